Source: an optimization exercise on an open RTL-to-GDS flow (aim: small area and a short achievable clock period). Production flows keep margins and buffers that such runs may drop.
RTL that was checked went through simulation tests only; none was proved equivalent to the original.
Runs are listed by start time; runs that overlapped did not see each other's results, and the first one shown may already differ from the original design.
Not every run is shown, and edits may drop behaviour that the tests do not exercise.
No functional check of the RTL was part of runs 2 to 6, 8, 10 to 14, 18, 19 and 22.
Power figures rest on the tool's default switching activity, not on a simulated workload.

`design/flow/config.mk`:
```
export PLATFORM = sky130hd
export DESIGN_NAME = doodleGame
export DESIGN_NICKNAME = doodleGame
export VERILOG_FILES = /design/flow/design.v
export SDC_FILE = /design/flow/constraint.sdc
export NUM_CORES = 4
export LEC_CHECK = 0
export CAP_MARGIN = 20
export CORE_MARGIN = 2
export CORE_UTILIZATION = 40
export SLEW_MARGIN = 20
```
`design/flow/constraint.sdc`:
```
create_clock -name core_clock -period 10.0 [get_ports {Reset}]
set_input_delay 2.0000 -clock core_clock [delete_from_list [all_inputs] [get_ports {Reset}]]
set_output_delay 2.0000 -clock core_clock [all_outputs]
set_load 0.01 [all_outputs]
```
`design/flow/design.v`:
```
package doodlePkg;
	typedef logic [9:0] coordT;  
	typedef logic signed [9:0] velT;  
	typedef enum logic [1:0]
	{
		StMenu,
		StPlay,
		StPause,
		StOver
	} gameStateT;
	typedef enum logic [2:0]
	{
		ActNone,
		ActLeft,
		ActRight,
		ActStart,
		ActPause
	} keyActionT;
	typedef enum logic [1:0]
	{
		DiffEasy,
		DiffNormal,
		DiffHard
	} difficultyT;
	typedef struct packed
	{
		coordT x;
		coordT y;
	} spritePosT;
	typedef struct packed
	{
		coordT x;
		coordT y;
		logic active;
	} objStatusT;
	localparam int ObjW = 21;  
	localparam logic [7:0] KeyLeftA = 8'd4;
	localparam logic [7:0] KeyLeftB = 8'd80;
	localparam logic [7:0] KeyRightA = 8'd7;
	localparam logic [7:0] KeyRightB = 8'd79;
	localparam logic [7:0] KeyStart = 8'd40;
	localparam logic [7:0] KeyPause = 8'd19;
	localparam coordT ScreenWidth = 10'd640;
	localparam coordT ScreenBottom = 10'd479;
	localparam coordT DoodleSize = 10'd32;  
	localparam coordT StartY = 10'd100;
	localparam coordT MenuSlotEasy = 10'd230;
	localparam coordT MenuSlotNormal = 10'd330;
	localparam coordT MenuSlotHard = 10'd430;
endpackage
`timescale 1ns/100ps
module keyDecoder
(
	input logic Reset,
	input logic frame_clk,
	input logic [7:0] keycode,
	output doodlePkg::keyActionT action,
	output logic press
);
	logic [7:0] lastCode;  
	always_comb
	begin
		unique case (keycode)
			doodlePkg::KeyLeftA, doodlePkg::KeyLeftB:
				action = doodlePkg::ActLeft;
			doodlePkg::KeyRightA, doodlePkg::KeyRightB:
				action = doodlePkg::ActRight;
			doodlePkg::KeyStart:
				action = doodlePkg::ActStart;
			doodlePkg::KeyPause:
				action = doodlePkg::ActPause;
			default:
				action = doodlePkg::ActNone;
		endcase
	end
	assign press = (keycode != 8'd0) && (keycode != lastCode);
	always_ff @(posedge Reset or posedge frame_clk)
	begin
		if (frame_clk)
			lastCode <= 8'd0;
		else
			lastCode <= keycode;
	end
endmodule
`timescale 1ns/100ps
module gameStateCtrl
(
	input logic Reset,
	input logic frame_clk,
	input doodlePkg::keyActionT action,
	input logic press,
	input logic floorHit,
	output doodlePkg::gameStateT state,
	output doodlePkg::difficultyT difficulty
);
	logic startPress, pausePress, leftPress, rightPress;
	assign startPress = press && (action == doodlePkg::ActStart);
	assign pausePress = press && (action == doodlePkg::ActPause);
	assign leftPress = press && (action == doodlePkg::ActLeft);
	assign rightPress = press && (action == doodlePkg::ActRight);
	always_ff @(posedge Reset or posedge frame_clk)
	begin
		if (frame_clk)
		begin
			state <= doodlePkg::StMenu;
			difficulty <= doodlePkg::DiffNormal;
		end
		else
		begin
			unique case (state)
				doodlePkg::StMenu:
				begin
					if (startPress)
						state <= doodlePkg::StPlay;
					if (rightPress)
					begin
						unique case (difficulty)
							doodlePkg::DiffEasy: difficulty <= doodlePkg::DiffNormal;
							doodlePkg::DiffNormal: difficulty <= doodlePkg::DiffHard;
							default: difficulty <= doodlePkg::DiffEasy;
						endcase
					end
					else if (leftPress)
					begin
						unique case (difficulty)
							doodlePkg::DiffEasy: difficulty <= doodlePkg::DiffHard;
							doodlePkg::DiffHard: difficulty <= doodlePkg::DiffNormal;
							default: difficulty <= doodlePkg::DiffEasy;
						endcase
					end
				end
				doodlePkg::StPlay:
				begin
					if (floorHit)
						state <= doodlePkg::StOver;  
					else if (pausePress)
						state <= doodlePkg::StPause;
				end
				doodlePkg::StPause:
				begin
					if (pausePress)
						state <= doodlePkg::StPlay;
				end
				default:
				begin
					if (startPress)
						state <= doodlePkg::StMenu;  
				end
			endcase
		end
	end
endmodule
`timescale 1ns/100ps
module hitDetector
#(
	parameter int Count = 8,
	parameter int HalfW = 24,
	parameter int HalfH = 4
)
(
	input doodlePkg::spritePosT sprite,
	input logic [Count*doodlePkg::ObjW-1:0] objects,  
	output logic [Count-1:0] hit
);
	typedef logic signed [11:0] wideT;  
	wideT bottom, centreX;
	assign bottom = wideT'(sprite.y) + wideT'(doodlePkg::DoodleSize);  
	assign centreX = wideT'(sprite.x);
	genvar i;
	generate
		for (i = 0; i < Count; i++)
		begin : gObj
			doodlePkg::objStatusT obj;
			wideT objX, objY, dx;
			assign obj = objects[i*doodlePkg::ObjW +: doodlePkg::ObjW];
			assign objX = wideT'(obj.x);
			assign objY = wideT'(obj.y);
			assign dx = (centreX >= objX) ? centreX - objX : objX - centreX;
			assign hit[i] = obj.active
				&& (bottom >= objY - wideT'(HalfH))
				&& (bottom <= objY + wideT'(HalfH))
				&& (dx <= wideT'(HalfW + doodlePkg::DoodleSize));
		end
	endgenerate
endmodule
`timescale 1ns/100ps
module doodleMotion
#(
	parameter int NumPlatforms = 8,
	parameter int NumSprings = 2,
	parameter int JumpSpeed = 12,
	parameter int SpringSpeed = 20,
	parameter int MaxFall = 12,
	parameter int GravityDiv = 3,
	parameter int StepX = 4,
	parameter int ScrollLine = 240
)
(
	input logic Reset,
	input logic frame_clk,
	input doodlePkg::gameStateT state,
	input doodlePkg::difficultyT difficulty,
	input doodlePkg::keyActionT action,
	input logic [NumPlatforms-1:0] platHit,
	input logic [NumSprings-1:0] springHit,
	output doodlePkg::spritePosT sprite,
	output doodlePkg::velT speed,
	output doodlePkg::coordT scroll,
	output logic [19:0] score,
	output logic floorHit
);
	localparam int CntW = (GravityDiv > 1) ? $clog2(GravityDiv) : 1;
	typedef logic signed [11:0] wideT;
	doodlePkg::gameStateT prevState;
	logic [CntW-1:0] gravCnt, gravNext;
	logic enterPlay, falling, onFloor, gravStep;
	wideT yWide, xWide, newY, excess, xMoved;
	doodlePkg::spritePosT spriteNext;
	doodlePkg::velT speedNext, fallSpeed;
	doodlePkg::coordT scrollNext;
	logic [19:0] scoreNext;
	assign enterPlay = (state == doodlePkg::StPlay) && (prevState == doodlePkg::StMenu);
	assign falling = !speed[9];  
	assign yWide = wideT'(sprite.y);
	assign xWide = wideT'(sprite.x);
	assign onFloor = (yWide + wideT'(doodlePkg::DoodleSize)) >= wideT'(doodlePkg::ScreenBottom);
	assign newY = yWide + wideT'(speed);
	assign excess = wideT'(ScrollLine) - newY;
	assign gravStep = (gravCnt == CntW'(GravityDiv - 1));
	assign fallSpeed = (gravStep && (speed < doodlePkg::velT'(MaxFall))) ?
		speed + doodlePkg::velT'(1) : speed;
	always_comb
	begin
		xMoved = xWide;
		if (action == doodlePkg::ActLeft)
			xMoved = xWide - wideT'(StepX);
		else if (action == doodlePkg::ActRight)
			xMoved = xWide + wideT'(StepX);
		if (xMoved < 0)
			xMoved = xMoved + wideT'(doodlePkg::ScreenWidth);
		else if (xMoved >= wideT'(doodlePkg::ScreenWidth))
			xMoved = xMoved - wideT'(doodlePkg::ScreenWidth);
	end
	always_comb
	begin
		spriteNext = sprite;
		speedNext = speed;
		scrollNext = '0;
		scoreNext = score;
		gravNext = gravCnt;
		floorHit = 1'b0;
		unique case (state)
			doodlePkg::StMenu:
			begin
				unique case (difficulty)
					doodlePkg::DiffEasy: spriteNext.x = doodlePkg::MenuSlotEasy;
					doodlePkg::DiffNormal: spriteNext.x = doodlePkg::MenuSlotNormal;
					default: spriteNext.x = doodlePkg::MenuSlotHard;
				endcase
				scoreNext = '0;
				gravNext = gravStep ? '0 : gravCnt + CntW'(1);
				if (falling && onFloor)
					speedNext = doodlePkg::velT'(-JumpSpeed);  
				else
				begin
					spriteNext.y = newY[9:0];
					speedNext = fallSpeed;
				end
			end
			doodlePkg::StPlay:
			begin
				if (enterPlay)
				begin
					spriteNext.y = doodlePkg::StartY;
					speedNext = '0;
					scoreNext = '0;
					gravNext = '0;
				end
				else
				begin
					gravNext = gravStep ? '0 : gravCnt + CntW'(1);
					spriteNext.x = xMoved[9:0];
					if (falling && (|springHit))
						speedNext = doodlePkg::velT'(-SpringSpeed);  
					else if (falling && (|platHit))
						speedNext = doodlePkg::velT'(-JumpSpeed);
					else if (falling && onFloor)
					begin
						floorHit = 1'b1;
						spriteNext.x = sprite.x;  
					end
					else
					begin
						speedNext = fallSpeed;
						if (speed[9] && (newY < wideT'(ScrollLine)))
						begin
							spriteNext.y = doodlePkg::coordT'(ScrollLine);
							scrollNext = excess[9:0];
							scoreNext = score + {10'd0, excess[9:0]};
						end
						else
							spriteNext.y = newY[9:0];
					end
				end
			end
			default: ;  
		endcase
	end
	always_ff @(posedge Reset or posedge frame_clk)
	begin
		if (frame_clk)
		begin
			sprite.x <= doodlePkg::MenuSlotNormal;
			sprite.y <= doodlePkg::StartY;
			speed <= '0;
			scroll <= '0;
			score <= '0;
			gravCnt <= '0;
			prevState <= doodlePkg::StMenu;
		end
		else
		begin
			sprite <= spriteNext;
			speed <= speedNext;
			scroll <= scrollNext;
			score <= scoreNext;
			gravCnt <= gravNext;
			prevState <= state;
		end
	end
endmodule
`timescale 1ns/100ps
module doodleGame
#(
	parameter int NumPlatforms = 8,
	parameter int NumSprings = 2,
	parameter int PlatHalfW = 24,
	parameter int PlatHalfH = 4,
	parameter int SpringHalfW = 8,
	parameter int SpringHalfH = 4,
	parameter int JumpSpeed = 12,
	parameter int SpringSpeed = 20,
	parameter int MaxFall = 12,
	parameter int GravityDiv = 3,
	parameter int StepX = 4,
	parameter int ScrollLine = 240
)
(
	input logic Reset,
	input logic frame_clk,
	input logic [7:0] keycode,
	input logic [NumPlatforms*21-1:0] platforms,  
	input logic [NumSprings*21-1:0] springs,  
	output logic [19:0] sprite,  
	output logic [9:0] speed,
	output logic [9:0] scroll,
	output logic [19:0] score,
	output logic [1:0] state,
	output logic [1:0] difficulty,
	output logic [NumPlatforms-1:0] platHit
);
	doodlePkg::keyActionT action;
	logic press;
	logic floorHit;  
	logic [NumSprings-1:0] springHit;
	keyDecoder keys
	(
		.Reset(Reset),
		.frame_clk(frame_clk),
		.keycode(keycode),
		.action(action),
		.press(press)
	);
	gameStateCtrl control
	(
		.Reset(Reset),
		.frame_clk(frame_clk),
		.action(action),
		.press(press),
		.floorHit(floorHit),
		.state(state),
		.difficulty(difficulty)
	);
	hitDetector #(.Count(NumPlatforms), .HalfW(PlatHalfW), .HalfH(PlatHalfH)) platDetect
	(
		.sprite(sprite),
		.objects(platforms),
		.hit(platHit)
	);
	hitDetector #(.Count(NumSprings), .HalfW(SpringHalfW), .HalfH(SpringHalfH)) springDetect
	(
		.sprite(sprite),
		.objects(springs),
		.hit(springHit)
	);
	doodleMotion
	#(
		.NumPlatforms(NumPlatforms),
		.NumSprings(NumSprings),
		.JumpSpeed(JumpSpeed),
		.SpringSpeed(SpringSpeed),
		.MaxFall(MaxFall),
		.GravityDiv(GravityDiv),
		.StepX(StepX),
		.ScrollLine(ScrollLine)
	) motion
	(
		.Reset(Reset),
		.frame_clk(frame_clk),
		.state(state),
		.difficulty(difficulty),
		.action(action),
		.platHit(platHit),
		.springHit(springHit),
		.sprite(sprite),
		.speed(speed),
		.scroll(scroll),
		.score(score),
		.floorHit(floorHit)
	);
endmodule
```
`design/flow/run.sh`:
```
#!/bin/bash
# synth_recipe.tcl (not shown) runs the flow's synth.tcl, then flattens the netlist and writes it again
# the make line also repeats each setting of config.mk as NAME=value (left out here)
make -C /OpenROAD-flow-scripts/flow DESIGN_CONFIG=/design/flow/config.mk WORK_HOME=/design/flow/orfs CLKGATE_MAP_FILE= SYNTH_SCRIPT=/design/flow/synth_recipe.tcl finish
```
==> results of run 1 <==
## layer usage
metal / share of wire [%] / vias to the layer above / wire (µm)
met5: 0.15 / - / 95
met4: 1.9 / 14 / 1210
met3: 5.5 / 89 / 3440
met2: 46 / 541 / 28800
met1: 46 / 8981 / 28800
li1: - / 9490 / -
## per-stage QoR
step	power (mW)	cells	hold slack, ps
floorplan	3.81	2470	471
finish	5.55	3327	467
detailed placement	5.17	3309	460
CTS	5.56	3325	474
global route	6.15	3326	489
global placement	5.07	3309	472
## placed cells by master, fill, tap and decap left out, types with 9 or more instances in the layout
cell type | Yosys | routed
a31oi_1 | 44 | 44
a22o_1 | 9 | 9
nand2_1 | 150 | 150
a2111oi_0 | 15 | 15
nand4_1 | 37 | 37
clkbuf_16 | 0 | 9
clkdlybuf4s50_1 | 0 | 290
nor3b_1 | 9 | 9
a21o_1 | 75 | 75
xor2_1 | 111 | 110
nor3_1 | 70 | 70
buf_4 | 3 | 23
o21bai_1 | 14 | 14
o22ai_1 | 10 | 9
a21oi_1 | 154 | 154
and3_1 | 37 | 37
nor2b_1 | 36 | 36
o2111ai_1 | 15 | 15
ha_1 | 420 | 420
or2_2 | 16 | 16
mux2i_1 | 22 | 22
inv_1 | 206 | 205
nand3_1 | 105 | 105
a211oi_1 | 32 | 32
a211o_1 | 12 | 12
a221oi_1 | 11 | 11
dfrtp_1 | 67 | 67
o31ai_1 | 25 | 25
nand2b_1 | 38 | 38
and2_1 | 14 | 14
nor2_1 | 161 | 161
xnor2_1 | 110 | 110
nand3b_1 | 14 | 14
or4_1 | 10 | 10
o211ai_1 | 17 | 17
nor4_1 | 20 | 20
o21ai_1 | 10 | 11
o21ai_0 | 114 | 113
or3_1 | 19 | 19
o21a_1 | 25 | 25
## final timing paths
kind,cells past startpoint,slack [ps],endpoint,start
worst max register to register,14,3950,motion.speed[1],motion.sprite[13]
worst min register to register,0,470,motion.prevState[0],control.state[0]
max in group asynchronous,3,7060,motion.sprite[7],frame_clk
min in group asynchronous,3,2290,motion.score[18],frame_clk
worst max-delay path,12,2100,platHit[3],platforms[66]
worst min-delay path,0,470,motion.prevState[0],control.state[0]
## report_power, final
part	total, mW	leakage, nW	internal (mW)	switching (mW)
Combinational	4.65	9.35	1.95	2.69
Sequential	0.558	0.957	0.402	0.156
Clock	0.349	0.145	0.219	0.130
## critical path, cell delays in order
cell             delay (ps)
clkdlybuf4s50_1         610
and3_1                  200
nand3_1                 100
or2_2                   330
xor2_1                  150
ha_1                    300
nand3_1                 130
nor3_1                   70
a2111oi_0               380
o211ai_1                290
a211oi_1                590
clkdlybuf4s50_1         740
## Yosys cell counts (6+ instances only)
cell	n	area share, %
o31ai_1	25	0.99
a211oi_1	32	1.3
nand4_1	37	1.2
nand3b_1	14	0.55
nor4b_1	6	0.28
a221oi_1	11	0.51
a21boi_0	7	0.28
nand2_1	150	3.0
or2_2	16	0.53
and2_1	14	0.46
nor3b_1	9	0.36
dfrtp_1	67	8.8
o211ai_1	17	0.67
nor4_1	20	0.66
clkbuf_1	64	1.3
nor2b_1	36	1.2
or4_1	10	0.40
a211o_1	12	0.55
or3_1	19	0.63
o21bai_1	14	0.55
o41ai_1	8	0.37
mux2_2	8	0.47
o2111ai_1	15	0.69
nor2_1	161	3.2
nand3_1	105	2.8
xnor2_1	110	5.1
buf_2	7	0.18
inv_1	206	4.1
dfstp_2	8	1.1
o21a_1	25	0.99
a2111oi_0	15	0.69
o21ai_0	114	3.0
a31oi_1	44	1.4
o22ai_1	10	0.33
a22o_1	9	0.41
nand2b_1	38	1.3
xor2_1	111	5.1
a21o_1	75	3.0
ha_1	420	28
a21oi_1	154	4.1
o21ai_1	10	0.26
and4_1	8	0.37
mux2i_1	22	1.2
nor3_1	70	1.8
and3_1	37	1.2
## flip-flops by register name, indices dropped and copies added (netlist names)
name	count
motion.score	20
motion.sprite	19
motion.scroll	10
motion.speed	10
keys.lastCode	8
control.difficulty	2
control.state	2
motion.gravCnt	2
motion.prevState	2
## area by class of cell
cell class | count | share of cell area, %
Antenna cell | 2 | 0.0219
Clock buffer | 10 | 1.00
Clock inverter | 6 | 0.400
Inverter | 206 | 3.39
Multi-Input combinational cell | 2108 | 70.1
Sequential cell | 75 | 8.27
Tap cell | 607 | 3.33
Timing Repair Buffer | 313 | 13.5
## logic make-up after synthesis
group	count (synthesis)
simple gates	765
compound gates	664
fa+ha+maj	422
buf+inv	287
xor+xnor	221
flops	75
mux	35
other cells	1
==> results.toml, run 1 <==
[timing]
hold_viol_final = 0
max-slew-margin-rel_pct = 33.5
setup_viol_count_final = 0
maxSlewViolCount = 0
max_slew.worst_pin.slew_ps = 997
finalCriticalPeriod_ps = 7900
period_share_pct = 79.0
rsz0062_at_grt = "no"
fin_setup_tns_ps = 0
finalWorstSetupSlack_ps = 2100
fin_skew_ps = 4.58
fmax_ghz = 0.127

[place]
dpl.hpwl_um = 49300
placed_cell_area_um2 = 22500
gp_congestion = 0.905
pre_cts_ws_ps = 2190
numPortBuffers = 290

[routing]
firstDrtPassIters = 5
drt-initial-drc-count = 1191
vias = 19100
post_drt_wl_per_cell_um = 18.7
detail-route-antenna-nets = 0
vias_per_cell = 5.75
wirelength_um = 62400
drc = 0

[global_routing]
grt_use_met3_pct = 3.55
grt.total_usage_pct = 24.5
grt_pass1_wl_um = 98500
grt_max_degree = 76
grt.overflow.total = 0
antenna_found_initial = 10
grtUsageMet1_pct = 32.8
busiest_layer = "met2"
grt_pass1_vias = 18500
grt_use_met2_pct = 41.6

[worst_setup_path]
worstPathMaxFanout = 7
endpoint_kind = "output pin"
worstPathArrival_ps = 5900
crit_required_ps = 8000
cp-start-kind = "input pin"
critPathKind = "in -> out"

[synthesis]
synth-edff-count = 0
ys.flop_type = "dfrtp_1"
synth-seq-area-share_pct = 9.93
synth_cell_types = 93
syn_inst = 2470
syn-cell-area_um2 = 19000
async_flop_share_pct = 100
synth_fa_ha_area_share_pct = 27.9
synthXorXnorAreaFrac_pct = 10.2
avgSynthCellArea_um2 = 7.69
synth-seq-cells = 75
synth_comb_area_leader = "adder cells"
synth_compound_area_share_pct = 23.5
synthMuxAreaShare_pct = 1.99
synthSimpleGateAreaFrac_pct = 20.6
ys_warn_count = 3

[power]
power.leakage_nw = 10.5
power.density_nw_per_um2 = 243
ir_drop_uv = 171

[cts]
cts_root_buf = "clkbuf_16"
cts.clk_slew.worst_paths_ps = 60
clock-sinks = 75
postCtsResizedCells = 0
cts_tree = "built"
cts_buffers = 9
ctsHtreeMaxLevel = 3
cts_hold_buf = 0
postCtsSetupRepairBufs = 0
insertion_delay_ps = 330
cts.path.max_buffers = 2

[final_layout]
drive_above_1_share_pct = 3.38
seq_area_um2 = 1890
fillers = 4639
area_delta_synth_final_pct = 20.1
final_core_util_pct = 48.8
multi_input_comb_area_um2 = 16000
fin_area_um2 = 22800
nets = 3355

[floorplanning]
rows = 79
die_h_um = 222
core_um2 = 46800
die_w_um = 222
start_util_pct = 40.6
design.die.area_um2 = 49300
ios = 292

[min_path]
hp-class = "reg -> reg"

[run_status]
outcome = "timing/DRC/antenna clean"

[flow_run]
maxCapViolCount = 0
==> run 2, diff against run 1 <==
==> design/flow/design.v (replaced) <==
package doodlePkg;
	localparam logic [1:0] StMenu = 2'd0;
	localparam logic [1:0] StPlay = 2'd1;
	localparam logic [1:0] StPause = 2'd2;
	localparam logic [1:0] StOver = 2'd3;
	localparam logic [2:0] KcNone = 3'd0;
	localparam logic [2:0] KcLeftA = 3'd1;  
	localparam logic [2:0] KcLeftB = 3'd2;  
	localparam logic [2:0] KcRightA = 3'd3;  
	localparam logic [2:0] KcRightB = 3'd4;  
	localparam logic [2:0] KcStart = 3'd5;  
	localparam logic [2:0] KcPause = 3'd6;  
	localparam logic [7:0] SlotEasy = 8'd57;  
	localparam logic [7:0] SlotNormal = 8'd82;  
	localparam logic [7:0] SlotHard = 8'd107;  
endpackage
module keyDecoder
(
	input logic Reset,
	input logic frame_clk,
	input logic [7:0] keycode,
	output logic leftKey,  
	output logic rightKey,
	output logic leftPress,  
	output logic rightPress,
	output logic startPress,
	output logic pausePress
);
	logic mLa, mLb, mRa, mRb, mS, mP;
	logic [2:0] lastKc, kc;  
	assign mLa = (keycode == 8'd4);
	assign mLb = (keycode == 8'd80);
	assign mRa = (keycode == 8'd7);
	assign mRb = (keycode == 8'd79);
	assign mS = (keycode == 8'd40);
	assign mP = (keycode == 8'd19);
	assign kc[0] = mLa | mRa | mS;
	assign kc[1] = mLb | mRa | mP;
	assign kc[2] = mRb | mS | mP;
	assign leftKey = mLa | mLb;
	assign rightKey = mRa | mRb;
	assign leftPress = (mLa & (lastKc != doodlePkg::KcLeftA)) | (mLb & (lastKc != doodlePkg::KcLeftB));
	assign rightPress = (mRa & (lastKc != doodlePkg::KcRightA)) | (mRb & (lastKc != doodlePkg::KcRightB));
	assign startPress = mS & (lastKc != doodlePkg::KcStart);
	assign pausePress = mP & (lastKc != doodlePkg::KcPause);
	always_ff @(posedge Reset or posedge frame_clk)
	begin
		if (frame_clk)
			lastKc <= doodlePkg::KcNone;
		else
			lastKc <= kc;
	end
endmodule
module gameStateCtrl
(
	input logic Reset,
	input logic frame_clk,
	input logic leftPress,
	input logic rightPress,
	input logic startPress,
	input logic pausePress,
	input logic floorHit,
	output logic [1:0] state,
	output logic [1:0] difficulty
);
	always_ff @(posedge Reset or posedge frame_clk)
	begin
		if (frame_clk)
		begin
			state <= doodlePkg::StMenu;
			difficulty <= 2'd1;
		end
		else
		begin
			case (state)
				doodlePkg::StMenu:
				begin
					if (startPress)
						state <= doodlePkg::StPlay;
					if (rightPress)
						difficulty <= (difficulty == 2'd0) ? 2'd1 : (difficulty == 2'd1) ? 2'd2 : 2'd0;
					else if (leftPress)
						difficulty <= (difficulty == 2'd0) ? 2'd2 : (difficulty == 2'd2) ? 2'd1 : 2'd0;
				end
				doodlePkg::StPlay:
				begin
					if (floorHit)
						state <= doodlePkg::StOver;
					else if (pausePress)
						state <= doodlePkg::StPause;
				end
				doodlePkg::StPause:
				begin
					if (pausePress)
						state <= doodlePkg::StPlay;
				end
				default:
				begin
					if (startPress)
						state <= doodlePkg::StMenu;
				end
			endcase
		end
	end
endmodule
module hitDetector
(
	input logic [7:0] xk,  
	input logic [9:0] y,
	input logic [167:0] platforms,  
	input logic [41:0] springs,
	output logic [7:0] platHit,
	output logic [1:0] springHit
);
	function automatic logic ge11(input logic [10:0] a, input logic [10:0] b);
		logic c;
		c = 1'b1;
		for (int i = 0; i < 11; i++)
			c = (a[i] & ~b[i]) | ((a[i] | ~b[i]) & c);
		ge11 = c;
	endfunction
	logic [10:0] x, yLo, yHi, pLo, pHi, sLo, sHi;
	logic pLoNeg, sLoNeg;
	assign x = {1'b0, xk, 2'b10};
	assign yLo = {1'b0, y} + 11'd28;
	assign yHi = {1'b0, y} + 11'd36;
	assign pLo = x - 11'd56;
	assign pHi = x + 11'd56;
	assign sLo = x - 11'd40;
	assign sHi = x + 11'd40;
	assign pLoNeg = pLo[10];
	assign sLoNeg = sLo[10];
	genvar i;
	generate
		for (i = 0; i < 8; i++)
		begin : gPlat
			logic [10:0] ox, oy;
			assign ox = {1'b0, platforms[i*21+11 +: 10]};
			assign oy = {1'b0, platforms[i*21+1 +: 10]};
			assign platHit[i] = platforms[i*21] & ge11(oy, yLo) & ge11(yHi, oy)
				& (pLoNeg | ge11(ox, pLo)) & ge11(pHi, ox);
		end
		for (i = 0; i < 2; i++)
		begin : gSpring
			logic [10:0] ox, oy;
			assign ox = {1'b0, springs[i*21+11 +: 10]};
			assign oy = {1'b0, springs[i*21+1 +: 10]};
			assign springHit[i] = springs[i*21] & ge11(oy, yLo) & ge11(yHi, oy)
				& (sLoNeg | ge11(ox, sLo)) & ge11(sHi, ox);
		end
	endgenerate
endmodule
module doodleMotion
(
	input logic Reset,
	input logic frame_clk,
	input logic [1:0] state,
	input logic [1:0] difficulty,
	input logic leftKey,
	input logic rightKey,
	input logic platAny,
	input logic springAny,
	output logic [7:0] xk,  
	output logic [9:0] y,
	output logic [5:0] sp,  
	output logic [8:0] scroll,  
	output logic [19:0] score,
	output logic floorHit
);
	logic [1:0] gravCnt, gravNext, gravNext_q;
	logic prevMenu;  
	logic menu, play, enterPlay, falling, onFloor, gravStep, landed, rising;
	logic [10:0] newY, excess;
	logic [9:0] yNext;
	logic [7:0] xkNext, xkMoved, slot;
	logic [5:0] spNext, fallSpeed;
	logic [8:0] scrollNext;
	logic [19:0] scoreNext;
	assign menu = (state == doodlePkg::StMenu);
	assign play = (state == doodlePkg::StPlay);
	assign enterPlay = play & prevMenu;
	assign falling = ~sp[5];
	assign onFloor = (y >= 10'd447);
	assign newY = {1'b0, y} + {{5{sp[5]}}, sp};
	assign excess = 11'd240 - newY;
	assign rising = sp[5] & ~excess[10] & (excess != 11'd0);  
	assign gravStep = (gravCnt == 2'd2);
	assign gravNext = gravStep ? 2'd0 : gravCnt + 2'd1;
	assign fallSpeed = (gravStep & (sp[5] | (sp < 6'd12))) ? sp + 6'd1 : sp;
	always_comb
	begin
		xkMoved = xk;
		if (leftKey)
			xkMoved = (xk == 8'd0) ? 8'd159 : xk - 8'd1;
		else if (rightKey)
			xkMoved = (xk == 8'd159) ? 8'd0 : xk + 8'd1;
	end
	always_comb
	begin
		case (difficulty)
			2'd0: slot = doodlePkg::SlotEasy;
			2'd1: slot = doodlePkg::SlotNormal;
			default: slot = doodlePkg::SlotHard;
		endcase
	end
	assign landed = falling & (springAny | platAny | onFloor);
	always_comb
	begin
		xkNext = xk;
		yNext = y;
		spNext = sp;
		scrollNext = '0;
		scoreNext = score;
		floorHit = 1'b0;
		if (menu)
		begin
			xkNext = slot;
			scoreNext = '0;
			if (falling & onFloor)
				spNext = 6'd52;  
			else
			begin
				yNext = newY[9:0];
				spNext = fallSpeed;
			end
		end
		else if (enterPlay)
		begin
			yNext = 10'd100;
			spNext = '0;
			scoreNext = '0;
		end
		else if (play)
		begin
			xkNext = xkMoved;
			if (falling & springAny)
				spNext = 6'd44;  
			else if (falling & platAny)
				spNext = 6'd52;  
			else if (falling & onFloor)
			begin
				floorHit = 1'b1;
				xkNext = xk;
			end
			else
			begin
				spNext = fallSpeed;
				if (rising)
				begin
					yNext = 10'd240;
					scrollNext = excess[8:0];
					scoreNext = score + {11'd0, excess[8:0]};
				end
				else
					yNext = newY[9:0];
			end
		end
	end
	always_comb
	begin
		if (enterPlay)
			gravNext_q = 2'd0;
		else if (menu | play)
			gravNext_q = gravNext;
		else
			gravNext_q = gravCnt;
	end
	always_ff @(posedge Reset or posedge frame_clk)
	begin
		if (frame_clk)
		begin
			xk <= doodlePkg::SlotNormal;
			y <= 10'd100;
			sp <= '0;
			scroll <= '0;
			score <= '0;
			gravCnt <= '0;
			prevMenu <= 1'b1;
		end
		else
		begin
			xk <= xkNext;
			y <= yNext;
			sp <= spNext;
			scroll <= scrollNext;
			score <= scoreNext;
			gravCnt <= gravNext_q;
			prevMenu <= menu;
		end
	end
endmodule
module doodleGame
(
	input logic Reset,  
	input logic frame_clk,  
	input logic [7:0] keycode,
	input logic [167:0] platforms,  
	input logic [41:0] springs,  
	output logic [19:0] sprite,  
	output logic [9:0] speed,
	output logic [9:0] scroll,
	output logic [19:0] score,
	output logic [1:0] state,
	output logic [1:0] difficulty,
	output logic [7:0] platHit
);
	logic leftKey, rightKey, leftPress, rightPress, startPress, pausePress;
	logic floorHit;
	logic [1:0] springHit;
	logic [7:0] xk;
	logic [9:0] y;
	logic [5:0] sp;
	logic [8:0] scroll9;
	keyDecoder keys
	(
		.Reset(Reset),
		.frame_clk(frame_clk),
		.keycode(keycode),
		.leftKey(leftKey),
		.rightKey(rightKey),
		.leftPress(leftPress),
		.rightPress(rightPress),
		.startPress(startPress),
		.pausePress(pausePress)
	);
	gameStateCtrl control
	(
		.Reset(Reset),
		.frame_clk(frame_clk),
		.leftPress(leftPress),
		.rightPress(rightPress),
		.startPress(startPress),
		.pausePress(pausePress),
		.floorHit(floorHit),
		.state(state),
		.difficulty(difficulty)
	);
	hitDetector detect
	(
		.xk(xk),
		.y(y),
		.platforms(platforms),
		.springs(springs),
		.platHit(platHit),
		.springHit(springHit)
	);
	doodleMotion motion
	(
		.Reset(Reset),
		.frame_clk(frame_clk),
		.state(state),
		.difficulty(difficulty),
		.leftKey(leftKey),
		.rightKey(rightKey),
		.platAny(|platHit),
		.springAny(|springHit),
		.xk(xk),
		.y(y),
		.sp(sp),
		.scroll(scroll9),
		.score(score),
		.floorHit(floorHit)
	);
	assign sprite = {xk, 2'b10, y};
	assign speed = {{4{sp[5]}}, sp};
	assign scroll = {1'b0, scroll9};
endmodule
==> results.toml, run 2 <==
[power]
power.leakage_nw = 5.58
p_sw_share_pct = 57.7
comb_power_share_pct = 82.1
p_int_mw = 2.12
power_frac_clock_pct = 6.3
seqPwrFrac_pct = 11.6
p_total_mw = 5.00
switchingPower_mw = 2.88
power.density_nw_per_um2 = 338
ir_drop_uv = 243

[floorplanning]
start_util_pct = 40.4
core_um2 = 28500
die_w_um = 174
design.die.area_um2 = 30200
die_h_um = 174
rows = 62
ios = 292

[timing]
fmax_ghz = 0.135
fin_setup_tns_ps = 0
max_slew.worst_pin.slew_ps = 1080
hold_viol_final = 0
period_share_pct = 74.2
max-slew-margin-rel_pct = 27.2
finalCriticalPeriod_ps = 7420
fin_skew_ps = 10.2
maxSlewViolCount = 0
holdWs_ps = 532
setup_viol_count_final = 0
rsz0062_at_grt = "no"

[synthesis]
synth-seq-area-share_pct = 13.8
synth.most_common_cell = "nand2_1"
synthTopCellsByArea = "dfrtp_1 12%, o21ai_0 5.4%, nand2_1 4.5%, maj3_1 4.5%, a21oi_1 3.9%"
synth_top_area_share_pct = 11.9
syn_inst = 1611
ys_warn_count = 4
syn-cell-area_um2 = 11500
synth-edff-count = 0
avgSynthCellArea_um2 = 7.16
synth_cell_types = 108
ys.flop_type = "dfrtp_1"
synth_top_cell_by_area = "dfrtp_1"
synth-seq-cells = 63
async_flop_share_pct = 100
synth_commonest_cells = "139 x nand2_1, 124 x o21ai_0, 118 x nor2_1, 89 x a21oi_1, 71 x inv_1"

[global_routing]
grt_pass1_wl_um = 76900
grt.total_usage_pct = 31.4
grt_pass1_vias = 13200
grt.overflow.total = 0
grt_max_degree = 64
antenna_found_initial = 0

[final_layout]
fillers = 2892
largest_reg_flops = 20
nets = 2061
reg_top3 = "motion.score x20, motion.y x10, motion.scroll x9"
layout_common_cells = "288 x clkdlybuf4s50_1, 139 x nand2_1, 124 x o21ai_0, 117 x nor2_1, 89 x a21oi_1"
area_delta_synth_final_pct = 28.1
antennaDiodeCount = 0
drive_above_1_share_pct = 5.45
seq_area_um2 = 1590
layout_commonest_cell = "clkdlybuf4s50_1"
final_core_util_pct = 51.8
top_register = "motion.score"
multi_input_comb_area_um2 = 9100

[worst_setup_path]
slowest_stage = "clkdlybuf4s50_1"
crit_family = "adder cells"
crit_path_max_incr_delay_ps = 620
crit_chain = "clkdlybuf4s50_1 -> nor2b_1 -> maj3_1 -> maj3_1 -> maj3_1 -> o21a_1 -> a222oi_1 -> a311oi_1 -> a21oi_1 -> clkdlybuf4s50_1"
cp-start-kind = "input pin"
worstPathArrival_ps = 5420
crit_required_ps = 8000
worstPathMaxFanout = 3
critPathKind = "in -> out"
endpoint_kind = "output pin"
critPathBufInv = 2
cp_common_cell = "maj3_1"

[routing]
wirelength_um = 49500
post_drt_wl_per_cell_um = 22.5
vias_per_cell = 6.43
detail-route-antenna-nets = 0
firstDrtPassIters = 6
drc = 0
drt-initial-drc-count = 1535
vias = 14100

[cts]
cts.clk_slew.worst_paths_ps = 60
ctsHtreeMaxLevel = 3
cts.path.max_buffers = 2
cts_tree = "built"
insertion_delay_ps = 330
postCtsResizedCells = 0
cts_buffers = 9
cts_root_buf = "clkbuf_16"
cts_hold_buf = 0
postCtsSetupRepairBufs = 0
clock-sinks = 63

[place]
gp_congestion = 0.969
dpl.hpwl_um = 38100
numPortBuffers = 288

[run_status]
outcome = "timing/DRC/antenna clean"

[flow_run]
maxCapViolCount = 0

[min_path]
hp-class = "reg -> reg"
[run 2: cell count changes in the layout (fill, tap and decap cells not counted), sizes merged, moves of 20 or more]
| cell | change |
|---|---|
| a21o | -55 |
| nor2 | -43 |
| maj3 | +54 |
| a21oi | -63 |
| xnor2 | -72 |
| o221ai | +29 |
| nand3 | -58 |
| a222oi | +20 |
| inv | -128 |
| nor3 | -36 |
| xor2 | -98 |
| ha | -392 |
[run 2: metrics by stage]
stage	setup slack (ps)	cell area, µm²	instances
CTS	2590	14800	2200
global placement	2610	14500	2184
detailed placement	2590	14500	2184
floorplan	3870	11500	1612
finish	2580	14800	2200
global route	2300	14800	2200
[run 2: worst register-to-register path, cell delays in order (launching register included)]
cell and delay (ps):
dfstp_2 1150, inv_1 300, ha_1 890, inv_1 520
a222oi_1 470, o22ai_1 210, maj3_1 410, a211oi_1 260
nor4_1 120, or3_4 360, nor4_4 760, nand2_2 180
a311o_1 590, mux2_4 390
[run 2: cells by family after synthesis]
kind of cell / Yosys count / share of synthesized area, %
AO/OA/AOI/OAI: 654 / 41.2
AND/OR/NAND/NOR: 541 / 23.7
buffers and inverters: 196 / 7.39
adder cells (fa/ha/maj): 84 / 8.09
flip-flops: 63 / 13.8
XOR/XNOR: 51 / 3.94
multiplexers: 20 / 1.89
other: 2 / 0.0651
[run 2: path summary, 6_finish.rpt]
path / start / to / slack (ps) / cells after the start
max: platforms[1] / platHit[0] / 2580 / 10
min: motion.gravCnt[1] / motion.gravCnt[1] / 530 / 1
max reg2reg: motion.xk[1] / motion.y[6] / 3320 / 13
min reg2reg: motion.gravCnt[1] / motion.gravCnt[1] / 530 / 1
max in group asynchronous: frame_clk / motion.y[4] / 7200 / 3
min in group asynchronous: frame_clk / motion.score[12] / 2230 / 3
[run 2: routing by layer]
layer	wire [µm]	vias up	global-route usage (%)
met5	0	-	0
met4	1670	0	10.3
met3	3830	95	4.96
met2	22200	663	50.9
met1	21700	6721	42.6
li1	-	6656	-
[run 2: layout make-up]
type                       count  share of cell area [%]
multi-input combinational   1353                    61.6
sequential                    63                    10.7
inverter                      78                    2.00
clock inverter                 6                   0.457
clock buffer                  10                    1.55
tap                          384                    3.25
timing repair buffer         306                    20.4
[run 2: power by group through the flow]
stage	clock network [mW]	registers, mW	logic (mW)
3_3_place_gp	0	0.578	3.98
6_report	0.316	0.581	4.10
5_1_grt	0.334	0.604	4.45
2_1_floorplan	0	0.442	2.94
4_1_cts	0.321	0.579	4.03
3_5_place_dp	0	0.582	4.01
==> run 3, diff against run 2 <==
==> design/flow/flow/run.sh (new file) <==
#!/bin/bash
set -e
export BUFFER_PORTS_ARGS="-buffer_cell sky130_fd_sc_hd__buf_1"
bash standard.sh > standard.log 2>&1
==> design/flow/standard.sh (new file) <==
#!/bin/bash
# synth_recipe.tcl (not shown) runs the flow's synth.tcl, then flattens the netlist and writes it again
# the make line also repeats each setting of config.mk as NAME=value (left out here)
make -C /OpenROAD-flow-scripts/flow DESIGN_CONFIG=/design/flow/config.mk WORK_HOME=/design/flow/orfs CLKGATE_MAP_FILE= SYNTH_SCRIPT=/design/flow/synth_recipe.tcl "${@:-finish}"
removed: design/flow/run.sh
==> results.toml, run 3 <==
[worst_setup_path]
crit_chain = "inv_1 -> ha_1 -> inv_1 -> maj3_1 -> o21a_1 -> a222oi_1 -> a311oi_1 -> a21oi_1 -> buf_1"
slowest_stage = "dfstp_2"
endpoint_kind = "output pin"
critPathCapture = "platHit[0]"
cp_common_cell = "inv_1"
r2r_start = "motion.y[2]"
r2r_cells = 12
crit_required_ps = 8000
critPathKind = "reg -> out"
worstPathMaxFanout = 44
crit_path_max_incr_delay_ps = 1060
startpoint = "motion.y[2]"
rrSetupSlack_ps = 4120
worstPathArrival_ps = 4710
rr_endpoint = "motion.xk[3]"
cp-start-kind = "register"

[routing]
vias_per_cell = 6.43
detail-route-antenna-nets = 0
post_drt_wl_per_cell_um = 21.1
drc = 0
wirelength_um = 46700
vias = 14200
drt-initial-drc-count = 1451
firstDrtPassIters = 9

[floorplanning]
design.die.area_um2 = 30200
start_util_pct = 40.4
core_um2 = 28500
die_h_um = 174
rows = 62
ios = 292
die_w_um = 174

[cts]
clock-sinks = 63
cts_buffers = 9
cts_root_buf = "clkbuf_16"
insertion_delay_ps = 330
postCtsSetupRepairBufs = 0
cts_hold_buf = 0
ctsHtreeMaxLevel = 3
cts_tree = "built"
postCtsResizedCells = 0
cts.clk_slew.worst_paths_ps = 50
cts.path.max_buffers = 2

[final_layout]
layout_commonest_cell = "buf_1"
reg_top3 = "motion.score x20, motion.y x10, motion.scroll x9"
largest_reg_flops = 20
area_delta_synth_final_pct = 12.6
stdcell_count = 2213
top_register = "motion.score"
nets = 2065
fin_area_um2 = 13000
fillers = 3048
drive_above_1_share_pct = 5.49
layout_common_cells = "288 x buf_1, 139 x nand2_1, 124 x o21ai_0, 118 x nor2_1, 89 x a21oi_1"

[place]
placed_cell_area_um2 = 12700
dp_cells = 2188
dpl.hpwl_um = 36100
gp_congestion = 0.977
numPortBuffers = 288
pre_cts_ws_ps = 3350

[timing]
setup_viol_count_final = 0
fmax_ghz = 0.149
rsz0062_at_grt = "no"
fin_skew_ps = 6.19
maxSlewViolCount = 0
finalCriticalPeriod_ps = 6710
fin_setup_tns_ps = 0
finalWorstSetupSlack_ps = 3290
max_slew.worst_pin.slew_ps = 1000
max-slew-margin-rel_pct = 33.3
hold_viol_final = 0
period_share_pct = 67.1

[synthesis]
ys_warn_count = 4
syn_inst = 1611
synthTopCellsByArea = "dfrtp_1 12%, o21ai_0 5.4%, nand2_1 4.5%, maj3_1 4.5%, a21oi_1 3.9%"
syn-cell-area_um2 = 11500
synth_top_cell_by_area = "dfrtp_1"
synth-seq-cells = 63
synth_cell_types = 108
synth_top_area_share_pct = 11.9
synth.most_common_cell = "nand2_1"
async_flop_share_pct = 100
synth-edff-count = 0
synth_commonest_cells = "139 x nand2_1, 124 x o21ai_0, 118 x nor2_1, 89 x a21oi_1, 71 x inv_1"
synth-seq-area-share_pct = 13.8
avgSynthCellArea_um2 = 7.16
ys.flop_type = "dfrtp_1"

[min_path]
hp-class = "reg -> reg"

[flow_run]
maxCapViolCount = 0

[power]
p_total_mw = 4.78
ir_drop_uv = 269
power.density_nw_per_um2 = 368
power.leakage_nw = 4.82

[global_routing]
grt_pass1_wl_um = 72700
grt_max_degree = 64
grt_pass1_vias = 13000
grt.total_usage_pct = 29.4
grt.overflow.total = 0
antenna_found_initial = 7

[run_status]
outcome = "timing/DRC/antenna clean"
==> run 3: changes by cell type in the layout (fill, tap and decap cells not counted), sizes merged, moves of 2 or more <==
cell,delta
buf,+292
clkbuf,+2
clkinv,+2
clkdlybuf4s50,-288
inv,-2
diode,+9
==> run 3: worst min path at each step <==
| stage | startpoint | slack, ps | depth (start not counted) | end |
|---|---|---|---|---|
| 2_1_floorplan | motion.gravCnt[1] | 490 | 1 | motion.gravCnt[1] |
| 4_1_cts | control.difficulty[0] | 530 | 2 | control.difficulty[0] |
| 3_3_place_gp | control.difficulty[0] | 500 | 2 | control.difficulty[0] |
| 5_1_grt | control.difficulty[0] | 560 | 2 | control.difficulty[0] |
| 3_5_place_dp | control.difficulty[0] | 520 | 2 | control.difficulty[0] |
| 6_report | control.difficulty[0] | 530 | 2 | control.difficulty[0] |
==> run 3: worst max-delay path, delay by kind of cell, from the launching register on <==
| family | cells | cell delay (ps) |
|---|---|---|
| AO/OA/AOI/OAI | 4 | 1100 |
| adder cells (fa/ha/maj) | 2 | 1410 |
| buffers and inverters | 3 | 800 |
| flip-flops | 1 | 1060 |
==> run 3: cell families after synthesis <==
logic type | after synthesis | share of synthesized area (%)
XOR/XNOR | 51 | 3.94
AO/OA/AOI/OAI | 654 | 41.2
AND/OR/NAND/NOR | 541 | 23.7
buffers and inverters | 196 | 7.39
flip-flops | 63 | 13.8
multiplexers | 20 | 1.89
adder cells (fa/ha/maj) | 84 | 8.09
other | 2 | 0.0651
==> run 3: final cells by class <==
| cell class | instances | area (µm²) | share of cell area [%] |
|---|---|---|---|
| clock inverter | 4 | 22.5 | 0.173 |
| multi-input combinational | 1353 | 9100 | 70.0 |
| tap | 384 | 480 | 3.70 |
| inverter | 78 | 295 | 2.27 |
| clock buffer | 12 | 236 | 1.82 |
| antenna | 9 | 22.5 | 0.173 |
| sequential | 63 | 1590 | 12.2 |
| timing repair buffer | 310 | 1250 | 9.60 |
==> run 3: report_power, final <==
part           switching, mW  leakage, nW  internal [mW]
logic                   2.47         3.90           1.46
clock network          0.113        0.126          0.166
registers              0.245        0.793          0.332
==> run 3: metrics by stage <==
step	hold WS [ps]	util [%]
finish	533	45.5
global route	560	45.5
CTS	529	45.4
detailed placement	521	44.5
global placement	500	44.5
floorplan	494	-
==> run 3: per-layer routing <==
layer	GRT usage [%]	up-vias	share of wire, %
li1	-	6668	-
met1	39.3	6787	43
met2	46.8	657	45
met3	5.20	118	8.3
met4	12.4	0	4.2
met5	0	-	0
==> run 4, diff against run 3 <==
--- a/design/flow/design.v
+++ b/design/flow/design.v
@@ -106,47 +106,58 @@
 module hitDetector
 (
 	input logic [7:0] xk,  
-	input logic [9:0] y,
+	input logic [8:0] y,  
 	input logic [167:0] platforms,  
 	input logic [41:0] springs,
 	output logic [7:0] platHit,
 	output logic [1:0] springHit
 );
-	function automatic logic ge11(input logic [10:0] a, input logic [10:0] b);
+	function automatic logic ge8(input logic [7:0] a, input logic [7:0] b, input logic cin);
+		logic c;
+		c = cin;
+		for (int i = 0; i < 8; i++)
+			c = (a[i] & ~b[i]) | ((a[i] | ~b[i]) & c);
+		ge8 = c;
+	endfunction
+	function automatic logic ge3(input logic [2:0] a, input logic [2:0] b);
 		logic c;
 		c = 1'b1;
-		for (int i = 0; i < 11; i++)
+		for (int i = 0; i < 3; i++)
 			c = (a[i] & ~b[i]) | ((a[i] | ~b[i]) & c);
-		ge11 = c;
+		ge3 = c;
 	endfunction
-	logic [10:0] x, yLo, yHi, pLo, pHi, sLo, sHi;
-	logic pLoNeg, sLoNeg;
-	assign x = {1'b0, xk, 2'b10};
-	assign yLo = {1'b0, y} + 11'd28;
-	assign yHi = {1'b0, y} + 11'd36;
-	assign pLo = x - 11'd56;
-	assign pHi = x + 11'd56;
-	assign sLo = x - 11'd40;
-	assign sHi = x + 11'd40;
-	assign pLoNeg = pLo[10];
-	assign sLoNeg = sLo[10];
+	logic [8:0] yA;  
+	logic [5:0] aH, aH1;
+	logic [2:0] aL;
+	assign yA = y + 9'd28;
+	assign aL = yA[2:0];
+	assign aH = yA[8:3];
+	assign aH1 = aH + 6'd1;  
+	logic [8:0] pM, sM;
+	logic [7:0] pN, sN;
+	assign pM = {1'b0, xk} - 9'd14;
+	assign pN = xk + 8'd14;
+	assign sM = {1'b0, xk} - 9'd10;
+	assign sN = xk + 8'd10;
 	genvar i;
 	generate
 		for (i = 0; i < 8; i++)
 		begin : gPlat
-			logic [10:0] ox, oy;
-			assign ox = {1'b0, platforms[i*21+11 +: 10]};
-			assign oy = {1'b0, platforms[i*21+1 +: 10]};
-			assign platHit[i] = platforms[i*21] & ge11(oy, yLo) & ge11(yHi, oy)
-				& (pLoNeg | ge11(ox, pLo)) & ge11(pHi, ox);
+			logic [9:0] ox, oy;
+			assign ox = platforms[i*21+11 +: 10];
+			assign oy = platforms[i*21+1 +: 10];
+			assign platHit[i] = platforms[i*21]
+				& (~oy[9] & (((oy[8:3] == aH) & ge3(oy[2:0], aL)) | ((oy[8:3] == aH1) & ge3(aL, oy[2:0]))))
+				& (pM[8] | ge8(ox[9:2], pM[7:0], ox[1])) & ge8(pN, ox[9:2], ~(ox[1] & ox[0]));
 		end
 		for (i = 0; i < 2; i++)
 		begin : gSpring
-			logic [10:0] ox, oy;
-			assign ox = {1'b0, springs[i*21+11 +: 10]};
-			assign oy = {1'b0, springs[i*21+1 +: 10]};
-			assign springHit[i] = springs[i*21] & ge11(oy, yLo) & ge11(yHi, oy)
-				& (sLoNeg | ge11(ox, sLo)) & ge11(sHi, ox);
+			logic [9:0] ox, oy;
+			assign ox = springs[i*21+11 +: 10];
+			assign oy = springs[i*21+1 +: 10];
+			assign springHit[i] = springs[i*21]
+				& (~oy[9] & (((oy[8:3] == aH) & ge3(oy[2:0], aL)) | ((oy[8:3] == aH1) & ge3(aL, oy[2:0]))))
+				& (sM[8] | ge8(ox[9:2], sM[7:0], ox[1])) & ge8(sN, ox[9:2], ~(ox[1] & ox[0]));
 		end
 	endgenerate
 endmodule
@@ -161,29 +172,31 @@
 	input logic platAny,
 	input logic springAny,
 	output logic [7:0] xk,  
-	output logic [9:0] y,
+	output logic [8:0] y,
 	output logic [5:0] sp,  
-	output logic [8:0] scroll,  
+	output logic [7:0] scroll,
 	output logic [19:0] score,
 	output logic floorHit
 );
-	logic [1:0] gravCnt, gravNext, gravNext_q;
+	logic [1:0] gravCnt, gravNext;
 	logic prevMenu;  
-	logic menu, play, enterPlay, falling, onFloor, gravStep, landed, rising;
-	logic [10:0] newY, excess;
-	logic [9:0] yNext;
+	logic menu, play, enterPlay, falling, onFloor, gravStep, rising, doScroll;
+	logic [9:0] newY;  
+	logic [7:0] excess;
+	logic [8:0] lowSum;
+	logic [8:0] yNext;
 	logic [7:0] xkNext, xkMoved, slot;
 	logic [5:0] spNext, fallSpeed;
-	logic [8:0] scrollNext;
+	logic [7:0] scrollNext;
 	logic [19:0] scoreNext;
 	assign menu = (state == doodlePkg::StMenu);
 	assign play = (state == doodlePkg::StPlay);
 	assign enterPlay = play & prevMenu;
 	assign falling = ~sp[5];
-	assign onFloor = (y >= 10'd447);
-	assign newY = {1'b0, y} + {{5{sp[5]}}, sp};
-	assign excess = 11'd240 - newY;
-	assign rising = sp[5] & ~excess[10] & (excess != 11'd0);  
+	assign onFloor = (y >= 9'd447);
+	assign newY = {1'b0, y} + {{4{sp[5]}}, sp};
+	assign rising = sp[5] & (newY[9] | (newY[8:0] < 9'd240));  
+	assign excess = 8'd240 - 8'({{2{sp[5]}}, sp}) - y[7:0];
 	assign gravStep = (gravCnt == 2'd2);
 	assign gravNext = gravStep ? 2'd0 : gravCnt + 2'd1;
 	assign fallSpeed = (gravStep & (sp[5] | (sp < 6'd12))) ? sp + 6'd1 : sp;
@@ -203,32 +216,29 @@
 			default: slot = doodlePkg::SlotHard;
 		endcase
 	end
-	assign landed = falling & (springAny | platAny | onFloor);
+	assign lowSum = {1'b0, score[7:0]} + {1'b0, excess};
+	assign doScroll = play & ~prevMenu & ~(falling & (springAny | platAny | onFloor)) & rising;
 	always_comb
 	begin
 		xkNext = xk;
 		yNext = y;
 		spNext = sp;
-		scrollNext = '0;
-		scoreNext = score;
 		floorHit = 1'b0;
 		if (menu)
 		begin
 			xkNext = slot;
-			scoreNext = '0;
 			if (falling & onFloor)
 				spNext = 6'd52;  
 			else
 			begin
-				yNext = newY[9:0];
+				yNext = newY[8:0];
 				spNext = fallSpeed;
 			end
 		end
 		else if (enterPlay)
 		begin
-			yNext = 10'd100;
+			yNext = 9'd100;
 			spNext = '0;
-			scoreNext = '0;
 		end
 		else if (play)
 		begin
@@ -245,32 +255,19 @@
 			else
 			begin
 				spNext = fallSpeed;
-				if (rising)
-				begin
-					yNext = 10'd240;
-					scrollNext = excess[8:0];
-					scoreNext = score + {11'd0, excess[8:0]};
-				end
-				else
-					yNext = newY[9:0];
+				yNext = rising ? 9'd240 : newY[8:0];
 			end
 		end
 	end
-	always_comb
-	begin
-		if (enterPlay)
-			gravNext_q = 2'd0;
-		else if (menu | play)
-			gravNext_q = gravNext;
-		else
-			gravNext_q = gravCnt;
-	end
+	assign scrollNext = doScroll ? excess : 8'd0;
+	assign scoreNext = (menu | enterPlay) ? 20'd0 :
+		doScroll ? {score[19:8] + {11'd0, lowSum[8]}, lowSum[7:0]} : score;
 	always_ff @(posedge Reset or posedge frame_clk)
 	begin
 		if (frame_clk)
 		begin
 			xk <= doodlePkg::SlotNormal;
-			y <= 10'd100;
+			y <= 9'd100;
 			sp <= '0;
 			scroll <= '0;
 			score <= '0;
@@ -284,7 +281,10 @@
 			sp <= spNext;
 			scroll <= scrollNext;
 			score <= scoreNext;
-			gravCnt <= gravNext_q;
+			if (enterPlay)
+				gravCnt <= 2'd0;
+			else if (menu | play)
+				gravCnt <= gravNext;
 			prevMenu <= menu;
 		end
 	end
@@ -308,9 +308,9 @@
 	logic floorHit;
 	logic [1:0] springHit;
 	logic [7:0] xk;
-	logic [9:0] y;
+	logic [8:0] y;
 	logic [5:0] sp;
-	logic [8:0] scroll9;
+	logic [7:0] scroll8;
 	keyDecoder keys
 	(
 		.Reset(Reset),
@@ -357,11 +357,11 @@
 		.xk(xk),
 		.y(y),
 		.sp(sp),
-		.scroll(scroll9),
+		.scroll(scroll8),
 		.score(score),
 		.floorHit(floorHit)
 	);
-	assign sprite = {xk, 2'b10, y};
+	assign sprite = {xk, 2'b10, 1'b0, y};
 	assign speed = {{4{sp[5]}}, sp};
-	assign scroll = {1'b0, scroll9};
+	assign scroll = {2'b00, scroll8};
 endmodule
==> results.toml, run 4 <==
[run_status]
outcome = "timing/DRC/antenna clean"

[final_layout]
reg_top3 = "motion.score x20, motion.y x9"
final_core_util_pct = 46.1
layout_commonest_cell = "buf_1"
area_delta_synth_final_pct = 13.9
largest_reg_flops = 20
drive_above_1_share_pct = 4.94
layout_common_cells = "286 x buf_1, 110 x a21oi_1, 95 x nor2_1, 94 x nand2_1, 94 x xnor2_1"
nets = 1813
top_register = "motion.score"

[timing]
setup_viol_count_final = 0
fmax_ghz = 0.142
hold_viol_final = 0
holdWs_ps = 525
finalWorstSetupSlack_ps = 2950
fin_skew_ps = 5.73
rsz0062_at_grt = "no"
period_share_pct = 70.5
max-slew-margin-rel_pct = 34.8
max_slew.worst_pin.slew_ps = 974
maxSlewViolCount = 0
fin_setup_tns_ps = 0
finalCriticalPeriod_ps = 7050

[worst_setup_path]
cp-start-kind = "register"
crit_required_ps = 8000
rr_endpoint = "motion.y[3]"
crit_path_max_incr_delay_ps = 940
crit_chain = "inv_1 -> ha_1 -> inv_1 -> ha_1 -> xnor2_1 -> xnor2_2 -> o22ai_1 -> a2111oi_2 -> nand4_1 -> a2111oi_1 -> buf_1"
rrSetupSlack_ps = 3690
crit_family = "compound AO/OA/AOI/OAI gates"
slowest_stage = "dfstp_2"
r2r_cells = 13
critPathBufInv = 3
endpoint_kind = "output pin"
worstPathMaxFanout = 35
critPathKind = "reg -> out"
r2r_start = "motion.xk[1]"
worstPathArrival_ps = 5050
worst-path-stages = 11

[floorplanning]
rows = 58
design.die.area_um2 = 26600
core_um2 = 25000
die_w_um = 163
start_util_pct = 40.5
ios = 292
die_h_um = 163

[synthesis]
syn-cell-area_um2 = 10100
async_flop_share_pct = 100
synth_cell_types = 101
synth.most_common_cell = "a21oi_1"
ys_warn_count = 4
avgSynthCellArea_um2 = 7.56
synth-seq-cells = 61
synth_top_cell_by_area = "dfrtp_1"
ys.flop_type = "dfrtp_1"
synth-edff-count = 0
synth-seq-area-share_pct = 15.2
synth_top_area_share_pct = 13.1
syn_inst = 1340
synth_commonest_cells = "110 x a21oi_1, 95 x nor2_1, 94 x nand2_1, 94 x xnor2_1, 76 x o21ai_0"
synthTopCellsByArea = "dfrtp_1 13%, xnor2_1 8.1%, a21oi_1 5.4%, xor2_1 4.9%, ha_1 4.4%"

[cts]
insertion_delay_ps = 330
postCtsResizedCells = 0
ctsHtreeMaxLevel = 3
cts_buffers = 9
clock-sinks = 61
cts.clk_slew.worst_paths_ps = 50
cts.path.max_buffers = 2
postCtsSetupRepairBufs = 0
cts_hold_buf = 0
cts_root_buf = "clkbuf_16"
cts_tree = "built"

[routing]
detail-route-antenna-nets = 0
post_drt_wl_per_cell_um = 18.8
vias = 11000
vias_per_cell = 5.84
firstDrtPassIters = 6
drc = 0
drt-initial-drc-count = 918
wirelength_um = 35600

[global_routing]
grt_pass1_wl_um = 54100
grt_max_degree = 62
grt_pass1_vias = 9822
antenna_found_initial = 0
grt.overflow.total = 0
grt.total_usage_pct = 25.5

[flow_run]
maxCapViolCount = 0

[place]
pre_cts_ws_ps = 3400
numPortBuffers = 286
gp_congestion = 0.916
dpl.hpwl_um = 28000

[min_path]
whs_path_depth = 1
whs_endpoint = "motion.score[18]"
hp-start = "motion.score[18]"
hp-class = "reg -> reg"

[power]
power.density_nw_per_um2 = 351
ir_drop_uv = 218
power.leakage_nw = 4.38
p_total_mw = 4.05
run 4: area by class of cell:
class | count | area (µm²)
fillers | 2614 | 13500
repair buffers | 301 | 1190
inverters | 54 | 203
multi-input cells | 1127 | 7890
clock buffers | 9 | 225
clock inverters | 7 | 75.1
diodes | 1 | 2.50
flip-flops and latches | 61 | 1540
well taps | 330 | 413
run 4: per-stage QoR:
step                      cells  instance area, µm²
after detailed placement   1873               11200
after global placement     1873               11200
after floorplan            1343               10100
after global routing       1889               11500
final                      1890               11500
after CTS                  1889               11500
run 4: cell families after synthesis:
logic type | after synthesis | synth area share (%)
AO/OA/AOI/OAI | 452 | 30.1
XOR/XNOR | 164 | 15.8
adder cells (fa/ha/maj) | 75 | 8.60
buffers and inverters | 155 | 7.00
flip-flops | 61 | 15.2
multiplexers | 16 | 1.68
other | 2 | 0.0741
AND/OR/NAND/NOR | 415 | 21.6
run 4: per-layer routing:
| layer | track usage (%) | vias to the layer above | share of wire, % |
|---|---|---|---|
| met5 | 0 | - | 0 |
| met4 | 4.79 | 0 | 1.4 |
| met3 | 4.24 | 33 | 6.7 |
| met2 | 40.5 | 436 | 45 |
| met1 | 36.5 | 5169 | 46 |
| li1 | - | 5398 | - |
run 4: worst reg2reg max path, stage by stage (launching register included):
cell	delay [ps]
dfstp_2	1070
inv_1	240
ha_1	720
clkinv_1	610
a22o_1	360
o22ai_1	180
a2111oi_0	150
a2111oi_0	680
a2111oi_2	100
nor4_1	650
nand2b_1	230
a31oi_1	340
and2_1	470
mux2_2	380
run 4: how the worst max path moves through the flow:
stage | slack [ps] | to | start
finish | 2950 | platHit[3] | motion.y[2]
global placement | 3510 | platHit[3] | motion.y[2]
detailed placement | 3400 | platHit[3] | motion.y[2]
global route | 2730 | platHit[3] | motion.y[2]
CTS | 3050 | platHit[3] | motion.y[2]
floorplan | 3860 | platHit[3] | motion.y[2]
run 4: where the power goes:
group	switching (mW)	internal (mW)
clock	0.118	0.193
sequential	0.235	0.332
combinational	1.84	1.34
total	2.19	1.86
==> run 5, diff against run 4 <==
--- a/design/flow/design.v
+++ b/design/flow/design.v
@@ -196,17 +196,17 @@
 	assign onFloor = (y >= 9'd447);
 	assign newY = {1'b0, y} + {{4{sp[5]}}, sp};
 	assign rising = sp[5] & (newY[9] | (newY[8:0] < 9'd240));  
-	assign excess = 8'd240 - 8'({{2{sp[5]}}, sp}) - y[7:0];
+	assign excess = 8'd240 - newY[7:0];
 	assign gravStep = (gravCnt == 2'd2);
 	assign gravNext = gravStep ? 2'd0 : gravCnt + 2'd1;
 	assign fallSpeed = (gravStep & (sp[5] | (sp < 6'd12))) ? sp + 6'd1 : sp;
 	always_comb
 	begin
-		xkMoved = xk;
-		if (leftKey)
-			xkMoved = (xk == 8'd0) ? 8'd159 : xk - 8'd1;
-		else if (rightKey)
-			xkMoved = (xk == 8'd159) ? 8'd0 : xk + 8'd1;
+		xkMoved = xk + {{7{leftKey}}, leftKey | rightKey};
+		if (leftKey & (xk == 8'd0))
+			xkMoved = 8'd159;
+		else if (~leftKey & rightKey & (xk == 8'd159))
+			xkMoved = 8'd0;
 	end
 	always_comb
 	begin
--- a/design/flow/config.mk
+++ b/design/flow/config.mk
@@ -8,4 +8,5 @@
 export CAP_MARGIN = 20
 export CORE_MARGIN = 2
 export CORE_UTILIZATION = 40
+export SETUP_SLACK_MARGIN = 3
 export SLEW_MARGIN = 20
==> results.toml, run 5 <==
[place]
dp_cells = 1903
dpl.hpwl_um = 29200
numPortBuffers = 286
pre_cts_ws_ps = 3250
gp_congestion = 0.895
placed_cell_area_um2 = 11600

[worst_setup_path]
r2r_cells = 14
worstPathArrival_ps = 4620
endpoint_kind = "output pin"
r2r_start = "motion.xk[1]"
rr_endpoint = "motion.xk[3]"
crit_required_ps = 8000
cp-start-kind = "register"
worstPathMaxFanout = 48
rrSetupSlack_ps = 4560
critPathKind = "reg -> out"

[final_layout]
stdcell_count = 1921
fillers = 2619
nets = 1840
largest_reg_flops = 20
area_delta_synth_final_pct = 14.7
layout_commonest_cell = "buf_1"
reg_top3 = "motion.score x20, motion.y x9"
top_register = "motion.score"
drive_above_1_share_pct = 5.16
fin_area_um2 = 11900
layout_common_cells = "286 x buf_1, 103 x nand2_1, 96 x a21oi_1, 92 x xnor2_1, 85 x nor2_1"

[synthesis]
syn-cell-area_um2 = 10400
async_flop_share_pct = 100
synth-seq-cells = 61
synth-edff-count = 0
ys_warn_count = 4
synth_top_area_share_pct = 12.8
ys.flop_type = "dfrtp_1"
syn_inst = 1353
avgSynthCellArea_um2 = 7.66
synth_top_cell_by_area = "dfrtp_1"
synthTopCellsByArea = "dfrtp_1 13%, xnor2_1 7.9%, a21oi_1 4.6%, xor2_1 4.4%, ha_1 4.0%"
synth_commonest_cells = "103 x nand2_1, 96 x a21oi_1, 94 x xnor2_1, 85 x nor2_1, 72 x o21ai_0"
synth_cell_types = 102
synth-seq-area-share_pct = 14.8
synth.most_common_cell = "nand2_1"

[routing]
vias = 11400
detail-route-antenna-nets = 0
post_drt_wl_per_cell_um = 19.2
drc = 0
vias_per_cell = 5.95
drt-initial-drc-count = 931
wirelength_um = 36900
firstDrtPassIters = 5

[timing]
maxSlewViolCount = 0
max-slew-margin-rel_pct = 32.1
setup_viol_count_final = 0
period_share_pct = 66.2
finalWorstSetupSlack_ps = 3380
fin_skew_ps = 8.06
fin_setup_tns_ps = 0
finalCriticalPeriod_ps = 6620
max_slew.worst_pin.slew_ps = 1020
fmax_ghz = 0.151
rsz0062_at_grt = "no"
hold_viol_final = 0

[power]
ir_drop_uv = 193
p_int_mw = 1.81
power.density_nw_per_um2 = 334
comb_power_share_pct = 79.5
seqPwrFrac_pct = 12.7
power_frac_clock_pct = 7.8
switchingPower_mw = 2.15
p_sw_share_pct = 54.3
power.leakage_nw = 4.49

[global_routing]
grt_max_degree = 62
grt.overflow.total = 0
grt_pass1_vias = 10700
grt_pass1_wl_um = 56500
antenna_found_initial = 3
grt.total_usage_pct = 26.3

[cts]
cts_buffers = 9
cts_root_buf = "clkbuf_16"
insertion_delay_ps = 340
postCtsSetupRepairBufs = 0
cts_hold_buf = 0
ctsHtreeMaxLevel = 3
clock-sinks = 61
cts.clk_slew.worst_paths_ps = 50
cts_tree = "built"
cts.path.max_buffers = 2

[min_path]
whs_endpoint = "motion.gravCnt[0]"
hp-class = "reg -> reg"
hp-start = "motion.gravCnt[1]"
whs_path_depth = 1

[flow_run]
maxCapViolCount = 0

[floorplanning]
core_um2 = 25300
rows = 58
design.die.area_um2 = 27200
die_w_um = 165
die_h_um = 165
start_util_pct = 40.9
ios = 292

[run_status]
outcome = "timing/DRC/antenna clean"
[run 5: cell types whose count changed after synthesis, moves of 8 or more]
cell,previous run,this run
a21oi_1,110,96
and2_1,18,27
inv_1,49,58
nand2_1,94,103
nand2b_1,20,28
nor2_1,95,85
nor2b_1,12,22
o21bai_1,18,10
o22ai_1,36,26
[run 5: routing by layer]
layer | GRT usage, % | vias to the layer above | part of all wire, %
met2 | 46.2 | 407 | 49
met5 | 0 | - | 0.065
li1 | - | 5545 | -
met3 | 3.44 | 61 | 5.7
met1 | 33.7 | 5404 | 43
met4 | 7.27 | 4 | 2.5
[run 5: worst max-delay path: stages (launching register included)]
cell	delay [ps]
dfstp_2	510
buf_4	410
inv_1	160
ha_1	870
clkinv_1	540
a222oi_1	440
a21boi_1	120
maj3_2	330
a221o_1	260
a221o_1	330
and3_1	160
buf_1	120
[run 5: cell families (layout without fill, tap and decap cells)]
kind of cell             after synthesis  count (layout)  synth area share [%]
AO/OA/AOI/OAI                        450             450                  31.0
AND/OR/NAND/NOR                      449             449                  22.7
XOR/XNOR                             163             163                  15.9
buffers and inverters                145             378                  6.36
adder cells (fa/ha/maj)               74              74                  8.26
flip-flops                            61              61                  14.8
multiplexers                           9               9                 0.990
other                                  2               7                0.0725
[run 5: power by group through the flow]
| stage | registers, mW | logic (mW) | clock network, mW |
|---|---|---|---|
| after detailed placement | 0.499 | 3.08 | 0 |
| after global placement | 0.497 | 3.07 | 0 |
| after CTS | 0.497 | 3.12 | 0.313 |
| final | 0.503 | 3.15 | 0.310 |
| after global routing | 0.522 | 3.45 | 0.325 |
| after floorplan | 0.411 | 2.48 | 0 |
[run 5: how the worst max path moves through the flow]
stage                            end          from  cells after the start  slack [ps]
final                     platHit[2]  motion.xk[1]                     11        3380
after CTS                 platHit[6]   motion.y[2]                     13        3130
after floorplan           platHit[6]  motion.xk[1]                     18        4210
after global routing      platHit[6]   motion.y[2]                     13        3120
after global placement    platHit[6]   motion.y[2]                     13        3280
after detailed placement  platHit[6]   motion.y[2]                     13        3250
[run 5: area by class of cell]
class | count | area, µm² | share of cell area [%]
multi-input cells | 1150 | 8220 | 69.1
flip-flops and latches | 61 | 1540 | 13.0
repair buffers | 301 | 1190 | 9.98
well taps | 330 | 413 | 3.47
clock buffers | 12 | 246 | 2.07
inverters | 61 | 229 | 1.93
clock inverters | 4 | 47.5 | 0.400
diodes | 2 | 5.00 | 0.0421
[run 5: through the flow]
step / util (%) / hold WS [ps] / total power [mW]
3_5_place_dp: 45.6 / 493 / 3.58
5_1_grt: 46.9 / 532 / 4.30
3_3_place_gp: 45.6 / 491 / 3.56
4_1_cts: 46.8 / 500 / 3.93
6_report: 46.9 / 492 / 3.96
2_1_floorplan: - / 461 / 2.89
[run 5: timing repair]
| item | 4_1_cts | 5_1_grt |
|---|---|---|
| pin swaps | 0 | 0 |
| gates resized for setup | 1 | 2 |
| setup endpoints to repair | 4 | 5 |
==> run 6, diff against run 5 <==
--- a/design/flow/config.mk
+++ b/design/flow/config.mk
@@ -8,5 +8,5 @@
 export CAP_MARGIN = 20
 export CORE_MARGIN = 2
 export CORE_UTILIZATION = 40
-export SETUP_SLACK_MARGIN = 3
+export SETUP_SLACK_MARGIN = 5
 export SLEW_MARGIN = 20
==> results.toml, run 6 <==
[run_status]
outcome = "timing/DRC/antenna clean"

[timing]
max-slew-margin-rel_pct = 27.4
rsz0062_at_grt = "yes"
fin_skew_ps = 7.10
maxSlewViolCount = 0
setup_viol_count_final = 0
fmax_ghz = 0.171
finalCriticalPeriod_ps = 5850
fin_setup_tns_ps = 0
hold_viol_final = 0
period_share_pct = 58.5
max_slew.worst_pin.slew_ps = 1080
holdWs_ps = 507

[synthesis]
synth_cell_types = 102
ys_warn_count = 4
synth.most_common_cell = "nand2_1"
async_flop_share_pct = 100
synth_commonest_cells = "103 x nand2_1, 96 x a21oi_1, 94 x xnor2_1, 85 x nor2_1, 72 x o21ai_0"
synth-seq-cells = 61
synth_top_cell_by_area = "dfrtp_1"
syn_inst = 1353
synth_top_area_share_pct = 12.8
ys.flop_type = "dfrtp_1"
avgSynthCellArea_um2 = 7.66
synth-seq-area-share_pct = 14.8
synthTopCellsByArea = "dfrtp_1 13%, xnor2_1 7.9%, a21oi_1 4.6%, xor2_1 4.4%, ha_1 4.0%"
synth-edff-count = 0
syn-cell-area_um2 = 10400

[routing]
firstDrtPassIters = 6
vias = 11600
wirelength_um = 37200
vias_per_cell = 5.98
post_drt_wl_per_cell_um = 19.2
drc = 0
detail-route-antenna-nets = 0
drt-initial-drc-count = 863

[worst_setup_path]
worstPathArrival_ps = 3850
crit_required_ps = 8000
critPathKind = "in -> out"
endpoint_kind = "output pin"
startpoint = "platforms[57]"
cp-start-kind = "input pin"
r2r_start = "motion.xk[1]"
worstPathMaxFanout = 3

[global_routing]
grt.total_usage_pct = 26.3
grt_max_degree = 62
grt_pass1_wl_um = 57000
grt_pass1_vias = 10900
grt.overflow.total = 0
antenna_found_initial = 2

[final_layout]
layout_commonest_cell = "buf_1"
layout_common_cells = "266 x buf_1, 103 x nand2_1, 90 x a21oi_1, 88 x xnor2_1, 84 x nor2_1"
top_register = "motion.score"
antennaDiodeCount = 0
fillers = 2568
largest_reg_flops = 20
area_delta_synth_final_pct = 22.3
drive_above_1_share_pct = 12.5
nets = 1860
multi_input_comb_area_um2 = 8680
seq_area_um2 = 1550
reg_top3 = "motion.score x20, motion.y x9"

[floorplanning]
design.die.area_um2 = 27200
core_um2 = 25300
start_util_pct = 40.9
die_w_um = 165
die_h_um = 165
rows = 58
ios = 292

[min_path]
hp-start = "motion.gravCnt[1]"
hp-class = "reg -> reg"

[flow_run]
maxCapViolCount = 0

[cts]
clock-sinks = 61
cts_buffers = 9
cts_tree = "built"
ctsHtreeMaxLevel = 3
cts_root_buf = "clkbuf_16"
cts.path.max_buffers = 2
cts_hold_buf = 0
insertion_delay_ps = 340
cts.clk_slew.worst_paths_ps = 50

[power]
power.leakage_nw = 4.85
power.density_nw_per_um2 = 340
ir_drop_uv = 184

[place]
gp_congestion = 0.920
numPortBuffers = 286
dpl.hpwl_um = 28900
==> run 6: report_power, final <==
part,total (mW),internal [mW],leakage (nW),switching [mW]
clock,0.355,0.245,0.172,0.110
combinational,3.46,1.47,3.89,1.99
sequential,0.499,0.317,0.785,0.182
total,4.31,2.03,4.85,2.28
==> run 6: per-stage QoR <==
step / instances / total power [mW] / setup WS (ps) / instance area, µm² / util (%)
2_1_floorplan: 1356 / 2.99 / 4430 / 10600 / -
3_3_place_gp: 1903 / 3.63 / 3870 / 11700 / 46.2
3_5_place_dp: 1903 / 3.66 / 3830 / 11700 / 46.2
4_1_cts: 1930 / 4.21 / 4120 / 12500 / 49.2
5_1_grt: 1939 / 4.66 / 4100 / 12700 / 50.0
6_report: 1939 / 4.31 / 4150 / 12700 / 50.0
==> run 6: layer usage <==
layer | GRT usage [%] | vias up | wire (µm)
met1 | 34.2 | 5511 | 16100
met3 | 3.01 | 76 | 2120
li1 | - | 5586 | -
met5 | 0 | - | 27
met2 | 45.4 | 413 | 17800
met4 | 8.85 | 4 | 1130
==> run 6: cells by family (layout without fill, tap and decap cells) <==
logic type / Yosys count / after routing / synth area share, %
AO/OA/AOI/OAI: 450 / 450 / 31.0
other: 2 / 5 / 0.0725
multiplexers: 9 / 9 / 0.990
AND/OR/NAND/NOR: 449 / 449 / 22.7
XOR/XNOR: 163 / 163 / 15.9
adder cells (fa/ha/maj): 74 / 74 / 8.26
buffers and inverters: 145 / 398 / 6.36
flip-flops: 61 / 61 / 14.8
==> run 6: path summary, 6_finish.rpt <==
kind                                     endpoint  slack, ps  cells after the start
worst max-delay path                   platHit[2]       4150                      9
worst min-delay path            motion.gravCnt[0]        510                      1
worst max register to register        motion.y[7]       5330                     15
worst min register to register  motion.gravCnt[0]        510                      1
max in group asynchronous             motion.y[0]       7560                      3
min in group asynchronous        motion.score[19]       1870                      3
==> run 6: repair_timing <==
action / in CTS / in global routing
gates cloned: 0 / 1
endpoints found under the setup margin: 25 / 27
resized for setup: 74 / 33
setup buffers: 11 / 8
pin swaps: 37 / 20
==> run 6: layout make-up <==
cell class	instances	area share (%)
tap	330	3.26
clock inverter	3	0.513
clock buffer	13	2.21
timing repair buffer	321	11.4
multi-input combinational	1150	68.5
inverter	61	1.91
sequential	61	12.2
==> run 6: worst max-delay path: stages <==
cell and delay (ps):
buf_6 100, nand2b_4 120, maj3_2 290, a21boi_2 150
maj3_2 320, a221o_1 270, a221o_1 310, and3_4 160
buf_6 110
==> run 7, diff against run 6 <==
==> design/flow/design.v (replaced) <==
package doodlePkg;
	localparam logic [1:0] StMenu = 2'd0;
	localparam logic [1:0] StPlay = 2'd1;
	localparam logic [1:0] StPause = 2'd2;
	localparam logic [1:0] StOver = 2'd3;
	localparam logic [2:0] KcNone = 3'd0;
	localparam logic [2:0] KcLeftA = 3'd1;  
	localparam logic [2:0] KcLeftB = 3'd2;  
	localparam logic [2:0] KcRightA = 3'd3;  
	localparam logic [2:0] KcRightB = 3'd4;  
	localparam logic [2:0] KcStart = 3'd5;  
	localparam logic [2:0] KcPause = 3'd6;  
	localparam logic [7:0] SlotEasy = 8'd57;  
	localparam logic [7:0] SlotNormal = 8'd82;  
	localparam logic [7:0] SlotHard = 8'd107;  
endpackage
module keyDecoder
(
	input logic [7:0] keycode,
	input logic [2:0] lastKc,
	output logic [2:0] kc,  
	output logic leftKey,  
	output logic rightKey,
	output logic leftPress,  
	output logic rightPress,
	output logic startPress,
	output logic pausePress
);
	logic mLa, mLb, mRa, mRb, mS, mP;
	assign mLa = (keycode == 8'd4);
	assign mLb = (keycode == 8'd80);
	assign mRa = (keycode == 8'd7);
	assign mRb = (keycode == 8'd79);
	assign mS = (keycode == 8'd40);
	assign mP = (keycode == 8'd19);
	assign kc[0] = mLa | mRa | mS;
	assign kc[1] = mLb | mRa | mP;
	assign kc[2] = mRb | mS | mP;
	assign leftKey = mLa | mLb;
	assign rightKey = mRa | mRb;
	assign leftPress = (mLa & (lastKc != doodlePkg::KcLeftA)) | (mLb & (lastKc != doodlePkg::KcLeftB));
	assign rightPress = (mRa & (lastKc != doodlePkg::KcRightA)) | (mRb & (lastKc != doodlePkg::KcRightB));
	assign startPress = mS & (lastKc != doodlePkg::KcStart);
	assign pausePress = mP & (lastKc != doodlePkg::KcPause);
endmodule
module gameStateCtrl
(
	input logic [1:0] state,
	input logic [1:0] difficulty,
	input logic leftPress,
	input logic rightPress,
	input logic startPress,
	input logic pausePress,
	input logic floorHit,
	output logic [1:0] stateNext,
	output logic [1:0] difficultyNext
);
	always_comb
	begin
		stateNext = state;
		difficultyNext = difficulty;
		case (state)
			doodlePkg::StMenu:
			begin
				if (startPress)
					stateNext = doodlePkg::StPlay;
				if (rightPress)
					difficultyNext = (difficulty == 2'd0) ? 2'd1 : (difficulty == 2'd1) ? 2'd2 : 2'd0;
				else if (leftPress)
					difficultyNext = (difficulty == 2'd0) ? 2'd2 : (difficulty == 2'd2) ? 2'd1 : 2'd0;
			end
			doodlePkg::StPlay:
			begin
				if (floorHit)
					stateNext = doodlePkg::StOver;
				else if (pausePress)
					stateNext = doodlePkg::StPause;
			end
			doodlePkg::StPause:
			begin
				if (pausePress)
					stateNext = doodlePkg::StPlay;
			end
			default:
			begin
				if (startPress)
					stateNext = doodlePkg::StMenu;
			end
		endcase
	end
endmodule
module geTree8
(
	input logic [7:0] a,
	input logic [7:0] nb,
	input logic cin,
	output logic ge
);
	logic [7:0] g, p;
	logic [3:0] g2, p2;
	logic [1:0] g4, p4;
	logic g8, p8;
	assign g = a & nb;
	assign p = a | nb;
	genvar i;
	generate
		for (i = 0; i < 4; i++)
		begin : gL1
			assign g2[i] = g[2*i+1] | (p[2*i+1] & g[2*i]);
			assign p2[i] = p[2*i+1] & p[2*i];
		end
		for (i = 0; i < 2; i++)
		begin : gL2
			assign g4[i] = g2[2*i+1] | (p2[2*i+1] & g2[2*i]);
			assign p4[i] = p2[2*i+1] & p2[2*i];
		end
	endgenerate
	assign g8 = g4[1] | (p4[1] & g4[0]);
	assign p8 = p4[1] & p4[0];
	assign ge = g8 | (p8 & cin);
endmodule
module ge3
(
	input logic [2:0] a,
	input logic [2:0] nb,
	output logic ge
);
	logic c1, c2;
	assign c1 = a[0] | nb[0];
	assign c2 = (a[1] & nb[1]) | ((a[1] | nb[1]) & c1);
	assign ge = (a[2] & nb[2]) | ((a[2] | nb[2]) & c2);
endmodule
module gt3
(
	input logic [2:0] a,
	input logic [2:0] nb,
	output logic gt
);
	logic c1, c2;
	assign c1 = a[0] & nb[0];
	assign c2 = (a[1] & nb[1]) | ((a[1] | nb[1]) & c1);
	assign gt = (a[2] & nb[2]) | ((a[2] | nb[2]) & c2);
endmodule
module eq6
(
	input logic [5:0] a,
	input logic [5:0] b,
	input logic z,
	output logic eq
);
	assign eq = ~z & (a == b);
endmodule
module objHit
(
	input logic [20:0] obj,  
	input logic [5:0] aH,  
	input logic [5:0] aH1,  
	input logic [2:0] aL,  
	input logic [2:0] naL,  
	input logic mNeg,  
	input logic [7:0] nm,  
	input logic [7:0] nn,  
	output logic hit
);
	logic [9:0] ox, oy;
	logic loOk, hiFail, geL, gtL, eqA, eqB;
	assign ox = obj[20:11];
	assign oy = obj[10:1];
	eq6 cEqA (.a(oy[8:3]), .b(aH), .z(oy[9]), .eq(eqA));
	eq6 cEqB (.a(oy[8:3]), .b(aH1), .z(oy[9]), .eq(eqB));
	ge3 cGeL (.a(oy[2:0]), .nb(naL), .ge(geL));
	gt3 cGtL (.a(oy[2:0]), .nb(naL), .gt(gtL));  
	geTree8 cLo (.a(ox[9:2]), .nb(nm), .cin(ox[1]), .ge(loOk));
	geTree8 cHi (.a(ox[9:2]), .nb(nn), .cin(ox[1] & ox[0]), .ge(hiFail));
	assign hit = obj[0] & ((eqA & geL) | (eqB & ~gtL)) & (mNeg | loOk) & ~hiFail;
endmodule
module hitDetector
(
	input logic [7:0] xk,  
	input logic [8:0] y,  
	input logic [167:0] platforms,  
	input logic [41:0] springs,
	output logic [7:0] platHit,
	output logic [1:0] springHit
);
	logic [8:0] yA;  
	logic [5:0] aH, aH1;
	logic [2:0] aL;
	assign yA = y + 9'd28;
	assign aL = yA[2:0];
	assign aH = yA[8:3];
	assign aH1 = aH + 6'd1;  
	logic [8:0] pM, sM;
	logic [7:0] pN, sN;
	assign pM = {1'b0, xk} - 9'd14;
	assign pN = xk + 8'd14;
	assign sM = {1'b0, xk} - 9'd10;
	assign sN = xk + 8'd10;
	genvar i;
	generate
		for (i = 0; i < 8; i++)
		begin : gPlat
			objHit test (.obj(platforms[i*21 +: 21]), .aH(aH), .aH1(aH1), .aL(aL), .naL(~aL),
				.mNeg(pM[8]), .nm(~pM[7:0]), .nn(~pN), .hit(platHit[i]));
		end
		for (i = 0; i < 2; i++)
		begin : gSpring
			objHit test (.obj(springs[i*21 +: 21]), .aH(aH), .aH1(aH1), .aL(aL), .naL(~aL),
				.mNeg(sM[8]), .nm(~sM[7:0]), .nn(~sN), .hit(springHit[i]));
		end
	endgenerate
endmodule
module doodleMotion
(
	input logic [1:0] state,
	input logic [1:0] difficulty,
	input logic leftKey,
	input logic rightKey,
	input logic platAny,
	input logic springAny,
	input logic [7:0] xk,  
	input logic [8:0] y,
	input logic [5:0] sp,  
	input logic [19:0] score,
	input logic [1:0] gravCnt,
	input logic prevMenu,  
	output logic [7:0] xkNext,
	output logic [8:0] yNext,
	output logic [5:0] spNext,
	output logic [7:0] scrollNext,
	output logic [19:0] scoreNext,
	output logic [1:0] gravCntNext,
	output logic floorHit
);
	logic [1:0] gravNext;
	logic menu, play, enterPlay, falling, onFloor, gravStep, rising, doScroll;
	logic [9:0] newY;  
	logic [7:0] excess;
	logic [8:0] lowSum;
	logic [7:0] xkMoved, slot;
	logic [5:0] fallSpeed;
	assign menu = (state == doodlePkg::StMenu);
	assign play = (state == doodlePkg::StPlay);
	assign enterPlay = play & prevMenu;
	assign falling = ~sp[5];
	assign onFloor = (y >= 9'd447);
	assign newY = {1'b0, y} + {{4{sp[5]}}, sp};
	assign rising = sp[5] & (newY[9] | (newY[8:0] < 9'd240));  
	assign excess = 8'd240 - newY[7:0];
	assign gravStep = (gravCnt == 2'd2);
	assign gravNext = gravStep ? 2'd0 : gravCnt + 2'd1;
	assign fallSpeed = (gravStep & (sp[5] | (sp < 6'd12))) ? sp + 6'd1 : sp;
	always_comb
	begin
		xkMoved = xk + {{7{leftKey}}, leftKey | rightKey};
		if (leftKey & (xk == 8'd0))
			xkMoved = 8'd159;
		else if (~leftKey & rightKey & (xk == 8'd159))
			xkMoved = 8'd0;
	end
	always_comb
	begin
		case (difficulty)
			2'd0: slot = doodlePkg::SlotEasy;
			2'd1: slot = doodlePkg::SlotNormal;
			default: slot = doodlePkg::SlotHard;
		endcase
	end
	assign lowSum = {1'b0, score[7:0]} + {1'b0, excess};
	assign doScroll = play & ~prevMenu & ~(falling & (springAny | platAny | onFloor)) & rising;
	always_comb
	begin
		xkNext = xk;
		yNext = y;
		spNext = sp;
		floorHit = 1'b0;
		if (menu)
		begin
			xkNext = slot;
			if (falling & onFloor)
				spNext = 6'd52;  
			else
			begin
				yNext = newY[8:0];
				spNext = fallSpeed;
			end
		end
		else if (enterPlay)
		begin
			yNext = 9'd100;
			spNext = '0;
		end
		else if (play)
		begin
			xkNext = xkMoved;
			if (falling & springAny)
				spNext = 6'd44;  
			else if (falling & platAny)
				spNext = 6'd52;  
			else if (falling & onFloor)
			begin
				floorHit = 1'b1;
				xkNext = xk;
			end
			else
			begin
				spNext = fallSpeed;
				yNext = rising ? 9'd240 : newY[8:0];
			end
		end
	end
	assign scrollNext = doScroll ? excess : 8'd0;
	assign scoreNext = (menu | enterPlay) ? 20'd0 :
		doScroll ? {score[19:8] + {11'd0, lowSum[8]}, lowSum[7:0]} : score;
	assign gravCntNext = enterPlay ? 2'd0 : (menu | play) ? gravNext : gravCnt;
endmodule
module doodleGame
(
	input logic Reset,  
	input logic frame_clk,  
	input logic [7:0] keycode,
	input logic [167:0] platforms,  
	input logic [41:0] springs,  
	output logic [19:0] sprite,  
	output logic [9:0] speed,
	output logic [9:0] scroll,
	output logic [19:0] score,
	output logic [1:0] state,
	output logic [1:0] difficulty,
	output logic [7:0] platHit
);
	logic [2:0] lastKc, kc;
	logic [7:0] xk, xkNext;
	logic [8:0] y, yNext;
	logic [5:0] sp, spNext;
	logic [7:0] scroll8, scrollNext;
	logic [19:0] scoreNext;
	logic [1:0] gravCnt, gravCntNext, stateNext, difficultyNext;
	logic prevMenu;
	logic leftKey, rightKey, leftPress, rightPress, startPress, pausePress;
	logic floorHit;
	logic [1:0] springHit;
	keyDecoder keys
	(
		.keycode(keycode),
		.lastKc(lastKc),
		.kc(kc),
		.leftKey(leftKey),
		.rightKey(rightKey),
		.leftPress(leftPress),
		.rightPress(rightPress),
		.startPress(startPress),
		.pausePress(pausePress)
	);
	gameStateCtrl control
	(
		.state(state),
		.difficulty(difficulty),
		.leftPress(leftPress),
		.rightPress(rightPress),
		.startPress(startPress),
		.pausePress(pausePress),
		.floorHit(floorHit),
		.stateNext(stateNext),
		.difficultyNext(difficultyNext)
	);
	hitDetector detect
	(
		.xk(xk),
		.y(y),
		.platforms(platforms),
		.springs(springs),
		.platHit(platHit),
		.springHit(springHit)
	);
	doodleMotion motion
	(
		.state(state),
		.difficulty(difficulty),
		.leftKey(leftKey),
		.rightKey(rightKey),
		.platAny(|platHit),
		.springAny(|springHit),
		.xk(xk),
		.y(y),
		.sp(sp),
		.score(score),
		.gravCnt(gravCnt),
		.prevMenu(prevMenu),
		.xkNext(xkNext),
		.yNext(yNext),
		.spNext(spNext),
		.scrollNext(scrollNext),
		.scoreNext(scoreNext),
		.gravCntNext(gravCntNext),
		.floorHit(floorHit)
	);
	always_ff @(posedge Reset or posedge frame_clk)
	begin
		if (frame_clk)
		begin
			lastKc <= doodlePkg::KcNone;
			state <= doodlePkg::StMenu;
			difficulty <= 2'd1;
			xk <= doodlePkg::SlotNormal;
			y <= 9'd100;
			sp <= '0;
			scroll8 <= '0;
			score <= '0;
			gravCnt <= '0;
			prevMenu <= 1'b1;
		end
		else
		begin
			lastKc <= kc;
			state <= stateNext;
			difficulty <= difficultyNext;
			xk <= xkNext;
			y <= yNext;
			sp <= spNext;
			scroll8 <= scrollNext;
			score <= scoreNext;
			gravCnt <= gravCntNext;
			prevMenu <= (state == doodlePkg::StMenu);
		end
	end
	assign sprite = {xk, 2'b10, 1'b0, y};
	assign speed = {{4{sp[5]}}, sp};
	assign scroll = {2'b00, scroll8};
endmodule
--- a/design/flow/config.mk
+++ b/design/flow/config.mk
@@ -7,6 +7,8 @@
 export LEC_CHECK = 0
 export CAP_MARGIN = 20
 export CORE_MARGIN = 2
-export CORE_UTILIZATION = 40
+export CORE_UTILIZATION = 60
 export SETUP_SLACK_MARGIN = 5
 export SLEW_MARGIN = 20
+export SYNTH_HIERARCHICAL = 1
+export SYNTH_MINIMUM_KEEP_SIZE = 0
==> results.toml, run 7 <==
[run_status]
outcome = "timing/DRC/antenna clean"

[global_routing]
grt_max_degree = 62
grt_use_met3_pct = 6.17
grt.overflow.total = 0
antenna_found_initial = 1
busiest_layer = "met2"
grt.total_usage_pct = 37.1
grt_pass1_vias = 10700
grt_use_met2_pct = 64.7
grt_pass1_wl_um = 53200
grtUsageMet1_pct = 43.7

[routing]
post_drt_wl_per_cell_um = 19.3
vias_per_cell = 6.63
vias = 11700
drt-initial-drc-count = 1139
drc = 0
wirelength_um = 34000
firstDrtPassIters = 6
detail-route-antenna-nets = 0

[final_layout]
seq_area_um2 = 1540
drive_above_1_share_pct = 14.2
reg_top3 = "score x20, y x9"
layout_common_cells = "278 x buf_1, 141 x xor2_1, 140 x nor2_1, 85 x a21oi_1, 69 x nand2_1"
fillers = 1269
nets = 1798
multi_input_comb_area_um2 = 8290
area_delta_synth_final_pct = 22.9
largest_reg_flops = 20
top_register = "score"
layout_commonest_cell = "buf_1"

[synthesis]
synthTopCellsByArea = "dfrtp_1 14%, xor2_1 13%, nor2_1 5.4%, a21oi_1 4.5%, ha_1 4.2%"
syn_inst = 1234
synth.most_common_cell = "xor2_1"
avgSynthCellArea_um2 = 7.89
synth-seq-area-share_pct = 15.8
synth-seq-cells = 61
ys.flop_type = "dfrtp_1"
synth_top_cell_by_area = "dfrtp_1"
synth-edff-count = 0
synth_cell_types = 89
ys_warn_count = 9
synth_commonest_cells = "146 x xor2_1, 141 x nor2_1, 87 x a21oi_1, 72 x nand2_1, 66 x o22ai_1"
synth_top_area_share_pct = 13.6
async_flop_share_pct = 100
syn-cell-area_um2 = 9730

[cts]
cts_root_buf = "clkbuf_16"
cts_buffers = 9
clock-sinks = 61
ctsHtreeMaxLevel = 3
cts_tree = "built"
cts.path.max_buffers = 2
cts.clk_slew.worst_paths_ps = 50
insertion_delay_ps = 330
cts_hold_buf = 0

[worst_setup_path]
worstPathMaxFanout = 4
cp-start-kind = "register"
crit_chain = "inv_4 -> ha_4 -> nor2b_4 -> or3_4 -> a211oi_4 -> xnor2_4 -> buf_6 -> xor2_1 -> or4_1 -> nor4_2 -> nand2b_1 -> a2111oi_4 -> clkbuf_2"
crit_path_max_incr_delay_ps = 650
slowest_stage = "dfstp_4"
crit_family = "simple AND/OR/NAND/NOR gates"
critPathKind = "reg -> out"
endpoint_kind = "output pin"
critPathBufInv = 3
crit_required_ps = 8000
worstPathArrival_ps = 3860

[place]
numPortBuffers = 286
gp_congestion = 0.914
dpl.hpwl_um = 24400
pre_cts_ws_ps = 3680

[timing]
fin_skew_ps = 7.25
hold_viol_final = 0
finalWorstSetupSlack_ps = 4140
fin_setup_tns_ps = 0
fmax_ghz = 0.171
period_share_pct = 58.6
max-slew-margin-rel_pct = 31.4
finalCriticalPeriod_ps = 5860
maxSlewViolCount = 0
max_slew.worst_pin.slew_ps = 1020
rsz0062_at_grt = "yes"
setup_viol_count_final = 0

[floorplanning]
design.die.area_um2 = 17300
die_w_um = 131
core_um2 = 15900
die_h_um = 131
ios = 292
rows = 46
start_util_pct = 61.3

[power]
ir_drop_uv = 260
power.density_nw_per_um2 = 370
power.leakage_nw = 4.50

[flow_run]
maxCapViolCount = 0

[min_path]
hp-class = "reg -> reg"
-- run 7: cell types whose count changed after synthesis, sizes merged, moves of 23 or more --
cell	before	now
xor2	53	146
xnor2	96	22
nor2	87	142
nand3	53	12
o22ai	26	66
nand2	106	73
buf	50	18
a22oi	14	41
or4	5	28
-- run 7: layer usage --
metal  up-vias  share of wire [%]
met2       633                 49
met4         0                5.2
met1      5544                 38
met5         -                  0
li1       5377                  -
met3       142                8.1
-- run 7: path summary, 6_finish.rpt --
check / from / endpoint / slack, ps / cells after the start
max: y[2] / platHit[5] / 4140 / 13
min: gravCnt[0] / gravCnt[1] / 540 / 1
max reg2reg: y[2] / xk[6] / 5110 / 20
min reg2reg: gravCnt[0] / gravCnt[1] / 540 / 1
max in group asynchronous: frame_clk / y[3] / 7540 / 3
min in group asynchronous: frame_clk / lastKc[0] / 1880 / 3
-- run 7: timing repair --
item                                    CTS  global route
setup buffers                            24             1
endpoints found under the setup margin   33            26
cloned                                    1             0
endpoints found under the hold margin     0             0
gates resized for setup                  33            23
pin swaps                                12             9
-- run 7: logic make-up after synthesis --
logic type | after synthesis | share of synthesized area (%)
AND/OR/NAND/NOR | 393 | 21.8
AO/OA/AOI/OAI | 475 | 35.6
adder cells (fa/ha/maj) | 56 | 7.17
multiplexers | 8 | 0.848
other | 2 | 0.0771
buffers and inverters | 71 | 3.53
XOR/XNOR | 168 | 15.2
flip-flops | 61 | 15.8
-- run 7: modules after synthesis, one instance, submodules excluded --
module / flops+latches / times used
doodleMotion: 0 / 1
doodleGame: 61 / 1
hitDetector: 0 / 1
keyDecoder: 0 / 1
gameStateCtrl: 0 / 1
geTree8: 0 / 20
eq6: 0 / 20
objHit: 0 / 10
ge3: 0 / 10
gt3: 0 / 10
-- run 7: stage by stage --
step | cell area, µm² | power, mW | hold slack (ps) | instances | utilization, %
after floorplan | 9970 | 3.03 | 475 | 1237 | -
after global placement | 11200 | 3.62 | 516 | 1720 | 70.7
after detailed placement | 11200 | 3.70 | 523 | 1720 | 70.7
after CTS | 11800 | 4.28 | 539 | 1761 | 74.5
after global routing | 12000 | 4.74 | 571 | 1763 | 75.3
final | 12000 | 4.42 | 542 | 1765 | 75.3
-- run 7: layout make-up --
class	count	share of cell area (%)
multi-input combinational	1105	69.3
timing repair inverter	1	0.0628
clock inverter	5	0.230
timing repair buffer	324	11.8
antenna	2	0.0418
tap	216	2.26
clock buffer	11	1.95
sequential	61	12.9
inverter	40	1.39
-- run 7: report_power, final --
part           leakage (nW)  switching (mW)  total [mW]  internal, mW
Sequential            0.790           0.166       0.484         0.318
Clock                 0.129           0.107       0.273         0.166
Combinational          3.58            2.18        3.67          1.48
Total                  4.50            2.46        4.42          1.97
==> run 8, diff against run 7 <==
--- a/design/flow/design.v
+++ b/design/flow/design.v
@@ -89,11 +89,66 @@
 		endcase
 	end
 endmodule
+module bitEq6
+(
+	input logic [5:0] a,
+	input logic [5:0] b,
+	output logic [5:0] eq
+);
+	assign eq = ~(a ^ b);
+endmodule
+module nand3Cell
+(
+	input logic a,
+	input logic b,
+	input logic c,
+	output logic y
+);
+	assign y = ~(a & b & c);
+endmodule
+module nor3Cell
+(
+	input logic a,
+	input logic b,
+	input logic c,
+	output logic y
+);
+	assign y = ~(a | b | c);
+endmodule
+module aoi22Cell
+(
+	input logic a,
+	input logic b,
+	input logic c,
+	input logic d,
+	output logic y
+);
+	assign y = ~((a & b) | (c & d));
+endmodule
+module aoi211Cell
+(
+	input logic a,
+	input logic b,
+	input logic c,
+	input logic d,
+	output logic y
+);
+	assign y = ~((a & b) | c | d);
+endmodule
+module nand2bCell
+(
+	input logic a,
+	input logic bn,
+	output logic y
+);
+	assign y = ~(a & ~bn);
+endmodule
 module geTree8
 (
 	input logic [7:0] a,
 	input logic [7:0] nb,
-	input logic cin,
+	input logic c1,
+	input logic c0,
 	output logic ge
 );
 	logic [7:0] g, p;
@@ -117,7 +172,18 @@
 	endgenerate
 	assign g8 = g4[1] | (p4[1] & g4[0]);
 	assign p8 = p4[1] & p4[0];
-	assign ge = g8 | (p8 & cin);
+	assign ge = g8 | (p8 & c1 & c0);
+endmodule
+module ltTree8
+(
+	input logic [7:0] a,
+	input logic [7:0] nb,
+	input logic c,
+	output logic lt
+);
+	logic ge;
+	geTree8 t (.a(a), .nb(nb), .c1(c), .c0(1'b1), .ge(ge));
+	assign lt = ~ge;
 endmodule
 module ge3
 (
@@ -130,49 +196,48 @@
 	assign c2 = (a[1] & nb[1]) | ((a[1] | nb[1]) & c1);
 	assign ge = (a[2] & nb[2]) | ((a[2] | nb[2]) & c2);
 endmodule
-module gt3
+module le3
 (
 	input logic [2:0] a,
 	input logic [2:0] nb,
-	output logic gt
+	output logic le
 );
 	logic c1, c2;
 	assign c1 = a[0] & nb[0];
 	assign c2 = (a[1] & nb[1]) | ((a[1] | nb[1]) & c1);
-	assign gt = (a[2] & nb[2]) | ((a[2] | nb[2]) & c2);
-endmodule
-module eq6
-(
-	input logic [5:0] a,
-	input logic [5:0] b,
-	input logic z,
-	output logic eq
-);
-	assign eq = ~z & (a == b);
+	assign le = ~((a[2] & nb[2]) | ((a[2] | nb[2]) & c2));
 endmodule
 module objHit
 (
 	input logic [20:0] obj,  
 	input logic [5:0] aH,  
 	input logic [5:0] aH1,  
-	input logic [2:0] aL,  
 	input logic [2:0] naL,  
-	input logic mNeg,  
+	input logic nmNeg,  
 	input logic [7:0] nm,  
 	input logic [7:0] nn,  
 	output logic hit
 );
 	logic [9:0] ox, oy;
-	logic loOk, hiFail, geL, gtL, eqA, eqB;
+	logic [5:0] xa, xb;
+	logic nA1, nA2, nB1, nB2, off, eqA, eqB, geL, leL, nY, loFail, hiFail;
 	assign ox = obj[20:11];
 	assign oy = obj[10:1];
-	eq6 cEqA (.a(oy[8:3]), .b(aH), .z(oy[9]), .eq(eqA));
-	eq6 cEqB (.a(oy[8:3]), .b(aH1), .z(oy[9]), .eq(eqB));
+	bitEq6 cXa (.a(oy[8:3]), .b(aH), .eq(xa));
+	bitEq6 cXb (.a(oy[8:3]), .b(aH1), .eq(xb));
+	nand3Cell cA1 (.a(xa[0]), .b(xa[1]), .c(xa[2]), .y(nA1));
+	nand3Cell cA2 (.a(xa[3]), .b(xa[4]), .c(xa[5]), .y(nA2));
+	nand3Cell cB1 (.a(xb[0]), .b(xb[1]), .c(xb[2]), .y(nB1));
+	nand3Cell cB2 (.a(xb[3]), .b(xb[4]), .c(xb[5]), .y(nB2));
+	nand2bCell cOff (.a(obj[0]), .bn(oy[9]), .y(off));  
+	nor3Cell cEqA (.a(nA1), .b(nA2), .c(off), .y(eqA));
+	nor3Cell cEqB (.a(nB1), .b(nB2), .c(off), .y(eqB));
 	ge3 cGeL (.a(oy[2:0]), .nb(naL), .ge(geL));
-	gt3 cGtL (.a(oy[2:0]), .nb(naL), .gt(gtL));  
-	geTree8 cLo (.a(ox[9:2]), .nb(nm), .cin(ox[1]), .ge(loOk));
-	geTree8 cHi (.a(ox[9:2]), .nb(nn), .cin(ox[1] & ox[0]), .ge(hiFail));
-	assign hit = obj[0] & ((eqA & geL) | (eqB & ~gtL)) & (mNeg | loOk) & ~hiFail;
+	le3 cLeL (.a(oy[2:0]), .nb(naL), .le(leL));
+	aoi22Cell cY (.a(eqA), .b(geL), .c(eqB), .d(leL), .y(nY));
+	ltTree8 cLo (.a(ox[9:2]), .nb(nm), .c(ox[1]), .lt(loFail));
+	geTree8 cHi (.a(ox[9:2]), .nb(nn), .c1(ox[1]), .c0(ox[0]), .ge(hiFail));
+	aoi211Cell cHit (.a(nmNeg), .b(loFail), .c(nY), .d(hiFail), .y(hit));
 endmodule
 module hitDetector
 (
@@ -200,16 +265,84 @@
 	generate
 		for (i = 0; i < 8; i++)
 		begin : gPlat
-			objHit test (.obj(platforms[i*21 +: 21]), .aH(aH), .aH1(aH1), .aL(aL), .naL(~aL),
-				.mNeg(pM[8]), .nm(~pM[7:0]), .nn(~pN), .hit(platHit[i]));
+			objHit test (.obj(platforms[i*21 +: 21]), .aH(aH), .aH1(aH1), .naL(~aL),
+				.nmNeg(~pM[8]), .nm(~pM[7:0]), .nn(~pN), .hit(platHit[i]));
 		end
 		for (i = 0; i < 2; i++)
 		begin : gSpring
-			objHit test (.obj(springs[i*21 +: 21]), .aH(aH), .aH1(aH1), .aL(aL), .naL(~aL),
-				.mNeg(sM[8]), .nm(~sM[7:0]), .nn(~sN), .hit(springHit[i]));
+			objHit test (.obj(springs[i*21 +: 21]), .aH(aH), .aH1(aH1), .naL(~aL),
+				.nmNeg(~sM[8]), .nm(~sM[7:0]), .nn(~sN), .hit(springHit[i]));
 		end
 	endgenerate
 endmodule
+module motionNewY
+(
+	input logic [8:0] y,
+	input logic [5:0] sp,
+	output logic [8:0] newY
+);
+	assign newY = y + {{3{sp[5]}}, sp};
+endmodule
+module motionExcess
+(
+	input logic [8:0] newY,
+	output logic below,
+	output logic [7:0] excess
+);
+	assign below = (newY < 9'd240);
+	assign excess = 8'd240 - newY[7:0];
+endmodule
+module motionScore
+(
+	input logic [19:0] score,
+	input logic [7:0] excess,
+	input logic clear,
+	input logic add,
+	output logic [19:0] scoreNext
+);
+	logic [8:0] lowSum;
+	logic [11:0] highSum;
+	assign lowSum = {1'b0, score[7:0]} + {1'b0, excess};
+	assign highSum = score[19:8] + {11'd0, lowSum[8]};
+	assign scoreNext = clear ? 20'd0 : add ? {highSum, lowSum[7:0]} : score;
+endmodule
+module motionX
+(
+	input logic [7:0] xk,
+	input logic [1:0] difficulty,
+	input logic leftKey,
+	input logic rightKey,
+	input logic toSlot,
+	input logic steer,
+	output logic [7:0] xkNext
+);
+	logic [7:0] xkMoved, slot;
+	always_comb
+	begin
+		xkMoved = xk + {{7{leftKey}}, leftKey | rightKey};
+		if (leftKey & (xk == 8'd0))
+			xkMoved = 8'd159;
+		else if (~leftKey & rightKey & (xk == 8'd159))
+			xkMoved = 8'd0;
+	end
+	always_comb
+	begin
+		case (difficulty)
+			2'd0: slot = doodlePkg::SlotEasy;
+			2'd1: slot = doodlePkg::SlotNormal;
+			default: slot = doodlePkg::SlotHard;
+		endcase
+	end
+	assign xkNext = toSlot ? slot : steer ? xkMoved : xk;
+endmodule
+module motionFall
+(
+	input logic [5:0] sp,
+	input logic gravStep,
+	output logic [5:0] fallSpeed
+);
+	assign fallSpeed = (gravStep & (sp[5] | (sp < 6'd12))) ? sp + 6'd1 : sp;
+endmodule
 module doodleMotion
 (
 	input logic [1:0] state,
@@ -232,56 +365,42 @@
 	output logic [1:0] gravCntNext,
 	output logic floorHit
 );
-	logic [1:0] gravNext;
-	logic menu, play, enterPlay, falling, onFloor, gravStep, rising, doScroll;
-	logic [9:0] newY;  
+	logic menu, play, enterPlay, move, falling, onFloor, gravStep, below, rising, doScroll;
+	logic bounce, landed;
+	logic [8:0] newY;
 	logic [7:0] excess;
-	logic [8:0] lowSum;
-	logic [7:0] xkMoved, slot;
 	logic [5:0] fallSpeed;
 	assign menu = (state == doodlePkg::StMenu);
 	assign play = (state == doodlePkg::StPlay);
 	assign enterPlay = play & prevMenu;
+	assign move = play & ~prevMenu;  
 	assign falling = ~sp[5];
 	assign onFloor = (y >= 9'd447);
-	assign newY = {1'b0, y} + {{4{sp[5]}}, sp};
-	assign rising = sp[5] & (newY[9] | (newY[8:0] < 9'd240));  
-	assign excess = 8'd240 - newY[7:0];
 	assign gravStep = (gravCnt == 2'd2);
-	assign gravNext = gravStep ? 2'd0 : gravCnt + 2'd1;
-	assign fallSpeed = (gravStep & (sp[5] | (sp < 6'd12))) ? sp + 6'd1 : sp;
-	always_comb
-	begin
-		xkMoved = xk + {{7{leftKey}}, leftKey | rightKey};
-		if (leftKey & (xk == 8'd0))
-			xkMoved = 8'd159;
-		else if (~leftKey & rightKey & (xk == 8'd159))
-			xkMoved = 8'd0;
-	end
-	always_comb
-	begin
-		case (difficulty)
-			2'd0: slot = doodlePkg::SlotEasy;
-			2'd1: slot = doodlePkg::SlotNormal;
-			default: slot = doodlePkg::SlotHard;
-		endcase
-	end
-	assign lowSum = {1'b0, score[7:0]} + {1'b0, excess};
-	assign doScroll = play & ~prevMenu & ~(falling & (springAny | platAny | onFloor)) & rising;
+	motionNewY addY (.y(y), .sp(sp), .newY(newY));
+	motionExcess ex (.newY(newY), .below(below), .excess(excess));
+	motionFall fall (.sp(sp), .gravStep(gravStep), .fallSpeed(fallSpeed));
+	assign rising = sp[5] & below;  
+	assign bounce = falling & onFloor;  
+	assign landed = falling & (springAny | platAny | onFloor);
+	assign floorHit = move & falling & ~springAny & ~platAny & onFloor;
+	assign doScroll = move & ~landed & rising;
+	motionX mx (.xk(xk), .difficulty(difficulty), .leftKey(leftKey), .rightKey(rightKey),
+		.toSlot(menu), .steer(move & ~floorHit), .xkNext(xkNext));
+	motionScore ms (.score(score), .excess(excess), .clear(menu | enterPlay), .add(doScroll),
+		.scoreNext(scoreNext));
+	assign scrollNext = doScroll ? excess : 8'd0;
 	always_comb
 	begin
-		xkNext = xk;
 		yNext = y;
 		spNext = sp;
-		floorHit = 1'b0;
 		if (menu)
 		begin
-			xkNext = slot;
-			if (falling & onFloor)
+			if (bounce)
 				spNext = 6'd52;  
 			else
 			begin
-				yNext = newY[8:0];
+				yNext = newY;
 				spNext = fallSpeed;
 			end
 		end
@@ -290,29 +409,20 @@
 			yNext = 9'd100;
 			spNext = '0;
 		end
-		else if (play)
+		else if (move)
 		begin
-			xkNext = xkMoved;
 			if (falling & springAny)
 				spNext = 6'd44;  
 			else if (falling & platAny)
 				spNext = 6'd52;  
-			else if (falling & onFloor)
-			begin
-				floorHit = 1'b1;
-				xkNext = xk;
-			end
-			else
+			else if (~(falling & onFloor))
 			begin
 				spNext = fallSpeed;
-				yNext = rising ? 9'd240 : newY[8:0];
+				yNext = rising ? 9'd240 : newY;
 			end
 		end
 	end
-	assign scrollNext = doScroll ? excess : 8'd0;
-	assign scoreNext = (menu | enterPlay) ? 20'd0 :
-		doScroll ? {score[19:8] + {11'd0, lowSum[8]}, lowSum[7:0]} : score;
-	assign gravCntNext = enterPlay ? 2'd0 : (menu | play) ? gravNext : gravCnt;
+	assign gravCntNext = enterPlay ? 2'd0 : (menu | play) ? (gravStep ? 2'd0 : gravCnt + 2'd1) : gravCnt;
 endmodule
 module doodleGame
 (
--- a/design/flow/config.mk
+++ b/design/flow/config.mk
@@ -7,7 +7,7 @@
 export LEC_CHECK = 0
 export CAP_MARGIN = 20
 export CORE_MARGIN = 2
-export CORE_UTILIZATION = 60
+export CORE_UTILIZATION = 40
 export SETUP_SLACK_MARGIN = 5
 export SLEW_MARGIN = 20
 export SYNTH_HIERARCHICAL = 1
==> results.toml, run 8 <==
[place]
numPortBuffers = 286
dpl.hpwl_um = 25700
dp_cells = 1858
pre_cts_ws_ps = 3970
gp_congestion = 0.839

[worst_setup_path]
critPathKind = "in -> out"
r2r_cells = 21
r2r_start = "y[2]"
rrSetupSlack_ps = 5320
cp-start-kind = "input pin"
worstPathArrival_ps = 3520
crit_required_ps = 8000
rr_endpoint = "xk[6]"
crit_chain = "buf_8 -> buf_4 -> a222oi_1 -> nand2_1 -> o21ai_2 -> o21ai_1 -> maj3_2 -> inv_1 -> a211oi_4 -> buf_2"
slowest_stage = "a222oi_1"
endpoint_kind = "output pin"
crit_path_max_incr_delay_ps = 310
critPathCapture = "platHit[5]"
worstPathMaxFanout = 3
startpoint = "platforms[122]"

[global_routing]
grtUsageMet1_pct = 33.3
grt_max_degree = 62
grt_pass1_wl_um = 55300
antenna_found_initial = 4
busiest_layer = "met2"
grt_pass1_vias = 10500
grt.overflow.total = 0
grt_use_met3_pct = 3.58
grt.total_usage_pct = 25.8
grt_use_met2_pct = 44.9

[cts]
ctsHtreeMaxLevel = 3
cts_buffers = 9
insertion_delay_ps = 330
cts.path.max_buffers = 2
clock-sinks = 61
cts_hold_buf = 0
cts_tree = "built"
cts.clk_slew.worst_paths_ps = 50
cts_root_buf = "clkbuf_16"

[routing]
vias = 11400
wirelength_um = 35400
drt-initial-drc-count = 885
detail-route-antenna-nets = 0
drc = 0
post_drt_wl_per_cell_um = 18.5
vias_per_cell = 5.95
firstDrtPassIters = 6

[timing]
maxSlewViolCount = 0
hold_viol_final = 0
finalWorstSetupSlack_ps = 4480
period_share_pct = 55.2
finalCriticalPeriod_ps = 5520
fin_skew_ps = 9.62
holdWs_ps = 521
fmax_ghz = 0.181
max-slew-margin-rel_pct = 32.9
fin_setup_tns_ps = 0
rsz0062_at_grt = "yes"
setup_viol_count_final = 0
max_slew.worst_pin.slew_ps = 999

[power]
p_sw_share_pct = 51.8
power.leakage_nw = 4.37
p_int_mw = 2.10
ir_drop_uv = 169
seqPwrFrac_pct = 10.6
comb_power_share_pct = 81.2
p_total_mw = 4.35
power.density_nw_per_um2 = 342
power_frac_clock_pct = 8.2
switchingPower_mw = 2.25

[synthesis]
ys_warn_count = 10
synthXorXnorAreaFrac_pct = 15.6
synth-edff-count = 0
avgSynthCellArea_um2 = 7.96
synth-seq-cells = 61
synth_top_area_share_pct = 13.3
synth_cell_types = 102
synth.most_common_cell = "xnor2_1"
synthMuxAreaShare_pct = 1.08
synth_commonest_cells = "152 x xnor2_1, 104 x o21ai_0, 82 x a21oi_1, 75 x nand2_1, 54 x nor2_1"
syn-cell-area_um2 = 9980
synthSimpleGateAreaFrac_pct = 17.5
synth_compound_area_share_pct = 39.6
ys.flop_type = "dfrtp_1"
synth_fa_ha_area_share_pct = 6.75
synthTopCellsByArea = "xnor2_1 13%, dfrtp_1 13%, o21ai_0 5.2%, a21oi_1 4.1%, ha_1 3.9%"
syn_inst = 1253
synth-seq-area-share_pct = 15.4
synth_comb_area_leader = "compound AO/OA/AOI/OAI gates"
synth_top_cell_by_area = "xnor2_1"
async_flop_share_pct = 100

[run_status]
outcome = "timing/DRC/antenna clean"

[final_layout]
nets = 1839
stdcell_count = 1916
layout_commonest_cell = "buf_1"
reg_top3 = "score x20, y x9"
area_delta_synth_final_pct = 27.3
top_register = "score"
drive_above_1_share_pct = 17.5
largest_reg_flops = 20
layout_common_cells = "243 x buf_1, 147 x xnor2_1, 100 x o21ai_0, 81 x a21oi_1, 74 x nand2_1"

[floorplanning]
ios = 292
die_w_um = 162
design.die.area_um2 = 26200
die_h_um = 162
rows = 57
core_um2 = 24400
start_util_pct = 40.9

[min_path]
hp-class = "reg -> reg"

[flow_run]
maxCapViolCount = 0
[run 8: layout make-up]
| class | count | area [µm²] |
|---|---|---|
| diodes | 2 | 5.00 |
| clock buffers | 12 | 246 |
| clock inverters | 4 | 95.1 |
| fillers | 2424 | 11700 |
| inverters | 45 | 179 |
| multi-input cells | 1130 | 8490 |
| flip-flops and latches | 61 | 1550 |
| well taps | 324 | 405 |
| repair buffers | 335 | 1710 |
| repair inverters | 3 | 22.5 |
[run 8: worst min-delay path by stage]
stage / startpoint / end / slack [ps] / cells past startpoint
after floorplan: gravCnt[1] / gravCnt[1] / 490 / 1
after global placement: gravCnt[0] / gravCnt[1] / 500 / 1
after detailed placement: gravCnt[0] / gravCnt[1] / 510 / 1
after CTS: gravCnt[0] / gravCnt[1] / 520 / 1
after global routing: gravCnt[0] / gravCnt[1] / 550 / 1
final: gravCnt[0] / gravCnt[1] / 520 / 1
[run 8: power groups by stage]
stage	clock network (mW)	registers (mW)	logic (mW)
3_3_place_gp	0	0.503	3.13
6_report	0.357	0.460	3.53
5_1_grt	0.376	0.474	3.85
3_5_place_dp	0	0.507	3.17
2_1_floorplan	0	0.452	2.51
4_1_cts	0.364	0.465	3.48
[run 8: what timing repair did]
item,4_1_cts,5_1_grt
endpoints found under the hold margin,0,0
gates resized for setup,79,29
endpoints found under the setup margin,33,16
pin swaps,40,29
cloned,3,0
setup buffers,30,7
[run 8: through the flow]
step	utilization (%)	cell area, µm²
floorplan	-	10300
global placement	47.8	11700
detailed placement	47.9	11700
CTS	51.5	12600
global route	52.1	12700
finish	52.1	12700
[run 8: worst max-delay path: cells and delay by family]
family	cells	cell delay, ps
adders and majority gates	1	300
buffers and inverters	4	500
and+or+nand+nor	1	110
AOI/OAI and AO/OA	4	610
[run 8: metal layers]
metal  part of all wire, %  wire length, µm
met2                    48            17100
met4                   2.2              784
met3                   6.3             2250
met5                 0.082               29
met1                    43            15300
[run 8: kinds of logic after synthesis]
group,Yosys count
AND/OR/NAND/NOR,310
AO/OA/AOI/OAI,553
other,12
adder cells (fa/ha/maj),54
XOR/XNOR,178
multiplexers,10
buffers and inverters,75
flip-flops,61
[run 8: modules after synthesis (local to each module, per instance), a selection]
module | flops+latches | cells | copies in the design
nand2bCell | 0 | 1 | 10
motionX | 0 | 66 | 1
doodleMotion | 0 | 121 | 1
doodleGame | 61 | 78 | 1
bitEq6 | 0 | 6 | 20
geTree8 | 0 | 18 | 20
gameStateCtrl | 0 | 19 | 1
ltTree8 | 0 | 2 | 10
le3 | 0 | 3 | 10
==> run 9, diff against run 8 <==
==> design/flow/design.v: back to that of run 7 <==
==> results.toml, run 9 <==
[run_status]
outcome = "timing/DRC/antenna clean"

[final_layout]
drive_above_1_share_pct = 15.8
reg_top3 = "score x20, y x9"
fillers = 2417
area_delta_synth_final_pct = 26.4
nets = 1817
top_register = "score"
antennaDiodeCount = 0
layout_commonest_cell = "buf_1"
largest_reg_flops = 20
layout_common_cells = "272 x buf_1, 141 x xor2_1, 140 x nor2_1, 85 x a21oi_1, 68 x nand2_1"
final_core_util_pct = 51.0

[power]
power.density_nw_per_um2 = 369
ir_drop_uv = 212
power.leakage_nw = 4.62

[synthesis]
synth_top_area_share_pct = 13.6
syn-cell-area_um2 = 9730
async_flop_share_pct = 100
synth_cell_types = 89
syn_inst = 1234
avgSynthCellArea_um2 = 7.89
synth-seq-area-share_pct = 15.8
synth-seq-cells = 61
ys_warn_count = 9
synth.most_common_cell = "xor2_1"
synth_commonest_cells = "146 x xor2_1, 141 x nor2_1, 87 x a21oi_1, 72 x nand2_1, 66 x o22ai_1"
synthTopCellsByArea = "dfrtp_1 14%, xor2_1 13%, nor2_1 5.4%, a21oi_1 4.5%, ha_1 4.2%"
synth_top_cell_by_area = "dfrtp_1"
synth-edff-count = 0
ys.flop_type = "dfrtp_1"

[floorplanning]
die_w_um = 160
ios = 292
core_um2 = 24100
die_h_um = 160
start_util_pct = 40.4
rows = 57
design.die.area_um2 = 25600

[timing]
hold_viol_final = 0
finalCriticalPeriod_ps = 5800
finalWorstSetupSlack_ps = 4200
rsz0062_at_grt = "yes"
setup_viol_count_final = 0
max_slew.worst_pin.slew_ps = 904
fin_setup_tns_ps = 0
period_share_pct = 58.0
max-slew-margin-rel_pct = 39.3
maxSlewViolCount = 0
fmax_ghz = 0.172
fin_skew_ps = 8.75

[worst_setup_path]
cp-start-kind = "input pin"
critPathKind = "in -> out"
crit_required_ps = 8000
crit_path_max_incr_delay_ps = 540
worstPathMaxFanout = 2
worstPathArrival_ps = 3800
r2r_start = "y[2]"
slowest_stage = "or4_4"
endpoint_kind = "output pin"
startpoint = "platforms[111]"
crit_chain = "buf_6 -> xor2_1 -> or4_4 -> nor4_4 -> nand2_2 -> a2111oi_4 -> buf_2"

[routing]
firstDrtPassIters = 5
drt-initial-drc-count = 868
detail-route-antenna-nets = 0
post_drt_wl_per_cell_um = 19.0
drc = 0
wirelength_um = 36000
vias = 11300
vias_per_cell = 5.99

[global_routing]
grt.overflow.total = 0
grt_max_degree = 72
grt.total_usage_pct = 26.5
antenna_found_initial = 0
grt_pass1_wl_um = 55700
grt_pass1_vias = 10500

[cts]
cts.clk_slew.worst_paths_ps = 60
cts_root_buf = "clkbuf_16"
cts.path.max_buffers = 2
cts_buffers = 9
ctsHtreeMaxLevel = 3
cts_tree = "built"
clock-sinks = 61
insertion_delay_ps = 330

[place]
pre_cts_ws_ps = 3630
gp_congestion = 0.886
dpl.hpwl_um = 26500
numPortBuffers = 286

[min_path]
hp-start = "gravCnt[0]"
hp-class = "reg -> reg"

[flow_run]
maxCapViolCount = 0
==> run 9: layout make-up <==
type	count	area, µm²	share of cell area, %
inverter	40	164	1.33
timing repair buffer	343	1560	12.7
clock inverter	1	5.00	0.0407
tap	324	405	3.30
timing repair inverter	1	7.51	0.0610
clock buffer	15	268	2.18
multi-input combinational	1105	8350	67.9
sequential	61	1540	12.5
==> run 9: worst paths after layout <==
kind,depth (start not counted),end,slack [ps]
min,1,gravCnt[1],540
max,7,platHit[5],4200
max in group asynchronous,3,y[4],7530
max reg2reg,23,y[3],5160
min in group asynchronous,3,lastKc[0],1880
min reg2reg,1,gravCnt[1],540
==> run 9: metal layers <==
metal	track usage [%]	vias to the layer above	wire, µm
met2	46.4	440	17400
met1	33.5	5386	15200
met5	0	-	0
met4	10.2	0	1330
met3	2.75	79	2010
li1	-	5409	-
==> run 9: cells by family after synthesis <==
family                     share of synthesized area [%]
xor gates and xnor gates                            15.2
buffers and inverters                               3.53
AOI/OAI and AO/OA                                   35.6
adders and majority gates                           7.17
muxes                                              0.848
other                                             0.0771
DFF                                                 15.8
and+or+nand+nor                                     21.8
==> run 9: per-stage QoR <==
stage                     total power, mW  instance area, µm²  cells  hold WS (ps)
after floorplan                      3.03                9970   1237           475
after global placement               3.72               11400   1833           510
after detailed placement             3.78               11400   1833           525
after CTS                            4.40               12100   1880           544
after global routing                 4.89               12300   1890           572
final                                4.54               12300   1890           537
==> run 9: timing repair <==
action / CTS / global route
cloned: 0 / 1
pin swaps: 18 / 21
hold buffers: 0 / 0
resized for setup: 44 / 32
endpoints found under the setup margin: 33 / 26
setup buffers: 31 / 9
==> run 9: Yosys stat by module, one instance, submodules excluded <==
module         copies in the design  area, µm²  flops+latches  cells inside
doodleGame                        1       1640             61            78
doodleMotion                      1       2670              0           394
eq6                              20       72.6              0             8
gameStateCtrl                     1        128              0            19
ge3                              10       22.5              0             4
geTree8                          20        109              0            16
gt3                              10       22.5              0             4
hitDetector                       1        587              0            88
keyDecoder                        1        239              0            35
objHit                           10       38.8              0             6
==> run 9: worst max-delay path: cells and delay by family <==
kind / cells / cell delay [ps]
buffers and inverters: 2 / 300
xor gates and xnor gates: 1 / 140
and+or+nand+nor: 3 / 940
AOI/OAI and AO/OA: 1 / 430
==> run 9: power breakdown <==
part	internal (mW)	switching (mW)	leakage [nW]
combinational	1.54	2.25	3.70
sequential	0.318	0.144	0.789
clock	0.181	0.108	0.134
==> run 10, diff against run 9 <==
==> design/flow/design.v: back to that of run 8 <==
--- a/design/flow/config.mk
+++ b/design/flow/config.mk
@@ -8,7 +8,8 @@
 export CAP_MARGIN = 20
 export CORE_MARGIN = 2
 export CORE_UTILIZATION = 40
-export SETUP_SLACK_MARGIN = 5
+export CTS_BUF_LIST = sky130_fd_sc_hd__clkbuf_4
+export SETUP_SLACK_MARGIN = 4
 export SLEW_MARGIN = 20
 export SYNTH_HIERARCHICAL = 1
 export SYNTH_MINIMUM_KEEP_SIZE = 0
==> results.toml, run 10 <==
[routing]
post_drt_wl_per_cell_um = 18.6
wirelength_um = 35300
vias_per_cell = 5.90
vias = 11200
drc = 0
drt-initial-drc-count = 908
detail-route-antenna-nets = 0
firstDrtPassIters = 9

[synthesis]
ys.flop_type = "dfrtp_1"
synth_cell_types = 102
syn-cell-area_um2 = 9980
synthTopCellsByArea = "xnor2_1 13%, dfrtp_1 13%, o21ai_0 5.2%, a21oi_1 4.1%, ha_1 3.9%"
synth_top_area_share_pct = 13.3
synth.most_common_cell = "xnor2_1"
synth-seq-area-share_pct = 15.4
ys_warn_count = 10
synth-edff-count = 0
async_flop_share_pct = 100
syn_inst = 1253
avgSynthCellArea_um2 = 7.96
synth-seq-cells = 61
synth_top_cell_by_area = "xnor2_1"
synth_commonest_cells = "152 x xnor2_1, 104 x o21ai_0, 82 x a21oi_1, 75 x nand2_1, 54 x nor2_1"

[timing]
fin_skew_ps = 11.9
rsz0062_at_grt = "no"
setup_viol_count_final = 0
hold_viol_final = 0
finalCriticalPeriod_ps = 5740
period_share_pct = 57.4
max_slew.worst_pin.slew_ps = 1070
max-slew-margin-rel_pct = 28.1
maxSlewViolCount = 0
fin_setup_tns_ps = 0
fmax_ghz = 0.174

[cts]
ctsHtreeMaxLevel = 3
cts.path.max_buffers = 2
clock-sinks = 61
insertion_delay_ps = 420
cts_tree = "built"
cts.clk_slew.worst_paths_ps = 110
cts_buffers = 9
cts_root_buf = "clkbuf_4"

[floorplanning]
ios = 292
start_util_pct = 40.9
design.die.area_um2 = 26200
die_h_um = 162
die_w_um = 162
core_um2 = 24400
rows = 57

[worst_setup_path]
worstPathArrival_ps = 3740
startpoint = "y[2]"
critPathBufInv = 2
r2r_cells = 18
crit_path_max_incr_delay_ps = 680
worst-path-stages = 12
critPathKind = "reg -> out"
crit_chain = "inv_1 -> ha_4 -> nor2b_1 -> or3_4 -> a211oi_4 -> xor2_4 -> xnor2_1 -> nand3_1 -> nor3_2 -> a22oi_2 -> a211oi_2 -> buf_1"
endpoint_kind = "output pin"
crit_required_ps = 8000
worstPathMaxFanout = 8
r2r_start = "y[2]"
slowest_stage = "dfstp_4"
crit_family = "simple AND/OR/NAND/NOR gates"
cp-start-kind = "register"

[final_layout]
layout_common_cells = "286 x buf_1, 148 x xnor2_1, 103 x o21ai_0, 82 x a21oi_1, 74 x nand2_1"
drive_above_1_share_pct = 12.1
nets = 1821
area_delta_synth_final_pct = 19.0
reg_top3 = "score x20, y x9"
top_register = "score"
largest_reg_flops = 20
layout_commonest_cell = "buf_1"

[min_path]
hp-start = "score[4]"
whs_path_depth = 2
hp-class = "reg -> reg"

[power]
p_total_mw = 3.94
power.density_nw_per_um2 = 332
ir_drop_uv = 248
power.leakage_nw = 3.95

[place]
dpl.hpwl_um = 26100
numPortBuffers = 286
gp_congestion = 0.885

[global_routing]
grt.total_usage_pct = 25.6
grt.overflow.total = 0
antenna_found_initial = 3
grt_max_degree = 62
grt_pass1_vias = 10100
grt_pass1_wl_um = 54600

[flow_run]
maxCapViolCount = 0

[run_status]
outcome = "timing/DRC/antenna clean"
==> run 10: cell count changes after synthesis, sizes merged, moves of 35 or more <==
cell,previous run,this run
nor2,142,56
o31ai,3,47
o21ai,85,150
o22ai,66,23
nand3,12,47
xor2,146,26
xnor2,22,152
==> run 10: power breakdown <==
group          total (mW)  switching [mW]  leakage, nW  internal [mW]
registers           0.461           0.152        0.795          0.310
logic                3.33            1.91         3.09           1.41
clock network       0.149          0.0922       0.0662         0.0572
==> run 10: final cells by class <==
class | count | area, µm²
Fill cell | 2532 | 12500
Multi-Input combinational cell | 1130 | 8270
Sequential cell | 61 | 1540
Timing Repair Buffer | 317 | 1330
Tap cell | 324 | 405
Inverter | 45 | 176
Clock buffer | 12 | 90.1
Timing Repair inverter | 3 | 22.5
Clock inverter | 4 | 17.5
Antenna cell | 3 | 7.51
==> run 10: path summary, 6_finish.rpt <==
check                              to  slack [ps]
setup / recovery           platHit[5]        4260
hold / removal               score[4]         540
setup reg to reg                xk[6]        5010
hold reg to reg              score[4]         540
max in group asynchronous    score[2]        7720
min in group asynchronous   score[15]        1770
==> run 10: per-module statistics from Yosys, one instance, submodules excluded, a selection <==
module | area (µm²) | cells inside
ge3 | 22.5 | 4
doodleMotion | 782 | 121
ltTree8 | 7.51 | 2
nand3Cell | 5.00 | 1
motionNewY | 345 | 41
aoi211Cell | 12.5 | 1
bitEq6 | 52.6 | 6
hitDetector | 578 | 88
doodleGame | 1640 | 78
le3 | 38.8 | 3
motionExcess | 138 | 19
nand2bCell | 6.26 | 1
aoi22Cell | 12.5 | 1
==> run 10: metal layers <==
layer | global-route usage (%) | routed length (µm) | up-vias
met3 | 3.32 | 2490 | 58
met5 | 0 | 12 | -
met1 | 34.1 | 15200 | 5220
met2 | 43.1 | 16800 | 447
met4 | 8.05 | 847 | 2
li1 | - | - | 5475
==> run 10: cell families (layout without fill, tap and decap cells) <==
kind of cell / count (synthesis) / in the layout / synth area share, %
other: 12 / 28 / 0.451
AO/OA/AOI/OAI: 553 / 553 / 39.6
buffers and inverters: 75 / 381 / 3.59
AND/OR/NAND/NOR: 310 / 310 / 17.5
flip-flops: 61 / 61 / 15.4
adder cells (fa/ha/maj): 54 / 54 / 6.75
multiplexers: 10 / 10 / 1.08
XOR/XNOR: 178 / 178 / 15.6
==> run 10: repair_timing <==
item / CTS / global route
setup endpoints to repair: 28 / 8
setup buffers: 10 / 5
pin swaps: 3 / 2
resized for setup: 13 / 7
hold buffers: 0 / 0
gates cloned: 2 / 1
==> run 10: through the flow <==
| step | area [µm²] | util, % | instances | setup WS, ps | hold WS (ps) |
|---|---|---|---|---|---|
| 5_1_grt | 11900 | 48.6 | 1897 | 4030 | 573 |
| 4_1_cts | 11800 | 48.2 | 1890 | 4060 | 544 |
| 3_3_place_gp | 11500 | 47.1 | 1862 | 3290 | 513 |
| 6_report | 11900 | 48.7 | 1899 | 4260 | 535 |
| 2_1_floorplan | 10000 | - | 1266 | 4040 | 495 |
| 3_5_place_dp | 11500 | 47.1 | 1862 | 3070 | 518 |
==> run 10: worst reg2reg max path, stage by stage, from the launching register on <==
cell and delay [ps]:
dfstp_4 680, inv_1 80, ha_4 170, nor2b_1 160
or3_4 410, a211oi_4 330, xor2_4 290, xnor2_1 150
nand3_1 110, nor3_2 310, a22oi_2 110, a211oi_2 320
nor4_1 100, nand2_1 260, nor2_1 130, a21oi_1 570
o41ai_4 270, nor3b_1 300, a221o_1 190
==> run 11, diff against run 10 <==
--- a/design/flow/design.v
+++ b/design/flow/design.v
@@ -242,16 +242,14 @@
 module hitDetector
 (
 	input logic [7:0] xk,  
-	input logic [8:0] y,  
+	input logic [8:0] yA,  
 	input logic [167:0] platforms,  
 	input logic [41:0] springs,
 	output logic [7:0] platHit,
 	output logic [1:0] springHit
 );
-	logic [8:0] yA;  
 	logic [5:0] aH, aH1;
 	logic [2:0] aL;
-	assign yA = y + 9'd28;
 	assign aL = yA[2:0];
 	assign aH = yA[8:3];
 	assign aH1 = aH + 6'd1;  
@@ -289,8 +287,8 @@
 	output logic below,
 	output logic [7:0] excess
 );
-	assign below = (newY < 9'd240);
-	assign excess = 8'd240 - newY[7:0];
+	assign below = (newY < 9'd268);
+	assign excess = 8'd12 - newY[7:0];  
 endmodule
 module motionScore
 (
@@ -316,15 +314,24 @@
 	input logic steer,
 	output logic [7:0] xkNext
 );
-	logic [7:0] xkMoved, slot;
+	logic [7:0] tog, slot;
+	logic upAll, dnAll, wrapLo, wrapHi, goLeft, goRight;
+	logic [7:0] ones, zeros;
+	assign goLeft = steer & leftKey;
+	assign goRight = steer & ~leftKey & rightKey;
 	always_comb
 	begin
-		xkMoved = xk + {{7{leftKey}}, leftKey | rightKey};
-		if (leftKey & (xk == 8'd0))
-			xkMoved = 8'd159;
-		else if (~leftKey & rightKey & (xk == 8'd159))
-			xkMoved = 8'd0;
+		ones[0] = 1'b1;
+		zeros[0] = 1'b1;
+		for (int i = 1; i < 8; i++)
+		begin
+			ones[i] = ones[i-1] & xk[i-1];
+			zeros[i] = zeros[i-1] & ~xk[i-1];
+		end
 	end
+	assign wrapLo = goLeft & (xk == 8'd0);
+	assign wrapHi = goRight & (xk == 8'd159);
+	assign tog = ({8{goRight}} & ones) | ({8{goLeft}} & zeros);
 	always_comb
 	begin
 		case (difficulty)
@@ -333,7 +340,7 @@
 			default: slot = doodlePkg::SlotHard;
 		endcase
 	end
-	assign xkNext = toSlot ? slot : steer ? xkMoved : xk;
+	assign xkNext = toSlot ? slot : wrapLo ? 8'd159 : wrapHi ? 8'd0 : xk ^ tog;
 endmodule
 module motionFall
 (
@@ -352,7 +359,7 @@
 	input logic platAny,
 	input logic springAny,
 	input logic [7:0] xk,  
-	input logic [8:0] y,
+	input logic [8:0] y,  
 	input logic [5:0] sp,  
 	input logic [19:0] score,
 	input logic [1:0] gravCnt,
@@ -375,7 +382,7 @@
 	assign enterPlay = play & prevMenu;
 	assign move = play & ~prevMenu;  
 	assign falling = ~sp[5];
-	assign onFloor = (y >= 9'd447);
+	assign onFloor = (y >= 9'd475);  
 	assign gravStep = (gravCnt == 2'd2);
 	motionNewY addY (.y(y), .sp(sp), .newY(newY));
 	motionExcess ex (.newY(newY), .below(below), .excess(excess));
@@ -406,7 +413,7 @@
 		end
 		else if (enterPlay)
 		begin
-			yNext = 9'd100;
+			yNext = 9'd128;  
 			spNext = '0;
 		end
 		else if (move)
@@ -418,7 +425,7 @@
 			else if (~(falling & onFloor))
 			begin
 				spNext = fallSpeed;
-				yNext = rising ? 9'd240 : newY;
+				yNext = rising ? 9'd268 : newY;  
 			end
 		end
 	end
@@ -441,7 +448,7 @@
 );
 	logic [2:0] lastKc, kc;
 	logic [7:0] xk, xkNext;
-	logic [8:0] y, yNext;
+	logic [8:0] ya, yNext;  
 	logic [5:0] sp, spNext;
 	logic [7:0] scroll8, scrollNext;
 	logic [19:0] scoreNext;
@@ -477,7 +484,7 @@
 	hitDetector detect
 	(
 		.xk(xk),
-		.y(y),
+		.yA(ya),
 		.platforms(platforms),
 		.springs(springs),
 		.platHit(platHit),
@@ -492,7 +499,7 @@
 		.platAny(|platHit),
 		.springAny(|springHit),
 		.xk(xk),
-		.y(y),
+		.y(ya),
 		.sp(sp),
 		.score(score),
 		.gravCnt(gravCnt),
@@ -513,7 +520,7 @@
 			state <= doodlePkg::StMenu;
 			difficulty <= 2'd1;
 			xk <= doodlePkg::SlotNormal;
-			y <= 9'd100;
+			ya <= 9'd128;  
 			sp <= '0;
 			scroll8 <= '0;
 			score <= '0;
@@ -526,7 +533,7 @@
 			state <= stateNext;
 			difficulty <= difficultyNext;
 			xk <= xkNext;
-			y <= yNext;
+			ya <= yNext;
 			sp <= spNext;
 			scroll8 <= scrollNext;
 			score <= scoreNext;
@@ -534,7 +541,7 @@
 			prevMenu <= (state == doodlePkg::StMenu);
 		end
 	end
-	assign sprite = {xk, 2'b10, 1'b0, y};
+	assign sprite = {xk, 2'b10, 1'b0, ya - 9'd28};
 	assign speed = {{4{sp[5]}}, sp};
 	assign scroll = {2'b00, scroll8};
 endmodule
--- a/design/flow/config.mk
+++ b/design/flow/config.mk
@@ -8,7 +8,7 @@
 export CAP_MARGIN = 20
 export CORE_MARGIN = 2
 export CORE_UTILIZATION = 40
-export CTS_BUF_LIST = sky130_fd_sc_hd__clkbuf_4
+export CTS_BUF_LIST = sky130_fd_sc_hd__clkbuf_4 sky130_fd_sc_hd__clkbuf_8
 export SETUP_SLACK_MARGIN = 4
 export SLEW_MARGIN = 20
 export SYNTH_HIERARCHICAL = 1
==> results.toml, run 11 <==
[timing]
max-slew-margin-rel_pct = 28.7
max_slew.worst_pin.slew_ps = 1060
fin_setup_tns_ps = 0
fmax_ghz = 0.173
rsz0062_at_grt = "no"
period_share_pct = 57.7
hold_viol_final = 0
finalCriticalPeriod_ps = 5770
finalWorstSetupSlack_ps = 4230
fin_skew_ps = 16.2
setup_viol_count_final = 0
maxSlewViolCount = 0

[power]
comb_power_share_pct = 80.7
p_sw_share_pct = 55.8
p_int_mw = 1.59
power_frac_clock_pct = 5.7
switchingPower_mw = 2.00
power.leakage_nw = 3.89
ir_drop_uv = 156
seqPwrFrac_pct = 13.6
power.density_nw_per_um2 = 305

[routing]
post_drt_wl_per_cell_um = 18.8
vias_per_cell = 5.98
vias = 11200
wirelength_um = 35300
firstDrtPassIters = 5
detail-route-antenna-nets = 0
drt-initial-drc-count = 978
drc = 0

[synthesis]
synth_cell_types = 106
syn_inst = 1247
synth_commonest_cells = "148 x xnor2_1, 108 x o21ai_0, 72 x a21oi_1, 63 x nand2_1, 63 x nand3_1"
synth_top_area_share_pct = 13.7
synth_top_cell_by_area = "dfrtp_1"
synth-seq-area-share_pct = 15.3
synth-seq-cells = 61
synthTopCellsByArea = "dfrtp_1 14%, xnor2_1 13%, o21ai_0 5.4%, a21oi_1 3.6%, o31ai_1 3.3%"
ys_warn_count = 10
syn-cell-area_um2 = 10000
ys.flop_type = "dfrtp_1"
avgSynthCellArea_um2 = 8.05
synth.most_common_cell = "xnor2_1"
synth-edff-count = 0
async_flop_share_pct = 100

[run_status]
outcome = "timing/DRC/antenna clean"

[worst_setup_path]
cp-start-kind = "register"
crit_path_max_incr_delay_ps = 930
worstPathMaxFanout = 19
slowest_stage = "dfstp_2"
worstPathArrival_ps = 3770
crit_family = "flip-flops"
endpoint_kind = "output pin"
critPathBufInv = 2
crit_chain = "and3_1 -> nand3_1 -> xnor2_1 -> buf_4 -> xnor2_1 -> nand3_1 -> nor3_2 -> a22oi_2 -> a211oi_2 -> buf_1"
critPathKind = "reg -> out"
crit_required_ps = 8000

[min_path]
hp-class = "reg -> reg"

[floorplanning]
rows = 57
start_util_pct = 41.1
die_h_um = 162
die_w_um = 162
core_um2 = 24500
design.die.area_um2 = 26400
ios = 292

[cts]
cts_root_buf = "clkbuf_8"
cts.clk_slew.worst_paths_ps = 80
ctsHtreeMaxLevel = 3
cts_hold_buf = 0
insertion_delay_ps = 360
cts_buffers = 9
cts_tree = "built"
clock-sinks = 61
cts.path.max_buffers = 2

[global_routing]
grt_max_degree = 62
grt_pass1_wl_um = 54500
grt_pass1_vias = 10200
grt.total_usage_pct = 25.5
antenna_found_initial = 0
grt.overflow.total = 0

[final_layout]
area_delta_synth_final_pct = 17.0
largest_reg_flops = 20
stdcell_count = 1879
layout_commonest_cell = "buf_1"
layout_common_cells = "286 x buf_1, 145 x xnor2_1, 108 x o21ai_0, 72 x a21oi_1"
nets = 1793
reg_top3 = "score x20, ya x9"
fin_area_um2 = 11700
final_core_util_pct = 48.0
drive_above_1_share_pct = 11.7
top_register = "score"

[place]
placed_cell_area_um2 = 11500
numPortBuffers = 286
gp_congestion = 0.869
dp_cells = 1859
dpl.hpwl_um = 26400
pre_cts_ws_ps = 4240

[flow_run]
maxCapViolCount = 0
==> run 11: power groups by stage <==
stage                     Combinational [mW]  Sequential, mW  Clock (mW)
after floorplan                         2.14           0.478           0
after global placement                  2.81           0.498           0
after detailed placement                2.85           0.500           0
after CTS                               2.86           0.497       0.208
after global routing                    3.20           0.503       0.218
final                                   2.90           0.488       0.203
==> run 11: layout make-up <==
| class | count | area, µm² |
|---|---|---|
| fillers | 2528 | 12700 |
| clock buffers | 10 | 138 |
| multi-input cells | 1127 | 8210 |
| inverters | 38 | 143 |
| flip-flops and latches | 61 | 1540 |
| clock inverters | 6 | 38.8 |
| diodes | 3 | 7.51 |
| well taps | 324 | 405 |
| repair buffers | 310 | 1270 |
==> run 11: cell families (layout without fill, tap and decap cells) <==
kind of cell	Yosys count	in the layout	share of synthesized area [%]
buffers and inverters	72	364	3.74
DFF	61	61	15.3
other	12	28	0.449
xor gates and xnor gates	177	177	15.4
and+or+nand+nor	314	314	18.4
muxes	15	15	1.63
adders and majority gates	46	46	5.63
AOI/OAI and AO/OA	550	550	39.4
==> run 11: what timing repair did <==
item                       4_1_cts  5_1_grt
setup endpoints to repair        8        7
gates resized for setup          1        0
setup buffers                    0        1
==> run 11: worst register-to-register path, delay by kind of cell, from the launching register on <==
kind	cells	cell delay, ps
DFF	1	800
AOI/OAI and AO/OA	8	1850
and+or+nand+nor	5	970
buffers and inverters	6	1060
adders and majority gates	2	580
==> run 11: modules after synthesis, one instance, submodules excluded, a selection <==
module | cell area [µm²] | flops+latches | cells
motionScore | 772 | 0 | 110
ge3 | 22.5 | 0 | 4
doodleGame | 1750 | 61 | 91
ltTree8 | 7.51 | 0 | 2
keyDecoder | 239 | 0 | 35
geTree8 | 115 | 0 | 18
motionExcess | 138 | 0 | 22
nand2bCell | 6.26 | 0 | 1
motionFall | 138 | 0 | 18
gameStateCtrl | 128 | 0 | 19
hitDetector | 488 | 0 | 67
nor3Cell | 10.0 | 0 | 1
le3 | 38.8 | 0 | 3
motionX | 443 | 0 | 59
nand3Cell | 5.00 | 0 | 1
doodleMotion | 850 | 0 | 125
==> run 11: final timing paths <==
| kind | from | endpoint | slack [ps] | cells after the start |
|---|---|---|---|---|
| hold reg to reg | score[3] | score[3] | 530 | 2 |
| hold / removal | score[3] | score[3] | 530 | 2 |
| max in group asynchronous | frame_clk | ya[8] | 7620 | 3 |
| setup / recovery | ya[7] | platHit[6] | 4230 | 10 |
| min in group asynchronous | frame_clk | score[16] | 1840 | 3 |
| setup reg to reg | xk[1] | xk[5] | 4610 | 21 |
==> run 11: stage by stage <==
step | hold WS (ps) | power (mW)
2_1_floorplan | 495 | 2.62
3_3_place_gp | 516 | 3.31
3_5_place_dp | 513 | 3.35
4_1_cts | 531 | 3.56
5_1_grt | 573 | 3.92
6_report | 532 | 3.59
==> run 11: per-layer routing <==
layer / GRT usage (%) / vias up / wire [µm]
met3: 3.67 / 49 / 2830
met2: 41.7 / 449 / 16400
met1: 34.4 / 5307 / 15100
met4: 8.89 / 0 / 945
met5: 0 / - / 0
li1: - / 5438 / -
==> run 12, diff against run 11 <==
--- a/design/flow/design.v
+++ b/design/flow/design.v
@@ -242,14 +242,16 @@
 module hitDetector
 (
 	input logic [7:0] xk,  
-	input logic [8:0] yA,  
+	input logic [8:0] y,  
 	input logic [167:0] platforms,  
 	input logic [41:0] springs,
 	output logic [7:0] platHit,
 	output logic [1:0] springHit
 );
+	logic [8:0] yA;  
 	logic [5:0] aH, aH1;
 	logic [2:0] aL;
+	assign yA = y + 9'd28;
 	assign aL = yA[2:0];
 	assign aH = yA[8:3];
 	assign aH1 = aH + 6'd1;  
@@ -287,8 +289,8 @@
 	output logic below,
 	output logic [7:0] excess
 );
-	assign below = (newY < 9'd268);
-	assign excess = 8'd12 - newY[7:0];  
+	assign below = (newY < 9'd240);
+	assign excess = 8'd240 - newY[7:0];
 endmodule
 module motionScore
 (
@@ -359,7 +361,7 @@
 	input logic platAny,
 	input logic springAny,
 	input logic [7:0] xk,  
-	input logic [8:0] y,  
+	input logic [8:0] y,
 	input logic [5:0] sp,  
 	input logic [19:0] score,
 	input logic [1:0] gravCnt,
@@ -367,7 +369,7 @@
 	output logic [7:0] xkNext,
 	output logic [8:0] yNext,
 	output logic [5:0] spNext,
-	output logic [7:0] scrollNext,
+	output logic scrollingNext,  
 	output logic [19:0] scoreNext,
 	output logic [1:0] gravCntNext,
 	output logic floorHit
@@ -382,7 +384,7 @@
 	assign enterPlay = play & prevMenu;
 	assign move = play & ~prevMenu;  
 	assign falling = ~sp[5];
-	assign onFloor = (y >= 9'd475);  
+	assign onFloor = (y >= 9'd447);
 	assign gravStep = (gravCnt == 2'd2);
 	motionNewY addY (.y(y), .sp(sp), .newY(newY));
 	motionExcess ex (.newY(newY), .below(below), .excess(excess));
@@ -396,7 +398,7 @@
 		.toSlot(menu), .steer(move & ~floorHit), .xkNext(xkNext));
 	motionScore ms (.score(score), .excess(excess), .clear(menu | enterPlay), .add(doScroll),
 		.scoreNext(scoreNext));
-	assign scrollNext = doScroll ? excess : 8'd0;
+	assign scrollingNext = doScroll;
 	always_comb
 	begin
 		yNext = y;
@@ -413,7 +415,7 @@
 		end
 		else if (enterPlay)
 		begin
-			yNext = 9'd128;  
+			yNext = 9'd100;
 			spNext = '0;
 		end
 		else if (move)
@@ -425,7 +427,7 @@
 			else if (~(falling & onFloor))
 			begin
 				spNext = fallSpeed;
-				yNext = rising ? 9'd268 : newY;  
+				yNext = doScroll ? {1'b0, excess} : newY;  
 			end
 		end
 	end
@@ -448,9 +450,9 @@
 );
 	logic [2:0] lastKc, kc;
 	logic [7:0] xk, xkNext;
-	logic [8:0] ya, yNext;  
+	logic [8:0] y, yReg, yNext;
+	logic scrolling, scrollingNext;
 	logic [5:0] sp, spNext;
-	logic [7:0] scroll8, scrollNext;
 	logic [19:0] scoreNext;
 	logic [1:0] gravCnt, gravCntNext, stateNext, difficultyNext;
 	logic prevMenu;
@@ -484,7 +486,7 @@
 	hitDetector detect
 	(
 		.xk(xk),
-		.yA(ya),
+		.y(y),
 		.platforms(platforms),
 		.springs(springs),
 		.platHit(platHit),
@@ -499,7 +501,7 @@
 		.platAny(|platHit),
 		.springAny(|springHit),
 		.xk(xk),
-		.y(ya),
+		.y(y),
 		.sp(sp),
 		.score(score),
 		.gravCnt(gravCnt),
@@ -507,7 +509,7 @@
 		.xkNext(xkNext),
 		.yNext(yNext),
 		.spNext(spNext),
-		.scrollNext(scrollNext),
+		.scrollingNext(scrollingNext),
 		.scoreNext(scoreNext),
 		.gravCntNext(gravCntNext),
 		.floorHit(floorHit)
@@ -520,9 +522,9 @@
 			state <= doodlePkg::StMenu;
 			difficulty <= 2'd1;
 			xk <= doodlePkg::SlotNormal;
-			ya <= 9'd128;  
+			yReg <= 9'd100;
+			scrolling <= 1'b0;
 			sp <= '0;
-			scroll8 <= '0;
 			score <= '0;
 			gravCnt <= '0;
 			prevMenu <= 1'b1;
@@ -533,15 +535,16 @@
 			state <= stateNext;
 			difficulty <= difficultyNext;
 			xk <= xkNext;
-			ya <= yNext;
+			yReg <= yNext;
+			scrolling <= scrollingNext;
 			sp <= spNext;
-			scroll8 <= scrollNext;
 			score <= scoreNext;
 			gravCnt <= gravCntNext;
 			prevMenu <= (state == doodlePkg::StMenu);
 		end
 	end
-	assign sprite = {xk, 2'b10, 1'b0, ya - 9'd28};
+	assign sprite = {xk, 2'b10, 1'b0, y};
 	assign speed = {{4{sp[5]}}, sp};
-	assign scroll = {2'b00, scroll8};
+	assign y = scrolling ? 9'd240 : yReg;
+	assign scroll = scrolling ? {2'b00, yReg[7:0]} : 10'd0;
 endmodule
==> results.toml, run 12 <==
[power]
power.density_nw_per_um2 = 367
comb_power_share_pct = 87.3
power_frac_clock_pct = 3.1
seqPwrFrac_pct = 9.6
switchingPower_mw = 2.37
p_sw_share_pct = 54.6
ir_drop_uv = 230
power.leakage_nw = 3.82
p_total_mw = 4.34
p_int_mw = 1.97

[routing]
drt-initial-drc-count = 982
post_drt_wl_per_cell_um = 19.0
vias_per_cell = 6.03
drc = 0
detail-route-antenna-nets = 0
vias = 11400
wirelength_um = 35900
firstDrtPassIters = 7

[global_routing]
grt_pass1_wl_um = 55500
grt_pass1_vias = 10400
antenna_found_initial = 8
grt.overflow.total = 0
grt_max_degree = 55
grt.total_usage_pct = 26.1

[timing]
max_slew.worst_pin.slew_ps = 1190
setup_viol_count_final = 0
hold_viol_final = 0
period_share_pct = 58.2
fin_skew_ps = 9.89
rsz0062_at_grt = "no"
fmax_ghz = 0.172
finalCriticalPeriod_ps = 5820
fin_setup_tns_ps = 0
finalWorstSetupSlack_ps = 4180
max-slew-margin-rel_pct = 20.4
maxSlewViolCount = 0

[worst_setup_path]
critPathKind = "reg -> out"
crit_required_ps = 8000
r2r_cells = 20
worstPathArrival_ps = 3820
endpoint_kind = "output pin"
rrSetupSlack_ps = 4370
cp-start-kind = "register"
rr_endpoint = "xk[6]"
worstPathMaxFanout = 19
r2r_start = "scrolling"

[place]
placed_cell_area_um2 = 11400
dp_cells = 1856
pre_cts_ws_ps = 2850
gp_congestion = 0.958
numPortBuffers = 286
dpl.hpwl_um = 26200

[synthesis]
synth-edff-count = 0
avgSynthCellArea_um2 = 7.93
synth_fa_ha_area_share_pct = 5.70
synth-seq-cells = 54
synth-seq-area-share_pct = 13.7
synthXorXnorAreaFrac_pct = 15.5
async_flop_share_pct = 100
synthTopCellsByArea = "xnor2_1 13%, dfrtp_1 12%, o21ai_0 5.4%, a21oi_1 4.0%, o31ai_1 3.3%"
synth_comb_area_leader = "compound AO/OA/AOI/OAI gates"
synth_top_area_share_pct = 13.4
synthSimpleGateAreaFrac_pct = 19.4
synthMuxAreaShare_pct = 2.38
synth.most_common_cell = "xnor2_1"
synth_commonest_cells = "152 x xnor2_1, 108 x o21ai_0, 80 x a21oi_1, 68 x nand2_1, 52 x nand3_1"
ys_warn_count = 10
syn-cell-area_um2 = 9920
syn_inst = 1251
synth_cell_types = 104
ys.flop_type = "dfrtp_1"
synth_compound_area_share_pct = 39.0
synth_top_cell_by_area = "xnor2_1"

[floorplanning]
die_h_um = 162
ios = 292
design.die.area_um2 = 26100
rows = 57
die_w_um = 162
core_um2 = 24300
start_util_pct = 40.8

[run_status]
outcome = "timing/DRC/antenna clean"

[min_path]
whs_endpoint = "gravCnt[1]"
hp-class = "reg -> reg"
hp-start = "gravCnt[0]"
whs_path_depth = 1

[flow_run]
maxCapViolCount = 0

[cts]
cts.clk_slew.worst_paths_ps = 100
cts_buffers = 5
cts_tree = "built"
cts_root_buf = "clkbuf_8"
cts.path.max_buffers = 2
insertion_delay_ps = 320
ctsHtreeMaxLevel = 2
cts_hold_buf = 0
clock-sinks = 54

[final_layout]
layout_common_cells = "286 x buf_1, 147 x xnor2_1, 107 x o21ai_0, 79 x a21oi_1, 67 x nand2_1"
stdcell_count = 1890
layout_commonest_cell = "buf_1"
top_register = "score"
reg_top3 = "score x20, yReg x9, xk x8"
fin_area_um2 = 11800
nets = 1805
largest_reg_flops = 20
area_delta_synth_final_pct = 19.3
drive_above_1_share_pct = 13.8
==> run 12: changes by cell type in the layout (fill, tap and decap cells not counted), moves of 5 or more <==
| cell | delta |
|---|---|
| nand2b_1 | -5 |
| and2_2 | +6 |
| xor2_1 | -7 |
| nand3_1 | -11 |
| a21oi_1 | +7 |
| a31oi_1 | -8 |
| mux2i_1 | +5 |
| and3_1 | -6 |
| dfrtp_1 | -10 |
| nor3_1 | +5 |
==> run 12: power by group through the flow <==
| stage | registers (mW) | logic, mW | clock network, mW |
|---|---|---|---|
| finish | 0.415 | 3.79 | 0.135 |
| global route | 0.431 | 4.14 | 0.146 |
| CTS | 0.425 | 3.66 | 0.140 |
| detailed placement | 0.424 | 3.43 | 0 |
| global placement | 0.421 | 3.38 | 0 |
| floorplan | 0.365 | 2.71 | 0 |
==> run 12: per-layer routing <==
| metal | up-vias | track usage, % | wire [µm] |
|---|---|---|---|
| li1 | 5460 | - | - |
| met1 | 5421 | 34.4 | 15500 |
| met2 | 443 | 43.7 | 16900 |
| met3 | 60 | 3.70 | 2510 |
| met4 | 4 | 8.89 | 929 |
| met5 | - | 0 | 27 |
==> run 12: through the flow <==
stage	hold slack (ps)	util (%)
floorplan	493	-
global placement	509	46.8
detailed placement	513	46.9
CTS	539	48.2
global route	552	48.7
finish	536	48.7
==> run 12: logic make-up (layout without fill, tap and decap cells) <==
family / count (synthesis) / count (layout)
adder cells (fa/ha/maj): 46 / 46
AND/OR/NAND/NOR: 323 / 325
XOR/XNOR: 176 / 176
buffers and inverters: 73 / 367
other: 12 / 31
multiplexers: 22 / 22
AO/OA/AOI/OAI: 545 / 545
flip-flops: 54 / 54
==> run 12: layout make-up <==
| class | count | area, µm² |
|---|---|---|
| clock buffers | 6 | 82.6 |
| fillers | 2477 | 12500 |
| flip-flops and latches | 54 | 1370 |
| clock inverters | 2 | 12.5 |
| inverters | 42 | 175 |
| multi-input cells | 1139 | 8430 |
| diodes | 6 | 15.0 |
| repair inverters | 3 | 20.0 |
| well taps | 324 | 405 |
| repair buffers | 314 | 1330 |
==> run 12: per-module statistics from Yosys (local to each module, per instance), excerpt <==
| module | cells | copies in the design |
|---|---|---|
| geTree8 | 18 | 20 |
| motionScore | 110 | 1 |
| nand2bCell | 1 | 10 |
| hitDetector | 88 | 1 |
| motionFall | 18 | 1 |
| aoi22Cell | 1 | 10 |
| le3 | 3 | 10 |
| nand3Cell | 1 | 40 |
| nor3Cell | 1 | 20 |
| aoi211Cell | 1 | 10 |
==> run 12: worst max-delay path by stage <==
stage / endpoint / slack, ps / cells past startpoint / startpoint
final: platHit[5] / 4180 / 13 / scrolling
after global routing: platHit[6] / 3970 / 11 / scrolling
after CTS: platHit[5] / 4010 / 15 / scrolling
after detailed placement: xk[6] / 2850 / 21 / scrolling
after global placement: platHit[5] / 3110 / 14 / scrolling
after floorplan: platHit[3] / 4050 / 12 / yReg[2]
==> run 12: timing repair <==
action,CTS,global route
resized for setup,15,9
setup buffers,11,4
cloned,3,2
pin swaps,3,1
endpoints found under the setup margin,30,13
==> run 12: worst max-delay path: stages (launching register included) <==
cell and delay [ps]:
dfrtp_2 530, and2b_4 320, buf_4 250, nor3_1 100
xnor2_1 330, inv_1 430, xnor2_4 280, buf_4 210
xnor2_1 160, nand3_1 100, nor3_2 180, a22oi_2 110
a211oi_2 290, buf_1 200
==> run 13, diff against run 12 <==
--- a/design/flow/design.v
+++ b/design/flow/design.v
@@ -242,16 +242,14 @@
 module hitDetector
 (
 	input logic [7:0] xk,  
-	input logic [8:0] y,  
+	input logic [8:0] yA,  
 	input logic [167:0] platforms,  
 	input logic [41:0] springs,
 	output logic [7:0] platHit,
 	output logic [1:0] springHit
 );
-	logic [8:0] yA;  
 	logic [5:0] aH, aH1;
 	logic [2:0] aL;
-	assign yA = y + 9'd28;
 	assign aL = yA[2:0];
 	assign aH = yA[8:3];
 	assign aH1 = aH + 6'd1;  
@@ -281,7 +279,18 @@
 	input logic [5:0] sp,
 	output logic [8:0] newY
 );
-	assign newY = y + {{3{sp[5]}}, sp};
+	logic [9:0] c;
+	assign c[0] = 1'b0;
+	genvar i;
+	generate
+		for (i = 0; i < 9; i++)
+		begin : gBit
+			logic b;
+			assign b = sp[(i < 5) ? i : 5];
+			assign newY[i] = y[i] ^ b ^ c[i];
+			assign c[i+1] = (y[i] & b) | (y[i] & c[i]) | (b & c[i]);
+		end
+	endgenerate
 endmodule
 module motionExcess
 (
@@ -289,22 +298,8 @@
 	output logic below,
 	output logic [7:0] excess
 );
-	assign below = (newY < 9'd240);
-	assign excess = 8'd240 - newY[7:0];
-endmodule
-module motionScore
-(
-	input logic [19:0] score,
-	input logic [7:0] excess,
-	input logic clear,
-	input logic add,
-	output logic [19:0] scoreNext
-);
-	logic [8:0] lowSum;
-	logic [11:0] highSum;
-	assign lowSum = {1'b0, score[7:0]} + {1'b0, excess};
-	assign highSum = score[19:8] + {11'd0, lowSum[8]};
-	assign scoreNext = clear ? 20'd0 : add ? {highSum, lowSum[7:0]} : score;
+	assign below = (newY < 9'd268);
+	assign excess = 8'd12 - newY[7:0];  
 endmodule
 module motionX
 (
@@ -361,16 +356,15 @@
 	input logic platAny,
 	input logic springAny,
 	input logic [7:0] xk,  
-	input logic [8:0] y,
+	input logic [8:0] y,  
 	input logic [5:0] sp,  
-	input logic [19:0] score,
 	input logic [1:0] gravCnt,
 	input logic prevMenu,  
 	output logic [7:0] xkNext,
 	output logic [8:0] yNext,
 	output logic [5:0] spNext,
-	output logic scrollingNext,  
-	output logic [19:0] scoreNext,
+	output logic [7:0] scrollNext,
+	output logic clearScore,  
 	output logic [1:0] gravCntNext,
 	output logic floorHit
 );
@@ -384,7 +378,7 @@
 	assign enterPlay = play & prevMenu;
 	assign move = play & ~prevMenu;  
 	assign falling = ~sp[5];
-	assign onFloor = (y >= 9'd447);
+	assign onFloor = (y >= 9'd475);  
 	assign gravStep = (gravCnt == 2'd2);
 	motionNewY addY (.y(y), .sp(sp), .newY(newY));
 	motionExcess ex (.newY(newY), .below(below), .excess(excess));
@@ -396,9 +390,8 @@
 	assign doScroll = move & ~landed & rising;
 	motionX mx (.xk(xk), .difficulty(difficulty), .leftKey(leftKey), .rightKey(rightKey),
 		.toSlot(menu), .steer(move & ~floorHit), .xkNext(xkNext));
-	motionScore ms (.score(score), .excess(excess), .clear(menu | enterPlay), .add(doScroll),
-		.scoreNext(scoreNext));
-	assign scrollingNext = doScroll;
+	assign clearScore = menu | enterPlay;
+	assign scrollNext = doScroll ? excess : 8'd0;
 	always_comb
 	begin
 		yNext = y;
@@ -415,7 +408,7 @@
 		end
 		else if (enterPlay)
 		begin
-			yNext = 9'd100;
+			yNext = 9'd128;  
 			spNext = '0;
 		end
 		else if (move)
@@ -427,7 +420,7 @@
 			else if (~(falling & onFloor))
 			begin
 				spNext = fallSpeed;
-				yNext = doScroll ? {1'b0, excess} : newY;  
+				yNext = rising ? 9'd268 : newY;  
 			end
 		end
 	end
@@ -450,10 +443,11 @@
 );
 	logic [2:0] lastKc, kc;
 	logic [7:0] xk, xkNext;
-	logic [8:0] y, yReg, yNext;
-	logic scrolling, scrollingNext;
+	logic [8:0] ya, yNext;  
 	logic [5:0] sp, spNext;
-	logic [19:0] scoreNext;
+	logic [7:0] scroll8, scrollNext;
+	logic [19:0] scoreBase;  
+	logic clearScore;
 	logic [1:0] gravCnt, gravCntNext, stateNext, difficultyNext;
 	logic prevMenu;
 	logic leftKey, rightKey, leftPress, rightPress, startPress, pausePress;
@@ -486,7 +480,7 @@
 	hitDetector detect
 	(
 		.xk(xk),
-		.y(y),
+		.yA(ya),
 		.platforms(platforms),
 		.springs(springs),
 		.platHit(platHit),
@@ -501,16 +495,15 @@
 		.platAny(|platHit),
 		.springAny(|springHit),
 		.xk(xk),
-		.y(y),
+		.y(ya),
 		.sp(sp),
-		.score(score),
 		.gravCnt(gravCnt),
 		.prevMenu(prevMenu),
 		.xkNext(xkNext),
 		.yNext(yNext),
 		.spNext(spNext),
-		.scrollingNext(scrollingNext),
-		.scoreNext(scoreNext),
+		.scrollNext(scrollNext),
+		.clearScore(clearScore),
 		.gravCntNext(gravCntNext),
 		.floorHit(floorHit)
 	);
@@ -522,10 +515,10 @@
 			state <= doodlePkg::StMenu;
 			difficulty <= 2'd1;
 			xk <= doodlePkg::SlotNormal;
-			yReg <= 9'd100;
-			scrolling <= 1'b0;
+			ya <= 9'd128;  
 			sp <= '0;
-			score <= '0;
+			scroll8 <= '0;
+			scoreBase <= '0;
 			gravCnt <= '0;
 			prevMenu <= 1'b1;
 		end
@@ -535,16 +528,42 @@
 			state <= stateNext;
 			difficulty <= difficultyNext;
 			xk <= xkNext;
-			yReg <= yNext;
-			scrolling <= scrollingNext;
+			ya <= yNext;
 			sp <= spNext;
-			score <= scoreNext;
+			scroll8 <= scrollNext;
+			scoreBase <= clearScore ? 20'd0 : score;
 			gravCnt <= gravCntNext;
 			prevMenu <= (state == doodlePkg::StMenu);
 		end
 	end
-	assign sprite = {xk, 2'b10, 1'b0, y};
+	scoreAdd addScore (.base(scoreBase), .step(scroll8), .score(score));
+	logic [8:0] yOut;
+	ySub28 outY (.ya(ya), .y(yOut));
+	assign sprite = {xk, 2'b10, 1'b0, yOut};
 	assign speed = {{4{sp[5]}}, sp};
-	assign y = scrolling ? 9'd240 : yReg;
-	assign scroll = scrolling ? {2'b00, yReg[7:0]} : 10'd0;
+	assign scroll = {2'b00, scroll8};
+endmodule
+module scoreAdd
+(
+	input logic [19:0] base,
+	input logic [7:0] step,
+	output logic [19:0] score
+);
+	logic [8:0] low;
+	logic [11:0] carry;
+	assign low = {1'b0, base[7:0]} + {1'b0, step};
+	always_comb
+	begin
+		carry[0] = low[8];
+		for (int i = 1; i < 12; i++)
+			carry[i] = carry[i-1] & base[8+i-1];
+	end
+	assign score = {base[19:8] ^ carry, low[7:0]};
+endmodule
+module ySub28
+(
+	input logic [8:0] ya,
+	output logic [8:0] y
+);
+	assign y = ya - 9'd28;
 endmodule
--- a/design/flow/config.mk
+++ b/design/flow/config.mk
@@ -9,7 +9,7 @@
 export CORE_MARGIN = 2
 export CORE_UTILIZATION = 40
 export CTS_BUF_LIST = sky130_fd_sc_hd__clkbuf_4 sky130_fd_sc_hd__clkbuf_8
-export SETUP_SLACK_MARGIN = 4
+export SETUP_SLACK_MARGIN = 4.5
 export SLEW_MARGIN = 20
 export SYNTH_HIERARCHICAL = 1
 export SYNTH_MINIMUM_KEEP_SIZE = 0
==> results.toml, run 13 <==
[synthesis]
synthSimpleGateAreaFrac_pct = 17.4
syn_inst = 1161
synth-edff-count = 0
synth_top_cell_by_area = "dfrtp_1"
synth.most_common_cell = "xnor2_1"
synth-seq-cells = 61
ys.flop_type = "dfrtp_1"
synth_compound_area_share_pct = 39.8
synth_comb_area_leader = "compound AO/OA/AOI/OAI gates"
synth_top_area_share_pct = 14.3
ys_warn_count = 11
synth_cell_types = 102
syn-cell-area_um2 = 9610
synth-seq-area-share_pct = 16.0
synthMuxAreaShare_pct = 0.482
synthXorXnorAreaFrac_pct = 14.9
avgSynthCellArea_um2 = 8.28
synth_fa_ha_area_share_pct = 7.39
synth_commonest_cells = "136 x xnor2_1, 100 x o21ai_0, 77 x a21oi_1, 55 x dfrtp_1, 53 x nand2_1"
synthTopCellsByArea = "dfrtp_1 14%, xnor2_1 12%, o21ai_0 5.2%, a21oi_1 4.0%, ha_1 3.4%"
async_flop_share_pct = 100

[power]
power.leakage_nw = 4.14
seqPwrFrac_pct = 14.7
p_total_mw = 3.15
power.density_nw_per_um2 = 263
power_frac_clock_pct = 8.2
p_sw_share_pct = 52.1
switchingPower_mw = 1.64
ir_drop_uv = 151
comb_power_share_pct = 77.1
p_int_mw = 1.51

[final_layout]
largest_reg_flops = 20
top_register = "scoreBase"
drive_above_1_share_pct = 19.0
layout_common_cells = "231 x buf_1, 131 x xnor2_1, 99 x o21ai_0, 76 x a21oi_1"
layout_commonest_cell = "buf_1"
area_delta_synth_final_pct = 24.6
fillers = 2384
nets = 1736
reg_top3 = "scoreBase x20, ya x9"

[global_routing]
grt_pass1_wl_um = 50800
grt.total_usage_pct = 24.3
grt_pass1_vias = 9552
grt.overflow.total = 0
grt_max_degree = 62
antenna_found_initial = 2

[timing]
fin_setup_tns_ps = 0
hold_viol_final = 0
maxSlewViolCount = 0
period_share_pct = 57.6
finalCriticalPeriod_ps = 5760
fin_skew_ps = 17.4
rsz0062_at_grt = "yes"
fmax_ghz = 0.174
setup_viol_count_final = 0
max_slew.worst_pin.slew_ps = 953
max-slew-margin-rel_pct = 36.0

[place]
dpl.hpwl_um = 24200
gp_congestion = 0.893
numPortBuffers = 286

[routing]
post_drt_wl_per_cell_um = 18.1
firstDrtPassIters = 6
vias_per_cell = 5.83
wirelength_um = 32700
drc = 0
vias = 10500
drt-initial-drc-count = 707
detail-route-antenna-nets = 0

[cts]
cts_buffers = 9
cts.path.max_buffers = 2
cts_hold_buf = 0
insertion_delay_ps = 370
ctsHtreeMaxLevel = 3
cts.clk_slew.worst_paths_ps = 80
cts_tree = "built"
cts_root_buf = "clkbuf_8"
clock-sinks = 61

[worst_setup_path]
crit_required_ps = 8000
worstPathArrival_ps = 3760
worstPathMaxFanout = 2
critPathKind = "reg -> out"
cp-start-kind = "register"
endpoint_kind = "output pin"

[floorplanning]
ios = 292
rows = 56
core_um2 = 23500
design.die.area_um2 = 25300
start_util_pct = 40.8
die_w_um = 159
die_h_um = 159

[run_status]
outcome = "timing/DRC/antenna clean"

[flow_run]
maxCapViolCount = 0

[min_path]
hp-class = "reg -> reg"
-- run 13: changes by cell type after synthesis, sizes merged, moves of 9 or more --
| cell | previous run | this run |
|---|---|---|
| nor2 | 50 | 29 |
| nor2b | 9 | 28 |
| xnor2 | 152 | 136 |
| nand2 | 69 | 55 |
| mux2i | 15 | 2 |
| nor3 | 42 | 32 |
| dfrtp | 46 | 55 |
-- run 13: cell type report --
cell class,count,area (µm²),area share [%]
multi-input combinational,1046,8080,67.4
sequential,61,1540,12.9
antenna,3,7.51,0.0627
inverter,40,150,1.25
clock buffer,12,159,1.33
timing repair buffer,324,1570,13.1
tap,319,399,3.33
clock inverter,4,70.1,0.585
-- run 13: worst paths after layout --
path	depth (start not counted)	start	to	slack [ps]
min in group asynchronous	3	frame_clk	lastKc[0]	1840
worst min register to register	1	gravCnt[1]	gravCnt[1]	530
worst min-delay path	1	gravCnt[1]	gravCnt[1]	530
max in group asynchronous	3	frame_clk	xk[2]	7600
worst max-delay path	19	scoreBase[0]	score[19]	4240
worst max register to register	14	ya[0]	ya[2]	5080
-- run 13: metal layers --
layer / vias up / wire (µm) / part of all wire, % / global-route usage (%)
met5: - / 0 / 0 / 0
met4: 0 / 426 / 1.3 / 5.50
met3: 35 / 2030 / 6.2 / 4.06
met2: 372 / 15800 / 48 / 42.2
met1: 4959 / 14400 / 44 / 31.8
li1: 5178 / - / - / -
-- run 13: logic make-up (layout without fill, tap and decap cells) --
logic type | count (synthesis) | after routing
XOR/XNOR | 162 | 162
AO/OA/AOI/OAI | 531 | 531
AND/OR/NAND/NOR | 270 | 270
other | 12 | 28
multiplexers | 4 | 4
buffers and inverters | 67 | 380
flip-flops | 61 | 61
adder cells (fa/ha/maj) | 54 | 54
-- run 13: per-stage QoR --
stage	instance area, µm²	util (%)	hold slack [ps]	setup WS, ps	cells
global route	12000	50.9	552	4130	1808
detailed placement	11200	47.4	517	4220	1773
finish	12000	50.9	528	4240	1809
global placement	11200	47.4	520	4290	1773
floorplan	9700	-	495	4530	1174
CTS	11700	49.7	531	4190	1795
-- run 13: repair_timing --
item                       4_1_cts  5_1_grt
setup endpoints to repair       14       13
setup buffers                    6       11
pin swaps                       22       50
resized for setup               58       92
-- run 13: power groups by stage --
stage / Sequential, mW / Combinational [mW] / Clock, mW
global placement: 0.483 / 2.29 / 0
global route: 0.476 / 2.67 / 0.276
CTS: 0.472 / 2.36 / 0.263
finish: 0.463 / 2.43 / 0.259
detailed placement: 0.484 / 2.31 / 0
floorplan: 0.478 / 1.74 / 0
-- run 13: worst max-delay path: stages (launching register included) --
cell and delay (ps):
dfrtp_1 380, ha_2 190, fa_2 360, a21oi_2 180
nor2_2 60, nor2_2 110, o21ai_2 80, ha_2 190
ha_4 160, ha_4 160, ha_4 150, ha_4 150
ha_4 150, ha_4 150, ha_4 150, ha_4 160
ha_4 160, ha_4 150, xor2_2 130, buf_2 140
-- run 13: Yosys stat by module, one instance, submodules excluded, excerpt --
module / cells inside / copies in the design / area (µm²) / flip-flops and latches
doodleMotion: 104 / 1 / 727 / 0
ge3: 4 / 10 / 22.5 / 0
geTree8: 18 / 20 / 115 / 0
hitDetector: 67 / 1 / 488 / 0
le3: 3 / 10 / 38.8 / 0
ltTree8: 2 / 10 / 7.51 / 0
nand3Cell: 1 / 40 / 5.00 / 0
nor3Cell: 1 / 20 / 10.0 / 0
==> run 14, diff against run 13 <==
--- a/design/flow/design.v
+++ b/design/flow/design.v
@@ -507,33 +507,43 @@
 		.gravCntNext(gravCntNext),
 		.floorHit(floorHit)
 	);
+	localparam logic [1:0] DiffRst = 2'd1;
+	localparam logic [8:0] YaRst = 9'd128;  
+	logic [1:0] diffQ;
+	logic [7:0] xkQ;
+	logic [8:0] yaQ;
+	logic notPrevMenu;
+	assign difficulty = diffQ ^ DiffRst;
+	assign xk = xkQ ^ doodlePkg::SlotNormal;
+	assign ya = yaQ ^ YaRst;
+	assign prevMenu = ~notPrevMenu;
 	always_ff @(posedge Reset or posedge frame_clk)
 	begin
 		if (frame_clk)
 		begin
 			lastKc <= doodlePkg::KcNone;
 			state <= doodlePkg::StMenu;
-			difficulty <= 2'd1;
-			xk <= doodlePkg::SlotNormal;
-			ya <= 9'd128;  
+			diffQ <= '0;
+			xkQ <= '0;
+			yaQ <= '0;
 			sp <= '0;
 			scroll8 <= '0;
 			scoreBase <= '0;
 			gravCnt <= '0;
-			prevMenu <= 1'b1;
+			notPrevMenu <= 1'b0;
 		end
 		else
 		begin
 			lastKc <= kc;
 			state <= stateNext;
-			difficulty <= difficultyNext;
-			xk <= xkNext;
-			ya <= yNext;
+			diffQ <= difficultyNext ^ DiffRst;
+			xkQ <= xkNext ^ doodlePkg::SlotNormal;
+			yaQ <= yNext ^ YaRst;
 			sp <= spNext;
 			scroll8 <= scrollNext;
 			scoreBase <= clearScore ? 20'd0 : score;
 			gravCnt <= gravCntNext;
-			prevMenu <= (state == doodlePkg::StMenu);
+			notPrevMenu <= (state != doodlePkg::StMenu);
 		end
 	end
 	scoreAdd addScore (.base(scoreBase), .step(scroll8), .score(score));
==> results.toml, run 14 <==
[cts]
clock-sinks = 61
cts.path.max_buffers = 2
cts.clk_slew.worst_paths_ps = 70
cts_root_buf = "clkbuf_8"
ctsHtreeMaxLevel = 3
cts_buffers = 9
insertion_delay_ps = 350
cts_tree = "built"
cts_hold_buf = 0

[timing]
maxSlewViolCount = 0
fmax_ghz = 0.174
rsz0062_at_grt = "yes"
fin_setup_tns_ps = 0
hold_viol_final = 0
fin_skew_ps = 15.0
setup_viol_count_final = 0
finalCriticalPeriod_ps = 5730
max-slew-margin-rel_pct = 30.0
max_slew.worst_pin.slew_ps = 1050
period_share_pct = 57.3

[worst_setup_path]
crit_chain = "ha_4 -> fa_2 -> a21oi_2 -> nor2_1 -> nor2_2 -> o21ai_2 -> ha_2 -> ha_4 -> ha_4 -> ha_4 -> ha_4 -> ha_4 -> ha_4 -> ha_4 -> ha_4 -> ha_4 -> ha_4 -> xor2_2 -> buf_2"
slowest_stage = "dfrtp_1"
rrSetupSlack_ps = 4930
cp-start-kind = "register"
crit_required_ps = 8000
crit_path_max_incr_delay_ps = 410
cp_common_cell = "ha_4"
startpoint = "scroll8[0]"
endpoint_kind = "output pin"
r2r_cells = 22
worstPathMaxFanout = 2
r2r_start = "xkQ[1]"
critPathKind = "reg -> out"
worstPathArrival_ps = 3730
rr_endpoint = "xkQ[4]"

[place]
dpl.hpwl_um = 23800
gp_congestion = 0.891
numPortBuffers = 286

[floorplanning]
ios = 292
start_util_pct = 41.1
rows = 56
design.die.area_um2 = 25500
die_w_um = 160
die_h_um = 160
core_um2 = 23600

[routing]
firstDrtPassIters = 7
wirelength_um = 33100
vias = 10700
detail-route-antenna-nets = 0
drc = 0
vias_per_cell = 5.84
post_drt_wl_per_cell_um = 18.1
drt-initial-drc-count = 959

[synthesis]
syn-cell-area_um2 = 9700
synth_cell_types = 101
synth_top_area_share_pct = 15.7
synth-edff-count = 0
avgSynthCellArea_um2 = 8.23
synth_top_cell_by_area = "dfrtp_1"
syn_inst = 1178
synthTopCellsByArea = "dfrtp_1 16%, xnor2_1 12%, o21ai_0 5.2%, a21oi_1 3.9%, ha_1 3.4%"
synth.most_common_cell = "xnor2_1"
synth_commonest_cells = "136 x xnor2_1, 100 x o21ai_0, 76 x a21oi_1, 61 x dfrtp_1, 53 x nand2_1"
synth-seq-cells = 61
async_flop_share_pct = 100
ys.flop_type = "dfrtp_1"
ys_warn_count = 11
synth-seq-area-share_pct = 15.7

[global_routing]
grt.overflow.total = 0
grt_pass1_wl_um = 51600
antenna_found_initial = 3
grt.total_usage_pct = 24.6
grt_pass1_vias = 9762
grt_max_degree = 62

[min_path]
hp-start = "gravCnt[0]"
whs_endpoint = "gravCnt[1]"
hp-class = "reg -> reg"
whs_path_depth = 1

[final_layout]
largest_reg_flops = 20
final_core_util_pct = 51.1
reg_top3 = "scoreBase x20, yaQ x9"
layout_commonest_cell = "buf_1"
layout_common_cells = "233 x buf_1, 132 x xnor2_1, 98 x o21ai_0, 75 x a21oi_1, 58 x dfrtp_1"
area_delta_synth_final_pct = 24.4
drive_above_1_share_pct = 19.2
nets = 1756
top_register = "scoreBase"

[power]
p_total_mw = 3.16
power.leakage_nw = 4.18
ir_drop_uv = 147
power.density_nw_per_um2 = 262

[flow_run]
maxCapViolCount = 0

[run_status]
outcome = "timing/DRC/antenna clean"
-- run 14: cell count changes in the layout (fill, tap and decap cells not counted), sizes merged --
cell      before  now
xor2          25   26
clkinvlp       0    8
bufinv         2    1
diode          3    1
clkbuf        34   30
buf          302  309
nor2          29   28
dfrtp         55   61
xnor2        136  137
or2            6    7
inv           40   48
dfstp          6    0
-- run 14: worst max-delay path by stage --
stage	endpoint	slack (ps)	depth (start not counted)
floorplan	score[19]	4530	18
global placement	xkQ[4]	3840	22
detailed placement	xkQ[4]	3690	22
CTS	score[19]	4170	19
global route	score[19]	4120	19
finish	score[19]	4270	19
-- run 14: where the power goes --
group / leakage [nW] / internal, mW / switching, mW
registers: 0.798 / 0.296 / 0.126
logic: 3.29 / 1.05 / 1.46
clock network: 0.0943 / 0.121 / 0.103
total: 4.18 / 1.47 / 1.69
-- run 14: worst max-delay path: cells and delay by family, from the launching register on --
family,cells,cell delay (ps)
buffers and inverters,1,140
DFF,1,410
adders and majority gates,13,2250
and+or+nand+nor,2,180
xor gates and xnor gates,1,140
AOI/OAI and AO/OA,2,240
-- run 14: final cells by class --
| class | count | area (µm²) |
|---|---|---|
| clock buffers | 10 | 138 |
| flip-flops and latches | 61 | 1530 |
| fillers | 2341 | 11500 |
| inverters | 51 | 203 |
| well taps | 319 | 399 |
| repair buffers | 329 | 1590 |
| diodes | 1 | 2.50 |
| multi-input cells | 1048 | 8130 |
| clock inverters | 6 | 62.6 |
| repair inverters | 2 | 12.5 |
-- run 14: stage by stage --
| step | hold slack, ps | area, µm² | setup WS, ps | instances |
|---|---|---|---|---|
| global placement | 515 | 11200 | 3840 | 1782 |
| detailed placement | 527 | 11200 | 3690 | 1782 |
| floorplan | 495 | 9780 | 4530 | 1191 |
| global route | 558 | 12100 | 4120 | 1826 |
| CTS | 543 | 11700 | 4170 | 1812 |
| finish | 536 | 12100 | 4270 | 1827 |
-- run 14: layer usage --
layer / part of all wire [%] / global-route usage (%) / up-vias
met4: 1.5 / 5.50 / 4
met2: 48 / 41.5 / 401
met3: 7.1 / 4.03 / 45
li1: - / - / 5202
met1: 44 / 32.9 / 5022
met5: 0.082 / 0 / -
-- run 14: logic make-up after synthesis --
family | count (synthesis) | synth area share [%]
flip-flops | 61 | 15.7
AND/OR/NAND/NOR | 270 | 17.3
multiplexers | 4 | 0.477
AO/OA/AOI/OAI | 531 | 39.5
other | 12 | 0.464
XOR/XNOR | 162 | 14.8
buffers and inverters | 84 | 4.44
adder cells (fa/ha/maj) | 54 | 7.33
-- run 14: repair_timing --
| action | CTS | global route |
|---|---|---|
| setup buffers | 12 | 12 |
| gates cloned | 2 | 2 |
| resized for setup | 55 | 97 |
| setup endpoints to repair | 45 | 19 |
| pin swaps | 21 | 49 |
| endpoints found under the hold margin | 0 | 0 |
-- run 14: Yosys stat by module, one instance, submodules excluded, excerpt --
module        cells inside  cell area [µm²]
aoi211Cell               1             12.5
motionFall              18              138
aoi22Cell                1             12.5
nor3Cell                 1             10.0
motionExcess            22              138
le3                      3             38.8
nand2bCell               1             6.26
motionNewY               9              176
ySub28                  13              109
ltTree8                  2             7.51
==> run 15, diff against run 14 <==
--- a/design/flow/design.v
+++ b/design/flow/design.v
@@ -125,16 +125,6 @@
 );
 	assign y = ~((a & b) | (c & d));
 endmodule
-module aoi211Cell
-(
-	input logic a,
-	input logic b,
-	input logic c,
-	input logic d,
-	output logic y
-);
-	assign y = ~((a & b) | c | d);
-endmodule
 module nand2bCell
 (
 	input logic a,
@@ -143,47 +133,54 @@
 );
 	assign y = ~(a & ~bn);
 endmodule
-module geTree8
+module gNand2 (input logic a, input logic b, output logic y); assign y = ~(a & b); endmodule
+module gNor2 (input logic a, input logic b, output logic y); assign y = ~(a | b); endmodule
+module gOai21 (input logic a1, input logic a2, input logic b1, output logic y); assign y = ~((a1 | a2) & b1); endmodule
+module gAoi21 (input logic a1, input logic a2, input logic b1, output logic y); assign y = ~((a1 & a2) | b1); endmodule
+module gAoi31 (input logic a1, input logic a2, input logic a3, input logic b1, output logic y); assign y = ~((a1 & a2 & a3) | b1); endmodule
+module ltTree8
 (
 	input logic [7:0] a,
 	input logic [7:0] nb,
 	input logic c1,
 	input logic c0,
-	output logic ge
+	output logic lt
 );
-	logic [7:0] g, p;
+	logic [7:0] gn, pn;
 	logic [3:0] g2, p2;
-	logic [1:0] g4, p4;
+	logic [1:0] g4n, p4n;
 	logic g8, p8;
-	assign g = a & nb;
-	assign p = a | nb;
 	genvar i;
 	generate
+		for (i = 0; i < 8; i++)
+		begin : gL0
+			gNand2 cg (.a(a[i]), .b(nb[i]), .y(gn[i]));
+			gNor2 cp (.a(a[i]), .b(nb[i]), .y(pn[i]));
+		end
 		for (i = 0; i < 4; i++)
 		begin : gL1
-			assign g2[i] = g[2*i+1] | (p[2*i+1] & g[2*i]);
-			assign p2[i] = p[2*i+1] & p[2*i];
+			gOai21 cg (.a1(pn[2*i+1]), .a2(gn[2*i]), .b1(gn[2*i+1]), .y(g2[i]));
+			gNor2 cp (.a(pn[2*i+1]), .b(pn[2*i]), .y(p2[i]));
 		end
 		for (i = 0; i < 2; i++)
 		begin : gL2
-			assign g4[i] = g2[2*i+1] | (p2[2*i+1] & g2[2*i]);
-			assign p4[i] = p2[2*i+1] & p2[2*i];
+			gAoi21 cg (.a1(p2[2*i+1]), .a2(g2[2*i]), .b1(g2[2*i+1]), .y(g4n[i]));
+			gNand2 cp (.a(p2[2*i+1]), .b(p2[2*i]), .y(p4n[i]));
 		end
 	endgenerate
-	assign g8 = g4[1] | (p4[1] & g4[0]);
-	assign p8 = p4[1] & p4[0];
-	assign ge = g8 | (p8 & c1 & c0);
-endmodule
-module ltTree8
-(
-	input logic [7:0] a,
-	input logic [7:0] nb,
-	input logic c,
-	output logic lt
+	gOai21 cg8 (.a1(p4n[1]), .a2(g4n[0]), .b1(g4n[1]), .y(g8));
+	gNor2 cp8 (.a(p4n[1]), .b(p4n[0]), .y(p8));
+	gAoi31 cOut (.a1(p8), .a2(c1), .a3(c0), .b1(g8), .y(lt));
+endmodule
+module hitCombine
+(
+	input logic nY,
+	input logic hiOk,
+	input logic nmNeg,
+	input logic loFail,
+	output logic hit
 );
-	logic ge;
-	geTree8 t (.a(a), .nb(nb), .c1(c), .c0(1'b1), .ge(ge));
-	assign lt = ~ge;
+	assign hit = ~nY & hiOk & ~(nmNeg & loFail);
 endmodule
 module ge3
 (
@@ -220,7 +217,7 @@
 );
 	logic [9:0] ox, oy;
 	logic [5:0] xa, xb;
-	logic nA1, nA2, nB1, nB2, off, eqA, eqB, geL, leL, nY, loFail, hiFail;
+	logic nA1, nA2, nB1, nB2, off, eqA, eqB, geL, leL, nY, loFail, hiOk;
 	assign ox = obj[20:11];
 	assign oy = obj[10:1];
 	bitEq6 cXa (.a(oy[8:3]), .b(aH), .eq(xa));
@@ -235,9 +232,9 @@
 	ge3 cGeL (.a(oy[2:0]), .nb(naL), .ge(geL));
 	le3 cLeL (.a(oy[2:0]), .nb(naL), .le(leL));
 	aoi22Cell cY (.a(eqA), .b(geL), .c(eqB), .d(leL), .y(nY));
-	ltTree8 cLo (.a(ox[9:2]), .nb(nm), .c(ox[1]), .lt(loFail));
-	geTree8 cHi (.a(ox[9:2]), .nb(nn), .c1(ox[1]), .c0(ox[0]), .ge(hiFail));
-	aoi211Cell cHit (.a(nmNeg), .b(loFail), .c(nY), .d(hiFail), .y(hit));
+	ltTree8 cLo (.a(ox[9:2]), .nb(nm), .c1(ox[1]), .c0(1'b1), .lt(loFail));
+	ltTree8 cHi (.a(ox[9:2]), .nb(nn), .c1(ox[1]), .c0(ox[0]), .lt(hiOk));
+	hitCombine cHit (.nY(nY), .hiOk(hiOk), .nmNeg(nmNeg), .loFail(loFail), .hit(hit));
 endmodule
 module hitDetector
 (
@@ -252,7 +249,20 @@
 	logic [2:0] aL;
 	assign aL = yA[2:0];
 	assign aH = yA[8:3];
-	assign aH1 = aH + 6'd1;  
+	genvar k;
+	generate
+		for (k = 0; k < 6; k++)
+		begin : gInc
+			if (k == 0)
+			begin : gB0
+				assign aH1[0] = ~aH[0];
+			end
+			else
+			begin : gBk
+				assign aH1[k] = aH[k] ^ (&aH[k-1:0]);
+			end
+		end
+	endgenerate
 	logic [8:0] pM, sM;
 	logic [7:0] pN, sN;
 	assign pM = {1'b0, xk} - 9'd14;
@@ -562,12 +572,14 @@
 	logic [8:0] low;
 	logic [11:0] carry;
 	assign low = {1'b0, base[7:0]} + {1'b0, step};
-	always_comb
-	begin
-		carry[0] = low[8];
-		for (int i = 1; i < 12; i++)
-			carry[i] = carry[i-1] & base[8+i-1];
-	end
+	assign carry[0] = low[8];
+	genvar k;
+	generate
+		for (k = 1; k < 12; k++)
+		begin : gCarry
+			assign carry[k] = low[8] & (&base[8+k-1:8]);
+		end
+	endgenerate
 	assign score = {base[19:8] ^ carry, low[7:0]};
 endmodule
 module ySub28
--- a/design/flow/config.mk
+++ b/design/flow/config.mk
@@ -9,7 +9,7 @@
 export CORE_MARGIN = 2
 export CORE_UTILIZATION = 40
 export CTS_BUF_LIST = sky130_fd_sc_hd__clkbuf_4 sky130_fd_sc_hd__clkbuf_8
-export SETUP_SLACK_MARGIN = 4.5
+export SETUP_SLACK_MARGIN = 5
 export SLEW_MARGIN = 20
 export SYNTH_HIERARCHICAL = 1
 export SYNTH_MINIMUM_KEEP_SIZE = 0
==> results.toml, run 15 <==
[run_status]
outcome = "timing/DRC/antenna clean"

[worst_setup_path]
cp-start-kind = "input pin"
worstPathArrival_ps = 3310
critPathKind = "in -> out"
worstPathMaxFanout = 2
endpoint_kind = "output pin"
rr_endpoint = "yaQ[6]"
rrSetupSlack_ps = 5190
crit_required_ps = 8000
r2r_cells = 14
r2r_start = "sp[0]"

[global_routing]
grt_max_degree = 62
busiest_layer = "met2"
grt.total_usage_pct = 25.4
grt.overflow.total = 0
grt_pass1_wl_um = 54200
grt_use_met3_pct = 3.81
grt_use_met2_pct = 42.2
antenna_found_initial = 1
grtUsageMet1_pct = 34.0
grt_pass1_vias = 10500

[synthesis]
synth-edff-count = 0
syn-cell-area_um2 = 10100
synth_top_cell_by_area = "dfrtp_1"
ys.flop_type = "dfrtp_1"
synth-seq-area-share_pct = 15.1
synth.most_common_cell = "nor2_1"
avgSynthCellArea_um2 = 6.97
synth-seq-cells = 61
async_flop_share_pct = 100
synthTopCellsByArea = "dfrtp_1 15%, xnor2_1 12%, nor2_1 11%, nand2_1 8.7%, o21ai_1 5.1%"
synth_top_area_share_pct = 15.1
synth_cell_types = 99
ys_warn_count = 10
synth_commonest_cells = "289 x nor2_1, 234 x nand2_1, 144 x xnor2_1, 103 x o21ai_1, 61 x dfrtp_1"
syn_inst = 1454

[final_layout]
largest_reg_flops = 20
area_delta_synth_final_pct = 30.7
layout_common_cells = "240 x nor2_1, 232 x nand2_1, 188 x buf_1, 106 x xnor2_1, 92 x o21ai_1"
reg_top3 = "scoreBase x20, yaQ x9"
top_register = "scoreBase"
layout_commonest_cell = "nor2_1"
drive_above_1_share_pct = 25.4
fillers = 2449
nets = 2030

[timing]
fmax_ghz = 0.188
setup_viol_count_final = 0
fin_setup_tns_ps = 0
maxSlewViolCount = 0
max-slew-margin-rel_pct = 37.0
finalWorstSetupSlack_ps = 4690
fin_skew_ps = 10.1
finalCriticalPeriod_ps = 5310
hold_viol_final = 0
max_slew.worst_pin.slew_ps = 944
period_share_pct = 53.1
rsz0062_at_grt = "yes"

[routing]
drt-initial-drc-count = 981
vias_per_cell = 5.52
detail-route-antenna-nets = 0
vias = 11700
post_drt_wl_per_cell_um = 17.0
wirelength_um = 36100
firstDrtPassIters = 5
drc = 0

[floorplanning]
design.die.area_um2 = 26600
rows = 58
start_util_pct = 40.4
die_w_um = 163
die_h_um = 163
ios = 292
core_um2 = 25000

[cts]
cts_tree = "built"
cts.path.max_buffers = 2
clock-sinks = 61
ctsHtreeMaxLevel = 3
cts_hold_buf = 0
cts.clk_slew.worst_paths_ps = 80
cts_buffers = 9
cts_root_buf = "clkbuf_8"
insertion_delay_ps = 360

[power]
power.leakage_nw = 5.21
power.density_nw_per_um2 = 268
ir_drop_uv = 189
p_total_mw = 3.55

[min_path]
whs_path_depth = 1
hp-class = "reg -> reg"
whs_endpoint = "gravCnt[1]"
hp-start = "gravCnt[0]"

[flow_run]
maxCapViolCount = 0

[place]
gp_congestion = 0.918
pre_cts_ws_ps = 4160
numPortBuffers = 286
dpl.hpwl_um = 25800
## run 15: changes by cell type after synthesis, sizes merged, moves of 5 or more
cell | previous run | this run
nor2 | 28 | 289
nand2 | 55 | 235
o31ai | 42 | 2
a31oi | 50 | 29
a222oi | 20 | 0
a22oi | 51 | 31
maj3 | 20 | 0
o21ai | 146 | 127
a211oi | 36 | 18
o211ai | 25 | 7
xnor2 | 136 | 144
ha | 26 | 19
nand4 | 4 | 10
a21oi | 78 | 83
## run 15: critical path, cell delays in order
cell and delay, ps:
buf_6 100, xnor2_1 220, nand3_2 120, nor3_4 250, a22oi_2 140, a211oi_2 280
buf_2 200
## run 15: logic make-up after synthesis
logic type,after synthesis,share of synthesized area (%)
AOI/OAI and AO/OA,382,28.1
other,12,0.445
DFF,61,15.1
and+or+nand+nor,714,33.0
muxes,3,0.358
buffers and inverters,83,4.10
xor gates and xnor gates,172,15.0
adders and majority gates,27,3.93
## run 15: repair_timing
action,4_1_cts,5_1_grt
endpoints found under the setup margin,40,20
cloned,3,2
setup buffers,13,22
pin swaps,83,83
gates resized for setup,141,195
## run 15: how the worst max path moves through the flow
| stage | start | depth (start not counted) | endpoint | slack (ps) |
|---|---|---|---|---|
| 3_5_place_dp | xkQ[1] | 20 | xkQ[4] | 4160 |
| 5_1_grt | platforms[6] | 7 | platHit[0] | 4660 |
| 6_report | platforms[6] | 7 | platHit[0] | 4690 |
| 2_1_floorplan | xkQ[1] | 9 | platHit[3] | 5050 |
| 4_1_cts | platforms[46] | 7 | platHit[2] | 4740 |
| 3_3_place_gp | xkQ[1] | 23 | xkQ[4] | 4270 |
## run 15: layer usage
metal | routed length (µm) | up-vias
met5 | 0 | -
met4 | 962 | 0
met3 | 2640 | 69
met2 | 17100 | 481
met1 | 15400 | 5453
li1 | - | 5707
## run 15: through the flow
| stage | cell area, µm² | util [%] | hold slack, ps | instances |
|---|---|---|---|---|
| 2_1_floorplan | 10100 | - | 495 | 1457 |
| 3_3_place_gp | 11600 | 46.2 | 502 | 2062 |
| 3_5_place_dp | 11600 | 46.3 | 512 | 2062 |
| 4_1_cts | 12400 | 49.3 | 533 | 2094 |
| 5_1_grt | 13200 | 52.9 | 565 | 2119 |
| 6_report | 13200 | 52.9 | 527 | 2120 |
## run 15: per-module statistics from Yosys (local to each module, per instance), a selection
module,copies in the design,flip-flops and latches
doodleGame,1,61
ge3,10,0
gNor2,260,0
gOai21,100,0
gAoi21,40,0
nand3Cell,40,0
hitDetector,1,0
gNand2,200,0
motionFall,1,0
motionExcess,1,0
hitCombine,10,0
## run 15: cell type report
type                            count  area (µm²)  share of cell area (%)
Clock buffer                        9         124                   0.936
Antenna cell                        2        5.00                  0.0378
Timing Repair Buffer              343        1860                    14.0
Clock inverter                      7        75.1                   0.567
Inverter                           50         206                    1.56
Sequential cell                    61        1530                    11.6
Timing Repair inverter              3        22.5                   0.170
Multi-Input combinational cell   1315        9000                    68.0
Tap cell                          330         413                    3.12
## run 15: power by group
group	leakage [nW]	switching [mW]	internal, mW
clock network	0.0919	0.111	0.116
logic	4.32	1.74	1.18
registers	0.797	0.0993	0.297
==> run 16, diff against run 15 <==
--- a/design/flow/config.mk
+++ b/design/flow/config.mk
@@ -9,7 +9,7 @@
 export CORE_MARGIN = 2
 export CORE_UTILIZATION = 40
 export CTS_BUF_LIST = sky130_fd_sc_hd__clkbuf_4 sky130_fd_sc_hd__clkbuf_8
-export SETUP_SLACK_MARGIN = 5
+export SETUP_SLACK_MARGIN = 4.5
 export SLEW_MARGIN = 20
 export SYNTH_HIERARCHICAL = 1
 export SYNTH_MINIMUM_KEEP_SIZE = 0
==> results.toml, run 16 <==
[run_status]
outcome = "timing/DRC/antenna clean"

[floorplanning]
design.die.area_um2 = 26600
rows = 58
die_h_um = 163
start_util_pct = 40.4
ios = 292
core_um2 = 25000
die_w_um = 163

[routing]
wirelength_um = 33900
vias = 11300
drc = 0
detail-route-antenna-nets = 0
post_drt_wl_per_cell_um = 16.3
vias_per_cell = 5.40
firstDrtPassIters = 5
drt-initial-drc-count = 724

[place]
dp_cells = 2063
numPortBuffers = 286
pre_cts_ws_ps = 4530
dpl.hpwl_um = 25900
gp_congestion = 0.879

[synthesis]
ys.flop_type = "dfrtp_1"
synthTopCellsByArea = "dfrtp_1 15%, xnor2_1 12%, nor2_1 11%, nand2_1 8.7%, o21ai_1 5.1%"
async_flop_share_pct = 100
synth_top_area_share_pct = 15.1
syn_inst = 1454
avgSynthCellArea_um2 = 6.97
synth_cell_types = 99
synth-edff-count = 0
syn-cell-area_um2 = 10100
synth.most_common_cell = "nor2_1"
synth_top_cell_by_area = "dfrtp_1"
synth_commonest_cells = "289 x nor2_1, 234 x nand2_1, 144 x xnor2_1, 103 x o21ai_1, 61 x dfrtp_1"
ys_warn_count = 10
synth-seq-area-share_pct = 15.1
synth-seq-cells = 61

[flow_run]
maxCapViolCount = 0

[global_routing]
grt_max_degree = 62
grt.total_usage_pct = 24.8
grt_pass1_vias = 10300
grt.overflow.total = 0
grt_pass1_wl_um = 53300
antenna_found_initial = 0

[final_layout]
area_delta_synth_final_pct = 17.8
final_core_util_pct = 47.6
layout_commonest_cell = "nor2_1"
top_register = "scoreBase"
fillers = 2581
largest_reg_flops = 20
reg_top3 = "scoreBase x20, yaQ x9"
drive_above_1_share_pct = 11.6
stdcell_count = 2085
layout_common_cells = "289 x nor2_1, 286 x buf_1, 234 x nand2_1, 144 x xnor2_1, 103 x o21ai_1"
nets = 1995

[timing]
fmax_ghz = 0.188
max-slew-margin-rel_pct = 41.9
rsz0062_at_grt = "no"
finalCriticalPeriod_ps = 5320
hold_viol_final = 0
finalWorstSetupSlack_ps = 4680
setup_viol_count_final = 0
max_slew.worst_pin.slew_ps = 867
maxSlewViolCount = 0
fin_setup_tns_ps = 0
fin_skew_ps = 10.1
period_share_pct = 53.2

[cts]
cts_tree = "built"
clock-sinks = 61
cts.path.max_buffers = 2
cts.clk_slew.worst_paths_ps = 70
ctsHtreeMaxLevel = 3
insertion_delay_ps = 350
cts_buffers = 9
cts_hold_buf = 0
cts_root_buf = "clkbuf_8"

[worst_setup_path]
cp-start-kind = "input pin"
worstPathMaxFanout = 4
crit_required_ps = 8000
endpoint_kind = "output pin"
rrSetupSlack_ps = 5160
critPathKind = "in -> out"
worstPathArrival_ps = 3320

[power]
ir_drop_uv = 158
p_total_mw = 3.22
power.leakage_nw = 4.42
power.density_nw_per_um2 = 270

[min_path]
hp-class = "reg -> reg"
==> run 16: where the power goes <==
part / leakage, nW / internal [mW] / total [mW] / switching, mW
sequential: 0.799 / 0.296 / 0.382 / 0.0867
clock: 0.110 / 0.143 / 0.249 / 0.106
combinational: 3.51 / 1.01 / 2.58 / 1.57
total: 4.42 / 1.45 / 3.22 / 1.76
==> run 16: cells by family (layout without fill, tap and decap cells) <==
kind of cell               after synthesis  after routing  synth area share (%)
buffers and inverters                   83            379                  4.10
DFF                                     61             61                  15.1
adders and majority gates               27             27                  3.93
other                                   12             17                 0.445
and+or+nand+nor                        714            714                  33.0
xor gates and xnor gates               172            172                  15.0
muxes                                    3              3                 0.358
AOI/OAI and AO/OA                      382            382                  28.1
==> run 16: metal layers <==
metal / GRT usage (%) / share of wire (%)
met4: 6.76 / 1.9
met3: 4.65 / 6.7
met1: 33.4 / 45
met5: 0 / 0
met2: 40.7 / 46
==> run 16: critical path, stage by stage <==
cell and delay (ps):
buf_1 120, nor2_1 160, nor2_1 90, a21oi_2 140
o21ai_1 70, a31oi_1 140, inv_1 70, a211oi_2 320
buf_1 210
==> run 16: final cells by class <==
type,count,area [µm²],share of cell area [%]
Timing Repair inverter,1,7.51,0.0629
Antenna cell,2,5.00,0.0420
Tap cell,330,413,3.46
Clock buffer,10,131,1.10
Multi-Input combinational cell,1313,8280,69.4
Sequential cell,61,1530,12.8
Timing Repair Buffer,312,1280,10.7
Inverter,50,195,1.64
Clock inverter,6,86.3,0.724
==> run 16: worst paths after layout <==
kind                                     start    endpoint  cells past startpoint
worst min register to register      gravCnt[1]  gravCnt[1]                      1
max in group asynchronous            frame_clk      xkQ[2]                      3
worst min-delay path                gravCnt[1]  gravCnt[1]                      1
worst max-delay path            platforms[142]  platHit[6]                      9
min in group asynchronous            frame_clk    diffQ[0]                      3
worst max register to register          yaQ[0]      yaQ[6]                     14
==> run 16: Yosys stat by module, one instance, submodules excluded, a selection <==
module        cells inside  times used  area [µm²]
doodleGame             117           1        1860
doodleMotion           104           1         727
scoreAdd                72           1         567
motionFall              18           1         138
ySub28                  13           1         109
bitEq6                   6          20        52.6
hitCombine               2          10        16.3
nand3Cell                1          40        5.00
gOai21                   1         100        5.00
objHit                   1          10        3.75
==> run 16: through the flow <==
stage	hold slack (ps)	cell area (µm²)
after floorplan	495	10100
after global placement	503	11600
after detailed placement	521	11600
after CTS	541	11800
after global routing	568	11900
final	537	11900
==> run 16: timing repair <==
item                                    CTS  global route
resized for setup                         7             9
endpoints found under the setup margin    8            10
setup buffers                             0             3
cloned                                    1             0
==> run 17, diff against run 16 <==
==> design/flow/flow/run.sh (replaced) <==
#!/bin/bash
set -e
export BUFFER_PORTS_ARGS="-buffer_cell sky130_fd_sc_hd__buf_1"
export RECOVER_POWER=100
bash standard.sh > standard.log 2>&1
==> results.toml, run 17 <==
[run_status]
outcome = "failed layout checks"
so.violations = "max-capacitance violations, max-slew violations"

[floorplanning]
die_w_um = 163
rows = 58
design.die.area_um2 = 26600
die_h_um = 163
core_um2 = 25000
start_util_pct = 40.4
ios = 292

[synthesis]
syn_inst = 1454
synth-seq-area-share_pct = 15.1
avgSynthCellArea_um2 = 6.97
synthTopCellsByArea = "dfrtp_1 15%, xnor2_1 12%, nor2_1 11%, nand2_1 8.7%, o21ai_1 5.1%"
ys_warn_count = 10
synth_top_area_share_pct = 15.1
synth.most_common_cell = "nor2_1"
synth_top_cell_by_area = "dfrtp_1"
synth_commonest_cells = "289 x nor2_1, 234 x nand2_1, 144 x xnor2_1, 103 x o21ai_1, 61 x dfrtp_1"
synth_cell_types = 99
ys.flop_type = "dfrtp_1"
synth-seq-cells = 61
synth-edff-count = 0
async_flop_share_pct = 100
syn-cell-area_um2 = 10100

[power]
ir_drop_uv = 158
switchingPower_mw = 1.74
comb_power_share_pct = 80.2
p_int_mw = 1.45
p_total_mw = 3.19
power.density_nw_per_um2 = 270
p_sw_share_pct = 54.7
power_frac_clock_pct = 7.8
power.leakage_nw = 4.38
seqPwrFrac_pct = 12.0

[cts]
ctsHtreeMaxLevel = 3
cts_root_buf = "clkbuf_8"
cts.clk_slew.worst_paths_ps = 70
cts.path.max_buffers = 2
clock-sinks = 61
cts_tree = "built"
cts_hold_buf = 0
insertion_delay_ps = 350
cts_buffers = 9

[global_routing]
grt_pass1_wl_um = 53300
antenna_found_initial = 0
grt_pass1_vias = 10300
grt_max_degree = 62
grt.overflow.total = 0
grt.total_usage_pct = 24.8

[place]
numPortBuffers = 286
placed_cell_area_um2 = 11600
dpl.hpwl_um = 25900
gp_congestion = 0.879
dp_cells = 2063
pre_cts_ws_ps = 4530

[timing]
fmax_ghz = 0.139
fin_skew_ps = 11.5
setup_viol_count_final = 0
finalWorstSetupSlack_ps = 2780
hold_viol_final = 0
max_slew.worst_pin.slew_ps = 3480
rsz0062_at_grt = "no"
fin_setup_tns_ps = 0
holdWs_ps = 537
max-slew-margin-rel_pct = -132
finalCriticalPeriod_ps = 7220
maxSlewViolCount = 115
period_share_pct = 72.2

[routing]
drt-initial-drc-count = 782
post_drt_wl_per_cell_um = 16.3
firstDrtPassIters = 7
vias_per_cell = 5.41
drc = 0
wirelength_um = 33900
vias = 11300
detail-route-antenna-nets = 0

[worst_setup_path]
rr_endpoint = "xkQ[1]"
r2r_cells = 24
slowest_stage = "clkbuf_1"
r2r_start = "xkQ[1]"
endpoint_kind = "output pin"
worstPathMaxFanout = 52
crit_required_ps = 8000
crit_chain = "inv_1 -> clkbuf_1 -> inv_1 -> ha_4 -> nand2b_1 -> nand4_1 -> xor2_4 -> nor2_1 -> nor2_1 -> a21oi_2 -> o21ai_1 -> a31oi_1 -> inv_1 -> a211oi_1 -> buf_1"
critPathKind = "reg -> out"
crit_path_max_incr_delay_ps = 1670
cp-start-kind = "register"
cp_common_cell = "inv_1"
rrSetupSlack_ps = 2940
worstPathArrival_ps = 5220

[min_path]
whs_endpoint = "gravCnt[1]"
hp-class = "reg -> reg"
hp-start = "gravCnt[1]"
whs_path_depth = 1

[final_layout]
drive_above_1_share_pct = 10.3
largest_reg_flops = 20
layout_common_cells = "289 x nor2_1, 286 x buf_1, 234 x nand2_1, 144 x xnor2_1, 102 x o21ai_1"
nets = 1995
area_delta_synth_final_pct = 16.4
final_core_util_pct = 47.1
top_register = "scoreBase"
fin_area_um2 = 11800
stdcell_count = 2085
reg_top3 = "scoreBase x20, yaQ x9"
layout_commonest_cell = "nor2_1"

[flow_run]
maxCapViolCount = 3
run 17: modules after synthesis, one instance, submodules excluded, a selection:
| module | flip-flops and latches | times used |
|---|---|---|
| ySub28 | 0 | 1 |
| bitEq6 | 0 | 20 |
| gAoi21 | 0 | 40 |
| motionExcess | 0 | 1 |
| doodleMotion | 0 | 1 |
| nand3Cell | 0 | 40 |
| le3 | 0 | 10 |
| hitCombine | 0 | 10 |
| objHit | 0 | 10 |
| gAoi31 | 0 | 20 |
run 17: how the worst max path moves through the flow:
stage,startpoint,end,cells past startpoint
global placement,xkQ[1],platHit[7],15
CTS,xkQ[1],platHit[2],15
detailed placement,xkQ[1],platHit[2],12
global route,xkQ[1],xkQ[1],24
floorplan,xkQ[1],platHit[3],10
finish,xkQ[1],platHit[2],15
run 17: layer usage:
layer	wire [µm]	GRT usage, %	up-vias
li1	-	-	5638
met1	15400	33.4	5241
met2	15500	40.7	354
met3	2430	4.65	49
met4	663	6.76	0
met5	0	0	-
run 17: logic make-up (layout without fill, tap and decap cells):
kind of cell,after synthesis,in the layout,synth area share (%)
mux,3,3,0.358
xor+xnor,172,172,15.0
flops,61,61,15.1
fa+ha+maj,27,27,3.93
simple gates,714,714,33.0
other cells,12,17,0.445
buf+inv,83,379,4.10
compound gates,382,382,28.1
run 17: power groups by stage:
stage	Combinational, mW	Clock (mW)	Sequential (mW)
after floorplan	1.88	0	0.418
after global placement	2.48	0	0.384
after detailed placement	2.52	0	0.384
after CTS	2.55	0.256	0.381
after global routing	2.85	0.266	0.394
final	2.56	0.249	0.382
run 17: critical path: cells and delay by family, from the launching register on:
family,cells,cell delay [ps]
XOR/XNOR,1,310
buffers and inverters,5,2380
AND/OR/NAND/NOR,4,590
flip-flops,1,360
adder cells (fa/ha/maj),1,330
AO/OA/AOI/OAI,4,910
run 17: what timing repair did:
item | in CTS | in global routing
setup endpoints to repair | 8 | 10
gates cloned | 1 | 0
pin swaps | 0 | 0
resized for setup | 7 | 9
setup buffers | 0 | 3
run 17: cell type report:
cell class	count	area, µm²
sequential	61	1530
tap	330	413
clock inverter	6	86.3
timing repair buffer	312	1250
clock buffer	10	131
fill	2600	13200
multi-input combinational	1313	8180
antenna	2	5.00
timing repair inverter	1	7.51
inverter	50	195
==> run 18, diff against run 17 <==
--- a/design/flow/design.v
+++ b/design/flow/design.v
@@ -115,15 +115,15 @@
 );
 	assign y = ~(a | b | c);
 endmodule
-module aoi22Cell
+module yCombine
 (
 	input logic a,
 	input logic b,
 	input logic c,
-	input logic d,
+	input logic dn,
 	output logic y
 );
-	assign y = ~((a & b) | (c & d));
+	assign y = ~((a & b) | (c & ~dn));
 endmodule
 module nand2bCell
 (
@@ -172,15 +172,50 @@
 	gNor2 cp8 (.a(p4n[1]), .b(p4n[0]), .y(p8));
 	gAoi31 cOut (.a1(p8), .a2(c1), .a3(c0), .b1(g8), .y(lt));
 endmodule
+module gAo31 (input logic a1, input logic a2, input logic a3, input logic b1, output logic y); assign y = (a1 & a2 & a3) | b1; endmodule
+module geTree8
+(
+	input logic [7:0] a,
+	input logic [7:0] nb,
+	input logic c1,
+	input logic c0,
+	output logic ge
+);
+	logic [7:0] gn, pn;
+	logic [3:0] g2, p2;
+	logic [1:0] g4n, p4n;
+	logic g8, p8;
+	genvar i;
+	generate
+		for (i = 0; i < 8; i++)
+		begin : gL0
+			gNand2 cg (.a(a[i]), .b(nb[i]), .y(gn[i]));
+			gNor2 cp (.a(a[i]), .b(nb[i]), .y(pn[i]));
+		end
+		for (i = 0; i < 4; i++)
+		begin : gL1
+			gOai21 cg (.a1(pn[2*i+1]), .a2(gn[2*i]), .b1(gn[2*i+1]), .y(g2[i]));
+			gNor2 cp (.a(pn[2*i+1]), .b(pn[2*i]), .y(p2[i]));
+		end
+		for (i = 0; i < 2; i++)
+		begin : gL2
+			gAoi21 cg (.a1(p2[2*i+1]), .a2(g2[2*i]), .b1(g2[2*i+1]), .y(g4n[i]));
+			gNand2 cp (.a(p2[2*i+1]), .b(p2[2*i]), .y(p4n[i]));
+		end
+	endgenerate
+	gOai21 cg8 (.a1(p4n[1]), .a2(g4n[0]), .b1(g4n[1]), .y(g8));
+	gNor2 cp8 (.a(p4n[1]), .b(p4n[0]), .y(p8));
+	gAo31 cOut (.a1(p8), .a2(c1), .a3(c0), .b1(g8), .y(ge));
+endmodule
 module hitCombine
 (
 	input logic nY,
-	input logic hiOk,
+	input logic hiFail,
 	input logic nmNeg,
 	input logic loFail,
 	output logic hit
 );
-	assign hit = ~nY & hiOk & ~(nmNeg & loFail);
+	assign hit = ~((nmNeg & loFail) | nY | hiFail);
 endmodule
 module ge3
 (
@@ -193,16 +228,16 @@
 	assign c2 = (a[1] & nb[1]) | ((a[1] | nb[1]) & c1);
 	assign ge = (a[2] & nb[2]) | ((a[2] | nb[2]) & c2);
 endmodule
-module le3
+module gt3
 (
 	input logic [2:0] a,
 	input logic [2:0] nb,
-	output logic le
+	output logic gt
 );
 	logic c1, c2;
 	assign c1 = a[0] & nb[0];
 	assign c2 = (a[1] & nb[1]) | ((a[1] | nb[1]) & c1);
-	assign le = ~((a[2] & nb[2]) | ((a[2] | nb[2]) & c2));
+	assign gt = (a[2] & nb[2]) | ((a[2] | nb[2]) & c2);
 endmodule
 module objHit
 (
@@ -217,7 +252,7 @@
 );
 	logic [9:0] ox, oy;
 	logic [5:0] xa, xb;
-	logic nA1, nA2, nB1, nB2, off, eqA, eqB, geL, leL, nY, loFail, hiOk;
+	logic nA1, nA2, nB1, nB2, off, eqA, eqB, geL, gtL, nY, loFail, hiFail;
 	assign ox = obj[20:11];
 	assign oy = obj[10:1];
 	bitEq6 cXa (.a(oy[8:3]), .b(aH), .eq(xa));
@@ -230,11 +265,11 @@
 	nor3Cell cEqA (.a(nA1), .b(nA2), .c(off), .y(eqA));
 	nor3Cell cEqB (.a(nB1), .b(nB2), .c(off), .y(eqB));
 	ge3 cGeL (.a(oy[2:0]), .nb(naL), .ge(geL));
-	le3 cLeL (.a(oy[2:0]), .nb(naL), .le(leL));
-	aoi22Cell cY (.a(eqA), .b(geL), .c(eqB), .d(leL), .y(nY));
+	gt3 cGtL (.a(oy[2:0]), .nb(naL), .gt(gtL));
+	yCombine cY (.a(eqA), .b(geL), .c(eqB), .dn(gtL), .y(nY));
 	ltTree8 cLo (.a(ox[9:2]), .nb(nm), .c1(ox[1]), .c0(1'b1), .lt(loFail));
-	ltTree8 cHi (.a(ox[9:2]), .nb(nn), .c1(ox[1]), .c0(ox[0]), .lt(hiOk));
-	hitCombine cHit (.nY(nY), .hiOk(hiOk), .nmNeg(nmNeg), .loFail(loFail), .hit(hit));
+	geTree8 cHi (.a(ox[9:2]), .nb(nn), .c1(ox[1]), .c0(ox[0]), .ge(hiFail));
+	hitCombine cHit (.nY(nY), .hiFail(hiFail), .nmNeg(nmNeg), .loFail(loFail), .hit(hit));
 endmodule
 module hitDetector
 (
@@ -321,24 +356,31 @@
 	input logic steer,
 	output logic [7:0] xkNext
 );
-	logic [7:0] tog, slot;
-	logic upAll, dnAll, wrapLo, wrapHi, goLeft, goRight;
-	logic [7:0] ones, zeros;
+	logic [8:0] ones, zeros;
+	logic [7:0] tog, slot, kill;
+	logic goLeft, goRight, wrapLo, wrapHi;
 	assign goLeft = steer & leftKey;
 	assign goRight = steer & ~leftKey & rightKey;
-	always_comb
-	begin
-		ones[0] = 1'b1;
-		zeros[0] = 1'b1;
-		for (int i = 1; i < 8; i++)
-		begin
-			ones[i] = ones[i-1] & xk[i-1];
-			zeros[i] = zeros[i-1] & ~xk[i-1];
+	genvar i;
+	generate
+		for (i = 0; i <= 8; i++)
+		begin : gRun
+			if (i == 0)
+			begin : gZ
+				assign ones[0] = 1'b1;
+				assign zeros[0] = 1'b1;
+			end
+			else
+			begin : gN
+				assign ones[i] = &xk[i-1:0];
+				assign zeros[i] = ~|xk[i-1:0];
+			end
 		end
-	end
-	assign wrapLo = goLeft & (xk == 8'd0);
+	endgenerate
+	assign tog = ({8{goRight}} & ones[7:0]) | ({8{goLeft}} & zeros[7:0]);
+	assign wrapLo = goLeft & zeros[8];
 	assign wrapHi = goRight & (xk == 8'd159);
-	assign tog = ({8{goRight}} & ones) | ({8{goLeft}} & zeros);
+	assign kill = {wrapHi, wrapLo, wrapLo | wrapHi, 5'd0};
 	always_comb
 	begin
 		case (difficulty)
@@ -347,7 +389,7 @@
 			default: slot = doodlePkg::SlotHard;
 		endcase
 	end
-	assign xkNext = toSlot ? slot : wrapLo ? 8'd159 : wrapHi ? 8'd0 : xk ^ tog;
+	assign xkNext = toSlot ? slot : ((xk ^ tog) & ~kill);
 endmodule
 module motionFall
 (
==> design/flow/flow/run.sh (replaced) <==
#!/bin/bash
set -e
export BUFFER_PORTS_ARGS="-buffer_cell sky130_fd_sc_hd__buf_1"
bash standard.sh > standard.log 2>&1
==> results.toml, run 18 <==
[final_layout]
top_register = "scoreBase"
reg_top3 = "scoreBase x20, yaQ x9"
seq_area_um2 = 1530
nets = 2004
layout_commonest_cell = "nor2_1"
layout_common_cells = "290 x nor2_1, 286 x buf_1, 243 x nand2_1, 144 x xnor2_1, 114 x o21ai_1"
final_core_util_pct = 47.9
drive_above_1_share_pct = 10.2
multi_input_comb_area_um2 = 8060
largest_reg_flops = 20
fillers = 2616
area_delta_synth_final_pct = 17.4

[floorplanning]
die_h_um = 162
rows = 57
start_util_pct = 40.8
die_w_um = 162
design.die.area_um2 = 26200
ios = 292
core_um2 = 24400

[timing]
fin_setup_tns_ps = 0
max-slew-margin-rel_pct = 37.3
maxSlewViolCount = 0
finalWorstSetupSlack_ps = 4710
finalCriticalPeriod_ps = 5290
fin_skew_ps = 9.28
max_slew.worst_pin.slew_ps = 935
rsz0062_at_grt = "no"
hold_viol_final = 0
fmax_ghz = 0.189
period_share_pct = 52.9
setup_viol_count_final = 0

[run_status]
outcome = "timing/DRC/antenna clean"

[routing]
vias = 11300
drt-initial-drc-count = 954
detail-route-antenna-nets = 0
wirelength_um = 33500
firstDrtPassIters = 6
drc = 0
vias_per_cell = 5.40
post_drt_wl_per_cell_um = 16.1

[global_routing]
grt_pass1_wl_um = 53200
grt.overflow.total = 0
grt_use_met2_pct = 41.5
antenna_found_initial = 5
busiest_layer = "met2"
grt_max_degree = 62
grt_use_met3_pct = 5.06
grt.total_usage_pct = 25.0
grt_pass1_vias = 10400
grtUsageMet1_pct = 33.3

[synthesis]
synth_top_cell_by_area = "dfrtp_1"
syn_inst = 1461
synth-seq-cells = 61
synth_cell_types = 95
avgSynthCellArea_um2 = 6.81
synth_commonest_cells = "290 x nor2_1, 243 x nand2_1, 144 x xnor2_1, 114 x o21ai_1, 61 x dfrtp_1"
async_flop_share_pct = 100
synth.most_common_cell = "nor2_1"
synth_top_area_share_pct = 15.3
ys.flop_type = "dfrtp_1"
synth-seq-area-share_pct = 15.3
synthTopCellsByArea = "dfrtp_1 15%, xnor2_1 13%, nor2_1 11%, nand2_1 9.2%, o21ai_1 5.7%"
ys_warn_count = 10
synth-edff-count = 0
syn-cell-area_um2 = 9950

[place]
pre_cts_ws_ps = 4650
dpl.hpwl_um = 25800
numPortBuffers = 286
gp_congestion = 0.857

[cts]
cts.path.max_buffers = 2
cts_buffers = 9
cts_hold_buf = 0
cts.clk_slew.worst_paths_ps = 80
clock-sinks = 61
ctsHtreeMaxLevel = 3
insertion_delay_ps = 360
cts_tree = "built"
cts_root_buf = "clkbuf_8"

[power]
ir_drop_uv = 176
power.density_nw_per_um2 = 266
power.leakage_nw = 4.43

[min_path]
hp-class = "reg -> reg"

[flow_run]
maxCapViolCount = 0

[worst_setup_path]
critPathKind = "in -> out"
worstPathArrival_ps = 3290
crit_required_ps = 8000
rrSetupSlack_ps = 5140
endpoint_kind = "output pin"
cp-start-kind = "input pin"
worstPathMaxFanout = 2
==> run 18: routing by layer <==
metal / share of wire, % / up-vias
met5: 0 / -
met4: 2.2 / 0
met3: 7.3 / 52
met2: 46 / 374
met1: 44 / 5197
li1: - / 5660
==> run 18: critical path: stages <==
cell and delay [ps]:
buf_1 140, xnor2_1 150, nand3_1 120, nor3_2 230, a22oi_2 140, a211oi_2 310
buf_1 190
==> run 18: cells by family (layout without fill, tap and decap cells) <==
kind of cell             count (synthesis)  in the layout  synth area share (%)
AO/OA/AOI/OAI                          377            377                  26.4
XOR/XNOR                               174            174                  15.5
adder cells (fa/ha/maj)                 27             27                  4.00
buffers and inverters                   83            380                  4.09
flip-flops                              61             61                  15.3
multiplexers                             6              6                 0.717
other                                   12             19                 0.453
AND/OR/NAND/NOR                        721            721                  33.6
==> run 18: timing repair <==
item,in CTS,in global routing
setup buffers,0,5
pin swaps,0,0
setup endpoints to repair,8,11
endpoints found under the hold margin,0,0
gates resized for setup,2,6
cloned,0,1
==> run 18: report_power, final <==
part | internal (mW) | switching (mW) | leakage (nW) | total, mW
registers | 0.295 | 0.0977 | 0.802 | 0.393
clock network | 0.126 | 0.104 | 0.101 | 0.230
logic | 0.969 | 1.51 | 3.53 | 2.48
==> run 18: metrics by stage <==
step / cells / hold slack, ps / total power, mW / cell area, µm²
4_1_cts: 2079 / 525 / 3.08 / 11600
3_3_place_gp: 2064 / 503 / 2.80 / 11400
2_1_floorplan: 1464 / 495 / 2.24 / 9960
5_1_grt: 2086 / 554 / 3.41 / 11700
6_report: 2089 / 524 / 3.11 / 11700
3_5_place_dp: 2064 / 518 / 2.83 / 11400
==> run 18: layout make-up <==
cell class	instances	share of cell area, %
inverter	52	1.74
timing repair buffer	312	10.9
clock inverter	4	0.407
tap	324	3.47
sequential	61	13.1
multi-input combinational	1320	69.0
antenna	4	0.0857
clock buffer	11	1.30
timing repair inverter	1	0.0643
==> run 18: final timing paths <==
check	startpoint	end	depth (start not counted)
worst max-delay path	platforms[51]	platHit[2]	7
worst min-delay path	gravCnt[0]	gravCnt[1]	1
worst max register to register	xkQ[2]	xkQ[6]	19
worst min register to register	gravCnt[0]	gravCnt[1]	1
max in group asynchronous	frame_clk	yaQ[4]	3
min in group asynchronous	frame_clk	scoreBase[15]	3
==> run 18: Yosys stat by module, one instance, submodules excluded, excerpt <==
module	flops+latches	cell area, µm²	cells
gNand2	0	3.75	1
scoreAdd	0	567	72
gAoi21	0	8.76	1
motionFall	0	138	18
ySub28	0	109	13
doodleMotion	0	727	104
nand2bCell	0	6.26	1
keyDecoder	0	239	35
motionX	0	407	56
motionNewY	0	176	9
objHit	0	3.75	1
==> run 19, diff against run 18 <==
--- a/design/flow/design.v
+++ b/design/flow/design.v
@@ -144,6 +144,8 @@
 	input logic [7:0] nb,
 	input logic c1,
 	input logic c0,
+	input logic g2lo,  
+	input logic p2lo,
 	output logic lt
 );
 	logic [7:0] gn, pn;
@@ -152,12 +154,12 @@
 	logic g8, p8;
 	genvar i;
 	generate
-		for (i = 0; i < 8; i++)
+		for (i = 2; i < 8; i++)
 		begin : gL0
 			gNand2 cg (.a(a[i]), .b(nb[i]), .y(gn[i]));
 			gNor2 cp (.a(a[i]), .b(nb[i]), .y(pn[i]));
 		end
-		for (i = 0; i < 4; i++)
+		for (i = 1; i < 4; i++)
 		begin : gL1
 			gOai21 cg (.a1(pn[2*i+1]), .a2(gn[2*i]), .b1(gn[2*i+1]), .y(g2[i]));
 			gNor2 cp (.a(pn[2*i+1]), .b(pn[2*i]), .y(p2[i]));
@@ -168,6 +170,8 @@
 			gNand2 cp (.a(p2[2*i+1]), .b(p2[2*i]), .y(p4n[i]));
 		end
 	endgenerate
+	assign g2[0] = g2lo;
+	assign p2[0] = p2lo;
 	gOai21 cg8 (.a1(p4n[1]), .a2(g4n[0]), .b1(g4n[1]), .y(g8));
 	gNor2 cp8 (.a(p4n[1]), .b(p4n[0]), .y(p8));
 	gAoi31 cOut (.a1(p8), .a2(c1), .a3(c0), .b1(g8), .y(lt));
@@ -179,6 +183,8 @@
 	input logic [7:0] nb,
 	input logic c1,
 	input logic c0,
+	input logic g2lo,  
+	input logic p2lo,
 	output logic ge
 );
 	logic [7:0] gn, pn;
@@ -187,12 +193,12 @@
 	logic g8, p8;
 	genvar i;
 	generate
-		for (i = 0; i < 8; i++)
+		for (i = 2; i < 8; i++)
 		begin : gL0
 			gNand2 cg (.a(a[i]), .b(nb[i]), .y(gn[i]));
 			gNor2 cp (.a(a[i]), .b(nb[i]), .y(pn[i]));
 		end
-		for (i = 0; i < 4; i++)
+		for (i = 1; i < 4; i++)
 		begin : gL1
 			gOai21 cg (.a1(pn[2*i+1]), .a2(gn[2*i]), .b1(gn[2*i+1]), .y(g2[i]));
 			gNor2 cp (.a(pn[2*i+1]), .b(pn[2*i]), .y(p2[i]));
@@ -203,6 +209,8 @@
 			gNand2 cp (.a(p2[2*i+1]), .b(p2[2*i]), .y(p4n[i]));
 		end
 	endgenerate
+	assign g2[0] = g2lo;
+	assign p2[0] = p2lo;
 	gOai21 cg8 (.a1(p4n[1]), .a2(g4n[0]), .b1(g4n[1]), .y(g8));
 	gNor2 cp8 (.a(p4n[1]), .b(p4n[0]), .y(p8));
 	gAo31 cOut (.a1(p8), .a2(c1), .a3(c0), .b1(g8), .y(ge));
@@ -217,6 +225,21 @@
 );
 	assign hit = ~((nmNeg & loFail) | nY | hiFail);
 endmodule
+module pairGP
+(
+	input logic [1:0] a,
+	input logic [1:0] nb,
+	output logic g2,
+	output logic p2
+);
+	logic [1:0] gn, pn;
+	gNand2 cg0 (.a(a[0]), .b(nb[0]), .y(gn[0]));
+	gNor2 cp0 (.a(a[0]), .b(nb[0]), .y(pn[0]));
+	gNand2 cg1 (.a(a[1]), .b(nb[1]), .y(gn[1]));
+	gNor2 cp1 (.a(a[1]), .b(nb[1]), .y(pn[1]));
+	gOai21 cg (.a1(pn[1]), .a2(gn[0]), .b1(gn[1]), .y(g2));
+	gNor2 cp (.a(pn[1]), .b(pn[0]), .y(p2));
+endmodule
 module ge3
 (
 	input logic [2:0] a,
@@ -267,8 +290,10 @@
 	ge3 cGeL (.a(oy[2:0]), .nb(naL), .ge(geL));
 	gt3 cGtL (.a(oy[2:0]), .nb(naL), .gt(gtL));
 	yCombine cY (.a(eqA), .b(geL), .c(eqB), .dn(gtL), .y(nY));
-	ltTree8 cLo (.a(ox[9:2]), .nb(nm), .c1(ox[1]), .c0(1'b1), .lt(loFail));
-	geTree8 cHi (.a(ox[9:2]), .nb(nn), .c1(ox[1]), .c0(ox[0]), .ge(hiFail));
+	logic g2lo, p2lo;
+	pairGP cPair (.a(ox[3:2]), .nb(nm[1:0]), .g2(g2lo), .p2(p2lo));
+	ltTree8 cLo (.a(ox[9:2]), .nb(nm), .c1(ox[1]), .c0(1'b1), .g2lo(g2lo), .p2lo(p2lo), .lt(loFail));
+	geTree8 cHi (.a(ox[9:2]), .nb(nn), .c1(ox[1]), .c0(ox[0]), .g2lo(g2lo), .p2lo(p2lo), .ge(hiFail));
 	hitCombine cHit (.nY(nY), .hiFail(hiFail), .nmNeg(nmNeg), .loFail(loFail), .hit(hit));
 endmodule
 module hitDetector
==> results.toml, run 19 <==
[timing]
period_share_pct = 52.9
hold_viol_final = 0
fmax_ghz = 0.189
max_slew.worst_pin.slew_ps = 891
max-slew-margin-rel_pct = 40.3
rsz0062_at_grt = "no"
fin_skew_ps = 14.6
finalCriticalPeriod_ps = 5290
maxSlewViolCount = 0
finalWorstSetupSlack_ps = 4710
setup_viol_count_final = 0
fin_setup_tns_ps = 0

[routing]
detail-route-antenna-nets = 0
drt-initial-drc-count = 887
wirelength_um = 32300
vias = 11000
post_drt_wl_per_cell_um = 15.9
drc = 0
vias_per_cell = 5.41
firstDrtPassIters = 8

[worst_setup_path]
slowest_stage = "o21ai_1"
r2r_cells = 14
r2r_start = "yaQ[0]"
rr_endpoint = "yaQ[2]"
rrSetupSlack_ps = 5170
worstPathMaxFanout = 2
cp-start-kind = "input pin"
crit_path_max_incr_delay_ps = 360
crit_chain = "buf_1 -> nand2_1 -> o21ai_1 -> a21oi_2 -> o21ai_1 -> a31oi_1 -> a211oi_2 -> buf_1"
endpoint_kind = "output pin"
crit_required_ps = 8000
worstPathArrival_ps = 3290
critPathKind = "in -> out"

[place]
pre_cts_ws_ps = 4690
numPortBuffers = 286
placed_cell_area_um2 = 11200
gp_congestion = 0.920
dpl.hpwl_um = 24600

[global_routing]
grt.overflow.total = 0
grt.total_usage_pct = 24.1
grt_pass1_vias = 9873
grt_use_met2_pct = 39.5
grtUsageMet1_pct = 33.4
grt_pass1_wl_um = 50200
antenna_found_initial = 0
grt_use_met3_pct = 3.56
busiest_layer = "met2"
grt_max_degree = 62

[cts]
cts_hold_buf = 0
cts.path.max_buffers = 2
cts_tree = "built"
cts_buffers = 9
ctsHtreeMaxLevel = 3
cts_root_buf = "clkbuf_8"
insertion_delay_ps = 360
clock-sinks = 61
cts.clk_slew.worst_paths_ps = 70

[power]
p_total_mw = 3.09
p_int_mw = 1.40
power.leakage_nw = 4.34
ir_drop_uv = 146
p_sw_share_pct = 54.6
power.density_nw_per_um2 = 270
power_frac_clock_pct = 8.5
comb_power_share_pct = 79.2
switchingPower_mw = 1.69
seqPwrFrac_pct = 12.3

[synthesis]
synth-edff-count = 0
synth_top_area_share_pct = 15.7
synth_commonest_cells = "260 x nor2_1, 223 x nand2_1, 144 x xnor2_1, 104 x o21ai_1, 61 x dfrtp_1"
avgSynthCellArea_um2 = 6.93
synthSimpleGateAreaFrac_pct = 32.5
synthTopCellsByArea = "dfrtp_1 16%, xnor2_1 13%, nor2_1 10%, nand2_1 8.6%, o21ai_1 5.4%"
async_flop_share_pct = 100
ys_warn_count = 10
synth_comb_area_leader = "simple AND/OR/NAND/NOR gates"
syn_inst = 1401
synth_cell_types = 95
synth_fa_ha_area_share_pct = 4.10
synthMuxAreaShare_pct = 0.734
synth_compound_area_share_pct = 26.5
synth.most_common_cell = "nor2_1"
syn-cell-area_um2 = 9720
synth-seq-area-share_pct = 15.7
synthXorXnorAreaFrac_pct = 15.8
ys.flop_type = "dfrtp_1"
synth_top_cell_by_area = "dfrtp_1"
synth-seq-cells = 61

[final_layout]
reg_top3 = "scoreBase x20, yaQ x9"
area_delta_synth_final_pct = 18.1
nets = 1944
layout_commonest_cell = "buf_1"
drive_above_1_share_pct = 10.5
largest_reg_flops = 20
final_core_util_pct = 47.6
layout_common_cells = "286 x buf_1, 260 x nor2_1, 223 x nand2_1, 144 x xnor2_1, 104 x o21ai_1"
fillers = 2556
fin_area_um2 = 11500
top_register = "scoreBase"

[floorplanning]
ios = 292
start_util_pct = 40.3
die_h_um = 160
core_um2 = 24100
design.die.area_um2 = 25600
rows = 57
die_w_um = 160

[min_path]
whs_path_depth = 1
whs_endpoint = "gravCnt[1]"
hp-class = "reg -> reg"
hp-start = "gravCnt[0]"

[flow_run]
maxCapViolCount = 0

[run_status]
outcome = "timing/DRC/antenna clean"
## run 19: cell types whose count changed in the layout (fill, tap and decap cells not counted), moves of 2 or more
cell,delta
clkinv_2,-2
o21ai_1,-10
nand2_1,-20
clkinvlp_4,+2
inv_1,+2
inv_2,-2
nor2_1,-30
xor2_2,-2
## run 19: worst max path at each step
stage / from / end
detailed placement: platforms[55] / platHit[2]
global placement: yaQ[7] / platHit[7]
global route: yaQ[3] / platHit[7]
floorplan: platforms[77] / platHit[3]
finish: platforms[55] / platHit[2]
CTS: yaQ[7] / platHit[7]
## run 19: layer usage
layer,vias to the layer above,share of wire (%)
li1,5453,-
met1,5083,46
met2,402,46
met3,46,6.2
met4,0,1.9
met5,-,0
## run 19: logic make-up (layout without fill, tap and decap cells)
| group | Yosys count | after routing |
|---|---|---|
| DFF | 61 | 61 |
| muxes | 6 | 6 |
| adders and majority gates | 27 | 27 |
| and+or+nand+nor | 671 | 671 |
| other | 12 | 18 |
| buffers and inverters | 83 | 381 |
| xor gates and xnor gates | 174 | 174 |
| AOI/OAI and AO/OA | 367 | 367 |
## run 19: per-module statistics from Yosys (local to each module, per instance), excerpt
module	flops+latches	cells	cell area, µm²	times used
scoreAdd	0	72	567	1
gNor2	0	1	3.75	230
nand3Cell	0	1	5.00	40
doodleMotion	0	104	727	1
yCombine	0	2	16.3	10
gAo31	0	1	8.76	10
ge3	0	4	22.5	10
motionX	0	56	407	1
gOai21	0	1	5.00	90
nand2bCell	0	1	6.26	10
hitCombine	0	1	12.5	10
gNand2	0	1	3.75	180
ySub28	0	13	109	1
hitDetector	0	66	453	1
nor3Cell	0	1	10.0	20
## run 19: timing repair
item / 4_1_cts / 5_1_grt
endpoints found under the setup margin: 8 / 7
gates cloned: 0 / 1
gates resized for setup: 3 / 4
setup buffers: 0 / 3
## run 19: power by group through the flow
stage / Combinational [mW] / Clock (mW) / Sequential [mW]
after floorplan: 1.78 / 0 / 0.417
after global placement: 2.38 / 0 / 0.381
after detailed placement: 2.41 / 0 / 0.382
after CTS: 2.42 / 0.268 / 0.379
after global routing: 2.72 / 0.280 / 0.391
final: 2.45 / 0.262 / 0.381
## run 19: layout make-up
cell class,instances,area (µm²),area share [%]
inverters,52,203,1.77
clock inverters,5,82.6,0.720
diodes,3,7.51,0.0654
clock buffers,11,151,1.32
repair inverters,1,7.51,0.0654
well taps,324,405,3.53
multi-input cells,1260,7830,68.2
flip-flops and latches,61,1530,13.3
repair buffers,312,1270,11.1
## run 19: worst max-delay path, delay by kind of cell
family,cells,cell delay (ps)
simple gates,1,60
buf+inv,2,280
compound gates,5,960
## run 19: metrics by stage
step                instances  hold slack (ps)
floorplan                1404              495
global placement         2006              504
detailed placement       2006              522
CTS                      2022              539
global route             2026              556
finish                   2029              536
==> run 20, diff against run 19 <==
--- a/design/flow/design.v
+++ b/design/flow/design.v
@@ -422,7 +422,22 @@
 	input logic gravStep,
 	output logic [5:0] fallSpeed
 );
-	assign fallSpeed = (gravStep & (sp[5] | (sp < 6'd12))) ? sp + 6'd1 : sp;
+	logic inc;
+	assign inc = gravStep & (sp[5] | ~(sp[3] & sp[2]));
+	genvar k;
+	generate
+		for (k = 0; k < 6; k++)
+		begin : gInc
+			if (k == 0)
+			begin : gB0
+				assign fallSpeed[0] = sp[0] ^ inc;
+			end
+			else
+			begin : gBk
+				assign fallSpeed[k] = sp[k] ^ (inc & (&sp[k-1:0]));
+			end
+		end
+	endgenerate
 endmodule
 module doodleMotion
 (
@@ -469,40 +484,46 @@
 		.toSlot(menu), .steer(move & ~floorHit), .xkNext(xkNext));
 	assign clearScore = menu | enterPlay;
 	assign scrollNext = doScroll ? excess : 8'd0;
-	always_comb
-	begin
-		yNext = y;
-		spNext = sp;
-		if (menu)
-		begin
-			if (bounce)
-				spNext = 6'd52;  
-			else
-			begin
-				yNext = newY;
-				spNext = fallSpeed;
-			end
-		end
-		else if (enterPlay)
-		begin
-			yNext = 9'd128;  
-			spNext = '0;
-		end
-		else if (move)
-		begin
-			if (falling & springAny)
-				spNext = 6'd44;  
-			else if (falling & platAny)
-				spNext = 6'd52;  
-			else if (~(falling & onFloor))
-			begin
-				spNext = fallSpeed;
-				yNext = rising ? 9'd268 : newY;  
-			end
-		end
-	end
+	logic yNew, yLine, yStart, spFall, sp12, sp20, spZero;
+	assign yNew = (menu & ~bounce) | (move & ~landed & ~rising);
+	assign yLine = doScroll;  
+	assign yStart = enterPlay;  
+	assign spFall = (menu & ~bounce) | (move & ~landed);
+	assign sp12 = (menu & bounce) | (move & falling & ~springAny & platAny);
+	assign sp20 = move & falling & springAny;
+	assign spZero = enterPlay;
+	selY sy (.y(y), .newY(newY), .selNew(yNew), .selLine(yLine), .selStart(yStart), .yNext(yNext));
+	selSpeed ss (.sp(sp), .fallSpeed(fallSpeed), .selFall(spFall), .sel12(sp12), .sel20(sp20),
+		.selZero(spZero), .spNext(spNext));
 	assign gravCntNext = enterPlay ? 2'd0 : (menu | play) ? (gravStep ? 2'd0 : gravCnt + 2'd1) : gravCnt;
 endmodule
+module selY
+(
+	input logic [8:0] y,
+	input logic [8:0] newY,
+	input logic selNew,
+	input logic selLine,
+	input logic selStart,
+	output logic [8:0] yNext
+);
+	logic hold;
+	assign hold = ~(selNew | selLine | selStart);
+	assign yNext = ({9{selNew}} & newY) | ({9{hold}} & y) | ({9{selLine}} & 9'd268) | ({9{selStart}} & 9'd128);
+endmodule
+module selSpeed
+(
+	input logic [5:0] sp,
+	input logic [5:0] fallSpeed,
+	input logic selFall,
+	input logic sel12,
+	input logic sel20,
+	input logic selZero,
+	output logic [5:0] spNext
+);
+	logic hold;
+	assign hold = ~(selFall | sel12 | sel20 | selZero);
+	assign spNext = ({6{selFall}} & fallSpeed) | ({6{hold}} & sp) | ({6{sel12}} & 6'd52) | ({6{sel20}} & 6'd44);
+endmodule
 module doodleGame
 (
 	input logic Reset,  
==> results.toml, run 20 <==
[run_status]
outcome = "timing/DRC/antenna clean"

[global_routing]
grt_max_degree = 62
grt_pass1_vias = 9417
grt.overflow.total = 0
grt.total_usage_pct = 24.2
antenna_found_initial = 5
grt_pass1_wl_um = 48200

[final_layout]
largest_reg_flops = 20
layout_common_cells = "286 x buf_1, 266 x nor2_1, 218 x nand2_1, 143 x xnor2_1, 103 x o21ai_1"
top_register = "scoreBase"
layout_commonest_cell = "buf_1"
drive_above_1_share_pct = 10.9
reg_top3 = "scoreBase x20, yaQ x9"
nets = 1906
fin_area_um2 = 11200
area_delta_synth_final_pct = 17.9

[cts]
ctsHtreeMaxLevel = 3
cts_buffers = 9
cts_root_buf = "clkbuf_8"
postCtsSetupRepairBufs = 0
insertion_delay_ps = 350
cts_tree = "built"
clock-sinks = 61
cts.clk_slew.worst_paths_ps = 70
cts.path.max_buffers = 2

[place]
placed_cell_area_um2 = 10900
dpl.hpwl_um = 24500
numPortBuffers = 286
gp_congestion = 0.925
pre_cts_ws_ps = 4490

[worst_setup_path]
critPathKind = "in -> out"
worstPathMaxFanout = 2
worstPathArrival_ps = 3270
crit_path_max_incr_delay_ps = 270
rrSetupSlack_ps = 4790
slowest_stage = "nor3_2"
critPathCapture = "platHit[2]"
endpoint_kind = "output pin"
rr_endpoint = "yaQ[8]"
r2r_start = "sp[0]"
crit_required_ps = 8000
cp_common_cell = "buf_1"
r2r_cells = 16
crit_chain = "buf_1 -> xnor2_1 -> nand3_1 -> nor3_2 -> a22oi_2 -> a211oi_2 -> buf_1"
startpoint = "platforms[49]"
cp-start-kind = "input pin"

[timing]
maxSlewViolCount = 0
max_slew.worst_pin.slew_ps = 908
hold_viol_final = 0
fin_skew_ps = 9.89
setup_viol_count_final = 0
finalWorstSetupSlack_ps = 4730
rsz0062_at_grt = "no"
fmax_ghz = 0.190
max-slew-margin-rel_pct = 39.3
period_share_pct = 52.7
fin_setup_tns_ps = 0
finalCriticalPeriod_ps = 5270

[routing]
post_drt_wl_per_cell_um = 15.8
wl_met3_um = 2230
wirelength_um = 31400
vias = 10600
detail-route-antenna-nets = 0
dr.max_layer_used = "met5"
dr_wl_met2_um = 14500
firstDrtPassIters = 5
wl_met1_um = 13900
drt-initial-drc-count = 697
drc = 0
vias_per_cell = 5.33

[power]
p_int_mw = 1.40
p_sw_share_pct = 54.6
power.leakage_nw = 4.27
power_frac_clock_pct = 7.0
power.density_nw_per_um2 = 274
comb_power_share_pct = 80.1
switchingPower_mw = 1.68
seqPwrFrac_pct = 12.9
ir_drop_uv = 203

[synthesis]
synth_top_cell_by_area = "dfrtp_1"
ys_warn_count = 9
synth-seq-cells = 61
synth_commonest_cells = "266 x nor2_1, 218 x nand2_1, 143 x xnor2_1, 103 x o21ai_1, 61 x dfrtp_1"
ys.flop_type = "dfrtp_1"
synth_top_area_share_pct = 16.0
avgSynthCellArea_um2 = 6.96
async_flop_share_pct = 100
synth-edff-count = 0
synth_cell_types = 88
synth-seq-area-share_pct = 16.0
synth.most_common_cell = "nor2_1"
syn_inst = 1366
syn-cell-area_um2 = 9510
synthTopCellsByArea = "dfrtp_1 16%, xnor2_1 13%, nor2_1 10%, nand2_1 8.6%, o21ai_1 5.4%"

[flow_run]
maxCapViolCount = 0

[floorplanning]
die_h_um = 158
start_util_pct = 40.7
rows = 56
core_um2 = 23400
die_w_um = 158
ios = 292
design.die.area_um2 = 25000

[min_path]
hp-class = "reg -> reg"
whs_path_depth = 2
[run 20: changes by cell type in the layout (fill, tap and decap cells not counted), sizes merged, moves of 3 or more]
cell	before	now
a21oi	81	72
nor2	260	268
o21ai	128	120
a221o	1	7
a31oi	19	13
and2b	1	7
inv	50	44
nand2	223	219
a21o	6	3
a221oi	5	2
buf	312	309
[run 20: worst min path at each step]
stage,startpoint,to,slack (ps)
2_1_floorplan,xkQ[5],xkQ[5],530
3_3_place_gp,gravCnt[0],gravCnt[1],550
3_5_place_dp,gravCnt[0],gravCnt[1],570
4_1_cts,gravCnt[0],gravCnt[1],580
5_1_grt,gravCnt[1],gravCnt[1],600
6_report,gravCnt[0],gravCnt[1],570
[run 20: what timing repair did]
action,CTS,global route
cloned,1,0
endpoints found under the setup margin,11,8
hold buffers,0,0
resized for setup,3,4
[run 20: logic make-up (layout without fill, tap and decap cells)]
logic type                 after synthesis  in the layout  synth area share, %
AOI/OAI and AO/OA                      333            333                 24.8
xor gates and xnor gates               174            174                 16.2
adders and majority gates               27             27                 4.18
buffers and inverters                   77            372                 4.25
DFF                                     61             61                 16.0
muxes                                    4              4                0.473
other                                   12             20                0.473
and+or+nand+nor                        678            678                 33.6
[run 20: per-module statistics from Yosys (local to each module, per instance), excerpt]
| module | copies in the design | flops+latches | cells inside |
|---|---|---|---|
| gameStateCtrl | 1 | 0 | 19 |
| gNand2 | 180 | 0 | 1 |
| motionFall | 1 | 0 | 14 |
| doodleGame | 1 | 61 | 117 |
| gOai21 | 90 | 0 | 1 |
| motionExcess | 1 | 0 | 22 |
| motionNewY | 1 | 0 | 9 |
| objHit | 10 | 0 | 1 |
| hitCombine | 10 | 0 | 1 |
| doodleMotion | 1 | 0 | 40 |
| selSpeed | 1 | 0 | 15 |
| ySub28 | 1 | 0 | 13 |
[run 20: per-layer routing]
| metal | global-route usage (%) | vias to the layer above |
|---|---|---|
| li1 | - | 5293 |
| met1 | 32.1 | 4929 |
| met2 | 40.3 | 329 |
| met3 | 4.79 | 51 |
| met4 | 6.01 | 2 |
| met5 | 0 | - |
[run 20: stage by stage]
step                      power (mW)  hold WS, ps  std cells  util (%)
after floorplan                 2.25          530       1369         -
after global placement          2.79          547       1965      46.7
after detailed placement        2.83          566       1965      46.7
after CTS                       3.06          576       1982      47.6
after global routing            3.38          603       1986      47.9
final                           3.07          573       1988      47.9
[run 20: final cells by class]
class,count,area (µm²)
diodes,5,12.5
repair inverters,1,7.51
clock inverters,4,31.3
multi-input cells,1231,7650
well taps,319,399
repair buffers,309,1250
clock buffers,12,165
flip-flops and latches,61,1530
fillers,2485,12200
inverters,46,176
[run 20: critical path: cells and delay by family]
family | cells | cell delay [ps]
buf+inv | 2 | 340
compound gates | 2 | 400
xor+xnor | 1 | 130
simple gates | 2 | 400
[run 20: power groups by stage]
stage	Clock [mW]	Combinational, mW	Sequential, mW
3_3_place_gp	0	2.39	0.400
3_5_place_dp	0	2.43	0.400
6_report	0.216	2.46	0.395
5_1_grt	0.231	2.74	0.407
2_1_floorplan	0	1.83	0.416
4_1_cts	0.220	2.44	0.395
==> run 21, diff against run 20 <==
--- a/design/flow/config.mk
+++ b/design/flow/config.mk
@@ -9,7 +9,7 @@
 export CORE_MARGIN = 2
 export CORE_UTILIZATION = 40
 export CTS_BUF_LIST = sky130_fd_sc_hd__clkbuf_4 sky130_fd_sc_hd__clkbuf_8
-export SETUP_SLACK_MARGIN = 4.5
+export SETUP_SLACK_MARGIN = 4.3
 export SLEW_MARGIN = 20
 export SYNTH_HIERARCHICAL = 1
 export SYNTH_MINIMUM_KEEP_SIZE = 0
==> results.toml, run 21 <==
[floorplanning]
rows = 56
ios = 292
design.die.area_um2 = 25000
core_um2 = 23400
die_w_um = 158
start_util_pct = 40.7
die_h_um = 158

[timing]
fin_setup_tns_ps = 0
max_slew.worst_pin.slew_ps = 889
max-slew-margin-rel_pct = 40.5
period_share_pct = 54.1
finalCriticalPeriod_ps = 5410
hold_viol_final = 0
maxSlewViolCount = 0
holdWs_ps = 576
setup_viol_count_final = 0
fin_skew_ps = 10.2
fmax_ghz = 0.185
rsz0062_at_grt = "no"

[global_routing]
grt.overflow.total = 0
grt.total_usage_pct = 24.0
grt_pass1_vias = 9392
antenna_found_initial = 5
grt_pass1_wl_um = 48000
grt_max_degree = 62

[routing]
detail-route-antenna-nets = 0
post_drt_wl_per_cell_um = 15.7
vias_per_cell = 5.31
wirelength_um = 31200
drt-initial-drc-count = 656
vias = 10500
drc = 0
firstDrtPassIters = 5

[worst_setup_path]
endpoint_kind = "output pin"
worstPathMaxFanout = 18
worstPathArrival_ps = 3410
crit_required_ps = 8000
critPathKind = "reg -> out"
cp-start-kind = "register"

[place]
gp_congestion = 0.925
numPortBuffers = 286
placed_cell_area_um2 = 10900
dpl.hpwl_um = 24500

[final_layout]
top_register = "scoreBase"
fin_area_um2 = 11200
drive_above_1_share_pct = 10.8
area_delta_synth_final_pct = 17.5
layout_common_cells = "286 x buf_1, 266 x nor2_1, 218 x nand2_1, 143 x xnor2_1, 103 x o21ai_1"
largest_reg_flops = 20
nets = 1905
reg_top3 = "scoreBase x20, yaQ x9"
layout_commonest_cell = "buf_1"

[cts]
ctsHtreeMaxLevel = 3
cts_buffers = 9
cts_tree = "built"
cts.path.max_buffers = 2
cts.clk_slew.worst_paths_ps = 70
clock-sinks = 61
cts_root_buf = "clkbuf_8"
cts_hold_buf = 0
insertion_delay_ps = 350

[synthesis]
avgSynthCellArea_um2 = 6.96
ys_warn_count = 9
syn_inst = 1366
synth_top_cell_by_area = "dfrtp_1"
synth-seq-area-share_pct = 16.0
synth_top_area_share_pct = 16.0
synth.most_common_cell = "nor2_1"
synth_commonest_cells = "266 x nor2_1, 218 x nand2_1, 143 x xnor2_1, 103 x o21ai_1, 61 x dfrtp_1"
synth-edff-count = 0
synthTopCellsByArea = "dfrtp_1 16%, xnor2_1 13%, nor2_1 10%, nand2_1 8.6%, o21ai_1 5.4%"
syn-cell-area_um2 = 9510
async_flop_share_pct = 100
ys.flop_type = "dfrtp_1"
synth-seq-cells = 61
synth_cell_types = 88

[power]
power_frac_clock_pct = 7.1
ir_drop_uv = 205
switchingPower_mw = 1.67
seqPwrFrac_pct = 12.9
power.density_nw_per_um2 = 273
p_sw_share_pct = 54.6
p_total_mw = 3.05
comb_power_share_pct = 80.0
power.leakage_nw = 4.27
p_int_mw = 1.39

[run_status]
outcome = "timing/DRC/antenna clean"

[min_path]
hp-class = "reg -> reg"

[flow_run]
maxCapViolCount = 0
run 21: per-module statistics from Yosys, one instance, submodules excluded, excerpt:
module         times used  flip-flops and latches  cells
gNand2                180                       0      1
motionX                 1                       0     56
motionExcess            1                       0     22
nor3Cell               20                       0      1
ge3                    10                       0      4
ySub28                  1                       0     13
hitCombine             10                       0      1
nand2bCell             10                       0      1
selSpeed                1                       0     15
keyDecoder              1                       0     35
gt3                    10                       0      4
motionNewY              1                       0      9
hitDetector             1                       0     66
gAo31                  10                       0      1
gameStateCtrl           1                       0     19
run 21: power by group through the flow:
stage	Sequential (mW)	Clock (mW)	Combinational [mW]
after global routing	0.407	0.231	2.72
after global placement	0.400	0	2.39
after CTS	0.395	0.220	2.44
after detailed placement	0.400	0	2.43
after floorplan	0.416	0	1.83
final	0.395	0.216	2.44
run 21: metal layers:
metal	global-route usage (%)	wire length [µm]	vias up
met3	4.79	2150	44
li1	-	-	5285
met4	6.01	694	2
met5	0	12	-
met1	31.9	13900	4887
met2	40.0	14500	331
run 21: logic make-up (layout without fill, tap and decap cells):
| kind of cell | Yosys count | in the layout | share of synthesized area, % |
|---|---|---|---|
| and+or+nand+nor | 678 | 678 | 33.6 |
| buffers and inverters | 77 | 371 | 4.25 |
| muxes | 4 | 4 | 0.473 |
| adders and majority gates | 27 | 27 | 4.18 |
| xor gates and xnor gates | 174 | 174 | 16.2 |
| DFF | 61 | 61 | 16.0 |
| other | 12 | 20 | 0.473 |
| AOI/OAI and AO/OA | 333 | 333 | 24.8 |
run 21: final timing paths:
path,start,end,slack [ps],cells after the start
max,yaQ[3],platHit[2],4590,12
min,gravCnt[0],gravCnt[1],580,2
max reg2reg,sp[0],yaQ[8],4770,16
min reg2reg,gravCnt[0],gravCnt[1],580,2
max in group asynchronous,frame_clk,scoreBase[10],7620,3
min in group asynchronous,frame_clk,scoreBase[15],1840,3
run 21: layout make-up:
| type | instances | area [µm²] |
|---|---|---|
| diodes | 5 | 12.5 |
| inverters | 46 | 176 |
| flip-flops and latches | 61 | 1530 |
| clock buffers | 12 | 165 |
| multi-input cells | 1231 | 7610 |
| repair buffers | 309 | 1250 |
| fillers | 2486 | 12200 |
| well taps | 319 | 399 |
| clock inverters | 4 | 31.3 |
run 21: repair_timing:
item,in CTS,in global routing
endpoints found under the setup margin,0,14
gates resized for setup,0,2
setup buffers,0,0
hold endpoints to repair,0,0
run 21: through the flow:
| stage | utilization (%) | worst slack (ps) | instances |
|---|---|---|---|
| 2_1_floorplan | - | 5090 | 1369 |
| 3_3_place_gp | 46.7 | 4610 | 1965 |
| 3_5_place_dp | 46.7 | 4490 | 1965 |
| 4_1_cts | 47.6 | 4320 | 1981 |
| 5_1_grt | 47.7 | 4310 | 1985 |
| 6_report | 47.7 | 4590 | 1987 |
run 21: critical path, cell delays in order (launching register included):
cell	delay, ps
dfrtp_1	360
buf_4	230
ha_1	260
and3_1	160
ha_1	190
xor2_1	490
buf_4	290
xnor2_1	130
nand3_1	110
nor3_2	270
a22oi_2	100
a211oi_2	260
buf_1	200
==> run 22, diff against run 21 <==
--- a/design/flow/design.v
+++ b/design/flow/design.v
@@ -106,24 +106,18 @@
 );
 	assign y = ~(a & b & c);
 endmodule
-module nor3Cell
-(
-	input logic a,
-	input logic b,
-	input logic c,
-	output logic y
-);
-	assign y = ~(a | b | c);
-endmodule
 module yCombine
 (
-	input logic a,
-	input logic b,
-	input logic c,
-	input logic dn,
-	output logic y
+	input logic nA1,
+	input logic nA2,
+	input logic nB1,
+	input logic nB2,
+	input logic off,
+	input logic geL,
+	input logic gtL,
+	output logic nY
 );
-	assign y = ~((a & b) | (c & ~dn));
+	assign nY = ~((~(nA1 | nA2 | off) & geL) | (~(nB1 | nB2 | off) & ~gtL));
 endmodule
 module nand2bCell
 (
@@ -275,7 +269,7 @@
 );
 	logic [9:0] ox, oy;
 	logic [5:0] xa, xb;
-	logic nA1, nA2, nB1, nB2, off, eqA, eqB, geL, gtL, nY, loFail, hiFail;
+	logic nA1, nA2, nB1, nB2, off, geL, gtL, nY, loFail, hiFail;
 	assign ox = obj[20:11];
 	assign oy = obj[10:1];
 	bitEq6 cXa (.a(oy[8:3]), .b(aH), .eq(xa));
@@ -285,11 +279,9 @@
 	nand3Cell cB1 (.a(xb[0]), .b(xb[1]), .c(xb[2]), .y(nB1));
 	nand3Cell cB2 (.a(xb[3]), .b(xb[4]), .c(xb[5]), .y(nB2));
 	nand2bCell cOff (.a(obj[0]), .bn(oy[9]), .y(off));  
-	nor3Cell cEqA (.a(nA1), .b(nA2), .c(off), .y(eqA));
-	nor3Cell cEqB (.a(nB1), .b(nB2), .c(off), .y(eqB));
 	ge3 cGeL (.a(oy[2:0]), .nb(naL), .ge(geL));
 	gt3 cGtL (.a(oy[2:0]), .nb(naL), .gt(gtL));
-	yCombine cY (.a(eqA), .b(geL), .c(eqB), .dn(gtL), .y(nY));
+	yCombine cY (.nA1(nA1), .nA2(nA2), .nB1(nB1), .nB2(nB2), .off(off), .geL(geL), .gtL(gtL), .nY(nY));
 	logic g2lo, p2lo;
 	pairGP cPair (.a(ox[3:2]), .nb(nm[1:0]), .g2(g2lo), .p2(p2lo));
 	ltTree8 cLo (.a(ox[9:2]), .nb(nm), .c1(ox[1]), .c0(1'b1), .g2lo(g2lo), .p2lo(p2lo), .lt(loFail));
--- a/design/flow/config.mk
+++ b/design/flow/config.mk
@@ -9,7 +9,7 @@
 export CORE_MARGIN = 2
 export CORE_UTILIZATION = 40
 export CTS_BUF_LIST = sky130_fd_sc_hd__clkbuf_4 sky130_fd_sc_hd__clkbuf_8
-export SETUP_SLACK_MARGIN = 4.3
+export SETUP_SLACK_MARGIN = 4.5
 export SLEW_MARGIN = 20
 export SYNTH_HIERARCHICAL = 1
 export SYNTH_MINIMUM_KEEP_SIZE = 0
==> results.toml, run 22 <==
[run_status]
outcome = "timing/DRC/antenna clean"

[worst_setup_path]
worstPathMaxFanout = 2
endpoint_kind = "output pin"
worstPathArrival_ps = 3320
crit_required_ps = 8000
r2r_cells = 16
critPathKind = "in -> out"
cp-start-kind = "input pin"

[synthesis]
avgSynthCellArea_um2 = 6.93
synth-seq-area-share_pct = 16.2
synthTopCellsByArea = "dfrtp_1 16%, xnor2_1 13%, nor2_1 11%, nand2_1 8.7%, o21ai_1 5.5%"
synth_commonest_cells = "276 x nor2_1, 218 x nand2_1, 143 x xnor2_1, 103 x o21ai_1, 61 x dfrtp_1"
synth_top_cell_by_area = "dfrtp_1"
ys_warn_count = 9
synth-edff-count = 0
synth.most_common_cell = "nor2_1"
async_flop_share_pct = 100
synth_cell_types = 86
syn_inst = 1356
ys.flop_type = "dfrtp_1"
synth_top_area_share_pct = 16.2
syn-cell-area_um2 = 9400
synth-seq-cells = 61

[routing]
vias = 10500
drc = 0
post_drt_wl_per_cell_um = 15.8
detail-route-antenna-nets = 0
wirelength_um = 31200
drt-initial-drc-count = 616
vias_per_cell = 5.34
firstDrtPassIters = 7

[floorplanning]
start_util_pct = 40.4
ios = 292
die_w_um = 157
die_h_um = 157
design.die.area_um2 = 24700
core_um2 = 23300
rows = 56

[timing]
period_share_pct = 53.2
max_slew.worst_pin.slew_ps = 924
hold_viol_final = 0
setup_viol_count_final = 0
finalCriticalPeriod_ps = 5320
fmax_ghz = 0.188
finalWorstSetupSlack_ps = 4680
max-slew-margin-rel_pct = 38.2
rsz0062_at_grt = "no"
fin_skew_ps = 8.90
maxSlewViolCount = 0
fin_setup_tns_ps = 0

[cts]
cts_tree = "built"
cts_buffers = 9
insertion_delay_ps = 350
cts.clk_slew.worst_paths_ps = 70
clock-sinks = 61
cts_root_buf = "clkbuf_8"
cts.path.max_buffers = 2
ctsHtreeMaxLevel = 3
cts_hold_buf = 0

[global_routing]
grtUsageMet1_pct = 31.7
busiest_layer = "met2"
grt_pass1_vias = 9646
grt_pass1_wl_um = 48000
grt.overflow.total = 0
grt.total_usage_pct = 24.3
grt_use_met3_pct = 4.46
antenna_found_initial = 2
grt_max_degree = 62
grt_use_met2_pct = 41.2

[final_layout]
nets = 1895
area_delta_synth_final_pct = 18.2
layout_common_cells = "286 x buf_1, 276 x nor2_1, 218 x nand2_1, 143 x xnor2_1, 103 x o21ai_1"
drive_above_1_share_pct = 9.86
largest_reg_flops = 20
layout_commonest_cell = "buf_1"
top_register = "scoreBase"
reg_top3 = "scoreBase x20, yaQ x9"

[flow_run]
maxCapViolCount = 0

[place]
gp_congestion = 0.863
pre_cts_ws_ps = 4400
numPortBuffers = 286
dpl.hpwl_um = 24100

[power]
ir_drop_uv = 223
power.density_nw_per_um2 = 278
power.leakage_nw = 4.24

[min_path]
whs_path_depth = 2
hp-class = "reg -> reg"
-- run 22: cell types whose count changed in the layout (fill, tap and decap cells not counted), moves of 2 or more --
cell     change
inv_1       -10
nor4b_2     +10
nor3_2      -20
nor4_1      +10
nor2_1      +10
xor2_4       +2
a22oi_2     -10
diode_2      -4
xor2_1       -2
-- run 22: critical path, stage by stage --
cell and delay (ps):
buf_1 180, xnor2_1 150, nand3_1 130, nor4_1 280, nor2_1 130, a211oi_2 230
buf_1 220
-- run 22: cell type report --
type	count	area, µm²
Antenna cell	1	2.50
Clock buffer	11	151
Clock inverter	5	58.8
Fill cell	2488	12200
Inverter	36	139
Multi-Input combinational cell	1231	7580
Sequential cell	61	1530
Tap cell	319	399
Timing Repair Buffer	308	1240
Timing Repair inverter	1	7.51
-- run 22: per-module statistics from Yosys (local to each module, per instance), a selection --
module,copies in the design,area [µm²],flip-flops and latches
ge3,10,22.5,0
gNand2,180,3.75,0
motionExcess,1,138,0
bitEq6,20,52.6,0
hitCombine,10,12.5,0
selSpeed,1,118,0
yCombine,10,25.0,0
gt3,10,22.5,0
scoreAdd,1,567,0
doodleMotion,1,267,0
hitDetector,1,453,0
-- run 22: kinds of logic (layout without fill, tap and decap cells) --
group                    count (synthesis)  in the layout  share of synthesized area, %
flip-flops                              61             61                          16.2
AO/OA/AOI/OAI                          323            323                          23.8
multiplexers                             4              4                         0.479
other                                   12             16                         0.479
AND/OR/NAND/NOR                        688            688                          34.5
XOR/XNOR                               174            174                          16.4
adder cells (fa/ha/maj)                 27             27                          4.23
buffers and inverters                   67            361                          3.90
-- run 22: timing repair --
action / 4_1_cts / 5_1_grt
setup buffers: 0 / 0
cloned: 0 / 1
gates resized for setup: 4 / 7
setup endpoints to repair: 10 / 8
-- run 22: power breakdown --
part	internal (mW)	leakage, nW	switching, mW
Clock	0.129	0.102	0.106
Sequential	0.299	0.796	0.100
Combinational	0.988	3.34	1.46
Total	1.42	4.24	1.67
-- run 22: worst paths after layout --
| path | start | endpoint | slack [ps] |
|---|---|---|---|
| min | gravCnt[0] | gravCnt[1] | 560 |
| max | platforms[131] | platHit[6] | 4680 |
| min in group asynchronous | frame_clk | scoreBase[12] | 1840 |
| max reg2reg | sp[0] | yaQ[3] | 4910 |
| max in group asynchronous | frame_clk | yaQ[5] | 7570 |
| min reg2reg | gravCnt[0] | gravCnt[1] | 560 |
-- run 22: metrics by stage --
step	area [µm²]	power [mW]	cells	utilization, %	hold slack (ps)
4_1_cts	11000	3.06	1971	47.5	564
6_report	11100	3.08	1973	47.8	559
3_5_place_dp	10800	2.81	1955	46.5	554
3_3_place_gp	10800	2.77	1955	46.5	548
5_1_grt	11100	3.39	1972	47.8	620
2_1_floorplan	9410	2.23	1359	-	530
-- run 22: metal layers --
metal  up-vias  part of all wire, %
met4         4                  1.9
met5         -                 0.11
met1      4883                   44
li1       5257                    -
met2       354                   47
met3        43                  7.2
==> run 23, diff against run 22 <==
--- a/design/flow/design.v
+++ b/design/flow/design.v
@@ -132,6 +132,26 @@
 module gOai21 (input logic a1, input logic a2, input logic b1, output logic y); assign y = ~((a1 | a2) & b1); endmodule
 module gAoi21 (input logic a1, input logic a2, input logic b1, output logic y); assign y = ~((a1 & a2) | b1); endmodule
 module gAoi31 (input logic a1, input logic a2, input logic a3, input logic b1, output logic y); assign y = ~((a1 & a2 & a3) | b1); endmodule
+module treeTop
+#(
+	parameter bit Invert = 1
+)
+(
+	input logic [3:0] g2,
+	input logic [3:0] p2,
+	input logic c1,
+	input logic c0,
+	output logic y
+);
+	logic [1:0] g4, p4;
+	logic ge;
+	assign g4[0] = g2[1] | (p2[1] & g2[0]);
+	assign p4[0] = p2[1] & p2[0];
+	assign g4[1] = g2[3] | (p2[3] & g2[2]);
+	assign p4[1] = p2[3] & p2[2];
+	assign ge = g4[1] | (p4[1] & g4[0]) | (p4[1] & p4[0] & c1 & c0);
+	assign y = Invert ? ~ge : ge;
+endmodule
 module ltTree8
 (
 	input logic [7:0] a,
@@ -144,8 +164,6 @@
 );
 	logic [7:0] gn, pn;
 	logic [3:0] g2, p2;
-	logic [1:0] g4n, p4n;
-	logic g8, p8;
 	genvar i;
 	generate
 		for (i = 2; i < 8; i++)
@@ -158,19 +176,11 @@
 			gOai21 cg (.a1(pn[2*i+1]), .a2(gn[2*i]), .b1(gn[2*i+1]), .y(g2[i]));
 			gNor2 cp (.a(pn[2*i+1]), .b(pn[2*i]), .y(p2[i]));
 		end
-		for (i = 0; i < 2; i++)
-		begin : gL2
-			gAoi21 cg (.a1(p2[2*i+1]), .a2(g2[2*i]), .b1(g2[2*i+1]), .y(g4n[i]));
-			gNand2 cp (.a(p2[2*i+1]), .b(p2[2*i]), .y(p4n[i]));
-		end
 	endgenerate
 	assign g2[0] = g2lo;
 	assign p2[0] = p2lo;
-	gOai21 cg8 (.a1(p4n[1]), .a2(g4n[0]), .b1(g4n[1]), .y(g8));
-	gNor2 cp8 (.a(p4n[1]), .b(p4n[0]), .y(p8));
-	gAoi31 cOut (.a1(p8), .a2(c1), .a3(c0), .b1(g8), .y(lt));
+	treeTop #(.Invert(1)) cTop (.g2(g2), .p2(p2), .c1(c1), .c0(c0), .y(lt));
 endmodule
-module gAo31 (input logic a1, input logic a2, input logic a3, input logic b1, output logic y); assign y = (a1 & a2 & a3) | b1; endmodule
 module geTree8
 (
 	input logic [7:0] a,
@@ -183,8 +193,6 @@
 );
 	logic [7:0] gn, pn;
 	logic [3:0] g2, p2;
-	logic [1:0] g4n, p4n;
-	logic g8, p8;
 	genvar i;
 	generate
 		for (i = 2; i < 8; i++)
@@ -197,17 +205,10 @@
 			gOai21 cg (.a1(pn[2*i+1]), .a2(gn[2*i]), .b1(gn[2*i+1]), .y(g2[i]));
 			gNor2 cp (.a(pn[2*i+1]), .b(pn[2*i]), .y(p2[i]));
 		end
-		for (i = 0; i < 2; i++)
-		begin : gL2
-			gAoi21 cg (.a1(p2[2*i+1]), .a2(g2[2*i]), .b1(g2[2*i+1]), .y(g4n[i]));
-			gNand2 cp (.a(p2[2*i+1]), .b(p2[2*i]), .y(p4n[i]));
-		end
 	endgenerate
 	assign g2[0] = g2lo;
 	assign p2[0] = p2lo;
-	gOai21 cg8 (.a1(p4n[1]), .a2(g4n[0]), .b1(g4n[1]), .y(g8));
-	gNor2 cp8 (.a(p4n[1]), .b(p4n[0]), .y(p8));
-	gAo31 cOut (.a1(p8), .a2(c1), .a3(c0), .b1(g8), .y(ge));
+	treeTop #(.Invert(0)) cTop (.g2(g2), .p2(p2), .c1(c1), .c0(c0), .y(ge));
 endmodule
 module hitCombine
 (
--- a/design/flow/config.mk
+++ b/design/flow/config.mk
@@ -9,7 +9,7 @@
 export CORE_MARGIN = 2
 export CORE_UTILIZATION = 40
 export CTS_BUF_LIST = sky130_fd_sc_hd__clkbuf_4 sky130_fd_sc_hd__clkbuf_8
-export SETUP_SLACK_MARGIN = 4.5
+export SETUP_SLACK_MARGIN = 4.7
 export SLEW_MARGIN = 20
 export SYNTH_HIERARCHICAL = 1
 export SYNTH_MINIMUM_KEEP_SIZE = 0
==> results.toml, run 23 <==
[global_routing]
grt.overflow.total = 0
grt_pass1_wl_um = 46400
grt_use_met3_pct = 4.04
grt_pass1_vias = 9386
grt.total_usage_pct = 23.5
grt_use_met2_pct = 39.2
antenna_found_initial = 2
grtUsageMet1_pct = 31.1
grt_max_degree = 41
busiest_layer = "met2"

[final_layout]
drive_above_1_share_pct = 17.0
nets = 1864
layout_commonest_cell = "nor2_1"
top_register = "scoreBase"
area_delta_synth_final_pct = 26.0
fin_area_um2 = 11600
largest_reg_flops = 20
layout_common_cells = "241 x nor2_1, 230 x buf_1, 198 x nand2_1, 112 x xnor2_1, 89 x o21ai_1"
reg_top3 = "scoreBase x20, yaQ x9"

[routing]
drt-initial-drc-count = 731
detail-route-antenna-nets = 0
firstDrtPassIters = 5
wirelength_um = 30100
vias = 10300
vias_per_cell = 5.39
post_drt_wl_per_cell_um = 15.8
drc = 0

[timing]
maxSlewViolCount = 0
period_share_pct = 53.1
rsz0062_at_grt = "yes"
fin_setup_tns_ps = 0
hold_viol_final = 0
fmax_ghz = 0.188
fin_skew_ps = 9.55
holdWs_ps = 561
max_slew.worst_pin.slew_ps = 867
setup_viol_count_final = 0
finalWorstSetupSlack_ps = 4690
max-slew-margin-rel_pct = 42.0
finalCriticalPeriod_ps = 5310

[worst_setup_path]
crit_path_max_incr_delay_ps = 310
endpoint_kind = "output pin"
worstPathMaxFanout = 2
cp_common_cell = "buf_2"
critPathKind = "in -> out"
cp-start-kind = "input pin"
slowest_stage = "nor4_2"
crit_required_ps = 8000
r2r_cells = 16
crit_chain = "buf_2 -> xnor2_1 -> nand3_1 -> nor4_2 -> nor2_2 -> a211oi_2 -> buf_2"
worstPathArrival_ps = 3310
r2r_start = "yaQ[0]"
startpoint = "platforms[48]"

[run_status]
outcome = "timing/DRC/antenna clean"

[synthesis]
synth_top_cell_by_area = "dfrtp_1"
syn_inst = 1316
syn-cell-area_um2 = 9180
synth_commonest_cells = "256 x nor2_1, 198 x nand2_1, 143 x xnor2_1, 93 x o21ai_1, 69 x a21oi_1"
async_flop_share_pct = 100
ys.flop_type = "dfrtp_1"
ys_warn_count = 9
synth.most_common_cell = "nor2_1"
avgSynthCellArea_um2 = 6.97
synth_top_area_share_pct = 16.6
synth_cell_types = 86
synth-seq-area-share_pct = 16.6
synthTopCellsByArea = "dfrtp_1 17%, xnor2_1 14%, nor2_1 10%, nand2_1 8.1%, o21ai_1 5.1%"
synth-seq-cells = 61
synth-edff-count = 0

[cts]
cts_tree = "built"
cts.clk_slew.worst_paths_ps = 70
cts_root_buf = "clkbuf_8"
cts.path.max_buffers = 2
ctsHtreeMaxLevel = 3
cts_buffers = 9
clock-sinks = 61
insertion_delay_ps = 350

[power]
comb_power_share_pct = 77.8
power.leakage_nw = 4.64
seqPwrFrac_pct = 13.6
switchingPower_mw = 1.67
p_sw_share_pct = 52.4
p_int_mw = 1.51
p_total_mw = 3.18
power_frac_clock_pct = 8.6
ir_drop_uv = 196
power.density_nw_per_um2 = 275

[floorplanning]
die_h_um = 155
start_util_pct = 40.7
design.die.area_um2 = 24200
rows = 55
die_w_um = 155
ios = 292
core_um2 = 22600

[place]
dpl.hpwl_um = 22700
numPortBuffers = 286
placed_cell_area_um2 = 10500
gp_congestion = 0.944
pre_cts_ws_ps = 4450

[min_path]
whs_path_depth = 2
hp-class = "reg -> reg"
hp-start = "gravCnt[0]"

[flow_run]
maxCapViolCount = 0
-- run 23: cell types whose count changed after synthesis, sizes merged --
cell,delta
nand2,-20
nor2,-20
a211oi,+10
a31oi,-10
nand4,+10
o21ai,-10
-- run 23: repair_timing --
item                                    CTS  global route
endpoints found under the setup margin   12            13
gates resized for setup                  33           160
hold buffers                              0             0
setup buffers                             1             8
pin swaps                                12            51
cloned                                    1             2
-- run 23: Yosys stat by module (local to each module, per instance), a selection --
module | copies in the design | cells | area, µm² | flops+latches
gNand2 | 140 | 1 | 3.75 | 0
yCombine | 10 | 3 | 25.0 | 0
objHit | 10 | 1 | 3.75 | 0
hitCombine | 10 | 1 | 12.5 | 0
motionNewY | 1 | 9 | 176 | 0
gOai21 | 70 | 1 | 5.00 | 0
-- run 23: critical path: cells and delay by family --
kind                   cells  cell delay (ps)
XOR/XNOR                   1              170
buffers and inverters      2              330
AO/OA/AOI/OAI              1              270
AND/OR/NAND/NOR            3              540
-- run 23: power by group through the flow --
stage / Sequential (mW) / Combinational, mW / Clock [mW]
3_3_place_gp: 0.424 / 2.22 / 0
2_1_floorplan: 0.416 / 1.71 / 0
4_1_cts: 0.427 / 2.29 / 0.280
6_report: 0.432 / 2.47 / 0.273
5_1_grt: 0.443 / 2.75 / 0.291
3_5_place_dp: 0.426 / 2.25 / 0
-- run 23: through the flow --
stage	util, %	instances
final	51.2	1908
after CTS	48.3	1896
after global routing	51.2	1908
after floorplan	-	1319
after detailed placement	46.7	1879
after global placement	46.7	1879
-- run 23: cell families (layout without fill, tap and decap cells) --
family	count (synthesis)	in the layout	synth area share, %
and+or+nand+nor	658	658	34.4
AOI/OAI and AO/OA	313	313	22.9
xor gates and xnor gates	174	174	16.8
buffers and inverters	67	369	4.00
DFF	61	61	16.6
adders and majority gates	27	27	4.34
other	12	17	0.491
muxes	4	4	0.491
-- run 23: final timing paths --
check                      slack, ps             to
max reg2reg                     4920         yaQ[2]
min in group asynchronous       1720  scoreBase[15]
max in group asynchronous       7380         yaQ[5]
min reg2reg                      560     gravCnt[1]
max                             4690     platHit[2]
min                              560     gravCnt[1]
-- run 23: cell type report --
cell class                      count  area, µm²
Timing Repair inverter              2       12.5
Sequential cell                    61       1530
Inverter                           36        146
Clock buffer                       11        139
Clock inverter                      4       97.6
Fill cell                        2303      11000
Tap cell                          285        357
Timing Repair Buffer              316       1450
Antenna cell                        2       5.00
Multi-Input combinational cell   1191       7820
-- run 23: metal layers --
metal | vias up | share of wire (%) | wire, µm
met5 | - | 0 | 0
met4 | 0 | 2.1 | 634
met3 | 41 | 7.2 | 2180
met2 | 354 | 47 | 14200
met1 | 4731 | 43 | 13100
li1 | 5166 | - | -
==> run 24, diff against run 23 <==
--- a/design/flow/config.mk
+++ b/design/flow/config.mk
@@ -9,7 +9,7 @@
 export CORE_MARGIN = 2
 export CORE_UTILIZATION = 40
 export CTS_BUF_LIST = sky130_fd_sc_hd__clkbuf_4 sky130_fd_sc_hd__clkbuf_8
-export SETUP_SLACK_MARGIN = 4.7
+export SETUP_SLACK_MARGIN = 4.5
 export SLEW_MARGIN = 20
 export SYNTH_HIERARCHICAL = 1
 export SYNTH_MINIMUM_KEEP_SIZE = 0
==> results.toml, run 24 <==
[run_status]
outcome = "timing/DRC/antenna clean"

[min_path]
whs_path_depth = 2
hp-start = "gravCnt[0]"
whs_endpoint = "gravCnt[1]"
hp-class = "reg -> reg"

[worst_setup_path]
endpoint_kind = "output pin"
crit_required_ps = 8000
critPathKind = "in -> out"
r2r_start = "yaQ[0]"
rrSetupSlack_ps = 4890
worstPathArrival_ps = 3380
r2r_cells = 16
rr_endpoint = "yaQ[3]"
worstPathMaxFanout = 2
cp-start-kind = "input pin"

[place]
dpl.hpwl_um = 22700
placed_cell_area_um2 = 10500
gp_congestion = 0.944
numPortBuffers = 286
pre_cts_ws_ps = 4450

[synthesis]
synth-edff-count = 0
synth_cell_types = 86
synth_top_cell_by_area = "dfrtp_1"
synth_commonest_cells = "256 x nor2_1, 198 x nand2_1, 143 x xnor2_1, 93 x o21ai_1, 69 x a21oi_1"
async_flop_share_pct = 100
synthTopCellsByArea = "dfrtp_1 17%, xnor2_1 14%, nor2_1 10%, nand2_1 8.1%, o21ai_1 5.1%"
syn-cell-area_um2 = 9180
ys_warn_count = 9
synth-seq-area-share_pct = 16.6
synth.most_common_cell = "nor2_1"
synth_top_area_share_pct = 16.6
synth-seq-cells = 61
syn_inst = 1316
ys.flop_type = "dfrtp_1"
avgSynthCellArea_um2 = 6.97

[power]
comb_power_share_pct = 76.4
power_frac_clock_pct = 9.2
power.leakage_nw = 4.15
p_sw_share_pct = 52.6
switchingPower_mw = 1.56
p_int_mw = 1.40
seqPwrFrac_pct = 14.4
power.density_nw_per_um2 = 274
ir_drop_uv = 195

[routing]
vias_per_cell = 5.35
post_drt_wl_per_cell_um = 15.4
detail-route-antenna-nets = 0
wirelength_um = 29100
vias = 10200
firstDrtPassIters = 5
drt-initial-drc-count = 748
drc = 0

[timing]
period_share_pct = 53.8
fin_skew_ps = 9.58
finalWorstSetupSlack_ps = 4620
max_slew.worst_pin.slew_ps = 902
maxSlewViolCount = 0
max-slew-margin-rel_pct = 39.8
finalCriticalPeriod_ps = 5380
fin_setup_tns_ps = 0
setup_viol_count_final = 0
hold_viol_final = 0
fmax_ghz = 0.186
rsz0062_at_grt = "yes"

[floorplanning]
core_um2 = 22600
rows = 55
die_w_um = 155
design.die.area_um2 = 24200
ios = 292
start_util_pct = 40.7
die_h_um = 155

[final_layout]
nets = 1853
layout_commonest_cell = "buf_1"
fin_area_um2 = 10800
largest_reg_flops = 20
layout_common_cells = "286 x buf_1, 256 x nor2_1, 198 x nand2_1, 143 x xnor2_1, 93 x o21ai_1"
top_register = "scoreBase"
area_delta_synth_final_pct = 17.8
drive_above_1_share_pct = 8.07
reg_top3 = "scoreBase x20, yaQ x9"

[cts]
cts_buffers = 9
insertion_delay_ps = 350
cts_tree = "built"
cts_root_buf = "clkbuf_8"
ctsHtreeMaxLevel = 3
clock-sinks = 61
cts.path.max_buffers = 2
cts.clk_slew.worst_paths_ps = 70

[global_routing]
antenna_found_initial = 2
grt_max_degree = 41
grt.overflow.total = 0
grt_pass1_vias = 9330
grt.total_usage_pct = 23.2
grt_pass1_wl_um = 46000

[flow_run]
maxCapViolCount = 0
==> run 24: how the worst max path moves through the flow <==
stage | startpoint | end | slack (ps) | cells past startpoint
2_1_floorplan | sp[0] | yaQ[7] | 5090 | 17
3_3_place_gp | xkQ[1] | platHit[2] | 4510 | 11
3_5_place_dp | xkQ[1] | platHit[6] | 4450 | 11
4_1_cts | xkQ[1] | platHit[6] | 4550 | 12
5_1_grt | platforms[56] | platHit[2] | 4520 | 8
6_report | platforms[56] | platHit[2] | 4620 | 8
==> run 24: area by class of cell <==
cell class                      instances  area (µm²)
Antenna cell                            2        5.00
Clock buffer                           11         139
Clock inverter                          4        97.6
Fill cell                            2383       11800
Inverter                               36         143
Multi-Input combinational cell       1191        7310
Sequential cell                        61        1530
Tap cell                              285         357
Timing Repair Buffer                  306        1220
Timing Repair inverter                  1        5.00
==> run 24: critical path: stages <==
cell	delay, ps
buf_1	80
nor2_1	120
o21ai_1	120
a31o_1	200
a21oi_1	220
o21ai_1	110
a211oi_2	330
buf_1	190
==> run 24: modules after synthesis, one instance, submodules excluded, excerpt <==
module | cells inside | copies in the design | flops+latches | area (µm²)
objHit | 1 | 10 | 0 | 3.75
selY | 18 | 1 | 0 | 163
doodleMotion | 40 | 1 | 0 | 267
hitDetector | 66 | 1 | 0 | 453
doodleGame | 117 | 1 | 61 | 1860
yCombine | 3 | 10 | 0 | 25.0
nand2bCell | 1 | 10 | 0 | 6.26
motionNewY | 9 | 1 | 0 | 176
gt3 | 4 | 10 | 0 | 22.5
gNand2 | 1 | 140 | 0 | 3.75
keyDecoder | 35 | 1 | 0 | 239
hitCombine | 1 | 10 | 0 | 12.5
selSpeed | 15 | 1 | 0 | 118
gOai21 | 1 | 70 | 0 | 5.00
ge3 | 4 | 10 | 0 | 22.5
motionX | 56 | 1 | 0 | 407
==> run 24: power by group through the flow <==
stage	clock, mW	combinational, mW	sequential (mW)
finish	0.273	2.27	0.426
global route	0.291	2.55	0.437
CTS	0.280	2.27	0.422
detailed placement	0	2.25	0.426
global placement	0	2.22	0.424
floorplan	0	1.71	0.416
==> run 24: cell families after synthesis <==
group	count (synthesis)	share of synthesized area (%)
other	12	0.491
multiplexers	4	0.491
buffers and inverters	67	4.00
AND/OR/NAND/NOR	658	34.4
adder cells (fa/ha/maj)	27	4.34
flip-flops	61	16.6
XOR/XNOR	174	16.8
AO/OA/AOI/OAI	313	22.9
==> run 24: what timing repair did <==
item,CTS,global route
hold buffers,0,0
setup buffers,0,0
gates resized for setup,4,4
gates cloned,0,1
pin swaps,0,0
setup endpoints to repair,8,8
==> run 24: routing by layer <==
| layer | global-route usage (%) | part of all wire, % | vias up |
|---|---|---|---|
| li1 | - | - | 5144 |
| met1 | 30.9 | 45 | 4636 |
| met2 | 38.9 | 47 | 340 |
| met3 | 3.96 | 6.2 | 38 |
| met4 | 6.51 | 1.9 | 0 |
| met5 | 0 | 0 | - |
==> run 24: metrics by stage <==
stage / cells / utilization, % / hold slack (ps) / total power [mW]
after floorplan: 1319 / - / 530 / 2.13
after global placement: 1879 / 46.7 / 550 / 2.64
after detailed placement: 1879 / 46.7 / 552 / 2.68
after CTS: 1894 / 47.8 / 568 / 2.97
after global routing: 1897 / 47.9 / 589 / 3.28
final: 1897 / 47.9 / 563 / 2.96
==> run 25, diff against run 24 <==
--- a/design/flow/config.mk
+++ b/design/flow/config.mk
@@ -8,7 +8,7 @@
 export CAP_MARGIN = 20
 export CORE_MARGIN = 2
 export CORE_UTILIZATION = 40
-export CTS_BUF_LIST = sky130_fd_sc_hd__clkbuf_4 sky130_fd_sc_hd__clkbuf_8
+export CTS_BUF_LIST = sky130_fd_sc_hd__clkbuf_4
 export SETUP_SLACK_MARGIN = 4.5
 export SLEW_MARGIN = 20
 export SYNTH_HIERARCHICAL = 1
==> results.toml, run 25 <==
[power]
ir_drop_uv = 194
power.density_nw_per_um2 = 272
power.leakage_nw = 4.13
p_total_mw = 2.93

[final_layout]
reg_top3 = "scoreBase x20, yaQ x9"
area_delta_synth_final_pct = 17.4
layout_commonest_cell = "buf_1"
top_register = "scoreBase"
drive_above_1_share_pct = 8.25
final_core_util_pct = 47.7
nets = 1856
largest_reg_flops = 20
layout_common_cells = "286 x buf_1, 256 x nor2_1, 198 x nand2_1, 143 x xnor2_1, 93 x o21ai_1"

[timing]
finalCriticalPeriod_ps = 5380
fin_skew_ps = 17.8
max-slew-margin-rel_pct = 41.9
maxSlewViolCount = 0
setup_viol_count_final = 0
fin_setup_tns_ps = 0
hold_viol_final = 0
period_share_pct = 53.8
fmax_ghz = 0.186
rsz0062_at_grt = "yes"
max_slew.worst_pin.slew_ps = 868
finalWorstSetupSlack_ps = 4620

[routing]
post_drt_wl_per_cell_um = 15.4
drc = 0
firstDrtPassIters = 6
drt-initial-drc-count = 686
vias_per_cell = 5.36
vias = 10200
detail-route-antenna-nets = 0
wirelength_um = 29300

[worst_setup_path]
critPathKind = "in -> out"
worstPathMaxFanout = 4
cp-start-kind = "input pin"
crit_required_ps = 8000
rrSetupSlack_ps = 4880
worstPathArrival_ps = 3380
r2r_start = "sp[0]"
endpoint_kind = "output pin"
rr_endpoint = "yaQ[3]"
r2r_cells = 16

[synthesis]
synthTopCellsByArea = "dfrtp_1 17%, xnor2_1 14%, nor2_1 10%, nand2_1 8.1%, o21ai_1 5.1%"
synth_top_area_share_pct = 16.6
synth_top_cell_by_area = "dfrtp_1"
ys_warn_count = 9
ys.flop_type = "dfrtp_1"
synth-edff-count = 0
async_flop_share_pct = 100
avgSynthCellArea_um2 = 6.97
synth-seq-area-share_pct = 16.6
synth.most_common_cell = "nor2_1"
synth-seq-cells = 61
synth_cell_types = 86
synth_commonest_cells = "256 x nor2_1, 198 x nand2_1, 143 x xnor2_1, 93 x o21ai_1, 69 x a21oi_1"
syn_inst = 1316
syn-cell-area_um2 = 9180

[min_path]
hp-start = "gravCnt[0]"
hp-class = "reg -> reg"
whs_path_depth = 2
whs_endpoint = "gravCnt[1]"

[floorplanning]
start_util_pct = 40.7
die_w_um = 155
core_um2 = 22600
die_h_um = 155
rows = 55
design.die.area_um2 = 24200
ios = 292

[global_routing]
antenna_found_initial = 2
grt_pass1_wl_um = 46000
grt_pass1_vias = 9350
grt_max_degree = 41
grt.total_usage_pct = 23.3
grt.overflow.total = 0

[cts]
cts_buffers = 9
insertion_delay_ps = 420
clock-sinks = 61
cts_root_buf = "clkbuf_4"
cts.path.max_buffers = 2
ctsHtreeMaxLevel = 3
cts_tree = "built"
cts_hold_buf = 0
cts.clk_slew.worst_paths_ps = 110

[run_status]
outcome = "timing/DRC/antenna clean"

[flow_run]
maxCapViolCount = 0

[place]
numPortBuffers = 286
dpl.hpwl_um = 22700
pre_cts_ws_ps = 4450
gp_congestion = 0.944
[run 25: cell types whose count changed in the layout (fill, tap and decap cells not counted)]
cell,before,now
a21oi_1,67,69
a21oi_2,5,3
buf_4,20,22
clkbuf_4,2,11
clkbuf_8,9,0
clkinvlp_4,3,5
ha_1,18,17
ha_2,1,2
inv_1,32,31
[run 25: repair_timing]
item / CTS / global route
gates resized for setup: 5 / 4
setup buffers: 0 / 2
gates cloned: 0 / 2
endpoints found under the setup margin: 8 / 8
[run 25: modules after synthesis (local to each module, per instance), a selection]
module / cell area (µm²) / flip-flops and latches / times used / cells inside
scoreAdd: 567 / 0 / 1 / 72
hitDetector: 453 / 0 / 1 / 66
keyDecoder: 239 / 0 / 1 / 35
gameStateCtrl: 128 / 0 / 1 / 19
selSpeed: 118 / 0 / 1 / 15
motionFall: 116 / 0 / 1 / 14
bitEq6: 52.6 / 0 / 20 / 6
hitCombine: 12.5 / 0 / 10 / 1
nand2bCell: 6.26 / 0 / 10 / 1
nand3Cell: 5.00 / 0 / 40 / 1
gNand2: 3.75 / 0 / 140 / 1
[run 25: how the worst max path moves through the flow]
stage / end / from
2_1_floorplan: yaQ[7] / sp[0]
3_3_place_gp: platHit[2] / xkQ[1]
3_5_place_dp: platHit[6] / xkQ[1]
4_1_cts: platHit[6] / xkQ[1]
5_1_grt: platHit[6] / platforms[140]
6_report: platHit[6] / platforms[145]
[run 25: cells by family after synthesis]
family	share of synthesized area, %
mux	0.491
buf+inv	4.00
fa+ha+maj	4.34
compound gates	22.9
flops	16.6
xor+xnor	16.8
simple gates	34.4
other cells	0.491
[run 25: metrics by stage]
step                instance area, µm²  std cells  hold WS (ps)
floorplan                         9190       1319           530
global placement                 10500       1879           550
detailed placement               10500       1879           552
CTS                              10700       1894           580
global route                     10800       1900           601
finish                           10800       1900           577
[run 25: area by class of cell]
type	instances	area (µm²)
fill	2383	11800
multi-input combinational	1191	7310
sequential	61	1530
timing repair buffer	308	1240
tap	285	357
inverter	36	146
clock inverter	4	97.6
clock buffer	11	82.6
timing repair inverter	2	12.5
antenna	2	5.00
[run 25: power by group]
group / leakage [nW] / internal [mW] / switching (mW)
clock network: 0.0932 / 0.131 / 0.0961
logic: 3.24 / 0.942 / 1.33
registers: 0.794 / 0.299 / 0.127
[run 25: worst max-delay path: stages]
cell      delay (ps)
buf_1            210
nor2_1            70
nor2_1           190
nand2_1          110
a21oi_1          250
a211oi_2          70
a211oi_2         280
buf_1            190
[run 25: per-layer routing]
layer	up-vias	track usage, %	share of wire (%)
met5	-	0	0
met4	0	6.55	2.1
met3	43	4.15	6.3
met2	321	38.9	47
met1	4663	30.8	45
li1	5155	-	-
==> run 26, diff against run 25 <==
--- a/design/flow/config.mk
+++ b/design/flow/config.mk
@@ -7,8 +7,9 @@
 export LEC_CHECK = 0
 export CAP_MARGIN = 20
 export CORE_MARGIN = 2
-export CORE_UTILIZATION = 40
-export CTS_BUF_LIST = sky130_fd_sc_hd__clkbuf_4
+export CORE_UTILIZATION = 50
+export CTS_BUF_LIST = sky130_fd_sc_hd__clkbuf_4 sky130_fd_sc_hd__clkbuf_8
+export PLACE_DENSITY = 0.75
 export SETUP_SLACK_MARGIN = 4.5
 export SLEW_MARGIN = 20
 export SYNTH_HIERARCHICAL = 1
==> results.toml, run 26 <==
[worst_setup_path]
crit_required_ps = 8000
slowest_stage = "a21oi_1"
endpoint_kind = "output pin"
rr_endpoint = "yaQ[3]"
crit_path_max_incr_delay_ps = 280
worstPathArrival_ps = 3370
critPathKind = "in -> out"
cp-start-kind = "input pin"
r2r_cells = 16
worstPathMaxFanout = 4
crit_chain = "buf_1 -> nor2_1 -> nor2_1 -> nand2_1 -> a21oi_1 -> a211oi_2 -> a211oi_2 -> buf_1"
r2r_start = "yaQ[0]"
rrSetupSlack_ps = 4870

[synthesis]
synth_commonest_cells = "256 x nor2_1, 198 x nand2_1, 143 x xnor2_1, 93 x o21ai_1, 69 x a21oi_1"
synth_fa_ha_area_share_pct = 4.34
syn_inst = 1316
avgSynthCellArea_um2 = 6.97
synthTopCellsByArea = "dfrtp_1 17%, xnor2_1 14%, nor2_1 10%, nand2_1 8.1%, o21ai_1 5.1%"
ys.flop_type = "dfrtp_1"
synth-seq-area-share_pct = 16.6
synth_compound_area_share_pct = 22.9
synthXorXnorAreaFrac_pct = 16.8
synth-seq-cells = 61
syn-cell-area_um2 = 9180
async_flop_share_pct = 100
synth_cell_types = 86
synthMuxAreaShare_pct = 0.491
ys_warn_count = 9
synth-edff-count = 0
synthSimpleGateAreaFrac_pct = 34.4
synth.most_common_cell = "nor2_1"
synth_top_area_share_pct = 16.6
synth_comb_area_leader = "simple AND/OR/NAND/NOR gates"
synth_top_cell_by_area = "dfrtp_1"

[routing]
firstDrtPassIters = 7
wirelength_um = 28700
vias = 10400
drc = 0
detail-route-antenna-nets = 0
drt-initial-drc-count = 749
vias_per_cell = 5.68
post_drt_wl_per_cell_um = 15.6

[cts]
ctsHtreeMaxLevel = 3
cts_root_buf = "clkbuf_8"
clock-sinks = 61
cts.path.max_buffers = 2
cts_tree = "built"
cts_buffers = 9
insertion_delay_ps = 360
cts_hold_buf = 0
cts.clk_slew.worst_paths_ps = 60

[final_layout]
nets = 1848
fin_area_um2 = 10700
top_register = "scoreBase"
layout_common_cells = "286 x buf_1, 256 x nor2_1, 198 x nand2_1, 142 x xnor2_1, 93 x o21ai_1"
reg_top3 = "scoreBase x20, yaQ x9"
largest_reg_flops = 20
layout_commonest_cell = "buf_1"
area_delta_synth_final_pct = 16.4
drive_above_1_share_pct = 7.97

[place]
gp_congestion = 0.910
placed_cell_area_um2 = 10400
numPortBuffers = 286
dpl.hpwl_um = 22200

[timing]
fin_skew_ps = 5.57
fin_setup_tns_ps = 0
maxSlewViolCount = 0
max_slew.worst_pin.slew_ps = 935
finalCriticalPeriod_ps = 5370
fmax_ghz = 0.186
hold_viol_final = 0
rsz0062_at_grt = "no"
period_share_pct = 53.7
setup_viol_count_final = 0
holdWs_ps = 574
max-slew-margin-rel_pct = 37.7

[floorplanning]
die_w_um = 139
core_um2 = 18000
rows = 49
design.die.area_um2 = 19500
die_h_um = 139
start_util_pct = 51.1
ios = 292

[global_routing]
grt.total_usage_pct = 27.7
grt.overflow.total = 0
grt_pass1_wl_um = 44800
grt_max_degree = 62
antenna_found_initial = 2
grt_pass1_vias = 9276

[power]
ir_drop_uv = 211
power.density_nw_per_um2 = 271
power.leakage_nw = 4.11
p_total_mw = 2.90

[min_path]
whs_path_depth = 2
hp-start = "gravCnt[0]"
whs_endpoint = "gravCnt[0]"
hp-class = "reg -> reg"

[flow_run]
maxCapViolCount = 0

[run_status]
outcome = "timing/DRC/antenna clean"
[run 26: worst max path at each step]
stage,cells after the start,from,endpoint
after floorplan,17,sp[0],yaQ[7]
after global placement,11,xkQ[1],platHit[6]
after detailed placement,18,xkQ[1],sp[3]
after CTS,10,xkQ[1],platHit[2]
after global routing,12,xkQ[1],platHit[0]
final,8,platforms[83],platHit[3]
[run 26: cell type report]
cell class	instances	area [µm²]
multi-input combinational	1191	7320
fill	1756	7280
sequential	61	1530
timing repair buffer	301	1200
tap	229	287
clock buffer	12	159
inverter	36	143
clock inverter	4	22.5
antenna	3	7.51
timing repair inverter	1	5.00
[run 26: worst max-delay path, delay by kind of cell]
family                 cells  cell delay (ps)
buffers and inverters      2              380
AOI/OAI and AO/OA          3              600
and+or+nand+nor            3              400
[run 26: Yosys stat by module, one instance, submodules excluded, excerpt]
module | flip-flops and latches | copies in the design
ySub28 | 0 | 1
bitEq6 | 0 | 20
gameStateCtrl | 0 | 1
selY | 0 | 1
nand2bCell | 0 | 10
scoreAdd | 0 | 1
motionNewY | 0 | 1
gOai21 | 0 | 70
[run 26: timing repair]
item	4_1_cts	5_1_grt
setup buffers	0	0
cloned	0	1
resized for setup	5	2
endpoints found under the hold margin	0	0
endpoints found under the setup margin	12	9
[run 26: power breakdown]
group | internal [mW] | switching (mW)
combinational | 0.931 | 1.30
sequential | 0.299 | 0.165
clock | 0.105 | 0.101
[run 26: layer usage]
layer	track usage, %	share of wire (%)
met1	36.5	43
met2	46.9	48
met3	4.82	7.1
met4	8.03	2.4
met5	0	0
[run 26: cell families (layout without fill, tap and decap cells)]
kind of cell | after synthesis | count (layout)
compound gates | 313 | 313
fa+ha+maj | 27 | 27
mux | 4 | 4
xor+xnor | 174 | 174
simple gates | 658 | 658
flops | 61 | 61
buf+inv | 67 | 354
other cells | 12 | 18
[run 26: metrics by stage]
stage	std cells	util [%]	setup slack, ps
6_report	1838	59.5	4630
5_1_grt	1836	59.4	4500
4_1_cts	1833	59.1	4520
3_5_place_dp	1817	58.0	4380
3_3_place_gp	1816	58.0	4580
2_1_floorplan	1319	-	5090

==> re-timing with driven ports <==
No port has a modelled driver above. Below, the same layouts with a new extraction and two added sets of constraints. Step 1 sets driving cells, clkbuf_16 on the clock port and buf_2 on the other inputs (assumed; they add their load-dependent delay and slew). Step 2 times the ports against the registers' clock, not the clock port: input delays grow and output delays shrink by t, the midpoint of the rising clock arrivals with the driver on. Three values: ideal, step 1, step 2; two values: the first two.
run	t (ns)	setup WS [ns]	latest minus earliest clock arrival (ns)
run 1	0.368	2.099 / 2.072 / 2.072	0.004 / 0.005
run 2	0.363	2.576 / 2.553 / 2.553	0.010 / 0.010
run 3	0.366	3.292 / 3.254 / 3.298	0.006 / 0.006
run 4	0.369	2.950 / 2.910 / 3.279	0.006 / 0.005
run 5	0.369	3.385 / 3.348 / 3.717	0.008 / 0.009
run 6	0.370	4.152 / 4.114 / 4.114	0.007 / 0.007
run 7	0.366	4.137 / 4.100 / 4.164	0.007 / 0.008
run 8	0.364	4.475 / 4.429 / 4.429	0.010 / 0.010
run 9	0.362	4.197 / 4.162 / 4.162	0.008 / 0.009
run 10	0.444	4.258 / 4.230 / 4.244	0.012 / 0.012
run 11	0.388	4.230 / 4.194 / 4.252	0.016 / 0.016
run 12	0.344	4.185 / 4.152 / 4.147	0.010 / 0.010
run 13	0.395	4.240 / 4.208 / 4.448	0.018 / 0.018
run 14	0.371	4.268 / 4.235 / 4.415	0.015 / 0.015
run 15	0.388	4.693 / 4.660 / 4.660	0.010 / 0.010
run 16	0.378	4.682 / 4.644 / 4.644	0.010 / 0.010
run 17	0.377	2.784 / 2.752 / 2.943	0.011 / 0.011
run 18	0.384	4.708 / 4.660 / 4.660	0.009 / 0.010
run 19	0.391	4.711 / 4.682 / 4.683	0.016 / 0.016
run 20	0.377	4.731 / 4.690 / 4.690	0.010 / 0.010
run 21	0.374	4.591 / 4.560 / 4.697	0.011 / 0.011
run 22	0.381	4.678 / 4.653 / 4.653	0.009 / 0.009
run 23	0.376	4.694 / 4.667 / 4.620	0.010 / 0.009
run 24	0.375	4.622 / 4.601 / 4.601	0.009 / 0.010
run 25	0.443	4.624 / 4.596 / 4.596	0.018 / 0.018
run 26	0.389	4.629 / 4.606 / 4.606	0.006 / 0.006
The setup slack of run 23, which loses most, moves by -0.027 ns with the drivers and by -0.074 ns with both steps.
